Context: an optimization exercise on an open-source flow, tuned for small area, a short achievable clock period and few clock cycles per item. The choices shown serve that exercise and are no tape-out recipe. RTL that was checked went through simulation tests only; none was proved equivalent to the original. Runs are listed by start time; runs that overlapped did not see each other's results, and the first one shown may already differ from the original design. Not every run is shown, and edits may drop behaviour that the tests do not exercise. Only the layout flow was run in runs 7, 17 and 27; the RTL was not checked for function there. No activity file was given, so power comes from the tool's default toggle rates.

### design/flow/run.sh
#!/bin/bash
# synth_recipe.tcl (not shown) runs the flow's synth.tcl, then flattens the netlist and writes it again
# the make line also repeats each setting of config.mk as NAME=value (left out here)
make -C /OpenROAD-flow-scripts/flow DESIGN_CONFIG=/design/flow/config.mk WORK_HOME=/design/flow/orfs CLKGATE_MAP_FILE= SYNTH_SCRIPT=/design/flow/synth_recipe.tcl finish
### design/flow/config.mk
export PLATFORM = sky130hd
export DESIGN_NAME = int_pipe_top
export DESIGN_NICKNAME = int_pipe_top
export VERILOG_FILES = /design/flow/design.v
export SDC_FILE = /design/flow/constraint.sdc
export NUM_CORES = 4
export LEC_CHECK = 0
export CAP_MARGIN = 20
export CORE_MARGIN = 2
export CORE_UTILIZATION = 40
export SLEW_MARGIN = 20
### design/flow/constraint.sdc
create_clock -name core_clock -period 7.0 [get_ports {clk}]
set_input_delay 1.4000 -clock core_clock [delete_from_list [all_inputs] [get_ports {clk}]]
set_output_delay 1.4000 -clock core_clock [all_outputs]
set_load 0.01 [all_outputs]
### design/flow/design.v
`timescale 1ns/1ps
`default_nettype none
package int_pipe_pkg;
    typedef logic [31:0] word_t;
    typedef logic [31:0] instr_t;
    typedef logic [4:0]  reg_addr_t;
    typedef logic [4:0]  shamt_t;
    typedef enum logic [2:0]
    {
        ALU_ADD  = 3'b000,
        ALU_SUB  = 3'b001,
        ALU_SLT  = 3'b010,
        ALU_SLTU = 3'b011,
        ALU_AND  = 3'b100,
        ALU_NOR  = 3'b101,
        ALU_OR   = 3'b110,
        ALU_XOR  = 3'b111
    } alu_op_e;
    typedef enum logic [1:0]
    {
        SFT_LUI = 2'b00,
        SFT_SLL = 2'b01,
        SFT_SRA = 2'b10,
        SFT_SRL = 2'b11
    } sft_op_e;
    typedef enum logic [1:0]
    {
        OUT_ALU   = 2'b00,
        OUT_SHIFT = 2'b01,
        OUT_MOVE  = 2'b10,
        OUT_NONE  = 2'b11
    } out_sel_e;
    localparam logic [5:0] OP_SPECIAL = 6'b000000;
    localparam logic [5:0] OP_ADDI    = 6'b001000;
    localparam logic [5:0] OP_ADDIU   = 6'b001001;
    localparam logic [5:0] OP_SLTI    = 6'b001010;
    localparam logic [5:0] OP_SLTIU   = 6'b001011;
    localparam logic [5:0] OP_ANDI    = 6'b001100;
    localparam logic [5:0] OP_ORI     = 6'b001101;
    localparam logic [5:0] OP_XORI    = 6'b001110;
    localparam logic [5:0] OP_LUI     = 6'b001111;
    localparam logic [5:0] FN_SLL  = 6'b000000;
    localparam logic [5:0] FN_SRL  = 6'b000010;
    localparam logic [5:0] FN_SRA  = 6'b000011;
    localparam logic [5:0] FN_SLLV = 6'b000100;
    localparam logic [5:0] FN_SRLV = 6'b000110;
    localparam logic [5:0] FN_SRAV = 6'b000111;
    localparam logic [5:0] FN_MOVZ = 6'b001010;
    localparam logic [5:0] FN_MOVN = 6'b001011;
    localparam logic [5:0] FN_SYNC = 6'b001111;
    localparam logic [5:0] FN_ADD  = 6'b100000;
    localparam logic [5:0] FN_ADDU = 6'b100001;
    localparam logic [5:0] FN_SUB  = 6'b100010;
    localparam logic [5:0] FN_SUBU = 6'b100011;
    localparam logic [5:0] FN_AND  = 6'b100100;
    localparam logic [5:0] FN_OR   = 6'b100101;
    localparam logic [5:0] FN_XOR  = 6'b100110;
    localparam logic [5:0] FN_NOR  = 6'b100111;
    localparam logic [5:0] FN_SLT  = 6'b101010;
    localparam logic [5:0] FN_SLTU = 6'b101011;
endpackage
`default_nettype wire
`timescale 1ns/1ps
`default_nettype none
import int_pipe_pkg::*;
module instr_decoder (
    input  logic                    clk,
    input  logic                    reset,
    input  logic                    in_valid,
    output logic                    in_ready,
    input  int_pipe_pkg::instr_t    instr,
    input  int_pipe_pkg::word_t     rs_data,
    input  int_pipe_pkg::word_t     rt_data,
    output logic                    down_valid,
    input  logic                    down_ready,
    output int_pipe_pkg::alu_op_e   down_alu_op,
    output int_pipe_pkg::sft_op_e   down_sft_op,
    output int_pipe_pkg::out_sel_e  down_out_sel,
    output logic                    down_srcb_imm,         
    output logic                    down_sft_var,          
    output logic                    down_reg_write,
    output logic                    down_move_on_zero,
    output logic                    down_move_on_nonzero,
    output logic                    down_reserved,
    output int_pipe_pkg::reg_addr_t down_dest,
    output int_pipe_pkg::word_t     down_rs_val,
    output int_pipe_pkg::word_t     down_rt_val,
    output int_pipe_pkg::word_t     down_imm_ext,
    output int_pipe_pkg::shamt_t    down_shamt
);
    logic [5:0] opcode;
    logic [5:0] funct;
    logic [15:0] imm;
    int_pipe_pkg::alu_op_e    alu_op;
    int_pipe_pkg::sft_op_e    sft_op;
    int_pipe_pkg::out_sel_e   out_sel;
    logic       srcb_imm;
    logic       sft_var;
    logic       reg_write;
    logic       move_on_zero;
    logic       move_on_nonzero;
    logic       reserved;
    logic       imm_sign;
    logic       rd_dest;
    int_pipe_pkg::reg_addr_t  dest;
    int_pipe_pkg::word_t      imm_ext;
    assign opcode = instr[31:26];
    assign funct  = instr[5:0];
    assign imm    = instr[15:0];
    always_comb
    begin
        alu_op          = ALU_ADD;
        sft_op          = SFT_LUI;
        out_sel         = OUT_ALU;
        srcb_imm        = 1'b1;
        sft_var         = 1'b0;
        reg_write       = 1'b1;
        move_on_zero    = 1'b0;
        move_on_nonzero = 1'b0;
        reserved        = 1'b0;
        imm_sign        = 1'b0;
        rd_dest         = 1'b0;
        case (opcode)
            OP_SPECIAL:
            begin
                srcb_imm = 1'b0;
                rd_dest  = 1'b1;
                case (funct)
                    FN_ADD, FN_ADDU: alu_op = ALU_ADD;    
                    FN_SUB, FN_SUBU: alu_op = ALU_SUB;
                    FN_SLT:          alu_op = ALU_SLT;
                    FN_SLTU:         alu_op = ALU_SLTU;
                    FN_AND:          alu_op = ALU_AND;
                    FN_OR:           alu_op = ALU_OR;
                    FN_XOR:          alu_op = ALU_XOR;
                    FN_NOR:          alu_op = ALU_NOR;
                    FN_SLL, FN_SLLV:
                    begin
                        out_sel = OUT_SHIFT;
                        sft_op  = SFT_SLL;
                        sft_var = funct[2];       
                    end
                    FN_SRL, FN_SRLV:
                    begin
                        out_sel = OUT_SHIFT;
                        sft_op  = SFT_SRL;
                        sft_var = funct[2];
                    end
                    FN_SRA, FN_SRAV:
                    begin
                        out_sel = OUT_SHIFT;
                        sft_op  = SFT_SRA;
                        sft_var = funct[2];
                    end
                    FN_MOVZ:
                    begin
                        out_sel      = OUT_MOVE;
                        reg_write    = 1'b0;      
                        move_on_zero = 1'b1;
                    end
                    FN_MOVN:
                    begin
                        out_sel         = OUT_MOVE;
                        reg_write       = 1'b0;
                        move_on_nonzero = 1'b1;
                    end
                    FN_SYNC:
                    begin
                        out_sel   = OUT_NONE;
                        reg_write = 1'b0;
                    end
                    default:
                    begin
                        out_sel   = OUT_NONE;
                        reg_write = 1'b0;
                        reserved  = 1'b1;
                    end
                endcase
            end
            OP_ADDI, OP_ADDIU:
            begin
                alu_op   = ALU_ADD;
                imm_sign = 1'b1;
            end
            OP_SLTI:
            begin
                alu_op   = ALU_SLT;
                imm_sign = 1'b1;
            end
            OP_SLTIU:
            begin
                alu_op   = ALU_SLTU;
                imm_sign = 1'b1;
            end
            OP_ANDI: alu_op  = ALU_AND;
            OP_ORI:  alu_op  = ALU_OR;
            OP_XORI: alu_op  = ALU_XOR;
            OP_LUI:  out_sel = OUT_SHIFT;
            default:
            begin
                out_sel   = OUT_NONE;
                reg_write = 1'b0;
                reserved  = 1'b1;
            end
        endcase
    end
    assign dest    = rd_dest ? instr[15:11] : instr[20:16];
    assign imm_ext = imm_sign ? {{16{imm[15]}}, imm} : {16'h0000, imm};
    assign in_ready = !down_valid || down_ready;
    always_ff @(posedge clk)
    begin
        if (reset)
            down_valid <= 1'b0;
        else if (in_ready)
            down_valid <= in_valid;
    end
    always_ff @(posedge clk)
    begin
        if (in_valid && in_ready)
        begin
            down_alu_op          <= alu_op;
            down_sft_op          <= sft_op;
            down_out_sel         <= out_sel;
            down_srcb_imm        <= srcb_imm;
            down_sft_var         <= sft_var;
            down_reg_write       <= reg_write;
            down_move_on_zero    <= move_on_zero;
            down_move_on_nonzero <= move_on_nonzero;
            down_reserved        <= reserved;
            down_dest            <= dest;
            down_rs_val          <= rs_data;
            down_rt_val          <= rt_data;
            down_imm_ext         <= imm_ext;
            down_shamt           <= instr[10:6];
        end
    end
endmodule
`default_nettype wire
`timescale 1ns/1ps
`default_nettype none
import int_pipe_pkg::*;
module exec_unit (
    input  logic                    clk,
    input  logic                    reset,
    input  logic                    up_valid,
    output logic                    up_ready,
    input  int_pipe_pkg::alu_op_e   up_alu_op,
    input  int_pipe_pkg::sft_op_e   up_sft_op,
    input  int_pipe_pkg::out_sel_e  up_out_sel,
    input  logic                    up_srcb_imm,
    input  logic                    up_sft_var,
    input  logic                    up_reg_write,
    input  logic                    up_move_on_zero,
    input  logic                    up_move_on_nonzero,
    input  logic                    up_reserved,
    input  int_pipe_pkg::reg_addr_t up_dest,
    input  int_pipe_pkg::word_t     up_rs_val,
    input  int_pipe_pkg::word_t     up_rt_val,
    input  int_pipe_pkg::word_t     up_imm_ext,
    input  int_pipe_pkg::shamt_t    up_shamt,
    output logic                    down_valid,
    input  logic                    down_ready,
    output int_pipe_pkg::word_t     down_alu_res,
    output int_pipe_pkg::word_t     down_sft_res,
    output int_pipe_pkg::word_t     down_move_val,
    output logic                    down_rt_zero,
    output int_pipe_pkg::out_sel_e  down_out_sel,
    output logic                    down_reg_write,
    output logic                    down_move_on_zero,
    output logic                    down_move_on_nonzero,
    output logic                    down_reserved,
    output int_pipe_pkg::reg_addr_t down_dest
);
    int_pipe_pkg::word_t  srcb;
    int_pipe_pkg::word_t  alu_res;
    int_pipe_pkg::word_t  sft_res;
    int_pipe_pkg::shamt_t sft_amt;
    assign srcb    = up_srcb_imm ? up_imm_ext : up_rt_val;
    assign sft_amt = up_sft_var ? up_rs_val[4:0] : up_shamt;
    always_comb
    begin
        case (up_alu_op)
            ALU_ADD:  alu_res = up_rs_val + srcb;
            ALU_SUB:  alu_res = up_rs_val - srcb;
            ALU_SLT:  alu_res = {31'b0, $signed(up_rs_val) < $signed(srcb)};
            ALU_SLTU: alu_res = {31'b0, up_rs_val < srcb};
            ALU_AND:  alu_res = up_rs_val & srcb;
            ALU_NOR:  alu_res = ~(up_rs_val | srcb);
            ALU_OR:   alu_res = up_rs_val | srcb;
            ALU_XOR:  alu_res = up_rs_val ^ srcb;
            default:  alu_res = '0;
        endcase
    end
    always_comb
    begin
        case (up_sft_op)
            SFT_LUI: sft_res = {up_imm_ext[15:0], 16'h0000};
            SFT_SLL: sft_res = up_rt_val << sft_amt;
            SFT_SRA: sft_res = $signed(up_rt_val) >>> sft_amt;    
            SFT_SRL: sft_res = up_rt_val >> sft_amt;
            default: sft_res = '0;
        endcase
    end
    assign up_ready = !down_valid || down_ready;
    always_ff @(posedge clk)
    begin
        if (reset)
            down_valid <= 1'b0;
        else if (up_ready)
            down_valid <= up_valid;
    end
    always_ff @(posedge clk)
    begin
        if (up_valid && up_ready)
        begin
            down_alu_res         <= alu_res;
            down_sft_res         <= sft_res;
            down_move_val        <= up_rs_val;
            down_rt_zero         <= (up_rt_val == '0);    
            down_out_sel         <= up_out_sel;
            down_reg_write       <= up_reg_write;
            down_move_on_zero    <= up_move_on_zero;
            down_move_on_nonzero <= up_move_on_nonzero;
            down_reserved        <= up_reserved;
            down_dest            <= up_dest;
        end
    end
endmodule
`default_nettype wire
`timescale 1ns/1ps
`default_nettype none
import int_pipe_pkg::*;
module result_stage (
    input  logic                     clk,
    input  logic                     reset,
    input  logic                     up_valid,
    output logic                     up_ready,
    input  int_pipe_pkg::word_t      up_alu_res,
    input  int_pipe_pkg::word_t      up_sft_res,
    input  int_pipe_pkg::word_t      up_move_val,
    input  logic                     up_rt_zero,
    input  int_pipe_pkg::out_sel_e   up_out_sel,
    input  logic                     up_reg_write,
    input  logic                     up_move_on_zero,
    input  logic                     up_move_on_nonzero,
    input  logic                     up_reserved,
    input  int_pipe_pkg::reg_addr_t  up_dest,
    output logic                     out_valid,
    input  logic                     out_ready,
    output logic                     out_wen,
    output int_pipe_pkg::reg_addr_t  out_dest,
    output int_pipe_pkg::word_t      out_data,
    output logic                     out_reserved
);
    int_pipe_pkg::word_t     sel_data;
    int_pipe_pkg::reg_addr_t sel_dest;
    logic      sel_wen;
    always_comb
    begin
        case (up_out_sel)
            OUT_ALU:   sel_data = up_alu_res;
            OUT_SHIFT: sel_data = up_sft_res;
            OUT_MOVE:  sel_data = up_move_val;
            default:   sel_data = '0;           
        endcase
    end
    assign sel_dest = (up_out_sel == OUT_NONE) ? '0 : up_dest;
    assign sel_wen  = up_reg_write
                   || (up_move_on_zero && up_rt_zero)
                   || (up_move_on_nonzero && !up_rt_zero);
    assign up_ready = !out_valid || out_ready;
    always_ff @(posedge clk)
    begin
        if (reset)
            out_valid <= 1'b0;
        else if (up_ready)
            out_valid <= up_valid;
    end
    always_ff @(posedge clk)
    begin
        if (up_valid && up_ready)
        begin
            out_wen      <= sel_wen;
            out_dest     <= sel_dest;
            out_data     <= sel_data;
            out_reserved <= up_reserved;
        end
    end
endmodule
`default_nettype wire
`timescale 1ns/1ps
`default_nettype none
import int_pipe_pkg::*;
module int_pipe_top (
    input  logic                     clk,
    input  logic                     reset,
    input  logic                     in_valid,
    output logic                     in_ready,
    input  int_pipe_pkg::instr_t     instr,
    input  int_pipe_pkg::word_t      rs_data,
    input  int_pipe_pkg::word_t      rt_data,
    output logic                     out_valid,
    input  logic                     out_ready,
    output logic                     out_wen,
    output int_pipe_pkg::reg_addr_t  out_dest,
    output int_pipe_pkg::word_t      out_data,
    output logic                     out_reserved
);
    logic      de_valid;
    logic      de_ready;
    int_pipe_pkg::alu_op_e   de_alu_op;
    int_pipe_pkg::sft_op_e   de_sft_op;
    int_pipe_pkg::out_sel_e  de_out_sel;
    logic      de_srcb_imm;
    logic      de_sft_var;
    logic      de_reg_write;
    logic      de_move_on_zero;
    logic      de_move_on_nonzero;
    logic      de_reserved;
    int_pipe_pkg::reg_addr_t de_dest;
    int_pipe_pkg::word_t     de_rs_val;
    int_pipe_pkg::word_t     de_rt_val;
    int_pipe_pkg::word_t     de_imm_ext;
    int_pipe_pkg::shamt_t    de_shamt;
    logic      er_valid;
    logic      er_ready;
    int_pipe_pkg::word_t     er_alu_res;
    int_pipe_pkg::word_t     er_sft_res;
    int_pipe_pkg::word_t     er_move_val;
    logic      er_rt_zero;
    int_pipe_pkg::out_sel_e  er_out_sel;
    logic      er_reg_write;
    logic      er_move_on_zero;
    logic      er_move_on_nonzero;
    logic      er_reserved;
    int_pipe_pkg::reg_addr_t er_dest;
    instr_decoder u_instr_decoder (
        .clk                  (clk),
        .reset                (reset),
        .in_valid             (in_valid),
        .in_ready             (in_ready),
        .instr                (instr),
        .rs_data              (rs_data),
        .rt_data              (rt_data),
        .down_valid           (de_valid),
        .down_ready           (de_ready),
        .down_alu_op          (de_alu_op),
        .down_sft_op          (de_sft_op),
        .down_out_sel         (de_out_sel),
        .down_srcb_imm        (de_srcb_imm),
        .down_sft_var         (de_sft_var),
        .down_reg_write       (de_reg_write),
        .down_move_on_zero    (de_move_on_zero),
        .down_move_on_nonzero (de_move_on_nonzero),
        .down_reserved        (de_reserved),
        .down_dest            (de_dest),
        .down_rs_val          (de_rs_val),
        .down_rt_val          (de_rt_val),
        .down_imm_ext         (de_imm_ext),
        .down_shamt           (de_shamt)
    );
    exec_unit u_exec_unit (
        .clk                  (clk),
        .reset                (reset),
        .up_valid             (de_valid),
        .up_ready             (de_ready),
        .up_alu_op            (de_alu_op),
        .up_sft_op            (de_sft_op),
        .up_out_sel           (de_out_sel),
        .up_srcb_imm          (de_srcb_imm),
        .up_sft_var           (de_sft_var),
        .up_reg_write         (de_reg_write),
        .up_move_on_zero      (de_move_on_zero),
        .up_move_on_nonzero   (de_move_on_nonzero),
        .up_reserved          (de_reserved),
        .up_dest              (de_dest),
        .up_rs_val            (de_rs_val),
        .up_rt_val            (de_rt_val),
        .up_imm_ext           (de_imm_ext),
        .up_shamt             (de_shamt),
        .down_valid           (er_valid),
        .down_ready           (er_ready),
        .down_alu_res         (er_alu_res),
        .down_sft_res         (er_sft_res),
        .down_move_val        (er_move_val),
        .down_rt_zero         (er_rt_zero),
        .down_out_sel         (er_out_sel),
        .down_reg_write       (er_reg_write),
        .down_move_on_zero    (er_move_on_zero),
        .down_move_on_nonzero (er_move_on_nonzero),
        .down_reserved        (er_reserved),
        .down_dest            (er_dest)
    );
    result_stage u_result_stage (
        .clk                (clk),
        .reset              (reset),
        .up_valid           (er_valid),
        .up_ready           (er_ready),
        .up_alu_res         (er_alu_res),
        .up_sft_res         (er_sft_res),
        .up_move_val        (er_move_val),
        .up_rt_zero         (er_rt_zero),
        .up_out_sel         (er_out_sel),
        .up_reg_write       (er_reg_write),
        .up_move_on_zero    (er_move_on_zero),
        .up_move_on_nonzero (er_move_on_nonzero),
        .up_reserved        (er_reserved),
        .up_dest            (er_dest),
        .out_valid          (out_valid),
        .out_ready          (out_ready),
        .out_wen            (out_wen),
        .out_dest           (out_dest),
        .out_data           (out_data),
        .out_reserved       (out_reserved)
    );
endmodule
`default_nettype wire
==> results.tsv, run 1 <==
stage	metric	value	unit
floorplan	die width	219	um
power	Leak	8.22	nW
floorplan	Initial Utilization	0.406	
sta	Final Max Slew Viols	0	
min_path	HP Class	reg2reg	
placed_design	DPL Wire Length	47.2	mm
sta	skew final	8.46	ps
layout	Util after Layout	0.468	
global_routing	largest net degree at the start of global routing	109	
layout	most common cell after layout, fill and taps aside	edfxtp_1	
setup_path	Worst Reg-to-Reg Cells	13	
layout	layout cell share with drive strength beyond 1	0.0741	
sta	setup slack after layout	2330	ps
setup_path	Arr. time, crit path	5090	ps
power	clock share of power	0.309	
run	Max Cap Viol	0	
synthesis	post-synth net total	2163	
setup_path	worst reg-to-reg setup slack	2330	ps
route	drt initial violations	1802	
cts	H-tree depth	1	
global_routing	GRT Total Usage	0.276	
power	combinational share of power	0.312	
sta	Min Hold Slack	416	ps
global_routing	vias in the first global route	15505	
cts	total CTS buffers	28	
min_path	hold wc startpoint	u_instr_decoder.down_reg_write	
cts	Max clock buf depth	3	
power	Sw Ratio	0.350	
placed_design	RePlAce Congestion	1.00	
setup_path	RR Startpoint	u_instr_decoder.down_srcb_imm	
cts	Gates resized, CTS repair	0	
synthesis	Post-Syn Area per Cell	9.38	um2
setup_path	Slowest Stage Delay on Critical Path	650	ps
placed_design	Setup WS pre-CTS	2490	ps
sta	Final Hold Viols	0	
status	status	timing/DRC/antenna clean	
global_routing	antenna violations before repair	2	
route	DRC	0	
layout	Finished Cell Area	21300	um2
placed_design	DP Area	20300	um2
sta	Setup Total Neg Slack	0	ps
route	DRT antenna net count	0	
setup_path	Required @ worst endpoint	7420	ps
setup_path	critical path launch point type	flip-flop	
setup_path	Critical Path Slowest Stage Cell	o41ai_1	
sta	Worst-Margin Slew	1110	ps
route	via/cell ratio	6.17	
floorplan	Core Region	45400	um2
floorplan	FP Rows	78	
synthesis	cell taking the most area after synthesis	edfxtp_1	
synthesis	Synth area leaders	edfxtp_1 (40%), mux2i_1 (9.6%), ha_1 (6.6%), a21oi_1 (4.5%), nand2_1 (3.7%)	
cts	CTS clk-pin slew, worst paths	60	ps
cts	CTS Hold Bufs	0	
sta	RSZ-0062 raised after global routing	no	
sta	fin crit share	0.667	
cts	Post-CTS Setup Bufs	0	
layout	Nets	2216	
setup_path	CP max FO	18	
synthesis	Synth Flop Type	edfxtp_1	
synthesis	YS warnings	3	
cts	Clock Latency Late Sink	570	ps
sta	Max-slew headroom	0.259	
layout	Multi-input gate area	10100	um2
floorplan	Die H	219	um
min_path	Hold Path Sink	u_exec_unit.down_reg_write	
route	drt pass-1 iters	6	
layout	Layout area overhead	15.4	%
synthesis	area share of the largest cell type after synthesis	0.401	
power	P_sw	1.75	mW
sta	Tmin final	4670	ps
synthesis	Yosys cell types	85	
global_routing	first-pass GRT wire length	98.7	mm
sta	Max Clock Freq	214	MHz
synthesis	ys async rst share	0	
power	VDD IR-drop max	160	uV
layout	register area	7450	um2
sta	final setup fails	0	
route	routed len/inst	25.3	um
placed_design	count of input and output buffers	135	
setup_path	FF-to-FF End	u_exec_unit.down_alu_res[30]	
power	PD cells	236	nW/um2
cts	clk root buf	clkbuf_16	
floorplan	Ports	141	
floorplan	die area	47800	um2
synthesis	Mapped Area	18400	um2
cts	TritonCTS clock tree	built	
power	Cell Int Power	3.26	mW
synthesis	EDFF count, synth	246	
power	Reg power frac	0.379	
layout	filler cell count	4292	
placed_design	Inst Count DP	2587	
layout	most frequent cells in the layout	edfxtp_1 (246), nand2_1 (182), nor2_1 (181)	
layout	Final Non-Filler Cells	2640	
route	drt total wl	66.9	mm
setup_path	critical path capture point type	flip-flop	
synthesis	post-synthesis register bit count	249	
min_path	Hold Path Stages	0	
global_routing	overflow left after global routing	0	
setup_path	CP Cell Sequence	buf_4, inv_1, a21oi_1, ha_1, inv_2, o21ai_0, o211a_1, o41ai_1, nand4_1, a211oi_1, o2bb2ai_1, mux2_2, o211ai_1	
setup_path	Crit Path Class	reg2reg	
synthesis	Syn Inst Count	1964	
power	Pwr Total	5.01	mW
cts	CTS Sinks	249	
route	via count	16276	
synthesis	register area share after synthesis	0.404	
cell usage after synthesis, drive strengths merged, types with 5 or more instances:
cell type and n:
o311ai 9, inv 115, a22oi 7, mux2i 177, o32ai 7, nor4 17
a21oi 165, nor2b 12, buf 43, a31o 5, a31oi 15, a221o 11
a21o 20, or2 6, o21bai 12, nor2 181, nor3 30, nand4 9
mux2 28, xor2 5, nand3b 5, o211ai 38, nand2b 13, o22ai 29
o21a 7, and3 18, a221oi 14, o32a 6, ha 97, clkbuf 97
a21boi 7, nand3 31, nand2 183, o31a 6, o221ai 12, or3 15
o21ai 146, o221a 5, a32oi 5, mux4 10, and2 11, edfxtp 246
a211oi 29, o31ai 11
worst max path at each step:
stage                             startpoint                             end  slack (ps)  cells after the start
6_report       u_instr_decoder.down_srcb_imm    u_exec_unit.down_alu_res[30]        2330                     13
5_1_grt        u_instr_decoder.down_srcb_imm    u_exec_unit.down_alu_res[30]        2200                     13
4_1_cts         u_instr_decoder.down_sft_var     u_exec_unit.down_sft_res[9]        2480                     10
3_5_place_dp                       out_ready                        in_ready        2490                      4
3_3_place_gp                       out_ready                        in_ready        2540                      4
2_1_floorplan                      out_ready  u_instr_decoder.down_alu_op[0]        1990                      2
routing by layer:
layer,routed length [um],track usage,up-vias
met1,29100,0.378,7974
met5,0,0,-
met4,2570,0.103,0
met3,5670,0.0597,114
li1,-,-,7448
met2,29600,0.426,740
area by class of cell:
type,instances,share of cell area
Antenna cell,1,0.000118
Clock buffer,29,0.0341
Clock inverter,23,0.0116
Inverter,115,0.0204
Multi-Input combinational cell,1460,0.473
Sequential cell,249,0.350
Tap cell,600,0.0353
Timing Repair Buffer,163,0.0746
cells by family after synthesis:
group,Yosys count,share of synthesized area
AO/OA/AOI/OAI,602,0.213
buffers and inverters,255,0.0552
flip-flops,249,0.404
AND/OR/NAND/NOR,537,0.130
XOR/XNOR,7,0.00333
adder cells (fa/ha/maj),99,0.0681
multiplexers,215,0.126
critical path: cells and delay by family (launching register included):
family          cells  cell delay [ps]
compound gates      7             2180
buf+inv             3              790
fa+ha+maj           1              470
mux                 1              380
simple gates        1              360
flops               1              320
state kept, by name, indices dropped and copies added (netlist names), 13 cells and up:
register	cells
u_exec_unit.down_alu_res	32
u_instr_decoder.down_imm_ext	13
u_result_stage.out_data	32
u_exec_unit.down_sft_res	32
u_exec_unit.down_move_val	32
u_instr_decoder.down_rt_val	32
u_instr_decoder.down_rs_val	32
power by group through the flow:
stage	Sequential, mW	Clock (mW)	Combinational (mW)
after floorplan	1.86	0	1.06
after global placement	1.93	0	1.51
after detailed placement	1.93	0	1.52
after CTS	1.90	1.59	1.53
after global routing	1.91	1.65	1.69
final	1.90	1.55	1.56
Testbench counts, summed over its fixed seeds: cycles 16,024, items 16,000.
==> run 2: changes to the inputs <==
==> design/flow/design.v (replaced) <==
`timescale 1ns/1ps
`default_nettype none
package int_pipe_pkg;
    typedef logic [31:0] word_t;
    typedef logic [31:0] instr_t;
    typedef logic [4:0]  reg_addr_t;
    typedef logic [4:0]  shamt_t;
    localparam logic [5:0] OP_SPECIAL = 6'b000000;
    localparam logic [5:0] FN_MOVZ = 6'b001010;
    localparam logic [5:0] FN_MOVN = 6'b001011;
    localparam logic [5:0] FN_SYNC = 6'b001111;
endpackage
`default_nettype wire
`timescale 1ns/1ps
`default_nettype none
import int_pipe_pkg::*;
module instr_decoder (
    input  int_pipe_pkg::instr_t    instr,
    input  logic                    rt_zero,
    output logic                    sel_add,       
    output logic                    sel_slt,       
    output logic                    sel_log,       
    output logic                    sel_shr,       
    output logic                    sel_shl,       
    output logic                    sel_mov,       
    output logic                    sub,           
    output logic                    lt_signed,
    output logic                    srcb_imm,
    output logic                    imm_zext,
    output logic [1:0]              log_op,        
    output logic                    log_lui,
    output logic                    sft_var,
    output logic                    sft_left,
    output logic                    sft_arith,
    output logic                    wen,
    output int_pipe_pkg::reg_addr_t dest,
    output logic                    reserved
);
    logic [5:0] op;
    logic [5:0] fn;
    logic       special;
    logic       r_arith;      
    logic       r_log;        
    logic       r_slt;        
    logic       r_sft;        
    logic       r_mov;        
    logic       r_sync;
    logic       i_add;        
    logic       i_slt;        
    logic       i_log;        
    assign op      = instr[31:26];
    assign fn      = instr[5:0];
    assign special = (op == OP_SPECIAL);
    assign r_arith = special && (fn[5:2] == 4'b1000);
    assign r_log   = special && (fn[5:2] == 4'b1001);
    assign r_slt   = special && (fn[5:1] == 5'b10101);
    assign r_sft   = special && (fn[5:3] == 3'b000) && (fn[1:0] != 2'b01);
    assign r_mov   = special && (fn[5:1] == 5'b00101);
    assign r_sync  = special && (fn == FN_SYNC);
    assign i_add   = (op[5:1] == 5'b00100);
    assign i_slt   = (op[5:1] == 5'b00101);
    assign i_log   = (op[5:2] == 4'b0011);
    assign sel_add   = r_arith || i_add;
    assign sel_slt   = r_slt || i_slt;
    assign sel_log   = r_log || i_log;
    assign sel_shr   = r_sft && fn[1];
    assign sel_shl   = r_sft && !fn[1];
    assign sel_mov   = r_mov;
    assign sub       = special ? fn[1] : op[1];
    assign lt_signed = !fn[0] && special || !op[0] && !special;
    assign srcb_imm  = !special;
    assign imm_zext  = op[2];
    assign log_op    = special ? fn[1:0] : op[1:0];
    assign log_lui   = !special;
    assign sft_var   = fn[2];
    assign sft_left  = !fn[1];
    assign sft_arith = fn[0];
    assign reserved = !(r_arith || r_log || r_slt || r_sft || r_mov || r_sync
                        || i_add || i_slt || i_log);
    assign wen      = r_mov ? (rt_zero ^ fn[0]) : !(reserved || r_sync);
    assign dest     = (reserved || r_sync) ? 5'd0 : (special ? instr[15:11] : instr[20:16]);
endmodule
`default_nettype wire
`timescale 1ns/1ps
`default_nettype none
import int_pipe_pkg::*;
module exec_unit (
    input  int_pipe_pkg::instr_t    instr,
    input  int_pipe_pkg::word_t     rs_val,
    input  int_pipe_pkg::word_t     rt_val,
    input  logic                    sel_add,
    input  logic                    sel_slt,
    input  logic                    sel_log,
    input  logic                    sel_shr,
    input  logic                    sel_shl,
    input  logic                    sel_mov,
    input  logic                    sub,
    input  logic                    lt_signed,
    input  logic                    srcb_imm,
    input  logic                    imm_zext,
    input  logic [1:0]              log_op,
    input  logic                    log_lui,
    input  logic                    sft_var,
    input  logic                    sft_left,
    input  logic                    sft_arith,
    output int_pipe_pkg::word_t     result
);
    int_pipe_pkg::word_t  imm_ext;
    int_pipe_pkg::word_t  srcb;
    int_pipe_pkg::word_t  sum;
    int_pipe_pkg::word_t  log_res;
    int_pipe_pkg::word_t  sft_in;
    int_pipe_pkg::word_t  sft_out;
    int_pipe_pkg::word_t  sft_rev;
    int_pipe_pkg::shamt_t sft_amt;
    logic                 lt;
    logic                 fill;
    assign imm_ext = {{16{instr[15] & !imm_zext}}, instr[15:0]};
    assign srcb    = srcb_imm ? imm_ext : rt_val;
    assign sum     = rs_val + (srcb ^ {32{sub}}) + {31'b0, sub};
    assign lt = (rs_val[31] ^ srcb[31]) ? (lt_signed ? rs_val[31] : srcb[31]) : sum[31];
    always_comb
    begin
        case (log_op)
            2'b00:   log_res = rs_val & srcb;
            2'b01:   log_res = rs_val | srcb;
            2'b10:   log_res = rs_val ^ srcb;
            default: log_res = log_lui ? {instr[15:0], 16'h0000} : ~(rs_val | srcb);
        endcase
    end
    assign sft_amt = sft_var ? rs_val[4:0] : instr[10:6];
    assign fill    = sft_arith & rt_val[31];
    always_comb
    begin
        for (int i = 0; i < 32; i++)
            sft_in[i] = sft_left ? rt_val[31 - i] : rt_val[i];
    end
    assign sft_out = 32'($signed({fill, sft_in}) >>> sft_amt);
    always_comb
    begin
        for (int i = 0; i < 32; i++)
            sft_rev[i] = sft_out[31 - i];
    end
    assign result = ({32{sel_add}} & sum)
                  | ({32{sel_slt}} & {31'b0, lt})
                  | ({32{sel_log}} & log_res)
                  | ({32{sel_shr}} & sft_out)
                  | ({32{sel_shl}} & sft_rev)
                  | ({32{sel_mov}} & rs_val);
endmodule
`default_nettype wire
`timescale 1ns/1ps
`default_nettype none
import int_pipe_pkg::*;
module result_stage (
    input  logic                     clk,
    input  logic                     reset,
    input  logic                     in_valid,
    output logic                     in_ready,
    input  logic                     sel_wen,
    input  int_pipe_pkg::reg_addr_t  sel_dest,
    input  int_pipe_pkg::word_t      sel_data,
    input  logic                     sel_reserved,
    output logic                     out_valid,
    input  logic                     out_ready,
    output logic                     out_wen,
    output int_pipe_pkg::reg_addr_t  out_dest,
    output int_pipe_pkg::word_t      out_data,
    output logic                     out_reserved
);
    assign in_ready = !out_valid || out_ready;
    always_ff @(posedge clk)
    begin
        if (reset)
            out_valid <= 1'b0;
        else if (in_ready)
            out_valid <= in_valid;
    end
    always_ff @(posedge clk)
    begin
        if (in_valid && in_ready)
        begin
            out_wen      <= sel_wen;
            out_dest     <= sel_dest;
            out_data     <= sel_data;
            out_reserved <= sel_reserved;
        end
    end
endmodule
`default_nettype wire
`timescale 1ns/1ps
`default_nettype none
import int_pipe_pkg::*;
module int_pipe_top (
    input  logic                     clk,
    input  logic                     reset,
    input  logic                     in_valid,
    output logic                     in_ready,
    input  int_pipe_pkg::instr_t     instr,
    input  int_pipe_pkg::word_t      rs_data,
    input  int_pipe_pkg::word_t      rt_data,
    output logic                     out_valid,
    input  logic                     out_ready,
    output logic                     out_wen,
    output int_pipe_pkg::reg_addr_t  out_dest,
    output int_pipe_pkg::word_t      out_data,
    output logic                     out_reserved
);
    logic sel_add, sel_slt, sel_log, sel_shr, sel_shl, sel_mov;
    logic sub, lt_signed, srcb_imm, imm_zext, log_lui;
    logic sft_var, sft_left, sft_arith;
    logic [1:0] log_op;
    logic wen, reserved;
    int_pipe_pkg::reg_addr_t dest;
    int_pipe_pkg::word_t     result;
    instr_decoder u_instr_decoder (
        .instr     (instr),
        .rt_zero   (rt_data == '0),
        .sel_add   (sel_add),
        .sel_slt   (sel_slt),
        .sel_log   (sel_log),
        .sel_shr   (sel_shr),
        .sel_shl   (sel_shl),
        .sel_mov   (sel_mov),
        .sub       (sub),
        .lt_signed (lt_signed),
        .srcb_imm  (srcb_imm),
        .imm_zext  (imm_zext),
        .log_op    (log_op),
        .log_lui   (log_lui),
        .sft_var   (sft_var),
        .sft_left  (sft_left),
        .sft_arith (sft_arith),
        .wen       (wen),
        .dest      (dest),
        .reserved  (reserved)
    );
    exec_unit u_exec_unit (
        .instr     (instr),
        .rs_val    (rs_data),
        .rt_val    (rt_data),
        .sel_add   (sel_add),
        .sel_slt   (sel_slt),
        .sel_log   (sel_log),
        .sel_shr   (sel_shr),
        .sel_shl   (sel_shl),
        .sel_mov   (sel_mov),
        .sub       (sub),
        .lt_signed (lt_signed),
        .srcb_imm  (srcb_imm),
        .imm_zext  (imm_zext),
        .log_op    (log_op),
        .log_lui   (log_lui),
        .sft_var   (sft_var),
        .sft_left  (sft_left),
        .sft_arith (sft_arith),
        .result    (result)
    );
    result_stage u_result_stage (
        .clk          (clk),
        .reset        (reset),
        .in_valid     (in_valid),
        .in_ready     (in_ready),
        .sel_wen      (wen),
        .sel_dest     (dest),
        .sel_data     (result),
        .sel_reserved (reserved),
        .out_valid    (out_valid),
        .out_ready    (out_ready),
        .out_wen      (out_wen),
        .out_dest     (out_dest),
        .out_data     (out_data),
        .out_reserved (out_reserved)
    );
endmodule
`default_nettype wire
==> results.tsv, run 2 <==
stage	metric	value	unit
synthesis	Mapped Area	8920	um2
synthesis	EDFF count, synth	39	
synthesis	simple-gate portion of the synthesized area	0.163	
placed_design	RePlAce Congestion	0.975	
global_routing	GRT Total Usage	0.302	
power	Pwr Total	1.36	mW
layout	max FFs per register	32	
setup_path	critical path capture point type	flip-flop	
sta	Final Max Slew Viols	0	
synthesis	YS warnings	2	
layout	most common cell after layout, fill and taps aside	clkdlybuf4s50_1	
global_routing	vias in the first global route	8820	
min_path	Hold Path Sink	u_result_stage.out_valid	
status	status	timing/DRC/antenna clean	
placed_design	DPL Wire Length	29.1	mm
sta	Tmin final	6300	ps
setup_path	Buf/Inv on CP	1	
global_routing	largest net degree at the start of global routing	40	
synthesis	post-synthesis register bit count	40	
setup_path	critical path launch point type	primary input	
setup_path	CP max FO	15	
layout	filler cell count	2227	
cts	Max clock buf depth	2	
floorplan	die area	23500	um2
setup_path	CP Cell Sequence	clkdlybuf4s50_1, nor4_4, nand2_1, and2_1, a21oi_1, xnor2_1, ha_1, a21o_1, a21o_1, a221oi_1, o21ai_1, a211o_1, a31oi_1, o21ai_1, or4_1, nand3_1	
layout	Top reg by flops	u_result_stage.out_data	
sta	Max-slew headroom	0.309	
floorplan	die width	153	um
route	drt initial violations	1212	
layout	most frequent cells in the layout	clkdlybuf4s50_1 (134), nand2_1 (121), a21oi_1 (112)	
sta	skew final	3.33	ps
cts	CTS clk-pin slew, worst paths	60	ps
cts	CTS Hold Bufs	0	
setup_path	CP delay by family, top	compound AO/OA/AOI/OAI gates	
route	via count	9724	
layout	biggest regs	u_result_stage.out_data x32, u_result_stage.out_dest x5	
sta	final setup fails	0	
sta	setup slack after layout	695	ps
sta	RSZ-0062 raised after global routing	no	
synthesis	synth cell count leaders	nand2_1 (122), a21oi_1 (112), ha_1 (94), nor2_1 (90), inv_1 (77)	
synthesis	post-synth net total	1358	
global_routing	overflow left after global routing	0	
synthesis	Yosys cell types	72	
min_path	HP Class	reg2reg	
power	VDD IR-drop max	82.4	uV
sta	fin crit share	0.901	
floorplan	Die H	153	um
layout	Layout area overhead	18.9	%
layout	n_diodes	0	
min_path	Hold Path Stages	2	
floorplan	Core Region	21900	um2
route	drt total wl	36.9	mm
setup_path	worst reg-to-reg setup slack	5480	ps
synthesis	post-synthesis mux area share	0.147	
synthesis	Syn Inst Count	1163	
setup_path	Slowest Stage Delay on Critical Path	580	ps
synthesis	xor and xnor fraction of the mapped netlist area	0.0560	
power	PD cells	128	nW/um2
run	Max Cap Viol	0	
synthesis	Synth area leaders	ha_1 (13%), edfxtp_1 (13%), mux4_2 (7.3%), a21oi_1 (6.3%), mux2i_1 (5.3%)	
layout	layout cell share with drive strength beyond 1	0.0714	
setup_path	Worst Reg-to-Reg Cells	2	
floorplan	Initial Utilization	0.408	
synthesis	Adder-Cell Fraction of Synth Area	0.134	
global_routing	antenna violations before repair	0	
route	DRT antenna net count	0	
setup_path	Required @ worst endpoint	7140	ps
synthesis	top-count cell post-synth	nand2_1	
synthesis	ys async rst share	0	
synthesis	compound-cell area share of the yosys netlist	0.293	
cts	total CTS buffers	5	
sta	Max Clock Freq	159	MHz
route	routed len/inst	24.2	um
layout	Finished Cell Area	10600	um2
sta	Worst-Margin Slew	1040	ps
route	DRC	0	
cts	TritonCTS clock tree	built	
placed_design	DP Area	10500	um2
sta	Final Hold Viols	0	
setup_path	FF-to-FF End	u_result_stage.out_wen	
cts	H-tree depth	2	
placed_design	count of input and output buffers	135	
setup_path	RR Startpoint	u_result_stage.out_valid	
synthesis	cell taking the most area after synthesis	ha_1	
cts	clk root buf	clkbuf_16	
power	Leak	4.39	nW
cts	CTS Sinks	40	
layout	Nets	1441	
setup_path	Arr. time, crit path	6440	ps
synthesis	combinational family with the most area after synthesis	compound AO/OA/AOI/OAI gates	
floorplan	FP Rows	54	
synthesis	area share of the largest cell type after synthesis	0.132	
min_path	hold wc startpoint	u_result_stage.out_valid	
setup_path	Crit Path Class	in2reg	
layout	Util after Layout	0.485	
cts	Post-CTS Setup Bufs	0	
synthesis	register area share after synthesis	0.134	
cts	Clock Latency Late Sink	280	ps
route	via/cell ratio	6.37	
route	drt pass-1 iters	6	
floorplan	Ports	141	
synthesis	Synth Flop Type	edfxtp_1	
placed_design	Setup WS pre-CTS	452	ps
sta	Setup Total Neg Slack	0	ps
cts	Gates resized, CTS repair	0	
synthesis	Post-Syn Area per Cell	7.67	um2
setup_path	Critical Path Slowest Stage Cell	clkdlybuf4s50_1	
global_routing	first-pass GRT wire length	55.0	mm
[run 2: cell count changes after synthesis, sizes merged, moves of 38 or more]
cell | previous run | this run
inv | 115 | 77
edfxtp | 246 | 39
clkbuf | 97 | 51
nor2 | 181 | 90
xnor2 | 2 | 49
a21oi | 165 | 113
o21ai | 146 | 95
mux2i | 177 | 51
nand2 | 183 | 122
[run 2: worst max-delay path by stage]
| stage | startpoint | end | cells past startpoint |
|---|---|---|---|
| 2_1_floorplan | instr[1] | u_result_stage.out_data[30] | 18 |
| 3_3_place_gp | instr[26] | u_result_stage.out_data[30] | 17 |
| 3_5_place_dp | instr[26] | u_result_stage.out_data[30] | 17 |
| 4_1_cts | instr[26] | u_result_stage.out_data[30] | 17 |
| 5_1_grt | instr[26] | u_result_stage.out_data[30] | 17 |
| 6_report | instr[27] | u_result_stage.out_data[30] | 16 |
[run 2: metal layers]
metal / vias up / GRT usage / share of wire
met5: - / 0 / 0
met4: 0 / 0.102 / 0.036
met3: 79 / 0.0488 / 0.10
met2: 603 / 0.469 / 0.44
met1: 4537 / 0.426 / 0.42
li1: 4505 / - / -
[run 2: cell type report]
class | instances | area [um2] | share of cell area
multi-input cells | 964 | 7110 | 0.670
repair buffers | 158 | 1530 | 0.144
flip-flops and latches | 40 | 1190 | 0.112
clock buffers | 6 | 129 | 0.0121
inverters | 77 | 289 | 0.0272
clock inverters | 2 | 12.5 | 0.00118
well taps | 280 | 350 | 0.0330
[run 2: kinds of logic (layout without fill, tap and decap cells)]
family | after synthesis | after routing
buffers and inverters | 159 | 243
adders and majority gates | 95 | 95
xor gates and xnor gates | 57 | 57
DFF | 40 | 40
muxes | 89 | 89
and+or+nand+nor | 321 | 321
AOI/OAI and AO/OA | 402 | 402
[run 2: through the flow]
| stage | hold slack, ps | cells |
|---|---|---|
| finish | 521 | 1527 |
| global route | 559 | 1527 |
| CTS | 528 | 1527 |
| detailed placement | 519 | 1519 |
| global placement | 510 | 1519 |
| floorplan | 593 | 1163 |
[run 2: worst reg2reg max path, delay by kind of cell (launching register included)]
kind / cells / cell delay (ps)
DFF: 1 / 300
and+or+nand+nor: 2 / 820
[run 2: report_power, final]
part	internal, mW	switching, mW
Clock	0.131	0.0863
Sequential	0.281	0.00385
Combinational	0.344	0.515
Total	0.756	0.605
Testbench counts for the RTL of run 2, summed over its fixed seeds: cycles 16,008, items 16,000.
==> run 3: changes to the inputs <==
--- a/design/flow/design.v
+++ b/design/flow/design.v
@@ -17,18 +17,19 @@
 module instr_decoder (
     input  int_pipe_pkg::instr_t    instr,
     input  logic                    rt_zero,
-    output logic                    sel_add,       
+    output logic                    sel_sum,       
     output logic                    sel_slt,       
-    output logic                    sel_log,       
+    output logic                    sel_g,         
+    output logic                    sel_p,         
+    output logic                    sel_nor,       
+    output logic                    sel_lui,       
     output logic                    sel_shr,       
     output logic                    sel_shl,       
-    output logic                    sel_mov,       
     output logic                    sub,           
     output logic                    lt_signed,
-    output logic                    srcb_imm,
-    output logic                    imm_zext,
-    output logic [1:0]              log_op,        
-    output logic                    log_lui,
+    output logic                    srcb_imm,      
+    output logic                    srcb_zero,     
+    output logic                    imm_sext,      
     output logic                    sft_var,
     output logic                    sft_left,
     output logic                    sft_arith,
@@ -48,6 +49,9 @@
     logic       i_add;        
     logic       i_slt;        
     logic       i_log;        
+    logic       i_lui;        
+    logic       any_log;
+    logic [1:0] lop;
     assign op      = instr[31:26];
     assign fn      = instr[5:0];
     assign special = (op == OP_SPECIAL);
@@ -59,24 +63,28 @@
     assign r_sync  = special && (fn == FN_SYNC);
     assign i_add   = (op[5:1] == 5'b00100);
     assign i_slt   = (op[5:1] == 5'b00101);
-    assign i_log   = (op[5:2] == 4'b0011);
-    assign sel_add   = r_arith || i_add;
+    assign i_log   = (op[5:2] == 4'b0011) && (op[1:0] != 2'b11);
+    assign i_lui   = (op == 6'b001111);
+    assign any_log = r_log || i_log;
+    assign lop     = special ? fn[1:0] : op[1:0];
+    assign sel_g   = any_log && !lop[1];
+    assign sel_p   = (any_log && (lop == 2'b01 || lop == 2'b10)) || r_mov;
+    assign sel_nor = r_log && (lop == 2'b11);
+    assign sel_lui = i_lui;
+    assign sel_sum   = r_arith || i_add;
     assign sel_slt   = r_slt || i_slt;
-    assign sel_log   = r_log || i_log;
     assign sel_shr   = r_sft && fn[1];
     assign sel_shl   = r_sft && !fn[1];
-    assign sel_mov   = r_mov;
-    assign sub       = special ? fn[1] : op[1];
-    assign lt_signed = !fn[0] && special || !op[0] && !special;
+    assign sub       = special ? (fn[5] && !fn[2] && fn[1]) : (!op[2] && op[1]);
+    assign lt_signed = special ? !fn[0] : !op[0];
     assign srcb_imm  = !special;
-    assign imm_zext  = op[2];
-    assign log_op    = special ? fn[1:0] : op[1:0];
-    assign log_lui   = !special;
+    assign srcb_zero = r_mov;
+    assign imm_sext  = !op[2];
     assign sft_var   = fn[2];
     assign sft_left  = !fn[1];
     assign sft_arith = fn[0];
     assign reserved = !(r_arith || r_log || r_slt || r_sft || r_mov || r_sync
-                        || i_add || i_slt || i_log);
+                        || i_add || i_slt || i_log || i_lui);
     assign wen      = r_mov ? (rt_zero ^ fn[0]) : !(reserved || r_sync);
     assign dest     = (reserved || r_sync) ? 5'd0 : (special ? instr[15:11] : instr[20:16]);
 endmodule
@@ -88,46 +96,60 @@
     input  int_pipe_pkg::instr_t    instr,
     input  int_pipe_pkg::word_t     rs_val,
     input  int_pipe_pkg::word_t     rt_val,
-    input  logic                    sel_add,
+    input  logic                    sel_sum,
     input  logic                    sel_slt,
-    input  logic                    sel_log,
+    input  logic                    sel_g,
+    input  logic                    sel_p,
+    input  logic                    sel_nor,
+    input  logic                    sel_lui,
     input  logic                    sel_shr,
     input  logic                    sel_shl,
-    input  logic                    sel_mov,
     input  logic                    sub,
     input  logic                    lt_signed,
     input  logic                    srcb_imm,
-    input  logic                    imm_zext,
-    input  logic [1:0]              log_op,
-    input  logic                    log_lui,
+    input  logic                    srcb_zero,
+    input  logic                    imm_sext,
     input  logic                    sft_var,
     input  logic                    sft_left,
     input  logic                    sft_arith,
     output int_pipe_pkg::word_t     result
 );
-    int_pipe_pkg::word_t  imm_ext;
+    logic [15:0]          imm;
     int_pipe_pkg::word_t  srcb;
+    int_pipe_pkg::word_t  bx;
+    int_pipe_pkg::word_t  p;
+    int_pipe_pkg::word_t  g;
+    int_pipe_pkg::word_t  cy;
     int_pipe_pkg::word_t  sum;
-    int_pipe_pkg::word_t  log_res;
     int_pipe_pkg::word_t  sft_in;
     int_pipe_pkg::word_t  sft_out;
     int_pipe_pkg::word_t  sft_rev;
     int_pipe_pkg::shamt_t sft_amt;
     logic                 lt;
     logic                 fill;
-    assign imm_ext = {{16{instr[15] & !imm_zext}}, instr[15:0]};
-    assign srcb    = srcb_imm ? imm_ext : rt_val;
-    assign sum     = rs_val + (srcb ^ {32{sub}}) + {31'b0, sub};
+    assign imm  = instr[15:0];
+    assign srcb = srcb_imm ? {{16{imm_sext & imm[15]}}, imm} : (rt_val & {32{!srcb_zero}});
+    assign bx   = srcb ^ {32{sub}};
+    assign p    = rs_val ^ bx;
+    assign g    = rs_val & bx;
+    always_comb
+    begin
+        logic [31:0] gg;
+        logic [31:0] pp;
+        gg    = g;
+        pp    = p;
+        gg[0] = g[0] | (p[0] & sub);
+        for (int l = 0; l < 5; l++)
+            for (int i = 0; i < 32; i++)
+                if ((i >> l) & 1)
+                begin
+                    gg[i] = gg[i] | (pp[i] & gg[((i >> l) << l) - 1]);
+                    pp[i] = pp[i] & pp[((i >> l) << l) - 1];
+                end
+        cy = {gg[30:0], sub};
+    end
+    assign sum = p ^ cy;
     assign lt = (rs_val[31] ^ srcb[31]) ? (lt_signed ? rs_val[31] : srcb[31]) : sum[31];
-    always_comb
-    begin
-        case (log_op)
-            2'b00:   log_res = rs_val & srcb;
-            2'b01:   log_res = rs_val | srcb;
-            2'b10:   log_res = rs_val ^ srcb;
-            default: log_res = log_lui ? {instr[15:0], 16'h0000} : ~(rs_val | srcb);
-        endcase
-    end
     assign sft_amt = sft_var ? rs_val[4:0] : instr[10:6];
     assign fill    = sft_arith & rt_val[31];
     always_comb
@@ -141,12 +163,14 @@
         for (int i = 0; i < 32; i++)
             sft_rev[i] = sft_out[31 - i];
     end
-    assign result = ({32{sel_add}} & sum)
+    assign result = ({32{sel_sum}} & sum)
+                  | ({32{sel_g}}   & g)
+                  | ({32{sel_p}}   & p)
+                  | ({32{sel_nor}} & ~(rs_val | srcb))
+                  | ({32{sel_lui}} & {imm, 16'h0000})
                   | ({32{sel_slt}} & {31'b0, lt})
-                  | ({32{sel_log}} & log_res)
                   | ({32{sel_shr}} & sft_out)
-                  | ({32{sel_shl}} & sft_rev)
-                  | ({32{sel_mov}} & rs_val);
+                  | ({32{sel_shl}} & sft_rev);
 endmodule
 `default_nettype wire
 `timescale 1ns/1ps
@@ -206,28 +230,28 @@
     output int_pipe_pkg::word_t      out_data,
     output logic                     out_reserved
 );
-    logic sel_add, sel_slt, sel_log, sel_shr, sel_shl, sel_mov;
-    logic sub, lt_signed, srcb_imm, imm_zext, log_lui;
+    logic sel_sum, sel_slt, sel_g, sel_p, sel_nor, sel_lui, sel_shr, sel_shl;
+    logic sub, lt_signed, srcb_imm, srcb_zero, imm_sext;
     logic sft_var, sft_left, sft_arith;
-    logic [1:0] log_op;
     logic wen, reserved;
     int_pipe_pkg::reg_addr_t dest;
     int_pipe_pkg::word_t     result;
     instr_decoder u_instr_decoder (
         .instr     (instr),
         .rt_zero   (rt_data == '0),
-        .sel_add   (sel_add),
+        .sel_sum   (sel_sum),
         .sel_slt   (sel_slt),
-        .sel_log   (sel_log),
+        .sel_g     (sel_g),
+        .sel_p     (sel_p),
+        .sel_nor   (sel_nor),
+        .sel_lui   (sel_lui),
         .sel_shr   (sel_shr),
         .sel_shl   (sel_shl),
-        .sel_mov   (sel_mov),
         .sub       (sub),
         .lt_signed (lt_signed),
         .srcb_imm  (srcb_imm),
-        .imm_zext  (imm_zext),
-        .log_op    (log_op),
-        .log_lui   (log_lui),
+        .srcb_zero (srcb_zero),
+        .imm_sext  (imm_sext),
         .sft_var   (sft_var),
         .sft_left  (sft_left),
         .sft_arith (sft_arith),
@@ -239,18 +263,19 @@
         .instr     (instr),
         .rs_val    (rs_data),
         .rt_val    (rt_data),
-        .sel_add   (sel_add),
+        .sel_sum   (sel_sum),
         .sel_slt   (sel_slt),
-        .sel_log   (sel_log),
+        .sel_g     (sel_g),
+        .sel_p     (sel_p),
+        .sel_nor   (sel_nor),
+        .sel_lui   (sel_lui),
         .sel_shr   (sel_shr),
         .sel_shl   (sel_shl),
-        .sel_mov   (sel_mov),
         .sub       (sub),
         .lt_signed (lt_signed),
         .srcb_imm  (srcb_imm),
-        .imm_zext  (imm_zext),
-        .log_op    (log_op),
-        .log_lui   (log_lui),
+        .srcb_zero (srcb_zero),
+        .imm_sext  (imm_sext),
         .sft_var   (sft_var),
         .sft_left  (sft_left),
         .sft_arith (sft_arith),
==> design/flow/flow/run.sh (new file) <==
#!/bin/bash
# The standard layout, with the port buffers made from the smallest plain
# buffer (buf_1) instead of the default delay buffer
export BUFFER_PORTS_ARGS="-buffer_cell sky130_fd_sc_hd__buf_1"
bash standard.sh > standard.log 2>&1
==> design/flow/standard.sh (new file) <==
#!/bin/bash
# synth_recipe.tcl (not shown) runs the flow's synth.tcl, then flattens the netlist and writes it again
# the make line also repeats each setting of config.mk as NAME=value (left out here)
make -C /OpenROAD-flow-scripts/flow DESIGN_CONFIG=/design/flow/config.mk WORK_HOME=/design/flow/orfs CLKGATE_MAP_FILE= SYNTH_SCRIPT=/design/flow/synth_recipe.tcl "${@:-finish}"
--- a/design/flow/config.mk
+++ b/design/flow/config.mk
@@ -5,6 +5,7 @@
 export SDC_FILE = /design/flow/constraint.sdc
 export NUM_CORES = 4
 export LEC_CHECK = 0
+export ABC_AREA = 1
 export CAP_MARGIN = 20
 export CORE_MARGIN = 2
 export CORE_UTILIZATION = 40
removed: design/flow/run.sh
==> results.tsv, run 3 <==
stage	metric	value	unit
global_routing	first-pass GRT wire length	47.8	mm
layout	most frequent cells in the layout	nand2_1 (476), nand3_1 (305), buf_1 (134)	
layout	layout cell share with drive strength beyond 1	0.0415	
status	status	timing/DRC/antenna clean	
synthesis	Synth area leaders	nand2_1 (23%), nand3_1 (20%), edfxtp_1 (15%), inv_1 (5.8%), ha_1 (5.5%)	
sta	Final Hold Viols	0	
power	combinational share of power	0.521	
floorplan	Ports	141	
route	drt initial violations	938	
setup_path	Crit Path Class	in2reg	
sta	Tmin final	5720	ps
route	via/cell ratio	5.61	
route	routed len/inst	18.0	um
synthesis	post-synth net total	1517	
global_routing	largest net degree at the start of global routing	53	
synthesis	YS warnings	2	
synthesis	Synth Flop Type	edfxtp_1	
layout	filler cell count	2239	
cts	CTS Hold Bufs	0	
floorplan	die area	20600	um2
setup_path	Worst Reg-to-Reg Cells	2	
sta	Worst-Margin Slew	1120	ps
synthesis	register area share after synthesis	0.153	
global_routing	antenna violations before repair	0	
layout	Layout area overhead	9.38	%
setup_path	CP max FO	24	
route	via count	9741	
synthesis	Post-Syn Area per Cell	5.65	um2
run	Max Cap Viol	0	
layout	n_diodes	0	
power	Cell Int Power	0.646	mW
cts	Clock Latency Late Sink	290	ps
min_path	Hold Path Sink	u_result_stage.out_valid	
power	VDD IR-drop max	82.6	uV
synthesis	top-count cell post-synth	nand2_1	
synthesis	synth cell count leaders	nand2_1 (476), nand3_1 (305), inv_1 (120), nor2_1 (89), a21oi_1 (65)	
cts	Gates resized, CTS repair	0	
route	DRT antenna net count	0	
sta	Final Max Slew Viols	0	
layout	Top reg by flops	u_result_stage.out_data	
global_routing	GRT Total Usage	0.304	
cts	clk root buf	clkbuf_16	
placed_design	RePlAce Congestion	0.973	
min_path	Hold Path Stages	2	
route	drt pass-1 iters	6	
synthesis	area share of the largest cell type after synthesis	0.229	
cts	CTS Sinks	40	
power	Sw Ratio	0.449	
sta	Max Clock Freq	175	MHz
layout	Final Non-Filler Cells	1736	
min_path	HP Class	reg2reg	
sta	RSZ-0062 raised after global routing	no	
power	Leak	4.05	nW
power	PD cells	138	nW/um2
synthesis	EDFF count, synth	39	
setup_path	RR Startpoint	u_result_stage.out_valid	
sta	fin crit share	0.817	
setup_path	critical path launch point type	primary input	
power	clock share of power	0.237	
setup_path	worst reg-to-reg setup slack	5680	ps
route	DRC	0	
synthesis	post-synthesis register bit count	40	
placed_design	Inst Count DP	1728	
min_path	hold wc startpoint	u_result_stage.out_valid	
placed_design	DPL Wire Length	24.9	mm
cts	total CTS buffers	5	
placed_design	count of input and output buffers	135	
cts	CTS clk-pin slew, worst paths	60	ps
synthesis	Mapped Area	7790	um2
cts	Max clock buf depth	2	
layout	biggest regs	u_result_stage.out_data x32, u_result_stage.out_dest x5	
floorplan	FP Rows	51	
synthesis	Yosys cell types	48	
sta	Setup Total Neg Slack	0	ps
cts	TritonCTS clock tree	built	
sta	final setup fails	0	
layout	max FFs per register	32	
cts	Post-CTS Setup Bufs	0	
setup_path	FF-to-FF End	u_result_stage.out_data[3]	
floorplan	Core Region	19300	um2
sta	skew final	7.95	ps
power	Reg power frac	0.243	
floorplan	Initial Utilization	0.404	
floorplan	die width	144	um
setup_path	critical path capture point type	flip-flop	
floorplan	Die H	144	um
synthesis	ys async rst share	0	
layout	Nets	1609	
sta	Max-slew headroom	0.248	
global_routing	vias in the first global route	8503	
synthesis	Syn Inst Count	1378	
synthesis	cell taking the most area after synthesis	nand2_1	
route	drt total wl	31.2	mm
layout	most common cell after layout, fill and taps aside	nand2_1	
power	P_sw	0.526	mW
cts	H-tree depth	2	
setup_path	Required @ worst endpoint	7030	ps
global_routing	overflow left after global routing	0	
setup_path	Arr. time, crit path	5750	ps
-- run 3: cell types whose count changed after synthesis, moves of 29 or more --
cell      previous run  this run
a21oi_1            112        65
clkbuf_1            51         8
ha_1                94        34
inv_1               77       120
mux2i_1             47         0
mux4_2              29         0
nand2_1            122       476
nand3_1             21       305
o21ai_0             64        29
xnor2_1             49         3
-- run 3: final cells by class --
class / count / area, um2 / area share
Inverter: 130 / 490 / 0.0576
Sequential cell: 40 / 1190 / 0.140
Clock inverter: 2 / 38.8 / 0.00455
Timing Repair Buffer: 147 / 598 / 0.0702
Clock buffer: 6 / 139 / 0.0163
Multi-Input combinational cell: 1146 / 5730 / 0.673
Tap cell: 265 / 332 / 0.0389
-- run 3: worst max-delay path by stage --
stage	start	end	slack [ps]	cells after the start
after global placement	instr[27]	u_result_stage.out_data[17]	1090	23
final	instr[28]	u_result_stage.out_data[17]	1280	23
after global routing	instr[28]	u_result_stage.out_data[17]	970	21
after detailed placement	instr[28]	u_result_stage.out_data[17]	1030	23
after floorplan	instr[27]	u_result_stage.out_data[17]	2310	24
after CTS	instr[28]	u_result_stage.out_data[17]	1330	23
-- run 3: per-layer routing --
layer	share of wire	GRT usage	vias to the layer above
li1	-	-	4763
met1	0.45	0.446	4465
met3	0.096	0.0357	53
met2	0.42	0.451	460
met5	0	0	-
met4	0.040	0.119	0
-- run 3: cells by family (layout without fill, tap and decap cells) --
logic type	after synthesis	count (layout)	share of synthesized area
simple gates	940	940	0.529
buf+inv	192	285	0.114
compound gates	131	131	0.0965
flops	40	40	0.153
fa+ha+maj	39	39	0.0674
xor+xnor	36	36	0.0405
-- run 3: power groups by stage --
| stage | sequential [mW] | clock [mW] | combinational (mW) |
|---|---|---|---|
| after floorplan | 0.298 | 0 | 0.422 |
| after global placement | 0.289 | 0 | 0.589 |
| after detailed placement | 0.290 | 0 | 0.594 |
| after CTS | 0.285 | 0.280 | 0.597 |
| after global routing | 0.286 | 0.289 | 0.684 |
| final | 0.284 | 0.277 | 0.610 |
-- run 3: through the flow --
step	hold slack [ps]	setup WS, ps	total power [mW]	area (um2)	utilization
detailed placement	537	1030	0.884	8340	0.433
global route	583	972	1.26	8520	0.442
floorplan	577	2310	0.720	7790	-
finish	536	1280	1.17	8520	0.442
CTS	546	1330	1.16	8520	0.442
global placement	521	1090	0.879	8340	0.433
-- run 3: worst max-delay path: stages --
cell      delay [ps]
buf_1            140
nor2_2           230
nand3_2           80
buf_4            220
inv_2            340
nand3_1          120
nand2_1          110
clkinv_1         280
buf_4            360
xor2_1           190
ha_1             360
nand2_1          130
nor3_1           190
nand2_1           90
nand2_2          280
inv_1            110
fa_1             420
xnor2_1          130
nand2_1           70
nand2_1           50
a21oi_1          100
and3_1           220
nand3_1          110
Testbench counts for the RTL of run 3, summed over its fixed seeds: cycles 16,008, items 16,000.
==> run 4: changes to the inputs <==
--- a/design/flow/config.mk
+++ b/design/flow/config.mk
@@ -5,7 +5,7 @@
 export SDC_FILE = /design/flow/constraint.sdc
 export NUM_CORES = 4
 export LEC_CHECK = 0
-export ABC_AREA = 1
+export ABC_AREA = 0
 export CAP_MARGIN = 20
 export CORE_MARGIN = 2
 export CORE_UTILIZATION = 40
==> results.tsv, run 4 <==
stage	metric	value	unit
cts	CTS Sinks	40	
floorplan	Initial Utilization	0.409	
route	via count	8171	
cts	Gates resized, CTS repair	0	
power	Sw Ratio	0.430	
setup_path	Required @ worst endpoint	7050	ps
layout	layout cell share with drive strength beyond 1	0.0893	
synthesis	post-synthesis register bit count	40	
floorplan	die area	18800	um2
cts	total CTS buffers	5	
setup_path	RR Startpoint	u_result_stage.out_valid	
synthesis	cell taking the most area after synthesis	edfxtp_1	
layout	Top reg by flops	u_result_stage.out_data	
layout	max FFs per register	32	
placed_design	count of input and output buffers	135	
sta	Tmin final	6310	ps
layout	Layout area overhead	13.0	%
min_path	Hold Path Sink	u_result_stage.out_valid	
power	Leak	2.99	nW
global_routing	vias in the first global route	7402	
sta	Setup Total Neg Slack	0	ps
run	Max Cap Viol	0	
global_routing	met3 usage	0.0765	
synthesis	Post-Syn Area per Cell	8.16	um2
cts	TritonCTS clock tree	built	
synthesis	Synth area leaders	edfxtp_1 (16%), mux4_2 (9.2%), mux2i_1 (6.3%), ha_1 (6.0%), a21oi_1 (5.7%)	
synthesis	top-count cell post-synth	a21oi_1	
synthesis	register area share after synthesis	0.168	
floorplan	FP Rows	48	
sta	fin crit share	0.902	
sta	skew final	4.56	ps
synthesis	ys async rst share	0	
layout	Finished Cell Area	8020	um2
cts	Clock Latency Late Sink	300	ps
power	Reg power frac	0.235	
synthesis	YS warnings	2	
synthesis	Mapped Area	7100	um2
synthesis	area share of the largest cell type after synthesis	0.165	
cts	CTS Hold Bufs	0	
min_path	HP Class	reg2reg	
layout	n_diodes	0	
sta	Final Max Slew Viols	0	
cts	Post-CTS Setup Bufs	0	
sta	RSZ-0062 raised after global routing	no	
setup_path	Crit Path Class	in2reg	
floorplan	Core Region	17400	um2
power	Cell Int Power	0.690	mW
setup_path	critical path capture point type	flip-flop	
setup_path	critical path launch point type	primary input	
synthesis	EDFF count, synth	39	
route	DRC	0	
synthesis	Syn Inst Count	870	
placed_design	DPL Wire Length	24.7	mm
route	drt initial violations	1051	
route	routed len/inst	26.3	um
floorplan	Die H	137	um
floorplan	Ports	141	
route	drt total wl	31.6	mm
cts	H-tree depth	2	
global_routing	antenna violations before repair	0	
sta	Max-slew headroom	0.227	
setup_path	Arr. time, crit path	6360	ps
global_routing	GRT Total Usage	0.337	
route	drt pass-1 iters	6	
min_path	Hold Path Stages	2	
route	DRT antenna net count	0	
setup_path	FF-to-FF End	u_result_stage.out_reserved	
global_routing	overflow left after global routing	0	
setup_path	Worst Reg-to-Reg Cells	2	
sta	Max Clock Freq	158	MHz
synthesis	synth cell count leaders	a21oi_1 (81), nor2_1 (76), nand2_1 (74), o21ai_0 (49), clkbuf_1 (47)	
power	P_sw	0.521	mW
sta	Final Hold Viols	0	
global_routing	first-pass GRT wire length	46.3	mm
floorplan	die width	137	um
synthesis	post-synth net total	1009	
status	status	timing/DRC/antenna clean	
global_routing	M1 GR Usage	0.455	
global_routing	met2 Resource Use GR	0.503	
setup_path	CP startpoint	instr[27]	
global_routing	busiest grt layer	met2	
layout	biggest regs	u_result_stage.out_data x32, u_result_stage.out_dest x5	
layout	most frequent cells in the layout	buf_1 (134), a21oi_1 (81), nor2_1 (76)	
sta	Worst-Margin Slew	1150	ps
sta	final setup fails	0	
synthesis	Yosys cell types	68	
power	PD cells	151	nW/um2
layout	most common cell after layout, fill and taps aside	buf_1	
power	VDD IR-drop max	89.7	uV
layout	Nets	1112	
cts	Max clock buf depth	2	
setup_path	worst reg-to-reg setup slack	5390	ps
setup_path	CP max FO	16	
placed_design	RePlAce Congestion	0.994	
cts	CTS clk-pin slew, worst paths	60	ps
placed_design	DP Area	7820	um2
min_path	hold wc startpoint	u_result_stage.out_valid	
route	via/cell ratio	6.81	
power	clock share of power	0.233	
synthesis	Synth Flop Type	edfxtp_1	
global_routing	largest net degree at the start of global routing	40	
cts	clk root buf	clkbuf_16	
power	combinational share of power	0.532	
==> run 4: power groups by stage <==
stage                     Clock [mW]  Combinational [mW]  Sequential (mW)
final                          0.283               0.644            0.285
after floorplan                    0               0.405            0.299
after detailed placement           0               0.617            0.290
after CTS                      0.284               0.620            0.285
after global routing           0.291               0.685            0.286
after global placement             0               0.617            0.290
==> run 4: worst max-delay path by stage <==
stage | end | slack [ps] | cells after the start
finish | u_result_stage.out_data[29] | 690 | 15
global placement | u_result_stage.out_data[29] | 650 | 15
detailed placement | u_result_stage.out_data[29] | 610 | 15
global route | u_result_stage.out_data[9] | 410 | 18
floorplan | u_result_stage.out_data[0] | 1250 | 17
CTS | u_result_stage.out_data[29] | 890 | 15
==> run 4: area by class of cell <==
type	instances	area, um2
fill	1746	9330
sequential	40	1190
inverter	18	67.6
clock inverter	2	38.8
tap	225	282
clock buffer	6	139
timing repair buffer	161	723
multi-input combinational	747	5580
==> run 4: stage by stage <==
stage / hold slack, ps / instances / worst slack (ps) / power, mW / utilization
after floorplan: 593 / 870 / 1250 / 0.704 / -
after global placement: 499 / 1190 / 645 / 0.907 / 0.450
after detailed placement: 517 / 1190 / 608 / 0.907 / 0.450
after CTS: 525 / 1198 / 892 / 1.19 / 0.461
after global routing: 587 / 1199 / 408 / 1.26 / 0.462
final: 523 / 1199 / 686 / 1.21 / 0.462
==> run 4: kinds of logic after synthesis <==
| kind of cell | Yosys count | synth area share |
|---|---|---|
| compound gates | 314 | 0.305 |
| xor+xnor | 44 | 0.0543 |
| fa+ha+maj | 39 | 0.0740 |
| buf+inv | 83 | 0.0486 |
| flops | 40 | 0.168 |
| mux | 84 | 0.175 |
| simple gates | 266 | 0.176 |
==> run 4: metal layers <==
layer | part of all wire | wire length (um) | up-vias
met5 | 0 | 0 | -
met4 | 0.065 | 2040 | 0
met3 | 0.11 | 3540 | 112
met2 | 0.42 | 13400 | 567
met1 | 0.40 | 12600 | 3854
li1 | - | - | 3638
==> run 4: worst max-delay path, stage by stage <==
cell and delay [ps]:
buf_1 160, nor4_1 740, nand2_1 380, buf_4 300
o22ai_1 460, xor2_1 130, ha_1 360, o211ai_1 110
nor3_1 360, o211ai_1 200, a21oi_1 600, nand2_1 230
o311a_1 390, xnor2_1 170, a221o_1 360
==> run 5: changes to the inputs <==
--- a/design/flow/config.mk
+++ b/design/flow/config.mk
@@ -5,8 +5,9 @@
 export SDC_FILE = /design/flow/constraint.sdc
 export NUM_CORES = 4
 export LEC_CHECK = 0
-export ABC_AREA = 0
+export ABC_AREA = 1
 export CAP_MARGIN = 20
 export CORE_MARGIN = 2
 export CORE_UTILIZATION = 40
+export SETUP_SLACK_MARGIN = 2.8
 export SLEW_MARGIN = 20
==> results.tsv, run 5 <==
stage	metric	value	unit
cts	CTS Sinks	40	
synthesis	ys async rst share	0	
setup_path	Slowest Stage Delay on Critical Path	500	ps
route	DRC	0	
floorplan	Ports	141	
sta	Max Clock Freq	222	MHz
placed_design	DPL Wire Length	25.0	mm
global_routing	first-pass GRT wire length	49.7	mm
setup_path	most frequent CP cell	nand2_2	
synthesis	post-synth net total	1517	
synthesis	YS warnings	2	
sta	Final Hold Viols	0	
power	Cell Int Power	0.708	mW
cts	CTS Hold Bufs	0	
power	Reg power frac	0.220	
layout	max FFs per register	32	
setup_path	Critical Path Slowest Stage Cell	fa_2	
power	combinational share of power	0.573	
global_routing	antenna violations before repair	0	
route	via count	10242	
cts	total CTS buffers	5	
status	status	timing/DRC/antenna clean	
synthesis	register area share after synthesis	0.153	
setup_path	CP Cell Sequence	buf_1, buf_6, inv_8, nand2_2, nor2_4, buf_4, o21ai_1, o21ai_1, xor2_1, ha_1, nand2_1, nor2_1, nand3_2, nand2_2, nand2_2, nand2_4, inv_2, fa_2, nor2_1, a21oi_1, nand3_1, a21oi_2, nand3_1	
global_routing	GRT Total Usage	0.317	
setup_path	Required @ worst endpoint	7030	ps
placed_design	Inst Count DP	1728	
synthesis	Synth Flop Type	edfxtp_1	
layout	most common cell after layout, fill and taps aside	nand2_1	
layout	filler cell count	2066	
layout	most frequent cells in the layout	nand2_1 (447), nand3_1 (298), buf_1 (126)	
synthesis	Synth area leaders	nand2_1 (23%), nand3_1 (20%), edfxtp_1 (15%), inv_1 (5.8%), ha_1 (5.5%)	
layout	Top reg by flops	u_result_stage.out_data	
layout	register area	1190	um2
synthesis	area share of the largest cell type after synthesis	0.229	
synthesis	cell taking the most area after synthesis	nand2_1	
sta	Setup Total Neg Slack	0	ps
floorplan	die area	20600	um2
layout	Final Non-Filler Cells	1806	
sta	skew final	5.88	ps
synthesis	Yosys cell types	48	
sta	final setup fails	0	
synthesis	top-count cell post-synth	nand2_1	
synthesis	synth cell count leaders	nand2_1 (476), nand3_1 (305), inv_1 (120), nor2_1 (89), a21oi_1 (65)	
setup_path	Crit Path Class	in2reg	
floorplan	Core Region	19300	um2
global_routing	vias in the first global route	8805	
power	clock share of power	0.207	
cts	CTS clk-pin slew, worst paths	60	ps
power	Sw Ratio	0.451	
cts	H-tree depth	2	
sta	Tmin final	4510	ps
power	VDD IR-drop max	79.7	uV
route	drt total wl	33.8	mm
floorplan	FP Rows	51	
layout	Layout area overhead	26.2	%
setup_path	Arr. time, crit path	4540	ps
sta	RSZ-0062 raised after global routing	yes	
setup_path	critical path launch point type	primary input	
run	Max Cap Viol	0	
sta	Worst-Margin Slew	1140	ps
layout	layout cell share with drive strength beyond 1	0.163	
placed_design	count of input and output buffers	135	
cts	Clock Latency Late Sink	290	ps
route	via/cell ratio	5.67	
setup_path	CP max FO	9	
sta	Max-slew headroom	0.240	
power	P_sw	0.582	mW
global_routing	overflow left after global routing	0	
synthesis	Post-Syn Area per Cell	5.65	um2
synthesis	Mapped Area	7790	um2
synthesis	Syn Inst Count	1378	
power	Leak	4.63	nW
synthesis	EDFF count, synth	39	
synthesis	post-synthesis register bit count	40	
layout	Nets	1679	
power	PD cells	131	nW/um2
route	routed len/inst	18.7	um
route	DRT antenna net count	0	
power	Pwr Total	1.29	mW
floorplan	die width	144	um
layout	Multi-input gate area	6310	um2
setup_path	critical path capture point type	flip-flop	
sta	fin crit share	0.644	
cts	Max clock buf depth	2	
cts	TritonCTS clock tree	built	
placed_design	RePlAce Congestion	0.991	
floorplan	Initial Utilization	0.404	
layout	n_diodes	0	
min_path	HP Class	reg2reg	
floorplan	Die H	144	um
sta	Final Max Slew Viols	0	
global_routing	largest net degree at the start of global routing	53	
cts	clk root buf	clkbuf_16	
route	drt pass-1 iters	5	
layout	biggest regs	u_result_stage.out_data x32, u_result_stage.out_dest x5	
route	drt initial violations	1211	
[run 5: critical path, delay by kind of cell]
kind | cells | cell delay (ps)
fa+ha+maj | 2 | 820
compound gates | 4 | 740
buf+inv | 5 | 470
simple gates | 11 | 900
xor+xnor | 1 | 200
[run 5: per-stage QoR]
stage	cell area, um2	hold WS (ps)	util	worst slack, ps
floorplan	7860	577	-	2520
global placement	8380	522	0.435	1480
detailed placement	8380	531	0.435	1460
CTS	9230	540	0.479	2580
global route	9830	570	0.510	2390
finish	9830	536	0.510	2490
[run 5: timing repair]
item | in CTS | in global routing
endpoints found under the setup margin | 31 | 28
setup buffers | 32 | 35
gates resized for setup | 97 | 90
pin swaps | 38 | 71
gates cloned | 3 | 0
[run 5: final timing paths]
path                                 start                          end  slack, ps  depth (start not counted)
setup reg to reg  u_result_stage.out_valid   u_result_stage.out_data[5]       5670                          2
hold / removal    u_result_stage.out_valid     u_result_stage.out_valid        540                          2
hold reg to reg   u_result_stage.out_valid     u_result_stage.out_valid        540                          2
setup / recovery                  instr[2]  u_result_stage.out_data[16]       2490                         23
[run 5: layer usage]
| metal | vias up | GRT usage | share of wire |
|---|---|---|---|
| met5 | - | 0 | 0 |
| met4 | 0 | 0.112 | 0.043 |
| met3 | 83 | 0.0616 | 0.11 |
| met2 | 551 | 0.486 | 0.43 |
| met1 | 4704 | 0.444 | 0.41 |
| li1 | 4904 | - | - |
[run 5: cells by family (layout without fill, tap and decap cells)]
group	after synthesis	in the layout	synth area share
AND/OR/NAND/NOR	940	941	0.529
buffers and inverters	192	354	0.114
AO/OA/AOI/OAI	131	131	0.0965
flip-flops	40	40	0.153
adder cells (fa/ha/maj)	39	39	0.0674
XOR/XNOR	36	36	0.0405
[run 5: cell type report]
type	count	area share
Sequential cell	40	0.121
Timing Repair Buffer	215	0.132
Timing Repair inverter	1	0.000891
Tap cell	265	0.0337
Inverter	130	0.0527
Multi-Input combinational cell	1147	0.642
Clock inverter	3	0.00433
Clock buffer	5	0.0127
[run 5: power by group through the flow]
stage | combinational (mW) | sequential [mW] | clock, mW
after CTS | 0.645 | 0.284 | 0.267
final | 0.739 | 0.284 | 0.266
after detailed placement | 0.597 | 0.290 | 0
after global routing | 0.811 | 0.286 | 0.275
after global placement | 0.591 | 0.289 | 0
after floorplan | 0.426 | 0.298 | 0
==> run 6: changes to the inputs <==
--- a/design/flow/config.mk
+++ b/design/flow/config.mk
@@ -9,5 +9,5 @@
 export CAP_MARGIN = 20
 export CORE_MARGIN = 2
 export CORE_UTILIZATION = 40
-export SETUP_SLACK_MARGIN = 2.8
+export SETUP_SLACK_MARGIN = 2.0
 export SLEW_MARGIN = 20
==> results.tsv, run 6 <==
stage	metric	value	unit
setup_path	Worst Reg-to-Reg Cells	2	
route	DRC	0	
route	DRT antenna net count	0	
setup_path	critical path launch point type	primary input	
power	VDD IR-drop max	81.3	uV
global_routing	antenna violations before repair	1	
layout	most common cell after layout, fill and taps aside	nand2_1	
cts	total CTS buffers	5	
synthesis	Synth area leaders	nand2_1 (23%), nand3_1 (20%), edfxtp_1 (15%), inv_1 (5.8%), ha_1 (5.5%)	
layout	Top reg by flops	u_result_stage.out_data	
sta	final setup fails	0	
route	via count	9722	
sta	skew final	5.04	ps
sta	Worst-Margin Slew	1130	ps
synthesis	Mapped Area	7790	um2
run	Max Cap Viol	0	
status	status	timing/DRC/antenna clean	
cts	Max clock buf depth	2	
sta	Final Max Slew Viols	0	
floorplan	FP Rows	51	
setup_path	FF-to-FF End	u_result_stage.out_data[3]	
layout	Util after Layout	0.450	
synthesis	Yosys cell types	48	
setup_path	Arr. time, crit path	4820	ps
route	drt pass-1 iters	8	
power	PD cells	136	nW/um2
cts	CTS clk-pin slew, worst paths	60	ps
route	drt initial violations	1127	
min_path	Hold Path Sink	u_result_stage.out_valid	
sta	Tmin final	4800	ps
global_routing	vias in the first global route	8515	
setup_path	critical path capture point type	flip-flop	
setup_path	RR Startpoint	u_result_stage.out_valid	
synthesis	post-synthesis register bit count	40	
global_routing	overflow left after global routing	0	
setup_path	Crit Path Class	in2reg	
cts	CTS Sinks	40	
floorplan	Initial Utilization	0.404	
sta	Max Clock Freq	208	MHz
sta	Setup Total Neg Slack	0	ps
synthesis	EDFF count, synth	39	
synthesis	ys async rst share	0	
synthesis	post-synth net total	1517	
synthesis	register area share after synthesis	0.153	
synthesis	synth cell count leaders	nand2_1 (476), nand3_1 (305), inv_1 (120), nor2_1 (89), a21oi_1 (65)	
floorplan	die width	144	um
setup_path	Buf/Inv on CP	6	
layout	filler cell count	2229	
setup_path	CP delay by family, top	simple AND/OR/NAND/NOR gates	
layout	biggest regs	u_result_stage.out_data x32, u_result_stage.out_dest x5	
layout	Layout area overhead	11.3	%
synthesis	Post-Syn Area per Cell	5.65	um2
min_path	Hold Path Stages	2	
sta	fin crit share	0.685	
min_path	HP Class	reg2reg	
setup_path	Slowest Stage Delay on Critical Path	400	ps
synthesis	YS warnings	2	
sta	RSZ-0062 raised after global routing	no	
min_path	hold wc startpoint	u_result_stage.out_valid	
cts	CTS Hold Bufs	0	
setup_path	most frequent CP cell	nand2_1	
synthesis	Synth Flop Type	edfxtp_1	
cts	clk root buf	clkbuf_16	
floorplan	Ports	141	
global_routing	GRT Total Usage	0.304	
sta	Final Hold Viols	0	
route	drt total wl	31.3	mm
power	Leak	4.09	nW
sta	Max-slew headroom	0.240	
setup_path	worst reg-to-reg setup slack	5680	ps
setup_path	CP max FO	24	
global_routing	first-pass GRT wire length	47.8	mm
route	routed len/inst	18.0	um
cts	H-tree depth	2	
cts	TritonCTS clock tree	built	
layout	Final Non-Filler Cells	1737	
route	via/cell ratio	5.60	
cts	Clock Latency Late Sink	290	ps
placed_design	DPL Wire Length	24.9	mm
floorplan	die area	20600	um2
global_routing	largest net degree at the start of global routing	53	
synthesis	area share of the largest cell type after synthesis	0.229	
setup_path	CP Cell Sequence	buf_1, nor2_4, nand3_2, buf_12, clkinv_8, nand3_1, nand2_2, inv_4, buf_8, xor2_1, ha_1, nand2_1, nor3_1, nand2_1, nand2_4, inv_1, fa_1, xnor2_1, nand2_1, nand2_1, a21oi_1, and3_1, nand3_1	
layout	n_diodes	0	
power	Pwr Total	1.18	mW
floorplan	Core Region	19300	um2
layout	Nets	1610	
layout	most frequent cells in the layout	nand2_1 (474), nand3_1 (305), buf_1 (132)	
placed_design	RePlAce Congestion	0.973	
synthesis	Syn Inst Count	1378	
setup_path	Critical Path Slowest Stage Cell	fa_1	
synthesis	cell taking the most area after synthesis	nand2_1	
placed_design	count of input and output buffers	135	
floorplan	Die H	144	um
synthesis	top-count cell post-synth	nand2_1	
layout	layout cell share with drive strength beyond 1	0.0550	
layout	max FFs per register	32	
setup_path	Required @ worst endpoint	7030	ps
placed_design	Inst Count DP	1728	
## run 6: cell counts after synthesis
No cell type changed its count.
## run 6: power by group
group	total, mW	internal, mW	switching, mW
logic	0.619	0.192	0.426
registers	0.284	0.280	0.00418
clock network	0.278	0.179	0.0989
## run 6: timing repair
action                     4_1_cts  5_1_grt
setup endpoints to repair       17       14
pin swaps                        1        0
setup buffers                    1        0
gates resized for setup         15       23
## run 6: worst register-to-register path, delay by kind of cell (launching register included)
kind                   cells  cell delay, ps
buffers and inverters      1             460
flip-flops                 1             340
AO/OA/AOI/OAI              1             140
## run 6: cell type report
type                            count  area, um2  area share
Timing Repair Buffer              148        636      0.0733
Clock buffer                        6        139      0.0160
Inverter                          130        508      0.0586
Multi-Input combinational cell   1146       5830       0.672
Sequential cell                    40       1190       0.137
Tap cell                          265        332      0.0382
Clock inverter                      2       38.8     0.00447
## run 6: worst max-delay path by stage
stage	startpoint	to	slack, ps	cells past startpoint
2_1_floorplan	instr[27]	u_result_stage.out_data[17]	2310	24
3_3_place_gp	instr[27]	u_result_stage.out_data[17]	1090	23
3_5_place_dp	instr[28]	u_result_stage.out_data[17]	1030	23
4_1_cts	instr[28]	u_result_stage.out_data[17]	2040	23
5_1_grt	instr[2]	u_result_stage.out_data[17]	1990	21
6_report	instr[27]	u_result_stage.out_data[17]	2200	23
## run 6: logic make-up after synthesis
group,count (synthesis),share of synthesized area
simple gates,940,0.529
compound gates,131,0.0965
flops,40,0.153
xor+xnor,36,0.0405
buf+inv,192,0.114
fa+ha+maj,39,0.0674
## run 6: stage by stage
step	instance area [um2]	hold slack [ps]	setup WS, ps
after CTS	8580	546	2040
after global routing	8670	583	1990
after global placement	8340	521	1090
after floorplan	7790	577	2310
after detailed placement	8340	537	1030
final	8670	537	2200
## run 6: per-layer routing
layer | share of wire | GRT usage | up-vias
met5 | 0.00041 | 0 | -
met4 | 0.041 | 0.116 | 2
met3 | 0.096 | 0.0340 | 64
met2 | 0.42 | 0.453 | 491
met1 | 0.44 | 0.447 | 4402
li1 | - | - | 4763
==> run 7: changes to the inputs <==
--- a/design/flow/design.v
+++ b/design/flow/design.v
@@ -21,14 +21,15 @@
     output logic                    sel_slt,       
     output logic                    sel_g,         
     output logic                    sel_p,         
+    output logic                    sel_mov,       
     output logic                    sel_nor,       
     output logic                    sel_lui,       
     output logic                    sel_shr,       
     output logic                    sel_shl,       
-    output logic                    sub,           
+    output logic                    sub_r,         
+    output logic                    sub_i,         
     output logic                    lt_signed,
     output logic                    srcb_imm,      
-    output logic                    srcb_zero,     
     output logic                    imm_sext,      
     output logic                    sft_var,
     output logic                    sft_left,
@@ -68,17 +69,18 @@
     assign any_log = r_log || i_log;
     assign lop     = special ? fn[1:0] : op[1:0];
     assign sel_g   = any_log && !lop[1];
-    assign sel_p   = (any_log && (lop == 2'b01 || lop == 2'b10)) || r_mov;
+    assign sel_p   = any_log && (lop == 2'b01 || lop == 2'b10);
+    assign sel_mov = r_mov;
     assign sel_nor = r_log && (lop == 2'b11);
     assign sel_lui = i_lui;
     assign sel_sum   = r_arith || i_add;
     assign sel_slt   = r_slt || i_slt;
     assign sel_shr   = r_sft && fn[1];
     assign sel_shl   = r_sft && !fn[1];
-    assign sub       = special ? (fn[5] && !fn[2] && fn[1]) : (!op[2] && op[1]);
+    assign sub_r     = fn[5] && !fn[2] && fn[1];
+    assign sub_i     = !op[2] && op[1];
     assign lt_signed = special ? !fn[0] : !op[0];
     assign srcb_imm  = !special;
-    assign srcb_zero = r_mov;
     assign imm_sext  = !op[2];
     assign sft_var   = fn[2];
     assign sft_left  = !fn[1];
@@ -100,14 +102,15 @@
     input  logic                    sel_slt,
     input  logic                    sel_g,
     input  logic                    sel_p,
+    input  logic                    sel_mov,
     input  logic                    sel_nor,
     input  logic                    sel_lui,
     input  logic                    sel_shr,
     input  logic                    sel_shl,
-    input  logic                    sub,
+    input  logic                    sub_r,
+    input  logic                    sub_i,
     input  logic                    lt_signed,
     input  logic                    srcb_imm,
-    input  logic                    srcb_zero,
     input  logic                    imm_sext,
     input  logic                    sft_var,
     input  logic                    sft_left,
@@ -116,6 +119,8 @@
 );
     logic [15:0]          imm;
     int_pipe_pkg::word_t  srcb;
+    logic                 sub;
+    logic                 imm_top;
     int_pipe_pkg::word_t  bx;
     int_pipe_pkg::word_t  p;
     int_pipe_pkg::word_t  g;
@@ -128,8 +133,10 @@
     logic                 lt;
     logic                 fill;
     assign imm  = instr[15:0];
-    assign srcb = srcb_imm ? {{16{imm_sext & imm[15]}}, imm} : (rt_val & {32{!srcb_zero}});
-    assign bx   = srcb ^ {32{sub}};
+    assign imm_top = imm_sext & imm[15];
+    assign srcb = srcb_imm ? {{16{imm_top}}, imm} : rt_val;
+    assign bx   = srcb_imm ? ({{16{imm_top}}, imm} ^ {32{sub_i}}) : (rt_val ^ {32{sub_r}});
+    assign sub  = srcb_imm ? sub_i : sub_r;
     assign p    = rs_val ^ bx;
     assign g    = rs_val & bx;
     always_comb
@@ -166,7 +173,8 @@
     assign result = ({32{sel_sum}} & sum)
                   | ({32{sel_g}}   & g)
                   | ({32{sel_p}}   & p)
-                  | ({32{sel_nor}} & ~(rs_val | srcb))
+                  | ({32{sel_mov}} & rs_val)
+                  | ({32{sel_nor}} & ~(rs_val | rt_val))
                   | ({32{sel_lui}} & {imm, 16'h0000})
                   | ({32{sel_slt}} & {31'b0, lt})
                   | ({32{sel_shr}} & sft_out)
@@ -230,8 +238,8 @@
     output int_pipe_pkg::word_t      out_data,
     output logic                     out_reserved
 );
-    logic sel_sum, sel_slt, sel_g, sel_p, sel_nor, sel_lui, sel_shr, sel_shl;
-    logic sub, lt_signed, srcb_imm, srcb_zero, imm_sext;
+    logic sel_sum, sel_slt, sel_g, sel_p, sel_mov, sel_nor, sel_lui, sel_shr, sel_shl;
+    logic sub_r, sub_i, lt_signed, srcb_imm, imm_sext;
     logic sft_var, sft_left, sft_arith;
     logic wen, reserved;
     int_pipe_pkg::reg_addr_t dest;
@@ -243,14 +251,15 @@
         .sel_slt   (sel_slt),
         .sel_g     (sel_g),
         .sel_p     (sel_p),
+        .sel_mov   (sel_mov),
         .sel_nor   (sel_nor),
         .sel_lui   (sel_lui),
         .sel_shr   (sel_shr),
         .sel_shl   (sel_shl),
-        .sub       (sub),
+        .sub_r     (sub_r),
+        .sub_i     (sub_i),
         .lt_signed (lt_signed),
         .srcb_imm  (srcb_imm),
-        .srcb_zero (srcb_zero),
         .imm_sext  (imm_sext),
         .sft_var   (sft_var),
         .sft_left  (sft_left),
@@ -267,14 +276,15 @@
         .sel_slt   (sel_slt),
         .sel_g     (sel_g),
         .sel_p     (sel_p),
+        .sel_mov   (sel_mov),
         .sel_nor   (sel_nor),
         .sel_lui   (sel_lui),
         .sel_shr   (sel_shr),
         .sel_shl   (sel_shl),
-        .sub       (sub),
+        .sub_r     (sub_r),
+        .sub_i     (sub_i),
         .lt_signed (lt_signed),
         .srcb_imm  (srcb_imm),
-        .srcb_zero (srcb_zero),
         .imm_sext  (imm_sext),
         .sft_var   (sft_var),
         .sft_left  (sft_left),
==> results.tsv, run 7 <==
stage	metric	value	unit
synthesis	area share of the largest cell type after synthesis	0.206	
cts	clk root buf	clkbuf_16	
synthesis	Synth Flop Type	edfxtp_1	
setup_path	most frequent CP cell	nand2_2	
status	status	timing/DRC/antenna clean	
setup_path	Crit Path Class	in2reg	
sta	fin crit share	0.686	
sta	Tmin final	4800	ps
layout	Top reg by flops	u_result_stage.out_data	
sta	Max Clock Freq	208	MHz
power	VDD IR-drop max	95.0	uV
placed_design	count of input and output buffers	135	
synthesis	synth cell count leaders	nand2_1 (437), nand3_1 (291), inv_1 (153), nor2_1 (106), o21ai_0 (90)	
floorplan	die width	145	um
sta	Min Hold Slack	553	ps
global_routing	GRT Total Usage	0.340	
global_routing	overflow left after global routing	0	
placed_design	RePlAce Congestion	1.03	
sta	Worst-Margin Slew	1080	ps
layout	biggest regs	u_result_stage.out_data x32, u_result_stage.out_dest x5	
floorplan	Die H	145	um
setup_path	Buf/Inv on CP	4	
layout	register area	1190	um2
synthesis	Post-Syn Area per Cell	5.52	um2
synthesis	ys async rst share	0	
global_routing	antenna violations before repair	2	
synthesis	top-count cell post-synth	nand2_1	
synthesis	register area share after synthesis	0.150	
sta	skew final	14.8	ps
cts	H-tree depth	2	
synthesis	post-synth net total	1582	
synthesis	Mapped Area	7970	um2
run	Max Cap Viol	0	
placed_design	DPL Wire Length	29.0	mm
min_path	HP Class	reg2reg	
cts	CTS Hold Bufs	0	
cts	Max clock buf depth	2	
sta	Setup Total Neg Slack	0	ps
route	via count	10657	
route	drt pass-1 iters	7	
synthesis	YS warnings	2	
layout	most common cell after layout, fill and taps aside	nand2_1	
setup_path	CP startpoint	instr[2]	
layout	Nets	1689	
placed_design	Inst Count DP	1792	
synthesis	post-synthesis register bit count	40	
route	drt total wl	36.7	mm
layout	Multi-input gate area	5900	um2
layout	max FFs per register	32	
floorplan	die area	21100	um2
cts	Clock Latency Late Sink	300	ps
setup_path	CP Cell Sequence	buf_1, inv_2, nand2_2, nor2_4, buf_8, o21ai_0, o22ai_1, inv_1, fa_1, fa_2, nand3_1, nand3_2, nand2_2, nand2_2, fa_1, xnor2_1, o221ai_1, nor2_2, nand3_1	
sta	Final Max Slew Viols	0	
layout	Layout area overhead	13.1	%
cts	CTS clk-pin slew, worst paths	70	ps
floorplan	FP Rows	51	
sta	Max-slew headroom	0.279	
setup_path	Critical Path Slowest Stage Cell	fa_1	
power	Leak	4.21	nW
floorplan	Core Region	19500	um2
sta	RSZ-0062 raised after global routing	no	
global_routing	first-pass GRT wire length	55.7	mm
cts	CTS Sinks	40	
layout	layout cell share with drive strength beyond 1	0.0587	
synthesis	Yosys cell types	40	
layout	filler cell count	2210	
route	DRC	0	
global_routing	largest net degree at the start of global routing	56	
power	PD cells	129	nW/um2
setup_path	critical path capture point type	flip-flop	
setup_path	critical path launch point type	primary input	
route	via/cell ratio	5.87	
cts	total CTS buffers	5	
synthesis	cell taking the most area after synthesis	nand2_1	
setup_path	RR Startpoint	u_result_stage.out_valid	
setup_path	CP max FO	15	
synthesis	Synth area leaders	nand2_1 (21%), nand3_1 (18%), edfxtp_1 (15%), inv_1 (7.2%), o21ai_0 (5.7%)	
setup_path	Arr. time, crit path	4820	ps
layout	Final Non-Filler Cells	1817	
min_path	hold wc startpoint	u_result_stage.out_valid	
route	drt initial violations	1185	
route	routed len/inst	20.2	um
sta	final setup fails	0	
floorplan	Ports	141	
synthesis	EDFF count, synth	39	
floorplan	Initial Utilization	0.408	
global_routing	vias in the first global route	9480	
route	DRT antenna net count	0	
setup_path	Required @ worst endpoint	7020	ps
layout	most frequent cells in the layout	nand2_1 (433), nand3_1 (290), inv_1 (151)	
setup_path	Slowest Stage Delay on Critical Path	430	ps
synthesis	Syn Inst Count	1443	
cts	TritonCTS clock tree	built	
sta	Final Hold Viols	0	
setup_path	CP delay by family, top	adder cells	
==> run 7: logic make-up after synthesis <==
family | synth area share
simple gates | 0.486
compound gates | 0.155
xor+xnor | 0.0231
buf+inv | 0.119
fa+ha+maj | 0.0669
flops | 0.150
==> run 7: repair_timing <==
item                       in CTS  in global routing
setup endpoints to repair      21                 18
cloned                          1                  0
resized for setup              13                 12
pin swaps                       1                  3
setup buffers                   6                  8
==> run 7: area by class of cell <==
class | count | area share
tap | 265 | 0.0368
clock buffer | 6 | 0.0143
inverter | 165 | 0.0698
antenna | 1 | 0.000278
timing repair buffer | 169 | 0.0892
clock inverter | 2 | 0.00181
sequential | 40 | 0.132
multi-input combinational | 1169 | 0.656
==> run 7: metal layers <==
| metal | GRT usage | wire [um] | vias up |
|---|---|---|---|
| li1 | - | - | 5071 |
| met4 | 0.207 | 2700 | 0 |
| met5 | 0 | 0 | - |
| met1 | 0.461 | 14900 | 4797 |
| met2 | 0.504 | 15300 | 651 |
| met3 | 0.0566 | 3840 | 138 |
==> run 7: power by group <==
part           switching, mW  internal, mW
combinational          0.436         0.189
clock                  0.118         0.134
sequential           0.00392         0.280
total                  0.558         0.603
==> run 7: final timing paths <==
kind	slack [ps]	endpoint	depth (start not counted)
setup / recovery	2200	u_result_stage.out_data[9]	19
setup reg to reg	5690	u_result_stage.out_data[28]	2
hold reg to reg	550	u_result_stage.out_valid	2
hold / removal	550	u_result_stage.out_valid	2
==> run 7: metrics by stage <==
step	area, um2	total power, mW	util	setup slack (ps)
5_1_grt	9000	1.24	0.461	2020
3_3_place_gp	8640	0.876	0.443	1200
6_report	9000	1.16	0.461	2200
2_1_floorplan	7970	0.692	-	2230
3_5_place_dp	8640	0.879	0.443	1100
4_1_cts	8880	1.13	0.455	2020
==> run 7: worst min-delay path: cells and delay by family, from the launching register on <==
kind	cells	cell delay (ps)
AOI/OAI and AO/OA	1	70
and+or+nand+nor	1	100
DFF	1	340
==> run 8: changes to the inputs <==
==> design/flow/design.v: back to that of run 3 <==
--- a/design/flow/config.mk
+++ b/design/flow/config.mk
@@ -9,5 +9,5 @@
 export CAP_MARGIN = 20
 export CORE_MARGIN = 2
 export CORE_UTILIZATION = 40
-export SETUP_SLACK_MARGIN = 2.0
+export SETUP_SLACK_MARGIN = 2.4
 export SLEW_MARGIN = 20
==> results.tsv, run 8 <==
stage	metric	value	unit
cts	Clock Latency Late Sink	290	ps
sta	Final Max Slew Viols	0	
power	PD cells	127	nW/um2
setup_path	Critical Path Slowest Stage Cell	fa_2	
cts	clk root buf	clkbuf_16	
setup_path	RR Startpoint	u_result_stage.out_valid	
layout	max FFs per register	32	
route	drt pass-1 iters	6	
route	routed len/inst	18.1	um
route	drt initial violations	1369	
synthesis	EDFF count, synth	39	
placed_design	count of input and output buffers	135	
route	DRT antenna net count	0	
layout	most common cell after layout, fill and taps aside	nand2_1	
setup_path	CP delay by family, top	simple AND/OR/NAND/NOR gates	
placed_design	RePlAce Congestion	1.04	
synthesis	Mapped Area	7790	um2
cts	total CTS buffers	5	
floorplan	Initial Utilization	0.404	
min_path	Hold Path Stages	2	
layout	Top reg by flops	u_result_stage.out_data	
power	VDD IR-drop max	88.6	uV
global_routing	largest net degree at the start of global routing	53	
setup_path	Arr. time, crit path	4560	ps
synthesis	area share of the largest cell type after synthesis	0.229	
floorplan	FP Rows	51	
cts	CTS clk-pin slew, worst paths	60	ps
setup_path	critical path launch point type	primary input	
layout	Layout area overhead	20.4	%
route	met2 wire len	13.4	mm
synthesis	post-synth net total	1517	
setup_path	Slowest Stage Delay on Critical Path	520	ps
min_path	hold wc startpoint	u_result_stage.out_valid	
sta	Final Hold Viols	0	
layout	most frequent cells in the layout	nand2_1 (465), nand3_1 (304), buf_1 (127)	
synthesis	Syn Inst Count	1378	
floorplan	Core Region	19300	um2
layout	Util after Layout	0.487	
route	WL met3	3.75	mm
sta	Tmin final	4540	ps
synthesis	post-synthesis register bit count	40	
synthesis	top-count cell post-synth	nand2_1	
setup_path	CP startpoint	instr[29]	
setup_path	Buf/Inv on CP	6	
floorplan	Die H	144	um
synthesis	Synth Flop Type	edfxtp_1	
sta	final setup fails	0	
cts	Max clock buf depth	2	
setup_path	Crit Path Class	in2reg	
cts	CTS Hold Bufs	0	
sta	RSZ-0062 raised after global routing	yes	
setup_path	worst reg-to-reg setup slack	5710	ps
min_path	Hold Path Sink	u_result_stage.out_valid	
layout	n_diodes	0	
synthesis	Yosys cell types	48	
sta	Setup Total Neg Slack	0	ps
layout	Multi-input gate area	6040	um2
sta	Max Clock Freq	220	MHz
global_routing	overflow left after global routing	0	
route	DRC	0	
floorplan	die area	20600	um2
synthesis	register area share after synthesis	0.153	
setup_path	critical path capture point type	flip-flop	
placed_design	DPL Wire Length	24.6	mm
setup_path	CP Cell Sequence	buf_1, nor2_2, nand3_4, buf_12, clkinv_8, buf_12, nand2_8, o22ai_4, xor2_2, ha_1, nand2_1, inv_2, nand2_2, nor3_2, nand2_2, nand2_4, inv_2, fa_2, nor2_1, a21oi_1, nand3_1, a21oi_2, nand3_1	
layout	register area	1190	um2
floorplan	die width	144	um
run	Max Cap Viol	0	
global_routing	GRT Total Usage	0.305	
sta	Worst-Margin Slew	1240	ps
layout	Nets	1659	
status	status	timing/DRC/antenna clean	
global_routing	vias in the first global route	8478	
setup_path	Worst Reg-to-Reg Cells	2	
setup_path	Required @ worst endpoint	7020	ps
cts	H-tree depth	2	
cts	TritonCTS clock tree	built	
route	drt total wl	32.4	mm
power	Leak	4.42	nW
synthesis	ys async rst share	0	
synthesis	YS warnings	2	
global_routing	first-pass GRT wire length	47.9	mm
route	via count	10134	
route	Metal-1 WL	13.7	mm
setup_path	CP max FO	8	
synthesis	Synth area leaders	nand2_1 (23%), nand3_1 (20%), edfxtp_1 (15%), inv_1 (5.8%), ha_1 (5.5%)	
global_routing	antenna violations before repair	0	
synthesis	synth cell count leaders	nand2_1 (476), nand3_1 (305), inv_1 (120), nor2_1 (89), a21oi_1 (65)	
sta	skew final	8.70	ps
route	via/cell ratio	5.67	
layout	layout cell share with drive strength beyond 1	0.113	
sta	fin crit share	0.649	
cts	CTS Sinks	40	
synthesis	Post-Syn Area per Cell	5.65	um2
min_path	HP Class	reg2reg	
layout	filler cell count	2117	
layout	biggest regs	u_result_stage.out_data x32, u_result_stage.out_dest x5	
sta	Max-slew headroom	0.171	
synthesis	cell taking the most area after synthesis	nand2_1	
floorplan	Ports	141	
route	top sig layer	met4	
setup_path	FF-to-FF End	u_result_stage.out_data[3]	
[run 8: cell count changes after synthesis, moves of 16 or more]
cell      previous run  this run
clkbuf_1            24         8
inv_1              153       120
nand2_1            437       476
nor2_1             106        89
o21ai_0             90        29
xor2_1              17        33
[run 8: worst max path at each step]
| stage | cells after the start | slack (ps) | end |
|---|---|---|---|
| global placement | 22 | 1070 | u_result_stage.out_data[16] |
| global route | 21 | 2320 | u_result_stage.out_data[16] |
| floorplan | 24 | 2410 | u_result_stage.out_data[17] |
| detailed placement | 22 | 1010 | u_result_stage.out_data[16] |
| finish | 23 | 2460 | u_result_stage.out_data[16] |
| CTS | 22 | 2390 | u_result_stage.out_data[17] |
[run 8: logic make-up (layout without fill, tap and decap cells)]
group / Yosys count / in the layout / synth area share
flops: 40 / 40 / 0.153
fa+ha+maj: 39 / 39 / 0.0674
compound gates: 131 / 131 / 0.0965
simple gates: 940 / 940 / 0.529
buf+inv: 192 / 335 / 0.114
xor+xnor: 36 / 36 / 0.0405
[run 8: per-stage QoR]
step                cell area (um2)  setup WS [ps]  power (mW)  std cells  hold WS [ps]
floorplan                      7800           2410       0.721       1378           577
global placement               8350           1070       0.876       1728           521
detailed placement             8350           1010       0.883       1728           535
CTS                            8810           2390        1.13       1748           541
global route                   9380           2320        1.27       1786           567
finish                         9380           2460        1.19       1786           536
[run 8: what timing repair did]
action                                  CTS  global route
cloned                                    2             4
gates resized for setup                  51            65
endpoints found under the setup margin   31            21
pin swaps                                 9            33
hold endpoints to repair                  0             0
setup buffers                            10            34
[run 8: layer usage]
layer  up-vias  GRT usage
met4         0      0.125
met1      4589      0.451
li1       4874          -
met2       606      0.437
met3        65     0.0480
met5         -          0
[run 8: layout make-up]
cell class,instances,share of cell area
clock buffer,6,0.0137
clock inverter,2,0.00133
inverter,130,0.0555
multi-input combinational,1146,0.643
sequential,40,0.127
tap,265,0.0353
timing repair buffer,195,0.122
timing repair inverter,2,0.00187
[run 8: worst min-delay path: stages, from the launching register on]
cell     delay, ps
dfxtp_1        340
nand2_1        100
a21oi_1         60
[run 8: report_power, final]
group | internal, mW | leakage (nW) | switching (mW)
Clock | 0.131 | 0.0669 | 0.0910
Sequential | 0.280 | 0.394 | 0.00385
Combinational | 0.229 | 3.96 | 0.452
Testbench counts for the RTL of run 8, summed over its fixed seeds: cycles 16,008, items 16,000.
==> run 9: changes to the inputs <==
==> design/flow/flow/run.sh (replaced) <==
#!/bin/bash
# The standard layout with two changes:
#  - synthesis maps with the ABC script in flow/abc_area.script (ABC_AREA=1
#    picks it up from a copy of the ORFS scripts folder; nothing else differs)
#  - the port buffers are the smallest plain buffer (buf_1) instead of the
#    default delay buffer
set -e
rm -rf scripts
cp -r "$FLOW_HOME/scripts" scripts
cp flow/abc_area.script scripts/abc_area.script
export BUFFER_PORTS_ARGS="-buffer_cell sky130_fd_sc_hd__buf_1"
bash standard.sh SCRIPTS_DIR="$PWD/scripts" finish > standard.log 2>&1
==> design/flow/flow/abc_area.script (new file) <==
strash
dch
amap
topo
--- a/design/flow/config.mk
+++ b/design/flow/config.mk
@@ -9,5 +9,5 @@
 export CAP_MARGIN = 20
 export CORE_MARGIN = 2
 export CORE_UTILIZATION = 40
-export SETUP_SLACK_MARGIN = 2.4
+export SETUP_SLACK_MARGIN = 2.0
 export SLEW_MARGIN = 20
==> results.tsv, run 9 <==
stage	metric	value	unit
power	VDD IR-drop max	87.5	uV
route	drt initial violations	1084	
synthesis	post-synth net total	960	
placed_design	count of input and output buffers	135	
power	combinational share of power	0.556	
synthesis	Yosys cell types	43	
synthesis	cell taking the most area after synthesis	edfxtp_1	
synthesis	post-synthesis mux area share	0	
synthesis	simple-gate portion of the synthesized area	0.151	
setup_path	Crit Path Class	in2reg	
sta	Worst-Margin Slew	921	ps
synthesis	Synth area leaders	edfxtp_1 (19%), o22a_1 (9.4%), o22ai_1 (9.4%), nor2_1 (7.2%), ha_1 (7.0%)	
placed_design	DPL Wire Length	19.8	mm
route	DRC	0	
cts	CTS Sinks	40	
route	top sig layer	met4	
cts	clk root buf	clkbuf_16	
synthesis	synth cell count leaders	nor2_1 (116), clkinv_1 (98), o22ai_1 (91), o22a_1 (65), a21oi_1 (63)	
layout	most frequent cells in the layout	buf_1 (133), nor2_1 (102), clkinv_1 (83)	
synthesis	YS warnings	2	
synthesis	ys async rst share	0	
cts	CTS clk-pin slew, worst paths	60	ps
layout	Top reg by flops	u_result_stage.out_data	
setup_path	RR Startpoint	u_result_stage.out_valid	
route	drt total wl	28.1	mm
power	Pwr Total	1.25	mW
synthesis	Syn Inst Count	821	
synthesis	xor and xnor fraction of the mapped netlist area	0.00288	
cts	H-tree depth	2	
layout	n_diodes	0	
setup_path	worst reg-to-reg setup slack	5530	ps
global_routing	vias in the first global route	7631	
floorplan	FP Rows	45	
route	Metal-1 WL	11.2	mm
setup_path	CP max FO	7	
min_path	HP Class	reg2reg	
power	P_sw	0.530	mW
power	clock share of power	0.219	
synthesis	top-count cell post-synth	nor2_1	
floorplan	Ports	141	
setup_path	critical path launch point type	primary input	
setup_path	Arr. time, crit path	5510	ps
global_routing	antenna violations before repair	0	
global_routing	overflow left after global routing	0	
route	via count	8514	
synthesis	register area share after synthesis	0.196	
synthesis	EDFF count, synth	39	
synthesis	Mapped Area	6080	um2
cts	Clock Latency Late Sink	300	ps
synthesis	area share of the largest cell type after synthesis	0.193	
route	routed len/inst	22.5	um
route	drt pass-1 iters	5	
layout	layout cell share with drive strength beyond 1	0.217	
power	PD cells	145	nW/um2
route	WL met3	2.72	mm
cts	total CTS buffers	5	
sta	Final Max Slew Viols	0	
power	Leak	2.97	nW
layout	max FFs per register	32	
route	DRT antenna net count	0	
run	Max Cap Viol	0	
setup_path	Required @ worst endpoint	7020	ps
cts	TritonCTS clock tree	built	
setup_path	critical path capture point type	flip-flop	
floorplan	Die H	127	um
synthesis	compound-cell area share of the yosys netlist	0.503	
layout	biggest regs	u_result_stage.out_data x32, u_result_stage.out_dest x5	
setup_path	FF-to-FF End	u_result_stage.out_data[0]	
sta	Setup Total Neg Slack	0	ps
floorplan	die width	127	um
sta	Tmin final	5500	ps
sta	Max Clock Freq	182	MHz
sta	Final Hold Viols	0	
setup_path	Worst Reg-to-Reg Cells	3	
synthesis	post-synthesis register bit count	40	
layout	Nets	1199	
sta	Max-slew headroom	0.384	
floorplan	die area	16200	um2
synthesis	combinational family with the most area after synthesis	compound AO/OA/AOI/OAI gates	
layout	most common cell after layout, fill and taps aside	buf_1	
floorplan	Core Region	15000	um2
status	status	timing/DRC/antenna clean	
route	via/cell ratio	6.82	
placed_design	RePlAce Congestion	0.998	
global_routing	first-pass GRT wire length	42.1	mm
floorplan	Initial Utilization	0.404	
cts	Max clock buf depth	2	
min_path	Hold Path Sink	u_result_stage.out_valid	
layout	Layout area overhead	42.2	%
sta	skew final	6.02	ps
global_routing	largest net degree at the start of global routing	41	
route	met2 wire len	12.8	mm
synthesis	Synth Flop Type	edfxtp_1	
global_routing	GRT Total Usage	0.333	
power	Reg power frac	0.225	
min_path	hold wc startpoint	u_result_stage.out_valid	
power	Sw Ratio	0.424	
min_path	Hold Path Stages	3	
synthesis	Adder-Cell Fraction of Synth Area	0.0864	
synthesis	Post-Syn Area per Cell	7.41	um2
power	Cell Int Power	0.721	mW
sta	final setup fails	0	
sta	RSZ-0062 raised after global routing	yes	
cts	CTS Hold Bufs	0	
sta	fin crit share	0.785	
==> run 9: changes by cell type in the layout (fill, tap and decap cells not counted), sizes merged, moves of 33 or more <==
| cell | delta |
|---|---|
| inv | -120 |
| clkinv | +89 |
| nand3 | -298 |
| xor2 | -33 |
| buf | +40 |
| o22a | +65 |
| o22ai | +85 |
| nand2 | -447 |
==> run 9: power groups by stage <==
stage	logic (mW)	clock network (mW)	registers, mW
floorplan	0.371	0	0.296
global placement	0.547	0	0.287
detailed placement	0.548	0	0.288
CTS	0.623	0.277	0.283
global route	0.747	0.285	0.283
finish	0.695	0.274	0.282
==> run 9: final cells by class <==
type | instances | area (um2)
Clock buffer | 5 | 125
Clock inverter | 3 | 46.3
Fill cell | 1431 | 6390
Inverter | 98 | 404
Multi-Input combinational cell | 685 | 5270
Sequential cell | 40 | 1190
Tap cell | 188 | 235
Timing Repair Buffer | 227 | 1320
Timing Repair inverter | 3 | 55.1
==> run 9: critical path: stages <==
cell and delay [ps]:
buf_1 100, clkinv_1 200, nand3_2 270, o21ai_2 480, o21ai_1 190, nor2_1 120
a21oi_1 70, ha_1 370, nand3_1 160, or3_4 420, nor2_2 160, nand2_1 140
nor2_4 180, buf_4 150, a31oi_4 80, nand2_1 90, o21ai_2 60, a222oi_1 360
o221a_1 370, o221ai_2 130
==> run 9: worst max path at each step <==
| stage | startpoint | to | slack, ps | cells after the start |
|---|---|---|---|---|
| after detailed placement | instr[2] | u_result_stage.out_data[30] | 480 | 21 |
| after global routing | instr[31] | u_result_stage.out_data[31] | 1310 | 27 |
| final | instr[5] | u_result_stage.out_data[31] | 1500 | 20 |
| after global placement | instr[2] | u_result_stage.out_data[25] | 620 | 20 |
| after floorplan | instr[31] | u_result_stage.out_data[31] | 1390 | 21 |
| after CTS | instr[31] | u_result_stage.out_data[30] | 1560 | 23 |
==> run 9: logic make-up after synthesis <==
group	count (synthesis)
buffers and inverters	98
and+or+nand+nor	213
adders and majority gates	39
DFF	40
xor gates and xnor gates	2
AOI/OAI and AO/OA	429
==> run 9: per-stage QoR <==
stage	hold slack (ps)	utilization	instance area, um2	setup WS, ps	instances
after CTS	684	0.546	8210	1560	1229
after floorplan	644	-	6270	1390	821
final	679	0.575	8650	1500	1249
after global routing	737	0.575	8650	1310	1249
after global placement	653	0.481	7230	620	1170
after detailed placement	675	0.481	7230	479	1170
==> run 9: per-layer routing <==
metal / vias to the layer above / global-route usage
met5: - / 0
met4: 0 / 0.165
met3: 102 / 0.0498
met2: 537 / 0.534
met1: 3985 / 0.437
li1: 3890 / -
==> run 9: what timing repair did <==
| item | 4_1_cts | 5_1_grt |
|---|---|---|
| resized for setup | 85 | 62 |
| setup endpoints to repair | 29 | 26 |
| pin swaps | 32 | 41 |
| setup buffers | 46 | 18 |
| cloned | 5 | 0 |
==> run 10: changes to the inputs <==
==> design/flow/flow/abc_area.script (replaced) <==
strash
dch
amap
topo
stime -c
buffer -c
upsize -c
dnsize -c
==> results.tsv, run 10 <==
stage	metric	value	unit
status	status	timing/DRC/antenna clean	
power	VDD IR-drop max	94.8	uV
global_routing	largest net degree at the start of global routing	41	
synthesis	post-synthesis register bit count	40	
placed_design	count of input and output buffers	135	
cts	Max clock buf depth	2	
synthesis	YS warnings	2	
synthesis	synth cell count leaders	nor2_1 (115), o22ai_1 (91), inv_1 (90), o22a_1 (65), a21oi_1 (63)	
floorplan	Initial Utilization	0.409	
setup_path	Arr. time, crit path	5530	ps
layout	Layout area overhead	33.6	%
synthesis	ys async rst share	0	
sta	fin crit share	0.790	
setup_path	critical path launch point type	primary input	
sta	Max-slew headroom	0.316	
layout	Nets	1184	
floorplan	die area	17200	um2
global_routing	vias in the first global route	7553	
sta	Final Hold Viols	0	
route	drt total wl	28.0	mm
cts	CTS Sinks	40	
global_routing	antenna violations before repair	0	
setup_path	Slowest Stage Delay on Critical Path	420	ps
layout	most common cell after layout, fill and taps aside	buf_1	
synthesis	Syn Inst Count	892	
route	via/cell ratio	6.63	
synthesis	combinational family with the most area after synthesis	compound AO/OA/AOI/OAI gates	
setup_path	Required @ worst endpoint	7010	ps
route	routed len/inst	22.2	um
sta	Max Clock Freq	181	MHz
layout	n_diodes	0	
sta	Setup Total Neg Slack	0	ps
synthesis	post-synthesis mux area share	0	
cts	total CTS buffers	5	
global_routing	GRT Total Usage	0.307	
synthesis	cell taking the most area after synthesis	edfxtp_1	
synthesis	Synth Flop Type	edfxtp_1	
setup_path	critical path capture point type	flip-flop	
setup_path	CP max FO	8	
min_path	HP Class	reg2reg	
cts	Clock Latency Late Sink	290	ps
route	drt pass-1 iters	6	
sta	Final Max Slew Viols	0	
floorplan	FP Rows	46	
cts	CTS clk-pin slew, worst paths	60	ps
layout	layout cell share with drive strength beyond 1	0.217	
global_routing	overflow left after global routing	0	
layout	biggest regs	u_result_stage.out_data x32, u_result_stage.out_dest x5	
power	Leak	3.20	nW
layout	Top reg by flops	u_result_stage.out_data	
sta	Tmin final	5530	ps
global_routing	first-pass GRT wire length	42.0	mm
synthesis	xor and xnor fraction of the mapped netlist area	0.00271	
sta	Worst-Margin Slew	1030	ps
setup_path	CP Cell Sequence	buf_1, or2_4, nor3_4, nand3_4, buf_6, nor3_4, nor2_4, clkinv_8, buf_12, a21oi_4, fa_2, a31oi_4, nor3_2, a2111oi_4, inv_2, a31oi_4, buf_6, fa_2, xnor2_1, a221oi_1, o31ai_1, a21oi_2, o221ai_2	
cts	H-tree depth	2	
cts	clk root buf	clkbuf_16	
cts	TritonCTS clock tree	built	
synthesis	Yosys cell types	62	
placed_design	RePlAce Congestion	0.950	
floorplan	Die H	131	um
floorplan	Ports	141	
route	drt initial violations	1059	
setup_path	Crit Path Class	in2reg	
synthesis	compound-cell area share of the yosys netlist	0.490	
route	via count	8366	
synthesis	register area share after synthesis	0.184	
floorplan	die width	131	um
synthesis	Mapped Area	6470	um2
run	Max Cap Viol	0	
layout	most frequent cells in the layout	buf_1 (135), nor2_1 (100), inv_1 (84)	
synthesis	post-synth net total	1031	
synthesis	Synth area leaders	edfxtp_1 (18%), o22a_1 (8.8%), o22ai_1 (8.8%), nor2_1 (6.7%), ha_1 (6.6%)	
sta	RSZ-0062 raised after global routing	yes	
floorplan	Core Region	15800	um2
power	PD cells	144	nW/um2
route	DRT antenna net count	0	
synthesis	top-count cell post-synth	nor2_1	
sta	setup slack after layout	1470	ps
sta	final setup fails	0	
synthesis	EDFF count, synth	39	
synthesis	area share of the largest cell type after synthesis	0.181	
layout	max FFs per register	32	
placed_design	DPL Wire Length	20.1	mm
sta	skew final	4.51	ps
placed_design	Setup WS pre-CTS	416	ps
layout	filler cell count	1528	
route	DRC	0	
synthesis	simple-gate portion of the synthesized area	0.142	
setup_path	Critical Path Slowest Stage Cell	fa_2	
synthesis	Post-Syn Area per Cell	7.25	um2
synthesis	Adder-Cell Fraction of Synth Area	0.0812	
## run 10: metrics by stage
stage                     cell area [um2]  total power, mW  cells  utilization  hold WS [ps]
final                                8650             1.25   1262        0.546           653
after global routing                 8650             1.30   1262        0.546           734
after floorplan                      6670            0.690    892            -           641
after global placement               7320            0.843   1195        0.462           652
after CTS                            8210             1.18   1244        0.519           660
after detailed placement             7320            0.843   1195        0.462           650
## run 10: path summary, 6_finish.rpt
| check | from | endpoint | slack (ps) | cells after the start |
|---|---|---|---|---|
| min | u_result_stage.out_valid | u_result_stage.out_valid | 650 | 3 |
| min reg2reg | u_result_stage.out_valid | u_result_stage.out_valid | 650 | 3 |
| max reg2reg | u_result_stage.out_valid | u_result_stage.out_dest[0] | 5430 | 3 |
| max | instr[31] | u_result_stage.out_data[17] | 1470 | 23 |
## run 10: what timing repair did
item | CTS | global route
endpoints found under the setup margin | 29 | 27
hold buffers | 0 | 0
setup buffers | 36 | 15
gates resized for setup | 83 | 59
cloned | 5 | 0
pin swaps | 45 | 33
## run 10: layout make-up
type	instances	area (um2)	area share
Sequential cell	40	1190	0.138
Timing Repair Buffer	214	1250	0.144
Clock inverter	3	42.5	0.00492
Inverter	98	398	0.0460
Clock buffer	5	125	0.0145
Multi-Input combinational cell	685	5350	0.619
Timing Repair inverter	1	16.3	0.00188
Tap cell	216	270	0.0313
## run 10: kinds of logic (layout without fill, tap and decap cells)
family | after synthesis | count (layout)
xor+xnor | 2 | 2
flops | 40 | 40
compound gates | 429 | 431
simple gates | 213 | 213
buf+inv | 169 | 321
fa+ha+maj | 39 | 39
## run 10: critical path, delay by kind of cell
| kind | cells | cell delay (ps) |
|---|---|---|
| AOI/OAI and AO/OA | 8 | 1760 |
| xor gates and xnor gates | 1 | 80 |
| adders and majority gates | 2 | 610 |
| buffers and inverters | 6 | 730 |
| and+or+nand+nor | 6 | 940 |
## run 10: per-layer routing
metal,wire length (um),track usage,up-vias
met5,0,0,-
met4,1220,0.119,0
met3,2430,0.0382,70
met2,13400,0.527,470
met1,11000,0.394,3988
li1,-,-,3838
## run 10: where the power goes
| group | total, mW | internal (mW) | switching, mW |
|---|---|---|---|
| registers | 0.282 | 0.279 | 0.00357 |
| clock network | 0.266 | 0.168 | 0.0984 |
| logic | 0.698 | 0.273 | 0.425 |
| total | 1.25 | 0.719 | 0.527 |
==> run 11: changes to the inputs <==
==> design/flow/flow/abc_area.script (replaced) <==
strash
dch
map -a
topo
stime -c
buffer -c
upsize -c
dnsize -c
==> results.tsv, run 11 <==
stage	metric	value	unit
route	DRC	0	
setup_path	CP max FO	10	
sta	final setup fails	0	
synthesis	combinational family with the most area after synthesis	compound AO/OA/AOI/OAI gates	
floorplan	Die H	135	um
route	via count	8791	
layout	most common cell after layout, fill and taps aside	nand2_1	
floorplan	FP Rows	47	
setup_path	Slowest Stage Delay on Critical Path	400	ps
floorplan	Core Region	16600	um2
synthesis	Synth area leaders	edfxtp_1 (17%), nand2_1 (12%), o21ai_0 (11%), inv_1 (7.0%), ha_1 (6.2%)	
cts	CTS clk-pin slew, worst paths	70	ps
global_routing	M1 GR Usage	0.458	
synthesis	compound-cell area share of the yosys netlist	0.343	
synthesis	post-synth net total	1222	
layout	n_diodes	0	
synthesis	register area share after synthesis	0.175	
route	drt total wl	30.0	mm
global_routing	vias in the first global route	7518	
synthesis	post-synthesis register bit count	40	
layout	Nets	1368	
layout	max FFs per register	32	
synthesis	post-synthesis mux area share	0	
synthesis	Syn Inst Count	1083	
route	DRT antenna net count	0	
cts	clk root buf	clkbuf_16	
cts	H-tree depth	2	
synthesis	YS warnings	2	
floorplan	Ports	141	
sta	Max Clock Freq	200	MHz
global_routing	largest net degree at the start of global routing	48	
cts	TritonCTS clock tree	built	
layout	most frequent cells in the layout	nand2_1 (208), o21ai_0 (135), buf_1 (129)	
run	Max Cap Viol	0	
global_routing	met2 Resource Use GR	0.479	
setup_path	Required @ worst endpoint	7000	ps
global_routing	met3 usage	0.0387	
global_routing	GRT Total Usage	0.315	
power	VDD IR-drop max	87.3	uV
floorplan	die area	18100	um2
setup_path	Critical Path Slowest Stage Cell	a221oi_2	
setup_path	Levels on crit path	22	
setup_path	critical path capture point type	flip-flop	
layout	Final Non-Filler Cells	1450	
route	via/cell ratio	6.06	
route	drt pass-1 iters	6	
layout	biggest regs	u_result_stage.out_data x32, u_result_stage.out_dest x5	
floorplan	Initial Utilization	0.409	
global_routing	busiest grt layer	met2	
sta	Tmin final	5000	ps
synthesis	xor and xnor fraction of the mapped netlist area	0.0551	
layout	Util after Layout	0.532	
cts	total CTS buffers	5	
sta	Max-slew headroom	0.156	
setup_path	critical path launch point type	primary input	
placed_design	count of input and output buffers	135	
synthesis	Post-Syn Area per Cell	6.29	um2
power	PD cells	141	nW/um2
setup_path	Worst Reg-to-Reg Cells	2	
synthesis	simple-gate portion of the synthesized area	0.238	
setup_path	CP Cell Sequence	buf_8, nor2_4, inv_2, nor2_4, nand2_4, buf_12, nor4_4, nor2_4, clkinv_4, xor2_1, ha_2, inv_2, nor2_1, a221oi_4, inv_2, a21oi_4, buf_4, nor3_1, nor4_2, xor2_1, a221oi_2, o221ai_2	
setup_path	FF-to-FF End	u_result_stage.out_data[5]	
sta	skew final	6.31	ps
sta	fin crit share	0.715	
synthesis	synth cell count leaders	nand2_1 (212), o21ai_0 (146), inv_1 (127), nor2_1 (97), a21oi_1 (83)	
floorplan	die width	135	um
setup_path	worst reg-to-reg setup slack	5510	ps
cts	Clock Latency Late Sink	290	ps
min_path	Hold Path Stages	2	
setup_path	RR Startpoint	u_result_stage.out_valid	
synthesis	top-count cell post-synth	nand2_1	
power	Pwr Total	1.25	mW
setup_path	Arr. time, crit path	5010	ps
synthesis	ys async rst share	0	
synthesis	Synth Flop Type	edfxtp_1	
placed_design	DPL Wire Length	22.7	mm
min_path	hold wc startpoint	u_result_stage.out_valid	
global_routing	antenna violations before repair	0	
sta	Worst-Margin Slew	1260	ps
synthesis	area share of the largest cell type after synthesis	0.172	
min_path	HP Class	reg2reg	
placed_design	Inst Count DP	1399	
setup_path	Crit Path Class	in2reg	
synthesis	Mapped Area	6810	um2
placed_design	RePlAce Congestion	0.971	
layout	Layout area overhead	30.0	%
sta	RSZ-0062 raised after global routing	yes	
setup_path	CP delay by family, top	compound AO/OA/AOI/OAI gates	
synthesis	cell taking the most area after synthesis	edfxtp_1	
route	drt initial violations	1136	
power	Leak	3.59	nW
status	status	timing/DRC/antenna clean	
global_routing	first-pass GRT wire length	43.6	mm
synthesis	Adder-Cell Fraction of Synth Area	0.0771	
sta	Setup Total Neg Slack	0	ps
cts	CTS Hold Bufs	0	
synthesis	Yosys cell types	52	
layout	Top reg by flops	u_result_stage.out_data	
sta	Final Hold Viols	0	
global_routing	overflow left after global routing	0	
setup_path	Buf/Inv on CP	7	
layout	layout cell share with drive strength beyond 1	0.174	
sta	Final Max Slew Viols	0	
cts	CTS Sinks	40	
cts	Max clock buf depth	2	
route	routed len/inst	20.7	um
synthesis	EDFF count, synth	39	
min_path	Hold Path Sink	u_result_stage.out_valid	
-- run 11: final cells by class --
class / instances / area (um2)
flip-flops and latches: 40 / 1190
clock buffers: 5 / 125
clock inverters: 3 / 46.3
inverters: 140 / 562
fillers: 1692 / 7790
repair buffers: 195 / 1140
multi-input cells: 847 / 5510
well taps: 220 / 275
-- run 11: worst max-delay path by stage --
stage | from | endpoint | slack (ps)
2_1_floorplan | instr[1] | u_result_stage.out_data[31] | 2010
3_3_place_gp | instr[1] | u_result_stage.out_data[17] | 880
3_5_place_dp | instr[1] | u_result_stage.out_data[17] | 840
4_1_cts | instr[28] | u_result_stage.out_data[31] | 1830
5_1_grt | instr[27] | u_result_stage.out_data[29] | 1840
6_report | instr[27] | u_result_stage.out_data[27] | 2000
-- run 11: cell families (layout without fill, tap and decap cells) --
kind of cell	Yosys count	count (layout)
AO/OA/AOI/OAI	376	376
XOR/XNOR	42	42
flip-flops	40	40
AND/OR/NAND/NOR	390	390
adder cells (fa/ha/maj)	39	39
buffers and inverters	196	343
-- run 11: worst register-to-register path, cell delays in order (launching register included) --
cell and delay, ps:
dfxtp_1 340, a21oi_4 340, buf_4 450
-- run 11: metal layers --
metal | share of wire | vias to the layer above
li1 | - | 4132
met1 | 0.42 | 4041
met2 | 0.44 | 547
met3 | 0.10 | 71
met4 | 0.038 | 0
met5 | 0 | -
-- run 11: metrics by stage --
stage | instance area [um2] | setup slack [ps] | hold WS (ps)
finish | 8850 | 2000 | 539
detailed placement | 7530 | 837 | 525
CTS | 8210 | 1830 | 535
global placement | 7530 | 876 | 522
floorplan | 6820 | 2010 | 577
global route | 8850 | 1840 | 594
-- run 11: power breakdown --
part / total, mW / switching, mW / internal, mW
clock network: 0.273 / 0.103 / 0.170
registers: 0.284 / 0.00423 / 0.280
logic: 0.695 / 0.447 / 0.247
total: 1.25 / 0.555 / 0.697
-- run 11: repair_timing --
item / CTS / global route
setup buffers: 17 / 20
resized for setup: 86 / 89
cloned: 1 / 5
setup endpoints to repair: 28 / 26
pin swaps: 21 / 49
==> run 12: changes to the inputs <==
--- a/design/flow/config.mk
+++ b/design/flow/config.mk
@@ -9,5 +9,5 @@
 export CAP_MARGIN = 20
 export CORE_MARGIN = 2
 export CORE_UTILIZATION = 40
-export SETUP_SLACK_MARGIN = 2.0
+export SETUP_SLACK_MARGIN = 1.5
 export SLEW_MARGIN = 20
==> results.tsv, run 12 <==
stage	metric	value	unit
status	status	timing/DRC/antenna clean	
placed_design	Inst Count DP	1401	
min_path	HP Class	reg2reg	
synthesis	register area share after synthesis	0.175	
global_routing	first-pass GRT wire length	43.2	mm
cts	CTS clk-pin slew, worst paths	70	ps
setup_path	FF-to-FF End	u_result_stage.out_data[10]	
layout	most frequent cells in the layout	nand2_1 (210), o21ai_0 (139), buf_1 (132)	
setup_path	Buf/Inv on CP	7	
floorplan	FP Rows	47	
synthesis	Post-Syn Area per Cell	6.29	um2
route	DRC	0	
synthesis	Yosys cell types	52	
layout	Top reg by flops	u_result_stage.out_data	
setup_path	Arr. time, crit path	5260	ps
setup_path	worst reg-to-reg setup slack	5520	ps
route	drt pass-1 iters	5	
route	via/cell ratio	5.95	
route	routed len/inst	19.9	um
synthesis	ys async rst share	0	
synthesis	xor and xnor fraction of the mapped netlist area	0.0551	
setup_path	CP Cell Sequence	buf_1, buf_4, inv_1, nand3_2, nand2_4, inv_4, a21oi_2, xor2_1, ha_1, a21oi_4, inv_2, a221oi_4, inv_2, a21oi_4, inv_2, a2111oi_2, nand2_1, xnor2_2, o21ai_1, a221oi_2, o2111ai_1	
sta	Final Hold Viols	0	
layout	n_diodes	0	
route	via count	8440	
setup_path	Required @ worst endpoint	7000	ps
cts	total CTS buffers	5	
synthesis	area share of the largest cell type after synthesis	0.172	
setup_path	CP startpoint	instr[2]	
sta	Worst-Margin Slew	970	ps
min_path	Hold Path Sink	u_result_stage.out_valid	
synthesis	post-synthesis mux area share	0	
power	VDD IR-drop max	88.7	uV
setup_path	Slowest Stage Delay on Critical Path	340	ps
route	met2 wire len	12.0	mm
sta	Tmin final	5260	ps
layout	max FFs per register	32	
synthesis	combinational family with the most area after synthesis	compound AO/OA/AOI/OAI gates	
route	WL met3	2.62	mm
setup_path	critical path launch point type	primary input	
min_path	Hold Path Stages	2	
sta	RSZ-0062 raised after global routing	yes	
synthesis	simple-gate portion of the synthesized area	0.238	
sta	Setup Total Neg Slack	0	ps
synthesis	cell taking the most area after synthesis	edfxtp_1	
setup_path	Crit Path Class	in2reg	
synthesis	synth cell count leaders	nand2_1 (212), o21ai_0 (146), inv_1 (127), nor2_1 (97), a21oi_1 (83)	
sta	fin crit share	0.751	
global_routing	antenna violations before repair	0	
synthesis	post-synth net total	1222	
synthesis	Mapped Area	6810	um2
placed_design	count of input and output buffers	135	
cts	clk root buf	clkbuf_16	
cts	CTS Hold Bufs	0	
layout	Layout area overhead	17.1	%
route	drt total wl	28.3	mm
global_routing	largest net degree at the start of global routing	59	
placed_design	DPL Wire Length	22.7	mm
setup_path	Worst Reg-to-Reg Cells	2	
cts	TritonCTS clock tree	built	
floorplan	die area	18100	um2
synthesis	compound-cell area share of the yosys netlist	0.343	
global_routing	GRT Total Usage	0.311	
power	Leak	3.25	nW
sta	Min Hold Slack	537	ps
route	drt initial violations	1112	
sta	setup slack after layout	1740	ps
route	Metal-1 WL	12.5	mm
cts	Max clock buf depth	2	
setup_path	most frequent CP cell	inv_2	
layout	most common cell after layout, fill and taps aside	nand2_1	
floorplan	die width	135	um
route	top sig layer	met4	
floorplan	Die H	135	um
setup_path	Critical Path Slowest Stage Cell	a2111oi_2	
layout	Final Non-Filler Cells	1419	
setup_path	RR Startpoint	u_result_stage.out_valid	
layout	biggest regs	u_result_stage.out_data x32, u_result_stage.out_dest x5	
min_path	hold wc startpoint	u_result_stage.out_valid	
power	PD cells	144	nW/um2
setup_path	critical path capture point type	flip-flop	
synthesis	post-synthesis register bit count	40	
synthesis	YS warnings	2	
cts	Clock Latency Late Sink	290	ps
synthesis	Synth Flop Type	edfxtp_1	
synthesis	top-count cell post-synth	nand2_1	
layout	layout cell share with drive strength beyond 1	0.0876	
synthesis	Syn Inst Count	1083	
sta	Max-slew headroom	0.352	
synthesis	EDFF count, synth	39	
sta	Max Clock Freq	190	MHz
placed_design	RePlAce Congestion	0.965	
layout	Nets	1337	
sta	final setup fails	0	
route	DRT antenna net count	0	
placed_design	Setup WS pre-CTS	859	ps
sta	Final Max Slew Viols	0	
global_routing	vias in the first global route	7620	
setup_path	CP max FO	15	
setup_path	CP delay by family, top	compound AO/OA/AOI/OAI gates	
floorplan	Ports	141	
run	Max Cap Viol	0	
synthesis	Synth area leaders	edfxtp_1 (17%), nand2_1 (12%), o21ai_0 (11%), inv_1 (7.0%), ha_1 (6.2%)	
cts	H-tree depth	2	
floorplan	Initial Utilization	0.409	
cts	CTS Sinks	40	
power	Pwr Total	1.15	mW
floorplan	Core Region	16600	um2
sta	skew final	8.20	ps
global_routing	overflow left after global routing	0	
synthesis	Adder-Cell Fraction of Synth Area	0.0771	
run 12: cell count changes in the layout (fill, tap and decap cells not counted), moves of 5 or more:
cell      delta
nor2_1       +8
buf_4       -24
inv_1        +7
a21oi_2     -11
o221ai_2     -9
o221ai_1     +9
a21oi_1     +13
inv_2        -5
xnor2_1      +5
run 12: power breakdown:
part           internal (mW)  switching, mW  total, mW  leakage [nW]
Sequential             0.280        0.00412      0.284         0.394
Clock                  0.170          0.105      0.275        0.0804
Combinational          0.188          0.398      0.587          2.78
run 12: timing repair:
action,4_1_cts,5_1_grt
setup buffers,3,6
endpoints found under the setup margin,13,20
pin swaps,0,3
gates resized for setup,18,32
run 12: worst max-delay path by stage:
| stage | endpoint | slack, ps | cells past startpoint |
|---|---|---|---|
| after detailed placement | u_result_stage.out_data[17] | 860 | 23 |
| after global routing | u_result_stage.out_data[29] | 1480 | 25 |
| after global placement | u_result_stage.out_data[17] | 900 | 23 |
| after CTS | u_result_stage.out_data[19] | 1510 | 24 |
| final | u_result_stage.out_data[31] | 1740 | 21 |
| after floorplan | u_result_stage.out_data[17] | 1890 | 20 |
run 12: layout make-up:
type	instances	area [um2]
tap	220	275
sequential	40	1190
clock inverter	3	46.3
multi-input combinational	847	5050
timing repair buffer	164	749
clock buffer	5	125
fill	1833	8670
inverter	140	537
run 12: worst min-delay path: stages, from the launching register on:
cell     delay, ps
dfxtp_1        340
nand2_1        100
a21oi_1         60
run 12: metal layers:
layer	global-route usage	vias to the layer above
li1	-	4076
met1	0.444	3866
met2	0.481	428
met3	0.0417	70
met4	0.109	0
met5	0	-
run 12: logic make-up after synthesis:
| logic type | count (synthesis) |
|---|---|
| simple gates | 390 |
| compound gates | 376 |
| buf+inv | 196 |
| xor+xnor | 42 |
| flops | 40 |
| fa+ha+maj | 39 |
run 12: through the flow:
stage	instance area [um2]	util
after floorplan	6810	-
after global placement	7540	0.453
after detailed placement	7540	0.453
after CTS	7800	0.469
after global routing	7980	0.479
final	7980	0.479
==> run 13: changes to the inputs <==
==> design/flow/flow/run.sh (replaced) <==
#!/bin/bash
# The standard layout with two changes:
#  - the full and half adder cells are added to the don't-use list, so
#    synthesis leaves adders as plain gates for ABC to map
#  - the port buffers are the smallest plain buffer (buf_1) instead of the
#    default delay buffer
set -e
DU="$(cat flow/dont_use.txt)"
export BUFFER_PORTS_ARGS="-buffer_cell sky130_fd_sc_hd__buf_1"
bash standard.sh "DONT_USE_CELLS=$DU" finish > standard.log 2>&1
==> design/flow/flow/dont_use.txt (new file) <==
sky130_fd_sc_hd__probe_p_8 sky130_fd_sc_hd__probec_p_8 sky130_fd_sc_hd__lpflow_bleeder_1 sky130_fd_sc_hd__lpflow_clkbufkapwr_1 sky130_fd_sc_hd__lpflow_clkbufkapwr_16 sky130_fd_sc_hd__lpflow_clkbufkapwr_2 sky130_fd_sc_hd__lpflow_clkbufkapwr_4 sky130_fd_sc_hd__lpflow_clkbufkapwr_8 sky130_fd_sc_hd__lpflow_clkinvkapwr_1 sky130_fd_sc_hd__lpflow_clkinvkapwr_16 sky130_fd_sc_hd__lpflow_clkinvkapwr_2 sky130_fd_sc_hd__lpflow_clkinvkapwr_4 sky130_fd_sc_hd__lpflow_clkinvkapwr_8 sky130_fd_sc_hd__lpflow_decapkapwr_12 sky130_fd_sc_hd__lpflow_decapkapwr_3 sky130_fd_sc_hd__lpflow_decapkapwr_4 sky130_fd_sc_hd__lpflow_decapkapwr_6 sky130_fd_sc_hd__lpflow_decapkapwr_8 sky130_fd_sc_hd__lpflow_inputiso0n_1 sky130_fd_sc_hd__lpflow_inputiso0p_1 sky130_fd_sc_hd__lpflow_inputiso1n_1 sky130_fd_sc_hd__lpflow_inputiso1p_1 sky130_fd_sc_hd__lpflow_inputisolatch_1 sky130_fd_sc_hd__lpflow_isobufsrc_1 sky130_fd_sc_hd__lpflow_isobufsrc_16 sky130_fd_sc_hd__lpflow_isobufsrc_2 sky130_fd_sc_hd__lpflow_isobufsrc_4 sky130_fd_sc_hd__lpflow_isobufsrc_8 sky130_fd_sc_hd__lpflow_isobufsrckapwr_16 sky130_fd_sc_hd__lpflow_lsbuf_lh_hl_isowell_tap_1 sky130_fd_sc_hd__lpflow_lsbuf_lh_hl_isowell_tap_2 sky130_fd_sc_hd__lpflow_lsbuf_lh_hl_isowell_tap_4 sky130_fd_sc_hd__lpflow_lsbuf_lh_isowell_4 sky130_fd_sc_hd__lpflow_lsbuf_lh_isowell_tap_1 sky130_fd_sc_hd__lpflow_lsbuf_lh_isowell_tap_2 sky130_fd_sc_hd__lpflow_lsbuf_lh_isowell_tap_4  sky130_fd_sc_hd__fa_1 sky130_fd_sc_hd__fa_2 sky130_fd_sc_hd__fa_4 sky130_fd_sc_hd__ha_1 sky130_fd_sc_hd__ha_2 sky130_fd_sc_hd__ha_4
--- a/design/flow/config.mk
+++ b/design/flow/config.mk
@@ -9,5 +9,5 @@
 export CAP_MARGIN = 20
 export CORE_MARGIN = 2
 export CORE_UTILIZATION = 40
-export SETUP_SLACK_MARGIN = 1.5
+export SETUP_SLACK_MARGIN = 2.0
 export SLEW_MARGIN = 20
removed: design/flow/flow/abc_area.script
==> results.tsv, run 13 <==
stage	metric	value	unit
synthesis	cell taking the most area after synthesis	nand2_1	
floorplan	Core Region	18600	um2
cts	CTS clk-pin slew, worst paths	60	ps
run	Max Cap Viol	0	
synthesis	post-synth net total	1518	
sta	Final Hold Viols	0	
route	via count	10203	
sta	Setup Total Neg Slack	0	ps
cts	H-tree depth	2	
global_routing	GRT Total Usage	0.322	
route	drt initial violations	1027	
sta	Min Hold Slack	535	ps
floorplan	Ports	141	
setup_path	Required @ worst endpoint	7070	ps
placed_design	DPL Wire Length	26.5	mm
setup_path	Critical Path Slowest Stage Cell	nor2_4	
floorplan	die area	20100	um2
layout	layout cell share with drive strength beyond 1	0.0502	
layout	Layout area overhead	10.4	%
synthesis	YS warnings	2	
global_routing	first-pass GRT wire length	49.7	mm
cts	Post-CTS Setup Bufs	0	
floorplan	Initial Utilization	0.407	
synthesis	synth cell count leaders	nand2_1 (518), o21ai_0 (168), nand3_1 (137), inv_1 (128), nor2_1 (87)	
power	PD cells	130	nW/um2
route	via/cell ratio	5.84	
layout	most common cell after layout, fill and taps aside	nand2_1	
setup_path	CP delay by family, top	simple AND/OR/NAND/NOR gates	
sta	Max Clock Freq	211	MHz
cts	Clock Latency Late Sink	300	ps
route	DRC	0	
synthesis	top-count cell post-synth	nand2_1	
synthesis	Synth Flop Type	edfxtp_1	
synthesis	Syn Inst Count	1418	
min_path	HP Class	reg2reg	
sta	Max-slew headroom	0.409	
placed_design	count of input and output buffers	135	
route	drt pass-1 iters	6	
cts	Max clock buf depth	2	
sta	Tmin final	4740	ps
global_routing	antenna violations before repair	0	
sta	final setup fails	0	
synthesis	ys async rst share	0	
setup_path	critical path capture point type	flip-flop	
power	VDD IR-drop max	80.0	uV
layout	register area	1190	um2
synthesis	post-synthesis register bit count	40	
floorplan	FP Rows	50	
sta	Final Max Slew Viols	0	
cts	CTS Sinks	40	
setup_path	CP max FO	24	
setup_path	critical path launch point type	primary input	
synthesis	area share of the largest cell type after synthesis	0.256	
setup_path	Crit Path Class	in2reg	
setup_path	Slowest Stage Delay on Critical Path	550	ps
global_routing	vias in the first global route	8624	
sta	Worst-Margin Slew	885	ps
layout	Nets	1613	
setup_path	Arr. time, crit path	4810	ps
floorplan	die width	142	um
synthesis	Synth area leaders	nand2_1 (26%), edfxtp_1 (15%), o21ai_0 (11%), nand3_1 (9.0%), inv_1 (6.3%)	
synthesis	Mapped Area	7580	um2
floorplan	Die H	142	um
route	drt total wl	33.4	mm
cts	total CTS buffers	5	
status	status	timing/DRC/antenna clean	
global_routing	largest net degree at the start of global routing	52	
sta	RSZ-0062 raised after global routing	no	
power	Leak	3.86	nW
sta	skew final	10.9	ps
cts	CTS Hold Bufs	0	
synthesis	register area share after synthesis	0.157	
layout	Top reg by flops	u_result_stage.out_data	
route	DRT antenna net count	0	
layout	n_diodes	0	
sta	fin crit share	0.677	
setup_path	Buf/Inv on CP	1	
cts	TritonCTS clock tree	built	
layout	biggest regs	u_result_stage.out_data x32, u_result_stage.out_dest x5	
route	routed len/inst	19.1	um
layout	Multi-input gate area	5570	um2
setup_path	CP Cell Sequence	buf_1, nor2_2, nand2_2, nor2_4, nand2_2, o21ai_0, nand2_1, nand3_1, nand2_1, nor2_1, nand2_1, nor2_1, nand2_1, nand2_2, nand2_1, nand3_1, nand2_1, o21ai_0	
synthesis	EDFF count, synth	39	
layout	filler cell count	2118	
synthesis	Yosys cell types	52	
layout	most frequent cells in the layout	nand2_1 (518), o21ai_0 (166), nand3_1 (137)	
cts	clk root buf	clkbuf_16	
synthesis	Post-Syn Area per Cell	5.35	um2
placed_design	RePlAce Congestion	1.01	
setup_path	most frequent CP cell	nand2_1	
layout	max FFs per register	32	
global_routing	overflow left after global routing	0	
==> run 13: worst register-to-register path: cells and delay by family (launching register included) <==
kind | cells | cell delay [ps]
buffers and inverters | 1 | 460
DFF | 1 | 340
AOI/OAI and AO/OA | 1 | 140
==> run 13: layout make-up <==
| cell class | instances | area share |
|---|---|---|
| Multi-Input combinational cell | 1169 | 0.665 |
| Tap cell | 234 | 0.0350 |
| Clock inverter | 1 | 0.000598 |
| Sequential cell | 40 | 0.142 |
| Inverter | 146 | 0.0654 |
| Timing Repair Buffer | 151 | 0.0759 |
| Clock buffer | 7 | 0.0158 |
==> run 13: repair_timing <==
item | 4_1_cts | 5_1_grt
pin swaps | 0 | 0
endpoints found under the setup margin | 12 | 17
gates resized for setup | 1 | 4
==> run 13: path summary, 6_finish.rpt <==
path / slack, ps / endpoint / depth (start not counted) / startpoint
hold / removal: 540 / u_result_stage.out_valid / 2 / u_result_stage.out_valid
hold reg to reg: 540 / u_result_stage.out_valid / 2 / u_result_stage.out_valid
setup / recovery: 2260 / u_result_stage.out_data[17] / 18 / instr[27]
setup reg to reg: 5690 / u_result_stage.out_dest[3] / 2 / u_result_stage.out_valid
==> run 13: metrics by stage <==
step | area (um2) | cells | util | power (mW) | setup slack (ps)
finish | 8370 | 1748 | 0.449 | 1.09 | 2260
global route | 8370 | 1748 | 0.449 | 1.16 | 2030
CTS | 8360 | 1748 | 0.449 | 1.08 | 2130
detailed placement | 8220 | 1740 | 0.441 | 0.844 | 1550
global placement | 8220 | 1740 | 0.441 | 0.841 | 1630
floorplan | 7580 | 1418 | - | 0.665 | 3200
==> run 13: kinds of logic (layout without fill, tap and decap cells) <==
family	after synthesis	count (layout)	share of synthesized area
AOI/OAI and AO/OA	330	330	0.249
muxes	4	4	0.00528
xor gates and xnor gates	7	7	0.00907
and+or+nand+nor	828	828	0.467
DFF	40	40	0.157
buffers and inverters	209	305	0.113
==> run 13: report_power, final <==
part	leakage (nW)	switching (mW)	internal [mW]	total [mW]
Combinational	3.40	0.417	0.156	0.573
Sequential	0.395	0.00371	0.280	0.284
Clock	0.0679	0.103	0.132	0.235
Total	3.86	0.523	0.568	1.09
==> run 13: routing by layer <==
metal  track usage  routed length (um)  vias up
li1              -                   -     4966
met1         0.455               14100     4565
met2         0.487               14000      598
met3        0.0607                3920       74
met4         0.119                1330        0
met5             0                   0        -
==> run 14: changes to the inputs <==
--- a/design/flow/config.mk
+++ b/design/flow/config.mk
@@ -9,5 +9,5 @@
 export CAP_MARGIN = 20
 export CORE_MARGIN = 2
 export CORE_UTILIZATION = 40
-export SETUP_SLACK_MARGIN = 2.0
+export SETUP_SLACK_MARGIN = 2.5
 export SLEW_MARGIN = 20
==> results.tsv, run 14 <==
stage	metric	value	unit
status	status	timing/DRC/antenna clean	
power	Cell Int Power	0.572	mW
setup_path	Required @ worst endpoint	6990	ps
synthesis	Yosys cell types	52	
floorplan	FP Rows	50	
synthesis	cell taking the most area after synthesis	nand2_1	
cts	CTS Sinks	40	
sta	Final Hold Viols	0	
global_routing	first-pass GRT wire length	50.1	mm
layout	Layout area overhead	12.9	%
placed_design	Inst Count DP	1740	
power	VDD IR-drop max	79.0	uV
layout	Final Non-Filler Cells	1764	
sta	Max-slew headroom	0.410	
placed_design	RePlAce Congestion	1.01	
layout	most frequent cells in the layout	nand2_1 (518), o21ai_0 (164), nand3_1 (137)	
route	via count	10298	
power	PD cells	129	nW/um2
cts	CTS clk-pin slew, worst paths	70	ps
sta	Setup Total Neg Slack	0	ps
sta	fin crit share	0.642	
min_path	Hold Path Stages	2	
layout	Finished Cell Area	8560	um2
route	DRC	0	
synthesis	EDFF count, synth	39	
global_routing	M1 GR Usage	0.455	
synthesis	Synth Flop Type	edfxtp_1	
power	P_sw	0.530	mW
floorplan	die width	142	um
layout	layout cell share with drive strength beyond 1	0.0628	
setup_path	CP max FO	12	
power	clock share of power	0.212	
synthesis	post-synthesis register bit count	40	
global_routing	met3 usage	0.0661	
cts	H-tree depth	2	
synthesis	synth cell count leaders	nand2_1 (518), o21ai_0 (168), nand3_1 (137), inv_1 (128), nor2_1 (87)	
route	drt initial violations	1235	
global_routing	antenna violations before repair	1	
global_routing	met2 Resource Use GR	0.486	
global_routing	overflow left after global routing	0	
placed_design	DP Area	8220	um2
layout	Nets	1628	
layout	Util after Layout	0.459	
power	Leak	3.93	nW
setup_path	CP Cell Sequence	buf_1, inv_1, o31ai_2, nand2_1, nand3_1, nand2_1, inv_1, nor2_1, nor3_1, o221ai_1	
synthesis	ys async rst share	0	
cts	Max clock buf depth	2	
setup_path	worst reg-to-reg setup slack	5690	ps
setup_path	RR Startpoint	u_result_stage.out_valid	
setup_path	Slowest Stage Delay on Critical Path	660	ps
cts	Clock Latency Late Sink	290	ps
global_routing	busiest grt layer	met2	
power	combinational share of power	0.531	
route	drt pass-1 iters	8	
cts	TritonCTS clock tree	built	
setup_path	FF-to-FF End	u_result_stage.out_dest[3]	
synthesis	register area share after synthesis	0.157	
setup_path	Worst Reg-to-Reg Cells	2	
synthesis	Synth area leaders	nand2_1 (26%), edfxtp_1 (15%), o21ai_0 (11%), nand3_1 (9.0%), inv_1 (6.3%)	
global_routing	largest net degree at the start of global routing	52	
min_path	hold wc startpoint	u_result_stage.out_valid	
floorplan	Die H	142	um
cts	total CTS buffers	5	
global_routing	GRT Total Usage	0.325	
setup_path	Arr. time, crit path	4480	ps
sta	Tmin final	4500	ps
setup_path	Critical Path Slowest Stage Cell	nor3_1	
sta	Max Clock Freq	222	MHz
floorplan	Core Region	18600	um2
route	DRT antenna net count	0	
placed_design	count of input and output buffers	135	
power	Sw Ratio	0.481	
floorplan	die area	20100	um2
power	Pwr Total	1.10	mW
sta	skew final	9.71	ps
layout	most common cell after layout, fill and taps aside	nand2_1	
sta	Final Max Slew Viols	0	
synthesis	top-count cell post-synth	nand2_1	
layout	max FFs per register	32	
cts	CTS Hold Bufs	0	
setup_path	critical path launch point type	primary input	
route	routed len/inst	19.4	um
synthesis	Syn Inst Count	1418	
layout	Top reg by flops	u_result_stage.out_data	
layout	biggest regs	u_result_stage.out_data x32, u_result_stage.out_dest x5	
sta	Worst-Margin Slew	884	ps
run	Max Cap Viol	0	
route	via/cell ratio	5.84	
cts	clk root buf	clkbuf_16	
power	Reg power frac	0.257	
synthesis	area share of the largest cell type after synthesis	0.256	
synthesis	post-synth net total	1518	
global_routing	vias in the first global route	8692	
floorplan	Ports	141	
sta	RSZ-0062 raised after global routing	no	
placed_design	DPL Wire Length	26.5	mm
synthesis	YS warnings	2	
setup_path	Crit Path Class	in2reg	
synthesis	Post-Syn Area per Cell	5.35	um2
synthesis	Mapped Area	7580	um2
setup_path	critical path capture point type	flip-flop	
route	drt total wl	34.2	mm
min_path	Hold Path Sink	u_result_stage.out_valid	
min_path	HP Class	reg2reg	
floorplan	Initial Utilization	0.407	
sta	final setup fails	0	
-- run 14: cell types whose count changed in the layout (fill, tap and decap cells not counted), sizes merged --
cell,change
inv,-1
buf,+11
nand3,+1
nor2,+2
clkinvlp,+2
diode,+1
-- run 14: power by group through the flow --
| stage | Sequential [mW] | Combinational (mW) | Clock (mW) |
|---|---|---|---|
| detailed placement | 0.289 | 0.555 | 0 |
| CTS | 0.284 | 0.560 | 0.236 |
| finish | 0.284 | 0.585 | 0.234 |
| floorplan | 0.298 | 0.367 | 0 |
| global placement | 0.289 | 0.552 | 0 |
| global route | 0.285 | 0.644 | 0.246 |
-- run 14: routing by layer --
layer,vias to the layer above,part of all wire
met2,623,0.41
met4,0,0.045
met1,4584,0.42
met3,85,0.12
li1,5006,-
met5,-,0
-- run 14: timing repair --
action | in CTS | in global routing
setup endpoints to repair | 31 | 25
resized for setup | 7 | 16
pin swaps | 2 | 3
gates cloned | 1 | 3
setup buffers | 2 | 9
-- run 14: worst max-delay path by stage --
stage          startpoint                     endpoint  slack (ps)  cells past startpoint
2_1_floorplan    in_valid   u_result_stage.out_data[0]        3200                      2
3_3_place_gp     instr[1]  u_result_stage.out_data[17]        1630                     21
3_5_place_dp     instr[1]  u_result_stage.out_data[17]        1550                     21
4_1_cts         instr[29]  u_result_stage.out_data[17]        2520                     19
5_1_grt         instr[29]   u_result_stage.out_data[0]        2500                     20
6_report         instr[0]   u_result_stage.out_data[2]        2500                     10
-- run 14: final cells by class --
| type | instances | area (um2) |
|---|---|---|
| timing repair inverter | 1 | 5.00 |
| timing repair buffer | 162 | 748 |
| multi-input combinational | 1172 | 5630 |
| sequential | 40 | 1190 |
| fill | 2105 | 10100 |
| tap | 234 | 293 |
| clock inverter | 1 | 5.00 |
| inverter | 146 | 554 |
| antenna | 1 | 2.50 |
| clock buffer | 7 | 133 |
-- run 14: worst max-delay path, delay by kind of cell --
kind | cells | cell delay [ps]
buf+inv | 3 | 930
compound gates | 2 | 760
simple gates | 5 | 1390
-- run 14: cell families after synthesis --
logic type / after synthesis / synth area share
AND/OR/NAND/NOR: 828 / 0.467
AO/OA/AOI/OAI: 330 / 0.249
buffers and inverters: 209 / 0.113
flip-flops: 40 / 0.157
XOR/XNOR: 7 / 0.00907
multiplexers: 4 / 0.00528
-- run 14: per-stage QoR --
step | hold WS (ps) | worst slack [ps]
6_report | 535 | 2500
5_1_grt | 552 | 2500
4_1_cts | 539 | 2520
3_5_place_dp | 532 | 1550
3_3_place_gp | 519 | 1630
2_1_floorplan | 577 | 3200
==> run 15: changes to the inputs <==
--- a/design/flow/config.mk
+++ b/design/flow/config.mk
@@ -9,5 +9,5 @@
 export CAP_MARGIN = 20
 export CORE_MARGIN = 2
 export CORE_UTILIZATION = 40
-export SETUP_SLACK_MARGIN = 2.5
+export SETUP_SLACK_MARGIN = 3.5
 export SLEW_MARGIN = 20
==> results.tsv, run 15 <==
stage	metric	value	unit
status	status	timing/DRC/antenna clean	
power	Pwr Total	1.40	mW
synthesis	synth cell count leaders	nand2_1 (518), o21ai_0 (168), nand3_1 (137), inv_1 (128), nor2_1 (87)	
layout	most common cell after layout, fill and taps aside	nand2_1	
cts	H-tree depth	2	
sta	Final Hold Viols	0	
setup_path	RR Startpoint	u_result_stage.out_valid	
setup_path	Worst Reg-to-Reg Cells	2	
sta	setup slack after layout	3070	ps
floorplan	die width	142	um
synthesis	Post-Syn Area per Cell	5.35	um2
floorplan	die area	20100	um2
layout	Top reg by flops	u_result_stage.out_data	
placed_design	RePlAce Congestion	1.08	
route	drt pass-1 iters	6	
cts	TritonCTS clock tree	built	
power	Leak	5.15	nW
layout	max FFs per register	32	
placed_design	count of input and output buffers	135	
synthesis	Syn Inst Count	1418	
route	DRC	0	
layout	n_diodes	0	
synthesis	post-synthesis register bit count	40	
cts	Max clock buf depth	2	
global_routing	overflow left after global routing	0	
setup_path	critical path launch point type	primary input	
setup_path	CP startpoint	instr[30]	
cts	total CTS buffers	5	
setup_path	Crit Path Class	in2reg	
cts	clk root buf	clkbuf_16	
synthesis	Yosys cell types	52	
setup_path	Arr. time, crit path	3960	ps
synthesis	area share of the largest cell type after synthesis	0.256	
layout	biggest regs	u_result_stage.out_data x32, u_result_stage.out_dest x5	
placed_design	Setup WS pre-CTS	1770	ps
floorplan	Core Region	18600	um2
sta	RSZ-0062 raised after global routing	yes	
route	drt total wl	40.6	mm
synthesis	post-synth net total	1518	
sta	Tmin final	3930	ps
route	routed len/inst	21.3	um
cts	CTS Sinks	40	
setup_path	FF-to-FF End	u_result_stage.out_data[29]	
layout	Layout area overhead	53.5	%
setup_path	critical path capture point type	flip-flop	
global_routing	largest net degree at the start of global routing	40	
sta	Setup Total Neg Slack	0	ps
route	via/cell ratio	6.18	
synthesis	cell taking the most area after synthesis	nand2_1	
route	DRT antenna net count	0	
route	drt initial violations	1635	
power	VDD IR-drop max	79.5	uV
layout	most frequent cells in the layout	nand2_1 (414), buf_1 (122), inv_1 (116)	
run	Max Cap Viol	0	
setup_path	Required @ worst endpoint	7040	ps
synthesis	Synth area leaders	nand2_1 (26%), edfxtp_1 (15%), o21ai_0 (11%), nand3_1 (9.0%), inv_1 (6.3%)	
placed_design	DPL Wire Length	26.1	mm
cts	CTS Hold Bufs	0	
synthesis	register area share after synthesis	0.157	
setup_path	CP max FO	8	
sta	fin crit share	0.561	
cts	CTS clk-pin slew, worst paths	60	ps
route	via count	11799	
floorplan	Die H	142	um
synthesis	Synth Flop Type	edfxtp_1	
floorplan	Ports	141	
power	PD cells	120	nW/um2
sta	Final Max Slew Viols	0	
global_routing	first-pass GRT wire length	56.9	mm
layout	Nets	1775	
min_path	Hold Path Sink	u_result_stage.out_valid	
min_path	Hold Path Stages	2	
sta	Worst-Margin Slew	672	ps
layout	layout cell share with drive strength beyond 1	0.308	
synthesis	EDFF count, synth	39	
sta	Max-slew headroom	0.552	
sta	Max Clock Freq	255	MHz
setup_path	worst reg-to-reg setup slack	5680	ps
global_routing	antenna violations before repair	0	
sta	skew final	9.48	ps
floorplan	FP Rows	50	
synthesis	YS warnings	2	
sta	final setup fails	0	
synthesis	Mapped Area	7580	um2
floorplan	Initial Utilization	0.407	
min_path	HP Class	reg2reg	
synthesis	ys async rst share	0	
cts	Clock Latency Late Sink	300	ps
min_path	hold wc startpoint	u_result_stage.out_valid	
global_routing	vias in the first global route	10024	
global_routing	GRT Total Usage	0.369	
synthesis	top-count cell post-synth	nand2_1	
==> run 15: cell count changes in the layout (fill, tap and decap cells not counted), moves of 23 or more <==
cell,change
nand2_1,-104
buf_4,+87
nand2_2,+79
nand3_1,-53
o21ai_0,-49
nand3_2,+42
buf_6,+35
o21ai_1,+25
nor2_1,-23
==> run 15: kinds of logic (layout without fill, tap and decap cells) <==
kind of cell,count (synthesis),count (layout),synth area share
AND/OR/NAND/NOR,828,836,0.467
AO/OA/AOI/OAI,330,331,0.249
buffers and inverters,209,458,0.113
flip-flops,40,40,0.157
XOR/XNOR,7,7,0.00907
multiplexers,4,4,0.00528
==> run 15: power by group <==
group          switching (mW)  internal [mW]
logic                   0.566          0.308
registers             0.00376          0.280
clock network           0.102          0.142
==> run 15: routing by layer <==
| layer | share of wire | GRT usage | vias to the layer above |
|---|---|---|---|
| met1 | 0.38 | 0.493 | 5312 |
| met5 | 0 | 0 | - |
| met2 | 0.40 | 0.539 | 929 |
| met3 | 0.15 | 0.105 | 236 |
| li1 | - | - | 5322 |
| met4 | 0.074 | 0.191 | 0 |
==> run 15: through the flow <==
stage / instances / hold slack, ps / instance area (um2) / util
after CTS: 1865 / 539 / 10600 / 0.567
after global routing: 1910 / 560 / 11600 / 0.625
after detailed placement: 1740 / 532 / 8290 / 0.444
after floorplan: 1418 / 590 / 7650 / -
final: 1910 / 536 / 11600 / 0.625
after global placement: 1740 / 523 / 8290 / 0.444
==> run 15: area by class of cell <==
cell class / instances / area [um2]
multi-input combinational: 1178 / 7060
fill: 1697 / 7000
timing repair buffer: 301 / 2330
sequential: 40 / 1190
inverter: 146 / 596
tap: 234 / 293
clock buffer: 7 / 143
timing repair inverter: 3 / 20.0
clock inverter: 1 / 7.51
==> run 15: timing repair <==
| action | CTS | global route |
|---|---|---|
| pin swaps | 73 | 81 |
| endpoints found under the setup margin | 33 | 33 |
| setup buffers | 101 | 41 |
| gates resized for setup | 297 | 169 |
| gates cloned | 16 | 4 |
==> run 15: worst max-delay path by stage <==
stage / to / slack [ps] / depth (start not counted)
detailed placement: u_result_stage.out_data[0] / 1770 / 18
global route: u_result_stage.out_data[11] / 2930 / 22
finish: u_result_stage.out_data[31] / 3070 / 21
floorplan: u_result_stage.out_data[25] / 3430 / 19
global placement: u_result_stage.out_data[0] / 1790 / 20
CTS: u_result_stage.out_data[0] / 3290 / 21
==> run 15: worst max-delay path: stages <==
cell	delay [ps]
buf_6	100
nor2_4	150
buf_6	140
nand2_8	80
nor2_4	130
buf_12	140
nand2_8	90
o211ai_1	290
nand3_1	170
nand2_1	120
nand2_2	60
nand2_1	90
nand2_2	90
a21oi_4	290
nand2_8	160
nand2_4	110
nand2_2	50
nand2_2	80
nand2_1	60
nand2_1	70
nand2_2	80
==> run 16: changes to the inputs <==
--- a/design/flow/config.mk
+++ b/design/flow/config.mk
@@ -9,5 +9,5 @@
 export CAP_MARGIN = 20
 export CORE_MARGIN = 2
 export CORE_UTILIZATION = 40
-export SETUP_SLACK_MARGIN = 3.5
+export SETUP_SLACK_MARGIN = 3.0
 export SLEW_MARGIN = 20
==> results.tsv, run 16 <==
stage	metric	value	unit
sta	Final Hold Viols	0	
floorplan	Die H	142	um
cts	H-tree depth	2	
layout	register area	1190	um2
synthesis	Synth Flop Type	edfxtp_1	
power	VDD IR-drop max	82.1	uV
cts	CTS Hold Bufs	0	
layout	Finished Cell Area	9380	um2
placed_design	RePlAce Congestion	1.01	
sta	fin crit share	0.575	
sta	RSZ-0062 raised after global routing	yes	
setup_path	critical path capture point type	flip-flop	
sta	final setup fails	0	
synthesis	Synth area leaders	nand2_1 (26%), edfxtp_1 (15%), o21ai_0 (11%), nand3_1 (9.0%), inv_1 (6.3%)	
synthesis	YS warnings	2	
global_routing	largest net degree at the start of global routing	52	
power	clock share of power	0.201	
setup_path	Crit Path Class	in2reg	
sta	Tmin final	4030	ps
power	Leak	4.24	nW
cts	CTS Sinks	40	
power	PD cells	126	nW/um2
synthesis	register area share after synthesis	0.157	
synthesis	Syn Inst Count	1418	
route	drt pass-1 iters	7	
route	DRT antenna net count	0	
layout	Multi-input gate area	6080	um2
setup_path	CP max FO	12	
route	via/cell ratio	5.92	
setup_path	Arr. time, crit path	4020	ps
synthesis	ys async rst share	0	
global_routing	first-pass GRT wire length	51.1	mm
layout	max FFs per register	32	
route	DRC	0	
cts	total CTS buffers	5	
power	P_sw	0.570	mW
route	via count	10664	
synthesis	post-synthesis register bit count	40	
power	Cell Int Power	0.607	mW
floorplan	Initial Utilization	0.407	
power	Sw Ratio	0.484	
layout	biggest regs	u_result_stage.out_data x32, u_result_stage.out_dest x5	
sta	setup slack after layout	2970	ps
floorplan	FP Rows	50	
sta	Max Clock Freq	248	MHz
cts	TritonCTS clock tree	built	
global_routing	GRT Total Usage	0.333	
synthesis	synth cell count leaders	nand2_1 (518), o21ai_0 (168), nand3_1 (137), inv_1 (128), nor2_1 (87)	
global_routing	vias in the first global route	8849	
synthesis	EDFF count, synth	39	
layout	most common cell after layout, fill and taps aside	nand2_1	
sta	Final Max Slew Viols	0	
power	Reg power frac	0.241	
sta	Max-slew headroom	0.435	
global_routing	overflow left after global routing	0	
cts	Clock Latency Late Sink	300	ps
cts	Max clock buf depth	2	
floorplan	die width	142	um
placed_design	DP Area	8220	um2
synthesis	top-count cell post-synth	nand2_1	
layout	Nets	1666	
synthesis	Mapped Area	7580	um2
layout	Top reg by flops	u_result_stage.out_data	
synthesis	post-synth net total	1518	
global_routing	antenna violations before repair	1	
layout	Layout area overhead	23.6	%
placed_design	count of input and output buffers	135	
setup_path	critical path launch point type	primary input	
setup_path	Required @ worst endpoint	7000	ps
placed_design	Setup WS pre-CTS	1550	ps
floorplan	Core Region	18600	um2
sta	Min Hold Slack	535	ps
cts	CTS clk-pin slew, worst paths	70	ps
placed_design	DPL Wire Length	26.5	mm
floorplan	Ports	141	
synthesis	Yosys cell types	52	
route	drt initial violations	1378	
route	drt total wl	35.9	mm
sta	Worst-Margin Slew	839	ps
synthesis	area share of the largest cell type after synthesis	0.256	
sta	Setup Total Neg Slack	0	ps
layout	filler cell count	2015	
power	combinational share of power	0.558	
run	Max Cap Viol	0	
floorplan	die area	20100	um2
route	routed len/inst	19.9	um
layout	most frequent cells in the layout	nand2_1 (471), o21ai_0 (148), buf_1 (128)	
sta	skew final	9.87	ps
synthesis	Post-Syn Area per Cell	5.35	um2
status	status	timing/DRC/antenna clean	
cts	clk root buf	clkbuf_16	
layout	layout cell share with drive strength beyond 1	0.150	
min_path	HP Class	reg2reg	
synthesis	cell taking the most area after synthesis	nand2_1	
run 16: metal layers:
| layer | wire length, um | global-route usage | share of wire | vias to the layer above |
|---|---|---|---|---|
| met5 | 0 | 0 | 0 | - |
| met4 | 1610 | 0.149 | 0.045 | 0 |
| met3 | 4710 | 0.0692 | 0.13 | 90 |
| met2 | 15100 | 0.491 | 0.42 | 681 |
| met1 | 14500 | 0.466 | 0.40 | 4801 |
| li1 | - | - | - | 5092 |
run 16: power groups by stage:
stage | Clock [mW] | Combinational [mW] | Sequential, mW
final | 0.236 | 0.657 | 0.284
after global routing | 0.246 | 0.715 | 0.285
after CTS | 0.236 | 0.569 | 0.284
after detailed placement | 0 | 0.555 | 0.289
after global placement | 0 | 0.552 | 0.289
after floorplan | 0 | 0.367 | 0.298
run 16: kinds of logic (layout without fill, tap and decap cells):
| group | count (synthesis) | count (layout) | synth area share |
|---|---|---|---|
| AND/OR/NAND/NOR | 828 | 833 | 0.467 |
| AO/OA/AOI/OAI | 330 | 330 | 0.249 |
| buffers and inverters | 209 | 353 | 0.113 |
| flip-flops | 40 | 40 | 0.157 |
| XOR/XNOR | 7 | 7 | 0.00907 |
| multiplexers | 4 | 4 | 0.00528 |
| other | 0 | 1 | 0 |
run 16: repair_timing:
| action | in CTS | in global routing |
|---|---|---|
| endpoints found under the hold margin | 0 | 0 |
| setup endpoints to repair | 33 | 32 |
| gates cloned | 5 | 5 |
| gates resized for setup | 29 | 148 |
| setup buffers | 12 | 31 |
| pin swaps | 8 | 29 |
run 16: final timing paths:
| check | startpoint | end | slack, ps | cells after the start |
|---|---|---|---|---|
| worst min-delay path | u_result_stage.out_valid | u_result_stage.out_valid | 540 | 2 |
| worst max-delay path | instr[0] | u_result_stage.out_data[1] | 2970 | 10 |
| worst min register to register | u_result_stage.out_valid | u_result_stage.out_valid | 540 | 2 |
| worst max register to register | u_result_stage.out_valid | u_result_stage.out_dest[3] | 5680 | 2 |
run 16: area by class of cell:
class / instances / area share
sequential: 40 / 0.127
clock inverter: 1 / 0.000534
inverter: 146 / 0.0602
antenna: 1 / 0.000267
clock buffer: 7 / 0.0141
timing repair inverter: 3 / 0.00213
timing repair buffer: 196 / 0.116
multi-input combinational: 1174 / 0.649
tap: 234 / 0.0312
run 16: per-stage QoR:
step | util | total power, mW | std cells
2_1_floorplan | - | 0.665 | 1418
3_3_place_gp | 0.441 | 0.841 | 1740
3_5_place_dp | 0.441 | 0.844 | 1740
4_1_cts | 0.463 | 1.09 | 1765
5_1_grt | 0.503 | 1.25 | 1802
6_report | 0.503 | 1.18 | 1802
run 16: critical path, cell delays in order:
cell	delay (ps)
buf_1	320
inv_1	260
o31ai_4	380
nand2_1	160
nand3_1	130
nand2_2	230
inv_1	270
nor2_1	60
nor3_1	530
o221ai_1	270
==> run 17: changes to the inputs <==
--- a/design/flow/design.v
+++ b/design/flow/design.v
@@ -140,12 +140,17 @@
         pp    = p;
         gg[0] = g[0] | (p[0] & sub);
         for (int l = 0; l < 5; l++)
-            for (int i = 0; i < 32; i++)
-                if ((i >> l) & 1)
-                begin
-                    gg[i] = gg[i] | (pp[i] & gg[((i >> l) << l) - 1]);
-                    pp[i] = pp[i] & pp[((i >> l) << l) - 1];
-                end
+            for (int i = (2 << l) - 1; i < 32; i += (2 << l))
+            begin
+                gg[i] = gg[i] | (pp[i] & gg[i - (1 << l)]);
+                pp[i] = pp[i] & pp[i - (1 << l)];
+            end
+        for (int l = 3; l >= 0; l--)
+            for (int i = (3 << l) - 1; i < 32; i += (2 << l))
+            begin
+                gg[i] = gg[i] | (pp[i] & gg[i - (1 << l)]);
+                pp[i] = pp[i] & pp[i - (1 << l)];
+            end
         cy = {gg[30:0], sub};
     end
     assign sum = p ^ cy;
==> results.tsv, run 17 <==
stage	metric	value	unit
status	status	timing/DRC/antenna clean	
route	met2 wire len	15.4	mm
placed_design	count of input and output buffers	135	
cts	CTS clk-pin slew, worst paths	60	ps
route	DRC	0	
min_path	Hold Path Sink	u_result_stage.out_valid	
sta	setup slack after layout	2740	ps
sta	Worst-Margin Slew	687	ps
sta	Max-slew headroom	0.537	
route	routed len/inst	19.9	um
floorplan	Ports	141	
power	VDD IR-drop max	122	uV
synthesis	YS warnings	2	
cts	clk root buf	clkbuf_16	
global_routing	vias in the first global route	8953	
synthesis	Yosys cell types	60	
placed_design	Setup WS pre-CTS	1670	ps
sta	Min Hold Slack	528	ps
sta	fin crit share	0.609	
route	drt initial violations	1145	
min_path	HP Class	reg2reg	
min_path	Hold Path Stages	2	
setup_path	Required @ worst endpoint	7010	ps
setup_path	most frequent CP cell	nand2_2	
synthesis	Mapped Area	7550	um2
cts	Clock Latency Late Sink	290	ps
setup_path	worst reg-to-reg setup slack	5700	ps
sta	RSZ-0062 raised after global routing	yes	
sta	Tmin final	4260	ps
synthesis	post-synthesis register bit count	40	
cts	total CTS buffers	5	
setup_path	Arr. time, crit path	4270	ps
setup_path	FF-to-FF End	u_result_stage.out_dest[2]	
setup_path	critical path capture point type	flip-flop	
sta	final setup fails	0	
synthesis	Synth Flop Type	edfxtp_1	
global_routing	first-pass GRT wire length	50.9	mm
route	drt pass-1 iters	6	
layout	most frequent cells in the layout	nand2_1 (335), o21ai_0 (135), inv_1 (128)	
layout	most common cell after layout, fill and taps aside	nand2_1	
cts	Max clock buf depth	2	
setup_path	Crit Path Class	in2reg	
synthesis	cell taking the most area after synthesis	nand2_1	
layout	Layout area overhead	43.0	%
route	via count	10261	
setup_path	critical path launch point type	primary input	
run	Max Cap Viol	0	
setup_path	CP max FO	5	
global_routing	overflow left after global routing	0	
synthesis	register area share after synthesis	0.158	
global_routing	antenna violations before repair	0	
layout	max FFs per register	32	
power	Leak	4.77	nW
layout	Util after Layout	0.579	
layout	Top reg by flops	u_result_stage.out_data	
floorplan	FP Rows	50	
cts	TritonCTS clock tree	built	
sta	Max Clock Freq	234	MHz
setup_path	Worst Reg-to-Reg Cells	2	
synthesis	EDFF count, synth	39	
power	PD cells	121	nW/um2
global_routing	largest net degree at the start of global routing	45	
layout	biggest regs	u_result_stage.out_data x32, u_result_stage.out_dest x5	
floorplan	Core Region	18600	um2
route	Metal-1 WL	14.3	mm
route	DRT antenna net count	0	
route	WL met3	3.58	mm
synthesis	ys async rst share	0	
route	drt total wl	35.2	mm
synthesis	post-synth net total	1395	
sta	skew final	7.42	ps
placed_design	RePlAce Congestion	0.994	
sta	Final Max Slew Viols	0	
route	top sig layer	met4	
floorplan	Initial Utilization	0.405	
synthesis	Syn Inst Count	1295	
floorplan	die width	141	um
layout	Finished Cell Area	10800	um2
synthesis	synth cell count leaders	nand2_1 (376), o21ai_0 (164), inv_1 (134), nand3_1 (78), nor2_1 (73)	
synthesis	area share of the largest cell type after synthesis	0.187	
setup_path	Critical Path Slowest Stage Cell	a21o_4	
floorplan	die area	20000	um2
cts	H-tree depth	2	
synthesis	top-count cell post-synth	nand2_1	
route	via/cell ratio	5.81	
setup_path	RR Startpoint	u_result_stage.out_valid	
sta	Setup Total Neg Slack	0	ps
sta	Final Hold Viols	0	
setup_path	CP Cell Sequence	buf_8, nor2_4, clkinvlp_4, buf_6, nor2_8, buf_6, nand3_4, nand2_2, nand2_1, nand2_1, nand2_1, nand2_2, nor2_4, nand2_2, nand2_2, a21oi_4, nand2_4, buf_4, buf_6, a21o_4, nand2_2, nand3_2, nand2_2, o221ai_4	
floorplan	Die H	141	um
placed_design	DP Area	8170	um2
global_routing	GRT Total Usage	0.328	
synthesis	Synth area leaders	nand2_1 (19%), edfxtp_1 (16%), o21ai_0 (11%), inv_1 (6.7%), nand3_1 (5.2%)	
synthesis	Post-Syn Area per Cell	5.83	um2
cts	CTS Sinks	40	
layout	Nets	1632	
placed_design	DPL Wire Length	23.9	mm
setup_path	Slowest Stage Delay on Critical Path	210	ps
min_path	hold wc startpoint	u_result_stage.out_valid	
layout	n_diodes	0	
layout	layout cell share with drive strength beyond 1	0.280	
[run 17: changes by cell type after synthesis, moves of 10 or more]
cell       delta
nand3_2      +17
nand2_2      +48
nor2_1       -14
a2111oi_0    +10
xor2_1       +10
o221ai_1     -10
nand2_1     -142
a21oi_1      -11
nand3_1      -59
[run 17: kinds of logic after synthesis]
| kind of cell | share of synthesized area |
|---|---|
| buf+inv | 0.119 |
| simple gates | 0.426 |
| mux | 0.00796 |
| flops | 0.158 |
| xor+xnor | 0.0283 |
| compound gates | 0.260 |
[run 17: area by class of cell]
cell class	count	area [um2]
clock buffer	6	129
tap	234	293
fill	1769	7850
sequential	40	1190
timing repair buffer	285	2140
clock inverter	2	35.0
inverter	148	587
timing repair inverter	3	17.5
multi-input combinational	1049	6400
[run 17: how the worst max path moves through the flow]
stage	from	endpoint	slack, ps
finish	instr[29]	u_result_stage.out_data[19]	2740
global route	instr[31]	u_result_stage.out_data[0]	2670
CTS	instr[26]	u_result_stage.out_data[27]	2840
detailed placement	instr[2]	u_result_stage.out_data[0]	1670
global placement	instr[2]	u_result_stage.out_data[0]	1710
floorplan	instr[1]	u_result_stage.out_data[0]	3190
[run 17: routing by layer]
| layer | vias up | GRT usage |
|---|---|---|
| met1 | 4684 | 0.443 |
| met2 | 596 | 0.517 |
| met3 | 115 | 0.0543 |
| met5 | - | 0 |
| met4 | 0 | 0.144 |
| li1 | 4866 | - |
[run 17: critical path, delay by kind of cell]
kind                   cells  cell delay (ps)
AOI/OAI and AO/OA          3              540
and+or+nand+nor           15             1440
buffers and inverters      6              880
[run 17: timing repair]
| action | in CTS | in global routing |
|---|---|---|
| gates resized for setup | 138 | 168 |
| hold buffers | 0 | 0 |
| setup endpoints to repair | 32 | 31 |
| cloned | 10 | 2 |
| setup buffers | 86 | 41 |
| pin swaps | 51 | 62 |
[run 17: per-stage QoR]
stage	cells	total power, mW
floorplan	1295	0.668
detailed placement	1620	0.832
global placement	1620	0.830
global route	1767	1.38
CTS	1724	1.19
finish	1767	1.31
[run 17: power by group]
part	switching, mW	total, mW	leakage, nW	internal, mW
logic	0.488	0.764	4.29	0.276
registers	0.00363	0.284	0.395	0.280
clock network	0.0955	0.263	0.0808	0.168
total	0.587	1.31	4.77	0.723
==> run 18: changes to the inputs <==
--- a/design/flow/design.v
+++ b/design/flow/design.v
@@ -140,17 +140,12 @@
         pp    = p;
         gg[0] = g[0] | (p[0] & sub);
         for (int l = 0; l < 5; l++)
-            for (int i = (2 << l) - 1; i < 32; i += (2 << l))
-            begin
-                gg[i] = gg[i] | (pp[i] & gg[i - (1 << l)]);
-                pp[i] = pp[i] & pp[i - (1 << l)];
-            end
-        for (int l = 3; l >= 0; l--)
-            for (int i = (3 << l) - 1; i < 32; i += (2 << l))
-            begin
-                gg[i] = gg[i] | (pp[i] & gg[i - (1 << l)]);
-                pp[i] = pp[i] & pp[i - (1 << l)];
-            end
+            for (int i = 0; i < 32; i++)
+                if ((i >> l) & 1)
+                begin
+                    gg[i] = gg[i] | (pp[i] & gg[((i >> l) << l) - 1]);
+                    pp[i] = pp[i] & pp[((i >> l) << l) - 1];
+                end
         cy = {gg[30:0], sub};
     end
     assign sum = p ^ cy;
--- a/design/flow/config.mk
+++ b/design/flow/config.mk
@@ -9,5 +9,5 @@
 export CAP_MARGIN = 20
 export CORE_MARGIN = 2
 export CORE_UTILIZATION = 40
-export SETUP_SLACK_MARGIN = 3.0
+export SETUP_SLACK_MARGIN = 2.75
 export SLEW_MARGIN = 20
==> results.tsv, run 18 <==
stage	metric	value	unit
layout	layout cell share with drive strength beyond 1	0.0888	
sta	Final Max Slew Viols	0	
global_routing	antenna violations before repair	0	
layout	most frequent cells in the layout	nand2_1 (510), o21ai_0 (160), nand3_1 (136)	
global_routing	overflow left after global routing	0	
sta	Worst-Margin Slew	773	ps
layout	Layout area overhead	17.0	%
setup_path	Required @ worst endpoint	7030	ps
layout	most common cell after layout, fill and taps aside	nand2_1	
route	via count	10521	
route	DRC	0	
synthesis	Adder-Cell Fraction of Synth Area	0	
layout	max FFs per register	32	
route	drt pass-1 iters	6	
synthesis	compound-cell area share of the yosys netlist	0.249	
synthesis	ys async rst share	0	
power	VDD IR-drop max	81.1	uV
cts	Clock Latency Late Sink	300	ps
floorplan	Ports	141	
setup_path	CP startpoint	instr[0]	
floorplan	die area	20100	um2
sta	Max Clock Freq	235	MHz
power	clock share of power	0.209	
global_routing	vias in the first global route	8727	
placed_design	DPL Wire Length	26.5	mm
cts	H-tree depth	2	
sta	Setup Total Neg Slack	0	ps
cts	TritonCTS clock tree	built	
route	routed len/inst	19.7	um
layout	biggest regs	u_result_stage.out_data x32, u_result_stage.out_dest x5	
synthesis	YS warnings	2	
global_routing	first-pass GRT wire length	50.6	mm
setup_path	critical path launch point type	primary input	
synthesis	Post-Syn Area per Cell	5.35	um2
sta	fin crit share	0.608	
route	via/cell ratio	5.92	
setup_path	critical path capture point type	flip-flop	
cts	CTS Sinks	40	
sta	Tmin final	4260	ps
sta	skew final	11.5	ps
route	drt initial violations	1318	
setup_path	RR Startpoint	u_result_stage.out_valid	
synthesis	register area share after synthesis	0.157	
synthesis	Synth area leaders	nand2_1 (26%), edfxtp_1 (15%), o21ai_0 (11%), nand3_1 (9.0%), inv_1 (6.3%)	
synthesis	xor and xnor fraction of the mapped netlist area	0.00907	
power	combinational share of power	0.539	
run	Max Cap Viol	0	
status	status	timing/DRC/antenna clean	
global_routing	GRT Total Usage	0.329	
layout	Nets	1642	
min_path	hold wc startpoint	u_result_stage.out_valid	
setup_path	CP max FO	18	
synthesis	Mapped Area	7580	um2
synthesis	area share of the largest cell type after synthesis	0.256	
sta	Final Hold Viols	0	
cts	total CTS buffers	5	
cts	CTS clk-pin slew, worst paths	60	ps
power	Pwr Total	1.13	mW
sta	RSZ-0062 raised after global routing	yes	
setup_path	CP Cell Sequence	buf_1, inv_1, o31ai_2, nand2_1, nand3_1, nand2_2, inv_1, buf_4, o221ai_1, a221oi_1, nand2_1	
setup_path	Arr. time, crit path	4290	ps
power	P_sw	0.543	mW
sta	Min Hold Slack	535	ps
floorplan	die width	142	um
power	Cell Int Power	0.583	mW
floorplan	Core Region	18600	um2
setup_path	Crit Path Class	in2reg	
floorplan	Die H	142	um
synthesis	simple-gate portion of the synthesized area	0.467	
power	Reg power frac	0.252	
layout	Top reg by flops	u_result_stage.out_data	
synthesis	Synth Flop Type	edfxtp_1	
route	DRT antenna net count	0	
layout	filler cell count	2065	
synthesis	combinational family with the most area after synthesis	simple AND/OR/NAND/NOR gates	
synthesis	cell taking the most area after synthesis	nand2_1	
setup_path	Slowest Stage Delay on Critical Path	480	ps
power	Leak	4.04	nW
placed_design	count of input and output buffers	135	
route	drt total wl	35.0	mm
synthesis	post-synthesis mux area share	0.00528	
cts	Max clock buf depth	2	
floorplan	Initial Utilization	0.407	
synthesis	synth cell count leaders	nand2_1 (518), o21ai_0 (168), nand3_1 (137), inv_1 (128), nor2_1 (87)	
synthesis	post-synth net total	1518	
synthesis	Syn Inst Count	1418	
sta	final setup fails	0	
floorplan	FP Rows	50	
synthesis	top-count cell post-synth	nand2_1	
placed_design	RePlAce Congestion	1.01	
synthesis	EDFF count, synth	39	
layout	n_diodes	0	
power	PD cells	127	nW/um2
sta	Max-slew headroom	0.479	
power	Sw Ratio	0.482	
global_routing	largest net degree at the start of global routing	52	
setup_path	Critical Path Slowest Stage Cell	o31ai_2	
synthesis	post-synthesis register bit count	40	
cts	clk root buf	clkbuf_16	
min_path	HP Class	reg2reg	
synthesis	Yosys cell types	52	
run 18: changes by cell type after synthesis, sizes merged, moves of 9 or more:
| cell | before | now |
|---|---|---|
| o221ai | 2 | 12 |
| nand3 | 102 | 143 |
| nor2 | 88 | 97 |
| a2111oi | 10 | 0 |
| xor2 | 20 | 7 |
| nand2 | 432 | 522 |
| a21oi | 62 | 72 |
run 18: cell type report:
cell class	instances	area [um2]	area share
inverter	146	562	0.0633
tap	234	293	0.0330
clock inverter	1	5.00	0.000564
multi-input combinational	1174	5780	0.651
sequential	40	1190	0.134
timing repair inverter	1	5.00	0.000564
timing repair buffer	174	911	0.103
clock buffer	7	133	0.0149
run 18: final timing paths:
check | endpoint | slack, ps | depth (start not counted)
setup / recovery | u_result_stage.out_data[10] | 2740 | 11
hold / removal | u_result_stage.out_valid | 540 | 2
setup reg to reg | u_result_stage.out_dest[3] | 5690 | 2
hold reg to reg | u_result_stage.out_valid | 540 | 2
run 18: kinds of logic after synthesis:
kind of cell | count (synthesis)
buf+inv | 209
simple gates | 828
flops | 40
xor+xnor | 7
mux | 4
compound gates | 330
run 18: power groups by stage:
| stage | Combinational, mW | Sequential [mW] | Clock [mW] |
|---|---|---|---|
| 5_1_grt | 0.665 | 0.285 | 0.246 |
| 2_1_floorplan | 0.367 | 0.298 | 0 |
| 6_report | 0.606 | 0.284 | 0.236 |
| 3_3_place_gp | 0.552 | 0.289 | 0 |
| 4_1_cts | 0.564 | 0.284 | 0.236 |
| 3_5_place_dp | 0.555 | 0.289 | 0 |
run 18: per-stage QoR:
stage               cell area, um2   util  std cells  worst slack (ps)
finish                        8870  0.476       1777              2740
global route                  8870  0.476       1777              2710
CTS                           8490  0.456       1755              2740
detailed placement            8220  0.441       1740              1550
global placement              8220  0.441       1740              1630
floorplan                     7580      -       1418              3200
run 18: routing by layer:
metal,share of wire,GRT usage,vias to the layer above
met4,0.045,0.144,0
li1,-,-,5035
met1,0.41,0.461,4751
met5,0,0,-
met3,0.13,0.0675,90
met2,0.42,0.487,645
run 18: timing repair:
| item | 4_1_cts | 5_1_grt |
|---|---|---|
| hold buffers | 0 | 0 |
| gates cloned | 2 | 5 |
| setup buffers | 5 | 17 |
| endpoints found under the setup margin | 32 | 29 |
| pin swaps | 4 | 14 |
| gates resized for setup | 16 | 49 |
| hold endpoints to repair | 0 | 0 |
run 18: critical path: cells and delay by family:
family,cells,cell delay (ps)
buffers and inverters,4,1190
AND/OR/NAND/NOR,4,650
AO/OA/AOI/OAI,3,1050
Testbench counts for the RTL of run 18, summed over its fixed seeds: cycles 16,008, items 16,000.
==> run 19: changes to the inputs <==
--- a/design/flow/design.v
+++ b/design/flow/design.v
@@ -40,53 +40,64 @@
     logic [5:0] op;
     logic [5:0] fn;
     logic       special;
-    logic       r_arith;      
-    logic       r_log;        
-    logic       r_slt;        
-    logic       r_sft;        
-    logic       r_mov;        
-    logic       r_sync;
-    logic       i_add;        
-    logic       i_slt;        
-    logic       i_log;        
-    logic       i_lui;        
-    logic       any_log;
-    logic [1:0] lop;
+    logic       f_arith;      
+    logic       f_and;
+    logic       f_or;
+    logic       f_xor;
+    logic       f_nor;
+    logic       f_slt;        
+    logic       f_shr;        
+    logic       f_shl;        
+    logic       f_mov;        
+    logic       f_sync;
+    logic       o_add;        
+    logic       o_slt;        
+    logic       o_and;
+    logic       o_or;
+    logic       o_xor;
+    logic       o_lui;
+    logic       rsv;
     assign op      = instr[31:26];
     assign fn      = instr[5:0];
     assign special = (op == OP_SPECIAL);
-    assign r_arith = special && (fn[5:2] == 4'b1000);
-    assign r_log   = special && (fn[5:2] == 4'b1001);
-    assign r_slt   = special && (fn[5:1] == 5'b10101);
-    assign r_sft   = special && (fn[5:3] == 3'b000) && (fn[1:0] != 2'b01);
-    assign r_mov   = special && (fn[5:1] == 5'b00101);
-    assign r_sync  = special && (fn == FN_SYNC);
-    assign i_add   = (op[5:1] == 5'b00100);
-    assign i_slt   = (op[5:1] == 5'b00101);
-    assign i_log   = (op[5:2] == 4'b0011) && (op[1:0] != 2'b11);
-    assign i_lui   = (op == 6'b001111);
-    assign any_log = r_log || i_log;
-    assign lop     = special ? fn[1:0] : op[1:0];
-    assign sel_g   = any_log && !lop[1];
-    assign sel_p   = (any_log && (lop == 2'b01 || lop == 2'b10)) || r_mov;
-    assign sel_nor = r_log && (lop == 2'b11);
-    assign sel_lui = i_lui;
-    assign sel_sum   = r_arith || i_add;
-    assign sel_slt   = r_slt || i_slt;
-    assign sel_shr   = r_sft && fn[1];
-    assign sel_shl   = r_sft && !fn[1];
+    assign f_arith = (fn[5:2] == 4'b1000);
+    assign f_and   = (fn == 6'b100100);
+    assign f_or    = (fn == 6'b100101);
+    assign f_xor   = (fn == 6'b100110);
+    assign f_nor   = (fn == 6'b100111);
+    assign f_slt   = (fn[5:1] == 5'b10101);
+    assign f_shr   = (fn[5:3] == 3'b000) && fn[1];
+    assign f_shl   = (fn[5:3] == 3'b000) && (fn[1:0] == 2'b00);
+    assign f_mov   = (fn[5:1] == 5'b00101);
+    assign f_sync  = (fn == FN_SYNC);
+    assign o_add   = (op[5:1] == 5'b00100);
+    assign o_slt   = (op[5:1] == 5'b00101);
+    assign o_and   = (op == 6'b001100);
+    assign o_or    = (op == 6'b001101);
+    assign o_xor   = (op == 6'b001110);
+    assign o_lui   = (op == 6'b001111);
+    assign sel_sum = (special && f_arith) || o_add;
+    assign sel_slt = (special && f_slt) || o_slt;
+    assign sel_g   = (special && (f_and || f_or)) || o_and || o_or;
+    assign sel_p   = (special && (f_or || f_xor || f_mov)) || o_or || o_xor;
+    assign sel_nor = special && f_nor;
+    assign sel_lui = o_lui;
+    assign sel_shr = special && f_shr;
+    assign sel_shl = special && f_shl;
     assign sub       = special ? (fn[5] && !fn[2] && fn[1]) : (!op[2] && op[1]);
     assign lt_signed = special ? !fn[0] : !op[0];
     assign srcb_imm  = !special;
-    assign srcb_zero = r_mov;
+    assign srcb_zero = special && f_mov;
     assign imm_sext  = !op[2];
     assign sft_var   = fn[2];
     assign sft_left  = !fn[1];
     assign sft_arith = fn[0];
-    assign reserved = !(r_arith || r_log || r_slt || r_sft || r_mov || r_sync
-                        || i_add || i_slt || i_log || i_lui);
-    assign wen      = r_mov ? (rt_zero ^ fn[0]) : !(reserved || r_sync);
-    assign dest     = (reserved || r_sync) ? 5'd0 : (special ? instr[15:11] : instr[20:16]);
+    assign rsv      = !((special && (f_arith || f_and || f_or || f_xor || f_nor || f_slt
+                                     || f_shr || f_shl || f_mov || f_sync))
+                        || o_add || o_slt || o_and || o_or || o_xor || o_lui);
+    assign reserved = rsv;
+    assign wen      = (special && f_mov) ? (rt_zero ^ fn[0]) : !(rsv || (special && f_sync));
+    assign dest     = (rsv || (special && f_sync)) ? 5'd0 : (special ? instr[15:11] : instr[20:16]);
 endmodule
 `default_nettype wire
 `timescale 1ns/1ps
==> results.tsv, run 19 <==
stage	metric	value	unit
floorplan	Die H	144	um
route	via/cell ratio	5.74	
min_path	Hold Path Stages	2	
synthesis	YS warnings	2	
sta	Max Clock Freq	237	MHz
placed_design	DPL Wire Length	25.5	mm
run	Max Cap Viol	0	
sta	Worst-Margin Slew	968	ps
setup_path	Worst Reg-to-Reg Cells	2	
layout	Top reg by flops	u_result_stage.out_data	
sta	Min Hold Slack	533	ps
synthesis	register area share after synthesis	0.152	
floorplan	Core Region	19300	um2
power	VDD IR-drop max	81.8	uV
min_path	HP Class	reg2reg	
sta	Tmin final	4220	ps
cts	CTS Hold Bufs	0	
placed_design	Inst Count DP	1764	
setup_path	Crit Path Class	in2reg	
setup_path	critical path capture point type	flip-flop	
sta	RSZ-0062 raised after global routing	no	
floorplan	die area	20700	um2
cts	H-tree depth	2	
layout	Layout area overhead	13.6	%
floorplan	Initial Utilization	0.406	
layout	max FFs per register	32	
synthesis	Yosys cell types	57	
route	drt initial violations	1154	
global_routing	overflow left after global routing	0	
synthesis	EDFF count, synth	39	
layout	most frequent cells in the layout	nand2_1 (478), o21ai_0 (147), buf_1 (131)	
route	via count	10237	
setup_path	worst reg-to-reg setup slack	5700	ps
layout	filler cell count	2142	
route	DRT antenna net count	0	
global_routing	largest net degree at the start of global routing	55	
synthesis	Synth area leaders	nand2_1 (23%), edfxtp_1 (15%), o21ai_0 (9.7%), nand3_1 (7.9%), inv_1 (6.1%)	
layout	n_diodes	0	
global_routing	first-pass GRT wire length	47.5	mm
setup_path	Required @ worst endpoint	7160	ps
cts	CTS clk-pin slew, worst paths	60	ps
synthesis	ys async rst share	0	
cts	Max clock buf depth	2	
power	Leak	4.06	nW
setup_path	Arr. time, crit path	4380	ps
route	DRC	0	
cts	CTS Sinks	40	
global_routing	vias in the first global route	8344	
synthesis	synth cell count leaders	nand2_1 (479), o21ai_0 (152), inv_1 (127), nand3_1 (124), nor2_1 (84)	
synthesis	Mapped Area	7840	um2
cts	TritonCTS clock tree	built	
synthesis	top-count cell post-synth	nand2_1	
sta	fin crit share	0.602	
synthesis	Synth Flop Type	edfxtp_1	
layout	Final Non-Filler Cells	1785	
layout	Nets	1619	
sta	Setup Total Neg Slack	0	ps
cts	total CTS buffers	5	
layout	most common cell after layout, fill and taps aside	nand2_1	
floorplan	FP Rows	51	
layout	biggest regs	u_result_stage.out_data x32, u_result_stage.out_dest x5	
synthesis	Post-Syn Area per Cell	5.54	um2
layout	layout cell share with drive strength beyond 1	0.110	
power	PD cells	130	nW/um2
synthesis	post-synth net total	1515	
status	status	timing/DRC/antenna clean	
sta	skew final	5.61	ps
sta	Final Max Slew Viols	0	
global_routing	antenna violations before repair	0	
setup_path	CP max FO	23	
sta	Final Hold Viols	0	
layout	register area	1190	um2
placed_design	RePlAce Congestion	0.994	
layout	Multi-input gate area	5910	um2
route	drt pass-1 iters	6	
synthesis	post-synthesis register bit count	40	
floorplan	die width	144	um
setup_path	critical path launch point type	primary input	
power	Pwr Total	1.16	mW
placed_design	count of input and output buffers	135	
global_routing	GRT Total Usage	0.302	
cts	Clock Latency Late Sink	300	ps
route	routed len/inst	18.0	um
sta	Max-slew headroom	0.354	
route	drt total wl	32.2	mm
synthesis	cell taking the most area after synthesis	nand2_1	
synthesis	area share of the largest cell type after synthesis	0.229	
sta	final setup fails	0	
floorplan	Ports	141	
cts	clk root buf	clkbuf_16	
synthesis	Syn Inst Count	1415	
==> run 19: cell count changes after synthesis, sizes merged, moves of 7 or more <==
cell / delta
a21oi: +7
o21ai: -12
clkbuf: -14
nand2: -12
a31oi: +7
buf: +18
==> run 19: report_power, final <==
group | switching, mW | internal [mW]
Clock | 0.105 | 0.170
Sequential | 0.00375 | 0.280
Combinational | 0.426 | 0.171
Total | 0.534 | 0.621
==> run 19: worst max-delay path: stages <==
cell and delay (ps):
buf_1 260, inv_1 230, nor2_1 130, nand2_1 130
nor3_1 620, inv_1 650, nor3_1 350, a21oi_1 70
o21ai_0 90, a21oi_1 120, o221a_2 210, nand2_1 110
==> run 19: cell type report <==
cell class,instances,share of cell area
Timing Repair Buffer,161,0.0846
Tap cell,265,0.0372
Clock inverter,3,0.00520
Inverter,146,0.0621
Clock buffer,5,0.0140
Sequential cell,40,0.134
Multi-Input combinational cell,1165,0.663
==> run 19: metal layers <==
layer,GRT usage,part of all wire,up-vias
li1,-,-,4980
met5,0,0,-
met1,0.444,0.43,4581
met2,0.445,0.42,599
met4,0.116,0.038,0
met3,0.0384,0.12,77
==> run 19: logic make-up after synthesis <==
group,share of synthesized area
buffers and inverters,0.119
XOR/XNOR,0.00558
AO/OA/AOI/OAI,0.232
multiplexers,0.00766
flip-flops,0.152
AND/OR/NAND/NOR,0.483
==> run 19: path summary, 6_finish.rpt <==
| kind | start | endpoint |
|---|---|---|
| hold / removal | u_result_stage.out_valid | u_result_stage.out_valid |
| hold reg to reg | u_result_stage.out_valid | u_result_stage.out_valid |
| setup reg to reg | u_result_stage.out_valid | u_result_stage.out_wen |
| setup / recovery | instr[5] | u_result_stage.out_data[29] |
==> run 19: stage by stage <==
| stage | setup WS (ps) | cell area, um2 | util |
|---|---|---|---|
| 6_report | 2780 | 8910 | 0.461 |
| 5_1_grt | 2750 | 8910 | 0.461 |
| 4_1_cts | 2760 | 8790 | 0.455 |
| 3_5_place_dp | 1670 | 8450 | 0.437 |
| 3_3_place_gp | 1690 | 8450 | 0.437 |
| 2_1_floorplan | 3200 | 7840 | - |
==> run 19: repair_timing <==
action | in CTS | in global routing
gates cloned | 2 | 1
gates resized for setup | 23 | 17
setup buffers | 6 | 4
pin swaps | 2 | 6
setup endpoints to repair | 32 | 23
Testbench counts for the RTL of run 19, summed over its fixed seeds: cycles 16,008, items 16,000.
==> run 20: changes to the inputs <==
--- a/design/flow/config.mk
+++ b/design/flow/config.mk
@@ -9,5 +9,5 @@
 export CAP_MARGIN = 20
 export CORE_MARGIN = 2
 export CORE_UTILIZATION = 40
-export SETUP_SLACK_MARGIN = 2.75
+export SETUP_SLACK_MARGIN = 2.25
 export SLEW_MARGIN = 20
==> results.tsv, run 20 <==
stage	metric	value	unit
sta	skew final	5.94	ps
layout	Nets	1610	
synthesis	area share of the largest cell type after synthesis	0.229	
synthesis	register area share after synthesis	0.152	
global_routing	largest net degree at the start of global routing	55	
route	routed len/inst	17.9	um
sta	fin crit share	0.634	
route	via/cell ratio	5.70	
setup_path	Buf/Inv on CP	3	
power	Leak	3.98	nW
setup_path	critical path capture point type	flip-flop	
placed_design	DP Area	8450	um2
global_routing	overflow left after global routing	0	
synthesis	cell taking the most area after synthesis	nand2_1	
synthesis	Synth Flop Type	edfxtp_1	
floorplan	die width	144	um
layout	biggest regs	u_result_stage.out_data x32, u_result_stage.out_dest x5	
setup_path	CP Cell Sequence	buf_2, nand2_1, o21ai_2, buf_4, inv_2, o21ai_1, mux2i_1, o21ai_0, nand2_1, o21ai_0, o21ai_0, a221oi_1, o21ai_0	
setup_path	Critical Path Slowest Stage Cell	a221oi_1	
setup_path	Arr. time, crit path	4470	ps
route	drt initial violations	1144	
floorplan	Ports	141	
setup_path	Crit Path Class	in2reg	
sta	Setup Total Neg Slack	0	ps
setup_path	CP delay by family, top	compound AO/OA/AOI/OAI gates	
synthesis	Post-Syn Area per Cell	5.54	um2
layout	Top reg by flops	u_result_stage.out_data	
floorplan	Die H	144	um
status	status	timing/DRC/antenna clean	
setup_path	critical path launch point type	primary input	
power	VDD IR-drop max	82.1	uV
synthesis	ys async rst share	0	
synthesis	YS warnings	2	
min_path	HP Class	reg2reg	
global_routing	antenna violations before repair	0	
cts	Max clock buf depth	2	
placed_design	count of input and output buffers	135	
layout	most common cell after layout, fill and taps aside	nand2_1	
sta	Tmin final	4440	ps
route	DRC	0	
floorplan	FP Rows	51	
setup_path	most frequent CP cell	o21ai_0	
synthesis	synth cell count leaders	nand2_1 (479), o21ai_0 (152), inv_1 (127), nand3_1 (124), nor2_1 (84)	
sta	final setup fails	0	
layout	most frequent cells in the layout	nand2_1 (479), o21ai_0 (148), buf_1 (133)	
route	via count	10129	
layout	Final Non-Filler Cells	1776	
global_routing	vias in the first global route	8272	
cts	H-tree depth	2	
synthesis	Mapped Area	7840	um2
synthesis	Yosys cell types	57	
setup_path	CP max FO	43	
placed_design	DPL Wire Length	25.5	mm
global_routing	GRT Total Usage	0.298	
cts	CTS clk-pin slew, worst paths	70	ps
layout	max FFs per register	32	
power	PD cells	132	nW/um2
placed_design	RePlAce Congestion	0.994	
layout	n_diodes	0	
route	drt total wl	31.8	mm
global_routing	first-pass GRT wire length	46.9	mm
sta	Worst-Margin Slew	987	ps
layout	Finished Cell Area	8710	um2
setup_path	Slowest Stage Delay on Critical Path	520	ps
sta	Final Max Slew Viols	0	
synthesis	EDFF count, synth	39	
placed_design	Inst Count DP	1764	
route	DRT antenna net count	0	
synthesis	Synth area leaders	nand2_1 (23%), edfxtp_1 (15%), o21ai_0 (9.7%), nand3_1 (7.9%), inv_1 (6.1%)	
layout	Layout area overhead	11.1	%
floorplan	Initial Utilization	0.406	
synthesis	top-count cell post-synth	nand2_1	
cts	TritonCTS clock tree	built	
layout	filler cell count	2164	
cts	CTS Sinks	40	
floorplan	die area	20700	um2
sta	Final Hold Viols	0	
cts	clk root buf	clkbuf_16	
synthesis	post-synthesis register bit count	40	
sta	Max-slew headroom	0.341	
setup_path	Required @ worst endpoint	7030	ps
synthesis	post-synth net total	1515	
layout	layout cell share with drive strength beyond 1	0.0953	
synthesis	Syn Inst Count	1415	
sta	RSZ-0062 raised after global routing	no	
sta	Max Clock Freq	225	MHz
cts	total CTS buffers	5	
power	Pwr Total	1.15	mW
cts	Clock Latency Late Sink	300	ps
run	Max Cap Viol	0	
floorplan	Core Region	19300	um2
route	drt pass-1 iters	5	
[run 20: timing repair]
| action | 4_1_cts | 5_1_grt |
|---|---|---|
| endpoints found under the setup margin | 18 | 19 |
| gates cloned | 0 | 1 |
| pin swaps | 1 | 1 |
| hold buffers | 0 | 0 |
| resized for setup | 5 | 10 |
| setup buffers | 3 | 0 |
[run 20: layout make-up]
class | count | area (um2) | share of cell area
multi-input combinational | 1163 | 5790 | 0.665
sequential | 40 | 1190 | 0.137
timing repair buffer | 154 | 671 | 0.0770
inverter | 146 | 551 | 0.0632
tap | 265 | 332 | 0.0381
clock buffer | 5 | 125 | 0.0144
clock inverter | 3 | 46.3 | 0.00532
[run 20: where the power goes]
part	internal [mW]	leakage (nW)	switching [mW]	total, mW
logic	0.167	3.51	0.420	0.586
registers	0.280	0.395	0.00376	0.284
clock network	0.170	0.0804	0.106	0.276
[run 20: per-stage QoR]
stage	setup WS, ps	hold slack (ps)	utilization
floorplan	3200	577	-
global placement	1690	523	0.437
detailed placement	1670	529	0.437
CTS	2280	540	0.449
global route	2300	582	0.450
finish	2560	533	0.450
[run 20: worst paths after layout]
path / from / slack (ps) / end / cells past startpoint
worst max register to register: u_result_stage.out_valid / 5700 / u_result_stage.out_wen / 2
worst min-delay path: u_result_stage.out_valid / 530 / u_result_stage.out_valid / 2
worst min register to register: u_result_stage.out_valid / 530 / u_result_stage.out_valid / 2
worst max-delay path: instr[2] / 2560 / u_result_stage.out_data[20] / 13
[run 20: cell families after synthesis]
| group | synth area share |
|---|---|
| buf+inv | 0.119 |
| xor+xnor | 0.00558 |
| simple gates | 0.483 |
| flops | 0.152 |
| compound gates | 0.232 |
| mux | 0.00766 |
[run 20: routing by layer]
layer | part of all wire | wire length, um | global-route usage
met5 | 0 | 0 | 0
met4 | 0.039 | 1240 | 0.111
met3 | 0.10 | 3270 | 0.0344
met2 | 0.41 | 13200 | 0.443
met1 | 0.44 | 14100 | 0.438
[run 20: worst register-to-register path, cell delays in order, from the launching register on]
cell and delay, ps:
dfxtp_1 340, a21oi_4 140, buf_4 440
==> run 21: changes to the inputs <==
--- a/design/flow/config.mk
+++ b/design/flow/config.mk
@@ -8,6 +8,6 @@
 export ABC_AREA = 1
 export CAP_MARGIN = 20
 export CORE_MARGIN = 2
-export CORE_UTILIZATION = 40
-export SETUP_SLACK_MARGIN = 2.25
+export CORE_UTILIZATION = 50
+export SETUP_SLACK_MARGIN = 2.75
 export SLEW_MARGIN = 20
==> results.tsv, run 21 <==
stage	metric	value	unit
placed_design	count of input and output buffers	135	
floorplan	die area	16700	um2
layout	Nets	1624	
synthesis	Synth Flop Type	edfxtp_1	
run	Max Cap Viol	0	
route	drt total wl	32.5	mm
floorplan	Ports	141	
layout	Layout area overhead	13.4	%
setup_path	Critical Path Slowest Stage Cell	a21oi_1	
route	DRT antenna net count	0	
global_routing	first-pass GRT wire length	48.2	mm
sta	RSZ-0062 raised after global routing	yes	
power	Pwr Total	1.12	mW
global_routing	GRT Total Usage	0.378	
layout	layout cell share with drive strength beyond 1	0.117	
setup_path	CP max FO	21	
synthesis	cell taking the most area after synthesis	nand2_1	
sta	Max Clock Freq	239	MHz
synthesis	area share of the largest cell type after synthesis	0.229	
layout	max FFs per register	32	
setup_path	Arr. time, crit path	4240	ps
synthesis	EDFF count, synth	39	
power	PD cells	126	nW/um2
route	DRC	0	
synthesis	Mapped Area	7840	um2
setup_path	Required @ worst endpoint	7050	ps
layout	filler cell count	1645	
placed_design	DPL Wire Length	24.8	mm
synthesis	Synth area leaders	nand2_1 (23%), edfxtp_1 (15%), o21ai_0 (9.7%), nand3_1 (7.9%), inv_1 (6.1%)	
synthesis	register area share after synthesis	0.152	
sta	Final Max Slew Viols	0	
sta	Final Hold Viols	0	
cts	CTS clk-pin slew, worst paths	60	ps
floorplan	Core Region	15300	um2
cts	TritonCTS clock tree	built	
layout	Top reg by flops	u_result_stage.out_data	
layout	most frequent cells in the layout	nand2_1 (475), o21ai_0 (146), buf_1 (132)	
route	routed len/inst	18.7	um
layout	biggest regs	u_result_stage.out_data x32, u_result_stage.out_dest x5	
synthesis	synth cell count leaders	nand2_1 (479), o21ai_0 (152), inv_1 (127), nand3_1 (124), nor2_1 (84)	
cts	total CTS buffers	5	
global_routing	largest net degree at the start of global routing	54	
power	VDD IR-drop max	82.7	uV
sta	Max-slew headroom	0.527	
cts	H-tree depth	2	
synthesis	post-synth net total	1515	
route	via count	10229	
floorplan	Initial Utilization	0.514	
synthesis	post-synthesis register bit count	40	
sta	Tmin final	4190	ps
synthesis	Yosys cell types	57	
sta	skew final	4.92	ps
cts	CTS Sinks	40	
route	via/cell ratio	5.89	
setup_path	Buf/Inv on CP	5	
synthesis	simple-gate portion of the synthesized area	0.483	
synthesis	top-count cell post-synth	nand2_1	
cts	Clock Latency Late Sink	300	ps
setup_path	critical path capture point type	flip-flop	
sta	Min Hold Slack	538	ps
floorplan	die width	129	um
cts	CTS Hold Bufs	0	
synthesis	Adder-Cell Fraction of Synth Area	0	
setup_path	CP delay by family, top	buffers and inverters	
setup_path	Crit Path Class	in2reg	
synthesis	post-synthesis mux area share	0.00766	
sta	Setup Total Neg Slack	0	ps
layout	most common cell after layout, fill and taps aside	nand2_1	
sta	final setup fails	0	
route	drt pass-1 iters	6	
sta	Worst-Margin Slew	707	ps
synthesis	YS warnings	2	
min_path	HP Class	reg2reg	
setup_path	critical path launch point type	primary input	
layout	Util after Layout	0.583	
floorplan	Die H	129	um
synthesis	Syn Inst Count	1415	
placed_design	RePlAce Congestion	1.02	
route	drt initial violations	1221	
power	Leak	4.06	nW
setup_path	most frequent CP cell	inv_1	
setup_path	Slowest Stage Delay on Critical Path	460	ps
synthesis	Post-Syn Area per Cell	5.54	um2
global_routing	vias in the first global route	8497	
cts	clk root buf	clkbuf_16	
synthesis	combinational family with the most area after synthesis	simple AND/OR/NAND/NOR gates	
global_routing	overflow left after global routing	0	
status	status	timing/DRC/antenna clean	
global_routing	antenna violations before repair	1	
synthesis	ys async rst share	0	
synthesis	compound-cell area share of the yosys netlist	0.232	
sta	fin crit share	0.599	
synthesis	xor and xnor fraction of the mapped netlist area	0.00558	
setup_path	CP Cell Sequence	buf_1, inv_1, nand3_2, o21ai_0, o21ai_1, inv_1, nor3_2, buf_4, inv_1, a21oi_1, o221a_2, nand2_1	
cts	Max clock buf depth	2	
floorplan	FP Rows	45	
run 21: changes by cell type in the layout (fill, tap and decap cells not counted), moves of 4 or more:
cell / before / now
nand3_2: 24 / 31
nand2_1: 479 / 475
nand2_2: 28 / 32
buf_4: 18 / 24
nand3_1: 123 / 118
run 21: path summary, 6_finish.rpt:
| kind | slack (ps) | cells after the start | to | startpoint |
|---|---|---|---|---|
| hold / removal | 540 | 2 | u_result_stage.out_valid | u_result_stage.out_valid |
| setup reg to reg | 5690 | 2 | u_result_stage.out_data[3] | u_result_stage.out_valid |
| setup / recovery | 2810 | 12 | u_result_stage.out_data[29] | instr[5] |
| hold reg to reg | 540 | 2 | u_result_stage.out_valid | u_result_stage.out_valid |
run 21: power breakdown:
group | total (mW) | internal, mW | switching (mW) | leakage, nW
clock | 0.235 | 0.132 | 0.103 | 0.0669
combinational | 0.601 | 0.172 | 0.428 | 3.60
sequential | 0.284 | 0.280 | 0.00408 | 0.395
run 21: metal layers:
layer / wire (um) / vias up / global-route usage
met5: 0 / - / 0
met4: 1350 / 0 / 0.139
met3: 3950 / 78 / 0.0884
met2: 13600 / 603 / 0.555
met1: 13600 / 4549 / 0.538
li1: - / 4999 / -
run 21: per-stage QoR:
step | instance area (um2) | instances | setup WS (ps)
after global placement | 8390 | 1711 | 1800
final | 8890 | 1737 | 2810
after global routing | 8890 | 1736 | 2730
after floorplan | 7840 | 1415 | 3200
after detailed placement | 8390 | 1711 | 1760
after CTS | 8680 | 1727 | 2770
run 21: cell type report:
class,instances,area (um2),area share
tap,211,264,0.0297
sequential,40,1190,0.134
timing repair inverter,1,5.00,0.000563
clock buffer,6,129,0.0145
inverter,146,557,0.0626
antenna,1,2.50,0.000281
clock inverter,2,12.5,0.00141
timing repair buffer,163,768,0.0864
multi-input combinational,1167,5960,0.671
run 21: cells by family after synthesis:
| logic type | Yosys count |
|---|---|
| and+or+nand+nor | 834 |
| xor gates and xnor gates | 5 |
| AOI/OAI and AO/OA | 317 |
| muxes | 6 |
| DFF | 40 |
| buffers and inverters | 213 |
run 21: worst min-delay path, stage by stage, from the launching register on:
cell and delay (ps):
dfxtp_1 340, nand2_1 90, a21oi_1 60
run 21: repair_timing:
action	in CTS	in global routing
setup buffers	5	6
pin swaps	3	6
hold endpoints to repair	0	0
resized for setup	14	33
cloned	3	3
setup endpoints to repair	32	22
==> run 22: changes to the inputs <==
--- a/design/flow/config.mk
+++ b/design/flow/config.mk
@@ -8,6 +8,6 @@
 export ABC_AREA = 1
 export CAP_MARGIN = 20
 export CORE_MARGIN = 2
-export CORE_UTILIZATION = 50
-export SETUP_SLACK_MARGIN = 2.75
+export CORE_UTILIZATION = 40
+export SETUP_SLACK_MARGIN = 2.5
 export SLEW_MARGIN = 20
==> results.tsv, run 22 <==
stage	metric	value	unit
status	status	timing/DRC/antenna clean	
layout	max FFs per register	32	
cts	total CTS buffers	5	
layout	Multi-input gate area	5860	um2
route	via count	10265	
sta	Setup Total Neg Slack	0	ps
cts	TritonCTS clock tree	built	
synthesis	top-count cell post-synth	nand2_1	
placed_design	count of input and output buffers	135	
route	drt pass-1 iters	7	
setup_path	Required @ worst endpoint	7040	ps
layout	Layout area overhead	12.5	%
layout	biggest regs	u_result_stage.out_data x32, u_result_stage.out_dest x5	
min_path	HP Class	reg2reg	
synthesis	cell taking the most area after synthesis	nand2_1	
synthesis	register area share after synthesis	0.152	
power	Leak	4.03	nW
power	Reg power frac	0.247	
layout	Nets	1618	
cts	H-tree depth	2	
placed_design	RePlAce Congestion	0.994	
cts	Clock Latency Late Sink	300	ps
layout	n_diodes	0	
route	DRT antenna net count	0	
setup_path	RR Startpoint	u_result_stage.out_valid	
global_routing	GRT Total Usage	0.299	
placed_design	DPL Wire Length	25.5	mm
setup_path	Crit Path Class	in2reg	
layout	most frequent cells in the layout	nand2_1 (479), o21ai_0 (147), buf_1 (133)	
layout	Top reg by flops	u_result_stage.out_data	
power	combinational share of power	0.514	
floorplan	die area	20700	um2
layout	layout cell share with drive strength beyond 1	0.103	
cts	clk root buf	clkbuf_16	
placed_design	DP Area	8450	um2
global_routing	first-pass GRT wire length	47.1	mm
route	DRC	0	
layout	Final Non-Filler Cells	1784	
setup_path	critical path capture point type	flip-flop	
synthesis	post-synth net total	1515	
sta	Tmin final	4300	ps
layout	Finished Cell Area	8820	um2
global_routing	overflow left after global routing	0	
synthesis	Synth area leaders	nand2_1 (23%), edfxtp_1 (15%), o21ai_0 (9.7%), nand3_1 (7.9%), inv_1 (6.1%)	
synthesis	Syn Inst Count	1415	
floorplan	Initial Utilization	0.406	
synthesis	YS warnings	2	
setup_path	FF-to-FF End	u_result_stage.out_wen	
sta	setup slack after layout	2700	ps
global_routing	largest net degree at the start of global routing	55	
placed_design	Inst Count DP	1764	
power	VDD IR-drop max	83.3	uV
synthesis	EDFF count, synth	39	
synthesis	ys async rst share	0	
setup_path	end of the critical path	u_result_stage.out_data[28]	
sta	Final Hold Viols	0	
global_routing	vias in the first global route	8276	
setup_path	worst reg-to-reg setup slack	5700	ps
synthesis	Mapped Area	7840	um2
power	clock share of power	0.240	
layout	filler cell count	2164	
sta	Final Max Slew Viols	0	
power	Sw Ratio	0.463	
sta	Max-slew headroom	0.331	
sta	Max Clock Freq	232	MHz
floorplan	Core Region	19300	um2
power	P_sw	0.533	mW
synthesis	Yosys cell types	57	
setup_path	Arr. time, crit path	4340	ps
cts	CTS Sinks	40	
placed_design	Setup WS pre-CTS	1670	ps
cts	CTS clk-pin slew, worst paths	70	ps
synthesis	post-synthesis register bit count	40	
setup_path	critical path launch point type	primary input	
route	drt total wl	32.2	mm
sta	final setup fails	0	
synthesis	synth cell count leaders	nand2_1 (479), o21ai_0 (152), inv_1 (127), nand3_1 (124), nor2_1 (84)	
sta	fin crit share	0.615	
power	PD cells	130	nW/um2
route	via/cell ratio	5.75	
setup_path	CP max FO	43	
sta	Min Hold Slack	533	ps
route	routed len/inst	18.0	um
floorplan	FP Rows	51	
route	drt initial violations	1254	
sta	Worst-Margin Slew	1000	ps
floorplan	Die H	144	um
synthesis	Post-Syn Area per Cell	5.54	um2
layout	register area	1190	um2
floorplan	die width	144	um
setup_path	CP startpoint	rs_data[0]	
run	Max Cap Viol	0	
sta	RSZ-0062 raised after global routing	no	
floorplan	Ports	141	
synthesis	area share of the largest cell type after synthesis	0.229	
layout	most common cell after layout, fill and taps aside	nand2_1	
sta	skew final	6.65	ps
global_routing	antenna violations before repair	0	
setup_path	Worst Reg-to-Reg Cells	2	
power	Cell Int Power	0.618	mW
synthesis	Synth Flop Type	edfxtp_1	
cts	Max clock buf depth	2	
[run 22: changes by cell type in the layout (fill, tap and decap cells not counted), sizes merged]
| cell | previous run | this run |
|---|---|---|
| o21ai | 172 | 170 |
| clkinvlp | 3 | 1 |
| bufinv | 0 | 1 |
| clkinv | 4 | 3 |
| diode | 1 | 0 |
| buf | 162 | 158 |
| inv | 142 | 144 |
[run 22: layer usage]
layer | up-vias | GRT usage | share of wire
met1 | 4580 | 0.441 | 0.43
li1 | 4980 | - | -
met2 | 622 | 0.448 | 0.42
met4 | 0 | 0.104 | 0.036
met3 | 83 | 0.0334 | 0.12
met5 | - | 0 | 0
[run 22: critical path, cell delays in order]
cell and delay [ps]:
buf_1 210, inv_1 130, nand2_1 90, o21ai_2 50, buf_4 250, inv_2 280, o21ai_0 170, o21ai_0 320
o21ai_0 210, o21ai_0 290, nand2_1 90, o21ai_1 250, nor2_1 100, nor4_1 390, nand2_1 110
[run 22: kinds of logic (layout without fill, tap and decap cells)]
family / Yosys count / in the layout / share of synthesized area
flops: 40 / 40 / 0.152
simple gates: 834 / 837 / 0.483
xor+xnor: 5 / 5 / 0.00558
buf+inv: 213 / 314 / 0.119
mux: 6 / 6 / 0.00766
compound gates: 317 / 317 / 0.232
[run 22: layout make-up]
cell class                      count  area share
Clock buffer                        5      0.0142
Clock inverter                      3     0.00525
Inverter                          146      0.0624
Multi-Input combinational cell   1165       0.664
Sequential cell                    40       0.135
Tap cell                          265      0.0376
Timing Repair Buffer              160      0.0817
[run 22: worst min path at each step]
stage	cells after the start	from	slack [ps]	to
final	2	u_result_stage.out_valid	530	u_result_stage.out_valid
after global routing	2	u_result_stage.out_valid	580	u_result_stage.out_valid
after CTS	2	u_result_stage.out_valid	540	u_result_stage.out_valid
after detailed placement	2	u_result_stage.out_valid	530	u_result_stage.out_valid
after global placement	2	u_result_stage.out_valid	520	u_result_stage.out_valid
after floorplan	2	u_result_stage.out_valid	580	u_result_stage.out_valid
[run 22: stage by stage]
| step | power [mW] | util |
|---|---|---|
| 2_1_floorplan | 0.688 | - |
| 3_3_place_gp | 0.850 | 0.437 |
| 3_5_place_dp | 0.854 | 0.437 |
| 4_1_cts | 1.13 | 0.450 |
| 5_1_grt | 1.22 | 0.456 |
| 6_report | 1.15 | 0.456 |
[run 22: power by group through the flow]
stage	Sequential, mW	Clock [mW]	Combinational (mW)
final	0.284	0.276	0.591
after global routing	0.286	0.287	0.650
after CTS	0.284	0.279	0.571
after detailed placement	0.289	0	0.564
after global placement	0.289	0	0.561
after floorplan	0.299	0	0.389
[run 22: repair_timing]
action                     4_1_cts  5_1_grt
pin swaps                        2        2
setup buffers                    3        6
gates cloned                     1        2
hold buffers                     0        0
setup endpoints to repair       29       25
gates resized for setup         10       14
==> run 23: changes to the inputs <==
==> design/flow/config.mk (replaced) <==
export PLATFORM = sky130hd
export DESIGN_NAME = int_pipe_top
export DESIGN_NICKNAME = int_pipe_top
export VERILOG_FILES = /design/flow/design.v
export SDC_FILE = /design/flow/constraint.sdc
export NUM_CORES = 4
export LEC_CHECK = 0
export ABC_AREA = 1
export CAP_MARGIN = 5
export CORE_MARGIN = 2
export CORE_UTILIZATION = 50
export SETUP_SLACK_MARGIN = 2.75
export SLEW_MARGIN = 5
==> results.tsv, run 23 <==
stage	metric	value	unit
sta	Final Max Slew Viols	0	
synthesis	EDFF count, synth	39	
power	Leak	4.06	nW
synthesis	cell taking the most area after synthesis	nand2_1	
synthesis	area share of the largest cell type after synthesis	0.229	
layout	biggest regs	u_result_stage.out_data x32, u_result_stage.out_dest x5	
setup_path	most frequent CP cell	inv_1	
synthesis	YS warnings	2	
synthesis	ys async rst share	0	
synthesis	top-count cell post-synth	nand2_1	
sta	final setup fails	0	
global_routing	largest net degree at the start of global routing	54	
global_routing	GRT Total Usage	0.378	
setup_path	Slowest Stage Delay on Critical Path	460	ps
placed_design	DP Area	8390	um2
route	routed len/inst	18.7	um
status	status	timing/DRC/antenna clean	
setup_path	critical path capture point type	flip-flop	
cts	Clock Latency Late Sink	300	ps
setup_path	CP max FO	21	
layout	Layout area overhead	13.4	%
setup_path	Arr. time, crit path	4240	ps
global_routing	antenna violations before repair	1	
power	VDD IR-drop max	82.7	uV
sta	Tmin final	4190	ps
route	drt total wl	32.5	mm
synthesis	xor and xnor fraction of the mapped netlist area	0.00558	
synthesis	post-synth net total	1515	
cts	Max clock buf depth	2	
layout	Nets	1624	
sta	RSZ-0062 raised after global routing	yes	
synthesis	synth cell count leaders	nand2_1 (479), o21ai_0 (152), inv_1 (127), nand3_1 (124), nor2_1 (84)	
synthesis	simple-gate portion of the synthesized area	0.483	
placed_design	RePlAce Congestion	1.02	
sta	Worst-Margin Slew	707	ps
placed_design	Inst Count DP	1711	
layout	max FFs per register	32	
sta	Min Hold Slack	538	ps
synthesis	Post-Syn Area per Cell	5.54	um2
cts	total CTS buffers	5	
floorplan	die width	129	um
global_routing	overflow left after global routing	0	
floorplan	Ports	141	
synthesis	Mapped Area	7840	um2
layout	Final Non-Filler Cells	1737	
cts	clk root buf	clkbuf_16	
cts	CTS clk-pin slew, worst paths	60	ps
synthesis	Syn Inst Count	1415	
layout	Util after Layout	0.583	
sta	Final Hold Viols	0	
cts	H-tree depth	2	
route	DRT antenna net count	0	
synthesis	post-synthesis register bit count	40	
global_routing	first-pass GRT wire length	48.2	mm
floorplan	die area	16700	um2
floorplan	Core Region	15300	um2
sta	Max-slew headroom	0.527	
cts	CTS Sinks	40	
synthesis	Synth area leaders	nand2_1 (23%), edfxtp_1 (15%), o21ai_0 (9.7%), nand3_1 (7.9%), inv_1 (6.1%)	
synthesis	Synth Flop Type	edfxtp_1	
min_path	HP Class	reg2reg	
floorplan	Initial Utilization	0.514	
power	PD cells	126	nW/um2
sta	skew final	4.92	ps
setup_path	Critical Path Slowest Stage Cell	a21oi_1	
route	via/cell ratio	5.89	
global_routing	vias in the first global route	8497	
cts	TritonCTS clock tree	built	
route	drt initial violations	1221	
sta	Max Clock Freq	239	MHz
synthesis	Yosys cell types	57	
floorplan	FP Rows	45	
setup_path	CP delay by family, top	buffers and inverters	
setup_path	CP Cell Sequence	buf_1, inv_1, nand3_2, o21ai_0, o21ai_1, inv_1, nor3_2, buf_4, inv_1, a21oi_1, o221a_2, nand2_1	
placed_design	DPL Wire Length	24.8	mm
layout	layout cell share with drive strength beyond 1	0.117	
run	Max Cap Viol	0	
setup_path	Buf/Inv on CP	5	
synthesis	register area share after synthesis	0.152	
setup_path	Required @ worst endpoint	7050	ps
layout	Top reg by flops	u_result_stage.out_data	
cts	CTS Hold Bufs	0	
sta	Setup Total Neg Slack	0	ps
placed_design	count of input and output buffers	135	
setup_path	critical path launch point type	primary input	
layout	most frequent cells in the layout	nand2_1 (475), o21ai_0 (146), buf_1 (132)	
route	via count	10229	
route	drt pass-1 iters	6	
setup_path	Crit Path Class	in2reg	
route	DRC	0	
synthesis	combinational family with the most area after synthesis	simple AND/OR/NAND/NOR gates	
layout	Finished Cell Area	8890	um2
synthesis	Adder-Cell Fraction of Synth Area	0	
synthesis	compound-cell area share of the yosys netlist	0.232	
floorplan	Die H	129	um
synthesis	post-synthesis mux area share	0.00766	
layout	filler cell count	1645	
sta	fin crit share	0.599	
layout	most common cell after layout, fill and taps aside	nand2_1	
run 23: changes by cell type in the layout (fill, tap and decap cells not counted), moves of 2 or more:
cell      before  now
a221oi_2       1    3
a221oi_1       2    0
a211oi_2       0    2
a21oi_2        1    3
o21ai_4        1    3
buf_6          0    2
a21oi_1       76   74
nand2_1      479  475
nand2_2       28   32
buf_12         1    3
a211oi_1       4    2
o21ai_2        3    5
run 23: tightest hold or removal path, cell delays in order, from the launching register on:
cell     delay, ps
dfxtp_1        340
nand2_1         90
a21oi_1         60
run 23: per-stage QoR:
step	total power, mW	worst slack (ps)
CTS	1.09	2770
detailed placement	0.849	1760
finish	1.12	2810
floorplan	0.688	3200
global placement	0.845	1800
global route	1.20	2730
run 23: timing repair:
action / CTS / global route
setup buffers: 5 / 6
setup endpoints to repair: 32 / 22
cloned: 3 / 3
gates resized for setup: 14 / 33
pin swaps: 3 / 6
run 23: power by group:
| group | switching (mW) | internal, mW | leakage [nW] | total [mW] |
|---|---|---|---|---|
| Combinational | 0.428 | 0.172 | 3.60 | 0.601 |
| Sequential | 0.00408 | 0.280 | 0.395 | 0.284 |
| Clock | 0.103 | 0.132 | 0.0669 | 0.235 |
| Total | 0.536 | 0.584 | 4.06 | 1.12 |
run 23: cells by family (layout without fill, tap and decap cells):
kind of cell              after synthesis  count (layout)
other                                   0               1
DFF                                    40              40
and+or+nand+nor                       834             837
buffers and inverters                 213             318
muxes                                   6               6
xor gates and xnor gates                5               5
AOI/OAI and AO/OA                     317             319
run 23: layout make-up:
class                      instances  area [um2]  share of cell area
multi-input combinational       1167        5960               0.671
sequential                        40        1190               0.134
timing repair buffer             163         768              0.0864
inverter                         146         557              0.0626
tap                              211         264              0.0297
clock buffer                       6         129              0.0145
clock inverter                     2        12.5             0.00141
timing repair inverter             1        5.00            0.000563
antenna                            1        2.50            0.000281
run 23: worst paths after layout:
kind	startpoint	slack, ps	to	depth (start not counted)
setup / recovery	instr[5]	2810	u_result_stage.out_data[29]	12
hold / removal	u_result_stage.out_valid	540	u_result_stage.out_valid	2
setup reg to reg	u_result_stage.out_valid	5690	u_result_stage.out_data[3]	2
hold reg to reg	u_result_stage.out_valid	540	u_result_stage.out_valid	2
run 23: routing by layer:
| layer | vias to the layer above | wire (um) | track usage |
|---|---|---|---|
| met3 | 78 | 3950 | 0.0884 |
| li1 | 4999 | - | - |
| met5 | - | 0 | 0 |
| met2 | 603 | 13600 | 0.555 |
| met1 | 4549 | 13600 | 0.538 |
| met4 | 0 | 1350 | 0.139 |
==> run 24: changes to the inputs <==
==> design/flow/flow/run.sh (replaced) <==
#!/bin/bash
# The standard layout with two changes:
#  - the full and half adder cells are added to the don't-use list, so
#    synthesis leaves adders as plain gates for ABC to map
#  - the port buffers are the smallest plain buffer (buf_2) instead of the
#    default delay buffer
set -e
DU="$(cat flow/dont_use.txt)"
export BUFFER_PORTS_ARGS="-buffer_cell sky130_fd_sc_hd__buf_2"
bash standard.sh "DONT_USE_CELLS=$DU" finish > standard.log 2>&1
--- a/design/flow/config.mk
+++ b/design/flow/config.mk
@@ -6,8 +6,8 @@
 export NUM_CORES = 4
 export LEC_CHECK = 0
 export ABC_AREA = 1
-export CAP_MARGIN = 5
+export CAP_MARGIN = 20
 export CORE_MARGIN = 2
 export CORE_UTILIZATION = 50
 export SETUP_SLACK_MARGIN = 2.75
-export SLEW_MARGIN = 5
+export SLEW_MARGIN = 20
==> results.tsv, run 24 <==
stage	metric	value	unit
status	status	timing/DRC/antenna clean	
setup_path	worst reg-to-reg setup slack	5670	ps
power	Leak	4.41	nW
synthesis	post-synthesis mux area share	0.00766	
synthesis	compound-cell area share of the yosys netlist	0.232	
layout	biggest regs	u_result_stage.out_data x32, u_result_stage.out_dest x5	
sta	fin crit share	0.593	
synthesis	Post-Syn Area per Cell	5.54	um2
power	PD cells	125	nW/um2
cts	TritonCTS clock tree	built	
power	Reg power frac	0.252	
synthesis	simple-gate portion of the synthesized area	0.483	
floorplan	die area	16700	um2
global_routing	GRT Total Usage	0.379	
cts	clk root buf	clkbuf_16	
cts	Max clock buf depth	2	
synthesis	cell taking the most area after synthesis	nand2_1	
placed_design	DP Area	8550	um2
synthesis	YS warnings	2	
route	drt total wl	32.3	mm
power	Cell Int Power	0.594	mW
floorplan	die width	129	um
layout	Multi-input gate area	5920	um2
sta	Tmin final	4150	ps
route	drt pass-1 iters	8	
power	clock share of power	0.208	
global_routing	vias in the first global route	8558	
synthesis	Synth Flop Type	edfxtp_1	
synthesis	area share of the largest cell type after synthesis	0.229	
cts	total CTS buffers	5	
setup_path	Arr. time, crit path	4180	ps
setup_path	Crit Path Class	in2reg	
synthesis	top-count cell post-synth	nand2_1	
global_routing	largest net degree at the start of global routing	55	
cts	CTS Hold Bufs	0	
layout	most frequent cells in the layout	nand2_1 (478), o21ai_0 (148), buf_2 (133)	
setup_path	Required @ worst endpoint	7030	ps
global_routing	antenna violations before repair	0	
setup_path	critical path capture point type	flip-flop	
sta	Worst-Margin Slew	1020	ps
sta	Final Hold Viols	0	
layout	most common cell after layout, fill and taps aside	nand2_1	
setup_path	critical path launch point type	primary input	
layout	Nets	1618	
synthesis	post-synth net total	1515	
placed_design	count of input and output buffers	135	
synthesis	post-synthesis register bit count	40	
sta	RSZ-0062 raised after global routing	yes	
synthesis	synth cell count leaders	nand2_1 (479), o21ai_0 (152), inv_1 (127), nand3_1 (124), nor2_1 (84)	
floorplan	Initial Utilization	0.514	
layout	register area	1190	um2
synthesis	Synth area leaders	nand2_1 (23%), edfxtp_1 (15%), o21ai_0 (9.7%), nand3_1 (7.9%), inv_1 (6.1%)	
route	drt initial violations	1232	
cts	CTS Sinks	40	
run	Max Cap Viol	0	
placed_design	Setup WS pre-CTS	1680	ps
power	combinational share of power	0.540	
setup_path	CP delay by family, top	compound AO/OA/AOI/OAI gates	
placed_design	DPL Wire Length	24.8	mm
sta	Min Hold Slack	560	ps
synthesis	ys async rst share	0	
floorplan	Core Region	15300	um2
layout	layout cell share with drive strength beyond 1	0.194	
power	VDD IR-drop max	98.3	uV
setup_path	Critical Path Slowest Stage Cell	o21ai_0	
sta	Max-slew headroom	0.317	
power	Sw Ratio	0.472	
layout	Top reg by flops	u_result_stage.out_data	
route	DRC	0	
floorplan	FP Rows	45	
synthesis	Syn Inst Count	1415	
layout	max FFs per register	32	
setup_path	CP max FO	32	
sta	skew final	4.11	ps
floorplan	Die H	129	um
synthesis	Adder-Cell Fraction of Synth Area	0	
setup_path	Slowest Stage Delay on Critical Path	410	ps
global_routing	overflow left after global routing	0	
sta	setup slack after layout	2850	ps
route	DRT antenna net count	0	
layout	n_diodes	0	
layout	Layout area overhead	14.6	%
sta	Final Max Slew Viols	0	
route	via count	10232	
sta	final setup fails	0	
setup_path	CP Cell Sequence	buf_4, nand2_1, o21ai_2, buf_4, inv_2, o21ai_0, o21ai_0, nand2_1, o21ai_0, o21ai_1, nor2_1, a211oi_1, nand2_1	
sta	Max Clock Freq	241	MHz
synthesis	xor and xnor fraction of the mapped netlist area	0.00558	
layout	Finished Cell Area	8990	um2
placed_design	RePlAce Congestion	1.02	
global_routing	first-pass GRT wire length	48.3	mm
floorplan	Ports	141	
synthesis	Yosys cell types	57	
synthesis	combinational family with the most area after synthesis	simple AND/OR/NAND/NOR gates	
layout	filler cell count	1625	
synthesis	register area share after synthesis	0.152	
route	routed len/inst	18.7	um
min_path	HP Class	reg2reg	
sta	Setup Total Neg Slack	0	ps
synthesis	EDFF count, synth	39	
route	via/cell ratio	5.91	
setup_path	Buf/Inv on CP	3	
cts	CTS clk-pin slew, worst paths	60	ps
synthesis	Mapped Area	7840	um2
cts	Clock Latency Late Sink	300	ps
cts	H-tree depth	2	
power	P_sw	0.532	mW
[run 24: final timing paths]
kind	from	end	cells after the start
worst max-delay path	instr[2]	u_result_stage.out_data[31]	13
worst min-delay path	u_result_stage.out_valid	u_result_stage.out_valid	2
worst max register to register	u_result_stage.out_valid	u_result_stage.out_dest[4]	2
worst min register to register	u_result_stage.out_valid	u_result_stage.out_valid	2
[run 24: power by group through the flow]
stage / Combinational [mW] / Sequential, mW / Clock [mW]
global placement: 0.567 / 0.288 / 0
finish: 0.607 / 0.284 / 0.234
detailed placement: 0.570 / 0.289 / 0
CTS: 0.580 / 0.284 / 0.237
global route: 0.669 / 0.285 / 0.247
floorplan: 0.389 / 0.299 / 0
[run 24: cell families (layout without fill, tap and decap cells)]
kind of cell,after synthesis,count (layout)
buffers and inverters,213,312
XOR/XNOR,5,5
AO/OA/AOI/OAI,317,319
multiplexers,6,6
flip-flops,40,40
AND/OR/NAND/NOR,834,837
[run 24: what timing repair did]
action / in CTS / in global routing
setup buffers: 5 / 2
pin swaps: 3 / 2
endpoints found under the setup margin: 32 / 20
cloned: 4 / 1
resized for setup: 11 / 21
[run 24: per-stage QoR]
step	instances	power, mW	utilization
after global routing	1730	1.20	0.589
after floorplan	1415	0.688	-
after CTS	1727	1.10	0.580
final	1730	1.13	0.589
after detailed placement	1710	0.859	0.560
after global placement	1710	0.856	0.560
[run 24: final cells by class]
| class | instances | share of cell area |
|---|---|---|
| Clock buffer | 6 | 0.0143 |
| Multi-Input combinational cell | 1167 | 0.659 |
| Clock inverter | 2 | 0.00139 |
| Sequential cell | 40 | 0.132 |
| Timing Repair Buffer | 158 | 0.102 |
| Inverter | 146 | 0.0612 |
| Tap cell | 211 | 0.0294 |
[run 24: per-layer routing]
| layer | share of wire | routed length [um] | GRT usage |
|---|---|---|---|
| met3 | 0.13 | 4140 | 0.0826 |
| met5 | 0 | 0 | 0 |
| met4 | 0.041 | 1330 | 0.144 |
| met1 | 0.42 | 13400 | 0.545 |
| met2 | 0.42 | 13400 | 0.554 |
[run 24: worst min-delay path: cells and delay by family (launching register included)]
| kind | cells | cell delay, ps |
|---|---|---|
| compound gates | 1 | 70 |
| simple gates | 1 | 100 |
| flops | 1 | 350 |
==> run 25: changes to the inputs <==
==> design/flow/flow/run.sh (replaced) <==
#!/bin/bash
# The standard layout with three changes:
#  - synthesis maps with the ABC script in flow/abc_area.script (ABC_AREA=1
#    picks it up from a copy of the ORFS scripts folder; nothing else differs)
#  - the full and half adder cells are added to the don't-use list, so
#    synthesis leaves adders as plain gates for ABC to map
#  - the port buffers are the smallest plain buffer (buf_1) instead of the
#    default delay buffer
set -e
rm -rf scripts
cp -r "$FLOW_HOME/scripts" scripts
cp flow/abc_area.script scripts/abc_area.script
DU="$(cat flow/dont_use.txt)"
export BUFFER_PORTS_ARGS="-buffer_cell sky130_fd_sc_hd__buf_1"
bash standard.sh SCRIPTS_DIR="$PWD/scripts" "DONT_USE_CELLS=$DU" finish > standard.log 2>&1
==> design/flow/flow/abc_area.script (new file) <==
strash
dch
map -B 0.9
topo
==> results.tsv, run 25 <==
stage	metric	value	unit
cts	clk root buf	clkbuf_16	
synthesis	top-count cell post-synth	nand2_1	
floorplan	Ports	141	
power	PD cells	133	nW/um2
run	Max Cap Viol	0	
cts	total CTS buffers	5	
sta	RSZ-0062 raised after global routing	yes	
route	DRC	0	
setup_path	critical path capture point type	flip-flop	
sta	Max Clock Freq	240	MHz
synthesis	Syn Inst Count	1348	
sta	Max-slew headroom	0.499	
cts	CTS Sinks	40	
floorplan	die width	123	um
layout	Top reg by flops	u_result_stage.out_data	
floorplan	Die H	123	um
synthesis	simple-gate portion of the synthesized area	0.491	
floorplan	Core Region	13900	um2
layout	most frequent cells in the layout	nand2_1 (488), o21ai_0 (159), nand3_1 (142)	
route	DRT antenna net count	0	
route	via/cell ratio	6.03	
global_routing	largest net degree at the start of global routing	54	
cts	Max clock buf depth	2	
placed_design	DPL Wire Length	23.6	mm
layout	n_diodes	0	
synthesis	register area share after synthesis	0.167	
synthesis	post-synth net total	1448	
synthesis	area share of the largest cell type after synthesis	0.269	
setup_path	Arr. time, crit path	4180	ps
setup_path	Required @ worst endpoint	7020	ps
synthesis	xor and xnor fraction of the mapped netlist area	0.00614	
layout	Nets	1634	
floorplan	die area	15200	um2
route	routed len/inst	18.5	um
synthesis	ys async rst share	0	
route	drt pass-1 iters	6	
global_routing	first-pass GRT wire length	47.4	mm
synthesis	Yosys cell types	34	
global_routing	antenna violations before repair	0	
min_path	HP Class	reg2reg	
synthesis	Adder-Cell Fraction of Synth Area	0	
synthesis	synth cell count leaders	nand2_1 (510), o21ai_0 (170), nand3_1 (149), clkinv_1 (146), nor2_1 (95)	
power	Pwr Total	1.17	mW
cts	TritonCTS clock tree	built	
route	via count	10337	
synthesis	combinational family with the most area after synthesis	simple AND/OR/NAND/NOR gates	
global_routing	vias in the first global route	8843	
floorplan	Initial Utilization	0.513	
sta	Worst-Margin Slew	745	ps
layout	layout cell share with drive strength beyond 1	0.0958	
placed_design	count of input and output buffers	135	
sta	Tmin final	4160	ps
layout	max FFs per register	32	
synthesis	Synth area leaders	nand2_1 (27%), edfxtp_1 (16%), o21ai_0 (12%), nand3_1 (10%), clkinv_1 (7.7%)	
synthesis	Post-Syn Area per Cell	5.29	um2
global_routing	overflow left after global routing	0	
setup_path	critical path launch point type	primary input	
setup_path	Crit Path Class	in2reg	
layout	most common cell after layout, fill and taps aside	nand2_1	
sta	Final Max Slew Viols	0	
sta	final setup fails	0	
sta	Final Hold Viols	0	
route	drt total wl	31.8	mm
synthesis	EDFF count, synth	39	
synthesis	Synth Flop Type	edfxtp_1	
floorplan	FP Rows	43	
synthesis	YS warnings	2	
cts	Clock Latency Late Sink	310	ps
synthesis	post-synthesis mux area share	0.00843	
sta	skew final	12.6	ps
synthesis	compound-cell area share of the yosys netlist	0.251	
layout	filler cell count	1421	
route	drt initial violations	1312	
layout	biggest regs	u_result_stage.out_data x32, u_result_stage.out_dest x5	
global_routing	GRT Total Usage	0.409	
synthesis	post-synthesis register bit count	40	
setup_path	CP max FO	8	
cts	CTS clk-pin slew, worst paths	60	ps
layout	Layout area overhead	23.5	%
synthesis	Mapped Area	7130	um2
placed_design	RePlAce Congestion	1.04	
cts	H-tree depth	2	
synthesis	cell taking the most area after synthesis	nand2_1	
cts	CTS Hold Bufs	0	
sta	Setup Total Neg Slack	0	ps
status	status	timing/DRC/antenna clean	
power	VDD IR-drop max	86.1	uV
sta	fin crit share	0.594	
power	Leak	3.58	nW
run 25: cell types whose count changed in the layout (fill, tap and decap cells not counted), moves of 13 or more:
cell      previous run  this run
buf_4               19        33
buf_1                0       132
inv_1              127         0
clkinv_1             3       135
nand3_2             29         5
nand2_2             28        15
buf_2              133         1
nand3_1            120       142
run 25: kinds of logic after synthesis:
| logic type | after synthesis |
|---|---|
| flops | 40 |
| buf+inv | 146 |
| xor+xnor | 5 |
| mux | 6 |
| simple gates | 834 |
| compound gates | 317 |
run 25: per-layer routing:
metal | global-route usage | up-vias | share of wire
met5 | 0 | - | 0
met2 | 0.616 | 692 | 0.42
met1 | 0.535 | 4486 | 0.39
met3 | 0.108 | 124 | 0.13
met4 | 0.212 | 0 | 0.060
li1 | - | 5035 | -
run 25: worst paths after layout:
path                                  from                           to  slack [ps]  cells after the start
setup / recovery                  instr[1]  u_result_stage.out_data[19]        2840                     19
hold / removal    u_result_stage.out_valid     u_result_stage.out_valid         550                      2
setup reg to reg  u_result_stage.out_valid   u_result_stage.out_dest[0]        5680                      2
hold reg to reg   u_result_stage.out_valid     u_result_stage.out_valid         550                      2
run 25: critical path, cell delays in order:
cell and delay [ps]:
clkbuf_2 150, clkinv_1 140, nor2_4 190, nand2_4 130
o21ai_4 200, buf_12 150, buf_4 120, buf_4 160
nand2_1 80, nand3_1 120, clkinv_1 100, a21boi_0 210
nand2_2 150, a21oi_4 290, nand2_4 150, nand2_1 130
nand3_1 80, nand3_1 100, nand3b_1 130
run 25: metrics by stage:
| step | setup slack (ps) | hold WS, ps | utilization | area, um2 | std cells |
|---|---|---|---|---|---|
| finish | 2840 | 553 | 0.634 | 8800 | 1715 |
| global route | 2670 | 604 | 0.634 | 8800 | 1715 |
| CTS | 2740 | 563 | 0.614 | 8520 | 1706 |
| detailed placement | 1770 | 553 | 0.588 | 8160 | 1687 |
| global placement | 1780 | 520 | 0.588 | 8160 | 1687 |
| floorplan | 2720 | 577 | - | 7220 | 1348 |
run 25: layout make-up:
class                      instances  area, um2  area share
clock buffer                       5        125      0.0142
clock inverter                     3       42.5     0.00483
inverter                         146        564      0.0641
multi-input combinational       1167       5800       0.659
sequential                        40       1190       0.135
tap                              180        225      0.0256
timing repair buffer             174        852      0.0968
run 25: report_power, final:
group | internal [mW] | switching (mW)
combinational | 0.176 | 0.431
clock | 0.168 | 0.111
sequential | 0.280 | 0.00382
total | 0.624 | 0.546
run 25: timing repair:
action,CTS,global route
pin swaps,7,7
gates cloned,3,2
setup buffers,8,7
resized for setup,25,63
endpoints found under the setup margin,27,29
==> run 26: changes to the inputs <==
--- a/design/flow/config.mk
+++ b/design/flow/config.mk
@@ -9,5 +9,5 @@
 export CAP_MARGIN = 20
 export CORE_MARGIN = 2
 export CORE_UTILIZATION = 50
-export SETUP_SLACK_MARGIN = 2.75
+export SETUP_SLACK_MARGIN = 3.0
 export SLEW_MARGIN = 20
==> results.tsv, run 26 <==
stage	metric	value	unit
status	status	timing/DRC/antenna clean	
sta	Final Max Slew Viols	0	
synthesis	cell taking the most area after synthesis	nand2_1	
floorplan	die width	123	um
setup_path	CP Cell Sequence	buf_2, clkinv_2, nand3_4, o21ai_0, o21ai_0, clkinv_1, nor3_4, clkinv_2, a31oi_1, o21ai_0, a21oi_1, o21ai_0	
cts	total CTS buffers	5	
global_routing	GRT Total Usage	0.441	
global_routing	vias in the first global route	9283	
floorplan	die area	15200	um2
synthesis	Post-Syn Area per Cell	5.29	um2
cts	CTS Hold Bufs	0	
layout	filler cell count	1247	
setup_path	most frequent CP cell	o21ai_0	
cts	H-tree depth	2	
layout	layout cell share with drive strength beyond 1	0.196	
sta	skew final	6.10	ps
global_routing	overflow left after global routing	0	
sta	Setup Total Neg Slack	0	ps
route	DRT antenna net count	0	
setup_path	Required @ worst endpoint	7040	ps
synthesis	YS warnings	2	
setup_path	Worst Reg-to-Reg Cells	2	
sta	RSZ-0062 raised after global routing	yes	
route	routed len/inst	21.1	um
setup_path	Arr. time, crit path	4170	ps
sta	final setup fails	0	
synthesis	Mapped Area	7130	um2
cts	TritonCTS clock tree	built	
floorplan	Ports	141	
floorplan	Initial Utilization	0.513	
sta	Max-slew headroom	0.403	
cts	Max clock buf depth	2	
placed_design	count of input and output buffers	135	
route	drt total wl	37.4	mm
setup_path	RR Startpoint	u_result_stage.out_valid	
layout	Top reg by flops	u_result_stage.out_data	
cts	CTS Sinks	40	
global_routing	first-pass GRT wire length	50.2	mm
synthesis	Yosys cell types	34	
synthesis	top-count cell post-synth	nand2_1	
layout	most frequent cells in the layout	nand2_1 (436), o21ai_0 (138), buf_1 (127)	
synthesis	EDFF count, synth	39	
cts	CTS clk-pin slew, worst paths	60	ps
synthesis	ys async rst share	0	
placed_design	RePlAce Congestion	1.07	
placed_design	Setup WS pre-CTS	1830	ps
floorplan	Die H	123	um
sta	Worst-Margin Slew	891	ps
route	DRC	0	
layout	max FFs per register	32	
sta	Final Hold Viols	0	
run	Max Cap Viol	0	
power	PD cells	128	nW/um2
synthesis	synth cell count leaders	nand2_1 (510), o21ai_0 (170), nand3_1 (149), clkinv_1 (146), nor2_1 (95)	
setup_path	Critical Path Slowest Stage Cell	nor3_4	
synthesis	area share of the largest cell type after synthesis	0.269	
route	via count	11552	
sta	Tmin final	4120	ps
sta	Max Clock Freq	243	MHz
power	Leak	4.07	nW
layout	n_diodes	0	
setup_path	Slowest Stage Delay on Critical Path	420	ps
layout	biggest regs	u_result_stage.out_data x32, u_result_stage.out_dest x5	
synthesis	register area share after synthesis	0.167	
setup_path	critical path capture point type	flip-flop	
route	drt pass-1 iters	7	
setup_path	FF-to-FF End	u_result_stage.out_dest[1]	
sta	fin crit share	0.589	
layout	Nets	1688	
layout	Layout area overhead	38.7	%
setup_path	end of the critical path	u_result_stage.out_data[14]	
synthesis	Synth area leaders	nand2_1 (27%), edfxtp_1 (16%), o21ai_0 (12%), nand3_1 (10%), clkinv_1 (7.7%)	
min_path	HP Class	reg2reg	
synthesis	Synth Flop Type	edfxtp_1	
layout	Multi-input gate area	6380	um2
setup_path	Crit Path Class	in2reg	
global_routing	antenna violations before repair	0	
setup_path	CP startpoint	instr[5]	
sta	Min Hold Slack	549	ps
global_routing	largest net degree at the start of global routing	54	
layout	most common cell after layout, fill and taps aside	nand2_1	
synthesis	post-synthesis register bit count	40	
power	VDD IR-drop max	92.5	uV
synthesis	post-synth net total	1448	
route	drt initial violations	1896	
setup_path	critical path launch point type	primary input	
sta	setup slack after layout	2880	ps
route	via/cell ratio	6.53	
synthesis	Syn Inst Count	1348	
cts	clk root buf	clkbuf_16	
setup_path	CP max FO	12	
placed_design	DPL Wire Length	24.4	mm
layout	register area	1190	um2
setup_path	worst reg-to-reg setup slack	5680	ps
floorplan	FP Rows	43	
floorplan	Core Region	13900	um2
cts	Clock Latency Late Sink	310	ps
[run 26: worst min-delay path by stage]
stage                                        start                       end  slack (ps)  depth (start not counted)
after floorplan           u_result_stage.out_valid  u_result_stage.out_valid         580                          2
after global placement    u_result_stage.out_valid  u_result_stage.out_valid         520                          2
after detailed placement  u_result_stage.out_valid  u_result_stage.out_valid         550                          2
after CTS                 u_result_stage.out_valid  u_result_stage.out_valid         550                          2
after global routing      u_result_stage.out_valid  u_result_stage.out_valid         580                          2
final                     u_result_stage.out_valid  u_result_stage.out_valid         550                          2
[run 26: power breakdown]
group | internal, mW | switching (mW) | leakage (nW)
Sequential | 0.280 | 0.00405 | 0.395
Clock | 0.143 | 0.112 | 0.0701
Combinational | 0.227 | 0.500 | 3.60
[run 26: layer usage]
layer | routed length [um] | up-vias | global-route usage
li1 | - | 5143 | -
met5 | 0 | - | 0
met2 | 15100 | 1042 | 0.663
met1 | 12700 | 5005 | 0.549
met4 | 3880 | 0 | 0.316
met3 | 5680 | 362 | 0.107
[run 26: cell families after synthesis]
| group | after synthesis | synth area share |
|---|---|---|
| XOR/XNOR | 5 | 0.00614 |
| buffers and inverters | 146 | 0.0769 |
| flip-flops | 40 | 0.167 |
| AO/OA/AOI/OAI | 317 | 0.251 |
| multiplexers | 6 | 0.00843 |
| AND/OR/NAND/NOR | 834 | 0.491 |
[run 26: timing repair]
action,CTS,global route
gates resized for setup,51,218
setup buffers,21,50
pin swaps,14,46
setup endpoints to repair,32,29
gates cloned,5,5
[run 26: layout make-up]
cell class / count / area share
clock buffer: 7 / 0.0144
clock inverter: 1 / 0.000759
inverter: 146 / 0.0600
multi-input combinational: 1171 / 0.646
sequential: 40 / 0.120
tap: 180 / 0.0228
timing repair buffer: 224 / 0.136
[run 26: through the flow]
step,utilization,power (mW),instance area [um2],std cells
2_1_floorplan,-,0.654,7290,1348
3_5_place_dp,0.589,0.842,8170,1680
6_report,0.712,1.27,9890,1769
5_1_grt,0.712,1.32,9890,1769
3_3_place_gp,0.589,0.836,8170,1680
4_1_cts,0.628,1.12,8720,1714
[run 26: worst max-delay path, delay by kind of cell]
kind	cells	cell delay (ps)
AND/OR/NAND/NOR	2	670
buffers and inverters	4	1000
AO/OA/AOI/OAI	6	1090
==> run 27: changes to the inputs <==
--- a/design/flow/design.v
+++ b/design/flow/design.v
@@ -151,12 +151,17 @@
         pp    = p;
         gg[0] = g[0] | (p[0] & sub);
         for (int l = 0; l < 5; l++)
-            for (int i = 0; i < 32; i++)
-                if ((i >> l) & 1)
-                begin
-                    gg[i] = gg[i] | (pp[i] & gg[((i >> l) << l) - 1]);
-                    pp[i] = pp[i] & pp[((i >> l) << l) - 1];
-                end
+            for (int i = (2 << l) - 1; i < 32; i += (2 << l))
+            begin
+                gg[i] = gg[i] | (pp[i] & gg[i - (1 << l)]);
+                pp[i] = pp[i] & pp[i - (1 << l)];
+            end
+        for (int l = 3; l >= 0; l--)
+            for (int i = (3 << l) - 1; i < 32; i += (2 << l))
+            begin
+                gg[i] = gg[i] | (pp[i] & gg[i - (1 << l)]);
+                pp[i] = pp[i] & pp[i - (1 << l)];
+            end
         cy = {gg[30:0], sub};
     end
     assign sum = p ^ cy;
--- a/design/flow/config.mk
+++ b/design/flow/config.mk
@@ -9,5 +9,5 @@
 export CAP_MARGIN = 20
 export CORE_MARGIN = 2
 export CORE_UTILIZATION = 50
-export SETUP_SLACK_MARGIN = 3.0
+export SETUP_SLACK_MARGIN = 2.75
 export SLEW_MARGIN = 20
==> results.tsv, run 27 <==
stage	metric	value	unit
layout	biggest regs	u_result_stage.out_data x32, u_result_stage.out_dest x5	
floorplan	Initial Utilization	0.509	
sta	skew final	10.7	ps
synthesis	area share of the largest cell type after synthesis	0.234	
route	DRC	0	
cts	H-tree depth	2	
global_routing	first-pass GRT wire length	45.2	mm
sta	Setup Total Neg Slack	0	ps
layout	most frequent cells in the layout	nand2_1 (356), o21ai_0 (151), buf_1 (128)	
layout	Final Non-Filler Cells	1611	
layout	Nets	1534	
floorplan	die area	14400	um2
synthesis	Synth Flop Type	edfxtp_1	
cts	clk root buf	clkbuf_16	
setup_path	Crit Path Class	in2reg	
cts	CTS Sinks	40	
synthesis	EDFF count, synth	39	
layout	n_diodes	0	
synthesis	post-synthesis register bit count	40	
route	via count	10071	
global_routing	antenna violations before repair	0	
setup_path	CP max FO	6	
cts	Max clock buf depth	2	
sta	Max Clock Freq	229	MHz
floorplan	Core Region	13200	um2
setup_path	worst reg-to-reg setup slack	5680	ps
route	drt initial violations	1408	
synthesis	Post-Syn Area per Cell	5.53	um2
layout	Layout area overhead	38.7	%
sta	RSZ-0062 raised after global routing	yes	
setup_path	Arr. time, crit path	4460	ps
synthesis	cell taking the most area after synthesis	nand2_1	
placed_design	Setup WS pre-CTS	1450	ps
setup_path	FF-to-FF End	u_result_stage.out_dest[4]	
global_routing	GRT Total Usage	0.410	
layout	Util after Layout	0.706	
global_routing	vias in the first global route	8063	
run	Max Cap Viol	0	
route	drt pass-1 iters	6	
cts	CTS clk-pin slew, worst paths	60	ps
status	status	timing/DRC/antenna clean	
synthesis	synth cell count leaders	nand2_1 (418), o21ai_0 (183), clkinv_1 (141), nand3_1 (97), nor2_1 (81)	
route	via/cell ratio	6.25	
layout	most common cell after layout, fill and taps aside	nand2_1	
layout	layout cell share with drive strength beyond 1	0.190	
layout	Finished Cell Area	9310	um2
setup_path	Slowest Stage Delay on Critical Path	190	ps
setup_path	critical path capture point type	flip-flop	
synthesis	post-synth net total	1314	
sta	final setup fails	0	
synthesis	Syn Inst Count	1214	
layout	max FFs per register	32	
cts	Clock Latency Late Sink	300	ps
setup_path	critical path launch point type	primary input	
route	DRT antenna net count	0	
power	Leak	3.58	nW
route	drt total wl	32.0	mm
synthesis	register area share after synthesis	0.178	
layout	filler cell count	1220	
placed_design	DPL Wire Length	21.4	mm
setup_path	Worst Reg-to-Reg Cells	2	
setup_path	Required @ worst endpoint	7100	ps
setup_path	end of the critical path	u_result_stage.out_data[16]	
route	routed len/inst	19.9	um
sta	Tmin final	4360	ps
sta	Final Max Slew Viols	0	
placed_design	RePlAce Congestion	0.992	
layout	Top reg by flops	u_result_stage.out_data	
synthesis	Yosys cell types	34	
cts	TritonCTS clock tree	built	
synthesis	Synth area leaders	nand2_1 (23%), edfxtp_1 (17%), o21ai_0 (14%), clkinv_1 (7.9%), nand3_1 (7.2%)	
floorplan	FP Rows	42	
cts	CTS Hold Bufs	0	
setup_path	CP startpoint	instr[27]	
synthesis	YS warnings	2	
placed_design	Inst Count DP	1539	
sta	Max-slew headroom	0.243	
min_path	HP Class	reg2reg	
floorplan	Ports	141	
placed_design	count of input and output buffers	135	
power	VDD IR-drop max	85.1	uV
synthesis	Mapped Area	6710	um2
floorplan	Die H	120	um
placed_design	DP Area	7730	um2
power	PD cells	129	nW/um2
layout	register area	1190	um2
synthesis	ys async rst share	0	
sta	fin crit share	0.623	
synthesis	top-count cell post-synth	nand2_1	
global_routing	largest net degree at the start of global routing	55	
sta	Worst-Margin Slew	1120	ps
sta	Final Hold Viols	0	
sta	setup slack after layout	2640	ps
cts	total CTS buffers	5	
setup_path	Critical Path Slowest Stage Cell	nor2_4	
layout	Multi-input gate area	5990	um2
floorplan	die width	120	um
global_routing	overflow left after global routing	0	
setup_path	most frequent CP cell	buf_4	
setup_path	RR Startpoint	u_result_stage.out_valid	
## run 27: power breakdown
group / internal (mW) / switching (mW) / total (mW) / leakage, nW
Sequential: 0.280 / 0.00361 / 0.284 / 0.395
Combinational: 0.201 / 0.443 / 0.644 / 3.10
Clock: 0.168 / 0.107 / 0.276 / 0.0808
Total: 0.649 / 0.554 / 1.20 / 3.58
## run 27: worst min-delay path by stage
stage                     slack [ps]  cells after the start                       end                startpoint
after CTS                        540                      2  u_result_stage.out_valid  u_result_stage.out_valid
after floorplan                  580                      2  u_result_stage.out_valid  u_result_stage.out_valid
after global routing             560                      2  u_result_stage.out_valid  u_result_stage.out_valid
final                            540                      2  u_result_stage.out_valid  u_result_stage.out_valid
after detailed placement         540                      2  u_result_stage.out_valid  u_result_stage.out_valid
after global placement           520                      2  u_result_stage.out_valid  u_result_stage.out_valid
## run 27: repair_timing
action                     in CTS  in global routing
setup buffers                  31                 22
pin swaps                      15                 40
gates resized for setup        68                147
setup endpoints to repair      32                 23
cloned                          8                  3
## run 27: final cells by class
class                   count  area share
clock buffers               6      0.0138
clock inverters             2     0.00376
inverters                 141      0.0600
multi-input cells        1043       0.643
flip-flops and latches     40       0.128
well taps                 176      0.0237
repair buffers            203       0.128
## run 27: critical path: cells and delay by family
kind / cells / cell delay, ps
simple gates: 14 / 1410
buf+inv: 10 / 1310
compound gates: 2 / 310
## run 27: kinds of logic (layout without fill, tap and decap cells)
kind of cell	Yosys count	in the layout	share of synthesized area
simple gates	677	685	0.424
compound gates	324	326	0.276
buf+inv	141	352	0.0789
flops	40	40	0.178
xor+xnor	23	23	0.0300
mux	9	9	0.0134
## run 27: through the flow
stage,total power [mW],hold slack (ps)
global placement,0.796,522
global route,1.26,561
detailed placement,0.802,536
finish,1.20,538
CTS,1.12,543
floorplan,0.635,577
## run 27: per-layer routing
layer | wire [um] | GRT usage
met1 | 12000 | 0.570
met2 | 13400 | 0.599
met3 | 4040 | 0.0708
met4 | 2550 | 0.228
met5 | 0 | 0
==> run 28: changes to the inputs <==
--- a/design/flow/design.v
+++ b/design/flow/design.v
@@ -151,17 +151,12 @@
         pp    = p;
         gg[0] = g[0] | (p[0] & sub);
         for (int l = 0; l < 5; l++)
-            for (int i = (2 << l) - 1; i < 32; i += (2 << l))
-            begin
-                gg[i] = gg[i] | (pp[i] & gg[i - (1 << l)]);
-                pp[i] = pp[i] & pp[i - (1 << l)];
-            end
-        for (int l = 3; l >= 0; l--)
-            for (int i = (3 << l) - 1; i < 32; i += (2 << l))
-            begin
-                gg[i] = gg[i] | (pp[i] & gg[i - (1 << l)]);
-                pp[i] = pp[i] & pp[i - (1 << l)];
-            end
+            for (int i = 0; i < 32; i++)
+                if ((i >> l) & 1)
+                begin
+                    gg[i] = gg[i] | (pp[i] & gg[((i >> l) << l) - 1]);
+                    pp[i] = pp[i] & pp[((i >> l) << l) - 1];
+                end
         cy = {gg[30:0], sub};
     end
     assign sum = p ^ cy;
--- a/design/flow/config.mk
+++ b/design/flow/config.mk
@@ -9,5 +9,5 @@
 export CAP_MARGIN = 20
 export CORE_MARGIN = 2
 export CORE_UTILIZATION = 50
-export SETUP_SLACK_MARGIN = 2.75
+export SETUP_SLACK_MARGIN = 2.5
 export SLEW_MARGIN = 20
==> results.tsv, run 28 <==
stage	metric	value	unit
floorplan	FP Rows	43	
min_path	hold wc startpoint	u_result_stage.out_valid	
setup_path	critical path launch point type	primary input	
synthesis	area share of the largest cell type after synthesis	0.269	
synthesis	post-synthesis register bit count	40	
floorplan	Core Region	13900	um2
synthesis	synth cell count leaders	nand2_1 (510), o21ai_0 (170), nand3_1 (149), clkinv_1 (146), nor2_1 (95)	
route	drt total wl	31.2	mm
route	drt initial violations	1160	
global_routing	antenna violations before repair	0	
cts	Max clock buf depth	2	
synthesis	Syn Inst Count	1348	
min_path	HP Class	reg2reg	
global_routing	largest net degree at the start of global routing	54	
cts	Clock Latency Late Sink	310	ps
setup_path	worst reg-to-reg setup slack	5670	ps
route	via/cell ratio	6.06	
min_path	Hold Path Stages	2	
synthesis	Synth area leaders	nand2_1 (27%), edfxtp_1 (16%), o21ai_0 (12%), nand3_1 (10%), clkinv_1 (7.7%)	
layout	n_diodes	0	
sta	RSZ-0062 raised after global routing	yes	
setup_path	Required @ worst endpoint	7040	ps
cts	total CTS buffers	5	
placed_design	DPL Wire Length	23.3	mm
run	Max Cap Viol	0	
layout	layout cell share with drive strength beyond 1	0.0702	
synthesis	top-count cell post-synth	nand2_1	
sta	final setup fails	0	
cts	CTS Sinks	40	
setup_path	Crit Path Class	in2reg	
sta	fin crit share	0.619	
setup_path	Arr. time, crit path	4370	ps
sta	Tmin final	4330	ps
synthesis	Yosys cell types	34	
layout	max FFs per register	32	
min_path	Hold Path Sink	u_result_stage.out_valid	
sta	Min Hold Slack	543	ps
synthesis	cell taking the most area after synthesis	nand2_1	
synthesis	EDFF count, synth	39	
synthesis	Synth Flop Type	edfxtp_1	
setup_path	Worst Reg-to-Reg Cells	2	
cts	clk root buf	clkbuf_16	
floorplan	Die H	123	um
sta	Setup Total Neg Slack	0	ps
cts	CTS clk-pin slew, worst paths	60	ps
placed_design	count of input and output buffers	135	
floorplan	die width	123	um
setup_path	CP max FO	43	
layout	Nets	1624	
sta	Max Clock Freq	231	MHz
layout	Layout area overhead	20.3	%
global_routing	GRT Total Usage	0.410	
cts	TritonCTS clock tree	built	
setup_path	FF-to-FF End	u_result_stage.out_dest[3]	
global_routing	overflow left after global routing	0	
synthesis	Mapped Area	7130	um2
floorplan	Initial Utilization	0.513	
synthesis	post-synth net total	1448	
cts	H-tree depth	2	
floorplan	Ports	141	
layout	most frequent cells in the layout	nand2_1 (501), o21ai_0 (161), nand3_1 (145)	
power	Leak	3.50	nW
synthesis	Post-Syn Area per Cell	5.29	um2
sta	skew final	11.0	ps
setup_path	RR Startpoint	u_result_stage.out_valid	
layout	biggest regs	u_result_stage.out_data x32, u_result_stage.out_dest x5	
floorplan	die area	15200	um2
global_routing	vias in the first global route	8918	
route	via count	10335	
cts	CTS Hold Bufs	0	
placed_design	RePlAce Congestion	1.04	
synthesis	ys async rst share	0	
sta	Worst-Margin Slew	807	ps
layout	most common cell after layout, fill and taps aside	nand2_1	
power	VDD IR-drop max	80.8	uV
route	routed len/inst	18.3	um
setup_path	critical path capture point type	flip-flop	
layout	Top reg by flops	u_result_stage.out_data	
route	drt pass-1 iters	9	
power	PD cells	138	nW/um2
status	status	timing/DRC/antenna clean	
synthesis	YS warnings	2	
route	DRC	0	
global_routing	first-pass GRT wire length	47.5	mm
synthesis	register area share after synthesis	0.167	
sta	Final Hold Viols	0	
sta	Final Max Slew Viols	0	
sta	Max-slew headroom	0.459	
route	DRT antenna net count	0	
## run 28: worst max-delay path, stage by stage
cell	delay [ps]
buf_1	70
buf_4	240
nand2_1	100
o21ai_2	70
buf_6	280
clkinv_1	100
buf_4	210
o21ai_0	250
mux2i_1	180
o21ai_0	300
nand2_1	80
o21ai_0	150
clkinv_1	110
o21ai_1	290
nor2_1	110
nor3_1	300
nand2_1	110
## run 28: how the worst max path moves through the flow
stage                     startpoint                     endpoint  slack, ps  cells past startpoint
after global routing       instr[27]   u_result_stage.out_data[0]       2490                     21
after CTS                   instr[1]  u_result_stage.out_data[29]       2510                     22
after global placement      instr[1]  u_result_stage.out_data[31]       1290                     22
after floorplan            instr[31]  u_result_stage.out_data[17]       2560                     19
final                       instr[2]  u_result_stage.out_data[27]       2670                     17
after detailed placement    instr[1]  u_result_stage.out_data[31]       1220                     22
## run 28: where the power goes
part / switching, mW / internal (mW)
Sequential: 0.00362 / 0.280
Combinational: 0.417 / 0.166
Clock: 0.112 / 0.205
Total: 0.532 / 0.651
## run 28: layout make-up
type | count | area (um2)
clock inverters | 2 | 60.1
repair buffers | 166 | 772
well taps | 180 | 225
fillers | 1465 | 5310
multi-input cells | 1165 | 5630
flip-flops and latches | 40 | 1190
clock buffers | 6 | 129
inverters | 146 | 562
## run 28: per-layer routing
metal / vias to the layer above / global-route usage / part of all wire
li1: 5004 / - / -
met1: 4566 / 0.558 / 0.41
met2: 612 / 0.609 / 0.42
met3: 153 / 0.0807 / 0.11
met4: 0 / 0.216 / 0.063
met5: - / 0 / 0
## run 28: repair_timing
action | 4_1_cts | 5_1_grt
setup endpoints to repair | 30 | 29
setup buffers | 8 | 2
cloned | 2 | 1
pin swaps | 4 | 4
resized for setup | 17 | 30
## run 28: stage by stage
stage,instances,setup slack [ps],instance area (um2),power [mW],utilization
6_report,1705,2670,8570,1.18,0.618
5_1_grt,1705,2490,8570,1.25,0.618
4_1_cts,1702,2510,8450,1.15,0.609
3_5_place_dp,1684,1220,8110,0.830,0.584
3_3_place_gp,1684,1290,8110,0.824,0.584
2_1_floorplan,1348,2560,7200,0.648,-
## run 28: cell families (layout without fill, tap and decap cells)
family	count (synthesis)	after routing	synth area share
muxes	6	6	0.00843
DFF	40	40	0.167
xor gates and xnor gates	5	5	0.00614
buffers and inverters	146	320	0.0769
and+or+nand+nor	834	837	0.491
AOI/OAI and AO/OA	317	317	0.251
Testbench counts for the RTL of run 28, summed over its fixed seeds: cycles 16,008, items 16,000.
==> run 29: changes to the inputs <==
==> design/flow/flow/abc_area.script (replaced) <==
strash
dch
map
topo
--- a/design/flow/config.mk
+++ b/design/flow/config.mk
@@ -9,5 +9,5 @@
 export CAP_MARGIN = 20
 export CORE_MARGIN = 2
 export CORE_UTILIZATION = 50
-export SETUP_SLACK_MARGIN = 2.5
+export SETUP_SLACK_MARGIN = 2.75
 export SLEW_MARGIN = 20
==> results.tsv, run 29 <==
stage	metric	value	unit
cts	CTS clk-pin slew, worst paths	60	ps
layout	layout cell share with drive strength beyond 1	0.185	
placed_design	DP Area	8740	um2
setup_path	Critical Path Slowest Stage Cell	clkinv_1	
synthesis	post-synthesis register bit count	40	
global_routing	first-pass GRT wire length	57.4	mm
route	via count	12317	
run	Max Cap Viol	0	
layout	most frequent cells in the layout	nand2_1 (324), o21ai_0 (144), nand3_1 (137)	
power	Pwr Total	1.35	mW
setup_path	Slowest Stage Delay on Critical Path	670	ps
synthesis	EDFF count, synth	39	
power	PD cells	130	nW/um2
route	drt initial violations	2068	
layout	Nets	1674	
synthesis	area share of the largest cell type after synthesis	0.174	
synthesis	Synth Flop Type	edfxtp_1	
placed_design	DPL Wire Length	27.2	mm
cts	TritonCTS clock tree	built	
setup_path	CP max FO	30	
synthesis	synth cell count leaders	nand2_1 (347), o21ai_0 (169), nand3_1 (156), clkinv_1 (119), a21oi_1 (108)	
synthesis	post-synth net total	1403	
global_routing	antenna violations before repair	0	
layout	most common cell after layout, fill and taps aside	nand2_1	
sta	final setup fails	0	
status	status	timing/DRC/antenna clean	
min_path	HP Class	reg2reg	
sta	skew final	19.6	ps
sta	Min Hold Slack	538	ps
synthesis	Syn Inst Count	1303	
synthesis	cell taking the most area after synthesis	nand2_1	
global_routing	GRT Total Usage	0.468	
layout	Finished Cell Area	10400	um2
synthesis	top-count cell post-synth	nand2_1	
sta	Max-slew headroom	0.405	
cts	Clock Latency Late Sink	320	ps
floorplan	die width	126	um
placed_design	count of input and output buffers	135	
synthesis	Post-Syn Area per Cell	5.74	um2
floorplan	FP Rows	44	
power	Leak	3.96	nW
sta	Final Max Slew Viols	0	
sta	setup slack after layout	2620	ps
synthesis	Synth area leaders	nand2_1 (17%), edfxtp_1 (16%), o21ai_0 (11%), nand3_1 (10%), a21oi_1 (7.2%)	
route	via/cell ratio	7.00	
power	VDD IR-drop max	91.1	uV
sta	fin crit share	0.626	
cts	Max clock buf depth	2	
layout	biggest regs	u_result_stage.out_data x32, u_result_stage.out_dest x5	
synthesis	Mapped Area	7470	um2
cts	clk root buf	clkbuf_16	
setup_path	Crit Path Class	in2reg	
synthesis	Yosys cell types	43	
sta	Tmin final	4380	ps
sta	Max Clock Freq	228	MHz
layout	Util after Layout	0.714	
layout	Layout area overhead	39.3	%
setup_path	critical path launch point type	primary input	
sta	RSZ-0062 raised after global routing	yes	
sta	Setup Total Neg Slack	0	ps
layout	Final Non-Filler Cells	1759	
placed_design	Setup WS pre-CTS	1070	ps
layout	max FFs per register	32	
cts	CTS Hold Bufs	0	
route	DRC	0	
route	DRT antenna net count	0	
floorplan	Die H	126	um
placed_design	RePlAce Congestion	1.09	
synthesis	YS warnings	2	
floorplan	Core Region	14600	um2
cts	total CTS buffers	5	
route	drt pass-1 iters	7	
floorplan	Ports	141	
layout	Top reg by flops	u_result_stage.out_data	
route	drt total wl	41.8	mm
floorplan	Initial Utilization	0.512	
layout	filler cell count	1256	
cts	H-tree depth	2	
sta	Final Hold Viols	0	
cts	CTS Sinks	40	
setup_path	Required @ worst endpoint	7050	ps
route	routed len/inst	23.8	um
placed_design	Inst Count DP	1648	
setup_path	Arr. time, crit path	4430	ps
floorplan	die area	15900	um2
synthesis	register area share after synthesis	0.159	
setup_path	critical path capture point type	flip-flop	
layout	n_diodes	0	
global_routing	largest net degree at the start of global routing	61	
setup_path	CP Cell Sequence	buf_1, nor2_4, nand4_1, buf_12, nor3_1, a21oi_2, buf_4, clkinv_1, nand2_1, o221ai_1, a21oi_1, o221a_2, nand2_2	
synthesis	ys async rst share	0	
global_routing	vias in the first global route	10178	
global_routing	overflow left after global routing	0	
sta	Worst-Margin Slew	885	ps
-- run 29: area by class of cell --
type | instances | area, um2 | area share
repair buffers | 259 | 1760 | 0.169
flip-flops and latches | 40 | 1190 | 0.114
multi-input cells | 1149 | 6590 | 0.633
well taps | 184 | 230 | 0.0221
clock buffers | 5 | 125 | 0.0120
clock inverters | 3 | 42.5 | 0.00408
inverters | 119 | 479 | 0.0460
-- run 29: timing repair --
action | CTS | global route
resized for setup | 44 | 117
endpoints found under the setup margin | 34 | 29
setup buffers | 28 | 65
pin swaps | 15 | 42
gates cloned | 6 | 4
-- run 29: path summary, 6_finish.rpt --
kind / end / from / slack [ps] / cells past startpoint
max: u_result_stage.out_data[31] / instr[31] / 2620 / 13
min: u_result_stage.out_valid / u_result_stage.out_valid / 540 / 2
max reg2reg: u_result_stage.out_reserved / u_result_stage.out_valid / 5660 / 2
min reg2reg: u_result_stage.out_valid / u_result_stage.out_valid / 540 / 2
-- run 29: cells by family (layout without fill, tap and decap cells) --
family,count (synthesis),count (layout),share of synthesized area
multiplexers,7,7,0.00937
AND/OR/NAND/NOR,711,714,0.419
AO/OA/AOI/OAI,417,419,0.332
flip-flops,40,40,0.159
buffers and inverters,119,386,0.0598
XOR/XNOR,9,9,0.0199
-- run 29: power breakdown --
group	internal (mW)	total [mW]	switching (mW)
clock network	0.169	0.291	0.122
registers	0.280	0.284	0.00402
logic	0.258	0.778	0.520
-- run 29: worst max-delay path: cells and delay by family --
kind | cells | cell delay [ps]
AND/OR/NAND/NOR | 5 | 700
buffers and inverters | 4 | 1520
AO/OA/AOI/OAI | 4 | 770
-- run 29: per-layer routing --
layer  routed length, um  GRT usage
met1               14200      0.604
met2               16300      0.672
met3                7270      0.160
met4                4040      0.282
met5                   0          0
==> run 30: changes to the inputs <==
==> design/flow/flow/abc_area.script (replaced) <==
&get -n
&st
&dch
&nf -D 2000
&put
topo
==> results.tsv, run 30 <==
stage	metric	value	unit
setup_path	Arr. time, crit path	4860	ps
layout	n_diodes	0	
global_routing	vias in the first global route	8499	
layout	most common cell after layout, fill and taps aside	nor2_1	
cts	CTS clk-pin slew, worst paths	60	ps
route	via count	9668	
placed_design	Inst Count DP	1307	
route	DRC	0	
route	drt pass-1 iters	8	
synthesis	Mapped Area	6800	um2
global_routing	busiest grt layer	met2	
placed_design	count of input and output buffers	135	
sta	Final Hold Viols	0	
synthesis	cell taking the most area after synthesis	edfxtp_1	
setup_path	Worst Reg-to-Reg Cells	2	
min_path	HP Class	reg2reg	
sta	Setup Total Neg Slack	0	ps
placed_design	RePlAce Congestion	1.05	
floorplan	Initial Utilization	0.513	
layout	Layout area overhead	42.1	%
cts	CTS Sinks	40	
floorplan	FP Rows	42	
power	Leak	3.60	nW
synthesis	Syn Inst Count	957	
global_routing	antenna violations before repair	0	
sta	RSZ-0062 raised after global routing	yes	
cts	H-tree depth	2	
sta	Max Clock Freq	207	MHz
floorplan	Die H	121	um
status	status	timing/DRC/antenna clean	
sta	Final Max Slew Viols	0	
global_routing	M1 GR Usage	0.571	
global_routing	largest net degree at the start of global routing	40	
synthesis	EDFF count, synth	39	
setup_path	Crit Path Class	in2reg	
global_routing	GRT Total Usage	0.431	
sta	Worst-Margin Slew	1100	ps
global_routing	met3 usage	0.0976	
floorplan	die area	14500	um2
synthesis	top-count cell post-synth	nor2_1	
cts	Max clock buf depth	2	
layout	Nets	1324	
synthesis	Synth Flop Type	edfxtp_1	
power	PD cells	140	nW/um2
route	DRT antenna net count	0	
layout	biggest regs	u_result_stage.out_data x32, u_result_stage.out_dest x5	
cts	total CTS buffers	5	
run	Max Cap Viol	0	
layout	Final Non-Filler Cells	1401	
layout	most frequent cells in the layout	nor2_1 (127), buf_1 (126), nand2_1 (115)	
global_routing	met2 Resource Use GR	0.648	
synthesis	synth cell count leaders	nor2_1 (133), o21ai_0 (125), nand2_1 (117), a21oi_1 (109), xnor2_1 (63)	
sta	skew final	8.54	ps
route	drt total wl	32.5	mm
power	VDD IR-drop max	88.9	uV
route	via/cell ratio	6.90	
synthesis	post-synthesis register bit count	40	
synthesis	register area share after synthesis	0.175	
setup_path	critical path launch point type	primary input	
synthesis	area share of the largest cell type after synthesis	0.172	
setup_path	critical path capture point type	flip-flop	
route	routed len/inst	23.2	um
synthesis	YS warnings	2	
setup_path	Required @ worst endpoint	7030	ps
route	drt initial violations	1764	
synthesis	Synth area leaders	edfxtp_1 (17%), o21ai_0 (9.2%), xnor2_1 (8.1%), a21oi_1 (8.0%), nor2_1 (7.3%)	
floorplan	Core Region	13200	um2
sta	Max-slew headroom	0.267	
sta	final setup fails	0	
floorplan	die width	121	um
placed_design	DPL Wire Length	22.4	mm
synthesis	Yosys cell types	61	
synthesis	Post-Syn Area per Cell	7.10	um2
cts	clk root buf	clkbuf_16	
cts	CTS Hold Bufs	0	
layout	layout cell share with drive strength beyond 1	0.214	
sta	Tmin final	4830	ps
sta	fin crit share	0.690	
min_path	Hold Path Stages	2	
layout	Top reg by flops	u_result_stage.out_data	
layout	max FFs per register	32	
setup_path	CP max FO	6	
cts	Clock Latency Late Sink	300	ps
synthesis	ys async rst share	0	
global_routing	first-pass GRT wire length	48.2	mm
cts	TritonCTS clock tree	built	
global_routing	overflow left after global routing	0	
floorplan	Ports	141	
synthesis	post-synth net total	1057	
-- run 30: logic make-up (layout without fill, tap and decap cells) --
logic type,Yosys count,after routing,synth area share
xor gates and xnor gates,88,88,0.134
buffers and inverters,15,278,0.00828
AOI/OAI and AO/OA,392,393,0.354
DFF,40,40,0.175
and+or+nand+nor,364,367,0.240
muxes,52,53,0.0795
adders and majority gates,6,6,0.00884
-- run 30: worst paths after layout --
path | from | end | slack [ps]
hold / removal | u_result_stage.out_valid | u_result_stage.out_valid | 520
hold reg to reg | u_result_stage.out_valid | u_result_stage.out_valid | 520
setup reg to reg | u_result_stage.out_valid | u_result_stage.out_wen | 5390
setup / recovery | instr[4] | u_result_stage.out_data[25] | 2170
-- run 30: critical path, stage by stage --
cell	delay, ps
buf_1	80
buf_6	130
nor4bb_4	360
nand2b_1	160
buf_6	170
a31oi_4	260
xnor3_2	330
o2bb2ai_4	80
a221oi_4	360
o311ai_4	140
a311o_2	530
buf_4	180
buf_6	110
a221oi_2	220
nor2_1	70
xor2_1	140
o21ai_0	100
-- run 30: repair_timing --
item,4_1_cts,5_1_grt
pin swaps,39,25
gates cloned,5,0
gates resized for setup,120,74
setup buffers,54,27
setup endpoints to repair,32,32
-- run 30: report_power, final --
part           internal, mW  switching, mW
logic                 0.330          0.485
clock network         0.141          0.109
registers             0.281        0.00352
-- run 30: metrics by stage --
step | cell area (um2) | setup slack (ps) | util | power (mW) | hold WS, ps
finish | 9660 | 2170 | 0.730 | 1.35 | 518
detailed placement | 7960 | 624 | 0.601 | 0.902 | 515
floorplan | 6930 | 1640 | - | 0.701 | 594
global placement | 7960 | 711 | 0.601 | 0.899 | 492
global route | 9660 | 2070 | 0.730 | 1.40 | 555
CTS | 9120 | 2290 | 0.689 | 1.25 | 522
-- run 30: layout make-up --
cell class | instances | area (um2)
tap | 176 | 220
clock buffer | 6 | 139
sequential | 40 | 1190
inverter | 15 | 60.1
clock inverter | 2 | 10.0
fill | 1136 | 3580
timing repair buffer | 255 | 1580
multi-input combinational | 907 | 6460
-- run 30: routing by layer --
layer  wire [um]  part of all wire
met1       11900              0.37
met2       13400              0.41
met5           0                 0
met3        4820              0.15
met4        2350             0.072
==> run 31: changes to the inputs <==
==> design/flow/flow/abc_area.script (replaced) <==
strash
dch -f
map -B 0.9
topo
==> results.tsv, run 31 <==
stage	metric	value	unit
layout	max FFs per register	32	
cts	CTS clk-pin slew, worst paths	70	ps
global_routing	largest net degree at the start of global routing	58	
synthesis	Mapped Area	7130	um2
route	via count	10726	
layout	filler cell count	1411	
placed_design	count of input and output buffers	135	
floorplan	Die H	123	um
synthesis	Yosys cell types	31	
route	drt initial violations	1645	
sta	Tmin final	4160	ps
setup_path	Slowest Stage Delay on Critical Path	270	ps
synthesis	EDFF count, synth	39	
min_path	HP Class	reg2reg	
floorplan	Core Region	13900	um2
setup_path	critical path launch point type	primary input	
sta	skew final	6.91	ps
synthesis	cell taking the most area after synthesis	nand2_1	
power	PD cells	133	nW/um2
power	Leak	3.66	nW
route	via/cell ratio	6.24	
synthesis	top-count cell post-synth	nand2_1	
synthesis	post-synth net total	1439	
layout	most frequent cells in the layout	nand2_1 (489), o21ai_0 (151), clkinv_1 (147)	
layout	n_diodes	0	
route	drt pass-1 iters	7	
synthesis	Synth area leaders	nand2_1 (26%), edfxtp_1 (16%), o21ai_0 (12%), nand3_1 (10%), clkinv_1 (8.3%)	
layout	Util after Layout	0.641	
sta	Final Hold Viols	0	
global_routing	vias in the first global route	8800	
layout	biggest regs	u_result_stage.out_data x32, u_result_stage.out_dest x5	
status	status	timing/DRC/antenna clean	
route	routed len/inst	19.6	um
global_routing	GRT Total Usage	0.424	
placed_design	Setup WS pre-CTS	1350	ps
setup_path	CP Cell Sequence	buf_6, clkinv_2, nand3_4, nor2_4, nor2_4, buf_12, nand3_1, nand3_1, clkinv_1, nand2_1, nand2_1, nand2_1, nand2_1, nand2_1, nand2_2, a21oi_2, nand2_1, nand2_1, nand3_1, nand2_1, nand2_1	
cts	CTS Sinks	40	
setup_path	Crit Path Class	in2reg	
cts	H-tree depth	2	
sta	fin crit share	0.594	
synthesis	register area share after synthesis	0.167	
cts	TritonCTS clock tree	built	
floorplan	FP Rows	43	
cts	Clock Latency Late Sink	300	ps
synthesis	area share of the largest cell type after synthesis	0.263	
synthesis	synth cell count leaders	nand2_1 (500), o21ai_0 (171), clkinv_1 (158), nand3_1 (145), nor2_1 (87)	
layout	Layout area overhead	24.9	%
cts	Max clock buf depth	2	
sta	final setup fails	0	
floorplan	die area	15200	um2
synthesis	ys async rst share	0	
global_routing	overflow left after global routing	0	
cts	total CTS buffers	5	
placed_design	DPL Wire Length	23.5	mm
sta	Max Clock Freq	241	MHz
route	DRT antenna net count	0	
setup_path	critical path capture point type	flip-flop	
synthesis	Synth Flop Type	edfxtp_1	
layout	Nets	1637	
synthesis	Post-Syn Area per Cell	5.32	um2
setup_path	Required @ worst endpoint	7050	ps
sta	setup slack after layout	2840	ps
global_routing	first-pass GRT wire length	48.7	mm
cts	clk root buf	clkbuf_16	
floorplan	Ports	141	
setup_path	most frequent CP cell	nand2_1	
synthesis	YS warnings	2	
global_routing	antenna violations before repair	0	
layout	Top reg by flops	u_result_stage.out_data	
sta	Worst-Margin Slew	832	ps
sta	Final Max Slew Viols	0	
floorplan	die width	123	um
setup_path	Critical Path Slowest Stage Cell	a21oi_2	
sta	Setup Total Neg Slack	0	ps
sta	Max-slew headroom	0.445	
layout	layout cell share with drive strength beyond 1	0.0832	
synthesis	Syn Inst Count	1339	
sta	RSZ-0062 raised after global routing	yes	
power	VDD IR-drop max	76.9	uV
setup_path	Arr. time, crit path	4200	ps
run	Max Cap Viol	0	
route	DRC	0	
layout	most common cell after layout, fill and taps aside	nand2_1	
setup_path	CP max FO	15	
route	drt total wl	33.7	mm
floorplan	Initial Utilization	0.513	
placed_design	RePlAce Congestion	1.05	
synthesis	post-synthesis register bit count	40	
[run 31: cell count changes after synthesis, moves of 13 or more]
cell | previous run | this run
a21oi_1 | 109 | 75
a31oi_1 | 27 | 8
and2_0 | 13 | 0
clkinv_1 | 15 | 158
mux2_1 | 16 | 0
mux2i_1 | 36 | 14
nand2_1 | 117 | 500
nand3_1 | 17 | 145
nor2_1 | 133 | 87
o21ai_0 | 125 | 171
xnor2_1 | 63 | 0
[run 31: final cells by class]
| type | count | area [um2] | area share |
|---|---|---|---|
| flip-flops and latches | 40 | 1190 | 0.134 |
| clock buffers | 6 | 129 | 0.0145 |
| inverters | 158 | 621 | 0.0697 |
| multi-input cells | 1149 | 5690 | 0.639 |
| clock inverters | 2 | 35.0 | 0.00394 |
| well taps | 180 | 225 | 0.0253 |
| repair buffers | 183 | 1010 | 0.114 |
[run 31: critical path, delay by kind of cell]
kind	cells	cell delay (ps)
buffers and inverters	4	610
AO/OA/AOI/OAI	1	270
AND/OR/NAND/NOR	16	1890
[run 31: worst paths after layout]
kind / cells past startpoint / slack, ps / endpoint / from
setup / recovery: 21 / 2840 / u_result_stage.out_data[0] / instr[2]
hold / removal: 2 / 550 / u_result_stage.out_valid / u_result_stage.out_valid
setup reg to reg: 2 / 5610 / u_result_stage.out_data[5] / u_result_stage.out_valid
hold reg to reg: 2 / 550 / u_result_stage.out_valid / u_result_stage.out_valid
[run 31: layer usage]
| layer | track usage | share of wire | vias to the layer above | wire, um |
|---|---|---|---|---|
| met5 | 0 | 0 | - | 0 |
| met4 | 0.222 | 0.066 | 0 | 2230 |
| met3 | 0.125 | 0.14 | 180 | 4860 |
| met2 | 0.618 | 0.41 | 790 | 13800 |
| met1 | 0.563 | 0.38 | 4701 | 12800 |
| li1 | - | - | 5055 | - |
[run 31: power by group]
part	internal (mW)	switching [mW]
Clock	0.168	0.110
Combinational	0.186	0.440
Sequential	0.280	0.00382
[run 31: kinds of logic (layout without fill, tap and decap cells)]
| logic type | Yosys count | count (layout) | synth area share |
|---|---|---|---|
| xor+xnor | 3 | 3 | 0.00369 |
| simple gates | 794 | 799 | 0.462 |
| flops | 40 | 40 | 0.167 |
| compound gates | 330 | 333 | 0.264 |
| mux | 14 | 14 | 0.0197 |
| buf+inv | 158 | 349 | 0.0832 |
[run 31: timing repair]
item,CTS,global route
gates resized for setup,35,52
gates cloned,6,4
pin swaps,8,14
endpoints found under the setup margin,32,29
setup buffers,10,14
hold buffers,0,0
[run 31: through the flow]
stage          cell area (um2)  hold WS (ps)  std cells  total power [mW]
2_1_floorplan             7200           577       1339             0.645
3_3_place_gp              8120           525       1676             0.821
3_5_place_dp              8120           544       1676             0.828
4_1_cts                   8590           553       1700              1.12
5_1_grt                   8900           565       1718              1.25
6_report                  8900           549       1718              1.19
==> run 32: changes to the inputs <==
==> design/flow/flow/abc_area.script (replaced) <==
strash
dch
map -B 1.5
topo
==> results.tsv, run 32 <==
stage	metric	value	unit
layout	layout cell share with drive strength beyond 1	0.0844	
placed_design	DPL Wire Length	23.9	mm
sta	Worst-Margin Slew	1120	ps
floorplan	Die H	128	um
min_path	Hold Path Stages	4	
cts	Max clock buf depth	2	
layout	Layout area overhead	21.9	%
synthesis	EDFF count, synth	39	
sta	Final Max Slew Viols	0	
setup_path	Worst Reg-to-Reg Cells	6	
route	DRC	0	
setup_path	most frequent CP cell	nand2_1	
route	DRT antenna net count	0	
sta	fin crit share	0.592	
floorplan	die width	128	um
synthesis	ys async rst share	0	
layout	Finished Cell Area	9340	um2
sta	RSZ-0062 raised after global routing	yes	
min_path	HP Class	reg2reg	
synthesis	top-count cell post-synth	nand2_1	
setup_path	Critical Path Slowest Stage Cell	nor4_1	
status	status	timing/DRC/antenna clean	
sta	final setup fails	0	
global_routing	vias in the first global route	9361	
route	drt pass-1 iters	8	
floorplan	Ports	141	
route	drt total wl	31.4	mm
sta	Max Clock Freq	241	MHz
layout	Nets	1829	
setup_path	Slowest Stage Delay on Critical Path	420	ps
synthesis	synth cell count leaders	nand2_1 (715), clkinv_1 (232), o21ai_0 (139), nor2_1 (121), nand3_1 (118)	
synthesis	YS warnings	2	
floorplan	Core Region	15100	um2
global_routing	first-pass GRT wire length	48.4	mm
setup_path	CP Cell Sequence	clkbuf_2, clkbuf_8, clkinv_2, nand3_1, nand2_1, clkinv_1, buf_4, nor2_1, nor4_1, nand2_1, a21oi_1, nand2_1	
global_routing	antenna violations before repair	1	
power	VDD IR-drop max	93.7	uV
global_routing	largest net degree at the start of global routing	67	
layout	Top reg by flops	u_result_stage.out_data	
layout	most common cell after layout, fill and taps aside	nand2_1	
layout	filler cell count	1635	
placed_design	Inst Count DP	1882	
synthesis	Synth Flop Type	edfxtp_1	
cts	TritonCTS clock tree	built	
cts	CTS Sinks	40	
setup_path	Required @ worst endpoint	7050	ps
sta	Tmin final	4150	ps
power	Leak	4.24	nW
layout	biggest regs	u_result_stage.out_data x32, u_result_stage.out_dest x5	
placed_design	RePlAce Congestion	1.01	
global_routing	GRT Total Usage	0.380	
route	routed len/inst	16.4	um
cts	Clock Latency Late Sink	300	ps
synthesis	cell taking the most area after synthesis	nand2_1	
run	Max Cap Viol	0	
synthesis	Post-Syn Area per Cell	4.97	um2
setup_path	Arr. time, crit path	4200	ps
setup_path	Crit Path Class	in2reg	
synthesis	Syn Inst Count	1543	
setup_path	critical path launch point type	primary input	
power	PD cells	128	nW/um2
synthesis	area share of the largest cell type after synthesis	0.350	
placed_design	DP Area	8630	um2
layout	max FFs per register	32	
floorplan	die area	16300	um2
sta	Final Hold Viols	0	
route	via/cell ratio	5.62	
cts	CTS clk-pin slew, worst paths	60	ps
route	drt initial violations	939	
cts	total CTS buffers	5	
placed_design	count of input and output buffers	135	
synthesis	Mapped Area	7670	um2
synthesis	Yosys cell types	28	
global_routing	overflow left after global routing	0	
cts	clk root buf	clkbuf_16	
setup_path	CP max FO	66	
synthesis	post-synthesis register bit count	40	
synthesis	post-synth net total	1643	
route	via count	10777	
synthesis	register area share after synthesis	0.155	
synthesis	Synth area leaders	nand2_1 (35%), edfxtp_1 (15%), clkinv_1 (11%), o21ai_0 (9.1%), nand3_1 (7.7%)	
setup_path	critical path capture point type	flip-flop	
sta	Max-slew headroom	0.250	
floorplan	Initial Utilization	0.508	
floorplan	FP Rows	45	
layout	most frequent cells in the layout	nand2_1 (694), clkinv_1 (221), buf_1 (131)	
sta	Setup Total Neg Slack	0	ps
layout	Final Non-Filler Cells	1919	
cts	H-tree depth	2	
sta	skew final	11.4	ps
## run 32: through the flow
step           worst slack [ps]  power [mW]  hold WS (ps)   util
6_report                   2850        1.19           601  0.619
5_1_grt                    2650        1.28           666  0.619
4_1_cts                    2700        1.15           610  0.593
3_5_place_dp               1550       0.868           596  0.572
3_3_place_gp               1590       0.862           599  0.572
2_1_floorplan              2760       0.687           621      -
## run 32: where the power goes
group	internal [mW]	total (mW)	switching (mW)	leakage, nW
registers	0.282	0.285	0.00371	0.384
logic	0.186	0.634	0.448	3.77
clock network	0.168	0.275	0.107	0.0814
## run 32: critical path: cells and delay by family
family / cells / cell delay, ps
buffers and inverters: 5 / 1420
AOI/OAI and AO/OA: 1 / 300
and+or+nand+nor: 6 / 1070
## run 32: repair_timing
item                       CTS  global route
pin swaps                    5            12
setup endpoints to repair   32            31
gates cloned                 3             4
hold buffers                 0             0
resized for setup           26            83
setup buffers                6            15
## run 32: final timing paths
| path | startpoint | endpoint | slack, ps |
|---|---|---|---|
| setup / recovery | instr[1] | u_result_stage.out_data[24] | 2850 |
| hold / removal | u_result_stage.out_valid | u_result_stage.out_valid | 600 |
| setup reg to reg | u_result_stage.out_valid | u_result_stage.out_data[10] | 5670 |
| hold reg to reg | u_result_stage.out_valid | u_result_stage.out_valid | 600 |
## run 32: routing by layer
metal	GRT usage	vias to the layer above	wire length (um)	part of all wire
met2	0.592	541	13400	0.43
li1	-	5392	-	-
met1	0.514	4732	13100	0.42
met4	0.166	0	1600	0.051
met5	0	-	0	0
met3	0.0705	112	3380	0.11
## run 32: kinds of logic (layout without fill, tap and decap cells)
logic type / count (synthesis) / after routing / synth area share
AND/OR/NAND/NOR: 1015 / 1019 / 0.534
multiplexers: 9 / 9 / 0.0117
XOR/XNOR: 14 / 14 / 0.0160
flip-flops: 40 / 40 / 0.155
AO/OA/AOI/OAI: 233 / 233 / 0.169
buffers and inverters: 232 / 415 / 0.114
other: 0 / 1 / 0
## run 32: layout make-up
type / count / area [um2] / share of cell area
diodes: 1 / 2.50 / 0.000268
repair buffers: 172 / 818 / 0.0876
repair inverters: 3 / 18.8 / 0.00201
clock inverters: 3 / 42.5 / 0.00455
flip-flops and latches: 40 / 1190 / 0.127
well taps: 188 / 235 / 0.0252
multi-input cells: 1275 / 6020 / 0.644
clock buffers: 5 / 125 / 0.0134
inverters: 232 / 892 / 0.0955
==> run 33: changes to the inputs <==
==> design/flow/flow/abc_area.script (replaced) <==
strash
dch
map -B 0.9
topo
--- a/design/flow/config.mk
+++ b/design/flow/config.mk
@@ -8,6 +8,6 @@
 export ABC_AREA = 1
 export CAP_MARGIN = 20
 export CORE_MARGIN = 2
-export CORE_UTILIZATION = 50
+export CORE_UTILIZATION = 58
 export SETUP_SLACK_MARGIN = 2.75
 export SLEW_MARGIN = 20
==> results.tsv, run 33 <==
stage	metric	value	unit
synthesis	Syn Inst Count	1348	
floorplan	die area	13200	um2
sta	Setup Total Neg Slack	0	ps
cts	clk root buf	clkbuf_16	
cts	H-tree depth	2	
cts	CTS Hold Bufs	0	
setup_path	FF-to-FF End	u_result_stage.out_data[15]	
sta	skew final	10.8	ps
setup_path	Slowest Stage Delay on Critical Path	220	ps
layout	Top reg by flops	u_result_stage.out_data	
route	DRT antenna net count	0	
setup_path	worst reg-to-reg setup slack	5680	ps
setup_path	Crit Path Class	in2reg	
sta	final setup fails	0	
min_path	Hold Path Stages	2	
floorplan	Die H	115	um
setup_path	most frequent CP cell	nand2_1	
global_routing	first-pass GRT wire length	47.8	mm
setup_path	Worst Reg-to-Reg Cells	2	
synthesis	top-count cell post-synth	nand2_1	
route	drt pass-1 iters	14	
synthesis	Post-Syn Area per Cell	5.29	um2
layout	Multi-input gate area	5840	um2
synthesis	register area share after synthesis	0.167	
floorplan	Core Region	12000	um2
layout	most frequent cells in the layout	nand2_1 (488), o21ai_0 (158), nand3_1 (140)	
layout	biggest regs	u_result_stage.out_data x32, u_result_stage.out_dest x5	
synthesis	post-synth net total	1448	
setup_path	CP Cell Sequence	clkbuf_2, clkinv_1, buf_4, nor2_4, buf_4, nand3_4, buf_4, nand3_2, nand2_1, nand2_1, nand3_1, nand2_1, nor2_1, nand2_1, nand2_1, a21oi_4, nand2_4, nand2_1, nand2_1, nand2_1, nand3_1, nand2_1, nand2_1	
cts	CTS Sinks	40	
sta	Final Hold Viols	0	
min_path	Hold Path Sink	u_result_stage.out_valid	
synthesis	post-synthesis register bit count	40	
cts	TritonCTS clock tree	built	
layout	Final Non-Filler Cells	1692	
layout	most common cell after layout, fill and taps aside	nand2_1	
synthesis	area share of the largest cell type after synthesis	0.269	
placed_design	RePlAce Congestion	1.04	
route	via count	11050	
placed_design	DPL Wire Length	22.9	mm
synthesis	YS warnings	2	
cts	Max clock buf depth	2	
route	DRC	0	
synthesis	Mapped Area	7130	um2
sta	fin crit share	0.604	
setup_path	critical path capture point type	flip-flop	
power	PD cells	133	nW/um2
route	drt total wl	32.8	mm
synthesis	Yosys cell types	34	
floorplan	die width	115	um
layout	Nets	1644	
run	Max Cap Viol	0	
sta	Max Clock Freq	237	MHz
setup_path	Critical Path Slowest Stage Cell	buf_4	
synthesis	synth cell count leaders	nand2_1 (510), o21ai_0 (170), nand3_1 (149), clkinv_1 (146), nor2_1 (95)	
route	via/cell ratio	6.53	
route	drt initial violations	1800	
floorplan	Ports	141	
cts	total CTS buffers	5	
synthesis	EDFF count, synth	39	
placed_design	count of input and output buffers	135	
synthesis	Synth Flop Type	edfxtp_1	
cts	Clock Latency Late Sink	300	ps
layout	filler cell count	1102	
layout	Layout area overhead	24.7	%
sta	Min Hold Slack	538	ps
layout	layout cell share with drive strength beyond 1	0.104	
synthesis	Synth area leaders	nand2_1 (27%), edfxtp_1 (16%), o21ai_0 (12%), nand3_1 (10%), clkinv_1 (7.7%)	
sta	Worst-Margin Slew	739	ps
placed_design	Inst Count DP	1650	
power	Leak	3.63	nW
setup_path	Required @ worst endpoint	7060	ps
sta	Tmin final	4230	ps
power	VDD IR-drop max	74.7	uV
setup_path	critical path launch point type	primary input	
sta	Max-slew headroom	0.503	
sta	Final Max Slew Viols	0	
min_path	hold wc startpoint	u_result_stage.out_valid	
cts	CTS clk-pin slew, worst paths	70	ps
sta	RSZ-0062 raised after global routing	yes	
status	status	timing/DRC/antenna clean	
global_routing	antenna violations before repair	0	
synthesis	ys async rst share	0	
layout	max FFs per register	32	
global_routing	vias in the first global route	9299	
floorplan	Initial Utilization	0.593	
layout	register area	1190	um2
min_path	HP Class	reg2reg	
route	routed len/inst	19.4	um
synthesis	cell taking the most area after synthesis	nand2_1	
setup_path	RR Startpoint	u_result_stage.out_valid	
floorplan	FP Rows	40	
setup_path	Arr. time, crit path	4280	ps
global_routing	GRT Total Usage	0.467	
setup_path	CP delay by family, top	simple AND/OR/NAND/NOR gates	
setup_path	Buf/Inv on CP	5	
global_routing	overflow left after global routing	0	
global_routing	largest net degree at the start of global routing	54	
setup_path	CP max FO	20	
layout	n_diodes	0	
[run 33: through the flow]
stage / area [um2] / worst slack (ps) / power, mW / util
after floorplan: 7220 / 2720 / 0.650 / -
after global routing: 8890 / 2640 / 1.25 / 0.740
after global placement: 8090 / 1550 / 0.820 / 0.673
after CTS: 8520 / 2720 / 1.11 / 0.709
final: 8890 / 2770 / 1.19 / 0.740
after detailed placement: 8090 / 1510 / 0.829 / 0.673
[run 33: worst max path at each step]
stage               from                           to  slack, ps  depth (start not counted)
3_3_place_gp    instr[2]   u_result_stage.out_data[4]       1550                         14
2_1_floorplan   instr[7]   u_result_stage.out_data[4]       2720                         13
6_report        instr[1]   u_result_stage.out_data[0]       2770                         23
3_5_place_dp    instr[2]  u_result_stage.out_data[27]       1510                         14
5_1_grt        instr[28]   u_result_stage.out_data[0]       2640                         20
4_1_cts        instr[29]   u_result_stage.out_data[0]       2720                         23
[run 33: logic make-up (layout without fill, tap and decap cells)]
group / count (synthesis) / in the layout / share of synthesized area
buffers and inverters: 146 / 336 / 0.0769
AOI/OAI and AO/OA: 317 / 319 / 0.251
xor gates and xnor gates: 5 / 5 / 0.00614
and+or+nand+nor: 834 / 839 / 0.491
DFF: 40 / 40 / 0.167
muxes: 6 / 6 / 0.00843
[run 33: area by class of cell]
cell class | count | area share
Inverter | 146 | 0.0646
Multi-Input combinational cell | 1169 | 0.657
Clock buffer | 6 | 0.0145
Sequential cell | 40 | 0.134
Clock inverter | 2 | 0.00394
Timing Repair Buffer | 182 | 0.106
Tap cell | 147 | 0.0207
[run 33: timing repair]
item	CTS	global route
setup endpoints to repair	32	31
resized for setup	32	68
pin swaps	8	7
cloned	4	3
setup buffers	13	14
[run 33: worst reg2reg max path, delay by kind of cell, from the launching register on]
| family | cells | cell delay (ps) |
|---|---|---|
| buffers and inverters | 1 | 460 |
| AOI/OAI and AO/OA | 1 | 140 |
| DFF | 1 | 340 |
[run 33: per-layer routing]
layer  wire, um  vias to the layer above  GRT usage
li1           -                     5067          -
met2      13300                      946      0.692
met5          0                        -          0
met4       2800                        0      0.293
met3       4910                      266      0.113
met1      11700                     4771      0.609
[run 33: where the power goes]
| part | total (mW) | switching [mW] | internal (mW) |
|---|---|---|---|
| Sequential | 0.284 | 0.00385 | 0.280 |
| Combinational | 0.631 | 0.447 | 0.184 |
| Clock | 0.271 | 0.103 | 0.168 |
| Total | 1.19 | 0.554 | 0.632 |
==> run 34: changes to the inputs <==
--- a/design/flow/config.mk
+++ b/design/flow/config.mk
@@ -8,6 +8,6 @@
 export ABC_AREA = 1
 export CAP_MARGIN = 20
 export CORE_MARGIN = 2
-export CORE_UTILIZATION = 58
+export CORE_UTILIZATION = 45
 export SETUP_SLACK_MARGIN = 2.75
 export SLEW_MARGIN = 20
==> results.tsv, run 34 <==
stage	metric	value	unit
layout	Nets	1652	
sta	final setup fails	0	
layout	Top reg by flops	u_result_stage.out_data	
setup_path	CP Cell Sequence	buf_1, inv_2, nand3_1, nor3_1, clkinv_1, nor2_2, clkinv_1, or2_2, o2111ai_1	
placed_design	RePlAce Congestion	1.01	
sta	skew final	8.62	ps
setup_path	Arr. time, crit path	4290	ps
setup_path	Required @ worst endpoint	7100	ps
sta	Max-slew headroom	0.383	
power	VDD IR-drop max	127	uV
sta	Final Max Slew Viols	0	
power	Pwr Total	1.19	mW
sta	Tmin final	4190	ps
layout	biggest regs	u_result_stage.out_data x32, u_result_stage.out_dest x5	
synthesis	EDFF count, synth	39	
cts	CTS clk-pin slew, worst paths	60	ps
min_path	HP Class	reg2reg	
floorplan	Die H	130	um
route	drt pass-1 iters	5	
route	via count	10548	
synthesis	Synth area leaders	nand2_1 (27%), edfxtp_1 (16%), o21ai_0 (12%), nand3_1 (10%), clkinv_1 (7.7%)	
cts	TritonCTS clock tree	built	
route	routed len/inst	19.3	um
floorplan	Initial Utilization	0.455	
setup_path	Critical Path Slowest Stage Cell	clkinv_1	
cts	Max clock buf depth	2	
layout	layout cell share with drive strength beyond 1	0.115	
synthesis	Synth Flop Type	edfxtp_1	
synthesis	Yosys cell types	34	
synthesis	register area share after synthesis	0.167	
min_path	hold wc startpoint	u_result_stage.out_valid	
power	Leak	3.70	nW
route	DRC	0	
setup_path	worst reg-to-reg setup slack	5700	ps
cts	CTS Hold Bufs	0	
setup_path	most frequent CP cell	clkinv_1	
layout	most common cell after layout, fill and taps aside	nand2_1	
synthesis	post-synthesis register bit count	40	
route	drt initial violations	1260	
status	status	timing/DRC/antenna clean	
cts	H-tree depth	2	
layout	filler cell count	1652	
global_routing	GRT Total Usage	0.382	
synthesis	Syn Inst Count	1348	
route	drt total wl	34.2	mm
floorplan	FP Rows	46	
cts	Clock Latency Late Sink	300	ps
synthesis	synth cell count leaders	nand2_1 (510), o21ai_0 (170), nand3_1 (149), clkinv_1 (146), nor2_1 (95)	
layout	most frequent cells in the layout	nand2_1 (483), o21ai_0 (157), nand3_1 (136)	
global_routing	first-pass GRT wire length	49.0	mm
setup_path	FF-to-FF End	u_result_stage.out_dest[3]	
placed_design	DPL Wire Length	24.2	mm
route	via/cell ratio	5.96	
cts	total CTS buffers	5	
synthesis	cell taking the most area after synthesis	nand2_1	
setup_path	CP max FO	19	
floorplan	Core Region	15700	um2
min_path	Hold Path Stages	2	
placed_design	count of input and output buffers	135	
power	PD cells	130	nW/um2
synthesis	ys async rst share	0	
sta	Final Hold Viols	0	
layout	Layout area overhead	28.5	%
sta	fin crit share	0.599	
floorplan	die area	16900	um2
setup_path	Crit Path Class	in2reg	
floorplan	die width	130	um
global_routing	largest net degree at the start of global routing	54	
layout	max FFs per register	32	
synthesis	top-count cell post-synth	nand2_1	
run	Max Cap Viol	0	
sta	RSZ-0062 raised after global routing	yes	
sta	Setup Total Neg Slack	0	ps
setup_path	critical path capture point type	flip-flop	
synthesis	area share of the largest cell type after synthesis	0.269	
synthesis	YS warnings	2	
cts	CTS Sinks	40	
global_routing	overflow left after global routing	0	
floorplan	Ports	141	
layout	n_diodes	0	
sta	Worst-Margin Slew	920	ps
global_routing	antenna violations before repair	1	
synthesis	Post-Syn Area per Cell	5.29	um2
cts	clk root buf	clkbuf_16	
setup_path	Slowest Stage Delay on Critical Path	740	ps
setup_path	critical path launch point type	primary input	
setup_path	RR Startpoint	u_result_stage.out_valid	
synthesis	Mapped Area	7130	um2
route	DRT antenna net count	0	
min_path	Hold Path Sink	u_result_stage.out_valid	
sta	Max Clock Freq	238	MHz
synthesis	post-synth net total	1448	
setup_path	Worst Reg-to-Reg Cells	2	
global_routing	vias in the first global route	8799	
-- run 34: cell counts after synthesis --
No cell type changed its count.
-- run 34: worst max path at each step --
stage	start	endpoint	slack, ps	depth (start not counted)
after floorplan	instr[7]	u_result_stage.out_data[4]	2720	13
after global placement	instr[31]	u_result_stage.out_data[0]	1510	21
after detailed placement	instr[31]	u_result_stage.out_data[0]	1440	21
after CTS	instr[28]	u_result_stage.out_data[0]	2740	22
after global routing	instr[2]	u_result_stage.out_data[27]	2690	23
final	instr[5]	u_result_stage.out_data[3]	2810	9
-- run 34: timing repair --
action | 4_1_cts | 5_1_grt
resized for setup | 34 | 84
pin swaps | 8 | 11
setup buffers | 18 | 14
gates cloned | 6 | 3
endpoints found under the setup margin | 32 | 26
endpoints found under the hold margin | 0 | 0
-- run 34: through the flow --
stage	hold WS, ps	std cells	cell area, um2	util	setup WS [ps]
final	538	1769	9160	0.585	2810
after global routing	583	1769	9160	0.585	2690
after CTS	543	1752	8680	0.555	2740
after detailed placement	536	1720	8190	0.523	1440
after global placement	519	1720	8190	0.523	1510
after floorplan	577	1348	7220	-	2720
-- run 34: worst max-delay path, delay by kind of cell --
family                 cells  cell delay [ps]
buffers and inverters      4             1280
AOI/OAI and AO/OA          1              140
and+or+nand+nor            4             1460
-- run 34: per-layer routing --
layer | up-vias | wire, um | global-route usage | part of all wire
li1 | 5081 | - | - | -
met1 | 4712 | 13900 | 0.524 | 0.41
met2 | 614 | 14600 | 0.596 | 0.43
met3 | 139 | 3580 | 0.0590 | 0.10
met4 | 2 | 2120 | 0.164 | 0.062
met5 | - | 23 | 0 | 0.00067
-- run 34: layout make-up --
type / instances / area, um2 / share of cell area
clock buffers: 6 / 129 / 0.0141
clock inverters: 2 / 35.0 / 0.00383
inverters: 146 / 569 / 0.0622
multi-input cells: 1171 / 5950 / 0.650
flip-flops and latches: 40 / 1190 / 0.130
well taps: 216 / 270 / 0.0295
repair buffers: 188 / 1010 / 0.111
-- run 34: power by group --
part | total [mW] | switching [mW] | internal [mW] | leakage, nW
combinational | 0.632 | 0.444 | 0.188 | 3.23
clock | 0.272 | 0.104 | 0.168 | 0.0808
sequential | 0.284 | 0.00362 | 0.280 | 0.395
total | 1.19 | 0.552 | 0.636 | 3.70
-- run 34: kinds of logic (layout without fill, tap and decap cells) --
group                     after synthesis  count (layout)  share of synthesized area
muxes                                   6               6                    0.00843
xor gates and xnor gates                5               5                    0.00614
AOI/OAI and AO/OA                     317             319                      0.251
DFF                                    40              40                      0.167
and+or+nand+nor                       834             841                      0.491
buffers and inverters                 146             342                     0.0769
==> run 35: changes to the inputs <==
==> design/flow/design.v: back to that of run 3 <==
--- a/design/flow/config.mk
+++ b/design/flow/config.mk
@@ -8,6 +8,6 @@
 export ABC_AREA = 1
 export CAP_MARGIN = 20
 export CORE_MARGIN = 2
-export CORE_UTILIZATION = 45
+export CORE_UTILIZATION = 50
 export SETUP_SLACK_MARGIN = 2.75
 export SLEW_MARGIN = 20
==> results.tsv, run 35 <==
stage	metric	value	unit
sta	RSZ-0062 raised after global routing	no	
global_routing	overflow left after global routing	0	
min_path	HP Class	reg2reg	
setup_path	Crit Path Class	in2reg	
setup_path	RR Startpoint	u_result_stage.out_valid	
min_path	hold wc startpoint	u_result_stage.out_valid	
layout	most common cell after layout, fill and taps aside	nand2_1	
synthesis	Synth Flop Type	edfxtp_1	
cts	Clock Latency Late Sink	300	ps
setup_path	CP startpoint	instr[29]	
layout	layout cell share with drive strength beyond 1	0.0996	
setup_path	Worst Reg-to-Reg Cells	2	
placed_design	RePlAce Congestion	1.05	
cts	H-tree depth	2	
floorplan	die area	15300	um2
cts	CTS clk-pin slew, worst paths	70	ps
global_routing	antenna violations before repair	1	
sta	final setup fails	0	
route	routed len/inst	20.1	um
synthesis	YS warnings	2	
synthesis	Post-Syn Area per Cell	5.28	um2
global_routing	vias in the first global route	9165	
synthesis	post-synthesis register bit count	40	
route	drt pass-1 iters	8	
setup_path	Slowest Stage Delay on Critical Path	330	ps
synthesis	top-count cell post-synth	nand2_1	
setup_path	Arr. time, crit path	4280	ps
setup_path	CP Cell Sequence	buf_1, nor2_4, clkinvlp_4, nor2_4, buf_12, nand2_8, o21ai_0, nand2_1, nand3_1, nand2_2, nor2_1, nand2_1, nor2_2, nand2_4, nand2_2, nand3_1, nand2_1, nand2_1, nand3_1, nand2_1	
synthesis	ys async rst share	0	
synthesis	post-synth net total	1455	
sta	Worst-Margin Slew	850	ps
setup_path	CP delay by family, top	simple AND/OR/NAND/NOR gates	
min_path	Hold Path Stages	2	
setup_path	critical path capture point type	flip-flop	
sta	Final Max Slew Viols	0	
floorplan	Die H	124	um
power	VDD IR-drop max	107	uV
synthesis	synth cell count leaders	nand2_1 (522), o21ai_0 (182), clkinv_1 (146), nand3_1 (143), nor2_1 (97)	
setup_path	Buf/Inv on CP	3	
layout	max FFs per register	32	
sta	Max-slew headroom	0.430	
sta	Final Hold Viols	0	
layout	n_diodes	0	
floorplan	die width	124	um
status	status	timing/DRC/antenna clean	
setup_path	most frequent CP cell	nand2_1	
power	PD cells	132	nW/um2
synthesis	register area share after synthesis	0.167	
setup_path	Required @ worst endpoint	7040	ps
sta	skew final	7.66	ps
floorplan	Core Region	13900	um2
power	Leak	3.67	nW
synthesis	area share of the largest cell type after synthesis	0.274	
placed_design	DPL Wire Length	24.8	mm
route	drt initial violations	1704	
cts	clk root buf	clkbuf_16	
layout	Layout area overhead	26.2	%
floorplan	Initial Utilization	0.513	
global_routing	first-pass GRT wire length	50.0	mm
sta	Max Clock Freq	236	MHz
layout	Util after Layout	0.648	
route	via/cell ratio	6.25	
sta	Tmin final	4250	ps
synthesis	Synth area leaders	nand2_1 (27%), edfxtp_1 (16%), o21ai_0 (13%), nand3_1 (10%), clkinv_1 (7.7%)	
synthesis	EDFF count, synth	39	
layout	Nets	1656	
route	drt total wl	35.0	mm
global_routing	largest net degree at the start of global routing	52	
layout	most frequent cells in the layout	nand2_1 (503), o21ai_0 (170), clkinv_1 (140)	
cts	CTS Sinks	40	
sta	Setup Total Neg Slack	0	ps
synthesis	Yosys cell types	34	
synthesis	Mapped Area	7150	um2
synthesis	cell taking the most area after synthesis	nand2_1	
layout	biggest regs	u_result_stage.out_data x32, u_result_stage.out_dest x5	
setup_path	critical path launch point type	primary input	
route	DRC	0	
floorplan	FP Rows	43	
route	DRT antenna net count	0	
route	via count	10856	
placed_design	count of input and output buffers	135	
synthesis	Syn Inst Count	1355	
cts	Max clock buf depth	2	
cts	total CTS buffers	5	
cts	TritonCTS clock tree	built	
setup_path	Levels on crit path	20	
layout	Top reg by flops	u_result_stage.out_data	
run	Max Cap Viol	0	
floorplan	Ports	141	
sta	fin crit share	0.606	
setup_path	CP max FO	7	
global_routing	GRT Total Usage	0.435	
setup_path	Critical Path Slowest Stage Cell	o21ai_0	
[run 35: cell types whose count changed after synthesis, moves of 5 or more]
cell and change:
a21oi_1 -7, nor3_1 -5, o21ai_0 +12, nor4_1 -5
nand3b_1 -5, nand3_1 -6, a31oi_1 -7, o221ai_1 +6
nand2_1 +12
[run 35: worst register-to-register path, stage by stage (launching register included)]
cell and delay, ps:
dfxtp_1 350, a21oi_4 140, buf_4 470
[run 35: worst paths after layout]
path | end | slack (ps)
worst max-delay path | u_result_stage.out_data[29] | 2750
worst min-delay path | u_result_stage.out_valid | 540
worst max register to register | u_result_stage.out_reserved | 5660
worst min register to register | u_result_stage.out_valid | 540
[run 35: metal layers]
layer | share of wire | track usage | wire, um
met4 | 0.075 | 0.257 | 2630
met3 | 0.13 | 0.0984 | 4570
met5 | 0.00029 | 0 | 10
met1 | 0.37 | 0.553 | 13000
met2 | 0.42 | 0.675 | 14800
[run 35: timing repair]
| item | 4_1_cts | 5_1_grt |
|---|---|---|
| setup endpoints to repair | 32 | 27 |
| setup buffers | 10 | 19 |
| hold buffers | 0 | 0 |
| gates resized for setup | 37 | 69 |
| endpoints found under the hold margin | 0 | 0 |
| pin swaps | 7 | 17 |
| cloned | 5 | 4 |
[run 35: logic make-up after synthesis]
| logic type | Yosys count | synth area share |
|---|---|---|
| AO/OA/AOI/OAI | 330 | 0.262 |
| XOR/XNOR | 7 | 0.00857 |
| buffers and inverters | 146 | 0.0766 |
| flip-flops | 40 | 0.167 |
| multiplexers | 4 | 0.00560 |
| AND/OR/NAND/NOR | 828 | 0.480 |
[run 35: metrics by stage]
stage / cell area (um2) / worst slack, ps / hold WS, ps / power, mW / instances
after floorplan: 7220 / 2750 / 577 / 0.646 / 1355
after global placement: 8120 / 1440 / 525 / 0.830 / 1691
after detailed placement: 8120 / 1380 / 537 / 0.835 / 1691
after CTS: 8580 / 2750 / 546 / 1.13 / 1714
after global routing: 9020 / 2680 / 575 / 1.26 / 1737
final: 9020 / 2750 / 541 / 1.19 / 1737
[run 35: final cells by class]
cell class,count,area [um2]
Tap cell,180,225
Clock inverter,3,46.3
Timing Repair Buffer,186,993
Fill cell,1414,4910
Clock buffer,5,125
Inverter,146,559
Sequential cell,40,1190
Multi-Input combinational cell,1177,5880
[run 35: where the power goes]
group,switching [mW],leakage [nW],internal [mW]
Sequential,0.00384,0.395,0.280
Clock,0.110,0.0804,0.170
Combinational,0.449,3.19,0.179
Total,0.563,3.67,0.629
Testbench counts for the RTL of run 35, summed over its fixed seeds: cycles 16,008, items 16,000.

==> afterwards: timing with drivers on the ports <==
The results above use ideal ports. As a check the final layouts listed here were re-extracted and re-timed, cells and wires unchanged.
Step 1 (the two cells are an assumption about what drives the block):
set clk [get_ports {clk}]
set_driving_cell -lib_cell sky130_fd_sc_hd__clkbuf_16 $clk
set_driving_cell -lib_cell sky130_fd_sc_hd__buf_2 [delete_from_list [all_inputs] $clk]
Step 2 moves the port delays by t, midway between the first and last clock arrival at a register: inputs arrive t later, outputs are due t later. That takes back most of the time a late clock gives input paths.
Slacks: ideal / step 1 / step 2; pairs: ideal / step 1.
run	t, ns	setup WS [ns]	worst setup path after step 2	clock arrival spread, ns
run 1	0.625	2.330 / 2.330 / 2.330	register to register	0.009 / 0.009
run 2	0.313	0.695 / 0.706 / 0.393	input to register	0.005 / 0.004
run 3	0.327	1.281 / 1.301 / 0.974	input to register	0.010 / 0.010
run 4	0.339	0.686 / 0.703 / 0.364	input to register	0.008 / 0.008
run 5	0.326	2.491 / 2.496 / 2.170	input to register	0.007 / 0.007
run 6	0.326	2.204 / 2.223 / 1.897	input to register	0.008 / 0.008
run 7	0.330	2.201 / 2.219 / 1.889	input to register	0.016 / 0.016
run 8	0.323	2.459 / 2.466 / 2.143	input to register	0.010 / 0.010
run 9	0.337	1.504 / 1.517 / 1.180	input to register	0.006 / 0.007
run 10	0.329	1.473 / 1.493 / 1.165	input to register	0.008 / 0.009
run 11	0.331	1.998 / 1.987 / 1.656	input to register	0.007 / 0.006
run 12	0.330	1.743 / 1.763 / 1.433	input to register	0.011 / 0.011
run 13	0.336	2.263 / 2.283 / 1.948	input to register	0.013 / 0.013
run 14	0.332	2.503 / 2.522 / 2.190	input to register	0.011 / 0.011
run 15	0.340	3.072 / 3.083 / 2.743	input to register	0.010 / 0.010
run 16	0.331	2.972 / 2.989 / 2.658	input to register	0.012 / 0.012
run 17	0.328	2.735 / 2.735 / 2.407	input to register	0.008 / 0.008
run 18	0.333	2.742 / 2.758 / 2.425	input to register	0.013 / 0.014
run 19	0.344	2.784 / 2.794 / 2.450	input to register	0.006 / 0.005
run 20	0.344	2.563 / 2.586 / 2.242	input to register	0.006 / 0.006
run 21	0.337	2.809 / 2.825 / 2.488	input to register	0.007 / 0.008
run 22	0.346	2.697 / 2.713 / 2.368	input to register	0.007 / 0.007
run 23	0.337	2.809 / 2.825 / 2.488	input to register	0.007 / 0.008
run 24	0.340	2.850 / 2.871 / 2.531	input to register	0.006 / 0.006
run 25	0.347	2.839 / 2.861 / 2.515	input to register	0.013 / 0.013
run 26	0.348	2.878 / 2.901 / 2.552	input to register	0.007 / 0.007
run 27	0.341	2.639 / 2.663 / 2.322	input to register	0.013 / 0.013
run 28	0.347	2.668 / 2.691 / 2.344	input to register	0.012 / 0.012
run 29	0.349	2.619 / 2.637 / 2.288	input to register	0.022 / 0.022
run 30	0.343	2.170 / 2.194 / 1.851	input to register	0.010 / 0.010
run 31	0.344	2.843 / 2.847 / 2.503	input to register	0.007 / 0.008
run 32	0.338	2.854 / 2.871 / 2.533	input to register	0.015 / 0.015
run 33	0.342	2.773 / 2.793 / 2.451	input to register	0.014 / 0.014
run 34	0.336	2.807 / 2.830 / 2.495	input to register	0.010 / 0.009
run 35	0.341	2.755 / 2.758 / 2.417	input to register	0.008 / 0.008
After both steps every run listed still meets setup and hold. The setup slack of run 11, which loses most, moves by -0.011 ns with the drivers and by -0.342 ns with both steps.
